What follows belongs to an exercise in optimizing a design on an open flow for small area, a short achievable clock period and few clock cycles per item; a production flow would make more cautious choices.
At most, simulation tests tie the RTL to the original design; equivalence was not proved.
Runs are listed by start time; runs that overlapped did not see each other's results, and the first one shown may already differ from the original design.
The series may have gaps, and a smaller design here may also do less where the tests do not look.
Function not checked in runs 5, 6, 13 to 16, 19 to 21 and 28 to 34: the RTL went through the layout flow alone.
Power is estimated from default activity; no workload was simulated.

File: design.v
`default_nettype none
package conv_pkg;
    localparam int PIX_W    = 20;    
    localparam int FRAC_W   = 16;
    localparam int ACC_W    = 40;    
    localparam int ADDR_W   = 12;    
    localparam int NUM_TAPS = 9;     
    typedef logic signed [PIX_W-1:0] pix_t;
    function automatic logic [PIX_W-1:0] kernel_w(input logic kernel, input logic [3:0] index);
        logic [PIX_W-1:0] w;
        case ({kernel, index})
            5'h00: w = 20'h0A89E;  5'h01: w = 20'h092D5;  5'h02: w = 20'h06D43;
            5'h03: w = 20'h01004;  5'h04: w = 20'hF8F71;  5'h05: w = 20'hF6E54;
            5'h06: w = 20'hFA6D7;  5'h07: w = 20'hFC834;  5'h08: w = 20'hFAC19;
            5'h10: w = 20'hFDB55;  5'h11: w = 20'h02992;  5'h12: w = 20'hFC994;
            5'h13: w = 20'h050FD;  5'h14: w = 20'h02F20;  5'h15: w = 20'h0202D;
            5'h16: w = 20'h03BD7;  5'h17: w = 20'hFD369;  5'h18: w = 20'h05E68;
            default: w = '0;
        endcase
        kernel_w = w;
    endfunction
    function automatic logic [PIX_W-1:0] kernel_bias(input logic kernel);
        kernel_bias = kernel ? 20'hF7295 : 20'h01310;
    endfunction
    localparam logic [2:0] SEL_NONE  = 3'd0;
    localparam logic [2:0] SEL_L0_K0 = 3'd1;    
    localparam logic [2:0] SEL_L0_K1 = 3'd2;
    localparam logic [2:0] SEL_L1_K0 = 3'd3;    
    localparam logic [2:0] SEL_L1_K1 = 3'd4;
    typedef struct packed {
        pix_t       pixel;    
        logic [3:0] index;    
        logic       valid;
        logic       first;    
        logic       last;     
    } tap_t;
    typedef struct packed {
        pix_t              data;
        logic [ADDR_W-1:0] waddr;
        logic              kernel;
        logic              valid;
    } pool_t;
endpackage
`default_nettype wire
`default_nettype none
module window_fetch
#(
    parameter int IMG_BITS = 6
) (
    input  wire               clk,
    input  wire               rst,
    input  wire               fetch_en,
    input  wire               next_centre,
    input  conv_pkg::pix_t         idata,
    output logic [conv_pkg::ADDR_W-1:0] iaddr,
    output conv_pkg::tap_t              tap,
    output logic              image_last
);
    localparam int OFF_W = IMG_BITS + 2;    
    localparam logic signed [OFF_W-1:0] OFF_M1 = '1;
    localparam logic signed [OFF_W-1:0] OFF_0  = '0;
    localparam logic signed [OFF_W-1:0] OFF_P1 = {{(OFF_W-1){1'b0}}, 1'b1};
    logic [2*IMG_BITS-1:0]   centre;     
    logic [3:0]              tap_cnt;
    logic                    running;    
    logic [IMG_BITS-1:0]     row;
    logic [IMG_BITS-1:0]     col;
    logic signed [OFF_W-1:0] row_off;
    logic signed [OFF_W-1:0] col_off;
    logic signed [OFF_W-1:0] nrow;
    logic signed [OFF_W-1:0] ncol;
    logic                    pad;
    assign row = centre[2*IMG_BITS-1 -: IMG_BITS];
    assign col = centre[IMG_BITS-1:0];
    always_comb begin
        case (tap_cnt)
            4'd0, 4'd1, 4'd2: row_off = OFF_M1;
            4'd3, 4'd4, 4'd5: row_off = OFF_0;
            default:          row_off = OFF_P1;
        endcase
        case (tap_cnt)
            4'd0, 4'd3, 4'd6: col_off = OFF_M1;
            4'd1, 4'd4, 4'd7: col_off = OFF_0;
            default:          col_off = OFF_P1;
        endcase
    end
    assign nrow = $signed({2'b00, row}) + row_off;
    assign ncol = $signed({2'b00, col}) + col_off;
    assign pad = nrow[OFF_W-1] | nrow[OFF_W-2] | ncol[OFF_W-1] | ncol[OFF_W-2];
    assign iaddr = pad ? '0 : conv_pkg::ADDR_W'({nrow[IMG_BITS-1:0], ncol[IMG_BITS-1:0]});
    always_comb begin
        tap.pixel = (fetch_en && !pad) ? idata : '0;
        tap.index = tap_cnt;
        tap.valid = fetch_en;
        tap.first = fetch_en && (tap_cnt == 4'd0);
        tap.last  = fetch_en && (tap_cnt == 4'(conv_pkg::NUM_TAPS - 1));
    end
    assign image_last = (centre == '1);
    always_ff @(posedge clk or posedge rst) begin
        if (rst) begin
            tap_cnt <= '0;
        end else if (next_centre) begin
            tap_cnt <= '0;
        end else if (fetch_en) begin
            tap_cnt <= (tap_cnt == 4'(conv_pkg::NUM_TAPS - 1)) ? '0 : tap_cnt + 4'd1;
        end
    end
    always_ff @(posedge clk or posedge rst) begin
        if (rst) begin
            centre  <= '0;
            running <= 1'b0;
        end else begin
            if (!running)
                centre <= '0;
            else if (next_centre)
                centre <= centre + 1'b1;    
            if (next_centre && image_last)
                running <= 1'b0;
            else if (fetch_en)
                running <= 1'b1;
        end
    end
endmodule
`default_nettype wire
`default_nettype none
module conv_mac
#(
    parameter int KERNEL_ID = 0
) (
    input  wire       clk,
    input  wire       rst,
    input  conv_pkg::tap_t tap,
    output conv_pkg::pix_t      result
);
    conv_pkg::pix_t                    weight;
    conv_pkg::pix_t                    bias;
    logic signed [conv_pkg::ACC_W-1:0] bias_ext;
    logic signed [conv_pkg::ACC_W-1:0] prod;
    logic signed [conv_pkg::ACC_W-1:0] acc;
    logic signed [conv_pkg::ACC_W-1:0] sum;
    assign weight = conv_pkg::kernel_w(1'(KERNEL_ID), tap.index);
    assign bias   = conv_pkg::kernel_bias(1'(KERNEL_ID));
    assign bias_ext = {{(conv_pkg::ACC_W-conv_pkg::PIX_W-conv_pkg::FRAC_W){bias[conv_pkg::PIX_W-1]}}, bias, {conv_pkg::FRAC_W{1'b0}}};
    assign prod = tap.pixel * weight;    
    assign sum = (tap.first ? '0 : acc) + prod + (tap.last ? bias_ext : '0);
    always_ff @(posedge clk or posedge rst) begin
        if (rst) begin
            acc    <= '0;
            result <= '0;
        end else if (tap.valid) begin
            acc <= sum;
            if (tap.last) begin
                result <= sum[conv_pkg::FRAC_W +: conv_pkg::PIX_W] + conv_pkg::PIX_W'(sum[conv_pkg::FRAC_W-1]);
            end
        end
    end
endmodule
`default_nettype wire
`default_nettype none
module max_pool
#(
    parameter int IMG_BITS = 6
) (
    input  wire               clk,
    input  wire               rst,
    input  wire               pool_en,
    input  conv_pkg::pix_t         cdata_rd,
    output logic [conv_pkg::ADDR_W-1:0] rd_addr,
    output logic              rd_kernel,
    output conv_pkg::pool_t             pool,
    output logic              pool_last
);
    localparam int HB = IMG_BITS - 1;    
    logic [2*HB-1:0] blk_idx;     
    logic [2:0]      rd_cnt;      
    logic            wr_phase;    
    logic            kern;
    conv_pkg::pix_t            max_q;
    logic [HB-1:0]   blk_row;
    logic [HB-1:0]   blk_col;
    assign blk_row = blk_idx[2*HB-1 -: HB];
    assign blk_col = blk_idx[HB-1:0];
    assign rd_addr   = conv_pkg::ADDR_W'({blk_row, rd_cnt[1], blk_col, rd_cnt[0]});
    assign rd_kernel = kern;
    always_comb begin
        pool.data   = max_q;
        pool.waddr  = conv_pkg::ADDR_W'(blk_idx);
        pool.kernel = kern;
        pool.valid  = pool_en && wr_phase;
    end
    assign pool_last = pool.valid && kern && (blk_idx == '1);
    always_ff @(posedge clk or posedge rst) begin
        if (rst) begin
            rd_cnt   <= '0;
            wr_phase <= 1'b0;
            kern     <= 1'b0;
            blk_idx  <= '0;
        end else if (!pool_en) begin
            rd_cnt   <= '0;    
            wr_phase <= 1'b0;
            kern     <= 1'b0;
            blk_idx  <= '0;
        end else if (wr_phase) begin
            wr_phase <= 1'b0;
            kern     <= ~kern;
            if (kern)
                blk_idx <= blk_idx + 1'b1;
        end else if (rd_cnt == 3'd3) begin
            rd_cnt   <= '0;
            wr_phase <= 1'b1;
        end else begin
            rd_cnt <= rd_cnt + 3'd1;
        end
    end
    always_ff @(posedge clk) begin
        if (pool_en && !wr_phase) begin
            if (rd_cnt == 3'd0 || cdata_rd > max_q)
                max_q <= cdata_rd;
        end
    end
endmodule
`default_nettype wire
`default_nettype none
module layer_ctrl
(
    input  wire               clk,
    input  wire               rst,
    input  wire               ready,
    input  conv_pkg::tap_t         tap,
    input  wire               image_last,
    input  conv_pkg::pix_t         k0_result,
    input  conv_pkg::pix_t         k1_result,
    input  conv_pkg::pool_t        pool,
    input  wire               pool_last,
    input  wire [conv_pkg::ADDR_W-1:0]  rd_addr,
    input  wire               rd_kernel,
    output logic              fetch_en,
    output logic              next_centre,
    output logic              pool_en,
    output logic              busy,
    output logic              cwr,
    output logic              crd,
    output logic [conv_pkg::ADDR_W-1:0] caddr_wr,
    output logic [conv_pkg::ADDR_W-1:0] caddr_rd,
    output conv_pkg::pix_t              cdata_wr,
    output logic [2:0]        csel
);
    typedef enum logic [2:0] {
        ST_IDLE,
        ST_FETCH,
        ST_WR_K0,
        ST_WR_K1,
        ST_POOL,
        ST_DONE
    } state_t;
    state_t            state;
    state_t            state_nxt;
    logic [conv_pkg::ADDR_W-1:0] wr_addr;    
    function automatic logic [conv_pkg::PIX_W-1:0] relu(input logic [conv_pkg::PIX_W-1:0] v);
        relu = v[conv_pkg::PIX_W-1] ? '0 : v;
    endfunction
    always_comb begin
        state_nxt = state;
        case (state)
            ST_IDLE:  if (ready) state_nxt = ST_FETCH;
            ST_FETCH: if (tap.last) state_nxt = ST_WR_K0;
            ST_WR_K0: state_nxt = ST_WR_K1;
            ST_WR_K1: state_nxt = image_last ? ST_POOL : ST_FETCH;
            ST_POOL:  if (pool_last) state_nxt = ST_DONE;
            ST_DONE:  state_nxt = ST_IDLE;
            default:  state_nxt = ST_IDLE;
        endcase
    end
    always_ff @(posedge clk or posedge rst) begin
        if (rst) begin
            state <= ST_IDLE;
            busy  <= 1'b0;
        end else begin
            state <= state_nxt;
            busy  <= (state_nxt != ST_IDLE) && (state_nxt != ST_DONE);
        end
    end
    always_ff @(posedge clk or posedge rst) begin
        if (rst)
            wr_addr <= '0;
        else if (state == ST_IDLE)
            wr_addr <= '0;
        else if (state == ST_WR_K1)
            wr_addr <= wr_addr + 1'b1;    
    end
    assign fetch_en    = (state == ST_FETCH);
    assign next_centre = (state == ST_WR_K1);
    assign pool_en     = (state == ST_POOL);
    always_comb begin
        cwr      = 1'b0;
        crd      = 1'b0;
        csel     = conv_pkg::SEL_NONE;
        caddr_wr = '0;
        caddr_rd = '0;
        cdata_wr = '0;
        case (state)
            ST_WR_K0: begin
                cwr      = 1'b1;
                csel     = conv_pkg::SEL_L0_K0;
                caddr_wr = wr_addr;
                cdata_wr = relu(k0_result);
            end
            ST_WR_K1: begin
                cwr      = 1'b1;
                csel     = conv_pkg::SEL_L0_K1;
                caddr_wr = wr_addr;
                cdata_wr = relu(k1_result);
            end
            ST_POOL: begin
                if (pool.valid) begin
                    cwr      = 1'b1;
                    csel     = pool.kernel ? conv_pkg::SEL_L1_K1 : conv_pkg::SEL_L1_K0;
                    caddr_wr = pool.waddr;
                    cdata_wr = pool.data;    
                end else begin
                    crd      = 1'b1;
                    csel     = rd_kernel ? conv_pkg::SEL_L0_K1 : conv_pkg::SEL_L0_K0;
                    caddr_rd = rd_addr;
                end
            end
            default: ;
        endcase
    end
endmodule
`default_nettype wire
`default_nettype none
module conv_top
#(
    parameter int IMG_BITS = 6    
) (
    input  wire               clk,
    input  wire               rst,
    input  wire               ready,
    input  conv_pkg::pix_t         idata,
    input  conv_pkg::pix_t         cdata_rd,
    output logic              busy,
    output logic              cwr,
    output logic              crd,
    output logic [conv_pkg::ADDR_W-1:0] iaddr,
    output logic [conv_pkg::ADDR_W-1:0] caddr_wr,
    output logic [conv_pkg::ADDR_W-1:0] caddr_rd,
    output conv_pkg::pix_t              cdata_wr,
    output logic [2:0]        csel
);
    conv_pkg::tap_t              tap;
    conv_pkg::pix_t              k0_result;
    conv_pkg::pix_t              k1_result;
    conv_pkg::pool_t             pool;
    logic              fetch_en;
    logic              next_centre;
    logic              image_last;
    logic              pool_en;
    logic              pool_last;
    logic              rd_kernel;
    logic [conv_pkg::ADDR_W-1:0] rd_addr;
    window_fetch #(
        .IMG_BITS (IMG_BITS)
    ) u_window_fetch (
        .clk         (clk),
        .rst         (rst),
        .fetch_en    (fetch_en),
        .next_centre (next_centre),
        .idata       (idata),
        .iaddr       (iaddr),
        .tap         (tap),
        .image_last  (image_last)
    );
    conv_mac #(
        .KERNEL_ID (0)
    ) u_mac_k0 (
        .clk    (clk),
        .rst    (rst),
        .tap    (tap),
        .result (k0_result)
    );
    conv_mac #(
        .KERNEL_ID (1)
    ) u_mac_k1 (
        .clk    (clk),
        .rst    (rst),
        .tap    (tap),
        .result (k1_result)
    );
    max_pool #(
        .IMG_BITS (IMG_BITS)
    ) u_max_pool (
        .clk       (clk),
        .rst       (rst),
        .pool_en   (pool_en),
        .cdata_rd  (cdata_rd),
        .rd_addr   (rd_addr),
        .rd_kernel (rd_kernel),
        .pool      (pool),
        .pool_last (pool_last)
    );
    layer_ctrl u_layer_ctrl (
        .clk         (clk),
        .rst         (rst),
        .ready       (ready),
        .tap         (tap),
        .image_last  (image_last),
        .k0_result   (k0_result),
        .k1_result   (k1_result),
        .pool        (pool),
        .pool_last   (pool_last),
        .rd_addr     (rd_addr),
        .rd_kernel   (rd_kernel),
        .fetch_en    (fetch_en),
        .next_centre (next_centre),
        .pool_en     (pool_en),
        .busy        (busy),
        .cwr         (cwr),
        .crd         (crd),
        .caddr_wr    (caddr_wr),
        .caddr_rd    (caddr_rd),
        .cdata_wr    (cdata_wr),
        .csel        (csel)
    );
endmodule
`default_nettype wire
File: run.sh
#!/bin/bash
# synth_recipe.tcl (not shown) runs the flow's synth.tcl, then flattens the netlist and writes it again
# the make line also repeats each setting of config.mk as NAME=value (left out here)
make -C /OpenROAD-flow-scripts/flow DESIGN_CONFIG=/design/flow/config.mk WORK_HOME=/design/flow/orfs CLKGATE_MAP_FILE= SYNTH_SCRIPT=/design/flow/synth_recipe.tcl finish
File: config.mk
export PLATFORM = sky130hd
export DESIGN_NAME = conv_top
export DESIGN_NICKNAME = conv_top
export VERILOG_FILES = /design/flow/design.v
export SDC_FILE = /design/flow/constraint.sdc
export NUM_CORES = 4
export LEC_CHECK = 0
export CAP_MARGIN = 20
export CORE_MARGIN = 2
export CORE_UTILIZATION = 55
export CTS_CLUSTER_DIAMETER = 50
export CTS_CLUSTER_SIZE = 10
export SLEW_MARGIN = 20
File: constraint.sdc
create_clock -name core_clock -period 12.5 [get_ports {clk}]
set_input_delay 2.5000 -clock core_clock [delete_from_list [all_inputs] [get_ports {clk}]]
set_output_delay 2.5000 -clock core_clock [all_outputs]
set_load 0.01 [all_outputs]
==> reports/metrics.cfg, run 1 <==
[outcome]
status=timing/DRC/antenna clean

[clock_network]
h-tree-depth=4
numClockSinks=180
clock_latency_ps=520
cts_buffers=17
clock-root-buffer=clkbuf_16
clk_path_buf_depth=2
clkSlewWorstSetupHoldPaths_ps=90
post_cts_buffers=0
cts_tree=done

[worst_setup_path]
reg2reg_from=u_window_fetch.tap_cnt[1]
start_kind=register
end_kind=register
critPathMaxFanout=52
slowest_delay_ps=560
critPathLaunch=u_window_fetch.tap_cnt[1]
critPathBufInv=7
cpMaxStageDelayCell=nand2_1
worstPathArrival_ps=12220
crit_path_frequent_cell=fa_1
crit_family=adder cells
worstPathRequired_ps=12860
crit_type=register to register

[timing]
finClkSkew_ps=23.35
fin_tns_setup_ps=0
tightest_slew_ps=1115
hold_viol_final=0
period_share_pct=94.89
setup_viol=0
maxSlewHeadroom_pct=25.66
final.min_clock_period_ps=11860
grt_setup_unrepaired=false
timing.fmax_mhz=84.31
slew_viol_final=0
hold_ws_ps=474.6

[logic_synthesis]
synth_cell_type_count=102
seq_area_frac_synth_pct=11.40
synth-async-reset-ratio_pct=88.89
ys_ff_latch=180
synth_area_um2=40380
ys_top_cells_by_area=fa_1, dfrtp_1, inv_1, ha_1, nand2_1
synth_top_area_share_pct=41.79
yosys_warnings=5
synth_edf_count=20
synth-main-ff-cell=dfrtp_1
avgSynthCellArea_um2=8.809
netlist_instances=4584
synth_top_area_cell=fa_1

[global_routing]
grt_pass1_vias=32170
grt_max_degree=77
grt-ovfl-total=0
track_usage_pct=34.51
grt_pass1_wl_mm=193.0
antenna_found_initial=1

[die]
dieHeight_um=275.0
ios=105
die-area_um2=75600
die_w_um=275.0
coreArea_um2=72830
start_util_pct=55.44
rows=99

[placed_design]
hpwl_mm=102.5
port_buffers=104
globalplace.congestion=0.9828

[cells_and_area]
fill_cells=6701
drive_gt1_share_pct=4.691
diodes=0
finalNetCount=5777
multi_input_area_um2=31180
regArea_um2=4604
final_core_util_pct=59.48
area_growth_pct=7.285

[route]
routed.top_layer=met5
m1WireLength_mm=50.42
drtIter0Drc=2565
dr_wl_met3_mm=9.670
ant_nets=0
route.met2.wl_mm=57.51
routedWlPerCell_um=22.07
via_per_inst=5.502
dr_total_vias=30730
drc=0
wl_mm=123.3
dr.pass1.iters=6

[min_path]
hp-class=register to register
min-delay-start=u_mac_k0.acc[0]

[run]
max_cap_violations=0

==> path summary, 6_finish.rpt <==
kind	end	depth (start not counted)	slack, ps
setup / recovery	u_mac_k1.result[18]	37	640
hold / removal	u_mac_k0.acc[0]	2	470
setup reg to reg	u_mac_k1.result[18]	37	640
hold reg to reg	u_mac_k0.acc[0]	2	470
max in group asynchronous	u_mac_k1.acc[7]	3	8860
min in group asynchronous	u_mac_k0.result[14]	2	2400
==> logic make-up after synthesis <==
kind of cell	after synthesis	synth area share (%)
buffers and inverters	1240	11.60
DFF	180	11.40
xor gates and xnor gates	170	3.706
adders and majority gates	1121	50.41
AOI/OAI and AO/OA	434	7.322
and+or+nand+nor	1427	15.24
muxes	12	0.3192
==> cell type report <==
class | instances | area share, %
Sequential cell | 180 | 10.63
Timing Repair Buffer | 202 | 4.159
Tap cell | 959 | 2.770
Multi-Input combinational cell | 3164 | 71.98
Clock inverter | 14 | 0.3755
Clock buffer | 18 | 0.9906
Inverter | 1048 | 9.092
==> Yosys cell counts, types with 21 or more instances <==
cell type / number
and3_1: 23
xnor2_1: 114
nor3_1: 24
nand4_1: 27
inv_1: 1045
buf_2: 21
fa_1: 843
o21ai_0: 128
nor2b_1: 22
xor2_1: 55
nand2_1: 743
clkbuf_1: 156
a21o_1: 33
a21oi_1: 100
and2_1: 72
ha_1: 278
nand3_1: 38
nor2_1: 394
dfrtp_1: 160
==> sequential cells by signal, summed over array words and instances (netlist names), 3 cells and up <==
register                count
u_window_fetch.tap_cnt      4
u_layer_ctrl.wr_addr       12
u_layer_ctrl.state          3
u_mac_k0.result            20
u_mac_k1.result            20
u_window_fetch.centre      12
u_mac_k1.acc               36
u_mac_k0.acc               36
u_max_pool.rd_cnt           3
u_max_pool.blk_idx         10
u_max_pool.max_q           20
==> stage by stage <==
stage | instances | setup slack [ps] | area [um2]
after global placement | 5553 | 263.1 | 42710
after floorplan | 4584 | 1366 | 40380
final | 5585 | 638.8 | 43320
after CTS | 5585 | 339.1 | 43310
after global routing | 5585 | 123.3 | 43320
after detailed placement | 5553 | 408.0 | 42720
==> worst reg2reg max path: cells and delay by family, from the launching register on <==
kind | cells | cell delay, ps
AOI/OAI and AO/OA | 8 | 2310
xor gates and xnor gates | 2 | 370
adders and majority gates | 12 | 5140
buffers and inverters | 7 | 920
DFF | 1 | 390
and+or+nand+nor | 8 | 2570
==> layout by cell type (no fill, tap or decap), drive strengths merged, types with 13 or more instances in the layout <==
cell type | Yosys | layout
xor2 | 56 | 56
fa | 843 | 843
clkdlybuf4s50 | 0 | 104
nor3 | 25 | 25
buf | 35 | 98
a22oi | 20 | 20
and2 | 77 | 77
o31ai | 14 | 14
and3 | 24 | 24
xnor2 | 114 | 114
a21oi | 103 | 103
or3 | 13 | 13
a22o | 13 | 13
dfrtp | 160 | 160
inv | 1045 | 1051
a21o | 33 | 33
nand3 | 40 | 40
a211oi | 16 | 16
nand2b | 20 | 20
ha | 278 | 278
o21ai | 149 | 149
nor2b | 22 | 22
edfxtp | 20 | 20
nor2 | 395 | 395
nand2 | 743 | 743
clkbuf | 157 | 18
nand4 | 27 | 27
==> what timing repair did <==
| item | CTS | global route |
|---|---|---|
| gates resized for setup | 0 | 5 |
| hold buffers | 0 | 0 |
| setup endpoints to repair | 0 | 22 |
==> per-layer routing <==
| layer | GRT usage [%] | up-vias |
|---|---|---|
| li1 | - | 13760 |
| met1 | 46.87 | 15570 |
| met2 | 54.60 | 1147 |
| met3 | 6.869 | 250 |
| met4 | 14.05 | 2 |
| met5 | 0 | - |
Testbench counts, summed over its fixed seeds: cycles 663,572, images 12.
Power of run 1 is not shown: default switching activity piles up to over one toggle a cycle in this logic, so the estimate is an artifact.
==> run 2: changes to the inputs <==
==> design.v (replaced) <==
`default_nettype none
package conv_pkg;
    localparam int PIX_W    = 20;    
    localparam int FRAC_W   = 16;
    localparam int ADDR_W   = 12;    
    localparam int NUM_TAPS = 9;     
    typedef logic signed [PIX_W-1:0] pix_t;
    localparam logic [2:0] SEL_L0_K0 = 3'd1;    
    localparam logic [2:0] SEL_L0_K1 = 3'd2;
    localparam logic [2:0] SEL_L1_K0 = 3'd3;    
    localparam logic [2:0] SEL_L1_K1 = 3'd4;
endpackage
`default_nettype wire
`default_nettype none
module window_fetch (
    input  wire               clk,
    input  wire [4:0]         ph,        
    input  wire [11:0]        h,         
    input  conv_pkg::pix_t    idata,
    output logic [conv_pkg::ADDR_W-1:0] iaddr,
    output logic [47:0]       nb         
);
    logic [4:0]  rb;
    logic [5:0]  cc;
    logic [4:0]  row_hi;
    logic        row_lo;
    logic        pad_d, pad_q;
    logic [19:0] u;
    logic [19:0] x1, x2, x3;
    logic [19:0] win [0:2][0:3];     
    logic        gl, gr;              
    assign rb = h[10:6];
    assign cc = h[5:0];
    always_comb begin
        row_hi = rb;
        row_lo = 1'b0;
        if (ph[0]) begin row_hi = rb - 5'd1; row_lo = 1'b1; end
        if (ph[2]) row_lo = 1'b1;
        if (ph[3]) row_hi = rb + 5'd1;
    end
    assign pad_d = (ph[0] && rb == 5'd0) || (ph[3] && rb == 5'd31);
    always_ff @(posedge clk) begin
        iaddr <= {row_hi, row_lo, cc};
        pad_q <= pad_d;
    end
    assign u = pad_q ? 20'h80000 : {~idata[19], idata[18:0]};
    always_ff @(posedge clk) begin
        x1 <= u;
        x2 <= x1;
        x3 <= x2;
    end
    function automatic logic [19:0] rot(input logic [19:0] v);
        rot = {v[3:0], v[19:4]};
    endfunction
    always_ff @(posedge clk) begin
        for (int i = 0; i < 4; i++) begin
            if (ph[4]) begin
                win[0][i] <= rot(win[1][i]);
                win[1][i] <= rot(win[2][i]);
            end else begin
                win[0][i] <= rot(win[0][i]);
                win[1][i] <= rot(win[1][i]);
                win[2][i] <= rot(win[2][i]);
            end
        end
        if (ph[4]) begin
            win[2][0] <= x3;
            win[2][1] <= x2;
            win[2][2] <= x1;
            win[2][3] <= u;
        end
    end
    always_ff @(posedge clk) begin
        if (ph[4]) begin
            gl <= (cc == 6'd1);
            gr <= (cc == 6'd0);
        end
    end
    always_comb begin
        for (int i = 0; i < 4; i++) begin
            nb[4*(3*i+0) +: 4] = gl ? {ph[4], 3'b000} : win[0][i][3:0];
            nb[4*(3*i+1) +: 4] = win[1][i][3:0];
            nb[4*(3*i+2) +: 4] = gr ? {ph[4], 3'b000} : win[2][i][3:0];
        end
    end
endmodule
`default_nettype wire
`default_nettype none
module conv_mac_k0 (
    input  wire        clk,
    input  wire [4:0]  ph,      
    input  wire [35:0] nib,     
    output logic [19:0] result  
);
    logic [18:0] acc_s, acc_c;    
    logic [3:0]  nib_s, nib_c;    
    logic        sc;              
    logic [18:0] as_g, ac_g;
    logic [22:0] kc;
    logic [22:0] vs, vc;
    logic [460:1] w;
    assign as_g = ph[0] ? '0 : acc_s;
    assign ac_g = ph[0] ? '0 : acc_c;
    assign kc[0] = ph[1] | ph[2] | ph[3];
    assign kc[1] = ph[3] | ph[4];
    assign kc[2] = ph[0] | ph[2];
    assign kc[3] = ph[2] | ph[3] | ph[4];
    assign kc[4] = ph[4];
    assign kc[5] = ph[4];
    assign kc[6] = 1'b0;    
    assign kc[7] = ph[4];
    assign kc[8] = 1'b0;    
    assign kc[9] = 1'b0;    
    assign kc[10] = ph[4];
    assign kc[11] = 1'b0;    
    assign kc[12] = ph[4];
    assign kc[13] = ph[4];
    assign kc[14] = 1'b0;    
    assign kc[15] = ph[4];
    assign kc[16] = ph[4];
    assign kc[17] = 1'b0;    
    assign kc[18] = ph[4];
    assign kc[19] = ph[4];
    assign kc[20] = 1'b0;    
    assign kc[21] = 1'b0;    
    assign kc[22] = 1'b0;    
    assign w[1] = ~nib[1] ^ nib[6];
    assign w[2] = ~nib[1] & nib[6];
    assign w[3] = ~nib[2] ^ nib[7] ^ nib[5];
    assign w[4] = (~nib[2] & nib[7]) | (~nib[2] & nib[5]) | (nib[7] & nib[5]);
    assign w[5] = ~nib[11] ^ nib[9] ^ nib[13];
    assign w[6] = (~nib[11] & nib[9]) | (~nib[11] & nib[13]) | (nib[9] & nib[13]);
    assign w[7] = ~nib[3] ^ nib[6] ^ nib[4];
    assign w[8] = (~nib[3] & nib[6]) | (~nib[3] & nib[4]) | (nib[6] & nib[4]);
    assign w[9] = nib[10] ^ nib[14] ^ ~nib[16];
    assign w[10] = (nib[10] & nib[14]) | (nib[10] & ~nib[16]) | (nib[14] & ~nib[16]);
    assign w[11] = nib[0] ^ nib[7] ^ nib[5];
    assign w[12] = (nib[0] & nib[7]) | (nib[0] & nib[5]) | (nib[7] & nib[5]);
    assign w[13] = nib[11] ^ nib[15] ^ ~nib[17];
    assign w[14] = (nib[11] & nib[15]) | (nib[11] & ~nib[17]) | (nib[15] & ~nib[17]);
    assign w[15] = nib[23] ^ nib[21] ^ ~nib[26];
    assign w[16] = (nib[23] & nib[21]) | (nib[23] & ~nib[26]) | (nib[21] & ~nib[26]);
    assign w[17] = nib[1] ^ nib[6] ^ ~nib[4];
    assign w[18] = (nib[1] & nib[6]) | (nib[1] & ~nib[4]) | (nib[6] & ~nib[4]);
    assign w[19] = nib[8] ^ ~nib[18] ^ nib[22];
    assign w[20] = (nib[8] & ~nib[18]) | (nib[8] & nib[22]) | (~nib[18] & nib[22]);
    assign w[21] = nib[20] ^ ~nib[27];
    assign w[22] = nib[20] & ~nib[27];
    assign w[23] = nib[2] ^ nib[0] ^ nib[7];
    assign w[24] = (nib[2] & nib[0]) | (nib[2] & nib[7]) | (nib[0] & nib[7]);
    assign w[25] = ~nib[5] ^ nib[9] ^ ~nib[19];
    assign w[26] = (~nib[5] & nib[9]) | (~nib[5] & ~nib[19]) | (nib[9] & ~nib[19]);
    assign w[27] = ~nib[16] ^ nib[23] ^ nib[21];
    assign w[28] = (~nib[16] & nib[23]) | (~nib[16] & nib[21]) | (nib[23] & nib[21]);
    assign w[29] = nib[3] ^ nib[1] ^ ~nib[6];
    assign w[30] = (nib[3] & nib[1]) | (nib[3] & ~nib[6]) | (nib[1] & ~nib[6]);
    assign w[31] = ~nib[4] ^ nib[10] ^ nib[8];
    assign w[32] = (~nib[4] & nib[10]) | (~nib[4] & nib[8]) | (nib[10] & nib[8]);
    assign w[33] = nib[2] ^ ~nib[7];
    assign w[34] = nib[2] & ~nib[7];
    assign w[35] = nib[1] ^ nib[6] ^ nib[4];
    assign w[36] = (nib[1] & nib[6]) | (nib[1] & nib[4]) | (nib[6] & nib[4]);
    assign w[37] = ~nib[10] ^ ~nib[8];
    assign w[38] = ~nib[10] & ~nib[8];
    assign w[39] = nib[2] ^ nib[0] ^ nib[7];
    assign w[40] = (nib[2] & nib[0]) | (nib[2] & nib[7]) | (nib[0] & nib[7]);
    assign w[41] = nib[5] ^ ~nib[11] ^ ~nib[9];
    assign w[42] = (nib[5] & ~nib[11]) | (nib[5] & ~nib[9]) | (~nib[11] & ~nib[9]);
    assign w[43] = nib[13] ^ nib[17] ^ ~nib[21];
    assign w[44] = (nib[13] & nib[17]) | (nib[13] & ~nib[21]) | (nib[17] & ~nib[21]);
    assign w[45] = nib[3] ^ nib[1] ^ nib[6];
    assign w[46] = (nib[3] & nib[1]) | (nib[3] & nib[6]) | (nib[1] & nib[6]);
    assign w[47] = ~nib[10] ^ nib[14] ^ nib[18];
    assign w[48] = (~nib[10] & nib[14]) | (~nib[10] & nib[18]) | (nib[14] & nib[18]);
    assign w[49] = ~nib[22] ^ nib[27];
    assign w[50] = ~nib[22] & nib[27];
    assign w[51] = nib[2] ^ nib[0] ^ nib[7];
    assign w[52] = (nib[2] & nib[0]) | (nib[2] & nib[7]) | (nib[0] & nib[7]);
    assign w[53] = nib[4] ^ ~nib[11] ^ nib[8];
    assign w[54] = (nib[4] & ~nib[11]) | (nib[4] & nib[8]) | (~nib[11] & nib[8]);
    assign w[55] = nib[15] ^ nib[19] ^ ~nib[16];
    assign w[56] = (nib[15] & nib[19]) | (nib[15] & ~nib[16]) | (nib[19] & ~nib[16]);
    assign w[57] = ~nib[23] ^ ~nib[20] ^ nib[26];
    assign w[58] = (~nib[23] & ~nib[20]) | (~nib[23] & nib[26]) | (~nib[20] & nib[26]);
    assign w[59] = ~nib[24] ^ ~nib[29];
    assign w[60] = ~nib[24] & ~nib[29];
    assign w[61] = nib[3] ^ nib[1] ^ nib[5];
    assign w[62] = (nib[3] & nib[1]) | (nib[3] & nib[5]) | (nib[1] & nib[5]);
    assign w[63] = nib[9] ^ ~nib[17] ^ ~nib[21];
    assign w[64] = (nib[9] & ~nib[17]) | (nib[9] & ~nib[21]) | (~nib[17] & ~nib[21]);
    assign w[65] = nib[27] ^ ~nib[25];
    assign w[66] = nib[27] & ~nib[25];
    assign w[67] = w[1] ^ nib[4] ^ ~nib[10];
    assign w[68] = (w[1] & nib[4]) | (w[1] & ~nib[10]) | (nib[4] & ~nib[10]);
    assign w[69] = nib[8] ^ nib[12] ^ nib[18];
    assign w[70] = (nib[8] & nib[12]) | (nib[8] & nib[18]) | (nib[12] & nib[18]);
    assign w[71] = w[2] ^ w[3] ^ w[5];
    assign w[72] = (w[2] & w[3]) | (w[2] & w[5]) | (w[3] & w[5]);
    assign w[73] = nib[19] ^ nib[21] ^ ~nib[27];
    assign w[74] = (nib[19] & nib[21]) | (nib[19] & ~nib[27]) | (nib[21] & ~nib[27]);
    assign w[75] = ~nib[24] ^ nib[29] ^ nib[35];
    assign w[76] = (~nib[24] & nib[29]) | (~nib[24] & nib[35]) | (nib[29] & nib[35]);
    assign w[77] = w[4] ^ w[6] ^ w[7];
    assign w[78] = (w[4] & w[6]) | (w[4] & w[7]) | (w[6] & w[7]);
    assign w[79] = w[9] ^ nib[22] ^ nib[20];
    assign w[80] = (w[9] & nib[22]) | (w[9] & nib[20]) | (nib[22] & nib[20]);
    assign w[81] = ~nib[25] ^ nib[30] ^ ~nib[28];
    assign w[82] = (~nib[25] & nib[30]) | (~nib[25] & ~nib[28]) | (nib[30] & ~nib[28]);
    assign w[83] = ~nib[33] ^ as_g[4];
    assign w[84] = ~nib[33] & as_g[4];
    assign w[85] = w[8] ^ w[10] ^ w[11];
    assign w[86] = (w[8] & w[10]) | (w[8] & w[11]) | (w[10] & w[11]);
    assign w[87] = w[13] ^ w[15] ^ ~nib[24];
    assign w[88] = (w[13] & w[15]) | (w[13] & ~nib[24]) | (w[15] & ~nib[24]);
    assign w[89] = nib[31] ^ ~nib[29] ^ ~nib[34];
    assign w[90] = (nib[31] & ~nib[29]) | (nib[31] & ~nib[34]) | (~nib[29] & ~nib[34]);
    assign w[91] = nib[32] ^ as_g[5] ^ ac_g[5];
    assign w[92] = (nib[32] & as_g[5]) | (nib[32] & ac_g[5]) | (as_g[5] & ac_g[5]);
    assign w[93] = w[12] ^ w[14] ^ w[16];
    assign w[94] = (w[12] & w[14]) | (w[12] & w[16]) | (w[14] & w[16]);
    assign w[95] = w[17] ^ w[19] ^ w[21];
    assign w[96] = (w[17] & w[19]) | (w[17] & w[21]) | (w[19] & w[21]);
    assign w[97] = ~nib[25] ^ ~nib[30] ^ nib[28];
    assign w[98] = (~nib[25] & ~nib[30]) | (~nib[25] & nib[28]) | (~nib[30] & nib[28]);
    assign w[99] = ~nib[35] ^ nib[33] ^ as_g[6];
    assign w[100] = (~nib[35] & nib[33]) | (~nib[35] & as_g[6]) | (nib[33] & as_g[6]);
    assign w[101] = w[18] ^ w[20] ^ w[22];
    assign w[102] = (w[18] & w[20]) | (w[18] & w[22]) | (w[20] & w[22]);
    assign w[103] = w[23] ^ w[25] ^ w[27];
    assign w[104] = (w[23] & w[25]) | (w[23] & w[27]) | (w[25] & w[27]);
    assign w[105] = ~nib[26] ^ ~nib[31] ^ nib[29];
    assign w[106] = (~nib[26] & ~nib[31]) | (~nib[26] & nib[29]) | (~nib[31] & nib[29]);
    assign w[107] = nib[34] ^ as_g[7] ^ ac_g[7];
    assign w[108] = (nib[34] & as_g[7]) | (nib[34] & ac_g[7]) | (as_g[7] & ac_g[7]);
    assign w[109] = w[24] ^ w[26] ^ w[28];
    assign w[110] = (w[24] & w[26]) | (w[24] & w[28]) | (w[26] & w[28]);
    assign w[111] = w[29] ^ w[31] ^ ~nib[17];
    assign w[112] = (w[29] & w[31]) | (w[29] & ~nib[17]) | (w[31] & ~nib[17]);
    assign w[113] = nib[22] ^ ~nib[27] ^ ~nib[24];
    assign w[114] = (nib[22] & ~nib[27]) | (nib[22] & ~nib[24]) | (~nib[27] & ~nib[24]);
    assign w[115] = nib[30] ^ nib[35] ^ as_g[8];
    assign w[116] = (nib[30] & nib[35]) | (nib[30] & as_g[8]) | (nib[35] & as_g[8]);
    assign w[117] = w[30] ^ w[32] ^ w[33];
    assign w[118] = (w[30] & w[32]) | (w[30] & w[33]) | (w[32] & w[33]);
    assign w[119] = ~nib[5] ^ nib[11] ^ nib[9];
    assign w[120] = (~nib[5] & nib[11]) | (~nib[5] & nib[9]) | (nib[11] & nib[9]);
    assign w[121] = ~nib[18] ^ nib[23] ^ ~nib[20];
    assign w[122] = (~nib[18] & nib[23]) | (~nib[18] & ~nib[20]) | (nib[23] & ~nib[20]);
    assign w[123] = ~nib[25] ^ nib[31] ^ as_g[9];
    assign w[124] = (~nib[25] & nib[31]) | (~nib[25] & as_g[9]) | (nib[31] & as_g[9]);
    assign w[125] = w[34] ^ nib[3] ^ ~nib[6];
    assign w[126] = (w[34] & nib[3]) | (w[34] & ~nib[6]) | (nib[3] & ~nib[6]);
    assign w[127] = nib[4] ^ nib[10] ^ ~nib[8];
    assign w[128] = (nib[4] & nib[10]) | (nib[4] & ~nib[8]) | (nib[10] & ~nib[8]);
    assign w[129] = ~nib[19] ^ ~nib[21] ^ ~nib[26];
    assign w[130] = (~nib[19] & ~nib[21]) | (~nib[19] & ~nib[26]) | (~nib[21] & ~nib[26]);
    assign w[131] = ~nib[32] ^ as_g[10] ^ ac_g[10];
    assign w[132] = (~nib[32] & as_g[10]) | (~nib[32] & ac_g[10]) | (as_g[10] & ac_g[10]);
    assign w[133] = nib[0] ^ ~nib[7] ^ nib[5];
    assign w[134] = (nib[0] & ~nib[7]) | (nib[0] & nib[5]) | (~nib[7] & nib[5]);
    assign w[135] = nib[11] ^ ~nib[9] ^ ~nib[22];
    assign w[136] = (nib[11] & ~nib[9]) | (nib[11] & ~nib[22]) | (~nib[9] & ~nib[22]);
    assign w[137] = ~nib[27] ^ nib[24] ^ nib[28];
    assign w[138] = (~nib[27] & nib[24]) | (~nib[27] & nib[28]) | (nib[24] & nib[28]);
    assign w[139] = ~nib[33] ^ as_g[11];
    assign w[140] = ~nib[33] & as_g[11];
    assign w[141] = w[35] ^ w[37] ^ nib[12];
    assign w[142] = (w[35] & w[37]) | (w[35] & nib[12]) | (w[37] & nib[12]);
    assign w[143] = nib[16] ^ ~nib[23] ^ ~nib[20];
    assign w[144] = (nib[16] & ~nib[23]) | (nib[16] & ~nib[20]) | (~nib[23] & ~nib[20]);
    assign w[145] = nib[25] ^ nib[29] ^ ~nib[34];
    assign w[146] = (nib[25] & nib[29]) | (nib[25] & ~nib[34]) | (nib[29] & ~nib[34]);
    assign w[147] = ~nib[32] ^ as_g[12] ^ ac_g[12];
    assign w[148] = (~nib[32] & as_g[12]) | (~nib[32] & ac_g[12]) | (as_g[12] & ac_g[12]);
    assign w[149] = w[36] ^ w[38] ^ w[39];
    assign w[150] = (w[36] & w[38]) | (w[36] & w[39]) | (w[38] & w[39]);
    assign w[151] = w[41] ^ w[43] ^ nib[26];
    assign w[152] = (w[41] & w[43]) | (w[41] & nib[26]) | (w[43] & nib[26]);
    assign w[153] = nib[24] ^ nib[30] ^ ~nib[35];
    assign w[154] = (nib[24] & nib[30]) | (nib[24] & ~nib[35]) | (nib[30] & ~nib[35]);
    assign w[155] = ~nib[33] ^ as_g[13] ^ ac_g[13];
    assign w[156] = (~nib[33] & as_g[13]) | (~nib[33] & ac_g[13]) | (as_g[13] & ac_g[13]);
    assign w[157] = w[40] ^ w[42] ^ w[44];
    assign w[158] = (w[40] & w[42]) | (w[40] & w[44]) | (w[42] & w[44]);
    assign w[159] = w[45] ^ w[47] ^ w[49];
    assign w[160] = (w[45] & w[47]) | (w[45] & w[49]) | (w[47] & w[49]);
    assign w[161] = nib[25] ^ nib[31] ^ ~nib[28];
    assign w[162] = (nib[25] & nib[31]) | (nib[25] & ~nib[28]) | (nib[31] & ~nib[28]);
    assign w[163] = ~nib[34] ^ ~nib[32] ^ as_g[14];
    assign w[164] = (~nib[34] & ~nib[32]) | (~nib[34] & as_g[14]) | (~nib[32] & as_g[14]);
    assign w[165] = w[46] ^ w[48] ^ w[50];
    assign w[166] = (w[46] & w[48]) | (w[46] & w[50]) | (w[48] & w[50]);
    assign w[167] = w[51] ^ w[53] ^ w[55];
    assign w[168] = (w[51] & w[53]) | (w[51] & w[55]) | (w[53] & w[55]);
    assign w[169] = w[57] ^ w[59] ^ ~nib[35];
    assign w[170] = (w[57] & w[59]) | (w[57] & ~nib[35]) | (w[59] & ~nib[35]);
    assign w[171] = ~nib[33] ^ as_g[15] ^ ac_g[15];
    assign w[172] = (~nib[33] & as_g[15]) | (~nib[33] & ac_g[15]) | (as_g[15] & ac_g[15]);
    assign w[173] = w[52] ^ w[54] ^ w[56];
    assign w[174] = (w[52] & w[54]) | (w[52] & w[56]) | (w[54] & w[56]);
    assign w[175] = w[58] ^ w[60] ^ w[61];
    assign w[176] = (w[58] & w[60]) | (w[58] & w[61]) | (w[60] & w[61]);
    assign w[177] = w[63] ^ w[65] ^ ~nib[30];
    assign w[178] = (w[63] & w[65]) | (w[63] & ~nib[30]) | (w[65] & ~nib[30]);
    assign w[179] = ~nib[34] ^ as_g[16] ^ ac_g[16];
    assign w[180] = (~nib[34] & as_g[16]) | (~nib[34] & ac_g[16]) | (as_g[16] & ac_g[16]);
    assign w[181] = w[62] ^ w[64] ^ w[66];
    assign w[182] = (w[62] & w[64]) | (w[62] & w[66]) | (w[64] & w[66]);
    assign w[183] = nib[2] ^ nib[6] ^ nib[10];
    assign w[184] = (nib[2] & nib[6]) | (nib[2] & nib[10]) | (nib[6] & nib[10]);
    assign w[185] = ~nib[18] ^ ~nib[22] ^ ~nib[26];
    assign w[186] = (~nib[18] & ~nib[22]) | (~nib[18] & ~nib[26]) | (~nib[22] & ~nib[26]);
    assign w[187] = ~nib[31] ^ ~nib[35] ^ as_g[17];
    assign w[188] = (~nib[31] & ~nib[35]) | (~nib[31] & as_g[17]) | (~nib[35] & as_g[17]);
    assign w[189] = nib[3] ^ nib[7] ^ nib[11];
    assign w[190] = (nib[3] & nib[7]) | (nib[3] & nib[11]) | (nib[7] & nib[11]);
    assign w[191] = ~nib[19] ^ ~nib[23] ^ ~nib[27];
    assign w[192] = (~nib[19] & ~nib[23]) | (~nib[19] & ~nib[27]) | (~nib[23] & ~nib[27]);
    assign w[193] = nib[4] ^ ~nib[8] ^ nib[16];
    assign w[194] = (nib[4] & ~nib[8]) | (nib[4] & nib[16]) | (~nib[8] & nib[16]);
    assign w[195] = ~nib[0] ^ nib[5] ^ ~nib[9];
    assign w[196] = (~nib[0] & nib[5]) | (~nib[0] & ~nib[9]) | (nib[5] & ~nib[9]);
    assign w[197] = nib[17] ^ ~nib[25] ^ nib[33];
    assign w[198] = (nib[17] & ~nib[25]) | (nib[17] & nib[33]) | (~nib[25] & nib[33]);
    assign w[199] = w[67] ^ w[69] ^ nib[20];
    assign w[200] = (w[67] & w[69]) | (w[67] & nib[20]) | (w[69] & nib[20]);
    assign w[201] = ~nib[26] ^ nib[28] ^ nib[34];
    assign w[202] = (~nib[26] & nib[28]) | (~nib[26] & nib[34]) | (nib[28] & nib[34]);
    assign w[203] = as_g[2] ^ ac_g[2];
    assign w[204] = as_g[2] & ac_g[2];
    assign w[205] = w[68] ^ w[70] ^ w[71];
    assign w[206] = (w[68] & w[70]) | (w[68] & w[71]) | (w[70] & w[71]);
    assign w[207] = w[73] ^ w[75] ^ ~nib[32];
    assign w[208] = (w[73] & w[75]) | (w[73] & ~nib[32]) | (w[75] & ~nib[32]);
    assign w[209] = as_g[3] ^ ac_g[3] ^ kc[3];
    assign w[210] = (as_g[3] & ac_g[3]) | (as_g[3] & kc[3]) | (ac_g[3] & kc[3]);
    assign w[211] = w[72] ^ w[74] ^ w[76];
    assign w[212] = (w[72] & w[74]) | (w[72] & w[76]) | (w[74] & w[76]);
    assign w[213] = w[77] ^ w[79] ^ w[81];
    assign w[214] = (w[77] & w[79]) | (w[77] & w[81]) | (w[79] & w[81]);
    assign w[215] = w[83] ^ ac_g[4] ^ kc[4];
    assign w[216] = (w[83] & ac_g[4]) | (w[83] & kc[4]) | (ac_g[4] & kc[4]);
    assign w[217] = w[78] ^ w[80] ^ w[82];
    assign w[218] = (w[78] & w[80]) | (w[78] & w[82]) | (w[80] & w[82]);
    assign w[219] = w[84] ^ w[85] ^ w[87];
    assign w[220] = (w[84] & w[85]) | (w[84] & w[87]) | (w[85] & w[87]);
    assign w[221] = w[89] ^ w[91] ^ kc[5];
    assign w[222] = (w[89] & w[91]) | (w[89] & kc[5]) | (w[91] & kc[5]);
    assign w[223] = w[86] ^ w[88] ^ w[90];
    assign w[224] = (w[86] & w[88]) | (w[86] & w[90]) | (w[88] & w[90]);
    assign w[225] = w[92] ^ w[93] ^ w[95];
    assign w[226] = (w[92] & w[93]) | (w[92] & w[95]) | (w[93] & w[95]);
    assign w[227] = w[97] ^ w[99] ^ ac_g[6];
    assign w[228] = (w[97] & w[99]) | (w[97] & ac_g[6]) | (w[99] & ac_g[6]);
    assign w[229] = w[94] ^ w[96] ^ w[98];
    assign w[230] = (w[94] & w[96]) | (w[94] & w[98]) | (w[96] & w[98]);
    assign w[231] = w[100] ^ w[101] ^ w[103];
    assign w[232] = (w[100] & w[101]) | (w[100] & w[103]) | (w[101] & w[103]);
    assign w[233] = w[105] ^ w[107] ^ kc[7];
    assign w[234] = (w[105] & w[107]) | (w[105] & kc[7]) | (w[107] & kc[7]);
    assign w[235] = w[102] ^ w[104] ^ w[106];
    assign w[236] = (w[102] & w[104]) | (w[102] & w[106]) | (w[104] & w[106]);
    assign w[237] = w[108] ^ w[109] ^ w[111];
    assign w[238] = (w[108] & w[109]) | (w[108] & w[111]) | (w[109] & w[111]);
    assign w[239] = w[113] ^ w[115] ^ ac_g[8];
    assign w[240] = (w[113] & w[115]) | (w[113] & ac_g[8]) | (w[115] & ac_g[8]);
    assign w[241] = w[110] ^ w[112] ^ w[114];
    assign w[242] = (w[110] & w[112]) | (w[110] & w[114]) | (w[112] & w[114]);
    assign w[243] = w[116] ^ w[117] ^ w[119];
    assign w[244] = (w[116] & w[117]) | (w[116] & w[119]) | (w[117] & w[119]);
    assign w[245] = w[121] ^ w[123] ^ ac_g[9];
    assign w[246] = (w[121] & w[123]) | (w[121] & ac_g[9]) | (w[123] & ac_g[9]);
    assign w[247] = w[118] ^ w[120] ^ w[122];
    assign w[248] = (w[118] & w[120]) | (w[118] & w[122]) | (w[120] & w[122]);
    assign w[249] = w[124] ^ w[125] ^ w[127];
    assign w[250] = (w[124] & w[125]) | (w[124] & w[127]) | (w[125] & w[127]);
    assign w[251] = w[129] ^ w[131] ^ kc[10];
    assign w[252] = (w[129] & w[131]) | (w[129] & kc[10]) | (w[131] & kc[10]);
    assign w[253] = w[126] ^ w[128] ^ w[130];
    assign w[254] = (w[126] & w[128]) | (w[126] & w[130]) | (w[128] & w[130]);
    assign w[255] = w[132] ^ w[133] ^ w[135];
    assign w[256] = (w[132] & w[133]) | (w[132] & w[135]) | (w[133] & w[135]);
    assign w[257] = w[137] ^ w[139] ^ ac_g[11];
    assign w[258] = (w[137] & w[139]) | (w[137] & ac_g[11]) | (w[139] & ac_g[11]);
    assign w[259] = w[134] ^ w[136] ^ w[138];
    assign w[260] = (w[134] & w[136]) | (w[134] & w[138]) | (w[136] & w[138]);
    assign w[261] = w[140] ^ w[141] ^ w[143];
    assign w[262] = (w[140] & w[141]) | (w[140] & w[143]) | (w[141] & w[143]);
    assign w[263] = w[145] ^ w[147] ^ kc[12];
    assign w[264] = (w[145] & w[147]) | (w[145] & kc[12]) | (w[147] & kc[12]);
    assign w[265] = w[142] ^ w[144] ^ w[146];
    assign w[266] = (w[142] & w[144]) | (w[142] & w[146]) | (w[144] & w[146]);
    assign w[267] = w[148] ^ w[149] ^ w[151];
    assign w[268] = (w[148] & w[149]) | (w[148] & w[151]) | (w[149] & w[151]);
    assign w[269] = w[153] ^ w[155] ^ kc[13];
    assign w[270] = (w[153] & w[155]) | (w[153] & kc[13]) | (w[155] & kc[13]);
    assign w[271] = w[150] ^ w[152] ^ w[154];
    assign w[272] = (w[150] & w[152]) | (w[150] & w[154]) | (w[152] & w[154]);
    assign w[273] = w[156] ^ w[157] ^ w[159];
    assign w[274] = (w[156] & w[157]) | (w[156] & w[159]) | (w[157] & w[159]);
    assign w[275] = w[161] ^ w[163] ^ ac_g[14];
    assign w[276] = (w[161] & w[163]) | (w[161] & ac_g[14]) | (w[163] & ac_g[14]);
    assign w[277] = w[158] ^ w[160] ^ w[162];
    assign w[278] = (w[158] & w[160]) | (w[158] & w[162]) | (w[160] & w[162]);
    assign w[279] = w[164] ^ w[165] ^ w[167];
    assign w[280] = (w[164] & w[165]) | (w[164] & w[167]) | (w[165] & w[167]);
    assign w[281] = w[169] ^ w[171] ^ kc[15];
    assign w[282] = (w[169] & w[171]) | (w[169] & kc[15]) | (w[171] & kc[15]);
    assign w[283] = w[166] ^ w[168] ^ w[170];
    assign w[284] = (w[166] & w[168]) | (w[166] & w[170]) | (w[168] & w[170]);
    assign w[285] = w[172] ^ w[173] ^ w[175];
    assign w[286] = (w[172] & w[173]) | (w[172] & w[175]) | (w[173] & w[175]);
    assign w[287] = w[177] ^ w[179] ^ kc[16];
    assign w[288] = (w[177] & w[179]) | (w[177] & kc[16]) | (w[179] & kc[16]);
    assign w[289] = w[174] ^ w[176] ^ w[178];
    assign w[290] = (w[174] & w[176]) | (w[174] & w[178]) | (w[176] & w[178]);
    assign w[291] = w[180] ^ w[181] ^ w[183];
    assign w[292] = (w[180] & w[181]) | (w[180] & w[183]) | (w[181] & w[183]);
    assign w[293] = w[185] ^ w[187] ^ ac_g[17];
    assign w[294] = (w[185] & w[187]) | (w[185] & ac_g[17]) | (w[187] & ac_g[17]);
    assign w[295] = w[182] ^ w[184] ^ w[186];
    assign w[296] = (w[182] & w[184]) | (w[182] & w[186]) | (w[184] & w[186]);
    assign w[297] = w[188] ^ w[189] ^ w[191];
    assign w[298] = (w[188] & w[189]) | (w[188] & w[191]) | (w[189] & w[191]);
    assign w[299] = as_g[18] ^ ac_g[18] ^ kc[18];
    assign w[300] = (as_g[18] & ac_g[18]) | (as_g[18] & kc[18]) | (ac_g[18] & kc[18]);
    assign w[301] = w[193] ^ ~nib[24] ^ nib[32];
    assign w[302] = (w[193] & ~nib[24]) | (w[193] & nib[32]) | (~nib[24] & nib[32]);
    assign w[303] = w[194] ^ w[195] ^ w[197];
    assign w[304] = (w[194] & w[195]) | (w[194] & w[197]) | (w[195] & w[197]);
    assign w[305] = as_g[1] ^ ac_g[1];
    assign w[306] = as_g[1] & ac_g[1];
    assign w[307] = w[196] ^ w[198] ^ w[199];
    assign w[308] = (w[196] & w[198]) | (w[196] & w[199]) | (w[198] & w[199]);
    assign w[309] = w[201] ^ w[203] ^ kc[2];
    assign w[310] = (w[201] & w[203]) | (w[201] & kc[2]) | (w[203] & kc[2]);
    assign w[311] = w[200] ^ w[202] ^ w[204];
    assign w[312] = (w[200] & w[202]) | (w[200] & w[204]) | (w[202] & w[204]);
    assign w[313] = w[205] ^ w[207] ^ w[209];
    assign w[314] = (w[205] & w[207]) | (w[205] & w[209]) | (w[207] & w[209]);
    assign w[315] = w[206] ^ w[208] ^ w[210];
    assign w[316] = (w[206] & w[208]) | (w[206] & w[210]) | (w[208] & w[210]);
    assign w[317] = w[211] ^ w[213] ^ w[215];
    assign w[318] = (w[211] & w[213]) | (w[211] & w[215]) | (w[213] & w[215]);
    assign w[319] = w[212] ^ w[214] ^ w[216];
    assign w[320] = (w[212] & w[214]) | (w[212] & w[216]) | (w[214] & w[216]);
    assign w[321] = w[217] ^ w[219] ^ w[221];
    assign w[322] = (w[217] & w[219]) | (w[217] & w[221]) | (w[219] & w[221]);
    assign w[323] = w[218] ^ w[220] ^ w[222];
    assign w[324] = (w[218] & w[220]) | (w[218] & w[222]) | (w[220] & w[222]);
    assign w[325] = w[223] ^ w[225] ^ w[227];
    assign w[326] = (w[223] & w[225]) | (w[223] & w[227]) | (w[225] & w[227]);
    assign w[327] = w[224] ^ w[226] ^ w[228];
    assign w[328] = (w[224] & w[226]) | (w[224] & w[228]) | (w[226] & w[228]);
    assign w[329] = w[229] ^ w[231] ^ w[233];
    assign w[330] = (w[229] & w[231]) | (w[229] & w[233]) | (w[231] & w[233]);
    assign w[331] = w[230] ^ w[232] ^ w[234];
    assign w[332] = (w[230] & w[232]) | (w[230] & w[234]) | (w[232] & w[234]);
    assign w[333] = w[235] ^ w[237] ^ w[239];
    assign w[334] = (w[235] & w[237]) | (w[235] & w[239]) | (w[237] & w[239]);
    assign w[335] = w[236] ^ w[238] ^ w[240];
    assign w[336] = (w[236] & w[238]) | (w[236] & w[240]) | (w[238] & w[240]);
    assign w[337] = w[241] ^ w[243] ^ w[245];
    assign w[338] = (w[241] & w[243]) | (w[241] & w[245]) | (w[243] & w[245]);
    assign w[339] = w[242] ^ w[244] ^ w[246];
    assign w[340] = (w[242] & w[244]) | (w[242] & w[246]) | (w[244] & w[246]);
    assign w[341] = w[247] ^ w[249] ^ w[251];
    assign w[342] = (w[247] & w[249]) | (w[247] & w[251]) | (w[249] & w[251]);
    assign w[343] = w[248] ^ w[250] ^ w[252];
    assign w[344] = (w[248] & w[250]) | (w[248] & w[252]) | (w[250] & w[252]);
    assign w[345] = w[253] ^ w[255] ^ w[257];
    assign w[346] = (w[253] & w[255]) | (w[253] & w[257]) | (w[255] & w[257]);
    assign w[347] = w[254] ^ w[256] ^ w[258];
    assign w[348] = (w[254] & w[256]) | (w[254] & w[258]) | (w[256] & w[258]);
    assign w[349] = w[259] ^ w[261] ^ w[263];
    assign w[350] = (w[259] & w[261]) | (w[259] & w[263]) | (w[261] & w[263]);
    assign w[351] = w[260] ^ w[262] ^ w[264];
    assign w[352] = (w[260] & w[262]) | (w[260] & w[264]) | (w[262] & w[264]);
    assign w[353] = w[265] ^ w[267] ^ w[269];
    assign w[354] = (w[265] & w[267]) | (w[265] & w[269]) | (w[267] & w[269]);
    assign w[355] = w[266] ^ w[268] ^ w[270];
    assign w[356] = (w[266] & w[268]) | (w[266] & w[270]) | (w[268] & w[270]);
    assign w[357] = w[271] ^ w[273] ^ w[275];
    assign w[358] = (w[271] & w[273]) | (w[271] & w[275]) | (w[273] & w[275]);
    assign w[359] = w[272] ^ w[274] ^ w[276];
    assign w[360] = (w[272] & w[274]) | (w[272] & w[276]) | (w[274] & w[276]);
    assign w[361] = w[277] ^ w[279] ^ w[281];
    assign w[362] = (w[277] & w[279]) | (w[277] & w[281]) | (w[279] & w[281]);
    assign w[363] = w[278] ^ w[280] ^ w[282];
    assign w[364] = (w[278] & w[280]) | (w[278] & w[282]) | (w[280] & w[282]);
    assign w[365] = w[283] ^ w[285] ^ w[287];
    assign w[366] = (w[283] & w[285]) | (w[283] & w[287]) | (w[285] & w[287]);
    assign w[367] = w[284] ^ w[286] ^ w[288];
    assign w[368] = (w[284] & w[286]) | (w[284] & w[288]) | (w[286] & w[288]);
    assign w[369] = w[289] ^ w[291] ^ w[293];
    assign w[370] = (w[289] & w[291]) | (w[289] & w[293]) | (w[291] & w[293]);
    assign w[371] = w[290] ^ w[292] ^ w[294];
    assign w[372] = (w[290] & w[292]) | (w[290] & w[294]) | (w[292] & w[294]);
    assign w[373] = w[295] ^ w[297] ^ w[299];
    assign w[374] = (w[295] & w[297]) | (w[295] & w[299]) | (w[297] & w[299]);
    assign w[375] = w[296] ^ w[298] ^ w[300];
    assign w[376] = (w[296] & w[298]) | (w[296] & w[300]) | (w[298] & w[300]);
    assign w[377] = w[190] ^ w[192] ^ kc[19];
    assign w[378] = (w[190] & w[192]) | (w[190] & kc[19]) | (w[192] & kc[19]);
    assign w[379] = w[301] ^ as_g[0];
    assign w[380] = w[301] & as_g[0];
    assign w[381] = w[302] ^ w[303] ^ w[305];
    assign w[382] = (w[302] & w[303]) | (w[302] & w[305]) | (w[303] & w[305]);
    assign w[383] = w[304] ^ w[306] ^ w[307];
    assign w[384] = (w[304] & w[306]) | (w[304] & w[307]) | (w[306] & w[307]);
    assign w[385] = w[308] ^ w[310] ^ w[311];
    assign w[386] = (w[308] & w[310]) | (w[308] & w[311]) | (w[310] & w[311]);
    assign w[387] = w[312] ^ w[314] ^ w[315];
    assign w[388] = (w[312] & w[314]) | (w[312] & w[315]) | (w[314] & w[315]);
    assign w[389] = w[316] ^ w[318] ^ w[319];
    assign w[390] = (w[316] & w[318]) | (w[316] & w[319]) | (w[318] & w[319]);
    assign w[391] = w[320] ^ w[322] ^ w[323];
    assign w[392] = (w[320] & w[322]) | (w[320] & w[323]) | (w[322] & w[323]);
    assign w[393] = w[324] ^ w[326] ^ w[327];
    assign w[394] = (w[324] & w[326]) | (w[324] & w[327]) | (w[326] & w[327]);
    assign w[395] = w[328] ^ w[330] ^ w[331];
    assign w[396] = (w[328] & w[330]) | (w[328] & w[331]) | (w[330] & w[331]);
    assign w[397] = w[332] ^ w[334] ^ w[335];
    assign w[398] = (w[332] & w[334]) | (w[332] & w[335]) | (w[334] & w[335]);
    assign w[399] = w[336] ^ w[338] ^ w[339];
    assign w[400] = (w[336] & w[338]) | (w[336] & w[339]) | (w[338] & w[339]);
    assign w[401] = w[340] ^ w[342] ^ w[343];
    assign w[402] = (w[340] & w[342]) | (w[340] & w[343]) | (w[342] & w[343]);
    assign w[403] = w[344] ^ w[346] ^ w[347];
    assign w[404] = (w[344] & w[346]) | (w[344] & w[347]) | (w[346] & w[347]);
    assign w[405] = w[348] ^ w[350] ^ w[351];
    assign w[406] = (w[348] & w[350]) | (w[348] & w[351]) | (w[350] & w[351]);
    assign w[407] = w[352] ^ w[354] ^ w[355];
    assign w[408] = (w[352] & w[354]) | (w[352] & w[355]) | (w[354] & w[355]);
    assign w[409] = w[356] ^ w[358] ^ w[359];
    assign w[410] = (w[356] & w[358]) | (w[356] & w[359]) | (w[358] & w[359]);
    assign w[411] = w[360] ^ w[362] ^ w[363];
    assign w[412] = (w[360] & w[362]) | (w[360] & w[363]) | (w[362] & w[363]);
    assign w[413] = w[364] ^ w[366] ^ w[367];
    assign w[414] = (w[364] & w[366]) | (w[364] & w[367]) | (w[366] & w[367]);
    assign w[415] = w[368] ^ w[370] ^ w[371];
    assign w[416] = (w[368] & w[370]) | (w[368] & w[371]) | (w[370] & w[371]);
    assign w[417] = w[372] ^ w[374] ^ w[375];
    assign w[418] = (w[372] & w[374]) | (w[372] & w[375]) | (w[374] & w[375]);
    assign w[419] = w[379] ^ ac_g[0];
    assign w[420] = w[379] & ac_g[0];
    assign w[421] = w[380] ^ w[381] ^ kc[1];
    assign w[422] = (w[380] & w[381]) | (w[380] & kc[1]) | (w[381] & kc[1]);
    assign w[423] = w[382] ^ w[383] ^ w[309];
    assign w[424] = (w[382] & w[383]) | (w[382] & w[309]) | (w[383] & w[309]);
    assign w[425] = w[384] ^ w[385] ^ w[313];
    assign w[426] = (w[384] & w[385]) | (w[384] & w[313]) | (w[385] & w[313]);
    assign w[427] = w[386] ^ w[387] ^ w[317];
    assign w[428] = (w[386] & w[387]) | (w[386] & w[317]) | (w[387] & w[317]);
    assign w[429] = w[388] ^ w[389] ^ w[321];
    assign w[430] = (w[388] & w[389]) | (w[388] & w[321]) | (w[389] & w[321]);
    assign w[431] = w[390] ^ w[391] ^ w[325];
    assign w[432] = (w[390] & w[391]) | (w[390] & w[325]) | (w[391] & w[325]);
    assign w[433] = w[392] ^ w[393] ^ w[329];
    assign w[434] = (w[392] & w[393]) | (w[392] & w[329]) | (w[393] & w[329]);
    assign w[435] = w[394] ^ w[395] ^ w[333];
    assign w[436] = (w[394] & w[395]) | (w[394] & w[333]) | (w[395] & w[333]);
    assign w[437] = w[396] ^ w[397] ^ w[337];
    assign w[438] = (w[396] & w[397]) | (w[396] & w[337]) | (w[397] & w[337]);
    assign w[439] = w[398] ^ w[399] ^ w[341];
    assign w[440] = (w[398] & w[399]) | (w[398] & w[341]) | (w[399] & w[341]);
    assign w[441] = w[400] ^ w[401] ^ w[345];
    assign w[442] = (w[400] & w[401]) | (w[400] & w[345]) | (w[401] & w[345]);
    assign w[443] = w[402] ^ w[403] ^ w[349];
    assign w[444] = (w[402] & w[403]) | (w[402] & w[349]) | (w[403] & w[349]);
    assign w[445] = w[404] ^ w[405] ^ w[353];
    assign w[446] = (w[404] & w[405]) | (w[404] & w[353]) | (w[405] & w[353]);
    assign w[447] = w[406] ^ w[407] ^ w[357];
    assign w[448] = (w[406] & w[407]) | (w[406] & w[357]) | (w[407] & w[357]);
    assign w[449] = w[408] ^ w[409] ^ w[361];
    assign w[450] = (w[408] & w[409]) | (w[408] & w[361]) | (w[409] & w[361]);
    assign w[451] = w[410] ^ w[411] ^ w[365];
    assign w[452] = (w[410] & w[411]) | (w[410] & w[365]) | (w[411] & w[365]);
    assign w[453] = w[412] ^ w[413] ^ w[369];
    assign w[454] = (w[412] & w[413]) | (w[412] & w[369]) | (w[413] & w[369]);
    assign w[455] = w[414] ^ w[415] ^ w[373];
    assign w[456] = (w[414] & w[415]) | (w[414] & w[373]) | (w[415] & w[373]);
    assign w[457] = w[416] ^ w[417] ^ w[377];
    assign w[458] = (w[416] & w[417]) | (w[416] & w[377]) | (w[417] & w[377]);
    assign w[459] = w[418] ^ w[376] ^ w[378];
    assign w[460] = (w[418] & w[376]) | (w[418] & w[378]) | (w[376] & w[378]);
    assign vs = {1'b0, w[460], w[458], w[456], w[454], w[452], w[450], w[448], w[446], w[444], w[442], w[440], w[438], w[436], w[434], w[432], w[430], w[428], w[426], w[424], w[422], w[420], w[419]};
    assign vc = {1'b0, 1'b0, w[459], w[457], w[455], w[453], w[451], w[449], w[447], w[445], w[443], w[441], w[439], w[437], w[435], w[433], w[431], w[429], w[427], w[425], w[423], w[421], kc[0]};
    logic [4:0]  lo;
    logic [15:0] hi;
    logic [19:0] fin;
    assign lo  = {1'b0, nib_s} + {1'b0, nib_c} + {4'b0, sc};
    assign hi  = acc_s[15:0] + acc_c[15:0] + {15'b0, lo[4]};
    assign fin = {hi, lo[3:0]};
    always_ff @(posedge clk) begin
        acc_s <= vs[22:4];
        acc_c <= vc[22:4];
        nib_s <= vs[3:0];
        nib_c <= vc[3:0];
        sc    <= ph[0] ? 1'b0 : lo[4];
        if (ph[0]) result <= fin[19] ? '0 : fin;
    end
endmodule
module conv_mac_k1 (
    input  wire        clk,
    input  wire [4:0]  ph,      
    input  wire [35:0] nib,     
    output logic [19:0] result  
);
    logic [18:0] acc_s, acc_c;    
    logic [3:0]  nib_s, nib_c;    
    logic        sc;              
    logic [18:0] as_g, ac_g;
    logic [22:0] kc;
    logic [22:0] vs, vc;
    logic [452:1] w;
    assign as_g = ph[0] ? '0 : acc_s;
    assign ac_g = ph[0] ? '0 : acc_c;
    assign kc[0] = ph[0] | ph[3];
    assign kc[1] = ph[2] | ph[4];
    assign kc[2] = ph[2] | ph[3] | ph[4];
    assign kc[3] = ph[2] | ph[4];
    assign kc[4] = ph[4];
    assign kc[5] = 1'b0;    
    assign kc[6] = 1'b0;    
    assign kc[7] = 1'b0;    
    assign kc[8] = ph[4];
    assign kc[9] = ph[4];
    assign kc[10] = ph[4];
    assign kc[11] = ph[4];
    assign kc[12] = 1'b0;    
    assign kc[13] = ph[4];
    assign kc[14] = 1'b0;    
    assign kc[15] = ph[4];
    assign kc[16] = 1'b0;    
    assign kc[17] = ph[4];
    assign kc[18] = 1'b0;    
    assign kc[19] = ph[4];
    assign kc[20] = 1'b0;    
    assign kc[21] = 1'b0;    
    assign kc[22] = 1'b0;    
    assign w[1] = nib[3] ^ nib[1] ^ nib[6];
    assign w[2] = (nib[3] & nib[1]) | (nib[3] & nib[6]) | (nib[1] & nib[6]);
    assign w[3] = nib[9] ^ nib[15];
    assign w[4] = nib[9] & nib[15];
    assign w[5] = nib[2] ^ nib[0] ^ nib[7];
    assign w[6] = (nib[2] & nib[0]) | (nib[2] & nib[7]) | (nib[0] & nib[7]);
    assign w[7] = nib[4] ^ nib[10] ^ nib[8];
    assign w[8] = (nib[4] & nib[10]) | (nib[4] & nib[8]) | (nib[10] & nib[8]);
    assign w[9] = nib[3] ^ nib[1] ^ nib[5];
    assign w[10] = (nib[3] & nib[1]) | (nib[3] & nib[5]) | (nib[1] & nib[5]);
    assign w[11] = nib[11] ^ nib[9] ^ ~nib[15];
    assign w[12] = (nib[11] & nib[9]) | (nib[11] & ~nib[15]) | (nib[9] & ~nib[15]);
    assign w[13] = nib[16] ^ ~nib[23] ^ ~nib[21];
    assign w[14] = (nib[16] & ~nib[23]) | (nib[16] & ~nib[21]) | (~nib[23] & ~nib[21]);
    assign w[15] = nib[2] ^ nib[0] ^ nib[6];
    assign w[16] = (nib[2] & nib[0]) | (nib[2] & nib[6]) | (nib[0] & nib[6]);
    assign w[17] = nib[10] ^ nib[17] ^ ~nib[22];
    assign w[18] = (nib[10] & nib[17]) | (nib[10] & ~nib[22]) | (nib[17] & ~nib[22]);
    assign w[19] = nib[20] ^ ~nib[27];
    assign w[20] = nib[20] & ~nib[27];
    assign w[21] = nib[3] ^ nib[1] ^ nib[7];
    assign w[22] = (nib[3] & nib[1]) | (nib[3] & nib[7]) | (nib[1] & nib[7]);
    assign w[23] = ~nib[4] ^ nib[11] ^ ~nib[8];
    assign w[24] = (~nib[4] & nib[11]) | (~nib[4] & ~nib[8]) | (nib[11] & ~nib[8]);
    assign w[25] = nib[18] ^ ~nib[23] ^ nib[21];
    assign w[26] = (nib[18] & ~nib[23]) | (nib[18] & nib[21]) | (~nib[23] & nib[21]);
    assign w[27] = nib[2] ^ ~nib[0] ^ ~nib[5];
    assign w[28] = (nib[2] & ~nib[0]) | (nib[2] & ~nib[5]) | (~nib[0] & ~nib[5]);
    assign w[29] = ~nib[9] ^ nib[12] ^ nib[19];
    assign w[30] = (~nib[9] & nib[12]) | (~nib[9] & nib[19]) | (nib[12] & nib[19]);
    assign w[31] = ~nib[16] ^ nib[22] ^ ~nib[27];
    assign w[32] = (~nib[16] & nib[22]) | (~nib[16] & ~nib[27]) | (nib[22] & ~nib[27]);
    assign w[33] = nib[3] ^ ~nib[1] ^ ~nib[6];
    assign w[34] = (nib[3] & ~nib[1]) | (nib[3] & ~nib[6]) | (~nib[1] & ~nib[6]);
    assign w[35] = nib[4] ^ ~nib[10] ^ nib[8];
    assign w[36] = (nib[4] & ~nib[10]) | (nib[4] & nib[8]) | (~nib[10] & nib[8]);
    assign w[37] = nib[13] ^ ~nib[17];
    assign w[38] = nib[13] & ~nib[17];
    assign w[39] = ~nib[2] ^ ~nib[0] ^ ~nib[7];
    assign w[40] = (~nib[2] & ~nib[0]) | (~nib[2] & ~nib[7]) | (~nib[0] & ~nib[7]);
    assign w[41] = nib[5] ^ ~nib[11] ^ nib[9];
    assign w[42] = (nib[5] & ~nib[11]) | (nib[5] & nib[9]) | (~nib[11] & nib[9]);
    assign w[43] = nib[14] ^ ~nib[18] ^ ~nib[24];
    assign w[44] = (nib[14] & ~nib[18]) | (nib[14] & ~nib[24]) | (~nib[18] & ~nib[24]);
    assign w[45] = ~nib[3] ^ ~nib[1] ^ nib[6];
    assign w[46] = (~nib[3] & ~nib[1]) | (~nib[3] & nib[6]) | (~nib[1] & nib[6]);
    assign w[47] = nib[4] ^ nib[10] ^ nib[8];
    assign w[48] = (nib[4] & nib[10]) | (nib[4] & nib[8]) | (nib[10] & nib[8]);
    assign w[49] = ~nib[2] ^ nib[7] ^ nib[5];
    assign w[50] = (~nib[2] & nib[7]) | (~nib[2] & nib[5]) | (nib[7] & nib[5]);
    assign w[51] = ~nib[3] ^ ~nib[0] ^ nib[6];
    assign w[52] = (~nib[3] & ~nib[0]) | (~nib[3] & nib[6]) | (~nib[0] & nib[6]);
    assign w[53] = nib[4] ^ nib[10];
    assign w[54] = nib[4] & nib[10];
    assign w[55] = ~nib[1] ^ nib[7] ^ nib[5];
    assign w[56] = (~nib[1] & nib[7]) | (~nib[1] & nib[5]) | (nib[7] & nib[5]);
    assign w[57] = nib[11] ^ ~nib[8] ^ nib[14];
    assign w[58] = (nib[11] & ~nib[8]) | (nib[11] & nib[14]) | (~nib[8] & nib[14]);
    assign w[59] = nib[12] ^ ~nib[18];
    assign w[60] = nib[12] & ~nib[18];
    assign w[61] = ~nib[2] ^ nib[6] ^ ~nib[9];
    assign w[62] = (~nib[2] & nib[6]) | (~nib[2] & ~nib[9]) | (nib[6] & ~nib[9]);
    assign w[63] = nib[15] ^ nib[13] ^ ~nib[19];
    assign w[64] = (nib[15] & nib[13]) | (nib[15] & ~nib[19]) | (nib[13] & ~nib[19]);
    assign w[65] = nib[17] ^ nib[22] ^ nib[25];
    assign w[66] = (nib[17] & nib[22]) | (nib[17] & nib[25]) | (nib[22] & nib[25]);
    assign w[67] = ~nib[3] ^ nib[7] ^ ~nib[10];
    assign w[68] = (~nib[3] & nib[7]) | (~nib[3] & ~nib[10]) | (nib[7] & ~nib[10]);
    assign w[69] = nib[2] ^ nib[0] ^ nib[5];
    assign w[70] = (nib[2] & nib[0]) | (nib[2] & nib[5]) | (nib[0] & nib[5]);
    assign w[71] = nib[8] ^ nib[14] ^ ~nib[12];
    assign w[72] = (nib[8] & nib[14]) | (nib[8] & ~nib[12]) | (nib[14] & ~nib[12]);
    assign w[73] = w[1] ^ w[3] ^ ~nib[13];
    assign w[74] = (w[1] & w[3]) | (w[1] & ~nib[13]) | (w[3] & ~nib[13]);
    assign w[75] = nib[23] ^ ~nib[21] ^ ~nib[27];
    assign w[76] = (nib[23] & ~nib[21]) | (nib[23] & ~nib[27]) | (~nib[21] & ~nib[27]);
    assign w[77] = ~nib[24] ^ nib[31] ^ nib[28];
    assign w[78] = (~nib[24] & nib[31]) | (~nib[24] & nib[28]) | (nib[31] & nib[28]);
    assign w[79] = w[2] ^ w[4] ^ w[5];
    assign w[80] = (w[2] & w[4]) | (w[2] & w[5]) | (w[4] & w[5]);
    assign w[81] = w[7] ^ ~nib[14] ^ ~nib[22];
    assign w[82] = (w[7] & ~nib[14]) | (w[7] & ~nib[22]) | (~nib[14] & ~nib[22]);
    assign w[83] = ~nib[20] ^ ~nib[25] ^ nib[29];
    assign w[84] = (~nib[20] & ~nib[25]) | (~nib[20] & nib[29]) | (~nib[25] & nib[29]);
    assign w[85] = nib[33] ^ as_g[4];
    assign w[86] = nib[33] & as_g[4];
    assign w[87] = w[6] ^ w[8] ^ w[9];
    assign w[88] = (w[6] & w[8]) | (w[6] & w[9]) | (w[8] & w[9]);
    assign w[89] = w[11] ^ w[13] ^ ~nib[26];
    assign w[90] = (w[11] & w[13]) | (w[11] & ~nib[26]) | (w[13] & ~nib[26]);
    assign w[91] = ~nib[24] ^ nib[30] ^ ~nib[28];
    assign w[92] = (~nib[24] & nib[30]) | (~nib[24] & ~nib[28]) | (nib[30] & ~nib[28]);
    assign w[93] = nib[34] ^ ~nib[32] ^ as_g[5];
    assign w[94] = (nib[34] & ~nib[32]) | (nib[34] & as_g[5]) | (~nib[32] & as_g[5]);
    assign w[95] = w[10] ^ w[12] ^ w[14];
    assign w[96] = (w[10] & w[12]) | (w[10] & w[14]) | (w[12] & w[14]);
    assign w[97] = w[15] ^ w[17] ^ w[19];
    assign w[98] = (w[15] & w[17]) | (w[15] & w[19]) | (w[17] & w[19]);
    assign w[99] = ~nib[25] ^ nib[31] ^ ~nib[29];
    assign w[100] = (~nib[25] & nib[31]) | (~nib[25] & ~nib[29]) | (nib[31] & ~nib[29]);
    assign w[101] = nib[35] ^ ~nib[33] ^ as_g[6];
    assign w[102] = (nib[35] & ~nib[33]) | (nib[35] & as_g[6]) | (~nib[33] & as_g[6]);
    assign w[103] = w[16] ^ w[18] ^ w[20];
    assign w[104] = (w[16] & w[18]) | (w[16] & w[20]) | (w[18] & w[20]);
    assign w[105] = w[21] ^ w[23] ^ w[25];
    assign w[106] = (w[21] & w[23]) | (w[21] & w[25]) | (w[23] & w[25]);
    assign w[107] = ~nib[26] ^ ~nib[30] ^ ~nib[28];
    assign w[108] = (~nib[26] & ~nib[30]) | (~nib[26] & ~nib[28]) | (~nib[30] & ~nib[28]);
    assign w[109] = ~nib[34] ^ nib[32] ^ as_g[7];
    assign w[110] = (~nib[34] & nib[32]) | (~nib[34] & as_g[7]) | (nib[32] & as_g[7]);
    assign w[111] = w[22] ^ w[24] ^ w[26];
    assign w[112] = (w[22] & w[24]) | (w[22] & w[26]) | (w[24] & w[26]);
    assign w[113] = w[27] ^ w[29] ^ w[31];
    assign w[114] = (w[27] & w[29]) | (w[27] & w[31]) | (w[29] & w[31]);
    assign w[115] = ~nib[31] ^ ~nib[29] ^ ~nib[35];
    assign w[116] = (~nib[31] & ~nib[29]) | (~nib[31] & ~nib[35]) | (~nib[29] & ~nib[35]);
    assign w[117] = nib[33] ^ as_g[8] ^ ac_g[8];
    assign w[118] = (nib[33] & as_g[8]) | (nib[33] & ac_g[8]) | (as_g[8] & ac_g[8]);
    assign w[119] = w[28] ^ w[30] ^ w[32];
    assign w[120] = (w[28] & w[30]) | (w[28] & w[32]) | (w[30] & w[32]);
    assign w[121] = w[33] ^ w[35] ^ w[37];
    assign w[122] = (w[33] & w[35]) | (w[33] & w[37]) | (w[35] & w[37]);
    assign w[123] = nib[23] ^ ~nib[30] ^ nib[34];
    assign w[124] = (nib[23] & ~nib[30]) | (nib[23] & nib[34]) | (~nib[30] & nib[34]);
    assign w[125] = ~nib[32] ^ as_g[9] ^ ac_g[9];
    assign w[126] = (~nib[32] & as_g[9]) | (~nib[32] & ac_g[9]) | (as_g[9] & ac_g[9]);
    assign w[127] = w[34] ^ w[36] ^ w[38];
    assign w[128] = (w[34] & w[36]) | (w[34] & w[38]) | (w[36] & w[38]);
    assign w[129] = w[39] ^ w[41] ^ w[43];
    assign w[130] = (w[39] & w[41]) | (w[39] & w[43]) | (w[41] & w[43]);
    assign w[131] = ~nib[31] ^ nib[28] ^ nib[35];
    assign w[132] = (~nib[31] & nib[28]) | (~nib[31] & nib[35]) | (nib[28] & nib[35]);
    assign w[133] = ~nib[33] ^ as_g[10] ^ ac_g[10];
    assign w[134] = (~nib[33] & as_g[10]) | (~nib[33] & ac_g[10]) | (as_g[10] & ac_g[10]);
    assign w[135] = w[40] ^ w[42] ^ w[44];
    assign w[136] = (w[40] & w[42]) | (w[40] & w[44]) | (w[42] & w[44]);
    assign w[137] = w[45] ^ w[47] ^ nib[15];
    assign w[138] = (w[45] & w[47]) | (w[45] & nib[15]) | (w[47] & nib[15]);
    assign w[139] = ~nib[19] ^ ~nib[25] ^ nib[29];
    assign w[140] = (~nib[19] & ~nib[25]) | (~nib[19] & nib[29]) | (~nib[25] & nib[29]);
    assign w[141] = ~nib[34] ^ as_g[11] ^ ac_g[11];
    assign w[142] = (~nib[34] & as_g[11]) | (~nib[34] & ac_g[11]) | (as_g[11] & ac_g[11]);
    assign w[143] = w[46] ^ w[48] ^ w[49];
    assign w[144] = (w[46] & w[48]) | (w[46] & w[49]) | (w[48] & w[49]);
    assign w[145] = nib[11] ^ nib[9] ^ nib[12];
    assign w[146] = (nib[11] & nib[9]) | (nib[11] & nib[12]) | (nib[9] & nib[12]);
    assign w[147] = ~nib[16] ^ ~nib[26] ^ nib[30];
    assign w[148] = (~nib[16] & ~nib[26]) | (~nib[16] & nib[30]) | (~nib[26] & nib[30]);
    assign w[149] = nib[28] ^ ~nib[35] ^ as_g[12];
    assign w[150] = (nib[28] & ~nib[35]) | (nib[28] & as_g[12]) | (~nib[35] & as_g[12]);
    assign w[151] = w[50] ^ w[51] ^ w[53];
    assign w[152] = (w[50] & w[51]) | (w[50] & w[53]) | (w[51] & w[53]);
    assign w[153] = nib[13] ^ ~nib[17] ^ nib[20];
    assign w[154] = (nib[13] & ~nib[17]) | (nib[13] & nib[20]) | (~nib[17] & nib[20]);
    assign w[155] = ~nib[27] ^ nib[31] ^ nib[29];
    assign w[156] = (~nib[27] & nib[31]) | (~nib[27] & nib[29]) | (nib[31] & nib[29]);
    assign w[157] = ~nib[32] ^ as_g[13] ^ ac_g[13];
    assign w[158] = (~nib[32] & as_g[13]) | (~nib[32] & ac_g[13]) | (as_g[13] & ac_g[13]);
    assign w[159] = w[52] ^ w[54] ^ w[55];
    assign w[160] = (w[52] & w[54]) | (w[52] & w[55]) | (w[54] & w[55]);
    assign w[161] = w[57] ^ w[59] ^ nib[16];
    assign w[162] = (w[57] & w[59]) | (w[57] & nib[16]) | (w[59] & nib[16]);
    assign w[163] = nib[21] ^ nib[24] ^ nib[30];
    assign w[164] = (nib[21] & nib[24]) | (nib[21] & nib[30]) | (nib[24] & nib[30]);
    assign w[165] = ~nib[28] ^ ~nib[33] ^ as_g[14];
    assign w[166] = (~nib[28] & ~nib[33]) | (~nib[28] & as_g[14]) | (~nib[33] & as_g[14]);
    assign w[167] = w[56] ^ w[58] ^ w[60];
    assign w[168] = (w[56] & w[58]) | (w[56] & w[60]) | (w[58] & w[60]);
    assign w[169] = w[61] ^ w[63] ^ w[65];
    assign w[170] = (w[61] & w[63]) | (w[61] & w[65]) | (w[63] & w[65]);
    assign w[171] = nib[31] ^ ~nib[29] ^ ~nib[34];
    assign w[172] = (nib[31] & ~nib[29]) | (nib[31] & ~nib[34]) | (~nib[29] & ~nib[34]);
    assign w[173] = nib[32] ^ as_g[15] ^ ac_g[15];
    assign w[174] = (nib[32] & as_g[15]) | (nib[32] & ac_g[15]) | (as_g[15] & ac_g[15]);
    assign w[175] = w[62] ^ w[64] ^ w[66];
    assign w[176] = (w[62] & w[64]) | (w[62] & w[66]) | (w[64] & w[66]);
    assign w[177] = w[67] ^ nib[14] ^ nib[18];
    assign w[178] = (w[67] & nib[14]) | (w[67] & nib[18]) | (nib[14] & nib[18]);
    assign w[179] = nib[23] ^ nib[26] ^ ~nib[30];
    assign w[180] = (nib[23] & nib[26]) | (nib[23] & ~nib[30]) | (nib[26] & ~nib[30]);
    assign w[181] = ~nib[35] ^ nib[33] ^ as_g[16];
    assign w[182] = (~nib[35] & nib[33]) | (~nib[35] & as_g[16]) | (nib[33] & as_g[16]);
    assign w[183] = w[68] ^ ~nib[11] ^ nib[15];
    assign w[184] = (w[68] & ~nib[11]) | (w[68] & nib[15]) | (~nib[11] & nib[15]);
    assign w[185] = nib[19] ^ nib[27] ^ ~nib[31];
    assign w[186] = (nib[19] & nib[27]) | (nib[19] & ~nib[31]) | (nib[27] & ~nib[31]);
    assign w[187] = nib[34] ^ as_g[17];
    assign w[188] = nib[34] & as_g[17];
    assign w[189] = nib[0] ^ nib[12] ^ nib[20];
    assign w[190] = (nib[0] & nib[12]) | (nib[0] & nib[20]) | (nib[12] & nib[20]);
    assign w[191] = nib[1] ^ nib[4] ^ nib[13];
    assign w[192] = (nib[1] & nib[4]) | (nib[1] & nib[13]) | (nib[4] & nib[13]);
    assign w[193] = nib[21] ^ ~nib[25] ^ nib[29];
    assign w[194] = (nib[21] & ~nib[25]) | (nib[21] & nib[29]) | (~nib[25] & nib[29]);
    assign w[195] = w[69] ^ w[71] ^ nib[22];
    assign w[196] = (w[69] & w[71]) | (w[69] & nib[22]) | (w[71] & nib[22]);
    assign w[197] = ~nib[20] ^ ~nib[26] ^ nib[30];
    assign w[198] = (~nib[20] & ~nib[26]) | (~nib[20] & nib[30]) | (~nib[26] & nib[30]);
    assign w[199] = as_g[2] ^ ac_g[2];
    assign w[200] = as_g[2] & ac_g[2];
    assign w[201] = w[70] ^ w[72] ^ w[73];
    assign w[202] = (w[70] & w[72]) | (w[70] & w[73]) | (w[72] & w[73]);
    assign w[203] = w[75] ^ w[77] ^ nib[32];
    assign w[204] = (w[75] & w[77]) | (w[75] & nib[32]) | (w[77] & nib[32]);
    assign w[205] = as_g[3] ^ ac_g[3] ^ kc[3];
    assign w[206] = (as_g[3] & ac_g[3]) | (as_g[3] & kc[3]) | (ac_g[3] & kc[3]);
    assign w[207] = w[74] ^ w[76] ^ w[78];
    assign w[208] = (w[74] & w[76]) | (w[74] & w[78]) | (w[76] & w[78]);
    assign w[209] = w[79] ^ w[81] ^ w[83];
    assign w[210] = (w[79] & w[81]) | (w[79] & w[83]) | (w[81] & w[83]);
    assign w[211] = w[85] ^ ac_g[4] ^ kc[4];
    assign w[212] = (w[85] & ac_g[4]) | (w[85] & kc[4]) | (ac_g[4] & kc[4]);
    assign w[213] = w[80] ^ w[82] ^ w[84];
    assign w[214] = (w[80] & w[82]) | (w[80] & w[84]) | (w[82] & w[84]);
    assign w[215] = w[86] ^ w[87] ^ w[89];
    assign w[216] = (w[86] & w[87]) | (w[86] & w[89]) | (w[87] & w[89]);
    assign w[217] = w[91] ^ w[93] ^ ac_g[5];
    assign w[218] = (w[91] & w[93]) | (w[91] & ac_g[5]) | (w[93] & ac_g[5]);
    assign w[219] = w[88] ^ w[90] ^ w[92];
    assign w[220] = (w[88] & w[90]) | (w[88] & w[92]) | (w[90] & w[92]);
    assign w[221] = w[94] ^ w[95] ^ w[97];
    assign w[222] = (w[94] & w[95]) | (w[94] & w[97]) | (w[95] & w[97]);
    assign w[223] = w[99] ^ w[101] ^ ac_g[6];
    assign w[224] = (w[99] & w[101]) | (w[99] & ac_g[6]) | (w[101] & ac_g[6]);
    assign w[225] = w[96] ^ w[98] ^ w[100];
    assign w[226] = (w[96] & w[98]) | (w[96] & w[100]) | (w[98] & w[100]);
    assign w[227] = w[102] ^ w[103] ^ w[105];
    assign w[228] = (w[102] & w[103]) | (w[102] & w[105]) | (w[103] & w[105]);
    assign w[229] = w[107] ^ w[109] ^ ac_g[7];
    assign w[230] = (w[107] & w[109]) | (w[107] & ac_g[7]) | (w[109] & ac_g[7]);
    assign w[231] = w[104] ^ w[106] ^ w[108];
    assign w[232] = (w[104] & w[106]) | (w[104] & w[108]) | (w[106] & w[108]);
    assign w[233] = w[110] ^ w[111] ^ w[113];
    assign w[234] = (w[110] & w[111]) | (w[110] & w[113]) | (w[111] & w[113]);
    assign w[235] = w[115] ^ w[117] ^ kc[8];
    assign w[236] = (w[115] & w[117]) | (w[115] & kc[8]) | (w[117] & kc[8]);
    assign w[237] = w[112] ^ w[114] ^ w[116];
    assign w[238] = (w[112] & w[114]) | (w[112] & w[116]) | (w[114] & w[116]);
    assign w[239] = w[118] ^ w[119] ^ w[121];
    assign w[240] = (w[118] & w[119]) | (w[118] & w[121]) | (w[119] & w[121]);
    assign w[241] = w[123] ^ w[125] ^ kc[9];
    assign w[242] = (w[123] & w[125]) | (w[123] & kc[9]) | (w[125] & kc[9]);
    assign w[243] = w[120] ^ w[122] ^ w[124];
    assign w[244] = (w[120] & w[122]) | (w[120] & w[124]) | (w[122] & w[124]);
    assign w[245] = w[126] ^ w[127] ^ w[129];
    assign w[246] = (w[126] & w[127]) | (w[126] & w[129]) | (w[127] & w[129]);
    assign w[247] = w[131] ^ w[133] ^ kc[10];
    assign w[248] = (w[131] & w[133]) | (w[131] & kc[10]) | (w[133] & kc[10]);
    assign w[249] = w[128] ^ w[130] ^ w[132];
    assign w[250] = (w[128] & w[130]) | (w[128] & w[132]) | (w[130] & w[132]);
    assign w[251] = w[134] ^ w[135] ^ w[137];
    assign w[252] = (w[134] & w[135]) | (w[134] & w[137]) | (w[135] & w[137]);
    assign w[253] = w[139] ^ w[141] ^ kc[11];
    assign w[254] = (w[139] & w[141]) | (w[139] & kc[11]) | (w[141] & kc[11]);
    assign w[255] = w[136] ^ w[138] ^ w[140];
    assign w[256] = (w[136] & w[138]) | (w[136] & w[140]) | (w[138] & w[140]);
    assign w[257] = w[142] ^ w[143] ^ w[145];
    assign w[258] = (w[142] & w[143]) | (w[142] & w[145]) | (w[143] & w[145]);
    assign w[259] = w[147] ^ w[149] ^ ac_g[12];
    assign w[260] = (w[147] & w[149]) | (w[147] & ac_g[12]) | (w[149] & ac_g[12]);
    assign w[261] = w[144] ^ w[146] ^ w[148];
    assign w[262] = (w[144] & w[146]) | (w[144] & w[148]) | (w[146] & w[148]);
    assign w[263] = w[150] ^ w[151] ^ w[153];
    assign w[264] = (w[150] & w[151]) | (w[150] & w[153]) | (w[151] & w[153]);
    assign w[265] = w[155] ^ w[157] ^ kc[13];
    assign w[266] = (w[155] & w[157]) | (w[155] & kc[13]) | (w[157] & kc[13]);
    assign w[267] = w[152] ^ w[154] ^ w[156];
    assign w[268] = (w[152] & w[154]) | (w[152] & w[156]) | (w[154] & w[156]);
    assign w[269] = w[158] ^ w[159] ^ w[161];
    assign w[270] = (w[158] & w[159]) | (w[158] & w[161]) | (w[159] & w[161]);
    assign w[271] = w[163] ^ w[165] ^ ac_g[14];
    assign w[272] = (w[163] & w[165]) | (w[163] & ac_g[14]) | (w[165] & ac_g[14]);
    assign w[273] = w[160] ^ w[162] ^ w[164];
    assign w[274] = (w[160] & w[162]) | (w[160] & w[164]) | (w[162] & w[164]);
    assign w[275] = w[166] ^ w[167] ^ w[169];
    assign w[276] = (w[166] & w[167]) | (w[166] & w[169]) | (w[167] & w[169]);
    assign w[277] = w[171] ^ w[173] ^ kc[15];
    assign w[278] = (w[171] & w[173]) | (w[171] & kc[15]) | (w[173] & kc[15]);
    assign w[279] = w[168] ^ w[170] ^ w[172];
    assign w[280] = (w[168] & w[170]) | (w[168] & w[172]) | (w[170] & w[172]);
    assign w[281] = w[174] ^ w[175] ^ w[177];
    assign w[282] = (w[174] & w[175]) | (w[174] & w[177]) | (w[175] & w[177]);
    assign w[283] = w[179] ^ w[181] ^ ac_g[16];
    assign w[284] = (w[179] & w[181]) | (w[179] & ac_g[16]) | (w[181] & ac_g[16]);
    assign w[285] = w[176] ^ w[178] ^ w[180];
    assign w[286] = (w[176] & w[178]) | (w[176] & w[180]) | (w[178] & w[180]);
    assign w[287] = w[182] ^ w[183] ^ w[185];
    assign w[288] = (w[182] & w[183]) | (w[182] & w[185]) | (w[183] & w[185]);
    assign w[289] = w[187] ^ ac_g[17] ^ kc[17];
    assign w[290] = (w[187] & ac_g[17]) | (w[187] & kc[17]) | (ac_g[17] & kc[17]);
    assign w[291] = w[184] ^ w[186] ^ w[188];
    assign w[292] = (w[184] & w[186]) | (w[184] & w[188]) | (w[186] & w[188]);
    assign w[293] = nib[35] ^ as_g[18];
    assign w[294] = nib[35] & as_g[18];
    assign w[295] = w[189] ^ ~nib[24] ^ nib[28];
    assign w[296] = (w[189] & ~nib[24]) | (w[189] & nib[28]) | (~nib[24] & nib[28]);
    assign w[297] = w[190] ^ w[191] ^ w[193];
    assign w[298] = (w[190] & w[191]) | (w[190] & w[193]) | (w[191] & w[193]);
    assign w[299] = as_g[1] ^ ac_g[1];
    assign w[300] = as_g[1] & ac_g[1];
    assign w[301] = w[192] ^ w[194] ^ w[195];
    assign w[302] = (w[192] & w[194]) | (w[192] & w[195]) | (w[194] & w[195]);
    assign w[303] = w[197] ^ w[199] ^ kc[2];
    assign w[304] = (w[197] & w[199]) | (w[197] & kc[2]) | (w[199] & kc[2]);
    assign w[305] = w[196] ^ w[198] ^ w[200];
    assign w[306] = (w[196] & w[198]) | (w[196] & w[200]) | (w[198] & w[200]);
    assign w[307] = w[201] ^ w[203] ^ w[205];
    assign w[308] = (w[201] & w[203]) | (w[201] & w[205]) | (w[203] & w[205]);
    assign w[309] = w[202] ^ w[204] ^ w[206];
    assign w[310] = (w[202] & w[204]) | (w[202] & w[206]) | (w[204] & w[206]);
    assign w[311] = w[207] ^ w[209] ^ w[211];
    assign w[312] = (w[207] & w[209]) | (w[207] & w[211]) | (w[209] & w[211]);
    assign w[313] = w[208] ^ w[210] ^ w[212];
    assign w[314] = (w[208] & w[210]) | (w[208] & w[212]) | (w[210] & w[212]);
    assign w[315] = w[213] ^ w[215] ^ w[217];
    assign w[316] = (w[213] & w[215]) | (w[213] & w[217]) | (w[215] & w[217]);
    assign w[317] = w[214] ^ w[216] ^ w[218];
    assign w[318] = (w[214] & w[216]) | (w[214] & w[218]) | (w[216] & w[218]);
    assign w[319] = w[219] ^ w[221] ^ w[223];
    assign w[320] = (w[219] & w[221]) | (w[219] & w[223]) | (w[221] & w[223]);
    assign w[321] = w[220] ^ w[222] ^ w[224];
    assign w[322] = (w[220] & w[222]) | (w[220] & w[224]) | (w[222] & w[224]);
    assign w[323] = w[225] ^ w[227] ^ w[229];
    assign w[324] = (w[225] & w[227]) | (w[225] & w[229]) | (w[227] & w[229]);
    assign w[325] = w[226] ^ w[228] ^ w[230];
    assign w[326] = (w[226] & w[228]) | (w[226] & w[230]) | (w[228] & w[230]);
    assign w[327] = w[231] ^ w[233] ^ w[235];
    assign w[328] = (w[231] & w[233]) | (w[231] & w[235]) | (w[233] & w[235]);
    assign w[329] = w[232] ^ w[234] ^ w[236];
    assign w[330] = (w[232] & w[234]) | (w[232] & w[236]) | (w[234] & w[236]);
    assign w[331] = w[237] ^ w[239] ^ w[241];
    assign w[332] = (w[237] & w[239]) | (w[237] & w[241]) | (w[239] & w[241]);
    assign w[333] = w[238] ^ w[240] ^ w[242];
    assign w[334] = (w[238] & w[240]) | (w[238] & w[242]) | (w[240] & w[242]);
    assign w[335] = w[243] ^ w[245] ^ w[247];
    assign w[336] = (w[243] & w[245]) | (w[243] & w[247]) | (w[245] & w[247]);
    assign w[337] = w[244] ^ w[246] ^ w[248];
    assign w[338] = (w[244] & w[246]) | (w[244] & w[248]) | (w[246] & w[248]);
    assign w[339] = w[249] ^ w[251] ^ w[253];
    assign w[340] = (w[249] & w[251]) | (w[249] & w[253]) | (w[251] & w[253]);
    assign w[341] = w[250] ^ w[252] ^ w[254];
    assign w[342] = (w[250] & w[252]) | (w[250] & w[254]) | (w[252] & w[254]);
    assign w[343] = w[255] ^ w[257] ^ w[259];
    assign w[344] = (w[255] & w[257]) | (w[255] & w[259]) | (w[257] & w[259]);
    assign w[345] = w[256] ^ w[258] ^ w[260];
    assign w[346] = (w[256] & w[258]) | (w[256] & w[260]) | (w[258] & w[260]);
    assign w[347] = w[261] ^ w[263] ^ w[265];
    assign w[348] = (w[261] & w[263]) | (w[261] & w[265]) | (w[263] & w[265]);
    assign w[349] = w[262] ^ w[264] ^ w[266];
    assign w[350] = (w[262] & w[264]) | (w[262] & w[266]) | (w[264] & w[266]);
    assign w[351] = w[267] ^ w[269] ^ w[271];
    assign w[352] = (w[267] & w[269]) | (w[267] & w[271]) | (w[269] & w[271]);
    assign w[353] = w[268] ^ w[270] ^ w[272];
    assign w[354] = (w[268] & w[270]) | (w[268] & w[272]) | (w[270] & w[272]);
    assign w[355] = w[273] ^ w[275] ^ w[277];
    assign w[356] = (w[273] & w[275]) | (w[273] & w[277]) | (w[275] & w[277]);
    assign w[357] = w[274] ^ w[276] ^ w[278];
    assign w[358] = (w[274] & w[276]) | (w[274] & w[278]) | (w[276] & w[278]);
    assign w[359] = w[279] ^ w[281] ^ w[283];
    assign w[360] = (w[279] & w[281]) | (w[279] & w[283]) | (w[281] & w[283]);
    assign w[361] = w[280] ^ w[282] ^ w[284];
    assign w[362] = (w[280] & w[282]) | (w[280] & w[284]) | (w[282] & w[284]);
    assign w[363] = w[285] ^ w[287] ^ w[289];
    assign w[364] = (w[285] & w[287]) | (w[285] & w[289]) | (w[287] & w[289]);
    assign w[365] = w[286] ^ w[288] ^ w[290];
    assign w[366] = (w[286] & w[288]) | (w[286] & w[290]) | (w[288] & w[290]);
    assign w[367] = w[291] ^ w[293] ^ ac_g[18];
    assign w[368] = (w[291] & w[293]) | (w[291] & ac_g[18]) | (w[293] & ac_g[18]);
    assign w[369] = w[292] ^ w[294];
    assign w[370] = w[292] & w[294];
    assign w[371] = w[295] ^ as_g[0];
    assign w[372] = w[295] & as_g[0];
    assign w[373] = w[296] ^ w[297] ^ w[299];
    assign w[374] = (w[296] & w[297]) | (w[296] & w[299]) | (w[297] & w[299]);
    assign w[375] = w[298] ^ w[300] ^ w[301];
    assign w[376] = (w[298] & w[300]) | (w[298] & w[301]) | (w[300] & w[301]);
    assign w[377] = w[302] ^ w[304] ^ w[305];
    assign w[378] = (w[302] & w[304]) | (w[302] & w[305]) | (w[304] & w[305]);
    assign w[379] = w[306] ^ w[308] ^ w[309];
    assign w[380] = (w[306] & w[308]) | (w[306] & w[309]) | (w[308] & w[309]);
    assign w[381] = w[310] ^ w[312] ^ w[313];
    assign w[382] = (w[310] & w[312]) | (w[310] & w[313]) | (w[312] & w[313]);
    assign w[383] = w[314] ^ w[316] ^ w[317];
    assign w[384] = (w[314] & w[316]) | (w[314] & w[317]) | (w[316] & w[317]);
    assign w[385] = w[318] ^ w[320] ^ w[321];
    assign w[386] = (w[318] & w[320]) | (w[318] & w[321]) | (w[320] & w[321]);
    assign w[387] = w[322] ^ w[324] ^ w[325];
    assign w[388] = (w[322] & w[324]) | (w[322] & w[325]) | (w[324] & w[325]);
    assign w[389] = w[326] ^ w[328] ^ w[329];
    assign w[390] = (w[326] & w[328]) | (w[326] & w[329]) | (w[328] & w[329]);
    assign w[391] = w[330] ^ w[332] ^ w[333];
    assign w[392] = (w[330] & w[332]) | (w[330] & w[333]) | (w[332] & w[333]);
    assign w[393] = w[334] ^ w[336] ^ w[337];
    assign w[394] = (w[334] & w[336]) | (w[334] & w[337]) | (w[336] & w[337]);
    assign w[395] = w[338] ^ w[340] ^ w[341];
    assign w[396] = (w[338] & w[340]) | (w[338] & w[341]) | (w[340] & w[341]);
    assign w[397] = w[342] ^ w[344] ^ w[345];
    assign w[398] = (w[342] & w[344]) | (w[342] & w[345]) | (w[344] & w[345]);
    assign w[399] = w[346] ^ w[348] ^ w[349];
    assign w[400] = (w[346] & w[348]) | (w[346] & w[349]) | (w[348] & w[349]);
    assign w[401] = w[350] ^ w[352] ^ w[353];
    assign w[402] = (w[350] & w[352]) | (w[350] & w[353]) | (w[352] & w[353]);
    assign w[403] = w[354] ^ w[356] ^ w[357];
    assign w[404] = (w[354] & w[356]) | (w[354] & w[357]) | (w[356] & w[357]);
    assign w[405] = w[358] ^ w[360] ^ w[361];
    assign w[406] = (w[358] & w[360]) | (w[358] & w[361]) | (w[360] & w[361]);
    assign w[407] = w[362] ^ w[364] ^ w[365];
    assign w[408] = (w[362] & w[364]) | (w[362] & w[365]) | (w[364] & w[365]);
    assign w[409] = w[366] ^ w[368] ^ w[369];
    assign w[410] = (w[366] & w[368]) | (w[366] & w[369]) | (w[368] & w[369]);
    assign w[411] = w[371] ^ ac_g[0];
    assign w[412] = w[371] & ac_g[0];
    assign w[413] = w[372] ^ w[373] ^ kc[1];
    assign w[414] = (w[372] & w[373]) | (w[372] & kc[1]) | (w[373] & kc[1]);
    assign w[415] = w[374] ^ w[375] ^ w[303];
    assign w[416] = (w[374] & w[375]) | (w[374] & w[303]) | (w[375] & w[303]);
    assign w[417] = w[376] ^ w[377] ^ w[307];
    assign w[418] = (w[376] & w[377]) | (w[376] & w[307]) | (w[377] & w[307]);
    assign w[419] = w[378] ^ w[379] ^ w[311];
    assign w[420] = (w[378] & w[379]) | (w[378] & w[311]) | (w[379] & w[311]);
    assign w[421] = w[380] ^ w[381] ^ w[315];
    assign w[422] = (w[380] & w[381]) | (w[380] & w[315]) | (w[381] & w[315]);
    assign w[423] = w[382] ^ w[383] ^ w[319];
    assign w[424] = (w[382] & w[383]) | (w[382] & w[319]) | (w[383] & w[319]);
    assign w[425] = w[384] ^ w[385] ^ w[323];
    assign w[426] = (w[384] & w[385]) | (w[384] & w[323]) | (w[385] & w[323]);
    assign w[427] = w[386] ^ w[387] ^ w[327];
    assign w[428] = (w[386] & w[387]) | (w[386] & w[327]) | (w[387] & w[327]);
    assign w[429] = w[388] ^ w[389] ^ w[331];
    assign w[430] = (w[388] & w[389]) | (w[388] & w[331]) | (w[389] & w[331]);
    assign w[431] = w[390] ^ w[391] ^ w[335];
    assign w[432] = (w[390] & w[391]) | (w[390] & w[335]) | (w[391] & w[335]);
    assign w[433] = w[392] ^ w[393] ^ w[339];
    assign w[434] = (w[392] & w[393]) | (w[392] & w[339]) | (w[393] & w[339]);
    assign w[435] = w[394] ^ w[395] ^ w[343];
    assign w[436] = (w[394] & w[395]) | (w[394] & w[343]) | (w[395] & w[343]);
    assign w[437] = w[396] ^ w[397] ^ w[347];
    assign w[438] = (w[396] & w[397]) | (w[396] & w[347]) | (w[397] & w[347]);
    assign w[439] = w[398] ^ w[399] ^ w[351];
    assign w[440] = (w[398] & w[399]) | (w[398] & w[351]) | (w[399] & w[351]);
    assign w[441] = w[400] ^ w[401] ^ w[355];
    assign w[442] = (w[400] & w[401]) | (w[400] & w[355]) | (w[401] & w[355]);
    assign w[443] = w[402] ^ w[403] ^ w[359];
    assign w[444] = (w[402] & w[403]) | (w[402] & w[359]) | (w[403] & w[359]);
    assign w[445] = w[404] ^ w[405] ^ w[363];
    assign w[446] = (w[404] & w[405]) | (w[404] & w[363]) | (w[405] & w[363]);
    assign w[447] = w[406] ^ w[407] ^ w[367];
    assign w[448] = (w[406] & w[407]) | (w[406] & w[367]) | (w[407] & w[367]);
    assign w[449] = w[408] ^ w[409] ^ kc[19];
    assign w[450] = (w[408] & w[409]) | (w[408] & kc[19]) | (w[409] & kc[19]);
    assign w[451] = w[410] ^ w[370];
    assign w[452] = w[410] & w[370];
    assign vs = {1'b0, w[452], w[450], w[448], w[446], w[444], w[442], w[440], w[438], w[436], w[434], w[432], w[430], w[428], w[426], w[424], w[422], w[420], w[418], w[416], w[414], w[412], w[411]};
    assign vc = {1'b0, 1'b0, w[451], w[449], w[447], w[445], w[443], w[441], w[439], w[437], w[435], w[433], w[431], w[429], w[427], w[425], w[423], w[421], w[419], w[417], w[415], w[413], kc[0]};
    logic [4:0]  lo;
    logic [15:0] hi;
    logic [19:0] fin;
    assign lo  = {1'b0, nib_s} + {1'b0, nib_c} + {4'b0, sc};
    assign hi  = acc_s[15:0] + acc_c[15:0] + {15'b0, lo[4]};
    assign fin = {hi, lo[3:0]};
    always_ff @(posedge clk) begin
        acc_s <= vs[22:4];
        acc_c <= vc[22:4];
        nib_s <= vs[3:0];
        nib_c <= vc[3:0];
        sc    <= ph[0] ? 1'b0 : lo[4];
        if (ph[0]) result <= fin[19] ? '0 : fin;
    end
endmodule
`default_nettype wire
`default_nettype none
module max_pool (
    input  wire          clk,
    input  wire  [4:0]   ph,
    input  wire          even,      
    input  wire  [19:0]  r0,        
    input  wire  [19:0]  r1,        
    input  wire  [19:0]  r2,        
    input  wire  [19:0]  r3,        
    output logic [19:0]  m0,
    output logic [19:0]  m1
);
    always_ff @(posedge clk) begin
        if (ph[2]) begin
            m0 <= (even || r0 > m0) ? r0 : m0;
            m1 <= (even || r1 > m1) ? r1 : m1;
        end else if (ph[3]) begin
            if (r2 > m0) m0 <= r2;
            if (r3 > m1) m1 <= r3;
        end
    end
endmodule
`default_nettype wire
`default_nettype none
module layer_ctrl (
    input  wire               clk,
    input  wire               rst,
    input  wire               ready,
    input  wire  [19:0]       r0,
    input  wire  [19:0]       r1,
    input  wire  [19:0]       r2,
    input  wire  [19:0]       r3,
    input  wire  [19:0]       m0,
    input  wire  [19:0]       m1,
    output logic [4:0]        ph,
    output logic [11:0]       h,
    output logic              even,
    output logic              busy,
    output logic              cwr,
    output logic              crd,
    output logic [conv_pkg::ADDR_W-1:0] caddr_wr,
    output logic [conv_pkg::ADDR_W-1:0] caddr_rd,
    output conv_pkg::pix_t              cdata_wr,
    output logic [2:0]        csel
);
    logic        run;
    logic [12:0] sw;         
    logic        last;
    assign last = (h == 12'd2051) && ph[2];
    always_ff @(posedge clk or posedge rst) begin
        if (rst) begin
            run  <= 1'b0;
            busy <= 1'b0;
            ph   <= 5'b00001;
            h    <= '0;
            sw   <= '0;
        end else if (!run) begin
            ph <= 5'b00001;
            h  <= '0;
            sw <= -13'sd4;
            if (ready) begin
                run  <= 1'b1;
                busy <= 1'b1;
            end
        end else begin
            ph <= {ph[3:0], ph[4]};
            if (ph[4]) h <= h + 12'd1;
            if (ph[0]) sw <= sw + 13'd1;
            if (last) begin
                run  <= 1'b0;
                busy <= 1'b0;
            end
        end
    end
    assign even = ~sw[0];
    logic        vr;         
    logic        vp;         
    logic [1:0]  q;          
    logic        wr_res, wr_p0, wr_p1;
    logic [9:0]  blk;
    logic [19:0] rq;
    assign vr  = run && (sw[12:11] == 2'b00);
    assign vp  = run && !sw[12] && (sw != 13'd0);
    assign blk = {sw[10:6], sw[5:1]};
    always_comb begin
        wr_res = 1'b0;
        wr_p0  = 1'b0;
        wr_p1  = 1'b0;
        q      = 2'd0;
        if (even) begin
            case (1'b1)
                ph[1]: wr_p1 = vp;
                ph[2]: begin wr_res = vr; q = 2'd0; end
                ph[3]: begin wr_res = vr; q = 2'd1; end
                ph[4]: begin wr_res = vr; q = 2'd2; end
                default: begin wr_res = vr; q = 2'd3; end
            endcase
        end else begin
            case (1'b1)
                ph[1]: begin wr_res = vr; q = 2'd0; end
                ph[2]: begin wr_res = vr; q = 2'd1; end
                ph[3]: begin wr_res = vr; q = 2'd2; end
                ph[4]: begin wr_res = vr; q = 2'd3; end
                default: wr_p0 = vr;
            endcase
        end
        case (q)
            2'd0: rq = r0;
            2'd1: rq = r1;
            2'd2: rq = r2;
            default: rq = r3;
        endcase
    end
    always_ff @(posedge clk or posedge rst) begin
        if (rst)
            cwr <= 1'b0;
        else
            cwr <= wr_res | wr_p0 | wr_p1;
    end
    always_ff @(posedge clk) begin
        if (wr_p1) begin
            csel     <= conv_pkg::SEL_L1_K1;
            caddr_wr <= {2'b00, blk - 10'd1};
            cdata_wr <= m1;
        end else if (wr_p0) begin
            csel     <= conv_pkg::SEL_L1_K0;
            caddr_wr <= {2'b00, blk};
            cdata_wr <= m0;
        end else begin
            csel     <= q[0] ? conv_pkg::SEL_L0_K1 : conv_pkg::SEL_L0_K0;
            caddr_wr <= {sw[10:6], q[1], sw[5:0]};
            cdata_wr <= rq;
        end
    end
    assign crd      = 1'b0;
    assign caddr_rd = '0;
endmodule
`default_nettype wire
`default_nettype none
module conv_top
#(
    parameter int IMG_BITS = 6    
) (
    input  wire               clk,
    input  wire               rst,
    input  wire               ready,
    input  conv_pkg::pix_t         idata,
    input  conv_pkg::pix_t         cdata_rd,
    output logic              busy,
    output logic              cwr,
    output logic              crd,
    output logic [conv_pkg::ADDR_W-1:0] iaddr,
    output logic [conv_pkg::ADDR_W-1:0] caddr_wr,
    output logic [conv_pkg::ADDR_W-1:0] caddr_rd,
    output conv_pkg::pix_t              cdata_wr,
    output logic [2:0]        csel
);
    logic [4:0]  ph;
    logic [11:0] h;
    logic        even;
    logic [47:0] nb;
    logic [35:0] nib_top;
    logic [35:0] nib_bot;
    logic [19:0] r0, r1, r2, r3;
    logic [19:0] m0, m1;
    layer_ctrl u_layer_ctrl (
        .clk      (clk),
        .rst      (rst),
        .ready    (ready),
        .r0       (r0),
        .r1       (r1),
        .r2       (r2),
        .r3       (r3),
        .m0       (m0),
        .m1       (m1),
        .ph       (ph),
        .h        (h),
        .even     (even),
        .busy     (busy),
        .cwr      (cwr),
        .crd      (crd),
        .caddr_wr (caddr_wr),
        .caddr_rd (caddr_rd),
        .cdata_wr (cdata_wr),
        .csel     (csel)
    );
    window_fetch u_window_fetch (
        .clk   (clk),
        .ph    (ph),
        .h     (h),
        .idata (idata),
        .iaddr (iaddr),
        .nb    (nb)
    );
    assign nib_top = nb[35:0];
    assign nib_bot = nb[47:12];
    conv_mac_k0 u_mac_k0_top (.clk(clk), .ph(ph), .nib(nib_top), .result(r0));
    conv_mac_k1 u_mac_k1_top (.clk(clk), .ph(ph), .nib(nib_top), .result(r1));
    conv_mac_k0 u_mac_k0_bot (.clk(clk), .ph(ph), .nib(nib_bot), .result(r2));
    conv_mac_k1 u_mac_k1_bot (.clk(clk), .ph(ph), .nib(nib_bot), .result(r3));
    max_pool u_max_pool (
        .clk  (clk),
        .ph   (ph),
        .even (even),
        .r0   (r0),
        .r1   (r1),
        .r2   (r2),
        .r3   (r3),
        .m0   (m0),
        .m1   (m1)
    );
    logic unused_rd;
    assign unused_rd = ^cdata_rd;
endmodule
`default_nettype wire
==> reports/metrics.cfg, run 2 <==
[outcome]
status=timing/DRC/antenna clean

[route]
drc=0
wl_mm=145.6
dr_total_vias=32960
via_per_inst=5.602
dr.pass1.iters=21
ant_nets=0
drtIter0Drc=2705
routedWlPerCell_um=24.74

[logic_synthesis]
synth-async-reset-ratio_pct=4.940
synth_top_area_cell=fa_1
seq_area_frac_synth_pct=29.90
ys_ff_latch=668
avgSynthCellArea_um2=10.71
netlist_instances=4592
synth_area_um2=49160
ys_top_cells_by_area=fa_1, dfxtp_1, ha_1, edfxtp_1, inv_1
netlist_top_cells_count=inv_1, fa_1, dfxtp_1, ha_1, mux2_2
yosysMostFrequentCell=inv_1
synth_edf_count=116
synth_cell_type_count=82
synth_top_area_share_pct=27.24
yosys_warnings=6
synth-main-ff-cell=dfxtp_1

[clock_network]
cts_buffers=91
h-tree-depth=3
cts_resized=0
cts_tree=done
clk_path_buf_depth=3
clkSlewWorstSetupHoldPaths_ps=50
numClockSinks=668
clock-root-buffer=clkbuf_16
post_cts_buffers=0
ctsHoldBuffers=0
clock_latency_ps=690

[die]
rows=109
dieHeight_um=303.0
ios=105
die-area_um2=91790
coreArea_um2=88510
die_w_um=303.0
start_util_pct=55.54

[worst_setup_path]
worstPathArrival_ps=6750
crit_type=register to register
regToRegSetupSlack_ps=6290
worstPathRequired_ps=13040
end_kind=register
start_kind=register
critPathMaxFanout=118

[run]
max_cap_violations=0

[cells_and_area]
top_register=u_window_fetch.win
drive_gt1_share_pct=11.28
final_common_cell=inv_1
layout_common_cells=inv_1, fa_1, dfxtp_1
area_growth_pct=10.20
largest_register_ffs=240
finalNetCount=5684

[timing]
period_share_pct=49.69
grt_setup_unrepaired=false
final.min_clock_period_ps=6211
finClkSkew_ps=39.41
maxSlewHeadroom_pct=28.42
setup_viol=0
hold_ws_ps=330.6
timing.fmax_mhz=161.0
tightest_slew_ps=1072
hold_viol_final=0
fin_tns_setup_ps=0
slew_viol_final=0

[global_routing]
grt_pass1_vias=33750
grt_max_degree=119
grt_pass1_wl_mm=215.8
grt-ovfl-total=0
antenna_found_initial=3
track_usage_pct=32.68

[placed_design]
globalplace.congestion=0.9904
port_buffers=70
hpwl_mm=110.4

[min_path]
hp-class=register to register

[run 2: cell types whose count changed in the layout (fill, tap and decap cells not counted), moves of 63 or more]
cell	before	now
a21oi_1	97	180
clkbuf_16	17	93
dfrtp_1	160	30
dfxtp_1	0	519
edfxtp_1	20	116
fa_1	843	669
inv_1	1044	832
mux2_2	7	273
nand2_1	742	122
nand2b_1	20	108
nor2_1	393	237
nor2b_1	22	106
o21ai_0	128	191
xnor2_1	114	215
[run 2: layer usage]
| layer | global-route usage (%) | up-vias | share of wire [%] |
|---|---|---|---|
| met5 | 0 | - | 0.016 |
| met3 | 7.154 | 388 | 8.0 |
| met2 | 53.21 | 1354 | 47 |
| li1 | - | 14720 | - |
| met4 | 16.02 | 4 | 5.6 |
| met1 | 41.43 | 16500 | 39 |
[run 2: path summary, 6_finish.rpt]
| path | start | endpoint | depth (start not counted) |
|---|---|---|---|
| min reg2reg | u_window_fetch.x1[17] | u_window_fetch.x2[17] | 0 |
| min | u_window_fetch.x1[17] | u_window_fetch.x2[17] | 0 |
| max in group asynchronous | rst | u_layer_ctrl.ph[4] | 3 |
| max reg2reg | u_layer_ctrl.ph[4] | u_mac_k1_bot.acc_c[12] | 15 |
| min in group asynchronous | rst | u_layer_ctrl.h[4] | 3 |
| max | u_layer_ctrl.ph[4] | u_mac_k1_bot.acc_c[12] | 15 |
[run 2: layout make-up]
class                      count  area (um2)
fill                        7575       34340
multi-input combinational   2909       30600
sequential                   668       14710
inverter                     845        3172
clock buffer                 113        2472
tap                         1165        1458
timing repair buffer         149        1326
clock inverter                33       427.9
antenna                        2       5.005
[run 2: cells by family after synthesis]
logic type               share of synthesized area, %
buffers and inverters                           8.032
adder cells (fa/ha/maj)                         35.16
multiplexers                                    7.251
XOR/XNOR                                        4.686
AO/OA/AOI/OAI                                   7.470
other                                        0.007628
AND/OR/NAND/NOR                                 7.488
flip-flops                                      29.90
[run 2: through the flow]
step | std cells | area, um2 | utilization, % | worst slack (ps)
floorplan | 4605 | 49210 | - | 6068
global placement | 5735 | 51230 | 57.88 | 6379
detailed placement | 5736 | 51260 | 57.92 | 6412
CTS | 5882 | 54160 | 61.19 | 6346
global route | 5882 | 54170 | 61.20 | 6208
finish | 5884 | 54170 | 61.21 | 6289
[run 2: critical path, cell delays in order (launching register included)]
cell and delay, ps:
dfrtp_4 680, buf_12 350, nand2_1 170, o21a_1 130, buf_4 430, clkinv_1 840
fa_1 800, inv_1 50, fa_1 490, inv_1 50, fa_1 470, inv_1 50
fa_1 410, fa_1 540, inv_1 60, fa_1 460
Testbench counts for the RTL of run 2, summed over its fixed seeds: cycles 123,108, images 12.
Power of run 2 is left out for the same reason.
--- run 3: outline of the changes from run 2 ---
design.v: 1326 -> 908 lines; modules unchanged: 0
  window_fetch: edited, 72 -> 73 lines, not shown
  conv_fa: new, 10 lines
  conv_mac_k0: edited, 515 -> 295 lines, shown in part
  conv_mac_k1: edited, 507 -> 291 lines, not shown
  max_pool: edited, 21 -> 20 lines
  layer_ctrl: edited, 113 -> 119 lines, not shown
  conv_top: edited, 75 -> 77 lines
==> module conv_fa as of run 3 <==
module conv_fa (
    input  wire a,
    input  wire b,
    input  wire c,
    output wire s,
    output wire co
);
    assign s  = a ^ b ^ c;
    assign co = (a & b) | (a & c) | (b & c);
endmodule
==> module conv_mac_k0 as of run 3, first 42 of 295 lines <==
module conv_mac_k0 (
    input  wire        clk,
    input  wire [4:0]  ph,      
    input  wire [35:0] nib,     
    output logic [19:0] result  
);
    logic [18:0] acc_s, acc_c;    
    logic [3:0]  nib_s, nib_c;    
    logic        sc;              
    logic [22:0] vs, vc;       
    logic [22:0] ls, lc;       
    logic [460:1] w;
    logic        first;           
    always_ff @(posedge clk) first <= ph[4];
    wire kc0 = ph[1] | ph[2] | ph[3];
    wire kc1 = ph[3] | ph[4];
    wire kc2 = ph[0] | ph[2];
    wire kc3 = ph[2] | ph[3] | ph[4];
    wire kc4 = ph[4];
    wire kc5 = ph[4];
    wire kc7 = ph[4];
    wire kc10 = ph[4];
    wire kc12 = ph[4];
    wire kc13 = ph[4];
    wire kc15 = ph[4];
    wire kc16 = ph[4];
    wire kc18 = ph[4];
    wire kc19 = ph[4];
    assign w[1] = nib[6] ^ nib[4];
    assign w[2] = nib[6] & nib[4];
    conv_fa u_fa4 (.a(nib[7]), .b(nib[5]), .c(nib[9]), .s(w[3]), .co(w[4]));
    conv_fa u_fa6 (.a(nib[13]), .b(nib[19]), .c(nib[21]), .s(w[5]), .co(w[6]));
    conv_fa u_fa8 (.a(nib[6]), .b(nib[4]), .c(nib[10]), .s(w[7]), .co(w[8]));
    conv_fa u_fa10 (.a(nib[14]), .b(nib[22]), .c(nib[20]), .s(w[9]), .co(w[10]));
    conv_fa u_fa12 (.a(nib[0]), .b(nib[7]), .c(nib[5]), .s(w[11]), .co(w[12]));
    conv_fa u_fa14 (.a(nib[11]), .b(nib[15]), .c(nib[23]), .s(w[13]), .co(w[14]));
    conv_fa u_fa16 (.a(nib[21]), .b(nib[31]), .c(nib[32]), .s(w[15]), .co(w[16]));
    conv_fa u_fa18 (.a(nib[1]), .b(nib[6]), .c(nib[8]), .s(w[17]), .co(w[18]));
    conv_fa u_fa20 (.a(nib[22]), .b(nib[20]), .c(nib[28]), .s(w[19]), .co(w[20]));
    assign w[21] = nib[33] ^ (acc_s[6] & ~first);
    assign w[22] = nib[33] & (acc_s[6] & ~first);
    conv_fa u_fa24 (.a(nib[2]), .b(nib[0]), .c(nib[7]), .s(w[23]), .co(w[24]));
==> module max_pool as of run 3 <==
module max_pool (
    input  wire          clk,
    input  wire          upd,       
    input  wire          kern,      
    input  wire          first,     
    input  wire  [19:0]  v,
    output logic [19:0]  m0,
    output logic [19:0]  m1
);
    logic [19:0] m;
    logic        take;
    assign m    = kern ? m1 : m0;
    assign take = first || (v > m);
    always_ff @(posedge clk) begin
        if (upd && take) begin
            if (kern) m1 <= v;
            else      m0 <= v;
        end
    end
endmodule
==> module conv_top, changes in run 3 <==
@@ -20,3 +20,4 @@
     logic [11:0] h;
-    logic        even;
+    logic        pool_upd, pool_kern, pool_first;
+    logic [19:0] rq;
     logic [47:0] nb;
@@ -38,3 +39,6 @@
         .h        (h),
-        .even     (even),
+        .pool_upd   (pool_upd),
+        .pool_kern  (pool_kern),
+        .pool_first (pool_first),
+        .rq         (rq),
         .busy     (busy),
@@ -62,11 +66,9 @@
     max_pool u_max_pool (
-        .clk  (clk),
-        .ph   (ph),
-        .even (even),
-        .r0   (r0),
-        .r1   (r1),
-        .r2   (r2),
-        .r3   (r3),
-        .m0   (m0),
-        .m1   (m1)
+        .clk   (clk),
+        .upd   (pool_upd),
+        .kern  (pool_kern),
+        .first (pool_first),
+        .v     (rq),
+        .m0    (m0),
+        .m1    (m1)
     );
--- a/config.mk
+++ b/config.mk
@@ -13 +13,3 @@
 export SLEW_MARGIN = 20
+export SYNTH_HIERARCHICAL = 1
+export SYNTH_MINIMUM_KEEP_SIZE = 0
==> reports/metrics.cfg, run 3 <==
[outcome]
status=timing/DRC/antenna clean

[worst_setup_path]
start_kind=register
regToRegSetupSlack_ps=7220
worstPathRequired_ps=12870
crit_type=register to register
critPathLaunch=u_layer_ctrl.ph[3]
worstPathArrival_ps=5650
r2r_cells=12
reg2reg_from=u_layer_ctrl.ph[3]
end_kind=register
rr_endpoint=u_max_pool.m0[9]
critPathMaxFanout=44

[die]
coreArea_um2=81980
die_w_um=291.8
ios=105
dieHeight_um=291.8
start_util_pct=55.56
rows=105
die-area_um2=85140

[route]
via_per_inst=5.580
dr_total_vias=26450
dr.pass1.iters=5
drtIter0Drc=1526
drc=0
ant_nets=0
m1WireLength_mm=45.62
dr_wl_met3_mm=6.509
routed.top_layer=met4
route.met2.wl_mm=54.16
wl_mm=110.2
routedWlPerCell_um=23.26

[timing]
tightest_slew_ps=1012
grt_setup_unrepaired=false
final.min_clock_period_ps=5280
period_share_pct=42.24
maxSlewHeadroom_pct=32.53
slew_viol_final=0
hold_viol_final=0
setup_viol=0
timing.fmax_mhz=189.4
finClkSkew_ps=56.49
fin_tns_setup_ps=0

[logic_synthesis]
seq_area_frac_synth_pct=32.36
synth_area_um2=45550
synth_edf_count=117
synth-async-reset-ratio_pct=0.4431
ys_top_cells_by_area=fa_1, dfxtp_1, edfxtp_1, mux2_2, ha_1
netlist_instances=3495
yosysMostFrequentCell=fa_1
synth_top_area_cell=fa_1
synth-main-ff-cell=dfxtp_1
synth_top_area_share_pct=38.41
ys_ff_latch=677
yosys_warnings=12
synth_cell_type_count=84
avgSynthCellArea_um2=13.03
netlist_top_cells_count=fa_1, dfxtp_1, inv_1, nor2b_1, mux2_2

[cells_and_area]
drive_gt1_share_pct=12.89
fill_cells=6452
top_register=u_window_fetch.win
finalNetCount=4666
area_growth_pct=11.03
layout_common_cells=fa_1, dfxtp_1, inv_1
largest_register_ffs=240
final_common_cell=fa_1
diodes=0
stdcell_count=4740
final_core_util_pct=61.70

[min_path]
min-delay-start=u_window_fetch.x1[4]
hold_path_depth=0
hp-class=register to register
holdPathEnd=u_window_fetch.x2[4]

[clock_network]
clock_latency_ps=680
post_cts_buffers=0
h-tree-depth=3
cts_buffers=97
clk_path_buf_depth=3
ctsHoldBuffers=0
clock-root-buffer=clkbuf_16
clkSlewWorstSetupHoldPaths_ps=50
cts_tree=done
numClockSinks=677
cts_resized=0

[global_routing]
grt_max_degree=91
antenna_found_initial=3
grt_pass1_vias=29920
grt_pass1_wl_mm=174.1
track_usage_pct=27.25
grt-ovfl-total=0

[placed_design]
dp.cells=4578
port_buffers=71
globalplace.congestion=0.8890
hpwl_mm=77.71

[run]
max_cap_violations=0

## run 3: changes by cell type in the layout (fill, tap and decap cells not counted), sizes merged, moves of 23 or more
cell    delta
a21oi    -103
mux2     -112
dfxtp     +38
xnor2    -182
nand2b    -92
nor2     -173
inv      -462
a211oi    -23
fa       +205
dfrtp     -29
o21ai    -133
nor2b     +84
o22ai     +66
ha       -166
## run 3: through the flow
step | hold WS, ps | area (um2) | setup WS, ps
6_report | 347.0 | 50580 | 7220
5_1_grt | 354.9 | 50580 | 6866
2_1_floorplan | 325.7 | 45640 | 6692
3_3_place_gp | 343.3 | 47390 | 7285
3_5_place_dp | 338.0 | 47400 | 7169
4_1_cts | 347.6 | 50580 | 7148
## run 3: cell type report
class / count / area, um2 / area share [%]
Sequential cell: 677 / 14760 / 29.19
Inverter: 373 / 1400 / 2.768
Tap cell: 1070 / 1339 / 2.647
Clock inverter: 39 / 524.3 / 1.037
Multi-Input combinational cell: 2315 / 28650 / 56.64
Timing Repair Buffer: 143 / 1251 / 2.474
Clock buffer: 123 / 2651 / 5.242
## run 3: layer usage
metal	vias up	global-route usage, %
met3	232	4.970
met2	813	45.66
li1	11610	-
met5	-	0
met1	13800	35.85
met4	0	9.568
## run 3: worst max path at each step
stage                                        to  slack, ps  cells after the start
after floorplan           u_mac_k0_top.acc_c[1]       6690                     10
after global placement        u_max_pool.m0[10]       7290                     12
after detailed placement       u_max_pool.m0[9]       7170                     12
after CTS                      u_max_pool.m0[4]       7150                     12
after global routing           u_max_pool.m0[4]       6870                     12
final                          u_max_pool.m0[9]       7220                     12
## run 3: cells by family after synthesis
family	share of synthesized area, %
AOI/OAI and AO/OA	6.043
other	0.04121
xor gates and xnor gates	1.409
DFF	32.36
muxes	5.496
adders and majority gates	42.31
buffers and inverters	5.186
and+or+nand+nor	7.155
## run 3: critical path, stage by stage, from the launching register on
cell,delay [ps]
dfxtp_1,310
buf_4,410
nor2b_4,70
or3_4,350
a21oi_4,160
buf_4,650
mux4_2,700
ha_1,360
nand4_2,170
nor4_2,350
a31oi_1,220
o32ai_2,840
buf_4,350
## run 3: per-module statistics from Yosys, one instance, submodules excluded, a selection
| module | flops+latches | cells inside | copies in the design | cell area [um2] |
|---|---|---|---|---|
| conv_fa | 0 | 1 | 858 | 20.02 |
| conv_mac_k0 | 64 | 326 | 2 | 3171 |
| max_pool | 40 | 120 | 1 | 1896 |
| conv_mac_k1 | 63 | 328 | 2 | 3206 |
| layer_ctrl | 68 | 349 | 1 | 3535 |
| window_fetch | 315 | 860 | 1 | 10190 |
Testbench counts for the RTL of run 3, summed over its fixed seeds: cycles 123,108, images 12.
Power of run 3 is left out for the same reason.
==> run 4: changes to the inputs <==
--- a/config.mk
+++ b/config.mk
@@ -7,2 +7,3 @@
 export LEC_CHECK = 0
+export ABC_CLOCK_PERIOD_IN_PS = 3000
 export CAP_MARGIN = 20
==> reports/metrics.cfg, run 4 <==
[cells_and_area]
regArea_um2=14760
diodes=0
top_register=u_window_fetch.win
area_growth_pct=11.03
multi_input_area_um2=28650
fill_cells=6452
largest_register_ffs=240
finalNetCount=4666
fin_area_um2=50580
final_common_cell=fa_1
layout_common_cells=fa_1, dfxtp_1, inv_1
drive_gt1_share_pct=12.89

[global_routing]
grt_pass1_vias=29920
grt-ovfl-total=0
grt_pass1_wl_mm=174.1
track_usage_pct=27.25
antenna_found_initial=3
grt_max_degree=91

[worst_setup_path]
crit_type=register to register
worstSetupPathDepth=12
critPathMaxFanout=44
crit_family=buffers and inverters
worstPathArrival_ps=5650
worstPathRequired_ps=12870
end_kind=register
slowest_delay_ps=840
cpMaxStageDelayCell=o32ai_2
r2r_cells=12
start_kind=register
path_cells=buf_4 > nor2b_4 > or3_4 > a21oi_4 > buf_4 > mux4_2 > ha_1 > nand4_2 > nor4_2 > a31oi_1 > o32ai_2 > buf_4
crit_path_frequent_cell=buf_4
critPathBufInv=3

[logic_synthesis]
synth_comb_area_leader=adder cells
netlist_top_cells_count=fa_1, dfxtp_1, inv_1, nor2b_1, mux2_2
synth_area_um2=45550
seq_area_frac_synth_pct=32.36
ys_top_cells_by_area=fa_1, dfxtp_1, edfxtp_1, mux2_2, ha_1
synth_top_area_share_pct=38.41
synth_cell_type_count=84
avgSynthCellArea_um2=13.03
synth_compound_area_share_pct=6.043
synth-adder-area-share_pct=42.31
netlist_instances=3495
synth_edf_count=117
synth-async-reset-ratio_pct=0.4431
yosys_warnings=12
ys_ff_latch=677
yosysMostFrequentCell=fa_1
synth-main-ff-cell=dfxtp_1
synth_simple_gate_area_share_pct=7.155
synthXorXnorAreaFrac_pct=1.409
synth_top_area_cell=fa_1
synthMuxAreaShare_pct=5.496

[timing]
slew_viol_final=0
fin_tns_setup_ps=0
period_share_pct=42.24
hold_viol_final=0
tightest_slew_ps=1012
grt_setup_unrepaired=false
setup_viol=0
timing.fmax_mhz=189.4
maxSlewHeadroom_pct=32.53
final.min_clock_period_ps=5280
finClkSkew_ps=56.49

[outcome]
status=timing/DRC/antenna clean

[placed_design]
post_dp_cell_area_um2=47400
port_buffers=71
hpwl_mm=77.71
globalplace.congestion=0.8890

[die]
start_util_pct=55.56
dieHeight_um=291.8
ios=105
rows=105
die_w_um=291.8
die-area_um2=85140
coreArea_um2=81980

[min_path]
hp-class=register to register
hold_path_depth=0

[route]
drtIter0Drc=1526
ant_nets=0
wl_mm=110.2
dr_total_vias=26450
routedWlPerCell_um=23.26
via_per_inst=5.580
drc=0
dr.pass1.iters=5

[clock_network]
clk_path_buf_depth=3
clock-root-buffer=clkbuf_16
ctsHoldBuffers=0
post_cts_buffers=0
clkSlewWorstSetupHoldPaths_ps=50
cts_tree=done
cts_resized=0
h-tree-depth=3
cts_buffers=97
clock_latency_ps=680
numClockSinks=677

[run]
max_cap_violations=0

-- run 4: cell families after synthesis --
logic type,count (synthesis)
AO/OA/AOI/OAI,400
XOR/XNOR,69
adder cells (fa/ha/maj),1016
buffers and inverters,527
flip-flops,677
multiplexers,205
other,5
AND/OR/NAND/NOR,596
-- run 4: final cells by class --
type,instances,share of cell area (%)
Clock buffer,123,5.242
Inverter,373,2.768
Timing Repair Buffer,143,2.474
Clock inverter,39,1.037
Multi-Input combinational cell,2315,56.64
Sequential cell,677,29.19
Tap cell,1070,2.647
-- run 4: per-layer routing --
layer / GRT usage, % / up-vias / wire (um)
li1: - / 11610 / -
met1: 35.85 / 13800 / 45620
met2: 45.66 / 813 / 54160
met3: 4.970 / 232 / 6509
met4: 9.568 / 0 / 3955
met5: 0 / - / 0
-- run 4: path summary, 6_finish.rpt --
kind / startpoint / to / slack (ps)
max in group asynchronous: rst / u_layer_ctrl.busy / 10380
min reg2reg: u_window_fetch.x1[4] / u_window_fetch.x2[4] / 350
max reg2reg: u_layer_ctrl.ph[3] / u_max_pool.m0[9] / 7220
min: u_window_fetch.x1[4] / u_window_fetch.x2[4] / 350
min in group asynchronous: rst / u_layer_ctrl.run / 1980
max: u_layer_ctrl.ph[3] / u_max_pool.m0[9] / 7220
-- run 4: per-module statistics from Yosys, one instance, submodules excluded, a selection --
| module | cell area [um2] | cells inside |
|---|---|---|
| conv_mac_k1 | 3206 | 328 |
| conv_fa | 20.02 | 1 |
| window_fetch | 10190 | 860 |
| layer_ctrl | 3535 | 349 |
| max_pool | 1896 | 120 |
| conv_mac_k0 | 3171 | 326 |
-- run 4: per-stage QoR --
stage	utilization (%)	hold WS [ps]	worst slack (ps)	instances
final	61.70	347.0	7220	4740
after global routing	61.70	354.9	6866	4740
after CTS	61.70	347.6	7148	4740
after detailed placement	57.82	338.0	7169	4578
after global placement	57.81	343.3	7285	4578
after floorplan	-	325.7	6692	3519
Power of run 4 is left out for the same reason.
--- run 5: outline of the changes from run 4 ---
design.v: 908 -> 912 lines; modules unchanged: 4
  conv_mac_k0: edited, 295 -> 293 lines, shown in part
  conv_mac_k1: edited, 291 -> 291 lines, not shown
  layer_ctrl: edited, 119 -> 125 lines, not shown
==> module conv_mac_k0 as of run 5, first 40 of 293 lines <==
module conv_mac_k0 (
    input  wire        clk,
    input  wire [4:0]  ph,      
    input  wire [35:0] nib,     
    output logic [19:0] result  
);
    logic [18:0] acc_s, acc_c;    
    logic [3:0]  nib_s, nib_c;    
    logic        sc;              
    logic [22:0] vs, vc;       
    logic [22:0] ls, lc;       
    logic [458:1] w;
    logic        first;           
    always_ff @(posedge clk) first <= ph[4];
    wire kc3 = ph[4];
    wire kc4 = ph[4];
    wire kc5 = ph[4];
    wire kc7 = ph[4];
    wire kc10 = ph[4];
    wire kc12 = ph[4];
    wire kc13 = ph[4];
    wire kc15 = ph[4];
    wire kc16 = ph[4];
    wire kc18 = ph[4];
    wire kc19 = ph[4];
    conv_fa u_fa2 (.a(nib[7]), .b(nib[5]), .c(nib[9]), .s(w[1]), .co(w[2]));
    assign w[3] = nib[13] ^ nib[19];
    assign w[4] = nib[13] & nib[19];
    conv_fa u_fa6 (.a(nib[6]), .b(nib[4]), .c(nib[10]), .s(w[5]), .co(w[6]));
    conv_fa u_fa8 (.a(nib[14]), .b(nib[22]), .c(nib[20]), .s(w[7]), .co(w[8]));
    conv_fa u_fa10 (.a(nib[0]), .b(nib[7]), .c(nib[5]), .s(w[9]), .co(w[10]));
    conv_fa u_fa12 (.a(nib[11]), .b(nib[15]), .c(nib[23]), .s(w[11]), .co(w[12]));
    conv_fa u_fa14 (.a(nib[21]), .b(nib[31]), .c(nib[32]), .s(w[13]), .co(w[14]));
    conv_fa u_fa16 (.a(nib[1]), .b(nib[6]), .c(nib[8]), .s(w[15]), .co(w[16]));
    conv_fa u_fa18 (.a(nib[22]), .b(nib[20]), .c(nib[28]), .s(w[17]), .co(w[18]));
    assign w[19] = nib[33] ^ (acc_s[6] & ~first);
    assign w[20] = nib[33] & (acc_s[6] & ~first);
    conv_fa u_fa22 (.a(nib[2]), .b(nib[0]), .c(nib[7]), .s(w[21]), .co(w[22]));
    conv_fa u_fa24 (.a(nib[9]), .b(nib[23]), .c(nib[21]), .s(w[23]), .co(w[24]));
    conv_fa u_fa26 (.a(nib[29]), .b(nib[34]), .c((acc_s[7] & ~first)), .s(w[25]), .co(w[26]));
removed: run.sh
==> flow/run.sh (new file) <==
#!/bin/bash
# The standard layout (standard.sh, unchanged synthesis and steps),
# with ORFS's repair_timing asked to reach a setup slack of 8.3 ns.
# The SDC and clock period are the standard flow's own.
set -euo pipefail
bash standard.sh SETUP_SLACK_MARGIN=8.3 finish > standard_run.log 2>&1
==> standard.sh (new file) <==
#!/bin/bash
# synth_recipe.tcl (not shown) runs the flow's synth.tcl, then flattens the netlist and writes it again
# the make line also repeats each setting of config.mk as NAME=value (left out here)
make -C /OpenROAD-flow-scripts/flow DESIGN_CONFIG=/design/flow/config.mk WORK_HOME=/design/flow/orfs CLKGATE_MAP_FILE= SYNTH_SCRIPT=/design/flow/synth_recipe.tcl "${@:-finish}"
--- a/config.mk
+++ b/config.mk
@@ -7,3 +7,2 @@
 export LEC_CHECK = 0
-export ABC_CLOCK_PERIOD_IN_PS = 3000
 export CAP_MARGIN = 20
==> reports/metrics.cfg, run 5 <==
[outcome]
status=timing/DRC/antenna clean

[die]
coreArea_um2=83420
die_w_um=293.6
ios=105
dieHeight_um=293.6
rows=106
die-area_um2=86230
start_util_pct=55.31

[logic_synthesis]
synth-async-reset-ratio_pct=0.4354
synth_top_area_cell=fa_1
synth_area_um2=46140
yosys_warnings=12
avgSynthCellArea_um2=12.76
netlist_instances=3616
synth-main-ff-cell=dfxtp_1
synth_cell_type_count=84
synth_top_area_share_pct=37.40
ys_top_cells_by_area=fa_1, dfxtp_1, edfxtp_1, ha_1, mux2_2
seq_area_frac_synth_pct=32.46
yosysMostFrequentCell=fa_1
ys_ff_latch=689
netlist_top_cells_count=fa_1, dfxtp_1, inv_1, nand2_1, mux2_2
synth_edf_count=117

[timing]
setup_viol=0
hold_viol_final=0
tightest_slew_ps=1044
slew_viol_final=0
fin_tns_setup_ps=0
final.min_clock_period_ps=4332
grt_setup_unrepaired=true
period_share_pct=34.66
timing.fmax_mhz=230.8
maxSlewHeadroom_pct=30.40
finClkSkew_ps=52.64

[placed_design]
port_buffers=71
globalplace.congestion=0.8646
hpwl_mm=79.94

[min_path]
min-delay-start=u_window_fetch.x1[3]
hp-class=register to register
holdPathEnd=u_window_fetch.x2[3]
hold_path_depth=0

[clock_network]
clk_path_buf_depth=3
clock_latency_ps=680
cts_buffers=95
clock-root-buffer=clkbuf_16
clkSlewWorstSetupHoldPaths_ps=60
cts_tree=done
h-tree-depth=3
numClockSinks=689
ctsHoldBuffers=0

[worst_setup_path]
reg2reg_from=u_window_fetch.gr
path_cells=buf_12 > clkinvlp_4 > buf_4 > a21o_1 > buf_12 > fa_2 > fa_1 > fa_2 > fa_2 > fa_2 > fa_2
slowest_delay_ps=580
end_kind=register
crit_path_frequent_cell=fa_2
critPathBufInv=4
crit_family=adder cells
rr_endpoint=u_mac_k1_top.acc_c[8]
worstPathArrival_ps=4890
worstPathRequired_ps=13060
cpMaxStageDelayCell=fa_2
start_kind=register
critPathMaxFanout=9
r2r_cells=11
crit_type=register to register
regToRegSetupSlack_ps=8170

[cells_and_area]
drive_gt1_share_pct=21.63
area_growth_pct=15.53
finalNetCount=4907
final_common_cell=fa_1
final_core_util_pct=63.90
largest_register_ffs=240
diodes=0
layout_common_cells=fa_1, dfxtp_1, inv_1
top_register=u_window_fetch.win

[route]
ant_nets=0
drc=0
routedWlPerCell_um=23.78
drtIter0Drc=1574
dr.pass1.iters=5
dr_total_vias=27530
wl_mm=118.6
via_per_inst=5.520

[global_routing]
grt_pass1_vias=30690
track_usage_pct=28.33
grt_util_met3_pct=6.148
grt_util_met1_pct=35.91
grt-ovfl-total=0
grt_max_degree=87
grt_use_met2_pct=48.65
busiest_layer=met2
antenna_found_initial=1
grt_pass1_wl_mm=181.4

[run]
max_cap_violations=0

run 5: changes by cell type in the layout (fill, tap and decap cells not counted), sizes merged, moves of 22 or more:
cell   delta
nor2b    -34
o21ai    +31
or2      +22
a22oi    +42
nand2    +34
buf     +120
run 5: worst max-delay path by stage:
| stage | to | startpoint | depth (start not counted) |
|---|---|---|---|
| finish | u_mac_k1_top.acc_c[8] | u_window_fetch.gr | 11 |
| detailed placement | u_mac_k1_top.acc_c[6] | u_window_fetch.gr | 10 |
| floorplan | u_mac_k0_bot.nib_c[3] | u_window_fetch.gr | 8 |
| CTS | u_mac_k1_top.acc_c[6] | u_window_fetch.gr | 10 |
| global placement | u_mac_k1_top.acc_c[6] | u_window_fetch.gr | 10 |
| global route | u_mac_k1_top.acc_c[8] | u_window_fetch.gr | 11 |
run 5: through the flow:
step / hold WS (ps) / cell area, um2 / setup slack [ps] / instances
after floorplan: 325.7 / 46500 / 8168 / 3638
after global placement: 337.9 / 48020 / 7512 / 4687
after detailed placement: 338.5 / 48030 / 7511 / 4687
after CTS: 325.2 / 52260 / 8183 / 4910
after global routing: 328.2 / 53310 / 8090 / 4987
final: 329.9 / 53310 / 8168 / 4987
run 5: cells by family (layout without fill, tap and decap cells):
| family | count (synthesis) | count (layout) | synth area share (%) |
|---|---|---|---|
| adders and majority gates | 1019 | 1019 | 41.66 |
| xor gates and xnor gates | 75 | 75 | 1.424 |
| muxes | 188 | 188 | 4.520 |
| and+or+nand+nor | 654 | 654 | 8.040 |
| buffers and inverters | 552 | 821 | 5.391 |
| AOI/OAI and AO/OA | 434 | 434 | 6.465 |
| DFF | 689 | 689 | 32.46 |
| other | 5 | 27 | 0.04068 |
run 5: cell type report:
type | instances | area, um2
Clock buffer | 124 | 2599
Multi-Input combinational cell | 2397 | 29290
Timing Repair Buffer | 274 | 3090
Fill cell | 6378 | 30120
Clock inverter | 35 | 503.0
Inverter | 388 | 1460
Sequential cell | 689 | 15020
Tap cell | 1080 | 1351
run 5: repair_timing:
item / CTS / global route
resized for setup: 83 / 101
pin swaps: 38 / 98
setup buffers: 58 / 71
gates cloned: 6 / 6
endpoints found under the setup margin: 150 / 98
hold endpoints to repair: 0 / 0
run 5: layer usage:
metal  wire [um]  vias up
met4        4512        0
li1            -    12220
met5           0        -
met2       58980      749
met3        7478      238
met1       47600    14320
run 5: modules after synthesis (local to each module, per instance), excerpt:
module | area [um2] | flip-flops and latches
window_fetch | 10190 | 315
conv_fa | 20.02 | 0
conv_mac_k1 | 3178 | 64
max_pool | 1896 | 40
conv_mac_k0 | 3390 | 64
layer_ctrl | 3983 | 78
Power of run 5 is left out for the same reason.
==> run 6: changes to the inputs <==
==> flow/run.sh (replaced) <==
#!/bin/bash
# The standard layout (standard.sh, unchanged synthesis and steps),
# with ORFS's repair_timing asked to reach a setup slack of 7.8 ns.
# The SDC and clock period are the standard flow's own.
set -euo pipefail
bash standard.sh SETUP_SLACK_MARGIN=7.8 finish > standard_run.log 2>&1
==> reports/metrics.cfg, run 6 <==
[logic_synthesis]
synth_edf_count=117
ys_top_cells_by_area=fa_1, dfxtp_1, edfxtp_1, ha_1, mux2_2
synth_cell_type_count=84
netlist_instances=3616
yosysMostFrequentCell=fa_1
ys_ff_latch=689
synth-async-reset-ratio_pct=0.4354
synth_area_um2=46140
synth_top_area_share_pct=37.40
netlist_top_cells_count=fa_1, dfxtp_1, inv_1, nand2_1, mux2_2
synth-main-ff-cell=dfxtp_1
avgSynthCellArea_um2=12.76
yosys_warnings=12
synth_top_area_cell=fa_1
seq_area_frac_synth_pct=32.46

[global_routing]
grt-ovfl-total=0
grt_pass1_vias=30420
antenna_found_initial=1
track_usage_pct=26.90
grt_pass1_wl_mm=173.9
grt_max_degree=104

[clock_network]
cts_tree=done
ctsHoldBuffers=0
h-tree-depth=3
clkSlewWorstSetupHoldPaths_ps=50
clock_latency_ps=680
cts_buffers=94
clock-root-buffer=clkbuf_16
numClockSinks=689
clk_path_buf_depth=3

[worst_setup_path]
worstSetupPathDepth=12
worstPathRequired_ps=13020
crit_type=register to register
crit_path_frequent_cell=fa_1
critPathBufInv=5
cpMaxStageDelayCell=fa_1
r2r_cells=12
worstPathArrival_ps=5110
reg2reg_from=u_window_fetch.gr
critPathMaxFanout=22
start_kind=register
crit_family=adder cells
slowest_delay_ps=560
critPathLaunch=u_window_fetch.gr
path_cells=buf_8 > nor2b_4 > buf_4 > inv_1 > ha_1 > fa_1 > fa_1 > inv_1 > fa_1 > inv_1 > fa_1 > fa_1
end_kind=register

[cells_and_area]
fill_cells=6685
regArea_um2=15010
largest_register_ffs=240
top_register=u_window_fetch.win
final_common_cell=fa_1
layout_common_cells=fa_1, dfxtp_1, inv_1
final_core_util_pct=61.14
drive_gt1_share_pct=13.57
area_growth_pct=10.54
finalNetCount=4770
multi_input_area_um2=28850

[timing]
fin_tns_setup_ps=0
slew_viol_final=0
maxSlewHeadroom_pct=32.14
timing.fmax_mhz=218.2
finClkSkew_ps=45.01
grt_setup_unrepaired=false
tightest_slew_ps=1018
period_share_pct=36.66
final.min_clock_period_ps=4583
hold_viol_final=0
setup_viol=0

[route]
wl_mm=110.0
dr.pass1.iters=5
dr_total_vias=26910
ant_nets=0
routedWlPerCell_um=22.70
via_per_inst=5.550
drc=0
drtIter0Drc=1699

[die]
rows=106
ios=105
die_w_um=293.6
start_util_pct=55.31
coreArea_um2=83420
dieHeight_um=293.6
die-area_um2=86230

[min_path]
min-delay-start=u_window_fetch.x1[2]
hp-class=register to register
hold_path_depth=0

[placed_design]
port_buffers=71
hpwl_mm=77.69
globalplace.congestion=0.8618

[run]
max_cap_violations=0

[outcome]
status=timing/DRC/antenna clean

run 6: cell counts after synthesis:
Identical to the previous run, type by type.
run 6: final cells by class:
type                       count  area share (%)
clock buffer                 119           4.877
antenna                        1        0.004906
multi-input combinational   2397           56.57
sequential                   689           29.43
inverter                     388           2.855
tap                         1080           2.649
clock inverter                36           1.173
timing repair buffer         138           2.443
run 6: logic make-up after synthesis:
| logic type | count (synthesis) | share of synthesized area [%] |
|---|---|---|
| xor gates and xnor gates | 75 | 1.424 |
| AOI/OAI and AO/OA | 434 | 6.465 |
| DFF | 689 | 32.46 |
| adders and majority gates | 1019 | 41.66 |
| and+or+nand+nor | 654 | 8.040 |
| other | 5 | 0.04068 |
| muxes | 188 | 4.520 |
| buffers and inverters | 552 | 5.391 |
run 6: path summary, 6_finish.rpt:
check | end | slack (ps)
max | u_mac_k0_bot.acc_c[13] | 7920
min | u_window_fetch.x2[2] | 340
max reg2reg | u_mac_k0_bot.acc_c[13] | 7920
min reg2reg | u_window_fetch.x2[2] | 340
max in group asynchronous | u_layer_ctrl.cwr | 10350
min in group asynchronous | u_layer_ctrl.busy | 1990
run 6: timing repair:
item | in CTS | in global routing
setup endpoints to repair | 64 | 52
setup buffers | 5 | 0
resized for setup | 3 | 9
run 6: per-layer routing:
metal / global-route usage [%] / share of wire, %
met1: 35.09 / 41
met2: 45.37 / 50
met3: 4.909 / 5.7
met4: 9.433 / 3.4
met5: 0 / 0
run 6: per-stage QoR:
stage	worst slack, ps	std cells	hold WS [ps]	cell area [um2]
2_1_floorplan	7812	3638	325.7	46280
3_3_place_gp	7525	4687	339.3	47830
3_5_place_dp	7504	4687	335.2	47840
4_1_cts	7755	4847	336.8	50970
5_1_grt	7802	4847	340.2	51000
6_report	7917	4848	342.2	51000
run 6: worst reg2reg max path, cell delays in order (launching register included):
cell and delay, ps:
edfxtp_1 400, buf_8 200, nor2b_4 130, buf_4 550, inv_1 340, ha_1 310, fa_1 510, fa_1 560
inv_1 60, fa_1 410, inv_1 80, fa_1 430, fa_1 450
run 6: modules after synthesis (local to each module, per instance), excerpt:
module | copies in the design | flip-flops and latches
window_fetch | 1 | 315
layer_ctrl | 1 | 78
conv_mac_k0 | 2 | 64
conv_mac_k1 | 2 | 64
max_pool | 1 | 40
conv_fa | 846 | 0
Power of run 6 is left out for the same reason.
==> run 7: changes to the inputs <==
--- a/design.v
+++ b/design.v
@@ -17,3 +17,4 @@
     input  wire [4:0]         ph,        
-    input  wire [11:0]        h,         
+    input  wire [5:0]         rb,        
+    input  wire [6:0]         rj,        
     input  conv_pkg::pix_t    idata,
@@ -22,4 +23,2 @@
 );
-    logic [4:0]  rb;
-    logic [5:0]  cc;
     logic [4:0]  row_hi;
@@ -30,14 +29,12 @@
     logic [19:0] win [0:2][0:3];     
-    assign rb = h[10:6];
-    assign cc = h[5:0];
     always_comb begin
-        row_hi = rb;
+        row_hi = rb[4:0];
         row_lo = 1'b0;
-        if (ph[0]) begin row_hi = rb - 5'd1; row_lo = 1'b1; end
+        if (ph[0]) begin row_hi = rb[4:0] - 5'd1; row_lo = 1'b1; end
         if (ph[2]) row_lo = 1'b1;
-        if (ph[3]) row_hi = rb + 5'd1;
+        if (ph[3]) row_hi = rb[4:0] + 5'd1;
     end
-    assign pad_d = (ph[0] && rb == 5'd0) || (ph[3] && rb == 5'd31);
+    assign pad_d = rj[6] || (ph[0] && rb == 6'd0) || (ph[3] && rb == 6'd31);
     always_ff @(posedge clk) begin
-        iaddr <= {row_hi, row_lo, cc};
+        iaddr <= {row_hi, row_lo, rj[5:0]};
         pad_q <= pad_d;
@@ -53,5 +50,2 @@
     endfunction
-    logic gl_n, gr_n;
-    assign gl_n = (cc == 6'd1);    
-    assign gr_n = (cc == 6'd0);    
     always_ff @(posedge clk) begin
@@ -59,3 +53,3 @@
             if (ph[4]) begin
-                win[0][i] <= gl_n ? 20'h80000 : rot(win[1][i]);
+                win[0][i] <= rot(win[1][i]);
                 win[1][i] <= rot(win[2][i]);
@@ -74,13 +68,6 @@
     end
-    logic gr, g8;
-    always_ff @(posedge clk) begin
-        if (ph[4]) gr <= gr_n;
-        g8 <= ph[4] ? 1'b0 : (ph[3] && gr);
-    end
     always_comb begin
-        for (int i = 0; i < 4; i++) begin
-            nb[4*(3*i+0) +: 4] = win[0][i][3:0];
-            nb[4*(3*i+1) +: 4] = win[1][i][3:0];
-            nb[4*(3*i+2) +: 4] = {win[2][i][3] & ~gr | g8, win[2][i][2:0] & ~{3{gr}}};
-        end
+        for (int i = 0; i < 4; i++)
+            for (int j = 0; j < 3; j++)
+                nb[4*(3*i+j) +: 4] = win[j][i][3:0];
     end
@@ -718,3 +705,4 @@
     output logic [4:0]        ph,
-    output logic [11:0]       h,
+    output logic [5:0]        rb,           
+    output logic [6:0]        rj,           
     output logic              pool_upd,     
@@ -732,5 +720,6 @@
     logic        run;
-    logic [12:0] sw;         
+    logic [5:0]  wb;
+    logic [6:0]  wj;
     logic        last;
-    assign last = (h == 12'd2051) && ph[2];
+    assign last = (wb == 6'd31) && wj[6] && ph[2];
     always_ff @(posedge clk or posedge rst) begin
@@ -750,11 +739,37 @@
     logic [4:0]  ph_d;
-    logic [12:0] sw_d;
+    logic [5:0]  wb_d;
+    logic [6:0]  wj_d;
     assign ph_d = run ? {ph[3:0], ph[4]} : 5'b00001;
-    assign sw_d = !run ? -13'sd4 : (ph[0] ? sw + 13'd1 : sw);
+    always_comb begin
+        wb_d = wb;
+        wj_d = wj;
+        if (!run) begin
+            wb_d = 6'd63;
+            wj_d = 7'd60;
+        end else if (ph[0]) begin
+            if (wj[6]) begin
+                wj_d = '0;
+                wb_d = wb + 6'd1;
+            end else begin
+                wj_d = wj + 7'd1;
+            end
+        end
+    end
     always_ff @(posedge clk) begin
         ph <= ph_d;
-        sw <= sw_d;
-        if (!run)       h <= '0;
-        else if (ph[4]) h <= h + 12'd1;
+        wb <= wb_d;
+        wj <= wj_d;
+        if (!run) begin
+            rb <= 6'd63;
+            rj <= 7'd64;
+        end else if (ph[4]) begin
+            if (rj[6]) begin
+                rj <= '0;
+                rb <= rb + 6'd1;
+            end else begin
+                rj <= rj + 7'd1;
+            end
+        end
     end
+    logic        vs;         
     logic        vr;         
@@ -764,5 +779,6 @@
     logic        res_d, p0_d, p1_d;
-    assign vr     = sw_d[12:11] == 2'b00;
-    assign vp     = !sw_d[12] && (sw_d != 13'd0);
-    assign even_d = ~sw_d[0];
+    assign vs     = !wb_d[5];
+    assign vr     = vs && !wj_d[6];
+    assign vp     = vs && (wj_d != 7'd0);
+    assign even_d = ~wj_d[0];
     always_comb begin
@@ -806,4 +822,4 @@
     assign pool_first = first;
-    logic [9:0] blk;
-    assign blk = {sw[10:6], sw[5:1]};
+    logic [4:0] bc1;         
+    assign bc1 = wj[5:1] - 5'd1;
     always_ff @(posedge clk or posedge rst) begin
@@ -817,3 +833,3 @@
             csel     <= conv_pkg::SEL_L1_K1;
-            caddr_wr <= {2'b00, blk - 10'd1};
+            caddr_wr <= {2'b00, wb[4:0], bc1};
             cdata_wr <= m1;
@@ -821,3 +837,3 @@
             csel     <= conv_pkg::SEL_L1_K0;
-            caddr_wr <= {2'b00, blk};
+            caddr_wr <= {2'b00, wb[4:0], wj[5:1]};
             cdata_wr <= m0;
@@ -825,3 +841,3 @@
             csel     <= q[0] ? conv_pkg::SEL_L0_K1 : conv_pkg::SEL_L0_K0;
-            caddr_wr <= {sw[10:6], q[1], sw[5:0]};
+            caddr_wr <= {wb[4:0], q[1], wj[5:0]};
             cdata_wr <= rq;
@@ -853,3 +869,4 @@
     logic [4:0]  ph;
-    logic [11:0] h;
+    logic [5:0]  rb;
+    logic [6:0]  rj;
     logic        pool_upd, pool_kern, pool_first;
@@ -872,3 +889,4 @@
         .ph       (ph),
-        .h        (h),
+        .rb       (rb),
+        .rj       (rj),
         .pool_upd   (pool_upd),
@@ -888,3 +906,4 @@
         .ph    (ph),
-        .h     (h),
+        .rb    (rb),
+        .rj    (rj),
         .idata (idata),
==> flow/run.sh (replaced) <==
#!/bin/bash
# The standard layout (standard.sh, unchanged synthesis and steps),
# with ORFS's repair_timing asked to reach a setup slack of 8.7 ns.
# The SDC and clock period are the standard flow's own.
set -euo pipefail
bash standard.sh SETUP_SLACK_MARGIN=8.7 finish > standard_run.log 2>&1
==> reports/metrics.cfg, run 7 <==
[outcome]
status=timing/DRC/antenna clean

[cells_and_area]
finalNetCount=4840
final_common_cell=fa_1
diodes=0
top_register=u_window_fetch.win
layout_common_cells=fa_1, dfxtp_1, inv_1
stdcell_count=4904
drive_gt1_share_pct=25.30
area_growth_pct=18.83
largest_register_ffs=240

[route]
ant_nets=0
dr_total_vias=27540
drc=0
drtIter0Drc=1892
via_per_inst=5.615
dr.pass1.iters=5
routedWlPerCell_um=24.86
wl_mm=121.9

[timing]
grt_setup_unrepaired=true
finClkSkew_ps=69.74
tightest_slew_ps=1029
setup_ws_ps=8713
period_share_pct=30.29
setup_viol=0
timing.fmax_mhz=264.1
maxSlewHeadroom_pct=31.41
hold_viol_final=0
fin_tns_setup_ps=0
final.min_clock_period_ps=3787
slew_viol_final=0
hold_ws_ps=328.4

[logic_synthesis]
yosysMostFrequentCell=fa_1
synth_edf_count=116
seq_area_frac_synth_pct=32.83
synth-async-reset-ratio_pct=0.4360
synth_area_um2=45530
synth-main-ff-cell=dfxtp_1
avgSynthCellArea_um2=13.38
synth_cell_type_count=82
yosys_warnings=12
netlist_instances=3404
ys_top_cells_by_area=fa_1, dfxtp_1, edfxtp_1, mux2_2, ha_1
netlist_top_cells_count=fa_1, dfxtp_1, inv_1, mux2_2, ha_1
ys_ff_latch=688
synth_top_area_share_pct=37.90
synth_top_area_cell=fa_1

[die]
dieHeight_um=291.7
die_w_um=291.7
start_util_pct=55.54
coreArea_um2=81980
rows=105
die-area_um2=85100
ios=105

[placed_design]
post-place-ws_ps=8086
hpwl_mm=75.24
port_buffers=71
globalplace.congestion=0.8523
dp.cells=4468

[clock_network]
numClockSinks=688
clock-root-buffer=clkbuf_16
ctsHoldBuffers=0
clk_path_buf_depth=3
cts_tree=done
clkSlewWorstSetupHoldPaths_ps=50
cts_buffers=95
h-tree-depth=3
clock_latency_ps=680

[pwr]
p_total_mw=10.85
power.leakage_nw=24.97
power.density_nw_per_um2=200.6
ir_drop_mv=0.1621

[worst_setup_path]
crit_type=register to register
slowest_delay_ps=560
path_cells=buf_12 > buf_4 > fa_2 > fa_1 > fa_1 > fa_1 > fa_1 > fa_1
start_kind=register
rr_endpoint=u_mac_k0_bot.acc_c[0]
cpMaxStageDelayCell=fa_2
crit_path_frequent_cell=fa_1
r2r_cells=8
critPathMaxFanout=7
worstPathRequired_ps=13020
regToRegSetupSlack_ps=8710
end_kind=register
worstPathArrival_ps=4310
reg2reg_from=u_window_fetch.win[5][2]

[global_routing]
antenna_found_initial=1
grt_pass1_vias=30370
grt-ovfl-total=0
grt_max_degree=173
track_usage_pct=29.01
grt_pass1_wl_mm=182.4

[min_path]
holdPathEnd=u_window_fetch.x2[4]
hold_path_depth=0
min-delay-start=u_window_fetch.x1[4]
hp-class=register to register

[run]
max_cap_violations=0

[run 7: cell count changes after synthesis, sizes merged, moves of 5 or more]
| cell | previous run | this run |
|---|---|---|
| nor3 | 48 | 33 |
| o22ai | 77 | 2 |
| buf | 103 | 114 |
| inv | 388 | 314 |
| nand2 | 177 | 92 |
| xnor2 | 40 | 20 |
| nand4 | 14 | 19 |
| nand3 | 43 | 52 |
| clkbuf | 61 | 40 |
| and2 | 15 | 8 |
| mux2 | 163 | 247 |
| nor2b | 159 | 140 |
[run 7: worst max path at each step]
stage,from,endpoint,slack [ps],cells past startpoint
detailed placement,u_window_fetch.win[10][2],u_mac_k0_bot.acc_c[1],8090,9
global route,u_mac_k0_bot.nib_s[0],u_mac_k0_bot.result[18],8620,13
CTS,u_window_fetch.win[1][2],u_mac_k1_bot.acc_c[2],8640,9
floorplan,u_mac_k1_top.first,u_mac_k1_top.acc_c[6],8660,8
finish,u_window_fetch.win[5][2],u_mac_k0_bot.acc_c[0],8710,8
global placement,u_window_fetch.win[10][2],u_mac_k0_bot.acc_c[5],8110,9
[run 7: per-module statistics from Yosys, one instance, submodules excluded, a selection]
module | area (um2) | copies in the design
conv_mac_k1 | 3178 | 2
window_fetch | 9786 | 1
conv_fa | 20.02 | 846
conv_mac_k0 | 3390 | 2
max_pool | 1896 | 1
layer_ctrl | 3779 | 1
[run 7: power breakdown]
part           leakage, nW  total [mW]  switching [mW]  internal [mW]
sequential            5.77        2.90           0.159           2.75
combinational         17.7        5.35            3.01           2.34
clock                 1.48        2.60            1.04           1.56
total                 25.0        10.9            4.21           6.64
[run 7: area by class of cell]
cell class | instances | area, um2
Clock buffer | 118 | 2587
Fill cell | 6065 | 27870
Clock inverter | 36 | 476.7
Tap cell | 1070 | 1339
Timing Repair Buffer | 408 | 4661
Inverter | 315 | 1190
Sequential cell | 688 | 15080
Multi-Input combinational cell | 2269 | 28770
[run 7: per-layer routing]
metal,track usage [%],part of all wire [%],vias to the layer above
li1,-,-,11910
met3,5.960,7.7,303
met5,0,0,-
met1,37.50,39,14280
met2,47.81,48,1051
met4,12.38,5.2,0
[run 7: per-stage QoR]
stage / utilization, % / instance area (um2)
after floorplan: - / 45670
after CTS: 63.85 / 52340
after global routing: 66.00 / 54110
after detailed placement: 57.56 / 47190
after global placement: 57.56 / 47190
final: 66.00 / 54110
[run 7: kinds of logic after synthesis]
logic type               after synthesis  synth area share [%]
multiplexers                         269                 6.592
other                                  5               0.04122
flip-flops                           688                 32.83
buffers and inverters                469                 4.732
adder cells (fa/ha/maj)             1020                 42.24
AND/OR/NAND/NOR                      541                 7.018
XOR/XNOR                              59                 1.135
AO/OA/AOI/OAI                        353                 5.405
[run 7: critical path, delay by kind of cell (launching register included)]
family | cells | cell delay [ps]
DFF | 1 | 360
buffers and inverters | 2 | 320
adders and majority gates | 6 | 2940
[run 7: timing repair]
action                     in CTS  in global routing
cloned                         16                  7
pin swaps                      35                170
gates resized for setup       207                128
setup endpoints to repair     235                131
hold endpoints to repair        0                  0
setup buffers                 111                148
Testbench counts for the RTL of run 7, summed over its fixed seeds: cycles 125,028, images 12.
==> run 8: changes to the inputs <==
==> flow/run.sh (replaced) <==
#!/bin/bash
# The standard layout (standard.sh, unchanged synthesis and steps),
# with ORFS's repair_timing asked to reach a setup slack of 8.4 ns.
# The SDC and clock period are the standard flow's own.
set -euo pipefail
bash standard.sh SETUP_SLACK_MARGIN=8.4 finish > standard_run.log 2>&1
==> reports/metrics.cfg, run 8 <==
[timing]
setup_viol=0
tightest_slew_ps=1117
finClkSkew_ps=72.84
fin_tns_setup_ps=0
grt_setup_unrepaired=true
period_share_pct=32.18
timing.fmax_mhz=248.6
final.min_clock_period_ps=4022
slew_viol_final=0
maxSlewHeadroom_pct=25.54
hold_viol_final=0

[logic_synthesis]
netlist_top_cells_count=fa_1, dfxtp_1, inv_1, mux2_2, ha_1
synth_top_area_share_pct=37.90
synth-async-reset-ratio_pct=0.4360
netlist_instances=3404
seq_area_frac_synth_pct=32.83
yosys_warnings=12
synth_edf_count=116
yosysMostFrequentCell=fa_1
synth-main-ff-cell=dfxtp_1
ys_top_cells_by_area=fa_1, dfxtp_1, edfxtp_1, mux2_2, ha_1
ys_ff_latch=688
synth_cell_type_count=82
synth_top_area_cell=fa_1
synth_area_um2=45530
avgSynthCellArea_um2=13.38

[global_routing]
track_usage_pct=26.14
antenna_found_initial=0
grt-ovfl-total=0
grt_pass1_vias=28910
grt_pass1_wl_mm=167.7
grt_max_degree=204

[outcome]
status=timing/DRC/antenna clean

[clock_network]
clk_path_buf_depth=3
cts_buffers=94
cts_tree=done
clkSlewWorstSetupHoldPaths_ps=50
clock_latency_ps=690
clock-root-buffer=clkbuf_16
numClockSinks=688
h-tree-depth=3

[min_path]
holdPathEnd=u_window_fetch.x3[4]
hold_path_depth=0
hp-class=register to register
min-delay-start=u_window_fetch.x2[4]

[worst_setup_path]
rr_endpoint=u_mac_k1_bot.acc_c[13]
slowest_delay_ps=530
crit_type=register to output pin
r2r_cells=9
path_cells=clkdlybuf4s50_1
critPathBufInv=1
cpMaxStageDelayCell=clkdlybuf4s50_1
end_kind=output pin
worstPathRequired_ps=10000
start_kind=register
regToRegSetupSlack_ps=8490
critPathMaxFanout=1
crit_family=buffers and inverters
worstPathArrival_ps=1520
reg2reg_from=u_window_fetch.win[6][2]

[route]
drtIter0Drc=1613
wl_mm=106.0
ant_nets=0
routedWlPerCell_um=22.87
dr.pass1.iters=5
via_per_inst=5.572
drc=0
dr_total_vias=25820

[pwr]
p_clk_share_pct=23.9
ir_drop_mv=0.1315
switching_share_pct=38.44
power.leakage_nw=23.13
power.density_nw_per_um2=210.0
power.switching_mw=4.083
p_comb_share_pct=48.7
intPower_mw=6.538
p_seq_share_pct=27.3

[die]
dieHeight_um=291.7
start_util_pct=55.54
die-area_um2=85100
rows=105
coreArea_um2=81980
ios=105
die_w_um=291.7

[placed_design]
globalplace.congestion=0.8585
port_buffers=71
post_dp_cell_area_um2=47220
hpwl_mm=75.00

[cells_and_area]
area_growth_pct=11.07
fin_area_um2=50570
regArea_um2=15010
finalNetCount=4567
final_common_cell=fa_1
multi_input_area_um2=28540
fill_cells=6431
layout_common_cells=fa_1, dfxtp_1, inv_1
top_register=u_window_fetch.win
drive_gt1_share_pct=16.37
largest_register_ffs=240

[run]
max_cap_violations=0

## run 8: logic make-up after synthesis
group,after synthesis,share of synthesized area (%)
other cells,5,0.04122
buf+inv,469,4.732
flops,688,32.83
mux,269,6.592
simple gates,541,7.018
compound gates,353,5.405
fa+ha+maj,1020,42.24
xor+xnor,59,1.135
## run 8: layout make-up
type                            instances  area share (%)
Antenna cell                            1        0.004948
Clock inverter                         35          0.9599
Tap cell                             1070           2.647
Inverter                              315           2.338
Sequential cell                       688           29.68
Timing Repair Buffer                  136           2.944
Clock buffer                          119           5.000
Multi-Input combinational cell       2269           56.43
## run 8: how the worst max path moves through the flow
stage | start | endpoint | cells after the start
global route | u_window_fetch.win[6][3] | u_mac_k1_bot.acc_c[5] | 9
detailed placement | u_window_fetch.win[6][1] | u_mac_k1_top.acc_c[8] | 9
floorplan | u_mac_k1_top.first | u_mac_k1_top.acc_c[5] | 10
global placement | u_window_fetch.win[6][1] | u_mac_k1_top.acc_c[8] | 9
CTS | u_mac_k1_bot.first | u_mac_k1_bot.acc_c[6] | 8
finish | u_layer_ctrl.cdata_wr[12] | cdata_wr[12] | 1
## run 8: through the flow
step	worst slack (ps)	total power, mW	util (%)	hold WS [ps]	std cells
2_1_floorplan	8496	6.899	-	325.7	3426
3_3_place_gp	8130	7.944	57.57	339.2	4472
3_5_place_dp	8114	8.118	57.60	336.6	4473
4_1_cts	8367	10.70	61.42	322.7	4627
5_1_grt	8377	11.59	61.69	333.0	4632
6_report	8478	10.62	61.69	332.2	4633
## run 8: modules after synthesis (local to each module, per instance), a selection
module / flip-flops and latches / cell area [um2] / times used / cells
conv_mac_k1: 64 / 3178 / 2 / 323
window_fetch: 313 / 9786 / 1 / 675
conv_fa: 0 / 20.02 / 846 / 1
conv_mac_k0: 64 / 3390 / 2 / 333
layer_ctrl: 79 / 3779 / 1 / 451
max_pool: 40 / 1896 / 1 / 120
## run 8: repair_timing
item | in CTS | in global routing
cloned | 0 | 0
hold buffers | 0 | 0
resized for setup | 36 | 51
setup endpoints to repair | 106 | 110
pin swaps | 0 | 2
setup buffers | 0 | 5
## run 8: routing by layer
| layer | track usage, % | vias to the layer above | part of all wire, % |
|---|---|---|---|
| li1 | - | 11340 | - |
| met3 | 4.772 | 184 | 5.8 |
| met4 | 7.895 | 0 | 2.9 |
| met2 | 44.17 | 726 | 50 |
| met5 | 0 | - | 0 |
| met1 | 34.55 | 13570 | 42 |
## run 8: power groups by stage
stage	sequential [mW]	clock [mW]	combinational, mW
after floorplan	2.90	0	4.00
after global placement	2.94	0	5.00
after detailed placement	2.95	0	5.17
after CTS	2.91	2.60	5.20
after global routing	2.93	2.71	5.95
final	2.90	2.54	5.17
==> run 9: changes to the inputs <==
==> flow/run.sh (replaced) <==
#!/bin/bash
# The standard layout (standard.sh, unchanged synthesis and steps),
# with ORFS's repair_timing asked to reach a setup slack of 8.6 ns.
# The SDC and clock period are the standard flow's own.
set -euo pipefail
bash standard.sh SETUP_SLACK_MARGIN=8.6 finish > standard_run.log 2>&1
--- a/config.mk
+++ b/config.mk
@@ -10,4 +10,4 @@
 export CORE_UTILIZATION = 55
-export CTS_CLUSTER_DIAMETER = 50
-export CTS_CLUSTER_SIZE = 10
+export CTS_CLUSTER_DIAMETER = 100
+export CTS_CLUSTER_SIZE = 30
 export SLEW_MARGIN = 20
==> reports/metrics.cfg, run 9 <==
[outcome]
status=timing/DRC/antenna clean

[global_routing]
grt_pass1_wl_mm=167.4
track_usage_pct=26.21
antenna_found_initial=1
grt-ovfl-total=0
grt_pass1_vias=28600
grt_max_degree=91

[cells_and_area]
stdcell_count=4656
largest_register_ffs=240
area_growth_pct=10.68
final_common_cell=fa_1
layout_common_cells=fa_1, dfxtp_1, inv_1
top_register=u_window_fetch.win
diodes=0
drive_gt1_share_pct=17.90
finalNetCount=4626

[timing]
maxSlewHeadroom_pct=28.06
period_share_pct=30.82
tightest_slew_ps=1079
grt_setup_unrepaired=true
hold_viol_final=0
final.min_clock_period_ps=3853
finClkSkew_ps=46.06
setup_viol=0
timing.fmax_mhz=259.5
fin_tns_setup_ps=0
slew_viol_final=0

[placed_design]
hpwl_mm=74.69
port_buffers=71
dp.cells=4471
globalplace.congestion=0.8609

[worst_setup_path]
critPathBufInv=4
end_kind=register
slowest_delay_ps=550
crit_type=register to register
regToRegSetupSlack_ps=8650
crit_family=adder cells
crit_path_frequent_cell=fa_1
worstPathArrival_ps=4360
cpMaxStageDelayCell=fa_1
path_cells=buf_12 > buf_4 > fa_1 > fa_1 > fa_1 > inv_1 > fa_1 > inv_1 > fa_1 > fa_1
start_kind=register
worstPathRequired_ps=13010
critPathMaxFanout=6

[pwr]
power.leakage_nw=23.18
p_total_mw=9.624
power.density_nw_per_um2=191.0
ir_drop_mv=0.1223

[route]
ant_nets=0
routedWlPerCell_um=24.51
via_per_inst=5.637
drtIter0Drc=1930
dr.pass1.iters=5
drc=0
wl_mm=114.1
dr_total_vias=26250

[logic_synthesis]
ys_top_cells_by_area=fa_1, dfxtp_1, edfxtp_1, mux2_2, ha_1
synth_edf_count=116
synth_top_area_cell=fa_1
ys_ff_latch=688
avgSynthCellArea_um2=13.38
yosysMostFrequentCell=fa_1
synth-async-reset-ratio_pct=0.4360
synth_cell_type_count=82
netlist_instances=3404
synth-main-ff-cell=dfxtp_1
seq_area_frac_synth_pct=32.83
synth_area_um2=45530
synth_top_area_share_pct=37.90
yosys_warnings=12
netlist_top_cells_count=fa_1, dfxtp_1, inv_1, mux2_2, ha_1

[clock_network]
clock-root-buffer=clkbuf_16
cts_tree=done
clkSlewWorstSetupHoldPaths_ps=100
ctsHoldBuffers=0
numClockSinks=688
clock_latency_ps=620
cts_buffers=37
clk_path_buf_depth=3
h-tree-depth=2

[die]
coreArea_um2=81980
ios=105
die-area_um2=85100
start_util_pct=55.54
dieHeight_um=291.7
die_w_um=291.7
rows=105

[run]
max_cap_violations=0

[min_path]
hp-class=register to register

==> run 9: what timing repair did <==
item                                    in CTS  in global routing
cloned                                       2                 15
endpoints found under the setup margin     217                 75
setup buffers                               40                 66
pin swaps                                    2                  9
resized for setup                          141                 57
==> run 9: final cells by class <==
| type | count | area [um2] |
|---|---|---|
| clock inverters | 23 | 356.6 |
| multi-input cells | 2269 | 28590 |
| flip-flops and latches | 688 | 15060 |
| repair buffers | 252 | 2915 |
| fillers | 6503 | 31590 |
| inverters | 315 | 1182 |
| clock buffers | 39 | 943.4 |
| well taps | 1070 | 1339 |
==> run 9: path summary, 6_finish.rpt <==
check	from	to	cells past startpoint
worst min-delay path	u_window_fetch.x2[2]	u_window_fetch.x3[2]	0
worst min register to register	u_window_fetch.x2[2]	u_window_fetch.x3[2]	0
worst max-delay path	u_window_fetch.win[5][2]	u_mac_k1_bot.acc_c[12]	10
max in group asynchronous	rst	u_layer_ctrl.run	2
min in group asynchronous	rst	u_layer_ctrl.cwr	2
worst max register to register	u_window_fetch.win[5][2]	u_mac_k1_bot.acc_c[12]	10
==> run 9: through the flow <==
step	setup WS [ps]	area [um2]	utilization, %	hold WS [ps]
final	8647	50390	61.47	356.6
after global routing	8503	50390	61.47	370.1
after detailed placement	8107	47220	57.60	338.5
after CTS	8600	49270	60.11	358.1
after floorplan	8608	45630	-	325.7
after global placement	8126	47180	57.55	340.9
==> run 9: metal layers <==
layer	wire length [um]	share of wire, %	GRT usage, %	up-vias
met4	3827	3.4	6.198	0
met3	7868	6.9	4.011	175
li1	-	-	-	11460
met1	46900	41	36.12	13740
met2	55530	49	44.04	880
met5	0	0	0	-
==> run 9: kinds of logic after synthesis <==
group / Yosys count / share of synthesized area [%]
muxes: 269 / 6.592
other: 5 / 0.04122
AOI/OAI and AO/OA: 353 / 5.405
and+or+nand+nor: 541 / 7.018
xor gates and xnor gates: 59 / 1.135
adders and majority gates: 1020 / 42.24
buffers and inverters: 469 / 4.732
DFF: 688 / 32.83
==> run 9: per-module statistics from Yosys, one instance, submodules excluded, a selection <==
module | flops+latches | times used
conv_mac_k1 | 64 | 2
max_pool | 40 | 1
conv_mac_k0 | 64 | 2
layer_ctrl | 79 | 1
window_fetch | 313 | 1
conv_fa | 0 | 846
==> run 9: power by group <==
group | internal, mW | switching, mW
Clock | 0.611 | 0.855
Combinational | 2.30 | 2.97
Sequential | 2.74 | 0.154
==> run 10: changes to the inputs <==
--- a/config.mk
+++ b/config.mk
@@ -10,4 +10,4 @@
 export CORE_UTILIZATION = 55
-export CTS_CLUSTER_DIAMETER = 100
-export CTS_CLUSTER_SIZE = 30
+export CTS_CLUSTER_DIAMETER = 200
+export CTS_CLUSTER_SIZE = 20
 export SLEW_MARGIN = 20
==> reports/metrics.cfg, run 10 <==
[worst_setup_path]
end_kind=register
regToRegSetupSlack_ps=8680
reg2reg_from=u_window_fetch.win[4][0]
rr_endpoint=u_mac_k1_top.acc_c[1]
critPathLaunch=u_window_fetch.win[4][0]
worstPathRequired_ps=12960
worstPathArrival_ps=4280
start_kind=register
crit_type=register to register
critPathMaxFanout=16
crit_end=u_mac_k1_top.acc_c[1]
r2r_cells=8

[timing]
final.min_clock_period_ps=3816
setup_viol=0
grt_setup_unrepaired=true
timing.fmax_mhz=262.0
hold_viol_final=0
period_share_pct=30.53
slew_viol_final=0
hold_ws_ps=354.9
fin_tns_setup_ps=0
finClkSkew_ps=54.00
tightest_slew_ps=1072
maxSlewHeadroom_pct=28.55

[route]
wl_mm=111.4
dr_total_vias=25850
drtIter0Drc=1744
via_per_inst=5.602
dr.pass1.iters=6
routedWlPerCell_um=24.14
drc=0
ant_nets=0

[logic_synthesis]
netlist_instances=3404
ys_ff_latch=688
netlist_top_cells_count=fa_1, dfxtp_1, inv_1, mux2_2, ha_1
synth_top_area_share_pct=37.90
synth-main-ff-cell=dfxtp_1
synth_cell_type_count=82
synth_top_area_cell=fa_1
synth-async-reset-ratio_pct=0.4360
ys_top_cells_by_area=fa_1, dfxtp_1, edfxtp_1, mux2_2, ha_1
synth_area_um2=45530
synth_edf_count=116
yosys_warnings=12
yosysMostFrequentCell=fa_1
avgSynthCellArea_um2=13.38
seq_area_frac_synth_pct=32.83

[clock_network]
clk_path_buf_depth=3
cts_tree=done
clock_latency_ps=620
numClockSinks=688
cts_buffers=40
h-tree-depth=2
clkSlewWorstSetupHoldPaths_ps=90
ctsHoldBuffers=0
clock-root-buffer=clkbuf_16

[global_routing]
grt_pass1_vias=28480
track_usage_pct=25.98
grt_max_degree=91
antenna_found_initial=2
grt-ovfl-total=0
grt_pass1_wl_mm=166.3

[cells_and_area]
area_growth_pct=9.349
finalNetCount=4592
diodes=0
layout_common_cells=fa_1, dfxtp_1, inv_1
drive_gt1_share_pct=16.53
multi_input_area_um2=28580
final_core_util_pct=60.73
top_register=u_window_fetch.win
largest_register_ffs=240
final_common_cell=fa_1
regArea_um2=15060
fill_cells=6565

[die]
die_w_um=291.7
coreArea_um2=81980
dieHeight_um=291.7
ios=105
start_util_pct=55.54
die-area_um2=85100
rows=105

[pwr]
p_total_mw=9.496
switching_share_pct=40.76
power.density_nw_per_um2=190.7
intPower_mw=5.625
p_comb_share_pct=55.2
power.switching_mw=3.871
ir_drop_mv=0.1226
power.leakage_nw=22.86
p_clk_share_pct=14.3
p_seq_share_pct=30.5

[placed_design]
globalplace.congestion=0.8609
port_buffers=71
hpwl_mm=74.69

[outcome]
status=timing/DRC/antenna clean

[run]
max_cap_violations=0

[min_path]
hp-class=register to register

-- run 10: cell counts after synthesis --
No cell type changed its count.
-- run 10: power by group through the flow --
stage                     combinational, mW  clock, mW  sequential, mW
after floorplan                        4.00          0            2.89
after global placement                 5.04          0            2.95
after detailed placement               5.18          0            2.95
after CTS                              5.26       1.41            2.90
after global routing                   5.98       1.48            2.93
final                                  5.24       1.36            2.90
-- run 10: how the worst min path moves through the flow --
stage / cells past startpoint / slack (ps) / end / startpoint
4_1_cts: 0 / 350 / u_window_fetch.x3[2] / u_window_fetch.x2[2]
2_1_floorplan: 0 / 330 / u_window_fetch.x2[0] / u_window_fetch.x1[0]
3_5_place_dp: 0 / 340 / u_window_fetch.x3[3] / u_window_fetch.x2[3]
6_report: 0 / 350 / u_window_fetch.x3[2] / u_window_fetch.x2[2]
5_1_grt: 0 / 360 / u_window_fetch.x3[3] / u_window_fetch.x2[3]
3_3_place_gp: 0 / 340 / u_window_fetch.x3[7] / u_window_fetch.x2[7]
-- run 10: cell type report --
| type | count | area share, % |
|---|---|---|
| Clock buffer | 54 | 2.116 |
| Clock inverter | 4 | 0.1659 |
| Inverter | 315 | 2.375 |
| Multi-Input combinational cell | 2269 | 57.41 |
| Sequential cell | 688 | 30.24 |
| Tap cell | 1070 | 2.689 |
| Timing Repair Buffer | 215 | 5.006 |
-- run 10: cells by family (layout without fill, tap and decap cells) --
family,Yosys count,after routing,share of synthesized area (%)
compound gates,353,353,5.405
xor+xnor,59,59,1.135
fa+ha+maj,1020,1020,42.24
buf+inv,469,588,4.732
flops,688,688,32.83
mux,269,269,6.592
other cells,5,27,0.04122
simple gates,541,541,7.018
-- run 10: per-module statistics from Yosys (local to each module, per instance), excerpt --
module        flip-flops and latches  copies in the design
conv_mac_k0                       64                     2
max_pool                          40                     1
layer_ctrl                        79                     1
conv_mac_k1                       64                     2
conv_fa                            0                   846
window_fetch                     313                     1
-- run 10: per-layer routing --
layer / vias up / GRT usage [%] / part of all wire [%]
met2: 806 / 43.84 / 49
met4: 2 / 6.424 / 3.1
met1: 13540 / 35.57 / 41
met3: 148 / 3.897 / 7.0
li1: 11360 / - / -
met5: - / 0 / 0.0081
-- run 10: per-stage QoR --
step                      worst slack [ps]  instances  instance area [um2]
after floorplan                       8608       3426                45630
after global placement                8126       4470                47180
after detailed placement              8107       4471                47220
after CTS                             8596       4558                48940
after global routing                  8565       4615                49790
final                                 8684       4615                49790
-- run 10: repair_timing --
action	in CTS	in global routing
cloned	1	10
setup buffers	28	47
setup endpoints to repair	222	72
pin swaps	2	4
gates resized for setup	131	55
-- run 10: worst max-delay path, cell delays in order (launching register included) --
cell and delay (ps):
dfxtp_4 630, fa_1 510, fa_1 530, fa_1 550
inv_1 60, fa_1 410, inv_1 80, fa_1 430
fa_1 460
==> run 11: changes to the inputs <==
==> flow/run.sh (replaced) <==
#!/bin/bash
# The standard layout (standard.sh, unchanged synthesis and steps),
# with ORFS's repair_timing asked to reach a setup slack of 8.7 ns.
# The SDC and clock period are the standard flow's own.
set -euo pipefail
bash standard.sh SETUP_SLACK_MARGIN=8.7 finish > standard_run.log 2>&1
--- a/config.mk
+++ b/config.mk
@@ -10,3 +10,3 @@
 export CORE_UTILIZATION = 55
-export CTS_CLUSTER_DIAMETER = 200
+export CTS_CLUSTER_DIAMETER = 300
 export CTS_CLUSTER_SIZE = 20
==> reports/metrics.cfg, run 11 <==
[die]
coreArea_um2=81980
rows=105
die-area_um2=85100
start_util_pct=55.54
die_w_um=291.7
ios=105
dieHeight_um=291.7

[worst_setup_path]
end_kind=register
worstPathRequired_ps=13000
reg2reg_from=u_window_fetch.win[4][2]
slowest_delay_ps=580
r2r_cells=8
start_kind=register
regToRegSetupSlack_ps=8730
worstPathArrival_ps=4270
cpMaxStageDelayCell=fa_1
crit_path_frequent_cell=fa_1
critPathMaxFanout=8
rr_endpoint=u_mac_k1_top.acc_c[8]
path_cells=buf_12 > buf_4 > fa_1 > fa_1 > fa_1 > fa_1 > fa_1 > fa_1
crit_type=register to register

[placed_design]
dp.cells=4468
port_buffers=71
globalplace.congestion=0.8523
hpwl_mm=75.24
post-place-ws_ps=8086

[min_path]
hold_path_depth=0
holdPathEnd=u_window_fetch.x3[18]
hp-class=register to register
min-delay-start=u_window_fetch.x2[18]

[timing]
slew_viol_final=0
hold_viol_final=0
fin_tns_setup_ps=0
final.min_clock_period_ps=3774
grt_setup_unrepaired=true
setup_ws_ps=8726
setup_viol=0
timing.fmax_mhz=265.0
tightest_slew_ps=1044
period_share_pct=30.19
maxSlewHeadroom_pct=30.26
finClkSkew_ps=27.55

[cells_and_area]
fill_cells=6340
largest_register_ffs=240
final_common_cell=fa_1
drive_gt1_share_pct=20.93
stdcell_count=4744
top_register=u_window_fetch.win
multi_input_area_um2=28700
layout_common_cells=fa_1, dfxtp_1, inv_1
finalNetCount=4719
area_growth_pct=12.71
regArea_um2=15080
diodes=0

[logic_synthesis]
synth-async-reset-ratio_pct=0.4360
synthMuxAreaShare_pct=6.592
synth-adder-area-share_pct=42.24
netlist_instances=3404
synth_top_area_cell=fa_1
synth-main-ff-cell=dfxtp_1
synth_comb_area_leader=adder cells
netlist_top_cells_count=fa_1, dfxtp_1, inv_1, mux2_2, ha_1
yosys_warnings=12
yosysMostFrequentCell=fa_1
ys_ff_latch=688
synth_top_area_share_pct=37.90
synth_edf_count=116
synth_compound_area_share_pct=5.405
synthXorXnorAreaFrac_pct=1.135
ys_top_cells_by_area=fa_1, dfxtp_1, edfxtp_1, mux2_2, ha_1
synth_area_um2=45530
seq_area_frac_synth_pct=32.83
synth_simple_gate_area_share_pct=7.018
synth_cell_type_count=82
avgSynthCellArea_um2=13.38

[global_routing]
antenna_found_initial=1
grt_max_degree=173
track_usage_pct=27.67
grt_pass1_wl_mm=175.0
grt-ovfl-total=0
grt_pass1_vias=29280

[run]
max_cap_violations=0

[pwr]
intPower_mw=5.665
ir_drop_mv=0.1300
switching_share_pct=40.98
power.density_nw_per_um2=187.0
p_clk_share_pct=14.4
p_comb_share_pct=55.5
p_seq_share_pct=30.2
power.leakage_nw=23.65
power.switching_mw=3.933

[clock_network]
clock_latency_ps=630
clock-root-buffer=clkbuf_16
h-tree-depth=2
numClockSinks=688
ctsHoldBuffers=0
clkSlewWorstSetupHoldPaths_ps=100
cts_buffers=40
clk_path_buf_depth=3
cts_tree=done

[route]
ant_nets=0
drtIter0Drc=1949
dr_total_vias=26860
dr.pass1.iters=6
drc=0
wl_mm=117.5
routedWlPerCell_um=24.76
via_per_inst=5.661

[outcome]
status=timing/DRC/antenna clean

## run 11: per-layer routing
metal	part of all wire (%)	up-vias	global-route usage, %
li1	-	11620	-
met1	41	14050	37.00
met2	48	971	45.88
met3	6.7	223	4.993
met4	3.8	0	9.417
met5	0	-	0
## run 11: cells by family after synthesis
kind of cell,after synthesis
multiplexers,269
adder cells (fa/ha/maj),1020
XOR/XNOR,59
buffers and inverters,469
flip-flops,688
other,5
AND/OR/NAND/NOR,541
AO/OA/AOI/OAI,353
## run 11: critical path: cells and delay by family, from the launching register on
family	cells	cell delay [ps]
buffers and inverters	2	310
adder cells (fa/ha/maj)	6	2960
flip-flops	1	380
## run 11: layout make-up
class	instances	area share (%)
clock buffer	56	2.068
clock inverter	4	0.1682
inverter	315	2.319
multi-input combinational	2269	55.92
sequential	688	29.39
tap	1070	2.609
timing repair buffer	342	7.524
## run 11: worst max path at each step
stage	startpoint	cells after the start	to
3_3_place_gp	u_window_fetch.win[10][2]	9	u_mac_k0_bot.acc_c[5]
6_report	u_window_fetch.win[4][2]	8	u_mac_k1_top.acc_c[8]
3_5_place_dp	u_window_fetch.win[10][2]	9	u_mac_k0_bot.acc_c[1]
4_1_cts	u_window_fetch.win[7][0]	9	u_mac_k0_bot.acc_c[3]
2_1_floorplan	u_mac_k1_top.first	8	u_mac_k1_top.acc_c[6]
5_1_grt	u_mac_k0_bot.nib_c[0]	13	u_mac_k0_bot.result[18]
## run 11: power by group through the flow
stage | clock network [mW] | registers (mW) | logic, mW
floorplan | 0 | 2.90 | 4.00
global placement | 0 | 2.95 | 5.02
detailed placement | 0 | 2.95 | 5.19
CTS | 1.42 | 2.89 | 5.25
global route | 1.49 | 2.92 | 6.05
finish | 1.38 | 2.89 | 5.32
## run 11: timing repair
item,in CTS,in global routing
gates resized for setup,186,102
pin swaps,5,99
gates cloned,9,9
setup buffers,76,122
endpoints found under the setup margin,235,102
## run 11: through the flow
stage	power [mW]	area [um2]	hold WS [ps]	utilization, %
after CTS	9.563	49790	340.9	60.73
after floorplan	6.899	45670	325.7	-
final	9.598	51320	338.8	62.60
after global routing	10.47	51320	348.2	62.60
after global placement	7.970	47190	336.8	57.56
after detailed placement	8.136	47190	337.1	57.56
## run 11: modules after synthesis (local to each module, per instance), excerpt
module / times used / flip-flops and latches
conv_mac_k1: 2 / 64
conv_mac_k0: 2 / 64
conv_fa: 846 / 0
window_fetch: 1 / 313
layer_ctrl: 1 / 79
max_pool: 1 / 40
==> run 12: changes to the inputs <==
==> flow/run.sh (replaced) <==
#!/bin/bash
# The standard layout (standard.sh, unchanged synthesis and steps),
# with ORFS's repair_timing asked to reach a setup slack of 8.6 ns.
# The SDC and clock period are the standard flow's own.
set -euo pipefail
bash standard.sh SETUP_SLACK_MARGIN=8.6 finish > standard_run.log 2>&1
--- a/config.mk
+++ b/config.mk
@@ -10,4 +10,4 @@
 export CORE_UTILIZATION = 55
-export CTS_CLUSTER_DIAMETER = 300
-export CTS_CLUSTER_SIZE = 20
+export CTS_CLUSTER_DIAMETER = 200
+export CTS_CLUSTER_SIZE = 25
 export SLEW_MARGIN = 20
==> reports/metrics.cfg, run 12 <==
[logic_synthesis]
synth_edf_count=116
seq_area_frac_synth_pct=32.83
yosys_warnings=12
synth_area_um2=45530
netlist_top_cells_count=fa_1, dfxtp_1, inv_1, mux2_2, ha_1
ys_top_cells_by_area=fa_1, dfxtp_1, edfxtp_1, mux2_2, ha_1
synth-main-ff-cell=dfxtp_1
synth_cell_type_count=82
synth_top_area_share_pct=37.90
synth_top_area_cell=fa_1
avgSynthCellArea_um2=13.38
yosysMostFrequentCell=fa_1
ys_ff_latch=688
netlist_instances=3404
synth-async-reset-ratio_pct=0.4360

[die]
start_util_pct=55.54
dieHeight_um=291.7
rows=105
coreArea_um2=81980
die-area_um2=85100
ios=105
die_w_um=291.7

[route]
via_per_inst=5.614
ant_nets=0
routedWlPerCell_um=24.16
dr.pass1.iters=7
wl_mm=110.8
drc=0
dr_total_vias=25740
drtIter0Drc=1671

[timing]
hold_ws_ps=354.1
hold_viol_final=0
slew_viol_final=0
finClkSkew_ps=39.73
setup_ws_ps=8668
period_share_pct=30.65
setup_viol=0
grt_setup_unrepaired=true
tightest_slew_ps=1063
fin_tns_setup_ps=0
maxSlewHeadroom_pct=29.15
timing.fmax_mhz=261.0
final.min_clock_period_ps=3832

[worst_setup_path]
start_kind=register
crit_type=register to register
critPathBufInv=3
crit_path_frequent_cell=fa_1
critPathMaxFanout=12
crit_family=adder cells
end_kind=register
reg2reg_from=u_window_fetch.win[9][0]
r2r_cells=9
regToRegSetupSlack_ps=8670
cpMaxStageDelayCell=fa_1
rr_endpoint=u_mac_k0_bot.acc_c[3]
slowest_delay_ps=560
worstPathArrival_ps=4370
worstPathRequired_ps=13040
path_cells=buf_12 > fa_1 > fa_1 > fa_1 > inv_1 > fa_1 > inv_1 > fa_1 > fa_1

[clock_network]
clkSlewWorstSetupHoldPaths_ps=110
cts_tree=done
h-tree-depth=1
clk_path_buf_depth=3
numClockSinks=688
clock-root-buffer=clkbuf_16
clock_latency_ps=680
cts_buffers=31
ctsHoldBuffers=0

[global_routing]
grt_pass1_wl_mm=167.4
track_usage_pct=26.14
grt_pass1_vias=28560
grt-ovfl-total=0
antenna_found_initial=1
grt_max_degree=91

[cells_and_area]
area_growth_pct=8.315
diodes=0
layout_common_cells=fa_1, dfxtp_1, inv_1
final_core_util_pct=60.16
drive_gt1_share_pct=15.87
largest_register_ffs=240
final_common_cell=fa_1
top_register=u_window_fetch.win
finalNetCount=4567

[min_path]
hp-class=register to register
hold_path_depth=0
min-delay-start=u_window_fetch.x2[11]
holdPathEnd=u_window_fetch.x3[11]

[placed_design]
hpwl_mm=74.69
port_buffers=71
post-place-ws_ps=8107
globalplace.congestion=0.8609

[pwr]
power.leakage_nw=22.62
ir_drop_mv=0.1228
p_total_mw=9.345
power.density_nw_per_um2=189.5

[run]
max_cap_violations=0

[outcome]
status=timing/DRC/antenna clean

==> run 12: cell counts after synthesis <==
Identical to the previous run, type by type.
==> run 12: worst max-delay path by stage <==
stage	end	slack, ps	startpoint	cells past startpoint
after floorplan	u_mac_k1_top.acc_c[6]	8610	u_mac_k1_top.first	8
after global placement	u_mac_k1_bot.acc_c[6]	8130	u_window_fetch.win[9][1]	7
after detailed placement	u_mac_k0_bot.acc_c[4]	8110	u_window_fetch.win[5][3]	9
after CTS	u_mac_k0_bot.acc_c[5]	8600	u_window_fetch.win[1][1]	9
after global routing	u_mac_k0_top.result[18]	8570	u_mac_k0_top.nib_c[0]	13
final	u_mac_k0_bot.acc_c[3]	8670	u_window_fetch.win[9][0]	9
==> run 12: what timing repair did <==
action                     in CTS  in global routing
gates cloned                    2                  7
pin swaps                       2                  3
setup buffers                  31                 30
setup endpoints to repair     220                 60
gates resized for setup       138                 41
==> run 12: through the flow <==
step | instances | instance area [um2]
after floorplan | 3426 | 45630
after global placement | 4470 | 47180
after detailed placement | 4471 | 47220
after CTS | 4549 | 48740
after global routing | 4586 | 49320
final | 4586 | 49320
==> run 12: metal layers <==
metal | global-route usage (%) | routed length (um)
met3 | 3.311 | 6938
met4 | 6.487 | 3387
met5 | 0 | 0
met1 | 36.19 | 46350
met2 | 44.12 | 54120
==> run 12: per-module statistics from Yosys (local to each module, per instance), a selection <==
module        cells  flip-flops and latches  area [um2]
conv_mac_k0     333                      64        3390
layer_ctrl      451                      79        3779
max_pool        120                      40        1896
window_fetch    675                     313        9786
conv_mac_k1     323                      64        3178
conv_fa           1                       0       20.02
==> run 12: worst register-to-register path, cell delays in order (launching register included) <==
cell,delay [ps]
dfxtp_4,430
buf_12,230
fa_1,510
fa_1,530
fa_1,560
inv_1,60
fa_1,410
inv_1,80
fa_1,430
fa_1,480
==> run 12: cells by family (layout without fill, tap and decap cells) <==
logic type | count (synthesis) | count (layout) | synth area share, %
buffers and inverters | 469 | 559 | 4.732
AOI/OAI and AO/OA | 353 | 353 | 5.405
other | 5 | 27 | 0.04122
DFF | 688 | 688 | 32.83
xor gates and xnor gates | 59 | 59 | 1.135
adders and majority gates | 1020 | 1020 | 42.24
and+or+nand+nor | 541 | 541 | 7.018
muxes | 269 | 269 | 6.592
==> run 12: report_power, final <==
group | internal, mW | leakage [nW] | switching [mW]
clock network | 0.463 | 0.413 | 0.720
logic | 2.30 | 16.4 | 2.97
registers | 2.74 | 5.77 | 0.154
==> run 12: final cells by class <==
| cell class | count | area (um2) |
|---|---|---|
| sequential | 688 | 15050 |
| inverter | 315 | 1182 |
| clock inverter | 2 | 36.28 |
| fill | 6625 | 32660 |
| clock buffer | 43 | 820.8 |
| tap | 1070 | 1339 |
| timing repair buffer | 199 | 2302 |
| multi-input combinational | 2269 | 28580 |
==> run 13: changes to the inputs <==
--- a/design.v
+++ b/design.v
@@ -21,3 +21,6 @@
     output logic [conv_pkg::ADDR_W-1:0] iaddr,
-    output logic [47:0]       nb         
+    output logic [91:0]       s0,        
+    output logic [91:0]       s1,
+    output logic [91:0]       s2,
+    output logic [91:0]       s3
 );
@@ -28,3 +31,2 @@
     logic [19:0] x1, x2, x3;
-    logic [19:0] win [0:2][0:3];     
     always_comb begin
@@ -47,27 +49,10 @@
     end
-    function automatic logic [19:0] rot(input logic [19:0] v);
-        rot = {v[3:0], v[19:4]};
+    function automatic logic [91:0] step(input logic [91:0] s, input logic ld, input logic [19:0] px);
+        step = {ld ? px : {4'b0000, s[91:76]}, s[75:4]};
     endfunction
     always_ff @(posedge clk) begin
-        for (int i = 0; i < 4; i++) begin
-            if (ph[4]) begin
-                win[0][i] <= rot(win[1][i]);
-                win[1][i] <= rot(win[2][i]);
-            end else begin
-                win[0][i] <= rot(win[0][i]);
-                win[1][i] <= rot(win[1][i]);
-                win[2][i] <= rot(win[2][i]);
-            end
-        end
-        if (ph[4]) begin
-            win[2][0] <= x3;
-            win[2][1] <= x2;
-            win[2][2] <= x1;
-            win[2][3] <= u;
-        end
-    end
-    always_comb begin
-        for (int i = 0; i < 4; i++)
-            for (int j = 0; j < 3; j++)
-                nb[4*(3*i+j) +: 4] = win[j][i][3:0];
+        s0 <= step(s0, ph[4], x3);
+        s1 <= step(s1, ph[4], x2);
+        s2 <= step(s2, ph[4], x1);
+        s3 <= step(s3, ph[4], u);
     end
@@ -370,2 +355,3 @@
     assign fin = {hi, lo[3:0]};
+    assign result = fin;
     always_ff @(posedge clk) begin
@@ -376,3 +362,2 @@
         sc    <= first ? 1'b0 : lo[4];
-        if (first) result <= fin[19] ? '0 : fin;
     end
@@ -661,2 +646,3 @@
     assign fin = {hi, lo[3:0]};
+    assign result = fin;
     always_ff @(posedge clk) begin
@@ -667,3 +653,2 @@
         sc    <= first ? 1'b0 : lo[4];
-        if (first) result <= fin[19] ? '0 : fin;
     end
@@ -677,6 +662,8 @@
     input  wire          first,     
+    input  wire          pk,        
     input  wire  [19:0]  v,
     output logic [19:0]  m0,
-    output logic [19:0]  m1
+    output logic [19:0]  pk1
 );
+    logic [19:0] m1;
     logic [19:0] m;
@@ -686,5 +673,9 @@
     always_ff @(posedge clk) begin
-        if (upd && take) begin
-            if (kern) m1 <= v;
-            else      m0 <= v;
+        if (upd) begin
+            if (pk)
+                pk1 <= take ? v : m1;
+            else if (take) begin
+                if (kern) m1 <= v;
+                else      m0 <= v;
+            end
         end
@@ -698,3 +689,3 @@
     input  wire               ready,
-    input  wire  [19:0]       r0,
+    input  wire  [19:0]       r0,           
     input  wire  [19:0]       r1,
@@ -702,4 +693,2 @@
     input  wire  [19:0]       r3,
-    input  wire  [19:0]       m0,
-    input  wire  [19:0]       m1,
     output logic [4:0]        ph,
@@ -707,6 +696,2 @@
     output logic [6:0]        rj,           
-    output logic              pool_upd,     
-    output logic              pool_kern,
-    output logic              pool_first,
-    output logic [19:0]       rq,
     output logic              busy,
@@ -723,3 +708,3 @@
     logic        last;
-    assign last = (wb == 6'd31) && wj[6] && ph[2];
+    assign last = (wb == 6'd32) && ph[0];
     always_ff @(posedge clk or posedge rst) begin
@@ -738,88 +723,45 @@
     end
-    logic [4:0]  ph_d;
-    logic [5:0]  wb_d;
-    logic [6:0]  wj_d;
-    assign ph_d = run ? {ph[3:0], ph[4]} : 5'b00001;
-    always_comb begin
-        wb_d = wb;
-        wj_d = wj;
-        if (!run) begin
-            wb_d = 6'd63;
-            wj_d = 7'd60;
-        end else if (ph[0]) begin
-            if (wj[6]) begin
-                wj_d = '0;
-                wb_d = wb + 6'd1;
-            end else begin
-                wj_d = wj + 7'd1;
-            end
-        end
-    end
     always_ff @(posedge clk) begin
-        ph <= ph_d;
-        wb <= wb_d;
-        wj <= wj_d;
         if (!run) begin
+            ph <= 5'b00001;
             rb <= 6'd63;
             rj <= 7'd64;
-        end else if (ph[4]) begin
-            if (rj[6]) begin
-                rj <= '0;
-                rb <= rb + 6'd1;
-            end else begin
-                rj <= rj + 7'd1;
-            end
-        end
-    end
-    logic        vs;         
-    logic        vr;         
-    logic        vp;         
-    logic        even_d;
-    logic [1:0]  q_d;        
-    logic        res_d, p0_d, p1_d;
-    assign vs     = !wb_d[5];
-    assign vr     = vs && !wj_d[6];
-    assign vp     = vs && (wj_d != 7'd0);
-    assign even_d = ~wj_d[0];
-    always_comb begin
-        res_d = 1'b0;
-        p0_d  = 1'b0;
-        p1_d  = 1'b0;
-        q_d   = 2'd0;
-        if (even_d) begin
-            case (1'b1)
-                ph_d[1]: p1_d = vp;
-                ph_d[2]: begin res_d = vr; q_d = 2'd0; end
-                ph_d[3]: begin res_d = vr; q_d = 2'd1; end
-                ph_d[4]: begin res_d = vr; q_d = 2'd2; end
-                default: begin res_d = vr; q_d = 2'd3; end
-            endcase
+            wb <= 6'd63;
+            wj <= 7'd60;
         end else begin
-            case (1'b1)
-                ph_d[1]: begin res_d = vr; q_d = 2'd0; end
-                ph_d[2]: begin res_d = vr; q_d = 2'd1; end
-                ph_d[3]: begin res_d = vr; q_d = 2'd2; end
-                ph_d[4]: begin res_d = vr; q_d = 2'd3; end
-                default: p0_d = vr;
-            endcase
+            ph <= {ph[3:0], ph[4]};
+            if (ph[4]) begin
+                if (rj[6]) begin
+                    rj <= '0;
+                    rb <= rb + 6'd1;
+                end else begin
+                    rj <= rj + 7'd1;
+                end
+                if (wj[6]) begin
+                    wj <= '0;
+                    wb <= wb + 6'd1;
+                end else begin
+                    wj <= wj + 7'd1;
+                end
+            end
         end
     end
-    logic        wr_res, wr_p0, wr_p1, first;
+    logic        vs, vr, odd;
+    logic        res, p0, p1;
     logic [1:0]  q;
-    logic [3:0]  sel;
-    always_ff @(posedge clk) begin
-        wr_res <= res_d;
-        wr_p0  <= p0_d;
-        wr_p1  <= p1_d;
-        q      <= q_d;
-        first  <= even_d && !q_d[1];
-        sel    <= {4{res_d}} & (4'b0001 << q_d);
-    end
-    assign rq = ({20{sel[0]}} & r0) | ({20{sel[1]}} & r1) |
-                ({20{sel[2]}} & r2) | ({20{sel[3]}} & r3);
-    assign pool_upd   = run && wr_res;
-    assign pool_kern  = q[0];
-    assign pool_first = first;
-    logic [4:0] bc1;         
+    logic [19:0] rv;
+    logic [19:0] m0, pk1;
+    logic [4:0]  bc1;
+    assign vs  = run && !wb[5];
+    assign vr  = vs && !wj[6];
+    assign odd = wj[0];
+    assign res = vr && !ph[4];
+    assign p0  = vr && ph[4] && odd;
+    assign p1  = vs && ph[4] && !odd && (wj != 7'd0);
+    assign q   = {ph[2] | ph[3], ph[1] | ph[3]};
     assign bc1 = wj[5:1] - 5'd1;
+    always_comb begin
+        rv = ({20{ph[0]}} & r0) | ({20{ph[1]}} & r1) | ({20{ph[2]}} & r2) | ({20{ph[3]}} & r3);
+        if (rv[19]) rv = '0;    
+    end
     always_ff @(posedge clk or posedge rst) begin
@@ -828,13 +770,9 @@
         else
-            cwr <= run && (wr_res || wr_p0 || wr_p1);
+            cwr <= res || p0 || p1;
     end
     always_ff @(posedge clk) begin
-        if (wr_p1) begin
-            csel     <= conv_pkg::SEL_L1_K1;
-            caddr_wr <= {2'b00, wb[4:0], bc1};
-            cdata_wr <= m1;
-        end else if (wr_p0) begin
-            csel     <= conv_pkg::SEL_L1_K0;
-            caddr_wr <= {2'b00, wb[4:0], wj[5:1]};
-            cdata_wr <= m0;
+        if (ph[4]) begin
+            csel     <= odd ? conv_pkg::SEL_L1_K0 : conv_pkg::SEL_L1_K1;
+            caddr_wr <= {2'b00, wb[4:0], odd ? wj[5:1] : bc1};
+            cdata_wr <= odd ? m0 : pk1;
         end else begin
@@ -842,5 +780,22 @@
             caddr_wr <= {wb[4:0], q[1], wj[5:0]};
-            cdata_wr <= rq;
+            cdata_wr <= rv;
         end
     end
+    logic upd_q, kern_q, first_q, pk_q;
+    always_ff @(posedge clk) begin
+        upd_q   <= res;
+        kern_q  <= q[0];
+        first_q <= !odd && !q[1];
+        pk_q    <= odd && (q == 2'd3);
+    end
+    max_pool u_max_pool (
+        .clk   (clk),
+        .upd   (upd_q),
+        .kern  (kern_q),
+        .first (first_q),
+        .pk    (pk_q),
+        .v     (cdata_wr),
+        .m0    (m0),
+        .pk1   (pk1)
+    );
     assign crd      = 1'b0;
@@ -871,9 +826,14 @@
     logic [6:0]  rj;
-    logic        pool_upd, pool_kern, pool_first;
-    logic [19:0] rq;
-    logic [47:0] nb;
-    logic [35:0] nib_top;
-    logic [35:0] nib_bot;
-    logic [19:0] r0, r1, r2, r3;
-    logic [19:0] m0, m1;
+    logic [91:0] s [0:3];
+    logic [35:0] nib [0:3];
+    logic [19:0] r [0:3];
+    logic [4:0]  lph [0:3];
+    always_comb begin
+        for (int j = 0; j < 4; j++) begin
+            for (int t = 0; t < 9; t++)
+                nib[j][4*t +: 4] = s[t / 3 + j / 2][12 + 20 * (t % 3) - 4 * j +: 4];
+            for (int d = 0; d < 5; d++)
+                lph[j][d] = ph[(d + j) % 5];
+        end
+    end
     layer_ctrl u_layer_ctrl (
@@ -882,8 +842,6 @@
         .ready    (ready),
-        .r0       (r0),
-        .r1       (r1),
-        .r2       (r2),
-        .r3       (r3),
-        .m0       (m0),
-        .m1       (m1),
+        .r0       (r[0]),
+        .r1       (r[1]),
+        .r2       (r[2]),
+        .r3       (r[3]),
         .ph       (ph),
@@ -891,6 +849,2 @@
         .rj       (rj),
-        .pool_upd   (pool_upd),
-        .pool_kern  (pool_kern),
-        .pool_first (pool_first),
-        .rq         (rq),
         .busy     (busy),
@@ -910,19 +864,11 @@
         .iaddr (iaddr),
-        .nb    (nb)
-    );
-    assign nib_top = nb[35:0];
-    assign nib_bot = nb[47:12];
-    conv_mac_k0 u_mac_k0_top (.clk(clk), .ph(ph), .nib(nib_top), .result(r0));
-    conv_mac_k1 u_mac_k1_top (.clk(clk), .ph(ph), .nib(nib_top), .result(r1));
-    conv_mac_k0 u_mac_k0_bot (.clk(clk), .ph(ph), .nib(nib_bot), .result(r2));
-    conv_mac_k1 u_mac_k1_bot (.clk(clk), .ph(ph), .nib(nib_bot), .result(r3));
-    max_pool u_max_pool (
-        .clk   (clk),
-        .upd   (pool_upd),
-        .kern  (pool_kern),
-        .first (pool_first),
-        .v     (rq),
-        .m0    (m0),
-        .m1    (m1)
+        .s0    (s[0]),
+        .s1    (s[1]),
+        .s2    (s[2]),
+        .s3    (s[3])
     );
+    conv_mac_k0 u_mac_k0_top (.clk(clk), .ph(lph[0]), .nib(nib[0]), .result(r[0]));
+    conv_mac_k1 u_mac_k1_top (.clk(clk), .ph(lph[1]), .nib(nib[1]), .result(r[1]));
+    conv_mac_k0 u_mac_k0_bot (.clk(clk), .ph(lph[2]), .nib(nib[2]), .result(r[2]));
+    conv_mac_k1 u_mac_k1_bot (.clk(clk), .ph(lph[3]), .nib(nib[3]), .result(r[3]));
     logic unused_rd;
--- a/config.mk
+++ b/config.mk
@@ -11,3 +11,3 @@
 export CTS_CLUSTER_DIAMETER = 200
-export CTS_CLUSTER_SIZE = 25
+export CTS_CLUSTER_SIZE = 20
 export SLEW_MARGIN = 20
==> reports/metrics.cfg, run 13 <==
[global_routing]
antenna_found_initial=1
grt-ovfl-total=0
grt_max_degree=71
grt_pass1_vias=26190
grt_pass1_wl_mm=159.7
track_usage_pct=26.78

[run]
max_cap_violations=0

[route]
drtIter0Drc=1504
ant_nets=0
wl_mm=104.7
routedWlPerCell_um=24.64
via_per_inst=5.453
dr.pass1.iters=5
drc=0
dr_total_vias=23180

[worst_setup_path]
start_kind=register
crit_end=u_layer_ctrl.cdata_wr[18]
critPathLaunch=u_mac_k0_top.nib_c[0]
regToRegSetupSlack_ps=8410
rr_endpoint=u_layer_ctrl.cdata_wr[18]
critPathMaxFanout=4
reg2reg_from=u_mac_k0_top.nib_c[0]
crit_type=register to register
worstPathRequired_ps=12970
r2r_cells=16
worstPathArrival_ps=4560
end_kind=register

[clock_network]
numClockSinks=746
clk_path_buf_depth=3
ctsHoldBuffers=0
cts_buffers=43
clkSlewWorstSetupHoldPaths_ps=90
clock-root-buffer=clkbuf_16
clock_latency_ps=620
h-tree-depth=2
cts_tree=done

[min_path]
hold_path_depth=0
hp-class=register to register

[die]
die-area_um2=80830
ios=105
coreArea_um2=77590
dieHeight_um=284.3
die_w_um=284.3
start_util_pct=55.70
rows=102

[timing]
period_share_pct=32.68
tightest_slew_ps=1031
timing.fmax_mhz=244.8
final.min_clock_period_ps=4085
maxSlewHeadroom_pct=31.10
finClkSkew_ps=25.41
hold_viol_final=0
fin_tns_setup_ps=0
setup_viol=0
grt_setup_unrepaired=true
slew_viol_final=0

[cells_and_area]
layout_common_cells=fa_1, dfxtp_1, inv_1
final_common_cell=fa_1
drive_gt1_share_pct=14.12
reg_top3=u_window_fetch.s1: 92 flops, u_window_fetch.s2: 92 flops, u_window_fetch.s3: 92 flops
area_growth_pct=8.816
finalNetCount=4265

[logic_synthesis]
yosys_warnings=18
synth_area_um2=43220
netlist_instances=3103
avgSynthCellArea_um2=13.93

[placed_design]
port_buffers=71
globalplace.congestion=0.8927
hpwl_mm=79.11

[outcome]
status=timing/DRC/antenna clean

==> run 13: cell count changes in the layout (fill, tap and decap cells not counted), sizes merged, moves of 21 or more <==
cell    before  now
a22oi       43    1
buf        119   56
dfxtp      569  683
edfxtp     116   60
mux2       247   89
mux2i       22   43
nand2       92   66
nor2        82   31
o21ai       93   33
==> run 13: through the flow <==
stage          std cells  setup WS, ps  instance area [um2]  hold slack (ps)  utilization [%]
3_3_place_gp        4165          7966                44960            309.6            57.94
4_1_cts             4233          8378                46570            318.5            60.02
6_report            4251          8415                47030            316.6            60.61
2_1_floorplan       3121          8649                43290            309.6                -
5_1_grt             4249          8188                47020            315.4            60.60
3_5_place_dp        4166          7911                44970            312.1            57.96
==> run 13: worst min path at each step <==
stage / from / end / slack, ps
final: u_window_fetch.s3[35] / u_window_fetch.s3[31] / 320
after global placement: u_window_fetch.s1[62] / u_window_fetch.s1[58] / 310
after CTS: u_window_fetch.s3[35] / u_window_fetch.s3[31] / 320
after detailed placement: u_window_fetch.s0[16] / u_window_fetch.s0[12] / 310
after global routing: u_window_fetch.s3[8] / u_window_fetch.s3[4] / 320
after floorplan: u_window_fetch.s0[16] / u_window_fetch.s0[12] / 310
==> run 13: layer usage <==
layer | part of all wire (%) | wire length (um) | vias to the layer above | GRT usage, %
met4 | 2.6 | 2679 | 0 | 6.816
met2 | 49 | 51840 | 638 | 44.44
met5 | 0 | 0 | - | 0
li1 | - | - | 10120 | -
met3 | 6.9 | 7199 | 140 | 6.252
met1 | 41 | 43030 | 12280 | 35.79
==> run 13: repair_timing <==
item / CTS / global route
resized for setup: 191 / 92
pin swaps: 39 / 47
setup endpoints to repair: 162 / 84
cloned: 1 / 3
setup buffers: 12 / 13
==> run 13: cell type report <==
class	instances	area [um2]
diodes	2	5.005
clock buffers	50	1102
clock inverters	4	71.32
fillers	6173	30570
inverters	311	1167
multi-input cells	1967	26370
flip-flops and latches	746	15740
well taps	1040	1301
repair buffers	131	1271
==> run 13: worst max-delay path: stages (launching register included) <==
cell      delay (ps)
dfxtp_2          330
inv_2             70
fa_2             210
inv_2             50
fa_2             330
a21o_1           160
a21o_1           170
fa_2             350
fa_2             350
a21o_1           220
a221o_1          370
a31oi_1          220
mux2i_1          240
nand3_2          190
a22o_4           330
a221oi_4         230
o22ai_1          110
Power of run 13 is left out: the tool's default activity adds up to more than one toggle a clock period on the data nets, which glitch-free logic cannot reach.
==> run 14: changes to the inputs <==
==> flow/run.sh (replaced) <==
#!/bin/bash
# The standard layout (standard.sh, unchanged synthesis and steps),
# with ORFS's repair_timing asked to reach a setup slack of 8.4 ns.
# The SDC and clock period are the standard flow's own.
set -euo pipefail
bash standard.sh SETUP_SLACK_MARGIN=8.4 finish > standard_run.log 2>&1
==> reports/metrics.cfg, run 14 <==
[route]
ant_nets=0
dr_wl_met3_mm=5.651
routed.top_layer=met4
m1WireLength_mm=43.16
via_per_inst=5.492
route.met2.wl_mm=51.07
routedWlPerCell_um=24.32
dr.pass1.iters=5
dr_total_vias=23220
drc=0
drtIter0Drc=1289
wl_mm=102.8

[cells_and_area]
final_common_cell=fa_1
regArea_um2=15630
fill_cells=6234
finalNetCount=4243
area_growth_pct=7.652
layout_common_cells=fa_1, dfxtp_1, inv_1
diodes=0
multi_input_area_um2=26220
reg_top3=u_window_fetch.s1: 92 flops, u_window_fetch.s2: 92 flops, u_window_fetch.s3: 92 flops
drive_gt1_share_pct=10.51

[worst_setup_path]
critPathMaxFanout=4
worstPathRequired_ps=12980
start_kind=register
crit_type=register to register
worstPathArrival_ps=4540
end_kind=register

[min_path]
hp-class=register to register

[die]
rows=102
die-area_um2=80830
die_w_um=284.3
start_util_pct=55.70
ios=105
dieHeight_um=284.3
coreArea_um2=77590

[clock_network]
clock-root-buffer=clkbuf_16
clock_latency_ps=620
h-tree-depth=2
cts_buffers=43
ctsHoldBuffers=0
cts_tree=done
numClockSinks=746
clkSlewWorstSetupHoldPaths_ps=90
clk_path_buf_depth=3

[global_routing]
antenna_found_initial=1
grt-ovfl-total=0
track_usage_pct=26.48
grt_max_degree=81
grt_pass1_vias=26270
grt_pass1_wl_mm=158.7

[placed_design]
globalplace.congestion=0.9012
hpwl_mm=78.91
port_buffers=71
post-place-ws_ps=7927

[timing]
period_share_pct=32.49
grt_setup_unrepaired=true
fin_tns_setup_ps=0
maxSlewHeadroom_pct=36.59
tightest_slew_ps=951.1
final.min_clock_period_ps=4061
hold_viol_final=0
setup_viol=0
setup_ws_ps=8439
timing.fmax_mhz=246.3
finClkSkew_ps=31.62
slew_viol_final=0

[outcome]
status=timing/DRC/antenna clean

[logic_synthesis]
netlist_instances=3103
yosys_warnings=18
synth_area_um2=43220
avgSynthCellArea_um2=13.93

[run]
max_cap_violations=0

-- run 14: critical path, cell delays in order, from the launching register on --
cell and delay [ps]:
dfxtp_1 300, inv_1 70, fa_1 170, inv_1 60
fa_2 350, a21o_1 180, a21o_1 190, fa_2 360
fa_2 350, a21o_1 200, a221o_1 370, a31oi_1 220
mux2i_1 240, nand3_2 170, a22o_4 330, a221oi_4 240
o22ai_1 110
-- run 14: worst paths after layout --
check | startpoint | to | slack [ps] | depth (start not counted)
worst max-delay path | u_mac_k0_top.nib_s[0] | u_layer_ctrl.cdata_wr[18] | 8440 | 16
worst min-delay path | u_window_fetch.s0[59] | u_window_fetch.s0[55] | 320 | 0
worst max register to register | u_mac_k0_top.nib_s[0] | u_layer_ctrl.cdata_wr[18] | 8440 | 16
worst min register to register | u_window_fetch.s0[59] | u_window_fetch.s0[55] | 320 | 0
max in group asynchronous | rst | u_layer_ctrl.run | 10340 | 2
min in group asynchronous | rst | u_layer_ctrl.cwr | 2030 | 2
-- run 14: what timing repair did --
action | in CTS | in global routing
setup endpoints to repair | 44 | 68
setup buffers | 2 | 4
gates resized for setup | 58 | 59
pin swaps | 15 | 22
endpoints found under the hold margin | 0 | 0
cloned | 0 | 0
-- run 14: cell type report --
cell class | count | area share [%]
Multi-Input combinational cell | 1967 | 56.37
Sequential cell | 746 | 33.60
Tap cell | 1040 | 2.797
Inverter | 311 | 2.509
Clock buffer | 50 | 2.369
Timing Repair Buffer | 109 | 2.205
Clock inverter | 4 | 0.1533
-- run 14: metal layers --
| layer | vias up | track usage, % |
|---|---|---|
| li1 | 10080 | - |
| met1 | 12360 | 35.52 |
| met2 | 619 | 44.72 |
| met3 | 160 | 4.599 |
| met4 | 0 | 7.329 |
| met5 | - | 0 |
-- run 14: per-stage QoR --
| stage | cell area (um2) | hold slack (ps) | instances | utilization, % |
|---|---|---|---|---|
| 6_report | 46520 | 315.4 | 4227 | 59.96 |
| 5_1_grt | 46520 | 323.7 | 4227 | 59.96 |
| 4_1_cts | 46340 | 316.8 | 4223 | 59.72 |
| 3_5_place_dp | 44990 | 312.1 | 4167 | 57.99 |
| 3_3_place_gp | 44970 | 309.5 | 4166 | 57.95 |
| 2_1_floorplan | 43280 | 309.6 | 3121 | - |
Power of run 14 is left out for the same reason.
==> run 15: changes to the inputs <==
--- a/design.v
+++ b/design.v
@@ -346,11 +346,11 @@
     localparam logic [18:0] PC = 19'b0000000000000000000;
-    logic [4:0]  lo;
-    logic [15:0] hi;
-    logic [19:0] fin;
     logic [15:0] ha_s, ha_c;
+    logic [20:0] fsum;
+    logic [19:0] fin;
     assign ha_s = acc_s[15:0] ^ PS[15:0];
     assign ha_c = acc_c[15:0] ^ PC[15:0];
-    assign lo  = {1'b0, nib_s} + {1'b0, nib_c} + {4'b0, sc};
-    assign hi  = ha_s + ha_c + {15'b0, lo[4]};
-    assign fin = {hi, lo[3:0]};
+    assign fsum = {ha_s, nib_s, 1'b1} + {ha_c, nib_c, sc};
+    assign fin  = fsum[20:1];
+    logic [4:0]  lo;
+    assign lo   = {1'b0, nib_s} + {1'b0, nib_c} + {4'b0, sc};
     assign result = fin;
@@ -637,11 +637,11 @@
     localparam logic [18:0] PC = 19'b0000000000000000000;
-    logic [4:0]  lo;
-    logic [15:0] hi;
-    logic [19:0] fin;
     logic [15:0] ha_s, ha_c;
+    logic [20:0] fsum;
+    logic [19:0] fin;
     assign ha_s = acc_s[15:0] ^ PS[15:0];
     assign ha_c = acc_c[15:0] ^ PC[15:0];
-    assign lo  = {1'b0, nib_s} + {1'b0, nib_c} + {4'b0, sc};
-    assign hi  = ha_s + ha_c + {15'b0, lo[4]};
-    assign fin = {hi, lo[3:0]};
+    assign fsum = {ha_s, nib_s, 1'b1} + {ha_c, nib_c, sc};
+    assign fin  = fsum[20:1];
+    logic [4:0]  lo;
+    assign lo   = {1'b0, nib_s} + {1'b0, nib_c} + {4'b0, sc};
     assign result = fin;
==> flow/run.sh (replaced) <==
#!/bin/bash
# The standard layout (standard.sh, unchanged synthesis and steps),
# with ORFS's repair_timing asked to reach a setup slack of 8.6 ns.
# The SDC and clock period are the standard flow's own.
set -euo pipefail
bash standard.sh SETUP_SLACK_MARGIN=8.6 finish > standard_run.log 2>&1
==> reports/metrics.cfg, run 15 <==
[min_path]
hp-class=register to register
min-delay-start=u_window_fetch.s0[36]

[logic_synthesis]
avgSynthCellArea_um2=13.79
yosys_warnings=18
synth_area_um2=43810
netlist_instances=3177

[worst_setup_path]
path_cells=buf_12 > or2_4 > fa_1 > fa_2 > fa_2 > fa_2 > fa_2 > fa_1
worstPathRequired_ps=13000
cpMaxStageDelayCell=fa_2
crit_path_frequent_cell=fa_2
end_kind=register
critPathBufInv=1
crit_type=register to register
slowest_delay_ps=590
reg2reg_from=u_mac_k1_bot.first
critPathMaxFanout=6
worstPathArrival_ps=4390
critPathLaunch=u_mac_k1_bot.first
start_kind=register
crit_family=adder cells

[cells_and_area]
area_growth_pct=8.011
drive_gt1_share_pct=12.87
reg_top3=u_window_fetch.s1: 92 flops, u_window_fetch.s2: 92 flops, u_window_fetch.s3: 92 flops
fin_area_um2=47320
stdcell_count=4336
finalNetCount=4340
layout_common_cells=fa_1, dfxtp_1, inv_1
final_common_cell=fa_1
diodes=0

[global_routing]
grt_pass1_wl_mm=164.8
track_usage_pct=27.18
antenna_found_initial=0
grt_max_degree=78
grt_pass1_vias=27040
grt-ovfl-total=0

[route]
ant_nets=0
drtIter0Drc=1593
routedWlPerCell_um=24.85
dr_total_vias=24160
via_per_inst=5.571
dr.pass1.iters=5
drc=0
wl_mm=107.8

[die]
coreArea_um2=78870
die_w_um=286.2
ios=105
die-area_um2=81930
rows=103
dieHeight_um=286.2
start_util_pct=55.55

[placed_design]
port_buffers=71
dp.cells=4258
globalplace.congestion=0.9279
hpwl_mm=81.46
post_dp_cell_area_um2=45580

[clock_network]
clock_latency_ps=620
clk_path_buf_depth=3
ctsHoldBuffers=0
clock-root-buffer=clkbuf_16
h-tree-depth=2
cts_buffers=43
cts_tree=done
clkSlewWorstSetupHoldPaths_ps=100
numClockSinks=746

[timing]
final.min_clock_period_ps=3889
grt_setup_unrepaired=true
finClkSkew_ps=32.42
maxSlewHeadroom_pct=38.43
slew_viol_final=0
hold_viol_final=0
setup_viol=0
period_share_pct=31.11
timing.fmax_mhz=257.2
fin_tns_setup_ps=0
tightest_slew_ps=921.7

[run]
max_cap_violations=0

[outcome]
status=timing/DRC/antenna clean

## run 15: layout make-up
type / instances / area (um2)
clock buffers: 52 / 1110
well taps: 1050 / 1314
multi-input cells: 2043 / 26630
fillers: 6291 / 31550
flip-flops and latches: 746 / 15740
clock inverters: 4 / 71.32
repair buffers: 124 / 1256
inverters: 317 / 1194
## run 15: metrics by stage
| step | worst slack, ps | utilization, % | hold WS [ps] |
|---|---|---|---|
| 6_report | 8611 | 60.00 | 299.2 |
| 5_1_grt | 8550 | 60.00 | 301.7 |
| 4_1_cts | 8601 | 59.51 | 299.0 |
| 3_5_place_dp | 8299 | 57.79 | 312.1 |
| 3_3_place_gp | 8323 | 57.75 | 309.9 |
| 2_1_floorplan | 8649 | - | 309.6 |
## run 15: worst reg2reg max path, stage by stage (launching register included)
cell     delay (ps)
dfxtp_4         370
buf_12          140
or2_4           230
fa_1            580
fa_2            450
fa_2            590
fa_2            450
fa_2            560
fa_1            400
## run 15: layer usage
metal	up-vias	global-route usage [%]	share of wire (%)
li1	10450	-	-
met1	12800	37.76	43
met2	732	44.53	49
met3	179	4.110	5.5
met4	0	8.364	3.2
met5	-	0	0
## run 15: worst paths after layout
check                      slack, ps                    end  depth (start not counted)
max in group asynchronous      10320       u_layer_ctrl.run                          2
max                             8610  u_mac_k1_bot.acc_c[6]                          8
min reg2reg                      300  u_window_fetch.s0[32]                          0
min in group asynchronous       2050      u_layer_ctrl.busy                          2
min                              300  u_window_fetch.s0[32]                          0
max reg2reg                     8610  u_mac_k1_bot.acc_c[6]                          8
## run 15: timing repair
action,in CTS,in global routing
setup buffers,2,15
resized for setup,162,68
endpoints found under the setup margin,173,78
cloned,1,4
pin swaps,10,30
Power of run 15 is left out for the same reason.
==> run 16: changes to the inputs <==
==> flow/run.sh (replaced) <==
#!/bin/bash
# The standard layout (standard.sh, unchanged synthesis and steps),
# with ORFS's repair_timing asked to reach a setup slack of 8.4 ns.
# The SDC and clock period are the standard flow's own.
set -euo pipefail
bash standard.sh SETUP_SLACK_MARGIN=8.4 finish > standard_run.log 2>&1
==> reports/metrics.cfg, run 16 <==
[die]
coreArea_um2=78870
dieHeight_um=286.2
ios=105
start_util_pct=55.55
die-area_um2=81930
die_w_um=286.2
rows=103

[route]
dr_total_vias=23910
wl_mm=106.6
drtIter0Drc=1622
ant_nets=0
routedWlPerCell_um=24.71
via_per_inst=5.541
drc=0
dr.pass1.iters=5

[worst_setup_path]
critPathMaxFanout=5
critPathBufInv=1
slowest_delay_ps=540
path_cells=clkdlybuf4s50_1
crit_family=buffers and inverters
worstPathArrival_ps=1550
start_kind=register
worstPathRequired_ps=10000
end_kind=output pin
cpMaxStageDelayCell=clkdlybuf4s50_1
crit_type=register to output pin

[placed_design]
globalplace.congestion=0.9352
hpwl_mm=82.01
port_buffers=71

[clock_network]
clock_latency_ps=630
clk_path_buf_depth=3
numClockSinks=746
cts_buffers=43
cts_tree=done
h-tree-depth=2
clkSlewWorstSetupHoldPaths_ps=80
clock-root-buffer=clkbuf_16
ctsHoldBuffers=0

[timing]
finClkSkew_ps=36.50
fin_tns_setup_ps=0
hold_viol_final=0
final.min_clock_period_ps=4047
setup_viol=0
timing.fmax_mhz=247.1
slew_viol_final=0
grt_setup_unrepaired=false
maxSlewHeadroom_pct=31.54
period_share_pct=32.38
tightest_slew_ps=1027

[cells_and_area]
reg_top3=u_window_fetch.s1: 92 flops, u_window_fetch.s2: 92 flops, u_window_fetch.s3: 92 flops
finalNetCount=4317
layout_common_cells=fa_1, dfxtp_1, inv_1
fill_cells=6362
drive_gt1_share_pct=9.746
area_growth_pct=6.960
final_common_cell=fa_1

[outcome]
status=timing/DRC/antenna clean

[logic_synthesis]
synth_area_um2=43810
avgSynthCellArea_um2=13.79
yosys_warnings=18
netlist_instances=3177

[global_routing]
grt-ovfl-total=0
grt_pass1_wl_mm=165.5
antenna_found_initial=2
track_usage_pct=27.33
grt_max_degree=82
grt_pass1_vias=27090

[min_path]
hp-class=register to register

[run]
max_cap_violations=0

## run 16: final timing paths
check	start	endpoint	slack [ps]	cells after the start
worst max-delay path	u_layer_ctrl.cdata_wr[10]	cdata_wr[10]	8450	1
worst min-delay path	u_window_fetch.s1[38]	u_window_fetch.s1[34]	310	0
worst max register to register	u_window_fetch.s2[15]	u_mac_k0_top.acc_c[11]	8470	8
worst min register to register	u_window_fetch.s1[38]	u_window_fetch.s1[34]	310	0
max in group asynchronous	rst	u_layer_ctrl.run	10320	2
min in group asynchronous	rst	u_layer_ctrl.cwr	2040	2
## run 16: metal layers
layer,global-route usage [%],vias up,wire (um)
met5,0,-,0
met4,8.547,0,3438
met3,4.936,180,5945
met2,45.05,631,52360
met1,37.11,12700,44880
li1,-,10400,-
## run 16: per-stage QoR
stage	setup WS (ps)	area, um2	std cells	hold WS (ps)	utilization [%]
after global routing	8400	46850	4313	312.2	59.41
after global placement	8264	45530	4254	309.8	57.73
final	8453	46860	4315	311.6	59.41
after floorplan	8591	43880	3195	309.6	-
after CTS	8340	46770	4313	307.5	59.30
after detailed placement	8337	45540	4255	312.1	57.74
## run 16: layout make-up
| class | instances | area [um2] | area share (%) |
|---|---|---|---|
| diodes | 2 | 5.005 | 0.01068 |
| clock buffers | 52 | 1110 | 2.368 |
| clock inverters | 4 | 86.33 | 0.1842 |
| inverters | 317 | 1190 | 2.539 |
| multi-input cells | 2043 | 26560 | 56.69 |
| flip-flops and latches | 746 | 15640 | 33.38 |
| well taps | 1050 | 1314 | 2.804 |
| repair buffers | 101 | 950.9 | 2.029 |
## run 16: timing repair
action / CTS / global route
endpoints found under the hold margin: 0 / 0
pin swaps: 1 / 0
resized for setup: 41 / 48
setup buffers: 2 / 0
gates cloned: 0 / 0
setup endpoints to repair: 51 / 74
Power of run 16 is left out for the same reason.
==> run 17: changes to the inputs <==
--- a/design.v
+++ b/design.v
@@ -21,6 +21,6 @@
     output logic [conv_pkg::ADDR_W-1:0] iaddr,
-    output logic [91:0]       s0,        
-    output logic [91:0]       s1,
-    output logic [91:0]       s2,
-    output logic [91:0]       s3
+    output logic [99:0]       s0,        
+    output logic [99:0]       s1,
+    output logic [99:0]       s2,
+    output logic [99:0]       s3
 );
@@ -30,3 +30,2 @@
     logic [19:0] u;
-    logic [19:0] x1, x2, x3;
     always_comb begin
@@ -44,14 +43,9 @@
     assign u = pad_q ? 20'h80000 : {~idata[19], idata[18:0]};
-    always_ff @(posedge clk) begin
-        x1 <= u;
-        x2 <= x1;
-        x3 <= x2;
-    end
-    function automatic logic [91:0] step(input logic [91:0] s, input logic ld, input logic [19:0] px);
-        step = {ld ? px : {4'b0000, s[91:76]}, s[75:4]};
+    function automatic logic [99:0] step(input logic [99:0] s, input logic ld, input logic [19:0] px);
+        step = {ld ? px : {4'b0000, s[99:84]}, s[83:4]};
     endfunction
     always_ff @(posedge clk) begin
-        s0 <= step(s0, ph[4], x3);
-        s1 <= step(s1, ph[4], x2);
-        s2 <= step(s2, ph[4], x1);
+        s0 <= step(s0, ph[1], u);
+        s1 <= step(s1, ph[2], u);
+        s2 <= step(s2, ph[3], u);
         s3 <= step(s3, ph[4], u);
@@ -826,3 +820,3 @@
     logic [6:0]  rj;
-    logic [91:0] s [0:3];
+    logic [99:0] s [0:3];
     logic [35:0] nib [0:3];
@@ -833,3 +827,3 @@
             for (int t = 0; t < 9; t++)
-                nib[j][4*t +: 4] = s[t / 3 + j / 2][12 + 20 * (t % 3) - 4 * j +: 4];
+                nib[j][4*t +: 4] = s[t / 3 + j / 2][20 + 20 * (t % 3) - 4 * (j + 3 - (t / 3 + j / 2)) +: 4];
             for (int d = 0; d < 5; d++)
==> flow/run.sh (replaced) <==
#!/bin/bash
# The standard layout (standard.sh, unchanged synthesis and steps),
# with ORFS's repair_timing asked to reach a setup slack of 8.6 ns.
# The SDC and clock period are the standard flow's own.
set -euo pipefail
bash standard.sh SETUP_SLACK_MARGIN=8.6 finish > standard_run.log 2>&1
==> reports/metrics.cfg, run 17 <==
[outcome]
status=timing/DRC/antenna clean

[worst_setup_path]
crit_type=register to register
worstPathRequired_ps=13000
critPathMaxFanout=5
worstPathArrival_ps=4340
end_kind=register
start_kind=register

[timing]
finClkSkew_ps=27.21
hold_viol_final=0
fin_tns_setup_ps=0
maxSlewHeadroom_pct=24.09
tightest_slew_ps=1139
slew_viol_final=0
period_share_pct=30.73
grt_setup_unrepaired=true
final.min_clock_period_ps=3841
timing.fmax_mhz=260.4
setup_viol=0

[placed_design]
post_dp_cell_area_um2=44820
globalplace.congestion=0.9178
port_buffers=71
hpwl_mm=82.64

[cells_and_area]
drive_gt1_share_pct=12.85
area_growth_pct=7.839
fill_cells=6217
diodes=0
reg_top3=u_window_fetch.s1: 100 flops, u_window_fetch.s0: 96 flops, u_window_fetch.s2: 96 flops
top_register=u_window_fetch.s1
final_common_cell=fa_1
largest_register_ffs=100
finalNetCount=4301
layout_common_cells=fa_1, dfxtp_1, inv_1
fin_area_um2=46490

[clock_network]
clock_latency_ps=620
numClockSinks=710
cts_buffers=41
clk_path_buf_depth=3
clkSlewWorstSetupHoldPaths_ps=90
cts_tree=done
ctsHoldBuffers=0
clock-root-buffer=clkbuf_16
h-tree-depth=2

[logic_synthesis]
netlist_instances=3141
synth_area_um2=43110
yosys_warnings=18
avgSynthCellArea_um2=13.72

[global_routing]
grt_pass1_vias=26980
grt_pass1_wl_mm=167.8
grt_max_degree=57
grt-ovfl-total=0
track_usage_pct=28.17
antenna_found_initial=5

[die]
coreArea_um2=77470
dieHeight_um=284.0
die_w_um=284.0
start_util_pct=55.65
rows=102
die-area_um2=80640
ios=105

[route]
routedWlPerCell_um=25.72
dr_total_vias=24000
via_per_inst=5.600
ant_nets=0
dr.pass1.iters=7
drc=0
wl_mm=110.2
drtIter0Drc=1689

[run]
max_cap_violations=0

[min_path]
hp-class=register to register

-- run 17: critical path, cell delays in order (launching register included) --
cell	delay, ps
dfxtp_4	380
buf_12	140
or2_4	230
fa_1	520
fa_2	480
fa_2	580
fa_2	450
fa_2	560
fa_1	400
-- run 17: what timing repair did --
action / 4_1_cts / 5_1_grt
pin swaps: 10 / 25
setup buffers: 5 / 13
setup endpoints to repair: 178 / 70
gates resized for setup: 168 / 57
cloned: 2 / 3
-- run 17: cell type report --
cell class / count / area, um2 / area share (%)
multi-input cells: 2044 / 26630 / 57.28
clock buffers: 48 / 1052 / 2.263
repair buffers: 121 / 1196 / 2.573
flip-flops and latches: 710 / 15030 / 32.33
inverters: 318 / 1201 / 2.584
well taps: 1040 / 1301 / 2.799
clock inverters: 4 / 77.57 / 0.1669
-- run 17: path summary, 6_finish.rpt --
kind | from | to | slack (ps) | cells after the start
max in group asynchronous | rst | u_layer_ctrl.cwr | 10320 | 2
min | u_window_fetch.s3[19] | u_window_fetch.s3[15] | 300 | 0
min reg2reg | u_window_fetch.s3[19] | u_window_fetch.s3[15] | 300 | 0
max reg2reg | u_mac_k1_top.first | u_mac_k1_top.acc_c[6] | 8660 | 8
min in group asynchronous | rst | u_layer_ctrl.run | 2050 | 2
max | u_mac_k1_top.first | u_mac_k1_top.acc_c[6] | 8660 | 8
-- run 17: through the flow --
step	util (%)	hold slack, ps	std cells	worst slack [ps]
after floorplan	-	309.6	3159	8649
after global placement	57.86	309.7	4210	8317
after detailed placement	57.86	312.1	4210	8276
after CTS	59.64	297.7	4269	8389
after global routing	60.01	308.8	4285	8504
final	60.01	303.3	4285	8659
-- run 17: layer usage --
metal / vias up / wire length, um / GRT usage (%)
met5: - / 13 / 0
met4: 2 / 3205 / 7.526
met3: 146 / 6766 / 4.847
met2: 731 / 52840 / 45.83
met1: 12800 / 47390 / 39.45
li1: 10320 / - / -
Testbench counts for the RTL of run 17, summed over its fixed seeds: cycles 125,124, images 12.
Power of run 17 is left out for the same reason.
==> run 18: changes to the inputs <==
==> flow/run.sh (replaced) <==
#!/bin/bash
# The standard layout (standard.sh, unchanged synthesis and steps),
# with ORFS's repair_timing asked to reach a setup slack of 8.8 ns.
# The SDC and clock period are the standard flow's own.
set -euo pipefail
bash standard.sh SETUP_SLACK_MARGIN=8.8 finish > standard_run.log 2>&1
==> reports/metrics.cfg, run 18 <==
[timing]
grt_setup_unrepaired=true
final.min_clock_period_ps=3714
maxSlewHeadroom_pct=26.86
period_share_pct=29.71
slew_viol_final=0
timing.fmax_mhz=269.2
hold_ws_ps=313.2
setup_viol=0
hold_viol_final=0
tightest_slew_ps=1097
fin_tns_setup_ps=0
finClkSkew_ps=27.21

[min_path]
hold_path_depth=0
hp-class=register to register

[placed_design]
port_buffers=71
hpwl_mm=82.58
globalplace.congestion=0.9200

[route]
drtIter0Drc=1770
via_per_inst=5.599
drc=0
wl_mm=112.9
ant_nets=0
dr_total_vias=24670
dr.pass1.iters=5
routedWlPerCell_um=25.61

[logic_synthesis]
synth_area_um2=43110
yosys_warnings=18
netlist_instances=3141
avgSynthCellArea_um2=13.72

[cells_and_area]
reg_top3=u_window_fetch.s1: 100 flops, u_window_fetch.s0: 96 flops, u_window_fetch.s2: 96 flops
top_register=u_window_fetch.s1
largest_register_ffs=100
drive_gt1_share_pct=19.55
layout_common_cells=fa_1, dfxtp_1, inv_1
fill_cells=6059
final_common_cell=fa_1
area_growth_pct=10.94
finalNetCount=4419

[global_routing]
track_usage_pct=28.62
grt_max_degree=57
grt-ovfl-total=0
antenna_found_initial=3
grt_pass1_wl_mm=169.7
grt_pass1_vias=27600

[outcome]
status=timing/DRC/antenna clean

[clock_network]
clk_path_buf_depth=3
clock-root-buffer=clkbuf_16
clkSlewWorstSetupHoldPaths_ps=90
clock_latency_ps=620
cts_tree=done
h-tree-depth=2
numClockSinks=710
cts_buffers=41

[die]
die-area_um2=80640
start_util_pct=55.65
die_w_um=284.0
coreArea_um2=77470
ios=105
rows=102
dieHeight_um=284.0

[worst_setup_path]
start_kind=register
worstPathArrival_ps=4200
r2r_cells=7
crit_type=register to register
end_kind=register
worstPathRequired_ps=12990
critPathMaxFanout=7

[run]
max_cap_violations=0

[run 18: critical path, stage by stage (launching register included)]
cell	delay (ps)
dfxtp_4	390
or2_4	250
fa_1	530
fa_1	450
fa_1	580
fa_2	450
fa_1	510
fa_1	430
[run 18: final timing paths]
kind                                         end             startpoint  slack (ps)
max in group asynchronous       u_layer_ctrl.run                    rst       10310
min reg2reg                u_window_fetch.s3[38]  u_window_fetch.s3[42]         310
max reg2reg                u_mac_k1_top.acc_c[6]     u_mac_k1_top.first        8790
max                        u_mac_k1_top.acc_c[6]     u_mac_k1_top.first        8790
min                        u_window_fetch.s3[38]  u_window_fetch.s3[42]         310
min in group asynchronous       u_layer_ctrl.cwr                    rst        2050
[run 18: metal layers]
metal | part of all wire, % | global-route usage, % | vias up
li1 | - | - | 10570
met1 | 41 | 38.27 | 12990
met2 | 47 | 45.20 | 899
met3 | 8.0 | 7.484 | 208
met4 | 3.9 | 10.71 | 2
met5 | 0.0089 | 0 | -
[run 18: metrics by stage]
step | std cells | setup WS [ps] | util [%] | cell area (um2)
3_5_place_dp | 4206 | 8227 | 57.85 | 44810
3_3_place_gp | 4206 | 8283 | 57.85 | 44810
4_1_cts | 4320 | 8701 | 60.46 | 46830
5_1_grt | 4406 | 8705 | 61.73 | 47820
6_report | 4407 | 8786 | 61.74 | 47830
2_1_floorplan | 3159 | 8778 | - | 43240
[run 18: timing repair]
item | CTS | global route
pin swaps | 25 | 106
resized for setup | 423 | 107
gates cloned | 0 | 2
setup buffers | 59 | 84
setup endpoints to repair | 208 | 98
hold buffers | 0 | 0
[run 18: area by class of cell]
class                   instances  area (um2)  area share [%]
diodes                          1       2.502        0.005232
clock buffers                  51        1064           2.224
clock inverters                 4       77.57          0.1622
inverters                     318        1197           2.504
multi-input cells            2044       26800           56.04
flip-flops and latches        710       15300           31.98
well taps                    1040        1301           2.721
repair buffers                239        2087           4.364
Power of run 18 is left out for the same reason.
==> run 19: too many edits to list; what changed since run 18 <==
design.v: 871 -> 871 lines; modules unchanged: 5
  conv_mac_k0: edited, 293 -> 293 lines, shown in part
  conv_mac_k1: edited, 291 -> 291 lines, not shown
==> module conv_mac_k0, changes in run 19, first 25 of 423 lines <==
@@ -25,210 +25,210 @@
     wire kc19 = ph[4];
-    conv_fa u_fa2 (.a(nib[7]), .b(nib[5]), .c(nib[9]), .s(w[1]), .co(w[2]));
-    assign w[3] = nib[13] ^ nib[19];
-    assign w[4] = nib[13] & nib[19];
-    conv_fa u_fa6 (.a(nib[6]), .b(nib[4]), .c(nib[10]), .s(w[5]), .co(w[6]));
-    conv_fa u_fa8 (.a(nib[14]), .b(nib[22]), .c(nib[20]), .s(w[7]), .co(w[8]));
-    conv_fa u_fa10 (.a(nib[0]), .b(nib[7]), .c(nib[5]), .s(w[9]), .co(w[10]));
-    conv_fa u_fa12 (.a(nib[11]), .b(nib[15]), .c(nib[23]), .s(w[11]), .co(w[12]));
-    conv_fa u_fa14 (.a(nib[21]), .b(nib[31]), .c(nib[32]), .s(w[13]), .co(w[14]));
-    conv_fa u_fa16 (.a(nib[1]), .b(nib[6]), .c(nib[8]), .s(w[15]), .co(w[16]));
-    conv_fa u_fa18 (.a(nib[22]), .b(nib[20]), .c(nib[28]), .s(w[17]), .co(w[18]));
-    assign w[19] = nib[33] ^ (acc_s[6] & ~first);
-    assign w[20] = nib[33] & (acc_s[6] & ~first);
-    conv_fa u_fa22 (.a(nib[2]), .b(nib[0]), .c(nib[7]), .s(w[21]), .co(w[22]));
-    conv_fa u_fa24 (.a(nib[9]), .b(nib[23]), .c(nib[21]), .s(w[23]), .co(w[24]));
-    conv_fa u_fa26 (.a(nib[29]), .b(nib[34]), .c((acc_s[7] & ~first)), .s(w[25]), .co(w[26]));
-    conv_fa u_fa28 (.a(nib[3]), .b(nib[1]), .c(nib[10]), .s(w[27]), .co(w[28]));
-    conv_fa u_fa30 (.a(nib[8]), .b(nib[22]), .c(nib[30]), .s(w[29]), .co(w[30]));
+    conv_fa u_fa2 (.a(nib[11]), .b(nib[32]), .c(nib[24]), .s(w[1]), .co(w[2]));
+    assign w[3] = nib[7] ^ nib[5];
+    assign w[4] = nib[7] & nib[5];
+    conv_fa u_fa6 (.a(nib[4]), .b((acc_c[4] & ~first)), .c(nib[14]), .s(w[5]), .co(w[6]));
+    conv_fa u_fa8 (.a(nib[30]), .b(nib[10]), .c(nib[20]), .s(w[7]), .co(w[8]));
+    conv_fa u_fa10 (.a(nib[17]), .b(nib[29]), .c(nib[26]), .s(w[9]), .co(w[10]));
==> reports/metrics.cfg, run 19 <==
[route]
via_per_inst=5.623
dr_total_vias=24080
routedWlPerCell_um=25.99
drtIter0Drc=1675
drc=0
dr.pass1.iters=5
ant_nets=0
wl_mm=111.3

[cells_and_area]
drive_gt1_share_pct=22.69
fin_area_um2=47560
reg_top3=u_window_fetch.s1: 100 flops, u_window_fetch.s0: 96 flops, u_window_fetch.s2: 96 flops
largest_register_ffs=100
finalNetCount=4307
final_common_cell=fa_1
layout_common_cells=fa_1, dfxtp_1, inv_1
stdcell_count=4283
top_register=u_window_fetch.s1
area_growth_pct=11.83

[outcome]
status=timing/DRC/antenna clean

[worst_setup_path]
regToRegSetupSlack_ps=8630
start_kind=register
worstPathRequired_ps=13080
worstPathArrival_ps=4450
crit_type=register to register
r2r_cells=8
end_kind=register
critPathMaxFanout=5
rr_endpoint=u_mac_k0_bot.acc_c[9]
reg2reg_from=u_mac_k0_bot.first

[timing]
setup_viol=0
finClkSkew_ps=44.83
maxSlewHeadroom_pct=27.50
grt_setup_unrepaired=true
slew_viol_final=0
final.min_clock_period_ps=3871
timing.fmax_mhz=258.4
period_share_pct=30.96
fin_tns_setup_ps=0
tightest_slew_ps=1087
hold_viol_final=0

[logic_synthesis]
synth_area_um2=42530
avgSynthCellArea_um2=13.90
netlist_instances=3059
yosys_warnings=18

[global_routing]
antenna_found_initial=1
grt-ovfl-total=0
grt_pass1_vias=26970
track_usage_pct=29.07
grt_max_degree=51
grt_pass1_wl_mm=167.4

[die]
rows=101
dieHeight_um=282.1
ios=105
die_w_um=282.1
start_util_pct=55.81
coreArea_um2=76200
die-area_um2=79560

[clock_network]
clkSlewWorstSetupHoldPaths_ps=90
clk_path_buf_depth=3
clock-root-buffer=clkbuf_16
clock_latency_ps=650
ctsHoldBuffers=0
cts_buffers=41
cts_tree=done
h-tree-depth=2
numClockSinks=710

[placed_design]
globalplace.congestion=0.9331
dp.cells=4120
hpwl_mm=80.58
post_dp_cell_area_um2=44380
port_buffers=71

[min_path]
hold_path_depth=0
hp-class=register to register
min-delay-start=u_window_fetch.s0[35]
holdPathEnd=u_window_fetch.s0[31]

[run]
max_cap_violations=0

run 19: layer usage:
layer / global-route usage, % / wire [um] / vias to the layer above
met1: 39.68 / 46600 / 12810
met2: 47.18 / 53730 / 841
li1: - / - / 10260
met5: 0 / 10 / -
met4: 8.442 / 3258 / 2
met3: 6.327 / 7703 / 174
run 19: worst max-delay path by stage:
| stage | end | depth (start not counted) | start |
|---|---|---|---|
| 6_report | u_mac_k0_bot.acc_c[9] | 8 | u_mac_k0_bot.first |
| 5_1_grt | u_mac_k0_bot.acc_c[9] | 8 | u_mac_k0_bot.first |
| 4_1_cts | u_mac_k0_bot.acc_c[9] | 8 | u_mac_k0_bot.first |
| 3_5_place_dp | u_layer_ctrl.cdata_wr[6] | 11 | u_mac_k0_bot.nib_s[0] |
| 3_3_place_gp | u_layer_ctrl.cdata_wr[6] | 11 | u_mac_k0_bot.nib_s[0] |
| 2_1_floorplan | u_mac_k1_top.acc_c[12] | 8 | u_mac_k1_top.first |
run 19: layout make-up:
type	instances	area, um2
Clock inverter	4	101.3
Tap cell	1030	1289
Antenna cell	1	2.502
Fill cell	5929	28640
Sequential cell	710	15200
Timing Repair Buffer	203	1790
Inverter	268	1006
Clock buffer	51	1064
Multi-Input combinational cell	2016	27110
run 19: worst max-delay path, cell delays in order (launching register included):
cell	delay, ps
dfxtp_4	370
buf_12	140
or2_4	230
fa_1	490
fa_2	600
fa_2	460
fa_2	560
fa_2	460
fa_2	530
run 19: timing repair:
action / in CTS / in global routing
gates cloned: 0 / 4
pin swaps: 131 / 176
resized for setup: 483 / 192
setup buffers: 52 / 51
hold endpoints to repair: 0 / 0
setup endpoints to repair: 206 / 131
run 19: metrics by stage:
step | util (%) | setup slack (ps) | hold WS (ps)
2_1_floorplan | - | 8765 | 309.6
3_3_place_gp | 58.23 | 8174 | 309.6
3_5_place_dp | 58.23 | 8231 | 312.1
4_1_cts | 61.02 | 8622 | 309.4
6_report | 62.41 | 8629 | 318.6
5_1_grt | 62.41 | 8564 | 316.7
Power of run 19 is left out for the same reason.
==> run 20: changes to the inputs <==
--- a/design.v
+++ b/design.v
@@ -657,8 +657,8 @@
     input  wire          pk,        
-    input  wire  [19:0]  v,
-    output logic [19:0]  m0,
-    output logic [19:0]  pk1
+    input  wire  [18:0]  v,
+    output logic [18:0]  m0,
+    output logic [18:0]  pk1
 );
-    logic [19:0] m1;
-    logic [19:0] m;
+    logic [18:0] m1;
+    logic [18:0] m;
     logic        take;
@@ -746,3 +746,3 @@
     logic [19:0] rv;
-    logic [19:0] m0, pk1;
+    logic [18:0] m0, pk1;
     logic [4:0]  bc1;
@@ -766,2 +766,3 @@
     end
+    logic [18:0] wdata;
     always_ff @(posedge clk) begin
@@ -770,3 +771,3 @@
             caddr_wr <= {2'b00, wb[4:0], odd ? wj[5:1] : bc1};
-            cdata_wr <= odd ? m0 : pk1;
+            wdata    <= odd ? m0 : pk1;
         end else begin
@@ -774,5 +775,6 @@
             caddr_wr <= {wb[4:0], q[1], wj[5:0]};
-            cdata_wr <= rv;
+            wdata    <= rv[18:0];
         end
     end
+    assign cdata_wr = {1'b0, wdata};
     logic upd_q, kern_q, first_q, pk_q;
@@ -790,3 +792,3 @@
         .pk    (pk_q),
-        .v     (cdata_wr),
+        .v     (wdata),
         .m0    (m0),
==> flow/run.sh (replaced) <==
#!/bin/bash
# The standard layout (standard.sh, unchanged synthesis and steps),
# with ORFS's repair_timing asked to reach a setup slack of 8.7 ns.
# The SDC and clock period are the standard flow's own.
set -euo pipefail
bash standard.sh SETUP_SLACK_MARGIN=8.7 finish > standard_run.log 2>&1
==> reports/metrics.cfg, run 20 <==
[outcome]
status=timing/DRC/antenna clean

[global_routing]
grt_pass1_wl_mm=164.6
grt_max_degree=50
antenna_found_initial=4
grt_pass1_vias=26320
grt-ovfl-total=0
track_usage_pct=28.80

[logic_synthesis]
netlist_instances=3048
yosys_warnings=18
synth_area_um2=42330
avgSynthCellArea_um2=13.89

[worst_setup_path]
start_kind=register
worstPathRequired_ps=13010
worstPathArrival_ps=4430
crit_type=register to register
end_kind=register
critPathMaxFanout=7

[run]
max_cap_violations=0

[cells_and_area]
reg_top3=u_window_fetch.s1: 100 flops, u_window_fetch.s0: 96 flops, u_window_fetch.s2: 96 flops
final_common_cell=fa_1
area_growth_pct=9.497
top_register=u_window_fetch.s1
drive_gt1_share_pct=15.72
final_core_util_pct=60.93
layout_common_cells=fa_1, dfxtp_1, inv_1
largest_register_ffs=100
finalNetCount=4223

[die]
start_util_pct=55.64
coreArea_um2=76080
dieHeight_um=281.4
die-area_um2=79200
die_w_um=281.4
ios=105
rows=101

[timing]
final.min_clock_period_ps=3923
finClkSkew_ps=36.78
slew_viol_final=0
grt_setup_unrepaired=true
maxSlewHeadroom_pct=32.65
fin_tns_setup_ps=0
timing.fmax_mhz=254.9
tightest_slew_ps=1010
period_share_pct=31.38
hold_viol_final=0
setup_viol=0
setup_ws_ps=8577

[clock_network]
ctsHoldBuffers=0
cts_buffers=41
h-tree-depth=2
clk_path_buf_depth=3
clkSlewWorstSetupHoldPaths_ps=90
numClockSinks=706
clock-root-buffer=clkbuf_16
clock_latency_ps=630
cts_tree=done

[route]
drc=0
wl_mm=109.1
routedWlPerCell_um=25.99
dr.pass1.iters=7
dr_total_vias=23470
via_per_inst=5.589
drtIter0Drc=1490
ant_nets=0

[placed_design]
globalplace.congestion=0.9297
hpwl_mm=80.97
post-place-ws_ps=8226
port_buffers=70

[min_path]
hp-class=register to register

run 20: cell type report:
type	instances	area, um2
inverter	268	1006
fill	5957	29720
tap	1030	1289
sequential	706	15020
multi-input combinational	2009	26520
clock inverter	4	106.4
antenna	1	2.502
clock buffer	50	1060
timing repair buffer	131	1348
run 20: path summary, 6_finish.rpt:
| check | from | endpoint | slack, ps | cells past startpoint |
|---|---|---|---|---|
| min | u_window_fetch.s1[57] | u_window_fetch.s1[53] | 310 | 0 |
| min in group asynchronous | rst | u_layer_ctrl.cwr | 2040 | 2 |
| max reg2reg | u_mac_k0_top.first | u_mac_k0_top.acc_c[9] | 8580 | 8 |
| min reg2reg | u_window_fetch.s1[57] | u_window_fetch.s1[53] | 310 | 0 |
| max | u_mac_k0_top.first | u_mac_k0_top.acc_c[9] | 8580 | 8 |
| max in group asynchronous | rst | u_layer_ctrl.busy | 10330 | 2 |
run 20: metrics by stage:
stage,instance area (um2),cells,hold WS (ps)
floorplan,42450,3067,309.6
global placement,44070,4102,310.3
detailed placement,44070,4102,312.1
CTS,45890,4180,321.5
global route,46350,4198,331.6
finish,46350,4199,309.4
run 20: what timing repair did:
item / 4_1_cts / 5_1_grt
pin swaps: 57 / 138
endpoints found under the setup margin: 202 / 135
hold endpoints to repair: 0 / 0
gates resized for setup: 257 / 121
cloned: 3 / 0
setup buffers: 21 / 18
run 20: per-layer routing:
metal	vias to the layer above	share of wire, %	global-route usage (%)
li1	10090	-	-
met1	12410	41	37.91
met2	760	49	47.33
met3	210	6.7	6.505
met4	4	3.8	10.05
met5	-	0.025	0
run 20: worst max-delay path, cell delays in order (launching register included):
cell,delay [ps]
dfxtp_4,370
buf_12,140
or2_4,240
fa_1,470
fa_1,540
fa_2,610
fa_2,460
fa_2,560
fa_2,430
Power of run 20 is not shown: the default activity estimate is doubtful for this run.
==> run 21: changes to the inputs <==
==> flow/run.sh (replaced) <==
#!/bin/bash
# The standard layout (standard.sh, unchanged synthesis and steps),
# with ORFS's repair_timing asked to reach a setup slack of 8.8 ns.
# The SDC and clock period are the standard flow's own.
set -euo pipefail
bash standard.sh SETUP_SLACK_MARGIN=8.8 finish > standard_run.log 2>&1
==> reports/metrics.cfg, run 21 <==
[route]
dr.pass1.iters=5
dr_total_vias=23910
routedWlPerCell_um=26.10
drtIter0Drc=1499
drc=0
via_per_inst=5.614
wl_mm=111.2
ant_nets=0

[die]
start_util_pct=55.64
dieHeight_um=281.4
ios=105
die-area_um2=79200
rows=101
coreArea_um2=76080
die_w_um=281.4

[cells_and_area]
top_register=u_window_fetch.s1
largest_register_ffs=100
layout_common_cells=fa_1, dfxtp_1, inv_1
finalNetCount=4282
final_common_cell=fa_1
drive_gt1_share_pct=22.36
area_growth_pct=11.41
reg_top3=u_window_fetch.s1: 100 flops, u_window_fetch.s0: 96 flops, u_window_fetch.s2: 96 flops

[global_routing]
antenna_found_initial=2
track_usage_pct=29.40
grt-ovfl-total=0
grt_pass1_vias=27010
grt_max_degree=57
grt_pass1_wl_mm=169.5

[timing]
grt_setup_unrepaired=true
hold_viol_final=0
setup_ws_ps=8561
slew_viol_final=0
period_share_pct=31.51
setup_viol=0
fin_tns_setup_ps=0
finClkSkew_ps=26.86
timing.fmax_mhz=253.9
maxSlewHeadroom_pct=35.24
final.min_clock_period_ps=3939
tightest_slew_ps=971.4

[clock_network]
cts_tree=done
cts_buffers=41
h-tree-depth=2
ctsHoldBuffers=0
clock-root-buffer=clkbuf_16
clock_latency_ps=630
clk_path_buf_depth=3
numClockSinks=706
clkSlewWorstSetupHoldPaths_ps=110

[logic_synthesis]
yosys_warnings=18
netlist_instances=3048
avgSynthCellArea_um2=13.89
synth_area_um2=42330

[worst_setup_path]
crit_family=adder cells
start_kind=register
worstPathRequired_ps=13010
crit_path_frequent_cell=fa_2
critPathBufInv=2
crit_type=register to register
end_kind=register
worstPathArrival_ps=4450
path_cells=buf_12 > buf_4 > nor2b_4 > fa_2 > fa_2 > fa_1 > fa_1 > fa_2 > fa_2
critPathMaxFanout=8
cpMaxStageDelayCell=fa_2
slowest_delay_ps=590

[placed_design]
globalplace.congestion=0.9636
hpwl_mm=81.44
port_buffers=70
post-place-ws_ps=8296

[min_path]
hp-class=register to register

[outcome]
status=timing/DRC/antenna clean

[run]
max_cap_violations=0

[run 21: per-stage QoR]
stage | cell area (um2) | util [%] | instances | hold slack (ps)
6_report | 47160 | 62.00 | 4260 | 302.8
3_3_place_gp | 44120 | 57.99 | 4103 | 310.6
5_1_grt | 47160 | 61.99 | 4259 | 326.2
4_1_cts | 46380 | 60.97 | 4212 | 302.7
2_1_floorplan | 42520 | - | 3067 | 309.6
3_5_place_dp | 44120 | 57.99 | 4103 | 312.1
[run 21: repair_timing]
item | CTS | global route
setup endpoints to repair | 208 | 164
pin swaps | 174 | 145
resized for setup | 479 | 181
setup buffers | 53 | 47
[run 21: area by class of cell]
type / instances / area (um2)
diodes: 1 / 2.502
multi-input cells: 2009 / 26900
inverters: 268 / 1006
clock inverters: 4 / 106.4
repair buffers: 190 / 1693
fillers: 5899 / 28910
clock buffers: 52 / 1067
well taps: 1030 / 1289
flip-flops and latches: 706 / 15100
[run 21: worst reg2reg max path: stages (launching register included)]
cell	delay, ps
dfxtp_4	380
buf_12	150
buf_4	150
nor2b_4	100
fa_2	450
fa_2	590
fa_1	460
fa_1	530
fa_2	570
fa_2	430
[run 21: final timing paths]
| check | startpoint | endpoint | slack [ps] | depth (start not counted) |
|---|---|---|---|---|
| worst max-delay path | u_mac_k0_bot.first | u_mac_k0_bot.acc_c[1] | 8560 | 9 |
| worst min-delay path | u_window_fetch.s0[55] | u_window_fetch.s0[51] | 300 | 0 |
| worst max register to register | u_mac_k0_bot.first | u_mac_k0_bot.acc_c[1] | 8560 | 9 |
| worst min register to register | u_window_fetch.s0[55] | u_window_fetch.s0[51] | 300 | 0 |
| max in group asynchronous | rst | u_layer_ctrl.cwr | 10340 | 2 |
| min in group asynchronous | rst | u_layer_ctrl.run | 2040 | 2 |
[run 21: metal layers]
metal  vias up  global-route usage (%)  wire [um]
met5         -                       0          0
met1     12720                   38.77      45000
li1      10190                       -          -
met4         0                   9.165       3793
met3       208                   5.030       6529
met2       797                   50.00      55880
Power of run 21 is not shown: the default activity estimate is doubtful for this run.
==> run 22: too many edits to list; what changed since run 21 <==
design.v: 873 -> 873 lines; modules unchanged: 5
  conv_mac_k0: edited, 293 -> 293 lines, shown in part
  conv_mac_k1: edited, 291 -> 291 lines, not shown
==> module conv_mac_k0 as of run 22, first 39 of 293 lines <==
module conv_mac_k0 (
    input  wire        clk,
    input  wire [4:0]  ph,      
    input  wire [35:0] nib,     
    output logic [19:0] result  
);
    logic [18:0] acc_s, acc_c;    
    logic [3:0]  nib_s, nib_c;    
    logic        sc;              
    logic [22:0] vs, vc;       
    logic [22:0] ls, lc;       
    logic [458:1] w;
    logic        first;           
    always_ff @(posedge clk) first <= ph[4];
    wire kc3 = ph[4];
    wire kc4 = ph[4];
    wire kc5 = ph[4];
    wire kc7 = ph[4];
    wire kc10 = ph[4];
    wire kc12 = ph[4];
    wire kc13 = ph[4];
    wire kc15 = ph[4];
    wire kc16 = ph[4];
    wire kc18 = ph[4];
    wire kc19 = ph[4];
    conv_fa u_fa2 (.a(kc3), .b((acc_s[3] & ~first)), .c((acc_c[3] & ~first)), .s(w[1]), .co(w[2]));
    assign w[3] = ~nib[2] ^ nib[7];
    assign w[4] = ~nib[2] & nib[7];
    conv_fa u_fa6 (.a(kc4), .b((acc_s[4] | first)), .c((acc_c[4] & ~first)), .s(w[5]), .co(w[6]));
    conv_fa u_fa8 (.a(nib[6]), .b(nib[4]), .c(nib[10]), .s(w[7]), .co(w[8]));
    conv_fa u_fa10 (.a(kc5), .b((acc_s[5] & ~first)), .c((acc_c[5] & ~first)), .s(w[9]), .co(w[10]));
    conv_fa u_fa12 (.a(nib[0]), .b(nib[7]), .c(nib[5]), .s(w[11]), .co(w[12]));
    conv_fa u_fa14 (.a(nib[11]), .b(nib[15]), .c(nib[23]), .s(w[13]), .co(w[14]));
    conv_fa u_fa16 (.a((acc_s[6] & ~first)), .b((acc_c[6] & ~first)), .c(nib[1]), .s(w[15]), .co(w[16]));
    conv_fa u_fa18 (.a(nib[6]), .b(nib[8]), .c(nib[22]), .s(w[17]), .co(w[18]));
    assign w[19] = nib[4] ^ nib[18];
    assign w[20] = nib[4] | nib[18];
    conv_fa u_fa22 (.a(kc7), .b((acc_s[7] & ~first)), .c((acc_c[7] & ~first)), .s(w[21]), .co(w[22]));
    conv_fa u_fa24 (.a(nib[2]), .b(nib[0]), .c(nib[7]), .s(w[23]), .co(w[24]));
==> flow/run.sh (replaced) <==
#!/bin/bash
# The standard layout (standard.sh, unchanged synthesis and steps),
# with ORFS's repair_timing asked to reach a setup slack of 8.9 ns.
# The SDC and clock period are the standard flow's own.
set -euo pipefail
bash standard.sh SETUP_SLACK_MARGIN=8.9 finish > standard_run.log 2>&1
==> reports/metrics.cfg, run 22 <==
[cells_and_area]
layout_common_cells=fa_1, dfxtp_1, inv_1
drive_gt1_share_pct=19.47
final_core_util_pct=61.10
area_growth_pct=10.18
finalNetCount=4311
final_common_cell=fa_1
fill_cells=6089
multi_input_area_um2=27230
largest_register_ffs=100
regArea_um2=14900
top_register=u_window_fetch.s1
reg_top3=u_window_fetch.s1: 100 flops, u_window_fetch.s0: 96 flops, u_window_fetch.s2: 96 flops
diodes=0

[worst_setup_path]
start_kind=register
worstPathArrival_ps=4260
worstPathRequired_ps=13010
end_kind=register
crit_type=register to register
critPathMaxFanout=8

[route]
ant_nets=0
wl_mm=111.4
dr_total_vias=24180
drc=0
routedWlPerCell_um=25.93
drtIter0Drc=1633
via_per_inst=5.626
dr.pass1.iters=5

[placed_design]
port_buffers=70
hpwl_mm=82.41
globalplace.congestion=0.9733

[min_path]
hp-class=register to register

[timing]
maxSlewHeadroom_pct=33.36
tightest_slew_ps=999.6
finClkSkew_ps=38.24
timing.fmax_mhz=266.6
final.min_clock_period_ps=3752
setup_viol=0
fin_tns_setup_ps=0
slew_viol_final=0
grt_setup_unrepaired=true
period_share_pct=30.01
hold_viol_final=0

[clock_network]
clock-root-buffer=clkbuf_16
cts_buffers=41
clkSlewWorstSetupHoldPaths_ps=100
clock_latency_ps=630
clk_path_buf_depth=3
cts_tree=done
h-tree-depth=2
numClockSinks=706

[die]
die-area_um2=80100
ios=105
die_w_um=283.0
rows=102
coreArea_um2=77210
dieHeight_um=283.0
start_util_pct=55.45

[logic_synthesis]
avgSynthCellArea_um2=13.72
netlist_instances=3121
synth_area_um2=42820
yosys_warnings=18

[outcome]
status=timing/DRC/antenna clean

[global_routing]
antenna_found_initial=8
track_usage_pct=28.58
grt_pass1_vias=27270
grt_max_degree=57
grt_pass1_wl_mm=169.1
grt-ovfl-total=0

[run]
max_cap_violations=0

==> run 22: cell count changes in the layout (fill, tap and decap cells not counted), moves of 11 or more <==
cell      before  now
a21oi_1       76   89
buf_4         86   48
buf_6         15   28
clkbuf_2      11    0
dfxtp_1      497  556
dfxtp_2       72   61
dfxtp_4       77   29
inv_1        258  281
nand2_1       57   73
nor2_1        48   63
nor2b_2       15   26
o21ai_0       50   32
o21ai_1       21   40
==> run 22: routing by layer <==
metal / track usage, % / part of all wire, % / vias to the layer above
met4: 9.880 / 3.8 / 6
met5: 0 / 0.037 / -
met3: 4.195 / 5.8 / 220
met2: 47.89 / 50 / 757
li1: - / - / 10340
met1: 38.36 / 41 / 12860
==> run 22: area by class of cell <==
type	count	share of cell area, %
Timing Repair Buffer	149	3.262
Tap cell	1040	2.758
Sequential cell	706	31.59
Clock inverter	4	0.1618
Multi-Input combinational cell	2064	57.72
Inverter	283	2.252
Clock buffer	51	2.254
==> run 22: repair_timing <==
item,in CTS,in global routing
endpoints found under the setup margin,198,134
cloned,1,3
pin swaps,76,120
hold buffers,0,0
resized for setup,431,121
setup buffers,60,5
==> run 22: stage by stage <==
step	cells	instance area, um2	hold WS (ps)	setup WS, ps
floorplan	3140	43030	309.6	8846
finish	4297	47180	304.5	8748
global placement	4172	44540	310.1	8092
detailed placement	4172	44540	312.1	8046
CTS	4288	46690	305.7	8741
global route	4297	47180	311.2	8695
==> run 22: worst paths after layout <==
check	cells past startpoint	startpoint	to	slack (ps)
max	8	u_mac_k0_bot.first	u_mac_k0_bot.acc_c[5]	8750
min	0	u_window_fetch.s3[59]	u_window_fetch.s3[55]	300
max reg2reg	8	u_mac_k0_bot.first	u_mac_k0_bot.acc_c[5]	8750
min reg2reg	0	u_window_fetch.s3[59]	u_window_fetch.s3[55]	300
max in group asynchronous	2	rst	u_layer_ctrl.busy	10340
min in group asynchronous	2	rst	u_layer_ctrl.cwr	2040
==> run 22: critical path, stage by stage (launching register included) <==
cell     delay (ps)
dfxtp_4         390
buf_12          160
or2_4           250
fa_2            450
fa_2            550
fa_2            450
fa_2            370
fa_2            560
fa_2            430
Testbench counts for the RTL of run 22, summed over its fixed seeds: cycles 125,124, images 12.
Power of run 22 is not shown: the default activity estimate is doubtful for this run.
==> run 23: changes to the inputs <==
==> flow/run.sh (replaced) <==
#!/bin/bash
# The standard layout (standard.sh, unchanged synthesis and steps),
# with ORFS's repair_timing asked to reach a setup slack of 8.8 ns.
# The SDC and clock period are the standard flow's own.
set -euo pipefail
bash standard.sh SETUP_SLACK_MARGIN=8.8 finish > standard_run.log 2>&1
==> reports/metrics.cfg, run 23 <==
[global_routing]
track_usage_pct=28.26
grt_max_degree=56
grt_pass1_wl_mm=167.6
grt-ovfl-total=0
antenna_found_initial=1
grt_pass1_vias=27210

[die]
rows=102
dieHeight_um=283.0
die-area_um2=80100
die_w_um=283.0
ios=105
coreArea_um2=77210
start_util_pct=55.45

[route]
wl_mm=109.7
dr_total_vias=23960
drtIter0Drc=1761
drc=0
routedWlPerCell_um=25.68
dr.pass1.iters=6
via_per_inst=5.610
ant_nets=0

[timing]
setup_viol=0
timing.fmax_mhz=265.9
period_share_pct=30.08
tightest_slew_ps=1020
finClkSkew_ps=31.93
maxSlewHeadroom_pct=32.00
hold_viol_final=0
grt_setup_unrepaired=true
final.min_clock_period_ps=3760
fin_tns_setup_ps=0
slew_viol_final=0

[worst_setup_path]
worstPathArrival_ps=4260
end_kind=register
crit_type=register to register
critPathMaxFanout=7
worstPathRequired_ps=13000
start_kind=register

[clock_network]
cts_tree=done
clock_latency_ps=630
clkSlewWorstSetupHoldPaths_ps=100
h-tree-depth=2
cts_buffers=41
clock-root-buffer=clkbuf_16
numClockSinks=706
ctsHoldBuffers=0
clk_path_buf_depth=3

[cells_and_area]
largest_register_ffs=100
final_common_cell=fa_1
layout_common_cells=fa_1, dfxtp_1, inv_1
final_core_util_pct=60.28
top_register=u_window_fetch.s1
finalNetCount=4286
drive_gt1_share_pct=16.19
area_growth_pct=8.708
reg_top3=u_window_fetch.s1: 100 flops, u_window_fetch.s0: 96 flops, u_window_fetch.s2: 96 flops

[min_path]
hp-class=register to register

[outcome]
status=timing/DRC/antenna clean

[run]
max_cap_violations=0

[logic_synthesis]
netlist_instances=3121
yosys_warnings=18
synth_area_um2=42820
avgSynthCellArea_um2=13.72

[placed_design]
hpwl_mm=82.18
port_buffers=70
globalplace.congestion=0.9393

run 23: cell types whose count changed in the layout (fill, tap and decap cells not counted), sizes merged:
cell and delta:
clkdlybuf4s15 +11, clkbuf +11, buf -49, diode +1
run 23: worst paths after layout:
path                            slack [ps]                     end  cells past startpoint                  start
min in group asynchronous             2030        u_layer_ctrl.cwr                      2                    rst
worst min register to register         310   u_window_fetch.s3[39]                      0  u_window_fetch.s3[43]
max in group asynchronous            10340        u_layer_ctrl.run                      2                    rst
worst min-delay path                   310   u_window_fetch.s3[39]                      0  u_window_fetch.s3[43]
worst max-delay path                  8740  u_mac_k1_bot.acc_c[11]                      6  u_window_fetch.s1[23]
worst max register to register        8740  u_mac_k1_bot.acc_c[11]                      6  u_window_fetch.s1[23]
run 23: what timing repair did:
action,4_1_cts,5_1_grt
endpoints found under the hold margin,0,0
gates resized for setup,297,128
endpoints found under the setup margin,176,104
setup buffers,37,2
cloned,2,2
pin swaps,56,74
run 23: stage by stage:
step	std cells	instance area [um2]	hold slack, ps	worst slack [ps]
floorplan	3140	42920	309.6	8802
global placement	4174	44470	309.9	8255
detailed placement	4174	44470	312.1	8252
CTS	4266	46310	307.6	8709
global route	4270	46540	308.5	8694
finish	4271	46550	310.9	8740
run 23: worst max-delay path: stages (launching register included):
cell and delay [ps]:
dfxtp_1 740, fa_2 590, fa_2 540, fa_1 470, fa_2 380, fa_2 540
fa_1 400
run 23: cell type report:
type / count / area, um2
clock buffer: 49 / 1056
tap: 1040 / 1301
timing repair buffer: 124 / 1201
multi-input combinational: 2064 / 26960
inverter: 283 / 1062
sequential: 706 / 14880
clock inverter: 4 / 76.32
fill: 6113 / 30670
antenna: 1 / 2.502
run 23: metal layers:
| metal | wire length (um) | global-route usage (%) |
|---|---|---|
| met1 | 45250 | 37.49 |
| met2 | 55590 | 48.34 |
| met3 | 5703 | 4.589 |
| met4 | 3154 | 7.926 |
| met5 | 0 | 0 |
Power of run 23 is not shown: the default activity estimate is doubtful for this run.
==> run 24: changes to the inputs <==
--- a/design.v
+++ b/design.v
@@ -69,3 +69,5 @@
     input  wire [35:0] nib,     
-    output logic [19:0] result  
+    output logic [19:0] res_s,  
+    output logic [19:0] res_c,  
+    output logic        res_ci
 );
@@ -341,11 +343,9 @@
     logic [15:0] ha_s, ha_c;
-    logic [20:0] fsum;
-    logic [19:0] fin;
     assign ha_s = acc_s[15:0] ^ PS[15:0];
     assign ha_c = acc_c[15:0] ^ PC[15:0];
-    assign fsum = {ha_s, nib_s, 1'b1} + {ha_c, nib_c, sc};
-    assign fin  = fsum[20:1];
+    assign res_s  = {ha_s, nib_s};
+    assign res_c  = {ha_c, nib_c};
+    assign res_ci = sc;
     logic [4:0]  lo;
     assign lo   = {1'b0, nib_s} + {1'b0, nib_c} + {4'b0, sc};
-    assign result = fin;
     always_ff @(posedge clk) begin
@@ -362,3 +362,5 @@
     input  wire [35:0] nib,     
-    output logic [19:0] result  
+    output logic [19:0] res_s,  
+    output logic [19:0] res_c,  
+    output logic        res_ci
 );
@@ -632,11 +634,9 @@
     logic [15:0] ha_s, ha_c;
-    logic [20:0] fsum;
-    logic [19:0] fin;
     assign ha_s = acc_s[15:0] ^ PS[15:0];
     assign ha_c = acc_c[15:0] ^ PC[15:0];
-    assign fsum = {ha_s, nib_s, 1'b1} + {ha_c, nib_c, sc};
-    assign fin  = fsum[20:1];
+    assign res_s  = {ha_s, nib_s};
+    assign res_c  = {ha_c, nib_c};
+    assign res_ci = sc;
     logic [4:0]  lo;
     assign lo   = {1'b0, nib_s} + {1'b0, nib_c} + {4'b0, sc};
-    assign result = fin;
     always_ff @(posedge clk) begin
@@ -683,6 +683,11 @@
     input  wire               ready,
-    input  wire  [19:0]       r0,           
-    input  wire  [19:0]       r1,
-    input  wire  [19:0]       r2,
-    input  wire  [19:0]       r3,
+    input  wire  [19:0]       rs0,          
+    input  wire  [19:0]       rs1,          
+    input  wire  [19:0]       rs2,
+    input  wire  [19:0]       rs3,
+    input  wire  [19:0]       rc0,
+    input  wire  [19:0]       rc1,
+    input  wire  [19:0]       rc2,
+    input  wire  [19:0]       rc3,
+    input  wire  [3:0]        rci,
     output logic [4:0]        ph,
@@ -756,4 +761,11 @@
     assign bc1 = wj[5:1] - 5'd1;
+    logic [19:0] fa_s, fa_c;
+    logic        fa_ci;
+    logic [20:0] fsum;
+    assign fa_s  = ({20{ph[0]}} & rs0) | ({20{ph[1]}} & rs1) | ({20{ph[2]}} & rs2) | ({20{ph[3]}} & rs3);
+    assign fa_c  = ({20{ph[0]}} & rc0) | ({20{ph[1]}} & rc1) | ({20{ph[2]}} & rc2) | ({20{ph[3]}} & rc3);
+    assign fa_ci = |(ph[3:0] & rci);
+    assign fsum  = {fa_s, 1'b1} + {fa_c, fa_ci};
     always_comb begin
-        rv = ({20{ph[0]}} & r0) | ({20{ph[1]}} & r1) | ({20{ph[2]}} & r2) | ({20{ph[3]}} & r3);
+        rv = fsum[20:1];
         if (rv[19]) rv = '0;    
@@ -824,3 +836,5 @@
     logic [35:0] nib [0:3];
-    logic [19:0] r [0:3];
+    logic [19:0] rs [0:3];
+    logic [19:0] rc [0:3];
+    logic [3:0]  rci;
     logic [4:0]  lph [0:3];
@@ -838,6 +852,11 @@
         .ready    (ready),
-        .r0       (r[0]),
-        .r1       (r[1]),
-        .r2       (r[2]),
-        .r3       (r[3]),
+        .rs0      (rs[0]),
+        .rs1      (rs[1]),
+        .rs2      (rs[2]),
+        .rs3      (rs[3]),
+        .rc0      (rc[0]),
+        .rc1      (rc[1]),
+        .rc2      (rc[2]),
+        .rc3      (rc[3]),
+        .rci      (rci),
         .ph       (ph),
@@ -865,6 +884,10 @@
     );
-    conv_mac_k0 u_mac_k0_top (.clk(clk), .ph(lph[0]), .nib(nib[0]), .result(r[0]));
-    conv_mac_k1 u_mac_k1_top (.clk(clk), .ph(lph[1]), .nib(nib[1]), .result(r[1]));
-    conv_mac_k0 u_mac_k0_bot (.clk(clk), .ph(lph[2]), .nib(nib[2]), .result(r[2]));
-    conv_mac_k1 u_mac_k1_bot (.clk(clk), .ph(lph[3]), .nib(nib[3]), .result(r[3]));
+    conv_mac_k0 u_mac_k0_top (.clk(clk), .ph(lph[0]), .nib(nib[0]),
+                              .res_s(rs[0]), .res_c(rc[0]), .res_ci(rci[0]));
+    conv_mac_k1 u_mac_k1_top (.clk(clk), .ph(lph[1]), .nib(nib[1]),
+                              .res_s(rs[1]), .res_c(rc[1]), .res_ci(rci[1]));
+    conv_mac_k0 u_mac_k0_bot (.clk(clk), .ph(lph[2]), .nib(nib[2]),
+                              .res_s(rs[2]), .res_c(rc[2]), .res_ci(rci[2]));
+    conv_mac_k1 u_mac_k1_bot (.clk(clk), .ph(lph[3]), .nib(nib[3]),
+                              .res_s(rs[3]), .res_c(rc[3]), .res_ci(rci[3]));
     logic unused_rd;
==> reports/metrics.cfg, run 24 <==
[cells_and_area]
top_register=u_window_fetch.s1
area_growth_pct=6.656
diodes=0
layout_common_cells=fa_1, dfxtp_1, inv_1
multi_input_area_um2=24520
fill_cells=5792
final_common_cell=fa_1
reg_top3=u_window_fetch.s1: 100 flops, u_window_fetch.s0: 96 flops, u_window_fetch.s2: 96 flops
finalNetCount=3945
largest_register_ffs=100
regArea_um2=14890
drive_gt1_share_pct=15.62

[outcome]
status=timing/DRC/antenna clean

[route]
drtIter0Drc=1663
dr_total_vias=21760
dr.pass1.iters=5
wl_mm=105.2
ant_nets=0
via_per_inst=5.569
drc=0
routedWlPerCell_um=26.92

[placed_design]
port_buffers=70
hpwl_mm=79.20
globalplace.congestion=0.9105

[worst_setup_path]
r2r_cells=8
crit_type=register to register
worstPathArrival_ps=4270
critPathMaxFanout=19
reg2reg_from=u_mac_k1_top.first
critPathLaunch=u_mac_k1_top.first
start_kind=register
end_kind=register
worstPathRequired_ps=12970

[global_routing]
busiest_layer=met2
grt_pass1_vias=24590
grt_pass1_wl_mm=157.4
grt_use_met2_pct=45.13
grt_util_met1_pct=39.22
grt-ovfl-total=0
grt_util_met3_pct=5.641
antenna_found_initial=2
grt_max_degree=62
track_usage_pct=28.13

[die]
ios=105
die-area_um2=77400
start_util_pct=55.55
rows=100
coreArea_um2=74450
die_w_um=278.2
dieHeight_um=278.2

[clock_network]
clkSlewWorstSetupHoldPaths_ps=100
clk_path_buf_depth=3
h-tree-depth=2
numClockSinks=706
cts_tree=done
cts_buffers=41
clock-root-buffer=clkbuf_16
ctsHoldBuffers=0
clock_latency_ps=620

[timing]
slew_viol_final=0
setup_viol=0
tightest_slew_ps=1145
maxSlewHeadroom_pct=23.69
finClkSkew_ps=34.82
period_share_pct=30.40
grt_setup_unrepaired=true
fin_tns_setup_ps=0
timing.fmax_mhz=263.2
final.min_clock_period_ps=3800
hold_viol_final=0

[min_path]
min-delay-start=u_window_fetch.s3[26]
hp-class=register to register
hold_path_depth=0

[run]
max_cap_violations=0

[logic_synthesis]
netlist_instances=2951
avgSynthCellArea_um2=14.01
synth_area_um2=41350
yosys_warnings=19

[run 24: area by class of cell]
cell class | count | area share (%)
sequential | 706 | 33.77
clock inverter | 4 | 0.1730
tap | 969 | 2.749
clock buffer | 50 | 2.403
timing repair buffer | 127 | 3.115
multi-input combinational | 1793 | 55.59
inverter | 258 | 2.204
[run 24: routing by layer]
metal | wire length [um] | vias to the layer above | share of wire [%]
li1 | - | 9174 | -
met1 | 44320 | 11640 | 42
met2 | 49800 | 792 | 47
met3 | 7478 | 156 | 7.1
met4 | 3582 | 0 | 3.4
met5 | 0 | - | 0
[run 24: stage by stage]
stage	worst slack, ps	cell area (um2)	std cells	utilization (%)	hold WS (ps)
finish	8700	44110	3907	59.25	315.5
global route	8652	44110	3907	59.25	317.3
CTS	8745	43860	3898	58.91	322.6
detailed placement	8090	42030	3812	56.46	312.1
global placement	8143	42030	3812	56.46	309.5
floorplan	8829	41430	2970	-	309.6
[run 24: what timing repair did]
action,CTS,global route
gates cloned,5,5
pin swaps,22,41
setup endpoints to repair,177,128
gates resized for setup,272,112
setup buffers,27,4
[run 24: worst max-delay path, stage by stage, from the launching register on]
cell and delay, ps:
dfxtp_4 390, buf_12 160, or2_1 240, fa_1 470, fa_2 410, fa_1 550, fa_1 460, fa_2 560
fa_1 430
[run 24: final timing paths]
path,to,slack (ps)
worst max-delay path,u_mac_k1_top.acc_c[8],8700
worst min-delay path,u_window_fetch.s3[22],320
worst max register to register,u_mac_k1_top.acc_c[8],8700
worst min register to register,u_window_fetch.s3[22],320
max in group asynchronous,u_layer_ctrl.busy,10330
min in group asynchronous,u_layer_ctrl.run,2040
Testbench counts for the RTL of run 24, summed over its fixed seeds: cycles 125,124, images 12.
Power of run 24 is left out: the tool's default activity adds up to more than one toggle a clock period on the data nets, which glitch-free logic cannot reach.
==> run 25: too many edits to list; what changed since run 24 <==
design.v: 896 -> 902 lines; modules unchanged: 5
  conv_mac_k0: edited, 293 -> 296 lines, shown in part
  conv_mac_k1: edited, 291 -> 294 lines, not shown
==> module conv_mac_k0, changes in run 25, first 32 of 465 lines <==
@@ -14,4 +14,7 @@
     logic [458:1] w;
-    logic        first;           
-    always_ff @(posedge clk) first <= ph[4];
+    logic        first, nfirst;   
+    always_ff @(posedge clk) begin
+        first  <= ph[4];
+        nfirst <= ~ph[4];
+    end
     wire kc3 = ph[4];
@@ -27,180 +30,180 @@
     wire kc19 = ph[4];
-    conv_fa u_fa2 (.a(kc3), .b((acc_s[3] & ~first)), .c((acc_c[3] & ~first)), .s(w[1]), .co(w[2]));
-    assign w[3] = ~nib[2] ^ nib[7];
-    assign w[4] = ~nib[2] & nib[7];
-    conv_fa u_fa6 (.a(kc4), .b((acc_s[4] | first)), .c((acc_c[4] & ~first)), .s(w[5]), .co(w[6]));
-    conv_fa u_fa8 (.a(nib[6]), .b(nib[4]), .c(nib[10]), .s(w[7]), .co(w[8]));
-    conv_fa u_fa10 (.a(kc5), .b((acc_s[5] & ~first)), .c((acc_c[5] & ~first)), .s(w[9]), .co(w[10]));
-    conv_fa u_fa12 (.a(nib[0]), .b(nib[7]), .c(nib[5]), .s(w[11]), .co(w[12]));
-    conv_fa u_fa14 (.a(nib[11]), .b(nib[15]), .c(nib[23]), .s(w[13]), .co(w[14]));
-    conv_fa u_fa16 (.a((acc_s[6] & ~first)), .b((acc_c[6] & ~first)), .c(nib[1]), .s(w[15]), .co(w[16]));
-    conv_fa u_fa18 (.a(nib[6]), .b(nib[8]), .c(nib[22]), .s(w[17]), .co(w[18]));
-    assign w[19] = nib[4] ^ nib[18];
-    assign w[20] = nib[4] | nib[18];
-    conv_fa u_fa22 (.a(kc7), .b((acc_s[7] & ~first)), .c((acc_c[7] & ~first)), .s(w[21]), .co(w[22]));
-    conv_fa u_fa24 (.a(nib[2]), .b(nib[0]), .c(nib[7]), .s(w[23]), .co(w[24]));
+    conv_fa u_fa2 (.a(~kc3), .b(nib[2]), .c(nib[11]), .s(w[1]), .co(w[2]));
+    assign w[3] = nib[7] ^ nib[5];
+    assign w[4] = nib[7] & nib[5];
+    conv_fa u_fa6 (.a(kc4), .b(nib[6]), .c(nib[4]), .s(w[5]), .co(w[6]));
+    conv_fa u_fa8 (.a(nib[10]), .b(nib[14]), .c(nib[22]), .s(w[7]), .co(w[8]));
+    conv_fa u_fa10 (.a(kc5), .b(nib[0]), .c(nib[7]), .s(w[9]), .co(w[10]));
==> reports/metrics.cfg, run 25 <==
[outcome]
status=timing/DRC/antenna clean

[cells_and_area]
largest_register_ffs=100
multi_input_area_um2=24270
top_register=u_window_fetch.s1
fill_cells=6172
reg_top3=u_window_fetch.s1: 100 flops, u_window_fetch.s0: 96 flops, u_window_fetch.s2: 96 flops
stdcell_count=4065
layout_common_cells=fa_1, dfxtp_1, inv_1
regArea_um2=15010
area_growth_pct=5.970
finalNetCount=4091
drive_gt1_share_pct=13.78
final_common_cell=fa_1

[die]
die-area_um2=78090
dieHeight_um=279.4
coreArea_um2=75570
ios=105
die_w_um=279.4
rows=101
start_util_pct=55.22

[clock_network]
clock-root-buffer=clkbuf_16
cts_buffers=41
h-tree-depth=2
clock_latency_ps=640
clk_path_buf_depth=3
clkSlewWorstSetupHoldPaths_ps=100
cts_tree=done
numClockSinks=710

[timing]
fin_tns_setup_ps=0
finClkSkew_ps=29.20
hold_viol_final=0
grt_setup_unrepaired=true
final.min_clock_period_ps=3669
maxSlewHeadroom_pct=28.16
timing.fmax_mhz=272.5
period_share_pct=29.35
setup_viol=0
tightest_slew_ps=1078
setup_ws_ps=8831
slew_viol_final=0

[placed_design]
globalplace.congestion=0.9595
hpwl_mm=79.13
dp.cells=3969
port_buffers=70
post-place-ws_ps=8229

[worst_setup_path]
regToRegSetupSlack_ps=8830
start_kind=register
worstPathRequired_ps=13000
rr_endpoint=u_mac_k1_top.acc_c[13]
end_kind=register
worstPathArrival_ps=4170
critPathMaxFanout=6
reg2reg_from=u_window_fetch.s1[10]
crit_type=register to register
r2r_cells=6

[global_routing]
antenna_found_initial=2
grt-ovfl-total=0
grt_pass1_wl_mm=157.6
track_usage_pct=27.93
grt_pass1_vias=24970
grt_max_degree=56

[min_path]
hp-class=register to register
holdPathEnd=u_window_fetch.s3[19]
hold_path_depth=0
min-delay-start=u_window_fetch.s3[23]

[logic_synthesis]
synth_area_um2=41730
avgSynthCellArea_um2=13.55
netlist_instances=3079
yosys_warnings=19

[route]
routedWlPerCell_um=25.65
drc=0
dr.pass1.iters=5
wl_mm=104.3
dr_total_vias=21960
drtIter0Drc=1428
via_per_inst=5.403
ant_nets=0

[run]
max_cap_violations=0

run 25: cell count changes in the layout (fill, tap and decap cells not counted), moves of 11 or more:
cell / delta
or2_1: -13
buf_2: +15
buf_4: +11
and2_1: +89
nor2b_1: -95
fa_2: -64
nand2_1: +13
dfxtp_2: +15
fa_1: +64
inv_1: +136
or2_2: +22
dfxtp_1: -16
run 25: cell type report:
type | instances | area share [%]
clock buffer | 51 | 2.405
inverter | 396 | 3.379
clock inverter | 4 | 0.2292
multi-input combinational | 1799 | 54.88
sequential | 710 | 33.95
timing repair buffer | 125 | 2.377
tap | 978 | 2.767
antenna | 2 | 0.01132
run 25: critical path, cell delays in order, from the launching register on:
cell and delay (ps):
dfxtp_1 660, fa_1 530, fa_1 420, fa_1 530, fa_1 450, fa_1 510, fa_1 420
run 25: repair_timing:
item,4_1_cts,5_1_grt
setup buffers,31,7
gates resized for setup,267,74
pin swaps,0,1
hold buffers,0,0
cloned,0,1
endpoints found under the setup margin,156,86
run 25: worst max path at each step:
stage                                from                endpoint  slack, ps  depth (start not counted)
floorplan              u_layer_ctrl.ph[0]   u_mac_k1_top.acc_c[8]       8820                          8
global placement       u_layer_ctrl.ph[3]  u_layer_ctrl.wdata[10]       8260                         13
detailed placement     u_layer_ctrl.ph[3]  u_layer_ctrl.wdata[10]       8230                         13
CTS                    u_layer_ctrl.ph[0]  u_layer_ctrl.wdata[10]       8780                         13
global route             u_layer_ctrl.cwr                     cwr       8780                          1
finish              u_window_fetch.s1[10]  u_mac_k1_top.acc_c[13]       8830                          6
run 25: metal layers:
metal  wire length (um)  global-route usage (%)  vias up  share of wire [%]
met3               6844                   5.321      157                6.6
li1                   -                       -     9455                  -
met5                  0                       0        -                  0
met1              43580                   38.17    11650                 42
met2              50310                   45.72      696                 48
met4               3543                   8.515        0                3.4
run 25: through the flow:
step / instance area [um2] / hold WS, ps / util, %
2_1_floorplan: 41800 / 309.6 / -
3_3_place_gp: 42570 / 309.8 / 56.33
3_5_place_dp: 42570 / 312.1 / 56.33
4_1_cts: 44110 / 299.2 / 58.37
5_1_grt: 44210 / 316.1 / 58.51
6_report: 44220 / 302.1 / 58.51
Testbench counts for the RTL of run 25, summed over its fixed seeds: cycles 125,124, images 12.
Power of run 25 is left out for the same reason.
==> run 26: changes to the inputs <==
==> flow/run.sh (replaced) <==
#!/bin/bash
# The standard layout (standard.sh, unchanged synthesis and steps),
# with ORFS's repair_timing asked to reach a setup slack of 9.0 ns.
# The SDC and clock period are the standard flow's own.
set -euo pipefail
bash standard.sh SETUP_SLACK_MARGIN=9.0 finish > standard_run.log 2>&1
==> reports/metrics.cfg, run 26 <==
[timing]
maxSlewHeadroom_pct=35.58
setup_viol=0
tightest_slew_ps=963.0
finClkSkew_ps=32.76
setup_ws_ps=8835
timing.fmax_mhz=272.8
period_share_pct=29.32
final.min_clock_period_ps=3665
hold_viol_final=0
fin_tns_setup_ps=0
slew_viol_final=0
grt_setup_unrepaired=true

[die]
coreArea_um2=75570
rows=101
dieHeight_um=279.4
ios=105
die_w_um=279.4
die-area_um2=78090
start_util_pct=55.22

[cells_and_area]
top_register=u_window_fetch.s1
layout_common_cells=fa_1, dfxtp_1, inv_1
area_growth_pct=9.430
largest_register_ffs=100
drive_gt1_share_pct=21.29
finalNetCount=4160
final_common_cell=fa_1
final_core_util_pct=60.42
fill_cells=5933
reg_top3=u_window_fetch.s1: 100 flops, u_window_fetch.s0: 96 flops, u_window_fetch.s2: 96 flops

[route]
drtIter0Drc=1452
dr_total_vias=22490
ant_nets=0
drc=0
via_per_inst=5.442
routedWlPerCell_um=26.13
dr.pass1.iters=5
wl_mm=108.0

[placed_design]
hpwl_mm=79.63
port_buffers=70
post-place-ws_ps=8122
globalplace.congestion=0.9232

[worst_setup_path]
start_kind=register
cpMaxStageDelayCell=dfrtp_1
critPathBufInv=1
crit_type=register to output pin
end_kind=output pin
worstPathRequired_ps=10000
path_cells=buf_2
crit_family=flip-flops
slowest_delay_ps=410
worstSetupPathDepth=1
worstPathArrival_ps=1170
r2r_cells=9
critPathMaxFanout=2

[clock_network]
clkSlewWorstSetupHoldPaths_ps=110
cts_buffers=41
clk_path_buf_depth=3
ctsHoldBuffers=0
clock-root-buffer=clkbuf_16
clock_latency_ps=620
cts_tree=done
numClockSinks=710
h-tree-depth=2

[global_routing]
grt-ovfl-total=0
grt_pass1_vias=25440
grt_max_degree=53
grt_pass1_wl_mm=162.2
antenna_found_initial=2
track_usage_pct=28.82

[min_path]
hold_path_depth=0
hp-class=register to register

[logic_synthesis]
netlist_instances=3079
avgSynthCellArea_um2=13.55
synth_area_um2=41730
yosys_warnings=19

[run]
max_cap_violations=0

[outcome]
status=timing/DRC/antenna clean

==> run 26: path summary, 6_finish.rpt <==
check	startpoint	end	slack, ps
worst max-delay path	u_layer_ctrl.busy	busy	8830
worst min-delay path	u_window_fetch.s3[18]	u_window_fetch.s3[14]	290
worst max register to register	u_layer_ctrl.ph[2]	u_mac_k1_bot.acc_c[11]	8840
worst min register to register	u_window_fetch.s3[18]	u_window_fetch.s3[14]	290
max in group asynchronous	rst	u_layer_ctrl.busy	10320
min in group asynchronous	rst	u_layer_ctrl.cwr	2050
==> run 26: repair_timing <==
action	4_1_cts	5_1_grt
pin swaps	14	49
endpoints found under the setup margin	236	174
gates resized for setup	485	155
cloned	2	1
setup buffers	63	43
==> run 26: cell type report <==
class	instances	area, um2	area share (%)
inverter	396	1498	3.280
sequential	710	15220	33.34
timing repair buffer	194	1936	4.239
clock inverter	4	77.57	0.1699
multi-input combinational	1799	24640	53.96
tap	978	1224	2.680
antenna	3	7.507	0.01644
clock buffer	49	1056	2.313
==> run 26: per-stage QoR <==
| stage | hold slack [ps] | cell area [um2] | cells |
|---|---|---|---|
| 6_report | 294.1 | 45660 | 4133 |
| 4_1_cts | 300.9 | 44830 | 4085 |
| 5_1_grt | 305.9 | 45660 | 4130 |
| 3_3_place_gp | 309.7 | 42570 | 3967 |
| 3_5_place_dp | 312.1 | 42570 | 3967 |
| 2_1_floorplan | 309.6 | 41820 | 3098 |
==> run 26: metal layers <==
metal / vias up / track usage, % / routed length (um) / share of wire [%]
met1: 11900 / 38.32 / 43830 / 41
met5: - / 0 / 0 / 0
met4: 0 / 9.859 / 4222 / 3.9
met3: 186 / 6.939 / 8305 / 7.7
li1: 9595 / - / - / -
met2: 817 / 46.80 / 51620 / 48
Power of run 26 is left out for the same reason.
==> run 27: changes to the inputs <==
==> flow/run.sh (replaced) <==
#!/bin/bash
# The standard layout (standard.sh, unchanged synthesis and steps),
# with ORFS's repair_timing asked to reach a setup slack of 9.2 ns.
# The SDC and clock period are the standard flow's own.
set -euo pipefail
bash standard.sh SETUP_SLACK_MARGIN=9.2 finish > standard_run.log 2>&1
==> reports/metrics.cfg, run 27 <==
[timing]
setup_viol=0
grt_setup_unrepaired=true
slew_viol_final=0
tightest_slew_ps=823.4
fin_tns_setup_ps=0
period_share_pct=29.25
timing.fmax_mhz=273.5
final.min_clock_period_ps=3656
hold_ws_ps=306.8
maxSlewHeadroom_pct=44.92
finClkSkew_ps=24.42
hold_viol_final=0

[cells_and_area]
drive_gt1_share_pct=27.60
reg_top3=u_window_fetch.s1: 100 flops, u_window_fetch.s0: 96 flops, u_window_fetch.s2: 96 flops
final_core_util_pct=62.01
finalNetCount=4231
largest_register_ffs=100
layout_common_cells=fa_1, dfxtp_1, inv_1
final_common_cell=fa_1
top_register=u_window_fetch.s1
area_growth_pct=12.30

[route]
via_per_inst=5.460
wl_mm=109.0
routedWlPerCell_um=25.93
dr.pass1.iters=5
dr_total_vias=22950
drc=0
ant_nets=0
drtIter0Drc=1592

[worst_setup_path]
start_kind=register
critPathLaunch=u_layer_ctrl.ph[2]
end_kind=register
slowest_delay_ps=590
reg2reg_from=u_layer_ctrl.ph[2]
cpMaxStageDelayCell=fa_2
worstPathRequired_ps=13010
worstPathArrival_ps=4170
path_cells=clkinvlp_4 > fa_2 > fa_1 > fa_1 > fa_2 > fa_1 > fa_2
crit_type=register to register
critPathMaxFanout=4

[placed_design]
port_buffers=70
hpwl_mm=80.10
globalplace.congestion=0.9459

[run]
max_cap_violations=0

[min_path]
min-delay-start=u_window_fetch.s1[56]
hp-class=register to register

[clock_network]
clock-root-buffer=clkbuf_16
clock_latency_ps=630
clkSlewWorstSetupHoldPaths_ps=100
cts_tree=done
numClockSinks=710
cts_buffers=41
clk_path_buf_depth=3
h-tree-depth=2

[global_routing]
track_usage_pct=28.81
grt_max_degree=63
grt_pass1_vias=25610
grt-ovfl-total=0
grt_pass1_wl_mm=162.1
antenna_found_initial=2

[logic_synthesis]
avgSynthCellArea_um2=13.55
synth_area_um2=41730
yosys_warnings=19
netlist_instances=3079

[outcome]
status=timing/DRC/antenna clean

[die]
start_util_pct=55.22
rows=101
coreArea_um2=75570
die_w_um=279.4
die-area_um2=78090
ios=105
dieHeight_um=279.4

-- run 27: cell type report --
| cell class | instances | area (um2) |
|---|---|---|
| clock buffer | 51 | 1064 |
| antenna | 1 | 2.502 |
| inverter | 396 | 1505 |
| fill | 5790 | 28710 |
| timing repair buffer | 265 | 2648 |
| clock inverter | 4 | 101.3 |
| sequential | 710 | 15280 |
| multi-input combinational | 1799 | 25040 |
| tap | 978 | 1224 |
-- run 27: metal layers --
metal  vias to the layer above  wire (um)  GRT usage, %
met1                     12210      44060         38.88
li1                       9743          -             -
met3                       195       7207         5.071
met4                         0       4582         10.74
met5                         -          0             0
met2                       804      53140         47.15
-- run 27: final timing paths --
kind                       depth (start not counted)                     to  slack (ps)
max                                                7  u_mac_k1_bot.acc_c[7]        8840
min                                                0  u_window_fetch.s1[52]         310
max reg2reg                                        7  u_mac_k1_bot.acc_c[7]        8840
min reg2reg                                        0  u_window_fetch.s1[52]         310
max in group asynchronous                          2       u_layer_ctrl.cwr       10330
min in group asynchronous                          2       u_layer_ctrl.run        2040
-- run 27: timing repair --
action / CTS / global route
resized for setup: 573 / 172
setup endpoints to repair: 264 / 188
hold buffers: 0 / 0
pin swaps: 82 / 97
cloned: 3 / 2
setup buffers: 119 / 59
-- run 27: critical path, delay by kind of cell (launching register included) --
kind / cells / cell delay (ps)
buf+inv: 1 / 220
fa+ha+maj: 6 / 2860
flops: 1 / 470
-- run 27: through the flow --
step / setup slack [ps] / area, um2 / std cells
6_report: 8844 / 46860 / 4204
5_1_grt: 8780 / 46860 / 4203
4_1_cts: 8821 / 45760 / 4142
3_5_place_dp: 8085 / 42690 / 3965
3_3_place_gp: 8142 / 42690 / 3965
2_1_floorplan: 9015 / 41960 / 3098
Power of run 27 is left out for the same reason.
==> run 28: changes to the inputs <==
--- a/design.v
+++ b/design.v
@@ -140,4 +140,4 @@
     conv_fa u_fa76 (.a(nib[3]), .b(nib[16]), .c(nib[25]), .s(w[75]), .co(w[76]));
-    conv_fa u_fa78 (.a(nib[20]), .b(nib[30]), .c(~nib[28]), .s(w[77]), .co(w[78]));
-    conv_fa u_fa80 (.a(~nib[33]), .b((acc_s[4] | first)), .c((acc_c[4] & nfirst)), .s(w[79]), .co(w[80]));
+    conv_fa u_fa78 (.a(nib[20]), .b(nib[30]), .c((acc_s[4] | first)), .s(w[77]), .co(w[78]));
+    conv_fa u_fa80 (.a(nib[28]), .b(nib[33]), .c(~(acc_c[4] & nfirst)), .s(w[79]), .co(w[80]));
     assign w[81] = w[4] ^ ~w[2];
@@ -145,5 +145,5 @@
     conv_fa u_fa84 (.a(nib[23]), .b(nib[21]), .c(nib[31]), .s(w[83]), .co(w[84]));
-    conv_fa u_fa86 (.a(nib[29]), .b(nib[34]), .c(~nib[32]), .s(w[85]), .co(w[86]));
-    conv_fa u_fa88 (.a((acc_s[5] & nfirst)), .b((acc_c[5] & nfirst)), .c(w[6]), .s(w[87]), .co(w[88]));
-    conv_fa u_fa90 (.a(w[8]), .b(w[9]), .c(w[11]), .s(w[89]), .co(w[90]));
+    conv_fa u_fa86 (.a(nib[32]), .b((acc_s[5] & nfirst)), .c((acc_c[5] & nfirst)), .s(w[85]), .co(w[86]));
+    conv_fa u_fa88 (.a(~nib[29]), .b(w[6]), .c(w[8]), .s(w[87]), .co(w[88]));
+    conv_fa u_fa90 (.a(~nib[34]), .b(w[9]), .c(w[11]), .s(w[89]), .co(w[90]));
     conv_fa u_fa92 (.a(nib[25]), .b(nib[30]), .c(nib[35]), .s(w[91]), .co(w[92]));
@@ -153,9 +153,9 @@
     conv_fa u_fa100 (.a(nib[21]), .b(nib[29]), .c(nib[34]), .s(w[99]), .co(w[100]));
-    conv_fa u_fa102 (.a(~nib[26]), .b((acc_s[7] & nfirst)), .c((acc_c[7] & nfirst)), .s(w[101]), .co(w[102]));
-    conv_fa u_fa104 (.a(~nib[31]), .b(w[20]), .c(w[16]), .s(w[103]), .co(w[104]));
+    conv_fa u_fa102 (.a(nib[26]), .b(nib[31]), .c(~(acc_s[7] & nfirst)), .s(w[101]), .co(w[102]));
+    conv_fa u_fa104 (.a((acc_c[7] & nfirst)), .b(w[20]), .c(w[16]), .s(w[103]), .co(w[104]));
     conv_fa u_fa106 (.a(~w[18]), .b(w[21]), .c(w[23]), .s(w[105]), .co(w[106]));
     conv_fa u_fa108 (.a(nib[8]), .b(nib[22]), .c(nib[30]), .s(w[107]), .co(w[108]));
-    conv_fa u_fa110 (.a(nib[27]), .b(nib[24]), .c(~nib[35]), .s(w[109]), .co(w[110]));
-    conv_fa u_fa112 (.a((acc_s[8] | first)), .b((acc_c[8] & nfirst)), .c(w[22]), .s(w[111]), .co(w[112]));
-    conv_fa u_fa114 (.a(w[24]), .b(~w[26]), .c(w[27]), .s(w[113]), .co(w[114]));
+    conv_fa u_fa110 (.a(nib[35]), .b((acc_s[8] | first)), .c((acc_c[8] & nfirst)), .s(w[109]), .co(w[110]));
+    conv_fa u_fa112 (.a(nib[27]), .b(nib[24]), .c(w[26]), .s(w[111]), .co(w[112]));
+    conv_fa u_fa114 (.a(w[22]), .b(w[24]), .c(w[27]), .s(w[113]), .co(w[114]));
     conv_fa u_fa116 (.a(nib[5]), .b(nib[18]), .c(nib[20]), .s(w[115]), .co(w[116]));
@@ -166,19 +166,19 @@
     conv_fa u_fa126 (.a(nib[6]), .b(nib[8]), .c(nib[19]), .s(w[125]), .co(w[126]));
-    conv_fa u_fa128 (.a(nib[21]), .b(nib[26]), .c(nib[32]), .s(w[127]), .co(w[128]));
-    conv_fa u_fa130 (.a(nib[10]), .b((acc_s[10] | first)), .c((acc_c[10] & nfirst)), .s(w[129]), .co(w[130]));
+    conv_fa u_fa128 (.a(nib[10]), .b((acc_s[10] | first)), .c((acc_c[10] & nfirst)), .s(w[127]), .co(w[128]));
+    conv_fa u_fa130 (.a(nib[21]), .b(nib[26]), .c(nib[32]), .s(w[129]), .co(w[130]));
     conv_fa u_fa132 (.a(nib[0]), .b(nib[5]), .c(nib[11]), .s(w[131]), .co(w[132]));
     conv_fa u_fa134 (.a(nib[7]), .b(nib[9]), .c(nib[22]), .s(w[133]), .co(w[134]));
-    conv_fa u_fa136 (.a(~nib[27]), .b(nib[24]), .c(nib[28]), .s(w[135]), .co(w[136]));
-    assign w[137] = ~nib[33] ^ (acc_s[11] | first);
-    assign w[138] = ~nib[33] & (acc_s[11] | first);
+    conv_fa u_fa136 (.a(nib[24]), .b(nib[28]), .c((acc_s[11] | first)), .s(w[135]), .co(w[136]));
+    assign w[137] = nib[27] ^ nib[33];
+    assign w[138] = nib[27] | nib[33];
     conv_fa u_fa140 (.a(nib[8]), .b(nib[23]), .c(nib[20]), .s(w[139]), .co(w[140]));
     conv_fa u_fa142 (.a(nib[12]), .b(nib[16]), .c(nib[25]), .s(w[141]), .co(w[142]));
-    conv_fa u_fa144 (.a(~nib[29]), .b(nib[34]), .c(nib[32]), .s(w[143]), .co(w[144]));
-    conv_fa u_fa146 (.a((acc_s[12] | first)), .b((acc_c[12] & nfirst)), .c(w[35]), .s(w[145]), .co(w[146]));
+    conv_fa u_fa144 (.a(nib[29]), .b((acc_s[12] | first)), .c((acc_c[12] & nfirst)), .s(w[143]), .co(w[144]));
+    conv_fa u_fa146 (.a(~nib[34]), .b(~nib[32]), .c(w[35]), .s(w[145]), .co(w[146]));
     conv_fa u_fa148 (.a(nib[17]), .b(nib[26]), .c(nib[24]), .s(w[147]), .co(w[148]));
-    conv_fa u_fa150 (.a(~nib[30]), .b(nib[35]), .c(nib[33]), .s(w[149]), .co(w[150]));
-    conv_fa u_fa152 (.a((acc_s[13] | first)), .b((acc_c[13] & nfirst)), .c(w[36]), .s(w[151]), .co(w[152]));
+    conv_fa u_fa150 (.a(nib[30]), .b((acc_s[13] | first)), .c((acc_c[13] & nfirst)), .s(w[149]), .co(w[150]));
+    conv_fa u_fa152 (.a(~nib[35]), .b(~nib[33]), .c(w[36]), .s(w[151]), .co(w[152]));
     conv_fa u_fa154 (.a(w[34]), .b(w[37]), .c(w[39]), .s(w[153]), .co(w[154]));
-    conv_fa u_fa156 (.a(nib[28]), .b(nib[34]), .c(nib[32]), .s(w[155]), .co(w[156]));
-    conv_fa u_fa158 (.a(nib[25]), .b(nib[31]), .c((acc_s[14] & nfirst)), .s(w[157]), .co(w[158]));
+    conv_fa u_fa156 (.a(nib[25]), .b(nib[31]), .c((acc_s[14] & nfirst)), .s(w[155]), .co(w[156]));
+    conv_fa u_fa158 (.a(nib[28]), .b(nib[34]), .c(nib[32]), .s(w[157]), .co(w[158]));
     conv_fa u_fa160 (.a((acc_c[14] & nfirst)), .b(w[47]), .c(w[38]), .s(w[159]), .co(w[160]));
@@ -195,6 +195,6 @@
     conv_fa u_fa182 (.a(nib[18]), .b(nib[22]), .c(nib[26]), .s(w[181]), .co(w[182]));
-    conv_fa u_fa184 (.a(~nib[31]), .b((acc_s[17] | first)), .c((acc_c[17] & nfirst)), .s(w[183]), .co(w[184]));
-    conv_fa u_fa186 (.a(~nib[35]), .b(w[60]), .c(w[62]), .s(w[185]), .co(w[186]));
+    conv_fa u_fa184 (.a(nib[31]), .b(nib[35]), .c(~(acc_s[17] | first)), .s(w[183]), .co(w[184]));
+    conv_fa u_fa186 (.a((acc_c[17] & nfirst)), .b(w[60]), .c(w[62]), .s(w[185]), .co(w[186]));
     conv_fa u_fa188 (.a(kc18), .b(nib[3]), .c(nib[7]), .s(w[187]), .co(w[188]));
-    conv_fa u_fa190 (.a(nib[19]), .b(nib[23]), .c(nib[27]), .s(w[189]), .co(w[190]));
+    conv_fa u_fa190 (.a(nib[11]), .b((acc_s[18] & nfirst)), .c((acc_c[18] & nfirst)), .s(w[189]), .co(w[190]));
     assign w[191] = nib[4] ^ ~nib[8];
@@ -211,37 +211,37 @@
     conv_fa u_fa208 (.a(w[68]), .b(w[73]), .c(w[1]), .s(w[207]), .co(w[208]));
-    conv_fa u_fa210 (.a(w[70]), .b(w[72]), .c(w[5]), .s(w[209]), .co(w[210]));
-    conv_fa u_fa212 (.a(w[74]), .b(w[75]), .c(~w[7]), .s(w[211]), .co(w[212]));
-    conv_fa u_fa214 (.a(w[77]), .b(w[79]), .c(w[81]), .s(w[213]), .co(w[214]));
-    conv_fa u_fa216 (.a(~w[76]), .b(w[83]), .c(w[78]), .s(w[215]), .co(w[216]));
-    conv_fa u_fa218 (.a(~w[13]), .b(~w[85]), .c(w[80]), .s(w[217]), .co(w[218]));
+    conv_fa u_fa210 (.a(w[70]), .b(w[72]), .c(w[77]), .s(w[209]), .co(w[210]));
+    conv_fa u_fa212 (.a(~w[74]), .b(w[5]), .c(w[7]), .s(w[211]), .co(w[212]));
+    conv_fa u_fa214 (.a(~w[75]), .b(~w[79]), .c(w[81]), .s(w[213]), .co(w[214]));
+    conv_fa u_fa216 (.a(w[78]), .b(w[83]), .c(w[85]), .s(w[215]), .co(w[216]));
+    conv_fa u_fa218 (.a(w[76]), .b(w[13]), .c(w[80]), .s(w[217]), .co(w[218]));
     conv_fa u_fa220 (.a(w[82]), .b(w[87]), .c(w[89]), .s(w[219]), .co(w[220]));
-    conv_fa u_fa222 (.a(w[91]), .b(w[17]), .c(w[86]), .s(w[221]), .co(w[222]));
-    conv_fa u_fa224 (.a(w[84]), .b(w[93]), .c(w[88]), .s(w[223]), .co(w[224]));
+    conv_fa u_fa222 (.a(w[84]), .b(w[86]), .c(w[93]), .s(w[221]), .co(w[222]));
+    conv_fa u_fa224 (.a(~w[91]), .b(~w[17]), .c(w[88]), .s(w[223]), .co(w[224]));
     conv_fa u_fa226 (.a(w[90]), .b(w[95]), .c(w[97]), .s(w[225]), .co(w[226]));
-    conv_fa u_fa228 (.a(w[92]), .b(~w[99]), .c(w[25]), .s(w[227]), .co(w[228]));
-    conv_fa u_fa230 (.a(w[94]), .b(w[101]), .c(w[96]), .s(w[229]), .co(w[230]));
+    conv_fa u_fa228 (.a(~w[92]), .b(w[94]), .c(w[99]), .s(w[227]), .co(w[228]));
+    conv_fa u_fa230 (.a(~w[25]), .b(~w[101]), .c(w[96]), .s(w[229]), .co(w[230]));
     conv_fa u_fa232 (.a(w[103]), .b(w[98]), .c(w[105]), .s(w[231]), .co(w[232]));
-    conv_fa u_fa234 (.a(w[100]), .b(w[107]), .c(~w[29]), .s(w[233]), .co(w[234]));
-    conv_fa u_fa236 (.a(~w[109]), .b(w[102]), .c(w[104]), .s(w[235]), .co(w[236]));
-    conv_fa u_fa238 (.a(w[111]), .b(w[106]), .c(w[113]), .s(w[237]), .co(w[238]));
-    conv_fa u_fa240 (.a(w[30]), .b(w[115]), .c(w[110]), .s(w[239]), .co(w[240]));
-    conv_fa u_fa242 (.a(w[108]), .b(w[117]), .c(w[119]), .s(w[241]), .co(w[242]));
-    conv_fa u_fa244 (.a(w[112]), .b(w[121]), .c(w[114]), .s(w[243]), .co(w[244]));
-    conv_fa u_fa246 (.a(w[32]), .b(w[118]), .c(w[123]), .s(w[245]), .co(w[246]));
-    conv_fa u_fa248 (.a(w[116]), .b(w[125]), .c(w[127]), .s(w[247]), .co(w[248]));
-    conv_fa u_fa250 (.a(w[120]), .b(w[129]), .c(w[122]), .s(w[249]), .co(w[250]));
-    conv_fa u_fa252 (.a((acc_c[11] & nfirst)), .b(w[124]), .c(w[137]), .s(w[251]), .co(w[252]));
-    conv_fa u_fa254 (.a(w[126]), .b(w[128]), .c(w[133]), .s(w[253]), .co(w[254]));
-    conv_fa u_fa256 (.a(w[131]), .b(w[135]), .c(w[130]), .s(w[255]), .co(w[256]));
-    conv_fa u_fa258 (.a(w[138]), .b(w[132]), .c(w[141]), .s(w[257]), .co(w[258]));
-    conv_fa u_fa260 (.a(~w[134]), .b(w[33]), .c(w[136]), .s(w[259]), .co(w[260]));
-    conv_fa u_fa262 (.a(~w[139]), .b(~w[143]), .c(w[145]), .s(w[261]), .co(w[262]));
-    conv_fa u_fa264 (.a(w[140]), .b(w[41]), .c(w[144]), .s(w[263]), .co(w[264]));
-    conv_fa u_fa266 (.a(~w[142]), .b(~w[147]), .c(w[149]), .s(w[265]), .co(w[266]));
+    conv_fa u_fa234 (.a(w[100]), .b(w[107]), .c(w[109]), .s(w[233]), .co(w[234]));
+    conv_fa u_fa236 (.a(~w[29]), .b(~w[102]), .c(w[104]), .s(w[235]), .co(w[236]));
+    conv_fa u_fa238 (.a(~w[111]), .b(w[106]), .c(w[113]), .s(w[237]), .co(w[238]));
+    conv_fa u_fa240 (.a(w[108]), .b(w[110]), .c(w[117]), .s(w[239]), .co(w[240]));
+    conv_fa u_fa242 (.a(w[30]), .b(w[115]), .c(~w[119]), .s(w[241]), .co(w[242]));
+    conv_fa u_fa244 (.a(~w[112]), .b(w[114]), .c(w[121]), .s(w[243]), .co(w[244]));
+    conv_fa u_fa246 (.a(w[32]), .b(w[118]), .c(w[120]), .s(w[245]), .co(w[246]));
+    conv_fa u_fa248 (.a(w[116]), .b(w[125]), .c(w[129]), .s(w[247]), .co(w[248]));
+    conv_fa u_fa250 (.a(w[123]), .b(w[127]), .c(w[122]), .s(w[249]), .co(w[250]));
+    conv_fa u_fa252 (.a((acc_c[11] & nfirst)), .b(w[137]), .c(w[124]), .s(w[251]), .co(w[252]));
+    conv_fa u_fa254 (.a(w[126]), .b(w[130]), .c(w[133]), .s(w[253]), .co(w[254]));
+    conv_fa u_fa256 (.a(w[128]), .b(w[131]), .c(w[135]), .s(w[255]), .co(w[256]));
+    conv_fa u_fa258 (.a(~w[138]), .b(w[132]), .c(w[136]), .s(w[257]), .co(w[258]));
+    conv_fa u_fa260 (.a(w[141]), .b(w[143]), .c(w[33]), .s(w[259]), .co(w[260]));
+    conv_fa u_fa262 (.a(~w[134]), .b(~w[139]), .c(w[145]), .s(w[261]), .co(w[262]));
+    conv_fa u_fa264 (.a(w[142]), .b(w[144]), .c(w[147]), .s(w[263]), .co(w[264]));
+    conv_fa u_fa266 (.a(w[140]), .b(~w[149]), .c(w[41]), .s(w[265]), .co(w[266]));
     conv_fa u_fa268 (.a(w[146]), .b(w[151]), .c(w[153]), .s(w[267]), .co(w[268]));
-    conv_fa u_fa270 (.a(w[42]), .b(w[155]), .c(w[150]), .s(w[269]), .co(w[270]));
-    conv_fa u_fa272 (.a(w[148]), .b(w[157]), .c(w[152]), .s(w[271]), .co(w[272]));
+    conv_fa u_fa270 (.a(w[148]), .b(w[150]), .c(w[155]), .s(w[269]), .co(w[270]));
+    conv_fa u_fa272 (.a(~w[42]), .b(~w[157]), .c(w[152]), .s(w[271]), .co(w[272]));
     conv_fa u_fa274 (.a(w[154]), .b(w[159]), .c(w[161]), .s(w[273]), .co(w[274]));
-    conv_fa u_fa276 (.a(w[156]), .b(w[163]), .c(w[53]), .s(w[275]), .co(w[276]));
-    conv_fa u_fa278 (.a(w[158]), .b(~w[165]), .c(w[160]), .s(w[277]), .co(w[278]));
+    conv_fa u_fa276 (.a(w[158]), .b(w[163]), .c(w[53]), .s(w[275]), .co(w[276]));
+    conv_fa u_fa278 (.a(w[156]), .b(~w[165]), .c(w[160]), .s(w[277]), .co(w[278]));
     conv_fa u_fa280 (.a(w[162]), .b(w[167]), .c(w[169]), .s(w[279]), .co(w[280]));
@@ -251,8 +251,8 @@
     conv_fa u_fa288 (.a(w[64]), .b(w[172]), .c(w[181]), .s(w[287]), .co(w[288]));
-    conv_fa u_fa290 (.a(~w[179]), .b(~w[183]), .c(w[174]), .s(w[289]), .co(w[290]));
+    conv_fa u_fa290 (.a(~w[179]), .b(w[183]), .c(w[174]), .s(w[289]), .co(w[290]));
     conv_fa u_fa292 (.a(w[176]), .b(w[178]), .c(w[185]), .s(w[291]), .co(w[292]));
-    conv_fa u_fa294 (.a(nib[11]), .b((acc_s[18] & nfirst)), .c((acc_c[18] & nfirst)), .s(w[293]), .co(w[294]));
-    conv_fa u_fa296 (.a(w[180]), .b(~w[182]), .c(w[187]), .s(w[295]), .co(w[296]));
-    conv_fa u_fa298 (.a(~w[189]), .b(w[184]), .c(w[186]), .s(w[297]), .co(w[298]));
-    conv_fa u_fa300 (.a(nib[16]), .b(~nib[24]), .c(nib[32]), .s(w[299]), .co(w[300]));
+    conv_fa u_fa294 (.a(nib[19]), .b(nib[23]), .c(nib[27]), .s(w[293]), .co(w[294]));
+    conv_fa u_fa296 (.a(w[180]), .b(w[187]), .c(w[189]), .s(w[295]), .co(w[296]));
+    conv_fa u_fa298 (.a(~w[182]), .b(~w[184]), .c(w[186]), .s(w[297]), .co(w[298]));
+    conv_fa u_fa300 (.a(nib[16]), .b(nib[32]), .c((acc_s[0] & nfirst)), .s(w[299]), .co(w[300]));
     conv_fa u_fa302 (.a(nib[33]), .b((acc_s[1] & nfirst)), .c((acc_c[1] & nfirst)), .s(w[301]), .co(w[302]));
@@ -260,4 +260,4 @@
     assign w[304] = w[192] & w[195];
-    conv_fa u_fa306 (.a(~w[196]), .b(w[194]), .c(w[67]), .s(w[305]), .co(w[306]));
-    conv_fa u_fa308 (.a(w[197]), .b(w[199]), .c(w[201]), .s(w[307]), .co(w[308]));
+    conv_fa u_fa306 (.a(w[196]), .b(w[197]), .c(w[199]), .s(w[305]), .co(w[306]));
+    conv_fa u_fa308 (.a(~w[194]), .b(~w[67]), .c(w[201]), .s(w[307]), .co(w[308]));
     conv_fa u_fa310 (.a(w[198]), .b(w[200]), .c(w[202]), .s(w[309]), .co(w[310]));
@@ -265,24 +265,24 @@
     conv_fa u_fa314 (.a(w[204]), .b(w[206]), .c(w[209]), .s(w[313]), .co(w[314]));
-    conv_fa u_fa316 (.a(~w[208]), .b(~w[211]), .c(w[213]), .s(w[315]), .co(w[316]));
-    conv_fa u_fa318 (.a(w[210]), .b(~w[212]), .c(w[215]), .s(w[317]), .co(w[318]));
-    conv_fa u_fa320 (.a(w[217]), .b(w[214]), .c(w[219]), .s(w[319]), .co(w[320]));
-    conv_fa u_fa322 (.a(w[216]), .b(~w[221]), .c(w[218]), .s(w[321]), .co(w[322]));
+    conv_fa u_fa316 (.a(~w[208]), .b(w[211]), .c(w[213]), .s(w[315]), .co(w[316]));
+    conv_fa u_fa318 (.a(w[210]), .b(w[212]), .c(w[215]), .s(w[317]), .co(w[318]));
+    conv_fa u_fa320 (.a(~w[217]), .b(w[214]), .c(w[219]), .s(w[319]), .co(w[320]));
+    conv_fa u_fa322 (.a(w[216]), .b(~w[218]), .c(w[221]), .s(w[321]), .co(w[322]));
     conv_fa u_fa324 (.a(w[223]), .b(w[220]), .c(w[225]), .s(w[323]), .co(w[324]));
-    conv_fa u_fa326 (.a(~w[222]), .b(~w[227]), .c(w[224]), .s(w[325]), .co(w[326]));
+    conv_fa u_fa326 (.a(w[222]), .b(w[227]), .c(w[224]), .s(w[325]), .co(w[326]));
     conv_fa u_fa328 (.a(w[229]), .b(w[226]), .c(w[231]), .s(w[327]), .co(w[328]));
-    conv_fa u_fa330 (.a(~w[228]), .b(w[233]), .c(w[230]), .s(w[329]), .co(w[330]));
+    conv_fa u_fa330 (.a(w[228]), .b(w[233]), .c(w[230]), .s(w[329]), .co(w[330]));
     conv_fa u_fa332 (.a(w[235]), .b(w[232]), .c(w[237]), .s(w[331]), .co(w[332]));
-    conv_fa u_fa334 (.a(w[234]), .b(~w[239]), .c(w[241]), .s(w[333]), .co(w[334]));
+    conv_fa u_fa334 (.a(~w[234]), .b(~w[239]), .c(w[241]), .s(w[333]), .co(w[334]));
     conv_fa u_fa336 (.a(w[236]), .b(w[238]), .c(w[243]), .s(w[335]), .co(w[336]));
-    conv_fa u_fa338 (.a(w[240]), .b(~w[245]), .c(w[247]), .s(w[337]), .co(w[338]));
-    conv_fa u_fa340 (.a(w[242]), .b(w[249]), .c(w[244]), .s(w[339]), .co(w[340]));
-    conv_fa u_fa342 (.a(w[246]), .b(~w[248]), .c(w[251]), .s(w[341]), .co(w[342]));
-    conv_fa u_fa344 (.a(~w[253]), .b(w[255]), .c(w[250]), .s(w[343]), .co(w[344]));
-    conv_fa u_fa346 (.a(w[252]), .b(w[257]), .c(w[259]), .s(w[345]), .co(w[346]));
-    conv_fa u_fa348 (.a(~w[254]), .b(w[256]), .c(w[261]), .s(w[347]), .co(w[348]));
-    conv_fa u_fa350 (.a(~w[258]), .b(~w[260]), .c(w[263]), .s(w[349]), .co(w[350]));
+    conv_fa u_fa338 (.a(~w[240]), .b(w[247]), .c(w[242]), .s(w[337]), .co(w[338]));
+    conv_fa u_fa340 (.a(w[245]), .b(w[249]), .c(w[244]), .s(w[339]), .co(w[340]));
+    conv_fa u_fa342 (.a(w[246]), .b(w[251]), .c(w[255]), .s(w[341]), .co(w[342]));
+    conv_fa u_fa344 (.a(~w[248]), .b(~w[253]), .c(w[250]), .s(w[343]), .co(w[344]));
+    conv_fa u_fa346 (.a(w[252]), .b(w[256]), .c(w[257]), .s(w[345]), .co(w[346]));
+    conv_fa u_fa348 (.a(~w[254]), .b(w[259]), .c(w[261]), .s(w[347]), .co(w[348]));
+    conv_fa u_fa350 (.a(w[258]), .b(w[260]), .c(w[263]), .s(w[349]), .co(w[350]));
     conv_fa u_fa352 (.a(~w[265]), .b(w[262]), .c(w[267]), .s(w[351]), .co(w[352]));
-    conv_fa u_fa354 (.a(w[264]), .b(w[266]), .c(w[269]), .s(w[353]), .co(w[354]));
+    conv_fa u_fa354 (.a(~w[264]), .b(~w[269]), .c(w[266]), .s(w[353]), .co(w[354]));
     conv_fa u_fa356 (.a(w[271]), .b(w[268]), .c(w[273]), .s(w[355]), .co(w[356]));
-    conv_fa u_fa358 (.a(~w[270]), .b(~w[275]), .c(w[272]), .s(w[357]), .co(w[358]));
+    conv_fa u_fa358 (.a(w[270]), .b(~w[275]), .c(w[272]), .s(w[357]), .co(w[358]));
     conv_fa u_fa360 (.a(w[277]), .b(w[274]), .c(w[279]), .s(w[359]), .co(w[360]));
@@ -292,11 +292,11 @@
     conv_fa u_fa368 (.a(w[284]), .b(w[286]), .c(w[291]), .s(w[367]), .co(w[368]));
-    conv_fa u_fa370 (.a(w[293]), .b(~w[288]), .c(w[295]), .s(w[369]), .co(w[370]));
+    conv_fa u_fa370 (.a(~w[293]), .b(~w[288]), .c(w[295]), .s(w[369]), .co(w[370]));
     conv_fa u_fa372 (.a(~w[290]), .b(w[292]), .c(w[297]), .s(w[371]), .co(w[372]));
-    conv_fa u_fa374 (.a(kc19), .b(w[188]), .c(~w[190]), .s(w[373]), .co(w[374]));
-    conv_fa u_fa376 (.a(w[294]), .b(w[296]), .c(w[298]), .s(w[375]), .co(w[376]));
-    assign w[377] = (acc_s[0] & nfirst) ^ (acc_c[0] & nfirst);
-    assign w[378] = (acc_s[0] & nfirst) & (acc_c[0] & nfirst);
-    conv_fa u_fa380 (.a(~w[193]), .b(w[300]), .c(w[303]), .s(w[379]), .co(w[380]));
-    conv_fa u_fa382 (.a(~w[304]), .b(~w[302]), .c(w[305]), .s(w[381]), .co(w[382]));
-    conv_fa u_fa384 (.a(~w[306]), .b(w[308]), .c(w[309]), .s(w[383]), .co(w[384]));
+    conv_fa u_fa374 (.a(kc19), .b(w[188]), .c(w[190]), .s(w[373]), .co(w[374]));
+    conv_fa u_fa376 (.a(~w[294]), .b(w[296]), .c(w[298]), .s(w[375]), .co(w[376]));
+    assign w[377] = ~nib[24] ^ (acc_c[0] & nfirst);
+    assign w[378] = ~nib[24] & (acc_c[0] & nfirst);
+    conv_fa u_fa380 (.a(w[300]), .b(w[301]), .c(~w[193]), .s(w[379]), .co(w[380]));
+    conv_fa u_fa382 (.a(w[302]), .b(w[304]), .c(w[305]), .s(w[381]), .co(w[382]));
+    conv_fa u_fa384 (.a(w[306]), .b(w[308]), .c(w[309]), .s(w[383]), .co(w[384]));
     conv_fa u_fa386 (.a(w[310]), .b(w[313]), .c(w[312]), .s(w[385]), .co(w[386]));
@@ -306,8 +306,8 @@
     conv_fa u_fa394 (.a(w[326]), .b(w[329]), .c(w[328]), .s(w[393]), .co(w[394]));
-    conv_fa u_fa396 (.a(w[333]), .b(w[330]), .c(w[332]), .s(w[395]), .co(w[396]));
-    conv_fa u_fa398 (.a(w[334]), .b(w[336]), .c(w[339]), .s(w[397]), .co(w[398]));
+    conv_fa u_fa396 (.a(w[330]), .b(w[332]), .c(w[335]), .s(w[395]), .co(w[396]));
+    conv_fa u_fa398 (.a(~w[334]), .b(w[336]), .c(w[339]), .s(w[397]), .co(w[398]));
     conv_fa u_fa400 (.a(~w[338]), .b(w[341]), .c(w[343]), .s(w[399]), .co(w[400]));
     conv_fa u_fa402 (.a(w[342]), .b(w[345]), .c(w[344]), .s(w[401]), .co(w[402]));
-    conv_fa u_fa404 (.a(w[346]), .b(~w[349]), .c(w[348]), .s(w[403]), .co(w[404]));
-    conv_fa u_fa406 (.a(~w[350]), .b(~w[353]), .c(w[352]), .s(w[405]), .co(w[406]));
+    conv_fa u_fa404 (.a(w[346]), .b(w[349]), .c(w[348]), .s(w[403]), .co(w[404]));
+    conv_fa u_fa406 (.a(w[350]), .b(~w[353]), .c(w[352]), .s(w[405]), .co(w[406]));
     conv_fa u_fa408 (.a(~w[354]), .b(w[357]), .c(w[356]), .s(w[407]), .co(w[408]));
@@ -317,7 +317,7 @@
     conv_fa u_fa416 (.a(w[373]), .b(w[370]), .c(w[372]), .s(w[415]), .co(w[416]));
-    assign w[417] = w[191] ^ w[377];
-    assign w[418] = w[191] & w[377];
-    conv_fa u_fa420 (.a(w[378]), .b(w[301]), .c(w[379]), .s(w[419]), .co(w[420]));
-    conv_fa u_fa422 (.a(~w[380]), .b(~w[307]), .c(w[381]), .s(w[421]), .co(w[422]));
-    conv_fa u_fa424 (.a(~w[382]), .b(w[311]), .c(w[383]), .s(w[423]), .co(w[424]));
+    assign w[417] = w[377] ^ w[191];
+    assign w[418] = w[377] & w[191];
+    conv_fa u_fa420 (.a(w[378]), .b(w[303]), .c(w[379]), .s(w[419]), .co(w[420]));
+    conv_fa u_fa422 (.a(w[380]), .b(w[307]), .c(w[381]), .s(w[421]), .co(w[422]));
+    conv_fa u_fa424 (.a(w[382]), .b(w[311]), .c(w[383]), .s(w[423]), .co(w[424]));
     conv_fa u_fa426 (.a(w[384]), .b(w[315]), .c(w[385]), .s(w[425]), .co(w[426]));
@@ -327,3 +327,3 @@
     conv_fa u_fa434 (.a(w[331]), .b(w[392]), .c(w[393]), .s(w[433]), .co(w[434]));
-    conv_fa u_fa436 (.a(w[335]), .b(w[394]), .c(w[395]), .s(w[435]), .co(w[436]));
+    conv_fa u_fa436 (.a(~w[333]), .b(w[394]), .c(w[395]), .s(w[435]), .co(w[436]));
     conv_fa u_fa438 (.a(~w[337]), .b(w[396]), .c(w[397]), .s(w[437]), .co(w[438]));
@@ -341,4 +341,4 @@
     assign vc = {1'b0, 1'b0, w[457], w[455], w[453], w[451], w[449], w[447], w[445], w[443], w[441], w[439], w[437], w[435], w[433], w[431], w[429], w[427], w[425], w[423], w[421], w[419], w[299]};
-    assign ls = vs ^ 23'b00000000000000000001000;
-    assign lc = vc ^ 23'b00000000000000000000100;
+    assign ls = vs ^ 23'b00000000000000000000000;
+    assign lc = vc ^ 23'b00000000000000000000000;
     localparam logic [18:0] PS = 19'b0000000000000000000;
@@ -434,3 +434,3 @@
     conv_fa u_fa76 (.a(nib[15]), .b(nib[23]), .c(nib[31]), .s(w[75]), .co(w[76]));
-    conv_fa u_fa78 (.a(~nib[24]), .b(nib[28]), .c(nib[32]), .s(w[77]), .co(w[78]));
+    conv_fa u_fa78 (.a(nib[28]), .b(nib[32]), .c((acc_s[3] & nfirst)), .s(w[77]), .co(w[78]));
     conv_fa u_fa80 (.a(nib[14]), .b(nib[22]), .c(nib[20]), .s(w[79]), .co(w[80]));
@@ -441,9 +441,9 @@
     conv_fa u_fa88 (.a(nib[26]), .b(nib[24]), .c(nib[28]), .s(w[87]), .co(w[88]));
-    conv_fa u_fa90 (.a(nib[30]), .b(nib[34]), .c(~nib[32]), .s(w[89]), .co(w[90]));
-    conv_fa u_fa92 (.a((acc_s[5] & nfirst)), .b(w[6]), .c(w[8]), .s(w[91]), .co(w[92]));
+    conv_fa u_fa90 (.a(nib[30]), .b(nib[34]), .c((acc_s[5] & nfirst)), .s(w[89]), .co(w[90]));
+    conv_fa u_fa92 (.a(~nib[32]), .b(w[6]), .c(w[8]), .s(w[91]), .co(w[92]));
     conv_fa u_fa94 (.a(~(acc_c[5] | first)), .b(w[9]), .c(w[11]), .s(w[93]), .co(w[94]));
     conv_fa u_fa96 (.a(nib[25]), .b(nib[29]), .c(nib[33]), .s(w[95]), .co(w[96]));
-    conv_fa u_fa98 (.a(~nib[31]), .b((acc_s[6] | first)), .c((acc_c[6] | first)), .s(w[97]), .co(w[98]));
-    conv_fa u_fa100 (.a(nib[35]), .b(w[19]), .c(w[10]), .s(w[99]), .co(w[100]));
-    conv_fa u_fa102 (.a(w[12]), .b(w[15]), .c(w[17]), .s(w[101]), .co(w[102]));
+    conv_fa u_fa98 (.a(nib[31]), .b(nib[35]), .c(~(acc_s[6] | first)), .s(w[97]), .co(w[98]));
+    conv_fa u_fa100 (.a(w[19]), .b(w[10]), .c(w[12]), .s(w[99]), .co(w[100]));
+    conv_fa u_fa102 (.a(~(acc_c[6] | first)), .b(w[15]), .c(w[17]), .s(w[101]), .co(w[102]));
     conv_fa u_fa104 (.a(nib[26]), .b(nib[30]), .c(nib[28]), .s(w[103]), .co(w[104]));
@@ -477,4 +477,4 @@
     conv_fa u_fa160 (.a(nib[16]), .b(nib[21]), .c(nib[24]), .s(w[159]), .co(w[160]));
-    conv_fa u_fa162 (.a(~nib[30]), .b(nib[28]), .c(nib[33]), .s(w[161]), .co(w[162]));
-    conv_fa u_fa164 (.a((acc_s[14] | first)), .b((acc_c[14] & nfirst)), .c(w[54]), .s(w[163]), .co(w[164]));
+    conv_fa u_fa162 (.a(nib[30]), .b((acc_s[14] | first)), .c((acc_c[14] & nfirst)), .s(w[161]), .co(w[162]));
+    conv_fa u_fa164 (.a(~nib[28]), .b(~nib[33]), .c(w[54]), .s(w[163]), .co(w[164]));
     conv_fa u_fa166 (.a(~w[59]), .b(w[52]), .c(w[57]), .s(w[165]), .co(w[166]));
@@ -501,7 +501,7 @@
     assign w[200] = (acc_c[2] & nfirst) & w[71];
-    conv_fa u_fa202 (.a((acc_s[3] & nfirst)), .b((acc_c[3] & nfirst)), .c(w[72]), .s(w[201]), .co(w[202]));
+    conv_fa u_fa202 (.a(~nib[24]), .b((acc_c[3] & nfirst)), .c(w[72]), .s(w[201]), .co(w[202]));
     conv_fa u_fa204 (.a(w[3]), .b(w[70]), .c(w[75]), .s(w[203]), .co(w[204]));
-    conv_fa u_fa206 (.a(~w[73]), .b(w[1]), .c(w[77]), .s(w[205]), .co(w[206]));
-    conv_fa u_fa208 (.a(w[76]), .b(w[81]), .c(w[5]), .s(w[207]), .co(w[208]));
-    conv_fa u_fa210 (.a(~w[74]), .b(w[7]), .c(w[78]), .s(w[209]), .co(w[210]));
+    conv_fa u_fa206 (.a(~w[73]), .b(w[77]), .c(w[1]), .s(w[205]), .co(w[206]));
+    conv_fa u_fa208 (.a(w[76]), .b(w[78]), .c(w[81]), .s(w[207]), .co(w[208]));
+    conv_fa u_fa210 (.a(~w[74]), .b(w[5]), .c(w[7]), .s(w[209]), .co(w[210]));
     conv_fa u_fa212 (.a(~w[79]), .b(w[83]), .c(w[85]), .s(w[211]), .co(w[212]));
@@ -511,18 +511,18 @@
     conv_fa u_fa220 (.a(w[88]), .b(w[14]), .c(w[95]), .s(w[219]), .co(w[220]));
-    conv_fa u_fa222 (.a(w[90]), .b(~w[97]), .c(w[92]), .s(w[221]), .co(w[222]));
+    conv_fa u_fa222 (.a(w[90]), .b(w[97]), .c(w[92]), .s(w[221]), .co(w[222]));
     conv_fa u_fa224 (.a(w[94]), .b(w[99]), .c(w[101]), .s(w[223]), .co(w[224]));
-    conv_fa u_fa226 (.a(w[96]), .b(w[103]), .c(w[23]), .s(w[225]), .co(w[226]));
-    conv_fa u_fa228 (.a(~w[98]), .b(~w[105]), .c(w[100]), .s(w[227]), .co(w[228]));
+    conv_fa u_fa226 (.a(w[96]), .b(w[103]), .c(w[105]), .s(w[225]), .co(w[226]));
+    conv_fa u_fa228 (.a(~w[23]), .b(w[98]), .c(w[100]), .s(w[227]), .co(w[228]));
     conv_fa u_fa230 (.a(w[102]), .b(w[107]), .c(w[109]), .s(w[229]), .co(w[230]));
-    conv_fa u_fa232 (.a(~w[104]), .b(w[111]), .c(w[27]), .s(w[231]), .co(w[232]));
-    conv_fa u_fa234 (.a(~w[106]), .b(~w[113]), .c(w[108]), .s(w[233]), .co(w[234]));
+    conv_fa u_fa232 (.a(w[104]), .b(w[106]), .c(w[113]), .s(w[231]), .co(w[232]));
+    conv_fa u_fa234 (.a(w[111]), .b(w[27]), .c(w[108]), .s(w[233]), .co(w[234]));
     conv_fa u_fa236 (.a(~w[110]), .b(~w[115]), .c(w[117]), .s(w[235]), .co(w[236]));
-    conv_fa u_fa238 (.a(w[112]), .b(~w[119]), .c(w[33]), .s(w[237]), .co(w[238]));
-    conv_fa u_fa240 (.a(~w[114]), .b(w[121]), .c(w[116]), .s(w[239]), .co(w[240]));
+    conv_fa u_fa238 (.a(w[112]), .b(w[121]), .c(w[33]), .s(w[237]), .co(w[238]));
+    conv_fa u_fa240 (.a(~w[114]), .b(~w[119]), .c(w[116]), .s(w[239]), .co(w[240]));
     conv_fa u_fa242 (.a(w[118]), .b(~w[123]), .c(w[125]), .s(w[241]), .co(w[242]));
-    conv_fa u_fa244 (.a(w[120]), .b(w[127]), .c(~w[43]), .s(w[243]), .co(w[244]));
-    conv_fa u_fa246 (.a(w[122]), .b(w[129]), .c(w[124]), .s(w[245]), .co(w[246]));
+    conv_fa u_fa244 (.a(w[122]), .b(w[129]), .c(w[43]), .s(w[243]), .co(w[244]));
+    conv_fa u_fa246 (.a(~w[120]), .b(~w[127]), .c(w[124]), .s(w[245]), .co(w[246]));
     conv_fa u_fa248 (.a(w[126]), .b(~w[131]), .c(w[133]), .s(w[247]), .co(w[248]));
     conv_fa u_fa250 (.a(w[128]), .b(w[137]), .c(w[45]), .s(w[249]), .co(w[250]));
-    conv_fa u_fa252 (.a(w[135]), .b(w[130]), .c(w[132]), .s(w[251]), .co(w[252]));
+    conv_fa u_fa252 (.a(w[130]), .b(w[135]), .c(w[132]), .s(w[251]), .co(w[252]));
     conv_fa u_fa254 (.a(~w[134]), .b(~w[139]), .c(w[141]), .s(w[253]), .co(w[254]));
@@ -532,16 +532,16 @@
     conv_fa u_fa262 (.a(w[144]), .b(w[153]), .c(w[51]), .s(w[261]), .co(w[262]));
-    conv_fa u_fa264 (.a(~w[146]), .b(~w[151]), .c(w[148]), .s(w[263]), .co(w[264]));
-    conv_fa u_fa266 (.a(w[155]), .b(w[150]), .c(w[157]), .s(w[265]), .co(w[266]));
-    conv_fa u_fa268 (.a(w[152]), .b(w[159]), .c(w[55]), .s(w[267]), .co(w[268]));
-    conv_fa u_fa270 (.a(~w[154]), .b(~w[161]), .c(w[156]), .s(w[269]), .co(w[270]));
+    conv_fa u_fa264 (.a(w[146]), .b(w[151]), .c(w[155]), .s(w[263]), .co(w[264]));
+    conv_fa u_fa266 (.a(~w[148]), .b(w[150]), .c(w[157]), .s(w[265]), .co(w[266]));
+    conv_fa u_fa268 (.a(w[152]), .b(w[156]), .c(w[159]), .s(w[267]), .co(w[268]));
+    conv_fa u_fa270 (.a(~w[154]), .b(w[161]), .c(w[55]), .s(w[269]), .co(w[270]));
     conv_fa u_fa272 (.a(~w[163]), .b(~w[158]), .c(w[165]), .s(w[271]), .co(w[272]));
-    conv_fa u_fa274 (.a(w[167]), .b(w[61]), .c(w[162]), .s(w[273]), .co(w[274]));
-    conv_fa u_fa276 (.a(w[160]), .b(w[169]), .c(w[164]), .s(w[275]), .co(w[276]));
+    conv_fa u_fa274 (.a(w[160]), .b(w[162]), .c(w[169]), .s(w[273]), .co(w[274]));
+    conv_fa u_fa276 (.a(~w[167]), .b(~w[61]), .c(w[164]), .s(w[275]), .co(w[276]));
     conv_fa u_fa278 (.a(~w[166]), .b(w[171]), .c(w[173]), .s(w[277]), .co(w[278]));
     conv_fa u_fa280 (.a(w[168]), .b(w[62]), .c(w[175]), .s(w[279]), .co(w[280]));
-    conv_fa u_fa282 (.a(w[177]), .b(w[170]), .c(w[179]), .s(w[281]), .co(w[282]));
+    conv_fa u_fa282 (.a(w[170]), .b(w[177]), .c(w[179]), .s(w[281]), .co(w[282]));
     conv_fa u_fa284 (.a(w[172]), .b(w[174]), .c(w[181]), .s(w[283]), .co(w[284]));
-    conv_fa u_fa286 (.a((acc_c[17] & nfirst)), .b(w[178]), .c(w[187]), .s(w[285]), .co(w[286]));
-    conv_fa u_fa288 (.a(w[176]), .b(~w[68]), .c(w[183]), .s(w[287]), .co(w[288]));
-    conv_fa u_fa290 (.a(w[185]), .b(w[180]), .c(w[182]), .s(w[289]), .co(w[290]));
+    conv_fa u_fa286 (.a((acc_c[17] & nfirst)), .b(w[187]), .c(w[178]), .s(w[285]), .co(w[286]));
+    conv_fa u_fa288 (.a(w[68]), .b(w[185]), .c(w[180]), .s(w[287]), .co(w[288]));
+    conv_fa u_fa290 (.a(~w[176]), .b(~w[183]), .c(w[182]), .s(w[289]), .co(w[290]));
     conv_fa u_fa292 (.a(nib[35]), .b((acc_s[18] | first)), .c((acc_c[18] & nfirst)), .s(w[291]), .co(w[292]));
@@ -549,3 +549,3 @@
     assign w[294] = w[188] & ~w[184];
-    conv_fa u_fa296 (.a(nib[20]), .b(~nib[24]), .c(nib[28]), .s(w[295]), .co(w[296]));
+    conv_fa u_fa296 (.a(nib[20]), .b(nib[28]), .c((acc_s[0] | first)), .s(w[295]), .co(w[296]));
     conv_fa u_fa298 (.a(nib[29]), .b((acc_s[1] & nfirst)), .c((acc_c[1] & nfirst)), .s(w[297]), .co(w[298]));
@@ -553,11 +553,11 @@
     assign w[300] = w[190] & w[193];
-    conv_fa u_fa302 (.a(w[194]), .b(w[192]), .c(w[69]), .s(w[301]), .co(w[302]));
-    conv_fa u_fa304 (.a(~w[195]), .b(w[199]), .c(w[197]), .s(w[303]), .co(w[304]));
-    conv_fa u_fa306 (.a(~w[196]), .b(w[200]), .c(w[198]), .s(w[305]), .co(w[306]));
+    conv_fa u_fa302 (.a(w[194]), .b(w[192]), .c(w[197]), .s(w[301]), .co(w[302]));
+    conv_fa u_fa304 (.a(~w[195]), .b(w[69]), .c(w[199]), .s(w[303]), .co(w[304]));
+    conv_fa u_fa306 (.a(~w[196]), .b(w[198]), .c(w[200]), .s(w[305]), .co(w[306]));
     conv_fa u_fa308 (.a(w[201]), .b(w[203]), .c(w[205]), .s(w[307]), .co(w[308]));
     conv_fa u_fa310 (.a(w[202]), .b(w[204]), .c(w[207]), .s(w[309]), .co(w[310]));
-    conv_fa u_fa312 (.a(w[206]), .b(w[209]), .c(w[211]), .s(w[311]), .co(w[312]));
-    conv_fa u_fa314 (.a(~w[208]), .b(~w[210]), .c(w[213]), .s(w[313]), .co(w[314]));
-    conv_fa u_fa316 (.a(w[215]), .b(w[212]), .c(w[217]), .s(w[315]), .co(w[316]));
-    conv_fa u_fa318 (.a(~w[214]), .b(~w[219]), .c(w[216]), .s(w[317]), .co(w[318]));
+    conv_fa u_fa312 (.a(w[209]), .b(w[206]), .c(w[211]), .s(w[311]), .co(w[312]));
+    conv_fa u_fa314 (.a(w[208]), .b(w[210]), .c(w[215]), .s(w[313]), .co(w[314]));
+    conv_fa u_fa316 (.a(~w[213]), .b(w[212]), .c(w[217]), .s(w[315]), .co(w[316]));
+    conv_fa u_fa318 (.a(w[214]), .b(~w[216]), .c(w[219]), .s(w[317]), .co(w[318]));
     conv_fa u_fa320 (.a(w[221]), .b(w[218]), .c(w[223]), .s(w[319]), .co(w[320]));
@@ -565,9 +565,9 @@
     conv_fa u_fa324 (.a(w[227]), .b(w[224]), .c(w[229]), .s(w[323]), .co(w[324]));
-    conv_fa u_fa326 (.a(~w[226]), .b(w[231]), .c(w[228]), .s(w[325]), .co(w[326]));
+    conv_fa u_fa326 (.a(~w[226]), .b(~w[231]), .c(w[228]), .s(w[325]), .co(w[326]));
     conv_fa u_fa328 (.a(~w[233]), .b(~w[230]), .c(w[235]), .s(w[327]), .co(w[328]));
-    conv_fa u_fa330 (.a(w[232]), .b(w[237]), .c(w[234]), .s(w[329]), .co(w[330]));
+    conv_fa u_fa330 (.a(~w[232]), .b(w[237]), .c(w[234]), .s(w[329]), .co(w[330]));
     conv_fa u_fa332 (.a(~w[239]), .b(w[236]), .c(w[241]), .s(w[331]), .co(w[332]));
-    conv_fa u_fa334 (.a(w[238]), .b(~w[243]), .c(w[240]), .s(w[333]), .co(w[334]));
+    conv_fa u_fa334 (.a(w[238]), .b(w[243]), .c(w[240]), .s(w[333]), .co(w[334]));
     conv_fa u_fa336 (.a(~w[245]), .b(w[242]), .c(w[247]), .s(w[335]), .co(w[336]));
-    conv_fa u_fa338 (.a(~w[249]), .b(~w[244]), .c(w[246]), .s(w[337]), .co(w[338]));
+    conv_fa u_fa338 (.a(w[244]), .b(~w[249]), .c(w[246]), .s(w[337]), .co(w[338]));
     conv_fa u_fa340 (.a(w[251]), .b(~w[248]), .c(w[253]), .s(w[339]), .co(w[340]));
@@ -576,24 +576,24 @@
     conv_fa u_fa346 (.a(w[256]), .b(w[261]), .c(w[258]), .s(w[345]), .co(w[346]));
-    conv_fa u_fa348 (.a(~w[263]), .b(w[260]), .c(w[265]), .s(w[347]), .co(w[348]));
-    conv_fa u_fa350 (.a(w[262]), .b(~w[267]), .c(w[264]), .s(w[349]), .co(w[350]));
-    conv_fa u_fa352 (.a(~w[269]), .b(~w[266]), .c(w[271]), .s(w[351]), .co(w[352]));
-    conv_fa u_fa354 (.a(w[268]), .b(~w[273]), .c(w[270]), .s(w[353]), .co(w[354]));
+    conv_fa u_fa348 (.a(w[263]), .b(w[260]), .c(w[265]), .s(w[347]), .co(w[348]));
+    conv_fa u_fa350 (.a(w[264]), .b(w[267]), .c(w[269]), .s(w[349]), .co(w[350]));
+    conv_fa u_fa352 (.a(w[262]), .b(~w[266]), .c(w[271]), .s(w[351]), .co(w[352]));
+    conv_fa u_fa354 (.a(w[268]), .b(w[270]), .c(w[273]), .s(w[353]), .co(w[354]));
     conv_fa u_fa356 (.a(w[275]), .b(~w[272]), .c(w[277]), .s(w[355]), .co(w[356]));
-    conv_fa u_fa358 (.a(~w[274]), .b(w[276]), .c(w[281]), .s(w[357]), .co(w[358]));
-    conv_fa u_fa360 (.a(~w[279]), .b(w[278]), .c(w[283]), .s(w[359]), .co(w[360]));
-    conv_fa u_fa362 (.a(w[280]), .b(~w[285]), .c(w[287]), .s(w[361]), .co(w[362]));
-    conv_fa u_fa364 (.a(w[282]), .b(w[284]), .c(w[289]), .s(w[363]), .co(w[364]));
+    conv_fa u_fa358 (.a(w[274]), .b(~w[279]), .c(w[281]), .s(w[357]), .co(w[358]));
+    conv_fa u_fa360 (.a(w[276]), .b(w[278]), .c(w[283]), .s(w[359]), .co(w[360]));
+    conv_fa u_fa362 (.a(w[285]), .b(w[282]), .c(w[287]), .s(w[361]), .co(w[362]));
+    conv_fa u_fa364 (.a(~w[280]), .b(w[284]), .c(w[289]), .s(w[363]), .co(w[364]));
     conv_fa u_fa366 (.a(w[186]), .b(w[291]), .c(w[293]), .s(w[365]), .co(w[366]));
-    conv_fa u_fa368 (.a(w[286]), .b(~w[288]), .c(w[290]), .s(w[367]), .co(w[368]));
+    conv_fa u_fa368 (.a(w[286]), .b(w[288]), .c(w[290]), .s(w[367]), .co(w[368]));
     assign w[369] = kc19 ^ w[292];
     assign w[370] = kc19 & w[292];
-    assign w[371] = (acc_s[0] | first) ^ (acc_c[0] & nfirst);
-    assign w[372] = (acc_s[0] | first) & (acc_c[0] & nfirst);
-    conv_fa u_fa374 (.a(w[191]), .b(w[296]), .c(w[299]), .s(w[373]), .co(w[374]));
-    conv_fa u_fa376 (.a(w[300]), .b(w[298]), .c(w[301]), .s(w[375]), .co(w[376]));
+    assign w[371] = ~nib[24] ^ (acc_c[0] & nfirst);
+    assign w[372] = ~nib[24] & (acc_c[0] & nfirst);
+    conv_fa u_fa374 (.a(w[296]), .b(w[297]), .c(w[191]), .s(w[373]), .co(w[374]));
+    conv_fa u_fa376 (.a(w[298]), .b(w[300]), .c(w[301]), .s(w[375]), .co(w[376]));
     conv_fa u_fa378 (.a(w[302]), .b(w[304]), .c(w[305]), .s(w[377]), .co(w[378]));
     conv_fa u_fa380 (.a(w[306]), .b(w[309]), .c(w[308]), .s(w[379]), .co(w[380]));
-    conv_fa u_fa382 (.a(w[310]), .b(~w[313]), .c(w[312]), .s(w[381]), .co(w[382]));
-    conv_fa u_fa384 (.a(~w[314]), .b(w[317]), .c(w[316]), .s(w[383]), .co(w[384]));
-    conv_fa u_fa386 (.a(w[318]), .b(w[321]), .c(w[320]), .s(w[385]), .co(w[386]));
+    conv_fa u_fa382 (.a(w[310]), .b(w[313]), .c(w[312]), .s(w[381]), .co(w[382]));
+    conv_fa u_fa384 (.a(w[314]), .b(~w[317]), .c(w[316]), .s(w[383]), .co(w[384]));
+    conv_fa u_fa386 (.a(~w[318]), .b(w[321]), .c(w[320]), .s(w[385]), .co(w[386]));
     conv_fa u_fa388 (.a(w[322]), .b(w[325]), .c(w[324]), .s(w[387]), .co(w[388]));
@@ -604,13 +604,13 @@
     conv_fa u_fa398 (.a(~w[342]), .b(w[344]), .c(w[347]), .s(w[397]), .co(w[398]));
-    conv_fa u_fa400 (.a(~w[346]), .b(~w[349]), .c(w[348]), .s(w[399]), .co(w[400]));
-    conv_fa u_fa402 (.a(w[350]), .b(~w[353]), .c(w[352]), .s(w[401]), .co(w[402]));
+    conv_fa u_fa400 (.a(~w[346]), .b(w[349]), .c(w[348]), .s(w[399]), .co(w[400]));
+    conv_fa u_fa402 (.a(~w[350]), .b(~w[353]), .c(w[352]), .s(w[401]), .co(w[402]));
     conv_fa u_fa404 (.a(w[354]), .b(w[357]), .c(w[356]), .s(w[403]), .co(w[404]));
-    conv_fa u_fa406 (.a(w[358]), .b(w[360]), .c(w[363]), .s(w[405]), .co(w[406]));
-    conv_fa u_fa408 (.a(w[365]), .b(w[367]), .c(w[364]), .s(w[407]), .co(w[408]));
+    conv_fa u_fa406 (.a(w[358]), .b(w[361]), .c(w[360]), .s(w[405]), .co(w[406]));
+    conv_fa u_fa408 (.a(w[365]), .b(w[362]), .c(w[367]), .s(w[407]), .co(w[408]));
     conv_fa u_fa410 (.a(w[294]), .b(w[369]), .c(w[366]), .s(w[409]), .co(w[410]));
-    assign w[411] = w[189] ^ w[371];
-    assign w[412] = w[189] & w[371];
-    conv_fa u_fa414 (.a(w[372]), .b(w[297]), .c(w[373]), .s(w[413]), .co(w[414]));
+    assign w[411] = w[371] ^ w[189];
+    assign w[412] = w[371] & w[189];
+    conv_fa u_fa414 (.a(w[372]), .b(w[299]), .c(w[373]), .s(w[413]), .co(w[414]));
     conv_fa u_fa416 (.a(w[374]), .b(w[303]), .c(w[375]), .s(w[415]), .co(w[416]));
-    conv_fa u_fa418 (.a(w[376]), .b(w[307]), .c(w[377]), .s(w[417]), .co(w[418]));
+    conv_fa u_fa418 (.a(w[376]), .b(w[377]), .c(w[307]), .s(w[417]), .co(w[418]));
     conv_fa u_fa420 (.a(w[378]), .b(w[311]), .c(w[379]), .s(w[419]), .co(w[420]));
@@ -628,4 +628,4 @@
     conv_fa u_fa444 (.a(w[359]), .b(~w[402]), .c(w[403]), .s(w[443]), .co(w[444]));
-    conv_fa u_fa446 (.a(~w[361]), .b(w[404]), .c(w[405]), .s(w[445]), .co(w[446]));
-    conv_fa u_fa448 (.a(~w[362]), .b(w[406]), .c(w[407]), .s(w[447]), .co(w[448]));
+    conv_fa u_fa446 (.a(w[363]), .b(w[404]), .c(w[405]), .s(w[445]), .co(w[446]));
+    conv_fa u_fa448 (.a(w[364]), .b(w[407]), .c(w[406]), .s(w[447]), .co(w[448]));
     conv_fa u_fa450 (.a(w[409]), .b(w[368]), .c(w[408]), .s(w[449]), .co(w[450]));
==> flow/run.sh (replaced) <==
#!/bin/bash
# The standard layout (standard.sh, unchanged synthesis and steps),
# with ORFS's repair_timing asked to reach a setup slack of 8.8 ns.
# The SDC and clock period are the standard flow's own.
set -euo pipefail
bash standard.sh SETUP_SLACK_MARGIN=8.8 finish > standard_run.log 2>&1
==> reports/metrics.cfg, run 28 <==
[timing]
hold_viol_final=0
final.min_clock_period_ps=3654
timing.fmax_mhz=273.6
fin_tns_setup_ps=0
tightest_slew_ps=1057
finClkSkew_ps=32.83
setup_viol=0
grt_setup_unrepaired=true
slew_viol_final=0
setup_ws_ps=8846
period_share_pct=29.24
maxSlewHeadroom_pct=29.53

[worst_setup_path]
reg2reg_from=u_window_fetch.s1[13]
path_cells=fa_1 > fa_2 > fa_1 > fa_1 > fa_1 > fa_1
cpMaxStageDelayCell=dfxtp_1
rr_endpoint=u_mac_k0_top.acc_c[10]
crit_type=register to register
worstPathRequired_ps=13000
slowest_delay_ps=610
end_kind=register
start_kind=register
r2r_cells=6
critPathLaunch=u_window_fetch.s1[13]
crit_path_frequent_cell=fa_1
regToRegSetupSlack_ps=8850
worstPathArrival_ps=4150
critPathMaxFanout=3

[route]
via_per_inst=5.509
dr_total_vias=22000
drtIter0Drc=1484
ant_nets=0
drc=0
routedWlPerCell_um=26.37
wl_mm=105.3
dr.pass1.iters=6

[cells_and_area]
multi_input_area_um2=24300
reg_top3=u_window_fetch.s1: 100 flops, u_window_fetch.s0: 96 flops, u_window_fetch.s2: 96 flops
layout_common_cells=fa_1, dfxtp_1, inv_1
final_common_cell=fa_1
largest_register_ffs=100
top_register=u_window_fetch.s1
regArea_um2=15010
finalNetCount=4033
area_growth_pct=6.554
drive_gt1_share_pct=15.01
fill_cells=5917

[logic_synthesis]
yosys_warnings=19
synth_area_um2=41500
avgSynthCellArea_um2=13.76
netlist_instances=3017

[global_routing]
antenna_found_initial=2
track_usage_pct=28.35
grt-ovfl-total=0
grt_util_met3_pct=5.539
busiest_layer=met2
grt_pass1_vias=24930
grt_max_degree=61
grt_use_met2_pct=45.12
grt_pass1_wl_mm=159.6
grt_util_met1_pct=38.77

[die]
coreArea_um2=74570
die-area_um2=77670
die_w_um=278.7
rows=100
start_util_pct=55.66
ios=105
dieHeight_um=278.7

[min_path]
hp-class=register to register
holdPathEnd=u_window_fetch.s0[28]
hold_path_depth=0
min-delay-start=u_window_fetch.s0[32]

[clock_network]
numClockSinks=710
clock-root-buffer=clkbuf_16
h-tree-depth=2
clock_latency_ps=630
clk_path_buf_depth=3
cts_tree=done
clkSlewWorstSetupHoldPaths_ps=90
ctsHoldBuffers=0
cts_buffers=41

[placed_design]
post-place-ws_ps=7735
globalplace.congestion=0.9567
port_buffers=70
hpwl_mm=79.36

[outcome]
status=timing/DRC/antenna clean

[run]
max_cap_violations=0

==> run 28: layout make-up <==
cell class / instances / share of cell area (%)
clock buffers: 48 / 2.379
flip-flops and latches: 710 / 33.94
diodes: 1 / 0.005659
repair buffers: 129 / 2.815
inverters: 350 / 2.988
well taps: 969 / 2.742
clock inverters: 4 / 0.1754
multi-input cells: 1783 / 54.95
==> run 28: worst max-delay path: cells and delay by family (launching register included) <==
family	cells	cell delay, ps
adder cells (fa/ha/maj)	6	2930
flip-flops	1	610
==> run 28: metal layers <==
layer / wire [um] / share of wire, %
met5: 11 / 0.010
met4: 5059 / 4.8
met3: 7065 / 6.7
met2: 49420 / 47
met1: 43780 / 42
==> run 28: metrics by stage <==
stage	instance area [um2]	hold slack [ps]	instances	util, %
after global placement	42340	309.8	3898	56.78
after global routing	44220	315.6	3993	59.30
after floorplan	41580	309.6	3036	-
after CTS	43990	312.1	3983	58.99
final	44220	306.1	3994	59.30
after detailed placement	42340	312.1	3898	56.78
==> run 28: repair_timing <==
item / 4_1_cts / 5_1_grt
pin swaps: 1 / 6
setup buffers: 30 / 8
setup endpoints to repair: 178 / 89
gates resized for setup: 282 / 62
endpoints found under the hold margin: 0 / 0
gates cloned: 3 / 2
==> run 28: worst max-delay path by stage <==
stage                             endpoint  slack (ps)  cells after the start
floorplan            u_mac_k1_top.acc_c[8]        8810                      8
global placement     u_layer_ctrl.wdata[4]        7790                     12
detailed placement  u_layer_ctrl.wdata[11]        7730                     12
CTS                               iaddr[1]        8800                      1
global route         u_mac_k0_bot.acc_c[6]        8780                      7
finish              u_mac_k0_top.acc_c[10]        8850                      6
Power of run 28 is left out for the same reason.
==> run 29: changes to the inputs <==
--- a/design.v
+++ b/design.v
@@ -70,3 +70,3 @@
     output logic [19:0] res_s,  
-    output logic [19:0] res_c,  
+    output logic [15:0] res_c,  
     output logic        res_ci
@@ -348,7 +348,7 @@
     assign ha_c = acc_c[15:0] ^ PC[15:0];
-    assign res_s  = {ha_s, nib_s};
-    assign res_c  = {ha_c, nib_c};
-    assign res_ci = sc;
     logic [4:0]  lo;
     assign lo   = {1'b0, nib_s} + {1'b0, nib_c} + {4'b0, sc};
+    assign res_s  = {ha_s, lo[3:0]};
+    assign res_c  = ha_c;
+    assign res_ci = lo[4];
     always_ff @(posedge clk) begin
@@ -366,3 +366,3 @@
     output logic [19:0] res_s,  
-    output logic [19:0] res_c,  
+    output logic [15:0] res_c,  
     output logic        res_ci
@@ -642,7 +642,7 @@
     assign ha_c = acc_c[15:0] ^ PC[15:0];
-    assign res_s  = {ha_s, nib_s};
-    assign res_c  = {ha_c, nib_c};
-    assign res_ci = sc;
     logic [4:0]  lo;
     assign lo   = {1'b0, nib_s} + {1'b0, nib_c} + {4'b0, sc};
+    assign res_s  = {ha_s, lo[3:0]};
+    assign res_c  = ha_c;
+    assign res_ci = lo[4];
     always_ff @(posedge clk) begin
@@ -693,6 +693,6 @@
     input  wire  [19:0]       rs3,
-    input  wire  [19:0]       rc0,
-    input  wire  [19:0]       rc1,
-    input  wire  [19:0]       rc2,
-    input  wire  [19:0]       rc3,
+    input  wire  [15:0]       rc0,
+    input  wire  [15:0]       rc1,
+    input  wire  [15:0]       rc2,
+    input  wire  [15:0]       rc3,
     input  wire  [3:0]        rci,
@@ -767,11 +767,12 @@
     assign bc1 = wj[5:1] - 5'd1;
-    logic [19:0] fa_s, fa_c;
+    logic [19:0] fa_s;
+    logic [15:0] fa_c;
     logic        fa_ci;
-    logic [20:0] fsum;
+    logic [16:0] fsum;
     assign fa_s  = ({20{ph[0]}} & rs0) | ({20{ph[1]}} & rs1) | ({20{ph[2]}} & rs2) | ({20{ph[3]}} & rs3);
-    assign fa_c  = ({20{ph[0]}} & rc0) | ({20{ph[1]}} & rc1) | ({20{ph[2]}} & rc2) | ({20{ph[3]}} & rc3);
+    assign fa_c  = ({16{ph[0]}} & rc0) | ({16{ph[1]}} & rc1) | ({16{ph[2]}} & rc2) | ({16{ph[3]}} & rc3);
     assign fa_ci = |(ph[3:0] & rci);
-    assign fsum  = {fa_s, 1'b1} + {fa_c, fa_ci};
+    assign fsum  = {fa_s[19:4], 1'b1} + {fa_c, fa_ci};
     always_comb begin
-        rv = fsum[20:1];
+        rv = {fsum[16:1], fa_s[3:0]};
         if (rv[19]) rv = '0;    
@@ -843,3 +844,3 @@
     logic [19:0] rs [0:3];
-    logic [19:0] rc [0:3];
+    logic [15:0] rc [0:3];
     logic [3:0]  rci;
==> reports/metrics.cfg, run 29 <==
[outcome]
status=timing/DRC/antenna clean

[timing]
hold_viol_final=0
fin_tns_setup_ps=0
tightest_slew_ps=1093
slew_viol_final=0
maxSlewHeadroom_pct=27.16
timing.fmax_mhz=266.0
finClkSkew_ps=37.00
period_share_pct=30.08
final.min_clock_period_ps=3760
grt_setup_unrepaired=true
setup_viol=0

[die]
rows=100
coreArea_um2=74450
ios=105
dieHeight_um=278.3
start_util_pct=55.58
die-area_um2=77440
die_w_um=278.3

[worst_setup_path]
rr_endpoint=u_layer_ctrl.wdata[3]
r2r_cells=15
critPathMaxFanout=5
path_cells=fa_2 > fa_2 > a21o_1 > a21o_1 > a22o_4 > a221oi_4 > fa_2 > nand2b_4 > a21o_1 > a21oi_4 > o32a_4 > xnor2_4 > buf_12 > buf_6 > o22ai_2
worstPathRequired_ps=13000
crit_type=register to register
regToRegSetupSlack_ps=8740
reg2reg_from=u_mac_k1_top.nib_s[0]
cpMaxStageDelayCell=fa_2
critPathLaunch=u_mac_k1_top.nib_s[0]
slowest_delay_ps=400
crit_end=u_layer_ctrl.wdata[3]
start_kind=register
end_kind=register
worstPathArrival_ps=4260

[global_routing]
grt_pass1_wl_mm=156.7
grt_pass1_vias=24820
track_usage_pct=28.15
grt-ovfl-total=0
antenna_found_initial=5
grt_max_degree=53

[clock_network]
clk_path_buf_depth=3
ctsHoldBuffers=0
clock_latency_ps=630
h-tree-depth=2
cts_tree=done
cts_buffers=41
clock-root-buffer=clkbuf_16
numClockSinks=710
clkSlewWorstSetupHoldPaths_ps=90

[route]
ant_nets=0
drc=0
wl_mm=103.9
drtIter0Drc=1449
dr_total_vias=21810
routedWlPerCell_um=26.07
dr.pass1.iters=5
via_per_inst=5.473

[cells_and_area]
largest_register_ffs=100
area_growth_pct=7.191
top_register=u_window_fetch.s1
finalNetCount=4024
final_common_cell=fa_1
reg_top3=u_window_fetch.s1: 100 flops, u_window_fetch.s0: 96 flops, u_window_fetch.s2: 96 flops
diodes=0
layout_common_cells=fa_1, dfxtp_1, inv_1
drive_gt1_share_pct=15.02

[logic_synthesis]
netlist_instances=2987
yosys_warnings=19
synth_area_um2=41380
avgSynthCellArea_um2=13.85

[min_path]
hold_path_depth=0
hp-class=register to register

[placed_design]
globalplace.congestion=0.9162
hpwl_mm=77.83
port_buffers=70

[run]
max_cap_violations=0

-- run 29: final cells by class --
type                    count  area (um2)
well taps                 969        1212
flip-flops and latches    710       15040
repair buffers            147        1401
clock inverters             4       77.57
multi-input cells        1753       24230
fillers                  5849       30090
clock buffers              49        1056
inverters                 353        1333
-- run 29: through the flow --
stage	hold WS (ps)	cell area [um2]	util (%)	instances	setup slack, ps
final	308.4	44350	59.58	3985	8740
after CTS	308.3	44140	59.29	3975	8670
after global placement	309.8	42230	56.73	3869	7817
after floorplan	309.6	41450	-	3006	8853
after global routing	311.3	44350	59.58	3985	8618
after detailed placement	312.1	42230	56.73	3869	7782
-- run 29: worst max-delay path: cells and delay by family, from the launching register on --
kind	cells	cell delay, ps
flip-flops	1	330
AO/OA/AOI/OAI	8	1550
XOR/XNOR	1	310
adder cells (fa/ha/maj)	3	1020
AND/OR/NAND/NOR	1	130
buffers and inverters	2	300
-- run 29: what timing repair did --
item,in CTS,in global routing
pin swaps,17,17
setup endpoints to repair,172,70
setup buffers,48,10
gates resized for setup,274,68
cloned,5,0
-- run 29: how the worst min path moves through the flow --
stage,slack (ps),from,endpoint
after floorplan,310,u_window_fetch.s0[14],u_window_fetch.s0[10]
after global placement,310,u_window_fetch.s1[79],u_window_fetch.s1[75]
after detailed placement,310,u_window_fetch.s0[14],u_window_fetch.s0[10]
after CTS,310,u_window_fetch.s3[19],u_window_fetch.s3[15]
after global routing,310,u_window_fetch.s3[19],u_window_fetch.s3[15]
final,310,u_window_fetch.s3[19],u_window_fetch.s3[15]
-- run 29: per-layer routing --
| metal | vias up | global-route usage, % | share of wire (%) |
|---|---|---|---|
| met5 | - | 0 | 0.036 |
| met2 | 776 | 45.31 | 48 |
| met4 | 6 | 11.25 | 4.6 |
| met1 | 11590 | 36.76 | 39 |
| li1 | 9223 | - | - |
| met3 | 220 | 7.211 | 8.0 |
Power of run 29 is left out for the same reason.
==> run 30: changes to the inputs <==
==> flow/run.sh (replaced) <==
#!/bin/bash
# The standard layout (standard.sh, unchanged synthesis and steps),
# with ORFS's repair_timing asked to reach a setup slack of 8.85 ns.
# The SDC and clock period are the standard flow's own.
set -euo pipefail
bash standard.sh SETUP_SLACK_MARGIN=8.85 finish > standard_run.log 2>&1
==> reports/metrics.cfg, run 30 <==
[outcome]
status=timing/DRC/antenna clean

[die]
rows=100
ios=105
die-area_um2=77440
die_w_um=278.3
dieHeight_um=278.3
start_util_pct=55.58
coreArea_um2=74450

[cells_and_area]
finalNetCount=4031
area_growth_pct=7.018
layout_common_cells=fa_1, dfxtp_1, inv_1
reg_top3=u_window_fetch.s1: 100 flops, u_window_fetch.s0: 96 flops, u_window_fetch.s2: 96 flops
drive_gt1_share_pct=16.31
final_core_util_pct=59.48
diodes=0
top_register=u_window_fetch.s1
fin_area_um2=44280
final_common_cell=fa_1
largest_register_ffs=100

[timing]
fin_tns_setup_ps=0
tightest_slew_ps=1085
slew_viol_final=0
maxSlewHeadroom_pct=27.68
timing.fmax_mhz=266.0
setup_viol=0
period_share_pct=30.08
final.min_clock_period_ps=3760
hold_viol_final=0
finClkSkew_ps=32.34
grt_setup_unrepaired=true

[route]
via_per_inst=5.455
wl_mm=103.6
dr_total_vias=21780
dr.pass1.iters=7
drtIter0Drc=1498
drc=0
routedWlPerCell_um=25.96
ant_nets=0

[min_path]
min-delay-start=u_window_fetch.s3[19]
holdPathEnd=u_window_fetch.s3[15]
hp-class=register to register
hold_path_depth=0

[worst_setup_path]
regToRegSetupSlack_ps=8740
start_kind=register
rr_endpoint=u_layer_ctrl.wdata[14]
critPathMaxFanout=18
reg2reg_from=u_mac_k1_top.nib_s[0]
worstPathRequired_ps=13020
end_kind=register
worstPathArrival_ps=4280
r2r_cells=14
crit_type=register to register

[clock_network]
numClockSinks=710
clock_latency_ps=630
cts_tree=done
ctsHoldBuffers=0
h-tree-depth=2
cts_buffers=41
clock-root-buffer=clkbuf_16
clkSlewWorstSetupHoldPaths_ps=90
clk_path_buf_depth=3

[global_routing]
grt-ovfl-total=0
grt_max_degree=53
grt_pass1_wl_mm=156.2
antenna_found_initial=6
track_usage_pct=28.06
grt_pass1_vias=24730

[logic_synthesis]
avgSynthCellArea_um2=13.85
netlist_instances=2987
synth_area_um2=41380
yosys_warnings=19

[placed_design]
port_buffers=70
post_dp_cell_area_um2=42230
globalplace.congestion=0.9162
hpwl_mm=77.83

[run]
max_cap_violations=0

run 30: worst max-delay path: stages (launching register included):
cell       delay [ps]
dfxtp_1           330
fa_2              400
fa_2              360
a21o_1            160
a21o_1            200
a22o_4            250
a221oi_4          240
fa_2              270
nand2b_4          140
a21o_1            180
a21oi_2           110
o32a_4            350
xnor2_4           160
buf_12            190
a2111oi_2         330
run 30: worst max path at each step:
| stage | end | from | slack, ps |
|---|---|---|---|
| 2_1_floorplan | u_mac_k1_top.acc_c[8] | u_layer_ctrl.ph[0] | 8850 |
| 3_3_place_gp | u_mac_k1_top.acc_c[8] | u_layer_ctrl.ph[0] | 7820 |
| 3_5_place_dp | u_mac_k1_top.acc_c[8] | u_layer_ctrl.ph[0] | 7780 |
| 4_1_cts | u_layer_ctrl.wdata[14] | u_mac_k1_top.nib_s[0] | 8730 |
| 5_1_grt | u_layer_ctrl.wdata[14] | u_mac_k1_top.nib_s[0] | 8600 |
| 6_report | u_layer_ctrl.wdata[14] | u_mac_k1_top.nib_s[0] | 8740 |
run 30: per-layer routing:
layer | vias up | routed length (um) | part of all wire, % | track usage (%)
li1 | 9239 | - | - | -
met5 | - | 38 | 0.037 | 0
met1 | 11570 | 41730 | 40 | 36.84
met3 | 221 | 7549 | 7.3 | 7.010
met2 | 741 | 49610 | 48 | 45.08
met4 | 6 | 4689 | 4.5 | 11.24
run 30: layout make-up:
type                       count  area, um2
sequential                   710      15080
clock inverter                 4      77.57
tap                          969       1212
inverter                     353       1333
timing repair buffer         154       1310
multi-input combinational   1753      24210
fill                        5857      30160
clock buffer                  49       1056
run 30: timing repair:
action,CTS,global route
setup buffers,46,22
cloned,2,0
resized for setup,343,78
pin swaps,12,27
endpoints found under the setup margin,189,75
run 30: per-stage QoR:
stage,std cells,setup slack [ps],hold slack [ps]
final,3992,8740,308.4
after global routing,3992,8599,311.3
after CTS,3970,8727,308.3
after detailed placement,3869,7782,312.1
after global placement,3869,7817,309.8
after floorplan,3006,8853,309.6
Power of run 30 is left out for the same reason.
==> run 31: changes to the inputs <==
--- a/design.v
+++ b/design.v
@@ -70,3 +70,3 @@
     output logic [19:0] res_s,  
-    output logic [15:0] res_c,  
+    output logic [19:0] res_c,  
     output logic        res_ci
@@ -348,7 +348,7 @@
     assign ha_c = acc_c[15:0] ^ PC[15:0];
+    assign res_s  = {ha_s, nib_s};
+    assign res_c  = {ha_c, nib_c};
+    assign res_ci = sc;
     logic [4:0]  lo;
     assign lo   = {1'b0, nib_s} + {1'b0, nib_c} + {4'b0, sc};
-    assign res_s  = {ha_s, lo[3:0]};
-    assign res_c  = ha_c;
-    assign res_ci = lo[4];
     always_ff @(posedge clk) begin
@@ -366,3 +366,3 @@
     output logic [19:0] res_s,  
-    output logic [15:0] res_c,  
+    output logic [19:0] res_c,  
     output logic        res_ci
@@ -642,7 +642,7 @@
     assign ha_c = acc_c[15:0] ^ PC[15:0];
+    assign res_s  = {ha_s, nib_s};
+    assign res_c  = {ha_c, nib_c};
+    assign res_ci = sc;
     logic [4:0]  lo;
     assign lo   = {1'b0, nib_s} + {1'b0, nib_c} + {4'b0, sc};
-    assign res_s  = {ha_s, lo[3:0]};
-    assign res_c  = ha_c;
-    assign res_ci = lo[4];
     always_ff @(posedge clk) begin
@@ -693,6 +693,6 @@
     input  wire  [19:0]       rs3,
-    input  wire  [15:0]       rc0,
-    input  wire  [15:0]       rc1,
-    input  wire  [15:0]       rc2,
-    input  wire  [15:0]       rc3,
+    input  wire  [19:0]       rc0,
+    input  wire  [19:0]       rc1,
+    input  wire  [19:0]       rc2,
+    input  wire  [19:0]       rc3,
     input  wire  [3:0]        rci,
@@ -767,12 +767,11 @@
     assign bc1 = wj[5:1] - 5'd1;
-    logic [19:0] fa_s;
-    logic [15:0] fa_c;
+    logic [19:0] fa_s, fa_c;
     logic        fa_ci;
-    logic [16:0] fsum;
+    logic [20:0] fsum;
     assign fa_s  = ({20{ph[0]}} & rs0) | ({20{ph[1]}} & rs1) | ({20{ph[2]}} & rs2) | ({20{ph[3]}} & rs3);
-    assign fa_c  = ({16{ph[0]}} & rc0) | ({16{ph[1]}} & rc1) | ({16{ph[2]}} & rc2) | ({16{ph[3]}} & rc3);
+    assign fa_c  = ({20{ph[0]}} & rc0) | ({20{ph[1]}} & rc1) | ({20{ph[2]}} & rc2) | ({20{ph[3]}} & rc3);
     assign fa_ci = |(ph[3:0] & rci);
-    assign fsum  = {fa_s[19:4], 1'b1} + {fa_c, fa_ci};
+    assign fsum  = {fa_s, 1'b1} + {fa_c, fa_ci};
     always_comb begin
-        rv = {fsum[16:1], fa_s[3:0]};
+        rv = fsum[20:1];
         if (rv[19]) rv = '0;    
@@ -844,3 +843,3 @@
     logic [19:0] rs [0:3];
-    logic [15:0] rc [0:3];
+    logic [19:0] rc [0:3];
     logic [3:0]  rci;
==> flow/run.sh (replaced) <==
#!/bin/bash
# The standard layout (standard.sh, unchanged synthesis and steps),
# with ORFS's repair_timing asked to reach a setup slack of 8.8 ns.
# The SDC and clock period are the standard flow's own.
set -euo pipefail
bash standard.sh SETUP_SLACK_MARGIN=8.8 finish > standard_run.log 2>&1
--- a/config.mk
+++ b/config.mk
@@ -9,3 +9,3 @@
 export CORE_MARGIN = 2
-export CORE_UTILIZATION = 55
+export CORE_UTILIZATION = 65
 export CTS_CLUSTER_DIAMETER = 200
==> reports/metrics.cfg, run 31 <==
[global_routing]
antenna_found_initial=1
grt-ovfl-total=0
track_usage_pct=32.91
grt_pass1_vias=24910
grt_max_degree=70
grt_pass1_wl_mm=156.1

[cells_and_area]
diodes=0
layout_common_cells=fa_1, dfxtp_1, inv_1
top_register=u_window_fetch.s1
drive_gt1_share_pct=14.66
area_growth_pct=6.204
stdcell_count=3874
largest_register_ffs=100
reg_top3=u_window_fetch.s1: 100 flops, u_window_fetch.s0: 96 flops, u_window_fetch.s2: 96 flops
final_common_cell=fa_1
finalNetCount=4036
final_core_util_pct=69.88
fill_cells=4480

[route]
via_per_inst=5.698
wl_mm=103.7
routedWlPerCell_um=26.78
drc=0
ant_nets=0
dr_total_vias=22070
dr.pass1.iters=5
drtIter0Drc=1639

[clock_network]
numClockSinks=710
h-tree-depth=2
cts_tree=done
clkSlewWorstSetupHoldPaths_ps=100
clk_path_buf_depth=3
ctsHoldBuffers=0
clock_latency_ps=620
clock-root-buffer=clkbuf_16
cts_buffers=41

[timing]
timing.fmax_mhz=273.3
period_share_pct=29.27
fin_tns_setup_ps=0
setup_ws_ps=8841
final.min_clock_period_ps=3659
tightest_slew_ps=1077
setup_viol=0
finClkSkew_ps=37.79
slew_viol_final=0
hold_viol_final=0
maxSlewHeadroom_pct=28.22
grt_setup_unrepaired=true

[die]
coreArea_um2=63080
start_util_pct=65.79
dieHeight_um=256.7
die_w_um=256.7
die-area_um2=65890
rows=92
ios=105

[worst_setup_path]
critPathMaxFanout=1
crit_type=register to output pin
crit_family=flip-flops
critPathBufInv=1
slowest_delay_ps=320
path_cells=clkdlybuf4s15_1
worstPathArrival_ps=1160
cpMaxStageDelayCell=dfxtp_1
worstPathRequired_ps=10000
end_kind=output pin
start_kind=register

[logic_synthesis]
avgSynthCellArea_um2=13.76
synth_area_um2=41500
netlist_instances=3017
yosys_warnings=19

[placed_design]
dp.cells=3773
globalplace.congestion=0.9775
post-place-ws_ps=7881
hpwl_mm=78.02
port_buffers=70

[min_path]
hp-class=register to register

[outcome]
status=timing/DRC/antenna clean

[run]
max_cap_violations=0

## run 31: worst paths after layout
kind / endpoint / slack [ps] / from / cells past startpoint
max: csel[0] / 8840 / u_layer_ctrl.csel[0] / 1
min: u_window_fetch.s0[9] / 310 / u_window_fetch.s0[13] / 0
max reg2reg: u_mac_k0_top.acc_c[13] / 8850 / u_window_fetch.s0[10] / 6
min reg2reg: u_window_fetch.s0[9] / 310 / u_window_fetch.s0[13] / 0
max in group asynchronous: u_layer_ctrl.cwr / 10320 / rst / 2
min in group asynchronous: u_layer_ctrl.busy / 2060 / rst / 2
## run 31: final cells by class
type	instances	area [um2]	share of cell area, %
clock inverter	4	77.57	0.1760
sequential	710	14990	34.00
clock buffer	49	1056	2.396
timing repair buffer	132	1271	2.884
tap	846	1059	2.401
multi-input combinational	1783	24310	55.15
inverter	350	1321	2.998
## run 31: stage by stage
stage               cell area, um2  hold slack, ps
floorplan                    41580           309.6
global placement             42180           309.7
detailed placement           42180           312.1
CTS                          43870           311.8
global route                 44080           316.5
finish                       44080           307.0
## run 31: what timing repair did
action,in CTS,in global routing
resized for setup,254,60
endpoints found under the setup margin,183,61
pin swaps,2,5
gates cloned,3,0
setup buffers,33,12
hold endpoints to repair,0,0
## run 31: layer usage
metal | part of all wire, % | GRT usage [%]
met5 | 0.013 | 0
met4 | 5.1 | 14.57
met3 | 7.8 | 8.254
met2 | 47 | 51.91
met1 | 40 | 43.71
Power of run 31 is left out for the same reason.
==> run 32: changes to the inputs <==
--- a/config.mk
+++ b/config.mk
@@ -9,3 +9,3 @@
 export CORE_MARGIN = 2
-export CORE_UTILIZATION = 65
+export CORE_UTILIZATION = 45
 export CTS_CLUSTER_DIAMETER = 200
==> reports/metrics.cfg, run 32 <==
[clock_network]
clk_path_buf_depth=3
cts_tree=done
clock_latency_ps=630
h-tree-depth=2
clock-root-buffer=clkbuf_16
clkSlewWorstSetupHoldPaths_ps=90
numClockSinks=710
cts_buffers=41
ctsHoldBuffers=0

[global_routing]
track_usage_pct=23.04
grt_max_degree=70
grt-ovfl-total=0
grt_pass1_vias=25270
grt_pass1_wl_mm=159.3
antenna_found_initial=2

[worst_setup_path]
path_cells=buf_12 > bufbuf_16 > a22oi_2 > nand2_2 > ha_4 > a21o_1 > a211oi_2 > or4b_4 > and2_4 > a311oi_4 > clkbuf_16 > o22ai_1
worstPathRequired_ps=12980
start_kind=register
slowest_delay_ps=550
cpMaxStageDelayCell=a311oi_4
end_kind=register
crit_type=register to register
critPathMaxFanout=24
worstPathArrival_ps=4180

[run]
max_cap_violations=0

[cells_and_area]
finalNetCount=4037
area_growth_pct=8.064
drive_gt1_share_pct=17.43
final_core_util_pct=49.00
top_register=u_window_fetch.s1
reg_top3=u_window_fetch.s1: 100 flops, u_window_fetch.s0: 96 flops, u_window_fetch.s2: 96 flops
fin_area_um2=44850
layout_common_cells=fa_1, dfxtp_1, inv_1
final_common_cell=fa_1
fill_cells=7808
largest_register_ffs=100

[timing]
grt_setup_unrepaired=true
period_share_pct=29.59
timing.fmax_mhz=270.3
final.min_clock_period_ps=3699
tightest_slew_ps=931.9
finClkSkew_ps=60.02
slew_viol_final=0
maxSlewHeadroom_pct=37.87
hold_viol_final=0
fin_tns_setup_ps=0
setup_viol=0

[die]
dieHeight_um=307.7
rows=111
die_w_um=307.7
ios=105
die-area_um2=94680
start_util_pct=45.35
coreArea_um2=91520

[route]
dr_wl_met3_mm=7.414
route.met2.wl_mm=50.66
dr_total_vias=22100
via_per_inst=5.242
drc=0
routedWlPerCell_um=25.22
routed.top_layer=met5
dr.pass1.iters=5
m1WireLength_mm=43.16
ant_nets=0
drtIter0Drc=1576
wl_mm=106.3

[outcome]
status=timing/DRC/antenna clean

[min_path]
hp-class=register to register

[logic_synthesis]
yosys_warnings=19
netlist_instances=3017
synth_area_um2=41500
avgSynthCellArea_um2=13.76

[placed_design]
globalplace.congestion=0.9591
post_dp_cell_area_um2=42590
port_buffers=70
hpwl_mm=79.23

-- run 32: changes by cell type in the layout (fill, tap and decap cells not counted), sizes merged --
cell	delta
diode	+1
buf	+23
clkbuf	+1
clkdlybuf4s15	-23
-- run 32: through the flow --
stage	instances	setup WS, ps	hold slack [ps]
after detailed placement	4112	7769	312.1
final	4216	8801	309.7
after floorplan	3036	8812	309.6
after global placement	4112	7801	309.8
after CTS	4205	8803	303.9
after global routing	4215	8764	302.4
-- run 32: cell type report --
type	count	area, um2	area share, %
timing repair buffer	133	1287	2.871
clock inverter	4	91.34	0.2036
tap	1186	1484	3.309
antenna	1	2.502	0.005579
clock buffer	49	1056	2.355
inverter	350	1321	2.946
multi-input combinational	1783	24610	54.86
sequential	710	15000	33.45
-- run 32: timing repair --
item                       4_1_cts  5_1_grt
pin swaps                        1       24
resized for setup              298      142
setup endpoints to repair      182      104
cloned                           5        5
setup buffers                   35        5
-- run 32: metal layers --
layer	global-route usage [%]	up-vias
met3	5.726	189
met5	0	-
met1	29.76	11850
met2	37.26	726
li1	-	9337
met4	9.382	4
-- run 32: final timing paths --
path | slack, ps | to | startpoint | cells after the start
worst max-delay path | 8800 | u_layer_ctrl.wdata[8] | u_layer_ctrl.ph[0] | 12
worst min-delay path | 310 | u_window_fetch.s3[12] | u_window_fetch.s3[16] | 0
worst max register to register | 8800 | u_layer_ctrl.wdata[8] | u_layer_ctrl.ph[0] | 12
worst min register to register | 310 | u_window_fetch.s3[12] | u_window_fetch.s3[16] | 0
max in group asynchronous | 10340 | u_layer_ctrl.cwr | rst | 2
min in group asynchronous | 2040 | u_layer_ctrl.run | rst | 2
-- run 32: worst max-delay path: cells and delay by family, from the launching register on --
kind                     cells  cell delay (ps)
AO/OA/AOI/OAI                5             1420
AND/OR/NAND/NOR              3              830
buffers and inverters        3              720
flip-flops                   1              370
adder cells (fa/ha/maj)      1              190
Power of run 32 is left out for the same reason.
==> run 33: changes to the inputs <==
--- a/config.mk
+++ b/config.mk
@@ -9,5 +9,5 @@
 export CORE_MARGIN = 2
-export CORE_UTILIZATION = 45
+export CORE_UTILIZATION = 55
 export CTS_CLUSTER_DIAMETER = 200
-export CTS_CLUSTER_SIZE = 20
+export CTS_CLUSTER_SIZE = 15
 export SLEW_MARGIN = 20
==> reports/metrics.cfg, run 33 <==
[outcome]
status=timing/DRC/antenna clean

[cells_and_area]
layout_common_cells=fa_1, dfxtp_1, inv_1
reg_top3=u_window_fetch.s1: 100 flops, u_window_fetch.s0: 96 flops, u_window_fetch.s2: 96 flops
finalNetCount=4040
final_common_cell=fa_1
fill_cells=5904
drive_gt1_share_pct=15.53
area_growth_pct=7.142
top_register=u_window_fetch.s1
diodes=0
largest_register_ffs=100

[die]
coreArea_um2=74570
start_util_pct=55.66
die_w_um=278.7
rows=100
ios=105
die-area_um2=77670
dieHeight_um=278.7

[worst_setup_path]
worstPathRequired_ps=13030
critPathMaxFanout=7
end_kind=register
start_kind=register
worstPathArrival_ps=4220
crit_type=register to register

[route]
drtIter0Drc=1581
ant_nets=0
wl_mm=105.9
dr_total_vias=22000
dr.pass1.iters=8
routedWlPerCell_um=26.46
drc=0
via_per_inst=5.496

[timing]
maxSlewHeadroom_pct=30.04
hold_viol_final=0
period_share_pct=29.45
tightest_slew_ps=1049
final.min_clock_period_ps=3682
grt_setup_unrepaired=true
fin_tns_setup_ps=0
setup_viol=0
slew_viol_final=0
finClkSkew_ps=55.99
timing.fmax_mhz=271.6

[global_routing]
grt_pass1_vias=25050
grt-ovfl-total=0
antenna_found_initial=2
grt_pass1_wl_mm=160.5
grt_max_degree=61
track_usage_pct=28.54

[clock_network]
cts_tree=done
clock-root-buffer=clkbuf_16
h-tree-depth=2
cts_buffers=53
clock_latency_ps=660
clkSlewWorstSetupHoldPaths_ps=90
ctsHoldBuffers=0
clk_path_buf_depth=3
numClockSinks=710

[placed_design]
hpwl_mm=79.36
globalplace.congestion=0.9567
port_buffers=70

[logic_synthesis]
yosys_warnings=19
synth_area_um2=41500
avgSynthCellArea_um2=13.76
netlist_instances=3017

[run]
max_cap_violations=0

[min_path]
hp-class=register to register

run 33: cell count changes in the layout (fill, tap and decap cells not counted), moves of 10 or more:
cell / previous run / this run
a22oi_1: 28 / 59
a22oi_2: 50 / 19
dfxtp_2: 93 / 78
clkbuf_16: 45 / 55
dfxtp_4: 23 / 33
ha_1: 117 / 127
run 33: per-stage QoR:
step / utilization [%] / hold slack [ps] / cell area [um2] / instances / setup slack, ps
floorplan: - / 309.6 / 41580 / 3036 / 8812
global placement: 56.78 / 309.8 / 42340 / 3898 / 7787
detailed placement: 56.78 / 312.1 / 42340 / 3898 / 7735
CTS: 59.30 / 288.0 / 44220 / 3996 / 8787
global route: 59.63 / 299.0 / 44470 / 4002 / 8787
finish: 59.63 / 296.7 / 44470 / 4002 / 8818
run 33: layout make-up:
type	instances	area [um2]	share of cell area (%)
flip-flops and latches	710	15020	33.78
well taps	969	1212	2.727
inverters	350	1321	2.971
clock inverters	4	101.3	0.2279
repair buffers	124	1127	2.535
clock buffers	62	1360	3.059
multi-input cells	1783	24320	54.70
run 33: critical path, cell delays in order (launching register included):
cell	delay, ps
dfxtp_2	580
inv_1	190
ha_1	340
fa_1	480
fa_1	490
fa_1	460
fa_1	590
fa_1	430
run 33: worst paths after layout:
check / start / to / slack [ps] / cells past startpoint
min in group asynchronous: rst / u_layer_ctrl.cwr / 2010 / 2
setup reg to reg: u_window_fetch.s2[16] / u_mac_k0_top.acc_c[13] / 8820 / 7
hold / removal: u_window_fetch.s2[20] / u_window_fetch.s2[16] / 300 / 0
setup / recovery: u_window_fetch.s2[16] / u_mac_k0_top.acc_c[13] / 8820 / 7
hold reg to reg: u_window_fetch.s2[20] / u_window_fetch.s2[16] / 300 / 0
max in group asynchronous: rst / u_layer_ctrl.busy / 10360 / 2
run 33: what timing repair did:
action	in CTS	in global routing
pin swaps	1	6
gates cloned	3	2
setup endpoints to repair	179	80
setup buffers	29	4
resized for setup	321	64
run 33: layer usage:
metal	vias up	share of wire (%)	track usage [%]
met5	-	0	0
met3	208	6.6	6.025
li1	9339	-	-
met1	11720	42	39.05
met2	730	47	45.20
met4	0	4.4	10.92
Power of run 33 is left out for the same reason.
==> run 34: changes to the inputs <==
--- a/config.mk
+++ b/config.mk
@@ -10,4 +10,4 @@
 export CORE_UTILIZATION = 55
-export CTS_CLUSTER_DIAMETER = 200
-export CTS_CLUSTER_SIZE = 15
+export CTS_CLUSTER_DIAMETER = 100
+export CTS_CLUSTER_SIZE = 20
 export SLEW_MARGIN = 20
==> reports/metrics.cfg, run 34 <==
[outcome]
status=timing/DRC/antenna clean

[die]
ios=105
die_w_um=278.7
start_util_pct=55.66
dieHeight_um=278.7
die-area_um2=77670
rows=100
coreArea_um2=74570

[clock_network]
h-tree-depth=2
cts_tree=done
ctsHoldBuffers=0
clkSlewWorstSetupHoldPaths_ps=80
numClockSinks=710
cts_buffers=44
clock_latency_ps=640
clock-root-buffer=clkbuf_16
clk_path_buf_depth=3

[route]
drc=0
dr.pass1.iters=5
ant_nets=0
drtIter0Drc=1494
dr_total_vias=22020
via_per_inst=5.502
routedWlPerCell_um=26.37
wl_mm=105.5

[cells_and_area]
area_growth_pct=6.756
top_register=u_window_fetch.s1
final_common_cell=fa_1
finalNetCount=4032
fill_cells=5905
reg_top3=u_window_fetch.s1: 100 flops, u_window_fetch.s0: 96 flops, u_window_fetch.s2: 96 flops
layout_common_cells=fa_1, dfxtp_1, inv_1
largest_register_ffs=100
drive_gt1_share_pct=15.24

[timing]
setup_viol=0
finClkSkew_ps=31.38
period_share_pct=29.51
grt_setup_unrepaired=false
fin_tns_setup_ps=0
maxSlewHeadroom_pct=27.52
final.min_clock_period_ps=3689
slew_viol_final=0
tightest_slew_ps=1087
hold_ws_ps=312.5
timing.fmax_mhz=271.1
hold_viol_final=0

[logic_synthesis]
netlist_instances=3017
synth_area_um2=41500
avgSynthCellArea_um2=13.76
yosys_warnings=19

[worst_setup_path]
crit_type=register to register
critPathMaxFanout=7
cpMaxStageDelayCell=dfxtp_2
end_kind=register
critPathBufInv=1
start_kind=register
worstPathRequired_ps=13020
slowest_delay_ps=590
crit_path_frequent_cell=fa_1
path_cells=inv_1 > ha_1 > fa_1 > fa_1 > fa_1 > fa_1 > fa_1
crit_family=adder cells
worstPathArrival_ps=4210

[global_routing]
antenna_found_initial=2
grt-ovfl-total=0
grt_max_degree=61
track_usage_pct=28.44
grt_pass1_vias=25030
grt_pass1_wl_mm=159.9

[placed_design]
port_buffers=70
globalplace.congestion=0.9567
hpwl_mm=79.36

[min_path]
hp-class=register to register

[run]
max_cap_violations=0

[run 34: per-stage QoR]
step | util [%] | worst slack (ps) | area [um2] | instances
floorplan | - | 8812 | 41580 | 3036
global placement | 56.78 | 7787 | 42340 | 3898
detailed placement | 56.78 | 7735 | 42340 | 3898
CTS | 59.19 | 8800 | 44140 | 3995
global route | 59.41 | 8788 | 44310 | 4001
finish | 59.42 | 8811 | 44310 | 4002
[run 34: path summary, 6_finish.rpt]
check	start	to	slack [ps]	cells past startpoint
setup / recovery	u_window_fetch.s2[16]	u_mac_k0_top.acc_c[13]	8810	7
setup reg to reg	u_window_fetch.s2[16]	u_mac_k0_top.acc_c[13]	8810	7
hold / removal	u_window_fetch.s0[35]	u_window_fetch.s0[31]	310	0
min in group asynchronous	rst	u_layer_ctrl.cwr	2030	2
hold reg to reg	u_window_fetch.s0[35]	u_window_fetch.s0[31]	310	0
max in group asynchronous	rst	u_layer_ctrl.busy	10350	2
[run 34: area by class of cell]
cell class,instances,area [um2],share of cell area [%]
Clock inverter,11,152.6,0.3445
Sequential cell,710,15010,33.88
Inverter,350,1321,2.982
Antenna cell,1,2.502,0.005648
Tap cell,969,1212,2.736
Timing Repair Buffer,125,1157,2.612
Clock buffer,53,1145,2.584
Multi-Input combinational cell,1783,24300,54.85
[run 34: layer usage]
layer	track usage (%)	vias up	part of all wire (%)
li1	-	9341	-
met1	38.92	11790	42
met2	45.10	703	47
met3	5.832	187	6.7
met4	10.99	0	4.5
met5	0	-	0
[run 34: repair_timing]
item	4_1_cts	5_1_grt
setup buffers	30	4
endpoints found under the setup margin	177	103
cloned	3	2
pin swaps	1	4
gates resized for setup	298	63
Power of run 34 is left out for the same reason.

separate check: timing with driven ports:
The flow's constraints put no driver on any port. The routed layouts listed below were extracted and timed again, unchanged, in two steps. Step 1 assumes that a clkbuf_16 drives the clock port and a buf_2 every other input. Step 2 also shifts input and output timing later by t, the mid clock arrival at the registers, as if the neighbouring blocks saw the same clock. Three values: ideal ports, drivers, drivers and shift; two values: the first two.
| run | shift t [ns] | setup WS [ns] | worst hold slack (ns) | cell pins on the clock port's net |
|---|---|---|---|---|
| run 1 | 0.579 | 0.639 / 0.639 / 0.639 | 0.475 / 0.475 / 0.475 | 1 |
| run 2 | 0.750 | 6.289 / 6.289 / 6.289 | 0.331 / 0.331 / 0.331 | 1 |
| run 3 | 0.720 | 7.220 / 7.220 / 7.220 | 0.347 / 0.347 / 0.347 | 1 |
| run 4 | 0.720 | 7.220 / 7.220 / 7.220 | 0.347 / 0.347 / 0.347 | 1 |
| run 5 | 0.726 | 8.168 / 8.168 / 8.168 | 0.330 / 0.330 / 0.330 | 1 |
| run 6 | 0.732 | 7.917 / 7.917 / 7.917 | 0.342 / 0.342 / 0.342 | 1 |
| run 7 | 0.719 | 8.713 / 8.677 / 8.713 | 0.328 / 0.328 / 0.328 | 1 |
| run 8 | 0.719 | 8.478 / 8.411 / 8.490 | 0.332 / 0.332 / 0.332 | 1 |
| run 9 | 0.666 | 8.647 / 8.647 / 8.647 | 0.357 / 0.357 / 0.357 | 1 |
| run 10 | 0.657 | 8.684 / 8.684 / 8.684 | 0.355 / 0.355 / 0.355 | 1 |
| run 11 | 0.679 | 8.726 / 8.695 / 8.726 | 0.339 / 0.339 / 0.339 | 1 |
| run 12 | 0.725 | 8.668 / 8.627 / 8.668 | 0.354 / 0.354 / 0.354 | 1 |
| run 13 | 0.672 | 8.415 / 8.415 / 8.415 | 0.317 / 0.317 / 0.317 | 1 |
| run 14 | 0.676 | 8.439 / 8.373 / 8.439 | 0.315 / 0.315 / 0.315 | 1 |
| run 15 | 0.668 | 8.611 / 8.591 / 8.611 | 0.299 / 0.299 / 0.299 | 1 |
| run 16 | 0.676 | 8.453 / 8.389 / 8.465 | 0.312 / 0.312 / 0.312 | 1 |
| run 17 | 0.677 | 8.659 / 8.609 / 8.659 | 0.303 / 0.303 / 0.303 | 1 |
| run 18 | 0.675 | 8.786 / 8.765 / 8.786 | 0.313 / 0.313 / 0.313 | 1 |
| run 19 | 0.693 | 8.629 / 8.629 / 8.629 | 0.319 / 0.319 / 0.319 | 1 |
| run 20 | 0.675 | 8.577 / 8.577 / 8.577 | 0.309 / 0.309 / 0.309 | 1 |
| run 21 | 0.682 | 8.561 / 8.561 / 8.561 | 0.303 / 0.303 / 0.303 | 1 |
| run 22 | 0.674 | 8.748 / 8.748 / 8.748 | 0.304 / 0.304 / 0.304 | 1 |
| run 23 | 0.676 | 8.740 / 8.740 / 8.740 | 0.311 / 0.311 / 0.311 | 1 |
| run 24 | 0.668 | 8.700 / 8.700 / 8.700 | 0.316 / 0.316 / 0.316 | 1 |
| run 25 | 0.685 | 8.831 / 8.780 / 8.831 | 0.302 / 0.302 / 0.302 | 1 |
| run 26 | 0.674 | 8.835 / 8.769 / 8.839 | 0.294 / 0.294 / 0.294 | 1 |
| run 27 | 0.679 | 8.844 / 8.797 / 8.844 | 0.307 / 0.307 / 0.307 | 1 |
| run 28 | 0.676 | 8.846 / 8.783 / 8.846 | 0.306 / 0.306 / 0.306 | 1 |
| run 29 | 0.678 | 8.740 / 8.740 / 8.740 | 0.308 / 0.308 / 0.308 | 1 |
| run 30 | 0.676 | 8.740 / 8.740 / 8.740 | 0.308 / 0.308 / 0.308 | 1 |
| run 31 | 0.665 | 8.841 / 8.778 / 8.846 | 0.307 / 0.307 / 0.307 | 1 |
| run 32 | 0.673 | 8.801 / 8.772 / 8.801 | 0.310 / 0.310 / 0.310 | 1 |
| run 33 | 0.697 | 8.818 / 8.760 / 8.818 | 0.297 / 0.297 / 0.297 | 1 |
| run 34 | 0.694 | 8.811 / 8.773 / 8.811 | 0.313 / 0.313 / 0.313 | 1 |
After both steps setup and hold are still met in every run listed.
